This is an optimization exercise on Yosys and OpenROAD, whose aim is small area, not a production implementation.
At most, simulation tests tie the RTL to the original design; equivalence was not proved.
The runs stand in the order in which they began. Some may have run side by side, so a run need not build on the results above it, and the first need not be the original design.
Not every run is shown, and edits may drop behaviour that the tests do not exercise.
For runs 5, 7 to 9, 14 to 19, 22 to 24 and 27, only the layout was checked, not whether the RTL still works.
No activity file was given, so power comes from the tool's default toggle rates.

**flow/config.mk**
```make
export PLATFORM = sky130hd
export DESIGN_NAME = memwb_stage
export DESIGN_NICKNAME = memwb_stage
export VERILOG_FILES = /design/flow/design.v
export SDC_FILE = /design/flow/constraint.sdc
export NUM_CORES = 4
export LEC_CHECK = 0
export CAP_MARGIN = 50
export CORE_MARGIN = 2
export CORE_UTILIZATION = 40
export SLEW_MARGIN = 20
```
**flow/constraint.sdc**
```tcl
create_clock -name core_clock -period 3.5 [get_ports {clk}]
set_input_delay 0.7000 -clock core_clock [delete_from_list [all_inputs] [get_ports {clk}]]
set_output_delay 0.7000 -clock core_clock [all_outputs]
set_load 0.01 [all_outputs]
```
**flow/run.sh**
```bash
#!/bin/bash
# synth_recipe.tcl (not shown) runs the flow's synth.tcl, then flattens the netlist and writes it again
# the make line also repeats each setting of config.mk as NAME=value (left out here)
make -C /OpenROAD-flow-scripts/flow DESIGN_CONFIG=/design/flow/config.mk WORK_HOME=/design/flow/orfs CLKGATE_MAP_FILE= SYNTH_SCRIPT=/design/flow/synth_recipe.tcl finish
```
**flow/design.v**
```verilog
module memwb_stage #(
  parameter int MEM_WORDS   = 64,
  parameter int MEM_LATENCY = 2
) (
  input  logic         clk,
  input  logic         reset,
  input  logic [3:0]   ctrl_MEM,
  input  logic [31:0]  ALU_out_MEM,
  input  logic [31:0]  write_data_MEM,
  input  logic [4:0]   reg_dst_MEM,
  output logic         mem_stall,
  output logic [1:0]   ctrl_WB,
  output logic [31:0]  read_data_WB,
  output logic [31:0]  ALU_out_WB,
  output logic [4:0]   reg_dst_WB,
  output logic         misalign_WB
);
  localparam int IDX_W = $clog2(MEM_WORDS);
  localparam logic [3:0] LAT_M1 = (MEM_LATENCY > 0) ? 4'(MEM_LATENCY - 1) : 4'd0;
  typedef enum logic {IDLE, BUSY} state_t;
  state_t      state_q, state_d;
  logic [3:0]  cnt_q, cnt_d;
  logic [31:0] mem [MEM_WORDS];
  logic             access, is_store, misal, commit, stall, mem_we;
  logic [IDX_W-1:0] idx;
  logic [31:0]      rdata;
  logic [1:0]  ctrl_wb_q, ctrl_wb_d;
  logic [31:0] read_data_wb_q, read_data_wb_d;
  logic [31:0] alu_out_wb_q, alu_out_wb_d;
  logic [4:0]  reg_dst_wb_q, reg_dst_wb_d;
  logic        misalign_wb_q, misalign_wb_d;
  always_comb begin
    access   = ctrl_MEM[1] | ctrl_MEM[0];
    is_store = ctrl_MEM[0];
    idx      = ALU_out_MEM[IDX_W+1:2];
    misal    = access & (ALU_out_MEM[1:0] != 2'b00);
    rdata    = misal ? 32'h0 : mem[idx];
  end
  always_comb begin
    state_d = state_q;
    cnt_d   = cnt_q;
    stall   = 1'b0;
    commit  = 1'b0;
    unique case (state_q)
      IDLE: begin
        if (access && (MEM_LATENCY > 0)) begin
          state_d = BUSY;
          cnt_d   = LAT_M1;
          stall   = 1'b1;
        end else begin
          commit  = 1'b1;
        end
      end
      BUSY: begin
        if (cnt_q != 4'd0) begin
          cnt_d = cnt_q - 4'd1;
          stall = 1'b1;
        end else begin
          state_d = IDLE;
          commit  = 1'b1;
        end
      end
      default: state_d = IDLE;
    endcase
  end
  assign mem_we = commit & is_store & ~misal & ~reset;
  always_comb begin
    ctrl_wb_d      = 2'b00;
    misalign_wb_d  = 1'b0;
    read_data_wb_d = read_data_wb_q;
    alu_out_wb_d   = alu_out_wb_q;
    reg_dst_wb_d   = reg_dst_wb_q;
    if (!stall) begin
      ctrl_wb_d      = ctrl_MEM[3:2];
      misalign_wb_d  = misal;
      read_data_wb_d = rdata;
      alu_out_wb_d   = ALU_out_MEM;
      reg_dst_wb_d   = reg_dst_MEM;
    end
  end
  always_ff @(posedge clk) begin
    if (reset) begin
      state_q        <= IDLE;
      cnt_q          <= 4'd0;
      ctrl_wb_q      <= 2'b00;
      read_data_wb_q <= 32'h0;
      alu_out_wb_q   <= 32'h0;
      reg_dst_wb_q   <= 5'd0;
      misalign_wb_q  <= 1'b0;
    end else begin
      state_q        <= state_d;
      cnt_q          <= cnt_d;
      ctrl_wb_q      <= ctrl_wb_d;
      read_data_wb_q <= read_data_wb_d;
      alu_out_wb_q   <= alu_out_wb_d;
      reg_dst_wb_q   <= reg_dst_wb_d;
      misalign_wb_q  <= misalign_wb_d;
    end
  end
  always_ff @(posedge clk) begin
    if (mem_we) mem[idx] <= write_data_MEM;
  end
  assign mem_stall    = stall;
  assign ctrl_WB      = ctrl_wb_q;
  assign read_data_WB = read_data_wb_q;
  assign ALU_out_WB   = alu_out_wb_q;
  assign reg_dst_WB   = reg_dst_wb_q;
  assign misalign_WB  = misalign_wb_q;
endmodule
```
==> impl_results.md, run 1 <==
* Outcome: finished clean
* Yosys top cell by area: edfxtp_1
* Commonest cells in the netlist: 2048 x edfxtp_1, 580 x mux2i_1, 340 x nand2_1
* Area Overhead vs Synth at 19.0%
* GR Overflow Total at 0
* Unrepaired setup endpoints after global routing: no
* Top routing layer in use: met5
* Clk Latency, worst-skew pair at 860 ps
* DR WL met2 at 118000 um
* First-pass GRT wire length at 341000 um
* Syn. warnings at 1
* Final std cells w/o fill at 8045
* Switch share at 22.0%
* Crit path kind: reg -> out
* I/O pins at 148
* Largest net degree at the start of global routing at 99
* Worst Path Max Fanout at 4
* Post-cts resize count at 1
* Synth area leaders: edfxtp_1 74%, mux2i_1 7.0%, mux4_2 2.6%
* Net Count, Synth at 4819
* Prevailing post-synth register cell: edfxtp_1
* Syn_area_per_cell at 17.5 um^2
* R2R setup slack at 600 ps
* Synth cell types at 51
* CP startpoint kind: flip-flop
* Cell Chain, Critical Path: inv_1, ha_1, nor3b_2, a21o_1, inv_2, clkdlybuf4s50_1
* Arr. time, crit path at 2690 ps
* #FFs+latches synth at 2125
* DIE HEIGHT at 459 um
* Net Sw Power at 11.9 mW
* Post-synth ARST share at 0%
* Worst hold-check path type: in -> reg
* PwrDens at 547 nW/um^2
* Leakage at 32.3 nW
* Final antenna-violating net count at 0
* Initial DRC count at 5365
* Post-synthesis sequential area ratio at 76.0%
* Max stage delay on crit path at 610 ps
* Fin crit share at 96.9%
* Clock sink count at 2125
* Combinational power share at 6.4%
* Gpl congestion at 0.906
* Clock Skew at 51.4 ps
* Final Cell Area at 98600 um^2
* Flop pwr share at 51.8%
* Vias in the first global route at 45119
* Clock share of power at 41.8%
* Nets@finish at 5239
* Endpoint type of the worst setup path: output port
* Min Tclk post-route at 3390 ps
* Core area at 207000 um^2
* Hold buffer count at CTS at 0
* Drt pass-1 iters at 8
* Cell Rows at 167
* Placed cell area at 91700 um^2
* Critical-path top delay cell: clkdlybuf4s50_1
* Top-area cell type share of the netlist area at 74.2%
* Fmax achieved at 0.295 GHz
* Met3 routed WL at 17300 um
* Post-Route M1 WL at 98100 um
* H-tree levels at 4
* Internal Power at 42.1 mW
* Slew @ Worst Pin at 870 ps
* Postcts setup bufs at 0
* DRC at 0
* VDD IR max at 0.383 mV
* DR vias/cell at 5.76
* Clk root buf: clkbuf_16
* Share of layout cells above drive strength 1 at 18.3%
* WL final at 243000 um
* Max-slew violation count at 0
* Number of enable flip-flop cells after synthesis at 2048
* Initial antenna violation count at 24
* Final setup fails at 0
* Worst path required time at 2800 ps
* Mapped Area at 82900 um^2
* Most numerous cell in the Yosys netlist: edfxtp_1
* Number of buffers created by CTS at 209
* DIE AREA at 211000 um^2
* Post-Place Cells at 7656
* DP Wirelength at 158000 um
* CTS tree: built
* Wire per inst at 30.2 um
* DR vias at 46357
* Post-Syn Instances at 4743
* Global-route usage over all layers at 22.8%
* Fin. Hold Viols at 0
* Slew headroom at 41.9%
* Clock-pin transition on the worst setup and hold timing paths at 60 ps
* Max clock buf depth at 3
* Max-cap violations at 0
* Die W at 459 um
* Port-buffer cells at 147
* Initial Util at 40.1%
## through the flow
step | hold slack, ps | setup TNS [ps] | setup slack, ps | power, mW | util [%]
after detailed placement | 444 | -77.2 | -77.2 | 32.0 | 44.4
after floorplan | 476 | -488900 | -286 | 30.1 | -
after CTS | 108 | 0 | 40.8 | 54.3 | 47.7
after global placement | 439 | -2430 | -535 | 31.9 | 44.1
final | 146 | 0 | 108 | 54.0 | 47.7
after global routing | 121 | 0 | 15.6 | 55.4 | 47.7
## final timing paths
| kind | start | cells past startpoint | endpoint |
|---|---|---|---|
| worst max-delay path | cnt_q[0]$_SDFFE_PP0P_ | 6 | mem_stall |
| worst min-delay path | write_data_MEM[9] | 1 | mem[13][9]$_DFFE_PP_ |
| worst max register to register | cnt_q[0]$_SDFFE_PP0P_ | 10 | mem[56][30]$_DFFE_PP_ |
| worst min register to register | reg_dst_wb_q[2]$_SDFFE_PP0N_ | 2 | reg_dst_wb_q[2]$_SDFFE_PP0N_ |
## cell usage in the layout (no fill, tap or decap), types with 37 or more instances in the layout
cell	n
buf_4	237
o21ai_0	65
nand2_1	339
mux2i_1	580
nand2b_1	192
a221oi_1	190
clkbuf_16	211
o22ai_1	129
mux4_2	96
dfxtp_1	77
o221a_1	38
buf_12	157
a21oi_1	135
clkinv_1	50
nor2_4	66
o22a_1	160
edfxtp_1	2048
clkinv_2	37
clkdlybuf4s50_1	111
## cell families after synthesis
| logic type | count (synthesis) | share of synthesized area (%) |
|---|---|---|
| fa+ha+maj | 1 | 0.0151 |
| simple gates | 694 | 4.01 |
| flops | 2125 | 76.0 |
| buf+inv | 336 | 1.94 |
| mux | 704 | 9.99 |
| compound gates | 883 | 8.02 |
## layer usage
metal	vias to the layer above	track usage (%)
met5	-	0
met4	8	8.80
met3	360	3.78
li1	19951	-
met2	1857	37.4
met1	24181	30.4
## cell type report
| cell class | instances | area [um^2] |
|---|---|---|
| Antenna cell | 7 | 17.5 |
| Fill cell | 17160 | 108000 |
| Timing Repair Buffer | 540 | 6420 |
| Clock buffer | 247 | 5420 |
| Multi-Input combinational cell | 2282 | 18900 |
| Clock inverter | 135 | 1470 |
| Tap cell | 2704 | 3380 |
| Sequential cell | 2125 | 63000 |
| Inverter | 5 | 21.3 |
## registers in the layout (all words and copies together) (netlist names)
name	cells
alu_out_wb_q	32
state_q	1
mem	2048
misalign_wb_q	1
reg_dst_wb_q	5
cnt_q	4
read_data_wb_q	32
ctrl_wb_q	2
## worst max-delay path: cells and delay by family (launching register included)
kind	cells	cell delay, ps
flip-flops	1	370
AO/OA/AOI/OAI	1	210
AND/OR/NAND/NOR	1	190
buffers and inverters	3	860
adder cells (fa/ha/maj)	1	230
## power groups by stage
stage          combinational [mW]  sequential, mW  clock (mW)
2_1_floorplan                1.52            28.5           0
3_3_place_gp                 3.35            28.5           0
3_5_place_dp                 3.47            28.5           0
4_1_cts                      3.48            28.0        22.9
5_1_grt                      3.62            28.0        23.8
6_report                     3.46            28.0        22.6
==> run 2, diff against run 1 <==
==> flow/design.v (replaced) <==
module memwb_stage (
  input  logic         clk,
  input  logic         reset,
  input  logic [3:0]   ctrl_MEM,
  input  logic [31:0]  ALU_out_MEM,
  input  logic [31:0]  write_data_MEM,
  input  logic [4:0]   reg_dst_MEM,
  output logic         mem_stall,
  output logic [1:0]   ctrl_WB,
  output logic [31:0]  read_data_WB,
  output logic [31:0]  ALU_out_WB,
  output logic [4:0]   reg_dst_WB,
  output logic         misalign_WB
);
  localparam int NT = 22;   
  logic [31:0] ring [64];
  logic [5:0]  rot;
  logic        b1, b2;
  logic        wb_pend;
  logic [5:0]  wb_addr;
  logic [31:0] wb_data;
  logic [1:0]  ctrl_wb_q;
  logic        misalign_wb_q;
  logic [31:0] read_data_wb_q;
  logic [31:0] alu_out_wb_q;
  logic [4:0]  reg_dst_wb_q;
  logic        access, misal, stall, commit, st_commit, byp, drain;
  logic [5:0]  addr, rslot, wslot;
  logic [NT-1:0] tsel, wsel;
  logic        hsel, bsel;
  logic [31:0] rdata;
  always_comb begin
    access    = ctrl_MEM[1] | ctrl_MEM[0];
    misal     = access & (ALU_out_MEM[1:0] != 2'b00);
    stall     = b1 | (~b2 & access);
    commit    = ~stall & ~reset;
    st_commit = commit & ctrl_MEM[0] & ~misal;
    addr      = ALU_out_MEM[7:2];
    rslot     = addr + rot;
    wslot     = wb_addr + rot + 6'd1;
    byp       = wb_pend & (wb_addr == addr);
    for (int k = 0; k < NT; k++) begin
      tsel[k] = (rslot == 6'(3 * k)) & ~misal & ~byp;
      wsel[k] = (wslot == 6'(3 * k)) & wb_pend;
    end
    drain = |wsel;
    bsel  = byp & ~misal;
    hsel  = ~(|tsel) & ~byp & ~misal;
    rdata = {32{hsel}} & read_data_wb_q | {32{bsel}} & wb_data;
    for (int k = 0; k < NT; k++) rdata = rdata | {32{tsel[k]}} & ring[3 * k];
  end
  always_ff @(posedge clk) begin
    rot <= rot + 6'd1;
    for (int j = 0; j < 64; j++) begin
      if (j % 3 == 0)
        ring[j] <= wsel[j / 3] ? wb_data : ring[(j + 63) % 64];
      else
        ring[j] <= ring[(j + 63) % 64];
    end
    wb_pend <= st_commit | (wb_pend & ~drain);
    if (st_commit) begin
      wb_addr <= addr;
      wb_data <= write_data_MEM;
    end
    b1 <= ~reset & ~b1 & ~b2 & access;
    b2 <= ~reset & b1;
    ctrl_wb_q      <= commit ? ctrl_MEM[3:2] : 2'b00;
    misalign_wb_q  <= commit & misal;
    read_data_wb_q <= rdata;
    alu_out_wb_q   <= ALU_out_MEM;
    reg_dst_wb_q   <= reg_dst_MEM;
  end
  assign mem_stall    = stall;
  assign ctrl_WB      = ctrl_wb_q;
  assign read_data_WB = read_data_wb_q;
  assign ALU_out_WB   = alu_out_wb_q;
  assign reg_dst_WB   = reg_dst_wb_q;
  assign misalign_WB  = misalign_wb_q;
endmodule
==> run 2 against run 1 <==
The layout now fails its checks (negative setup slack); routed wire length decreased by 31%; synthesized cell count down 15%; synthesized area shrank 28%; global-route usage shrank 1.1 points; register-to-register slack worse by 580 ps; critical path type is now in -> reg; critical endpoint is now read_data_wb_q[25]$_DFF_P_.
==> impl_results.md, run 2 <==
* Max clock buf depth at 3 (unchanged)
* Slew headroom at 42.2% (+0.33 points)
* WL final at 167000 um (-31%)
* Worst Path Max Fanout at 16 (+12)
* Vias in the first global route at 33939 (-25%)
* Most common cell after layout, fill and taps aside: dfxtp_1
* Arr. time, crit path at 4220 ps (+1530 ps)
* Syn_area_per_cell at 14.6 um^2 (-16%)
* Synth cell types at 81 (+59%)
* Wire per inst at 25.1 um (-17%)
* GR Overflow Total at 0 (unchanged)
* Synth area leaders: dfxtp_1 72%, mux2_2 12%, a22oi_1 1.9%
* Hold buffer count at CTS at 0 (unchanged)
* Ant diodes at 0 (-7)
* Crit path kind: in -> reg
* Min Tclk post-route at 3520 ps (+124 ps)
* Critical path's top delay family: compound AO/OA/AOI/OAI gates
* Syn. warnings at 2 (+1)
* Placed cell area at 66500 um^2 (-27%)
* Cell Rows at 141 (-16%)
* Fin. Hold Viols at 0 (unchanged)
* CP startpoint: ALU_out_MEM[5]
* Worst path required time at 4200 ps (+1400 ps)
* Clk Latency, worst-skew pair at 850 ps (about the same)
* H-tree levels at 4 (unchanged)
* Post-Syn Instances at 4052 (-15%)
* Failed Checks: negative setup slack
* Clock-pin transition on the worst setup and hold timing paths at 60 ps (about the same)
* Initial antenna violation count at 3 (-88%)
* Drt pass-1 iters at 6 (-2)
* Most numerous cell in the Yosys netlist: dfxtp_1
* Yosys top cell by area: dfxtp_1
* Largest net degree at the start of global routing at 34 (-66%)
* DIE AREA at 151000 um^2 (-28%)
* Fin Setup TNS at -16.2 ps (-16.2 ps)
* Nets@finish at 4662 (-11%)
* CTS tree: built
* Cell Chain, Critical Path: clkdlybuf4s50_1, ha_1, buf_12, xnor2_2, buf_4, o22ai_1, buf_2, a222oi_1, o22ai_2, a221oi_2, buf_4, o22ai_1, a211o_1
* PwrDens at 667 nW/um^2 (+22%)
* Final Cell Area at 73700 um^2 (-25%)
* Commonest cells in the netlist: 2129 x dfxtp_1, 653 x mux2_2, 168 x clkbuf_1
* Leakage at 30.0 nW (-7.1%)
* Most used routing layer: met2
* RR Endpoint: read_data_wb_q[25]$_DFF_P_
* DRC at 0 (unchanged)
* R2R setup slack at 20 ps (-580 ps)
* Max reg flops at 2048 (unchanged)
* DR vias/cell at 5.11 (-11%)
* First-pass GRT wire length at 239000 um (-30%)
* Critical path buffers and inverters at 5 (+2)
* WP depth at 13 (+7)
* Pre-CTS setup slack at -1220 ps (-1140 ps)
* DR vias at 34103 (-26%)
* Number of buffers created by CTS at 201 (-3.8%)
* Fmax achieved at 0.284 GHz (-3.5%)
* Max stage delay on crit path at 690 ps (+80 ps)
* Fin crit share at 100% (+3.5 points)
* Clock Skew at 48.4 ps (-3.07 ps)
* Met3 Use GR at 3.87% (+0.091 points)
* WHS Path Cells at 1 (unchanged)
* RR Startpoint: rot[3]$_DFF_P_
* WHS Endpoint: alu_out_wb_q[4]$_DFF_P_
* CP startpoint kind: input pin
* Hold path start: ALU_out_MEM[4]
* Met2 GRT Util at 33.5% (-3.8 points)
* Met1 Usage GRT at 30.8% (+0.38 points)
* Top-area cell type share of the netlist area at 71.9% (-2.3 points)
* Worst hold-check path type: in -> reg
* I/O pins at 148 (unchanged)
* Unrepaired setup endpoints after global routing: yes
* DP Wirelength at 109000 um (-31%)
* Post-synthesis sequential area ratio at 73.8% (-2.2 points)
* Final setup margin at -16.2 ps (-124 ps)
* Max-slew violation count at 0 (unchanged)
* Core area at 147000 um^2 (-29%)
* Final antenna-violating net count at 0 (unchanged)
* Max-cap violations at 0 (unchanged)
* Clock sink count at 2167 (+2.0%)
* Outcome: finished with violations
* Endpoint type of the worst setup path: flip-flop
* Port-buffer cells at 147 (unchanged)
* Initial Util at 40.2% (+0.080 points)
* Net Count, Synth at 4140 (-14%)
* Global-route usage over all layers at 21.7% (-1.1 points)
* Share of layout cells above drive strength 1 at 31.2% (+13 points)
* Biggest register: ring
* Most frequent cells in the layout: 2126 x dfxtp_1, 653 x mux2_2, 323 x buf_4
* VDD IR max at 0.549 mV (+43%)
* Mapped Area at 59300 um^2 (-28%)
* Prevailing post-synth register cell: dfxtp_1
* Critical-path top delay cell: a222oi_1
* Fillcell total at 12513 (-27%)
* Die W at 389 um (-15%)
* Slew @ Worst Pin at 865 ps (-4.40 ps)
* Number of enable flip-flop cells after synthesis at 38 (-98%)
* Post-synth ARST share at 0% (unchanged)
* Final setup fails at 1 (+1)
* Gpl congestion at 0.929 (+2.5%)
* #FFs+latches synth at 2167 (+2.0%)
* Area Overhead vs Synth at 24.2%
* DIE HEIGHT at 389 um (-15%)
* Clk root buf: clkbuf_16
* Reg2Reg Depth at 12 (+2)
* Initial DRC count at 2753 (-49%)
==> run 2: power breakdown <==
| part | internal (mW) | switching [mW] |
|---|---|---|
| registers | 25.5 | 0.303 |
| logic | 0.576 | 0.601 |
| clock network | 12.8 | 9.34 |
| total | 38.9 | 10.2 |
==> run 2: through the flow <==
step	power, mW	util (%)	cells	hold WS, ps
after floorplan	26.7	-	4052	310
after global placement	27.4	45.0	6287	310
after detailed placement	27.5	45.1	6295	312
after CTS	49.5	49.8	6672	254
after global routing	50.6	49.9	6675	160
final	49.2	49.9	6675	189
==> run 2: worst max path at each step <==
stage | end
detailed placement | read_data_wb_q[30]$_DFF_P_
global route | read_data_wb_q[17]$_DFF_P_
finish | read_data_wb_q[25]$_DFF_P_
CTS | read_data_wb_q[29]$_DFF_P_
global placement | read_data_wb_q[30]$_DFF_P_
floorplan | read_data_wb_q[20]$_DFF_P_
==> run 2: routing by layer <==
layer / part of all wire, % / vias to the layer above
li1: - / 15457
met1: 47 / 17369
met2: 45 / 994
met3: 5.7 / 283
met4: 2.9 / 0
met5: 0 / -
==> run 2: cells by family (layout without fill, tap and decap cells) <==
logic type	count (synthesis)	in the layout	synth area share (%)
AO/OA/AOI/OAI	540	540	7.30
XOR/XNOR	22	22	0.382
adder cells (fa/ha/maj)	13	13	0.300
buffers and inverters	262	955	1.85
flip-flops	2167	2167	73.8
multiplexers	705	705	13.4
AND/OR/NAND/NOR	343	343	2.98
==> run 2: layout make-up <==
class                           instances  area (um^2)  area share (%)
Clock buffer                          310         6080            8.26
Sequential cell                      2167        43800            59.4
Multi-Input combinational cell       1623        14900            20.3
Clock inverter                         64          762            1.03
Tap cell                             1930         2410            3.28
Timing Repair Buffer                  562         5640            7.65
Inverter                               19         71.3          0.0968
==> run 2: what timing repair did <==
item | CTS | global route
pin swaps | 4 | 18
setup endpoints to repair | 13 | 437
resized for setup | 16 | 36
setup buffers | 3 | 3
==> run 3, diff against run 2 <==
--- a/flow/design.v
+++ b/flow/design.v
@@ -27,4 +27,7 @@
   logic        access, misal, stall, commit, st_commit, byp, drain;
-  logic [5:0]  addr, rslot, wslot;
-  logic [NT-1:0] tsel, wsel;
+  logic [5:0]  addr, rslot;
+  logic [NT-1:0] tsel, we_q, wen_q, we_d;
+  logic        pend_d;
+  logic [5:0]  waddr_d, wslot_d;
+  logic [31:0] wd_pos, wd_neg;
   logic        hsel, bsel;
@@ -39,3 +42,5 @@
     rslot     = addr + rot;
-    wslot     = wb_addr + rot + 6'd1;
+    pend_d    = st_commit | (wb_pend & ~drain);
+    waddr_d   = st_commit ? addr : wb_addr;
+    wslot_d   = waddr_d + rot + 6'd2;
     byp       = wb_pend & (wb_addr == addr);
@@ -43,5 +48,4 @@
       tsel[k] = (rslot == 6'(3 * k)) & ~misal & ~byp;
-      wsel[k] = (wslot == 6'(3 * k)) & wb_pend;
+      we_d[k] = (wslot_d == 6'(3 * k)) & pend_d;
     end
-    drain = |wsel;
     bsel  = byp & ~misal;
@@ -49,4 +53,8 @@
     rdata = {32{hsel}} & read_data_wb_q | {32{bsel}} & wb_data;
-    for (int k = 0; k < NT; k++) rdata = rdata | {32{tsel[k]}} & ring[3 * k];
+    for (int k = 0; k < NT; k++)
+      rdata = rdata | {32{tsel[k]}} & (ring[3 * k] ^ {32{k[0]}});
+    wd_pos = wb_data;
+    wd_neg = ~wb_data;
   end
+  assign drain = |we_q;
   always_ff @(posedge clk) begin
@@ -55,3 +63,4 @@
       if (j % 3 == 0)
-        ring[j] <= wsel[j / 3] ? wb_data : ring[(j + 63) % 64];
+        ring[j] <= ~((ring[(j + 63) % 64] | {32{we_q[j / 3]}}) &
+                     (((j / 3) % 2 == 1 ? wd_pos : wd_neg) | {32{wen_q[j / 3]}}));
       else
@@ -59,3 +68,5 @@
     end
-    wb_pend <= st_commit | (wb_pend & ~drain);
+    we_q    <= we_d;
+    wen_q   <= ~we_d;
+    wb_pend <= pend_d;
     if (st_commit) begin
--- a/flow/config.mk
+++ b/flow/config.mk
@@ -7,2 +7,3 @@
 export LEC_CHECK = 0
+export ABC_AREA = 1
 export CAP_MARGIN = 50
==> run 3 against run 2 <==
Now clean on timing, DRC and antenna; sequential power is 28% higher; clock skew is 20 ps lower; die area is 0.36% lower; final cell count is 12% higher; total power is 21% higher; worst setup slack better by 300 ps; global-route usage is 3.6 points higher; first-iteration DRC count is 38% higher; maximum frequency is 9.2% higher; routed wire length is 17% higher; register-to-register slack better by 410 ps; critical path type unchanged; largest power group unchanged.
==> impl_results.md, run 3 <==
* Die W at 388 um (-0.18%)
* Crit path kind: in -> reg
* H-tree levels at 4 (unchanged)
* Max reg flops at 2048 (unchanged)
* Vias in the first global route at 39220 (+16%)
* First-pass GRT wire length at 277000 um (+16%)
* Post-synthesis compound-gate area fraction at 8.00% (+0.70 points)
* Share of layout cells above drive strength 1 at 13.1% (-18 points)
* Syn. warnings at 2 (unchanged)
* Simple-Gate Fraction of Synth Area at 12.2% (+9.2 points)
* Global-route usage over all layers at 25.4% (+3.6 points)
* Final setup margin at 280 ps (+296 ps)
* Prevailing post-synth register cell: dfxtp_1
* Arr. time, crit path at 3920 ps (-300 ps)
* Critical-path top delay cell: clkdlybuf4s50_1
* Cell Chain, Critical Path: clkdlybuf4s50_1, nor2_4, nor2_1, inv_1, nand2_2, nor2_2, nand3_4, nand2_1, o21ai_1, ha_1, inv_1, ha_2, fa_2, nand2_1, nand2_1, a21oi_2, xor2_1, xor2_1, buf_4, nor2_1, nand2_1, nor2_1, inv_1
* Slew headroom at 45.9% (+3.7 points)
* Largest net degree at the start of global routing at 48 (+41%)
* WL final at 195000 um (+17%)
* DR vias/cell at 5.38 (+5.3%)
* Largest family of logic cells by synthesized area: simple AND/OR/NAND/NOR gates
* Commonest cells in the netlist: 2179 x dfxtp_1, 704 x o22ai_1, 539 x nand3_1
* Max-cap violations at 0 (unchanged)
* DIE AREA at 151000 um^2 (-0.36%)
* Final antenna-violating net count at 0 (unchanged)
* #FFs+latches synth at 2211 (+2.0%)
* Clk Latency, worst-skew pair at 840 ps (about the same)
* Number of buffers created by CTS at 207 (+3.0%)
* Min Tclk post-route at 3220 ps (-296 ps)
* Worst path required time at 4200 ps (about the same)
* Unrepaired setup endpoints after global routing: no
* Cell Rows at 141 (unchanged)
* Max clock buf depth at 3 (unchanged)
* Biggest register: ring
* Initial Util at 40.2% (-0.052 points)
* DIE HEIGHT at 388 um (-0.18%)
* Net Count, Synth at 5150 (+24%)
* Initial antenna violation count at 2 (-1)
* Synth cell types at 35 (-57%)
* Outcome: finished clean
* Fin crit share at 92.0% (-8.5 points)
* Synth area leaders: dfxtp_1 74%, o22ai_1 7.5%, nand3_1 4.6%
* Post-synthesis sequential area ratio at 75.5% (+1.7 points)
* Clock-pin transition on the worst setup and hold timing paths at 60 ps (about the same)
* CP startpoint kind: input pin
* Xor and xnor area share after synthesis at 0.205% (-0.18 points)
* DRC at 0 (unchanged)
* Initial DRC count at 3807 (+38%)
* Leakage at 30.7 nW (+2.5%)
* GR Overflow Total at 0 (unchanged)
* Slew @ Worst Pin at 812 ps (-53.3 ps)
* Worst Path Max Fanout at 10 (-6)
* Fin. Hold Viols at 0 (unchanged)
* Worst hold-check path type: in -> reg
* DP Wirelength at 119000 um (+9.0%)
* Top-area cell type share of the netlist area at 73.8% (+2.0 points)
* Multiplexer area fraction after synthesis at 0% (-13 points)
* PwrDens at 820 nW/um^2 (+23%)
* Post-synthesis adder-cell area fraction at 0.385% (+0.086 points)
* Post-synth ARST share at 0% (unchanged)
* Clock Skew at 28.8 ps (-19.5 ps)
* Most numerous cell in the Yosys netlist: dfxtp_1
* Clk root buf: clkbuf_16
* Port-buffer cells at 147 (unchanged)
* Fin Setup TNS at 0 ps (+16.2 ps)
* Most common cell after layout, fill and taps aside: dfxtp_1
* VDD IR max at 0.579 mV (+5.5%)
* Worst path most repeated cell: nand2_1
* Most frequent cells in the layout: 2135 x dfxtp_1, 704 x o22ai_1, 538 x nand3_1
* Wire per inst at 26.3 um (+4.7%)
* Pre-CTS setup slack at -578 ps (+640 ps)
* Max stage delay on crit path at 460 ps (-230 ps)
* Drt pass-1 iters at 8 (+2)
* Postcts setup bufs at 0 (-3)
* Core area at 147000 um^2 (-0.24%)
* Yosys top cell by area: dfxtp_1
* Mapped Area at 59100 um^2 (-0.37%)
* CTS tree: built
* DR vias at 40039 (+17%)
* Post-Syn Instances at 5058 (+25%)
* Final setup fails at 0 (-1)
* Number of enable flip-flop cells after synthesis at 32 (-16%)
* Fmax achieved at 0.311 GHz (+9.2%)
* Endpoint type of the worst setup path: flip-flop
* Syn_area_per_cell at 11.7 um^2 (-20%)
* I/O pins at 148 (unchanged)
* Gpl congestion at 0.834 (-10%)
* Nets@finish at 5440 (+17%)
* Area Overhead vs Synth at 22.5%
* Max-slew violation count at 0 (unchanged)
* Clock sink count at 2211 (+2.0%)
-- run 3: cell count changes after synthesis, sizes merged, moves of 154 or more --
cell / before / now
o22ai: 7 / 704
nand3b: 5 / 205
inv: 19 / 191
nand3: 36 / 541
nand2: 102 / 394
a22oi: 154 / 0
nor2: 51 / 348
mux2: 704 / 0
-- run 3: worst max-delay path, delay by kind of cell --
kind,cells,cell delay (ps)
adders and majority gates,3,790
and+or+nand+nor,11,1150
AOI/OAI and AO/OA,2,210
xor gates and xnor gates,2,290
buffers and inverters,5,780
-- run 3: what timing repair did --
item	in CTS	in global routing
endpoints found under the setup margin	0	12
hold buffers	0	0
resized for setup	0	1
-- run 3: metal layers --
metal  track usage (%)  wire length, um  share of wire [%]
met1              33.8            83900                 43
met2              39.8            88200                 45
met3              4.97            14700                7.5
met4              11.7             8590                4.4
met5                 0                0                  0
-- run 3: stage by stage --
step	instance area (um^2)	std cells	utilization [%]	hold WS [ps]	total power, mW
global route	72300	7443	49.2	285	61.2
finish	72300	7444	49.2	301	59.3
floorplan	59100	5058	-	310	34.5
detailed placement	65200	7069	44.3	312	36.5
CTS	72300	7443	49.2	256	59.4
global placement	64400	7031	43.8	310	36.3
-- run 3: final cells by class --
class                      instances  area (um^2)
fill                           13013        74800
sequential                      2211        44600
multi-input combinational       2297        12400
clock buffer                     308         6230
timing repair buffer             440         5020
tap                             1930         2410
clock inverter                    66          876
inverter                         191          717
antenna                            1         2.50
-- run 3: worst paths after layout --
check,slack [ps],endpoint,start,depth (start not counted)
worst min-delay path,300,alu_out_wb_q[13]$_DFF_P_,ALU_out_MEM[13],1
worst min register to register,310,ring[2][0]$_DFF_P_,ring[1][0]$_DFF_P_,0
worst max-delay path,280,wen_q[13]$_DFF_P_,ctrl_MEM[0],23
worst max register to register,430,read_data_wb_q[17]$_DFF_P_,rot[0]$_DFF_P_,15
-- run 3: kinds of logic after synthesis --
kind of cell	after synthesis
fa+ha+maj	17
compound gates	767
flops	2211
xor+xnor	13
simple gates	1500
buf+inv	550
-- run 3: where the power goes --
group          internal (mW)  total (mW)  switching, mW
Clock                   13.4        23.1           9.71
Sequential              30.9        33.1           2.13
Combinational           1.54        3.13           1.59
==> run 4, diff against run 3 <==
--- a/flow/config.mk
+++ b/flow/config.mk
@@ -8,5 +8,7 @@
 export ABC_AREA = 1
-export CAP_MARGIN = 50
+export CAP_MARGIN = 20
 export CORE_MARGIN = 2
-export CORE_UTILIZATION = 40
+export CORE_UTILIZATION = 60
+export CTS_BUF_LIST = sky130_fd_sc_hd__clkbuf_8
+export CTS_CLUSTER_SIZE = 20
 export SLEW_MARGIN = 20
==> run 4 against run 3 <==
Worst setup slack worse by 37 ps; non-clock buffer count decreased by 6; clock skew increased by 13 ps; die area shrank 33%; total power decreased by 5.0%; combinational power fell by 4%; largest cell class unchanged; largest power group unchanged.
==> impl_results.md, run 4 <==
* Tot Pwr at 56.3 mW (-5.0%)
* Outcome: finished clean
* Gpl congestion at 0.862 (+3.4%)
* Largest net degree at the start of global routing at 45 (-6.3%)
* H-tree levels at 5 (+1)
* Pre-CTS setup slack at -709 ps (-130 ps)
* Most frequent cells in the layout: 2135 x dfxtp_1, 704 x o22ai_1, 538 x nand3_1
* Slew headroom at 17.6% (-28 points)
* Clock sink count at 2211 (unchanged)
* Critical path's top delay family: simple AND/OR/NAND/NOR gates
* VDD IR max at 0.603 mV (+4.1%)
* Clk root buf: clkbuf_8
* Drt pass-1 iters at 5 (-3)
* Fmax achieved at 0.307 GHz (-1.1%)
* Worst path required time at 4380 ps (+180 ps)
* RR Startpoint: rot[0]$_DFF_P_
* Synth area leaders: dfxtp_1 74%, o22ai_1 7.5%, nand3_1 4.6%
* Post-Syn Instances at 5058 (unchanged)
* Fillcell total at 7098 (-45%)
* WL final at 187000 um (-4.6%)
* Arr. time, crit path at 4140 ps (+220 ps)
* Initial antenna violation count at 2 (unchanged)
* Mapped Area at 59100 um^2 (unchanged)
* #FFs+latches synth at 2211 (unchanged)
* Leakage at 30.8 nW (+0.10%)
* Worst Path Max Fanout at 12 (+2)
* Fin. Hold Viols at 0 (unchanged)
* Clock Skew at 42.1 ps (+13.3 ps)
* Top-area cell type share of the netlist area at 73.8% (unchanged)
* Most numerous cell in the Yosys netlist: dfxtp_1
* Worst hold-check path type: in -> reg
* Share of layout cells above drive strength 1 at 14.6% (+1.5 points)
* DIE HEIGHT at 318 um (-18%)
* Final antenna-violating net count at 0 (unchanged)
* I/O pins at 148 (unchanged)
* DR vias/cell at 5.78 (+7.4%)
* Core area at 98000 um^2 (-33%)
* Synth cell types at 35 (unchanged)
* DR vias at 40400 (+0.90%)
* Unrepaired setup endpoints after global routing: no
* GR Overflow Total at 0 (unchanged)
* Number of buffers created by CTS at 338 (+63%)
* Syn. warnings at 2 (unchanged)
* RR Endpoint: read_data_wb_q[30]$_DFF_P_
* Final setup margin at 243 ps (-36.9 ps)
* Fin crit share at 93.1% (+1.1 points)
* Vias in the first global route at 39566 (+0.88%)
* Initial DRC count at 4154 (+9.1%)
* Endpoint type of the worst setup path: flip-flop
* Area Overhead vs Synth at 19.0%
* DIE AREA at 101000 um^2 (-33%)
* Syn_area_per_cell at 11.7 um^2 (unchanged)
* Global-route usage over all layers at 36.4% (+11 points)
* Net Count, Synth at 5150 (unchanged)
* Clock-pin transition on the worst setup and hold timing paths at 60 ps (about the same)
* Postcts setup bufs at 0 (unchanged)
* Die W at 318 um (-18%)
* Nets@finish at 5565 (+2.3%)
* DP Wirelength at 109000 um (-8.4%)
* CTS tree: built
* Max-cap violations at 0 (unchanged)
* Hold path start: ALU_out_MEM[31]
* Clk Latency, worst-skew pair at 980 ps (+140 ps)
* Area of the multi-input gates at 12500 um^2 (+0.20%)
* Biggest register: ring
* Max-slew violation count at 0 (unchanged)
* Storage element area at 44600 um^2 (about the same)
* Critical-path top delay cell: fa_1
* Max stage delay on crit path at 430 ps (-30 ps)
* First-pass GRT wire length at 267000 um (-3.6%)
* Port-buffer cells at 147 (unchanged)
* WHS Path Cells at 1 (unchanged)
* Final std cells w/o fill at 6995 (-6.0%)
* WHS Endpoint: alu_out_wb_q[31]$_DFF_P_
* Worst path most repeated cell: nand2_1
* Yosys top cell by area: dfxtp_1
* Post-synth ARST share at 0% (unchanged)
* Prevailing post-synth register cell: dfxtp_1
* Reg2Reg Depth at 16 (+1)
* Max reg flops at 2048 (unchanged)
* Wire per inst at 26.7 um (+1.5%)
* Critical path buffers and inverters at 4 (-1)
* PwrDens at 802 nW/um^2 (-2.3%)
* Final setup fails at 0 (unchanged)
* Crit path kind: reg -> reg
* Slew @ Worst Pin at 1240 ps (+423 ps)
* CP startpoint kind: flip-flop
* Max clock buf depth at 4 (+1)
* DRC at 0 (unchanged)
* Cell Chain, Critical Path: ha_1, fa_1, xnor2_1, buf_4, nor2_2, inv_2, nor2_4, buf_12, nand2_1, nand2_1, nor2_1, nand2_1, nor2_4, buf_4, nand3_1, nand2_1
* R2R setup slack at 240 ps (-190 ps)
* Number of enable flip-flop cells after synthesis at 32 (unchanged)
* Post-Place Cells at 6420 (-9.2%)
* Cell Rows at 115 (-18%)
* Commonest cells in the netlist: 2179 x dfxtp_1, 704 x o22ai_1, 539 x nand3_1
* Most common cell after layout, fill and taps aside: dfxtp_1
* Post-synthesis sequential area ratio at 75.5% (unchanged)
* Min Tclk post-route at 3260 ps (+36.9 ps)
* Initial Util at 60.3% (+20 points)
[run 4: cell counts after synthesis]
No cell type changed its count.
[run 4: worst max path at each step]
| stage | slack, ps | from | cells after the start | end |
|---|---|---|---|---|
| 2_1_floorplan | -30 | ctrl_MEM[0] | 23 | wen_q[9]$_DFF_P_ |
| 3_3_place_gp | -670 | ctrl_MEM[0] | 22 | wen_q[2]$_DFF_P_ |
| 3_5_place_dp | -710 | ctrl_MEM[0] | 22 | wen_q[2]$_DFF_P_ |
| 4_1_cts | 280 | rot[0]$_DFF_P_ | 16 | read_data_wb_q[30]$_DFF_P_ |
| 5_1_grt | 20 | b2$_DFF_P_ | 21 | wen_q[9]$_DFF_P_ |
| 6_report | 240 | rot[0]$_DFF_P_ | 16 | read_data_wb_q[30]$_DFF_P_ |
[run 4: kinds of logic after synthesis]
family,after synthesis,share of synthesized area (%)
XOR/XNOR,13,0.205
adder cells (fa/ha/maj),17,0.385
AND/OR/NAND/NOR,1500,12.2
AO/OA/AOI/OAI,767,8.00
flip-flops,2211,75.5
buffers and inverters,550,3.76
[run 4: final cells by class]
| class | count | area share (%) |
|---|---|---|
| diodes | 5 | 0.0178 |
| clock inverters | 155 | 0.999 |
| repair buffers | 434 | 6.32 |
| clock buffers | 415 | 8.13 |
| flip-flops and latches | 2211 | 63.5 |
| multi-input cells | 2297 | 17.7 |
| well taps | 1287 | 2.29 |
| inverters | 191 | 1.02 |
[run 4: metal layers]
metal	vias up	part of all wire [%]	wire length (um)	GRT usage, %
met5	-	0	0	0
met4	0	4.0	7410	15.6
met3	451	8.3	15500	6.06
met2	2018	45	83500	56.5
met1	19814	43	80000	50.7
li1	18117	-	-	-
[run 4: stage by stage]
stage	setup TNS, ps	util (%)	area [um^2]	hold WS [ps]
6_report	0	71.7	70300	189
2_1_floorplan	-44.8	-	59100	310
3_3_place_gp	-34920	65.1	63800	310
3_5_place_dp	-38900	65.2	63800	312
4_1_cts	0	71.7	70300	133
5_1_grt	0	71.7	70300	144
[run 4: power by group]
group,internal [mW],switching [mW],total [mW]
Clock,10.7,9.48,20.2
Sequential,30.9,2.20,33.1
Combinational,1.51,1.49,3.00
[run 4: timing repair]
action | in CTS | in global routing
gates resized for setup | 0 | 4
endpoints found under the setup margin | 0 | 15
hold buffers | 0 | 0
hold endpoints to repair | 0 | 0
==> run 5, diff against run 4 <==
--- a/flow/design.v
+++ b/flow/design.v
@@ -1 +1,41 @@
+module memwb_port (
+  input  logic p, we, x, wen,
+  output logic y
+);
+  assign y = ~((p | we) & (x | wen));
+endmodule
+module memwb_aoi222 (
+  input  logic s0, d0, s1, d1, s2, d2,
+  output logic y
+);
+  assign y = ~((s0 & d0) | (s1 & d1) | (s2 & d2));
+endmodule
+module memwb_oai22 (
+  input  logic sn0, d0, sn1, d1,
+  output logic y
+);
+  assign y = ~((sn0 | d0) & (sn1 | d1));
+endmodule
+module memwb_rdbit (
+  input  logic [12:0] s,
+  input  logic [12:0] d,
+  input  logic [10:0] sn,
+  input  logic [10:0] dn,
+  output logic        y
+);
+  logic [4:0] n;   
+  logic [5:0] p;   
+  memwb_aoi222 u_n0 (.s0(s[0]), .d0(d[0]), .s1(s[1]), .d1(d[1]), .s2(s[2]), .d2(d[2]), .y(n[0]));
+  memwb_aoi222 u_n1 (.s0(s[3]), .d0(d[3]), .s1(s[4]), .d1(d[4]), .s2(s[5]), .d2(d[5]), .y(n[1]));
+  memwb_aoi222 u_n2 (.s0(s[6]), .d0(d[6]), .s1(s[7]), .d1(d[7]), .s2(s[8]), .d2(d[8]), .y(n[2]));
+  memwb_aoi222 u_n3 (.s0(s[9]), .d0(d[9]), .s1(s[10]), .d1(d[10]), .s2(s[11]), .d2(d[11]), .y(n[3]));
+  assign n[4] = ~(s[12] & d[12]);
+  memwb_oai22 u_p0 (.sn0(sn[0]), .d0(dn[0]), .sn1(sn[1]), .d1(dn[1]), .y(p[0]));
+  memwb_oai22 u_p1 (.sn0(sn[2]), .d0(dn[2]), .sn1(sn[3]), .d1(dn[3]), .y(p[1]));
+  memwb_oai22 u_p2 (.sn0(sn[4]), .d0(dn[4]), .sn1(sn[5]), .d1(dn[5]), .y(p[2]));
+  memwb_oai22 u_p3 (.sn0(sn[6]), .d0(dn[6]), .sn1(sn[7]), .d1(dn[7]), .y(p[3]));
+  memwb_oai22 u_p4 (.sn0(sn[8]), .d0(dn[8]), .sn1(sn[9]), .d1(dn[9]), .y(p[4]));
+  assign p[5] = ~(sn[10] | dn[10]);
+  assign y = ~(n[0] & n[1] & n[2] & n[3] & n[4]) | (|p);
+endmodule
 module memwb_stage (
@@ -26,10 +66,9 @@
   logic [4:0]  reg_dst_wb_q;
-  logic        access, misal, stall, commit, st_commit, byp, drain;
-  logic [5:0]  addr, rslot;
-  logic [NT-1:0] tsel, we_q, wen_q, we_d;
-  logic        pend_d;
-  logic [5:0]  waddr_d, wslot_d;
-  logic [31:0] wd_pos, wd_neg;
-  logic        hsel, bsel;
-  logic [31:0] rdata;
+  logic          access, misal, stall, commit, st_commit, byp, drain;
+  logic [5:0]    addr, rslot, wslot;
+  logic [NT-1:0] tsel, we, wen;
+  logic          hsel, bsel;
+  logic [31:0]   wd_pos, wd_neg, rdata;
+  logic [NT*32-1:0] port_y;
+  genvar pk, pb, b, i;
   always_comb begin
@@ -42,5 +81,3 @@
     rslot     = addr + rot;
-    pend_d    = st_commit | (wb_pend & ~drain);
-    waddr_d   = st_commit ? addr : wb_addr;
-    wslot_d   = waddr_d + rot + 6'd2;
+    wslot     = wb_addr + rot + 6'd1;
     byp       = wb_pend & (wb_addr == addr);
@@ -48,9 +85,8 @@
       tsel[k] = (rslot == 6'(3 * k)) & ~misal & ~byp;
-      we_d[k] = (wslot_d == 6'(3 * k)) & pend_d;
+      we[k]   = (wslot == 6'(3 * k)) & wb_pend;
     end
-    bsel  = byp & ~misal;
-    hsel  = ~(|tsel) & ~byp & ~misal;
-    rdata = {32{hsel}} & read_data_wb_q | {32{bsel}} & wb_data;
-    for (int k = 0; k < NT; k++)
-      rdata = rdata | {32{tsel[k]}} & (ring[3 * k] ^ {32{k[0]}});
+    wen    = ~we;
+    drain  = |we;
+    bsel   = byp & ~misal;
+    hsel   = ~(|tsel) & ~byp & ~misal;
     wd_pos = wb_data;
@@ -58,3 +94,26 @@
   end
-  assign drain = |we_q;
+  for (b = 0; b < 32; b++) begin : g_rd
+    logic [12:0] s, d;
+    logic [10:0] sn, dn;
+    for (i = 0; i < 11; i++) begin : g_t
+      assign s[i]  = tsel[2 * i];
+      assign d[i]  = ring[6 * i][b];
+      assign sn[i] = ~tsel[2 * i + 1];
+      assign dn[i] = ring[6 * i + 3][b];
+    end
+    assign s[11] = hsel;
+    assign d[11] = read_data_wb_q[b];
+    assign s[12] = bsel;
+    assign d[12] = wb_data[b];
+    memwb_rdbit u_rd (.s(s), .d(d), .sn(sn), .dn(dn), .y(rdata[b]));
+  end
+  for (pk = 0; pk < NT; pk++) begin : g_port
+    for (pb = 0; pb < 32; pb++) begin : g_bit
+      memwb_port u_p (
+        .p(ring[(3 * pk + 63) % 64][pb]), .we(we[pk]),
+        .x(pk % 2 == 1 ? wd_pos[pb] : wd_neg[pb]), .wen(wen[pk]),
+        .y(port_y[32 * pk + pb])
+      );
+    end
+  end
   always_ff @(posedge clk) begin
@@ -62,11 +121,6 @@
     for (int j = 0; j < 64; j++) begin
-      if (j % 3 == 0)
-        ring[j] <= ~((ring[(j + 63) % 64] | {32{we_q[j / 3]}}) &
-                     (((j / 3) % 2 == 1 ? wd_pos : wd_neg) | {32{wen_q[j / 3]}}));
-      else
-        ring[j] <= ring[(j + 63) % 64];
+      if (j % 3 == 0) ring[j] <= port_y[32 * (j / 3) +: 32];
+      else            ring[j] <= ring[(j + 63) % 64];
     end
-    we_q    <= we_d;
-    wen_q   <= ~we_d;
-    wb_pend <= pend_d;
+    wb_pend <= st_commit | (wb_pend & ~drain);
     if (st_commit) begin
--- a/flow/config.mk
+++ b/flow/config.mk
@@ -7,3 +7,2 @@
 export LEC_CHECK = 0
-export ABC_AREA = 1
 export CAP_MARGIN = 20
@@ -12,3 +11,5 @@
 export CTS_BUF_LIST = sky130_fd_sc_hd__clkbuf_8
+export CTS_CLUSTER_DIAMETER = 60
 export CTS_CLUSTER_SIZE = 20
 export SLEW_MARGIN = 20
+export SYNTH_HIERARCHICAL = 1
==> run 5 against run 4 <==
The layout now fails its checks (negative setup slack); global-route usage is 1.5 points lower; largest cell class unchanged; final cell count is 23% lower; maximum frequency is 9.8% lower.
==> impl_results.md, run 5 <==
* Multiplexer area fraction after synthesis at 0.0557% (+0.056 points)
* I/O pins at 148 (unchanged)
* DP Wirelength at 103000 um (-5.8%)
* DIE AREA at 92300 um^2 (-8.6%)
* Endpoint type of the worst setup path: flip-flop
* Fillcell total at 6020 (-15%)
* DRC at 0 (unchanged)
* Fin. Hold Viols at 0 (unchanged)
* Placed cell area at 59900 um^2 (-6.1%)
* Simple-Gate Fraction of Synth Area at 3.20% (-9.0 points)
* PwrDens at 626 nW/um^2 (-22%)
* Final Cell Area at 62500 um^2 (-11%)
* Unrepaired setup endpoints after global routing: yes
* Max clock buf depth at 3 (-1)
* CP startpoint: rot[0]$_DFF_P_
* Outcome: finished with violations
* Top routing layer in use: met4
* Die W at 304 um (-4.4%)
* Post-synth ARST share at 0% (unchanged)
* Mapped Area at 53900 um^2 (-8.7%)
* Clock-pin transition on the worst setup and hold timing paths at 110 ps (+50 ps)
* CP startpoint kind: flip-flop
* Final antenna-violating net count at 0 (unchanged)
* Number of enable flip-flop cells after synthesis at 38 (+19%)
* Worst Path Max Fanout at 15 (+3)
* Arr. time, crit path at 4340 ps (+200 ps)
* Final core utilization at 70.4% (-1.3 points)
* CTS tree: built
* Largest net degree at the start of global routing at 33 (-27%)
* Max-cap violations at 0 (unchanged)
* Pre-CTS setup slack at -1050 ps (-346 ps)
* Max-slew violation count at 0 (unchanged)
* Biggest register: ring
* Hold buffer count at CTS at 0 (unchanged)
* Initial Util at 60.7% (+0.44 points)
* Post-synthesis adder-cell area fraction at 0.329% (-0.056 points)
* Largest family of logic cells by synthesized area: compound AO/OA/AOI/OAI gates
* Max reg flops at 2048 (unchanged)
* Initial DRC count at 3928 (-5.4%)
* Reg2Reg Depth at 15 (-1)
* Fmax achieved at 0.277 GHz (-9.8%)
* Area of the multi-input gates at 10100 um^2 (-19%)
* Gpl congestion at 0.899 (+4.4%)
* Prevailing post-synth register cell: dfxtp_1
* Final setup margin at -111 ps (-354 ps)
* Syn. warnings at 9 (+7)
* Post-synthesis sequential area ratio at 81.2% (+5.7 points)
* Wire per inst at 30.5 um (+15%)
* Yosys top cell by area: dfxtp_1
* Hold WS at 75.9 ps (-113 ps)
* Post-synthesis compound-gate area fraction at 13.9% (+5.9 points)
* Clk Latency, worst-skew pair at 870 ps (-110 ps)
* Most common cell after layout, fill and taps aside: dfxtp_1
* Slew headroom at 31.6% (+14 points)
* Global-route usage over all layers at 34.9% (-1.5 points)
* Port-buffer cells at 147 (unchanged)
* DR vias at 34195 (-15%)
* DR WL met2 at 74200 um (-11%)
* Post-Syn Instances at 3665 (-28%)
* Min Tclk post-route at 3610 ps (+354 ps)
* Synth area leaders: dfxtp_1 79%, o22ai_1 10%, a222oi_1 2.4%
* Synth cell types at 58 (+66%)
* CP endpoint: read_data_wb_q[23]$_DFF_P_
* Clock sink count at 2167 (-2.0%)
* Most numerous cell in the Yosys netlist: dfxtp_1
* Final setup fails at 2 (+2)
* Number of buffers created by CTS at 131 (-61%)
* RR Startpoint: rot[0]$_DFF_P_
* Vias in the first global route at 34507 (-13%)
* Clk root buf: clkbuf_8
* Leakage at 24.5 nW (-20%)
* #FFs+latches synth at 2167 (-2.0%)
* R2R setup slack at -110 ps (-350 ps)
* Storage element area at 43800 um^2 (-2.0%)
* Worst hold-check path type: in -> reg
* Post-Route M1 WL at 67700 um (-15%)
* Hold path start: ALU_out_MEM[3]
* Xor and xnor area share after synthesis at 0.404% (+0.20 points)
* Slew @ Worst Pin at 1020 ps (-213 ps)
* Fin crit share at 103% (+10 points)
* Commonest cells in the netlist: 2129 x dfxtp_1, 865 x o22ai_1, 128 x a222oi_1
* Crit path kind: reg -> reg
* VDD IR max at 0.498 mV (-17%)
* Clock Skew at 38.6 ps (-3.52 ps)
* Failed Checks: negative setup slack
* Worst path required time at 4230 ps (-150 ps)
* DR vias/cell at 6.34 (+9.8%)
* Core area at 88800 um^2 (-9.4%)
* Syn_area_per_cell at 14.7 um^2 (+26%)
* Most frequent cells in the layout: 2127 x dfxtp_1, 865 x o22ai_1, 183 x buf_4
* RR Endpoint: read_data_wb_q[23]$_DFF_P_
* Top-area cell type share of the netlist area at 79.0% (+5.2 points)
* DIE HEIGHT at 304 um (-4.4%)
* GR Overflow Total at 0 (unchanged)
* Fin Setup TNS at -140 ps (-140 ps)
* Cell Rows at 109 (-5.2%)
* Drt pass-1 iters at 8 (+3)
* Nets@finish at 4263 (-23%)
* Net Count, Synth at 3753 (-27%)
* Met3 routed WL at 15700 um (+0.98%)
* Area Overhead vs Synth at 16.0%
* First-pass GRT wire length at 235000 um (-12%)
* WL final at 165000 um (-12%)
* Share of layout cells above drive strength 1 at 13.6% (-1.0 points)
* H-tree levels at 4 (-1)
* Initial antenna violation count at 2 (unchanged)
## run 5: timing repair
| action | CTS | global route |
|---|---|---|
| gates resized for setup | 13 | 36 |
| setup endpoints to repair | 31 | 32 |
| pin swaps | 2 | 14 |
| setup buffers | 2 | 1 |
## run 5: modules after synthesis (local to each module, per instance)
module,cells,copies in the design,flip-flops and latches,area [um^2]
memwb_stage,2513,1,2167,45900
memwb_rdbit,5,32,0,42.5
memwb_aoi222,1,128,0,10.0
memwb_oai22,1,160,0,6.26
memwb_port,1,704,0,6.26
## run 5: worst min path at each step
| stage | slack (ps) | depth (start not counted) | end |
|---|---|---|---|
| 2_1_floorplan | 310 | 0 | ring[11][0]$_DFF_P_ |
| 3_3_place_gp | 310 | 0 | ring[62][21]$_DFF_P_ |
| 3_5_place_dp | 310 | 0 | ring[17][29]$_DFF_P_ |
| 4_1_cts | 170 | 1 | alu_out_wb_q[2]$_DFF_P_ |
| 5_1_grt | 70 | 1 | alu_out_wb_q[3]$_DFF_P_ |
| 6_report | 80 | 1 | alu_out_wb_q[3]$_DFF_P_ |
## run 5: layout make-up
type                            count  area share, %
Clock buffer                      141           3.10
Multi-Input combinational cell   1392           16.2
Clock inverter                     41          0.550
Antenna cell                        2        0.00800
Sequential cell                  2167           70.0
Tap cell                         1165           2.33
Timing Repair Buffer              419           7.39
Inverter                           64          0.468
## run 5: critical path, cell delays in order, from the launching register on
cell and delay, ps:
dfxtp_2 360, ha_4 160, fa_2 340, buf_4 170
a21o_4 220, and3_1 190, o211ai_1 160, o211a_1 220
buf_4 130, nand4b_1 170, buf_4 140, inv_2 40
buf_4 210, a222oi_1 460, nor4b_4 350, nand4_1 140
## run 5: per-stage QoR
step / cells / total power [mW]
3_5_place_dp: 5204 / 28.3
4_1_cts: 5388 / 39.2
2_1_floorplan: 3665 / 27.5
3_3_place_gp: 5204 / 28.2
6_report: 5391 / 39.2
5_1_grt: 5391 / 40.3
## run 5: power breakdown
| part | switching, mW | total, mW | leakage (nW) | internal (mW) |
|---|---|---|---|---|
| Sequential | 0.597 | 26.7 | 18.0 | 26.1 |
| Combinational | 0.513 | 1.12 | 5.27 | 0.609 |
| Clock | 7.30 | 11.4 | 1.26 | 4.06 |
## run 5: cells by family (layout without fill, tap and decap cells)
family | count (synthesis) | count (layout)
mux | 3 | 3
simple gates | 266 | 266
fa+ha+maj | 13 | 13
flops | 2167 | 2167
xor+xnor | 24 | 24
other cells | 0 | 2
compound gates | 1086 | 1086
buf+inv | 106 | 665
## run 5: per-layer routing
metal / global-route usage (%) / vias to the layer above
met3: 6.83 / 404
met5: 0 / -
met1: 48.0 / 17116
met2: 54.5 / 1914
li1: - / 14761
met4: 14.8 / 0
==> run 6, diff against run 5 <==
--- a/flow/design.v
+++ b/flow/design.v
@@ -19,9 +19,10 @@
 module memwb_rdbit (
-  input  logic [12:0] s,
-  input  logic [12:0] d,
+  input  logic [10:0] s,
+  input  logic [10:0] d,
   input  logic [10:0] sn,
   input  logic [10:0] dn,
+  input  logic        tapok, hsel, hd, bsel, bd,
   output logic        y
 );
-  logic [4:0] n;   
+  logic [3:0] n;   
   logic [5:0] p;   
@@ -30,4 +31,3 @@
   memwb_aoi222 u_n2 (.s0(s[6]), .d0(d[6]), .s1(s[7]), .d1(d[7]), .s2(s[8]), .d2(d[8]), .y(n[2]));
-  memwb_aoi222 u_n3 (.s0(s[9]), .d0(d[9]), .s1(s[10]), .d1(d[10]), .s2(s[11]), .d2(d[11]), .y(n[3]));
-  assign n[4] = ~(s[12] & d[12]);
+  assign n[3] = ~((s[9] & d[9]) | (s[10] & d[10]));
   memwb_oai22 u_p0 (.sn0(sn[0]), .d0(dn[0]), .sn1(sn[1]), .d1(dn[1]), .y(p[0]));
@@ -38,3 +38,28 @@
   assign p[5] = ~(sn[10] | dn[10]);
-  assign y = ~(n[0] & n[1] & n[2] & n[3] & n[4]) | (|p);
+  assign y = tapok & (~(&n) | (|p)) | hsel & hd | bsel & bd;
+endmodule
+module memwb_tapdec (
+  input  logic [5:0]  addr,
+  input  logic [5:0]  rot,
+  output logic [21:0] hit
+);
+  logic [5:0] h, g, p;
+  logic [1:0] e0;           
+  logic [3:0] e [1:5];      
+  assign h = addr ^ rot;
+  assign g = addr & rot;
+  assign p = addr | rot;
+  assign e0[0] = ~h[0];
+  assign e0[1] = h[0];
+  for (genvar i = 1; i < 6; i++) begin : g_e
+    assign e[i][0] = ~(h[i] ^ p[i - 1]);    
+    assign e[i][1] = ~(h[i] ^ g[i - 1]);    
+    assign e[i][2] = (h[i] ^ p[i - 1]);     
+    assign e[i][3] = (h[i] ^ g[i - 1]);     
+  end
+  for (genvar k = 0; k < 22; k++) begin : g_hit
+    localparam logic [5:0] K = 6'(3 * k);
+    assign hit[k] = e0[K[0]] & e[1][{K[1], K[0]}] & e[2][{K[2], K[1]}] &
+                    e[3][{K[3], K[2]}] & e[4][{K[4], K[3]}] & e[5][{K[5], K[4]}];
+  end
 endmodule
@@ -67,5 +92,6 @@
   logic          access, misal, stall, commit, st_commit, byp, drain;
-  logic [5:0]    addr, rslot, wslot;
-  logic [NT-1:0] tsel, we, wen;
-  logic          hsel, bsel;
+  logic [5:0]    addr, wslot;
+  logic [NT-1:0] we, wen;
+  logic          hsel, bsel, tapok, anyhit;
+  logic [NT-1:0] hit;
   logic [31:0]   wd_pos, wd_neg, rdata;
@@ -80,3 +106,2 @@
     addr      = ALU_out_MEM[7:2];
-    rslot     = addr + rot;
     wslot     = wb_addr + rot + 6'd1;
@@ -84,3 +109,2 @@
     for (int k = 0; k < NT; k++) begin
-      tsel[k] = (rslot == 6'(3 * k)) & ~misal & ~byp;
       we[k]   = (wslot == 6'(3 * k)) & wb_pend;
@@ -89,4 +113,6 @@
     drain  = |we;
+    anyhit = |hit;
+    tapok  = ~byp & ~misal;
     bsel   = byp & ~misal;
-    hsel   = ~(|tsel) & ~byp & ~misal;
+    hsel   = ~anyhit & ~byp & ~misal;
     wd_pos = wb_data;
@@ -94,16 +120,16 @@
   end
+  memwb_tapdec u_dec (.addr(addr), .rot(rot), .hit(hit));
   for (b = 0; b < 32; b++) begin : g_rd
-    logic [12:0] s, d;
-    logic [10:0] sn, dn;
+    logic [10:0] s, d, sn, dn;
     for (i = 0; i < 11; i++) begin : g_t
-      assign s[i]  = tsel[2 * i];
+      assign s[i]  = hit[2 * i];
       assign d[i]  = ring[6 * i][b];
-      assign sn[i] = ~tsel[2 * i + 1];
+      assign sn[i] = ~hit[2 * i + 1];
       assign dn[i] = ring[6 * i + 3][b];
     end
-    assign s[11] = hsel;
-    assign d[11] = read_data_wb_q[b];
-    assign s[12] = bsel;
-    assign d[12] = wb_data[b];
-    memwb_rdbit u_rd (.s(s), .d(d), .sn(sn), .dn(dn), .y(rdata[b]));
+    memwb_rdbit u_rd (
+      .s(s), .d(d), .sn(sn), .dn(dn), .tapok(tapok),
+      .hsel(hsel), .hd(read_data_wb_q[b]), .bsel(bsel), .bd(wb_data[b]),
+      .y(rdata[b])
+    );
   end
==> flow/flow/run.sh (new file) <==
#!/bin/bash
# The standard layout, with two changes: ports are buffered with the smallest
# buffer, and clock tree synthesis uses clkbuf_8 clusters without dummy loads.
set -euo pipefail
export BUFFER_PORTS_ARGS="-buffer_cell sky130_fd_sc_hd__buf_1"
export CTS_ARGS="-sink_clustering_enable -repair_clock_nets -buf_list sky130_fd_sc_hd__clkbuf_8 -sink_clustering_size 20 -sink_clustering_max_diameter 60 -dont_use_dummy_load"
bash standard.sh > standard_flow.log 2>&1
==> flow/standard.sh (new file) <==
#!/bin/bash
# synth_recipe.tcl (not shown) runs the flow's synth.tcl, then flattens the netlist and writes it again
# the make line also repeats each setting of config.mk as NAME=value (left out here)
make -C /OpenROAD-flow-scripts/flow DESIGN_CONFIG=/design/flow/config.mk WORK_HOME=/design/flow/orfs CLKGATE_MAP_FILE= SYNTH_SCRIPT=/design/flow/synth_recipe.tcl "${@:-finish}"
removed: flow/run.sh
==> run 6 against run 5 <==
The run now finishes clean; final area fell by 3.0%; sequential share of layout area rose by 2.1 points; largest cell class unchanged; die area grew 0.19%; total power decreased by 6.6%; sequential power decreased by 5%; largest power group unchanged; synthesized cell count up 0.16%; critical path depth fell by 5.
==> impl_results.md, run 6 <==
* Slew headroom at 27.5% (-4.1 points)
* Leakage at 23.9 nW (-2.6%)
* CP startpoint kind: flip-flop
* Vias in the first global route at 34915 (+1.2%)
* Area Overhead vs Synth at 12.3%
* DR vias/cell at 6.50 (+2.4%)
* WL final at 174000 um (+5.6%)
* Number of buffers created by CTS at 132 (+0.76%)
* Die W at 304 um (about the same)
* Initial Util at 60.3% (-0.44 points)
* Max-slew violation count at 0 (unchanged)
* Syn. warnings at 11 (+2)
* Crit path kind: reg -> reg
* First-pass GRT wire length at 245000 um (+4.0%)
* Clk Latency, worst-skew pair at 870 ps (about the same)
* GR Overflow Total at 0 (unchanged)
* I/O pins at 148 (unchanged)
* Nets@finish at 4265 (+0.047%)
* CTS tree: built
* Yosys top cell by area: dfxtp_1
* Prevailing post-synth register cell: dfxtp_1
* DRC at 0 (unchanged)
* Post-Syn Instances at 3671 (+0.16%)
* Fillcell total at 6481 (+7.7%)
* Worst path required time at 4250 ps (+20 ps)
* Post-synth ARST share at 0% (unchanged)
* Unrepaired setup endpoints after global routing: no
* Fin Setup TNS at 0 ps (+140 ps)
* Synth area leaders: dfxtp_1 79%, o22ai_1 10%, edfxtp_1 2.1%
* Min Tclk post-route at 3380 ps (-233 ps)
* Max clock buf depth at 3 (unchanged)
* Max reg flops at 2048 (unchanged)
* Clock sink count at 2167 (unchanged)
* Worst Path Max Fanout at 25 (+10)
* Most frequent cells in the layout: 2128 x dfxtp_1, 866 x o22ai_1, 147 x buf_1
* H-tree levels at 4 (unchanged)
* Commonest cells in the netlist: 2129 x dfxtp_1, 866 x o22ai_1, 96 x a222oi_1
* Top-area cell type share of the netlist area at 78.9% (-0.15 points)
* Global-route usage over all layers at 37.0% (+2.1 points)
* Clock Skew at 109 ps (+70.0 ps)
* Net Count, Synth at 3763 (+0.27%)
* Post-synthesis sequential area ratio at 81.0% (-0.15 points)
* Max-cap violations at 0 (unchanged)
* Final std cells w/o fill at 5349 (-0.78%)
* Fin crit share at 96.5% (-6.7 points)
* Cell Rows at 110 (+0.92%)
* DIE AREA at 92500 um^2 (+0.19%)
* Most numerous cell in the Yosys netlist: dfxtp_1
* Critical path's top delay family: buffers and inverters
* Fmax achieved at 0.296 GHz (+6.9%)
* Fin. Hold Viols at 0 (unchanged)
* Biggest register: ring
* Critical-path top delay cell: dfxtp_1
* Area of the multi-input gates at 10100 um^2 (+0.11%)
* Most common cell after layout, fill and taps aside: dfxtp_1
* Worst path most repeated cell: buf_4
* Final antenna-violating net count at 0 (unchanged)
* #FFs+latches synth at 2167 (unchanged)
* PwrDens at 603 nW/um^2 (-3.7%)
* Port-buffer cells at 147 (unchanged)
* Tot Pwr at 36.6 mW (-6.6%)
* Final setup fails at 0 (-2)
* Initial antenna violation count at 6 (+4)
* Clk root buf: clkbuf_8
* Drt pass-1 iters at 8 (unchanged)
* VDD IR max at 0.431 mV (-13%)
* Synth cell types at 63 (+8.6%)
* Core area at 89600 um^2 (+0.92%)
* Largest net degree at the start of global routing at 36 (+9.1%)
* Syn_area_per_cell at 14.7 um^2 (about the same)
* Number of enable flip-flop cells after synthesis at 38 (unchanged)
* Post-Place Cells at 5152 (-1.0%)
* Outcome: finished clean
* Slew @ Worst Pin at 1080 ps (+63.0 ps)
* Wire per inst at 32.5 um (+6.4%)
* Endpoint type of the worst setup path: flip-flop
* DP Wirelength at 102000 um (-0.96%)
* Critical path buffers and inverters at 4 (-1)
* Worst hold-check path type: in -> reg
* Cell Chain, Critical Path: inv_1, fa_2, nand2b_4, o41ai_1, nor3_2, buf_4, nor3_4, clkinvlp_4, buf_4, o22ai_1
* Max stage delay on crit path at 520 ps (+60 ps)
* Initial DRC count at 3981 (+1.3%)
* DIE HEIGHT at 304 um (about the same)
* Gpl congestion at 0.880 (-2.2%)
* Share of layout cells above drive strength 1 at 11.1% (-2.5 points)
* DR vias at 34753 (+1.6%)
* Mapped Area at 54000 um^2 (+0.19%)
* Arr. time, crit path at 4120 ps (-220 ps)
* Storage element area at 43800 um^2 (about the same)
* Clock-pin transition on the worst setup and hold timing paths at 100 ps (about the same)
-- run 6: cell families (layout without fill, tap and decap cells) --
kind of cell	after synthesis	after routing	share of synthesized area (%)
flip-flops	2167	2167	81.0
AO/OA/AOI/OAI	1085	1085	14.3
AND/OR/NAND/NOR	273	273	2.89
buffers and inverters	95	595	0.727
XOR/XNOR	33	33	0.686
adder cells (fa/ha/maj)	17	17	0.408
multiplexers	1	1	0.0185
other	0	2	0
-- run 6: modules after synthesis, one instance, submodules excluded --
module / times used / cells / area (um^2) / flops+latches
memwb_stage: 1 / 2405 / 45200 / 2167
memwb_port: 704 / 1 / 6.26 / 0
memwb_oai22: 160 / 1 / 6.26 / 0
memwb_rdbit: 32 / 7 / 57.6 / 0
memwb_tapdec: 1 / 82 / 613 / 0
memwb_aoi222: 96 / 1 / 10.0 / 0
-- run 6: layout make-up --
cell class                 instances  share of cell area (%)
clock buffer                     132                    2.99
tap                             1176                    2.42
inverter                          87                   0.588
timing repair buffer             376                    5.17
multi-input combinational       1409                    16.7
antenna                            2                 0.00825
sequential                      2167                    72.1
-- run 6: final timing paths --
path | startpoint | endpoint | slack (ps) | cells past startpoint
hold / removal | write_data_MEM[11] | wb_data[11]$_DFFE_PP_ | 100 | 1
setup reg to reg | rot[1]$_DFF_P_ | ring[51][14]$_DFF_P_ | 120 | 10
hold reg to reg | ring[58][11]$_DFF_P_ | ring[59][11]$_DFF_P_ | 280 | 0
setup / recovery | rot[1]$_DFF_P_ | ring[51][14]$_DFF_P_ | 120 | 10
-- run 6: layer usage --
layer  vias up  GRT usage, %  wire, um
met5         -             0        44
met4         6          18.5      9750
met3       557          8.08     16300
met2      2016          57.7     77800
met1     17438          49.2     69900
li1      14736             -         -
-- run 6: where the power goes --
part | switching (mW) | internal (mW)
combinational | 0.399 | 0.301
sequential | 0.230 | 25.2
clock | 7.02 | 3.42
-- run 6: per-stage QoR --
stage | cell area (um^2) | hold WS, ps | utilization [%] | setup slack, ps
floorplan | 54200 | 310 | - | -153
finish | 60700 | 100 | 67.7 | 122
CTS | 60700 | 44.1 | 67.7 | 33.4
detailed placement | 58200 | 312 | 65.0 | -34.5
global placement | 58200 | 310 | 65.0 | -92.9
global route | 60700 | 75.6 | 67.7 | 30.8
-- run 6: timing repair --
item                                    CTS  global route
resized for setup                         0             1
setup buffers                             0             2
hold buffers                             61             0
endpoints found under the hold margin    61             0
endpoints found under the setup margin    0            22
==> run 7, diff against run 6 <==
--- a/flow/design.v
+++ b/flow/design.v
@@ -85,2 +85,3 @@
   logic [5:0]  wb_addr;
+  logic [5:0]  wb_slot;    
   logic [31:0] wb_data;
@@ -92,3 +93,3 @@
   logic          access, misal, stall, commit, st_commit, byp, drain;
-  logic [5:0]    addr, wslot;
+  logic [5:0]    addr;
   logic [NT-1:0] we, wen;
@@ -106,6 +107,5 @@
     addr      = ALU_out_MEM[7:2];
-    wslot     = wb_addr + rot + 6'd1;
     byp       = wb_pend & (wb_addr == addr);
     for (int k = 0; k < NT; k++) begin
-      we[k]   = (wslot == 6'(3 * k)) & wb_pend;
+      we[k]   = (wb_slot == 6'(3 * k)) & wb_pend;
     end
@@ -151,2 +151,3 @@
     wb_pend <= st_commit | (wb_pend & ~drain);
+    wb_slot <= st_commit ? addr + rot + 6'd2 : wb_slot + 6'd1;
     if (st_commit) begin
==> flow/flow/run.sh (replaced) <==
#!/bin/bash
# The standard layout, with two changes: ports are buffered with the smallest
# buffer, and clock tree synthesis uses clkbuf_8 clusters under a clkbuf_16 root, without dummy loads.
set -euo pipefail
export BUFFER_PORTS_ARGS="-buffer_cell sky130_fd_sc_hd__buf_1"
export CTS_ARGS="-sink_clustering_enable -repair_clock_nets -buf_list sky130_fd_sc_hd__clkbuf_8 -sink_clustering_size 20 -sink_clustering_max_diameter 60 -dont_use_dummy_load -root_buf sky130_fd_sc_hd__clkbuf_16"
bash standard.sh > standard_flow.log 2>&1
==> run 7 against run 6 <==
Non-clock buffer count is 88 lower; largest power group unchanged; synthesized cell count about the same; via count is 0.74% lower; final area decreased by 1.5%; die area about the same; clock skew fell by 22 ps; first-iteration DRC count rose by 8.5%; critical endpoint is now read_data_wb_q[23]$_DFF_P_; routed wire length up 0.28%; global-route usage increased by 0.12 points; sequential power grew 19%; total power rose by 17%.
==> impl_results.md, run 7 <==
* Outcome: finished clean
* Flop pwr share at 70.5% (+1.0 points)
* Area of the multi-input gates at 10000 um^2 (-1.3%)
* Slew headroom at 20.9% (-6.6 points)
* PwrDens at 715 nW/um^2 (+19%)
* Reg2Reg Depth at 12 (+2)
* Max clock buf depth at 3 (unchanged)
* Worst path required time at 4090 ps (-160 ps)
* Pre-CTS setup slack at -57.1 ps (-22.6 ps)
* Drt pass-1 iters at 7 (-1)
* Clock Skew at 87.1 ps (-21.5 ps)
* Hold WS at 63.7 ps (-36.7 ps)
* Final setup margin at 172 ps (+50.4 ps)
* DR vias at 34496 (-0.74%)
* Min Tclk post-route at 3330 ps (-50.4 ps)
* Global-route usage over all layers at 37.1% (+0.12 points)
* DR vias/cell at 6.56 (+0.98%)
* DP Wirelength at 99300 um (-2.4%)
* Syn. warnings at 11 (unchanged)
* Port-buffer cells at 147 (unchanged)
* VDD IR max at 0.522 mV (+21%)
* Vias in the first global route at 34436 (-1.4%)
* Max-cap violations at 0 (unchanged)
* Hold path start: ALU_out_MEM[30]
* Top-area cell type share of the netlist area at 79.1% (+0.16 points)
* Net Count, Synth at 3768 (+0.13%)
* Endpoint type of the worst setup path: flip-flop
* Syn_area_per_cell at 14.7 um^2 (+0.16%)
* Initial antenna violation count at 3 (-3)
* Prevailing post-synth register cell: dfxtp_1
* Clk root buf: clkbuf_16
* CTS tree: built
* #FFs+latches synth at 2173 (+0.28%)
* Share of layout cells above drive strength 1 at 10.4% (-0.73 points)
* Yosys top cell by area: dfxtp_1
* WHS Endpoint: alu_out_wb_q[30]$_DFF_P_
* Most frequent cells in the layout: 2135 x dfxtp_1, 866 x o22ai_1, 147 x buf_1
* DIE AREA at 92500 um^2 (about the same)
* Switch share at 22.8% (+1.9 points)
* Fin crit share at 95.1% (-1.4 points)
* Fillcell total at 6580 (+1.5%)
* Core area at 89600 um^2 (unchanged)
* Number of enable flip-flop cells after synthesis at 38 (unchanged)
* Worst hold-check path type: in -> reg
* DIE HEIGHT at 304 um (about the same)
* Final setup fails at 0 (unchanged)
* Synth cell types at 54 (-14%)
* Clock share of power at 24.7% (-3.8 points)
* Initial Util at 60.3% (about the same)
* Slew @ Worst Pin at 1180 ps (+97.8 ps)
* H-tree levels at 4 (unchanged)
* Wire per inst at 33.1 um (+2.0%)
* Initial DRC count at 4320 (+8.5%)
* Synth area leaders: dfxtp_1 79%, o22ai_1 10%, edfxtp_1 2.1%
* CP startpoint kind: flip-flop
* RR Startpoint: rot[4]$_DFF_P_
* Biggest register: ring
* Commonest cells in the netlist: 2135 x dfxtp_1, 866 x o22ai_1, 96 x a222oi_1
* Combinational power share at 4.7% (+2.8 points)
* GR Overflow Total at 0 (unchanged)
* Nets@finish at 4182 (-1.9%)
* Fmax achieved at 0.301 GHz (+1.5%)
* Post-synthesis sequential area ratio at 81.2% (+0.16 points)
* Leakage at 23.6 nW (-1.2%)
* Clock-pin transition on the worst setup and hold timing paths at 110 ps (about the same)
* First-pass GRT wire length at 245000 um (+0.19%)
* Area Overhead vs Synth at 10.5%
* Postcts setup bufs at 0 (unchanged)
* Die W at 304 um (about the same)
* Clk Latency, worst-skew pair at 730 ps (-140 ps)
* Max reg flops at 2048 (unchanged)
* DRC at 0 (unchanged)
* Mapped Area at 54100 um^2 (about the same)
* I/O pins at 148 (unchanged)
* Final antenna-violating net count at 0 (unchanged)
* R2R setup slack at 170 ps (+50 ps)
* WL final at 174000 um (+0.28%)
* CP startpoint: rot[4]$_DFF_P_
* Post-Syn Instances at 3668 (-0.082%)
* Fin. Hold Viols at 0 (unchanged)
* WHS Path Cells at 1 (unchanged)
* Most numerous cell in the Yosys netlist: dfxtp_1
* Net Sw Power at 9.74 mW (+27%)
* Internal Power at 33.0 mW (+14%)
* Worst Path Max Fanout at 29 (+16%)
* Unrepaired setup endpoints after global routing: no
* Max-slew violation count at 0 (unchanged)
* Hold buffer count at CTS at 0 (-100%)
* Number of buffers created by CTS at 134 (+1.5%)
* Storage element area at 43900 um^2 (+0.27%)
* Post-synth ARST share at 0% (unchanged)
* Arr. time, crit path at 3920 ps (-200 ps)
* Tot Pwr at 42.7 mW (+17%)
* Post-cts resize count at 0 (unchanged)
* Gpl congestion at 0.894 (+1.6%)
* RR Endpoint: read_data_wb_q[23]$_DFF_P_
* Clock sink count at 2173 (+0.28%)
* Most common cell after layout, fill and taps aside: dfxtp_1
* Crit path kind: reg -> reg
* Largest net degree at the start of global routing at 34 (-5.6%)
* Cell Rows at 110 (unchanged)
## run 7: cell count changes after synthesis, moves of 3 or more
cell / change
xor2_1: +4
xnor2_1: +3
buf_4: +6
nand3_1: +4
and3_1: -3
buf_6: -3
nor2_1: -4
nor3_1: -3
or2_1: -3
dfxtp_1: +6
ha_1: +8
## run 7: per-layer routing
layer  global-route usage, %  up-vias  wire (um)
met5                       0        -         13
met4                    16.9        2       8760
met3                    10.1      504      20300
met2                    54.2     2164      74000
met1                    51.9    17332      71300
li1                        -    14494          -
## run 7: layout make-up
type                            count  area share, %
Antenna cell                        2        0.00837
Clock buffer                      134           3.10
Inverter                           87          0.546
Multi-Input combinational cell   1398           16.7
Sequential cell                  2173           73.4
Tap cell                         1176           2.46
Timing Repair Buffer              288           3.73
## run 7: worst max-delay path, stage by stage, from the launching register on
cell	delay [ps]
dfxtp_1	440
inv_1	70
ha_1	370
xor2_1	200
nand2_1	150
buf_4	180
nor3_4	830
nor4_1	90
nand3_1	180
nor4_4	60
buf_12	260
a22oi_1	260
nand2_1	90
## run 7: per-module statistics from Yosys (local to each module, per instance)
module	cell area, um^2	copies in the design
memwb_rdbit	57.6	32
memwb_stage	45200	1
memwb_oai22	6.26	160
memwb_aoi222	10.0	96
memwb_port	6.26	704
memwb_tapdec	613	1
## run 7: metrics by stage
stage               util, %  cells  area [um^2]  setup TNS (ps)
detailed placement     64.6   5122        57900            -164
global placement       64.6   5121        57900           -7850
CTS                    66.7   5256        59800               0
finish                 66.7   5258        59800               0
floorplan                 -   3668        54100               0
global route           66.7   5256        59800               0
## run 7: how the worst max path moves through the flow
| stage | endpoint | slack [ps] | cells after the start |
|---|---|---|---|
| final | read_data_wb_q[23]$_DFF_P_ | 170 | 12 |
| after global routing | read_data_wb_q[2]$_DFF_P_ | 90 | 12 |
| after CTS | read_data_wb_q[23]$_DFF_P_ | 290 | 12 |
| after detailed placement | read_data_wb_q[23]$_DFF_P_ | -60 | 14 |
| after global placement | read_data_wb_q[13]$_DFF_P_ | -280 | 13 |
| after floorplan | read_data_wb_q[0]$_DFF_P_ | 9 | 10 |
## run 7: cell families (layout without fill, tap and decap cells)
kind of cell / count (synthesis) / count (layout) / synth area share (%)
other: 0 / 2 / 0
XOR/XNOR: 38 / 38 / 0.738
buffers and inverters: 97 / 509 / 0.736
AO/OA/AOI/OAI: 1075 / 1075 / 14.0
AND/OR/NAND/NOR: 257 / 257 / 2.69
multiplexers: 3 / 3 / 0.0671
adder cells (fa/ha/maj): 25 / 25 / 0.592
flip-flops: 2173 / 2173 / 81.2
## run 7: power groups by stage
stage | clock, mW | sequential (mW) | combinational [mW]
after floorplan | 0 | 29.9 | 1.39
after global placement | 0 | 30.5 | 1.91
after detailed placement | 0 | 30.6 | 1.97
after CTS | 10.6 | 30.1 | 1.98
after global routing | 11.5 | 30.4 | 2.17
final | 10.6 | 30.1 | 2.02
==> run 8, diff against run 7 <==
==> flow/flow/run.sh (replaced) <==
#!/bin/bash
# The standard layout, with two changes: ports are buffered with the smallest
# buffer, and clock tree synthesis uses clkbuf_8 clusters without dummy loads.
set -euo pipefail
export BUFFER_PORTS_ARGS="-buffer_cell sky130_fd_sc_hd__buf_1"
export CTS_ARGS="-sink_clustering_enable -repair_clock_nets -buf_list sky130_fd_sc_hd__clkbuf_8 -sink_clustering_size 20 -sink_clustering_max_diameter 60 -dont_use_dummy_load"
bash standard.sh > standard_flow.log 2>&1
==> run 8 against run 7 <==
Largest cell class unchanged; via count rose by 0.34%; clock power barely moved; clock skew rose by 2.6 ps; highest routed layer unchanged; largest power group unchanged; still clean; clock-buffer cell count did not move; global-route usage rose by 0.19 points; critical endpoint unchanged.
==> impl_results.md, run 8 <==
* Number of buffers created by CTS at 134 (unchanged)
* Number of enable flip-flop cells after synthesis at 38 (unchanged)
* Die W at 304 um (unchanged)
* Syn. warnings at 11 (unchanged)
* Min Tclk post-route at 3330 ps (+0.911 ps)
* Initial Util at 60.3% (unchanged)
* Synth cell types at 54 (unchanged)
* Post-Syn Instances at 3668 (unchanged)
* Final antenna-violating net count at 0 (unchanged)
* Nets@finish at 4233 (+1.2%)
* Unrepaired setup endpoints after global routing: no
* Net Count, Synth at 3768 (unchanged)
* GR Overflow Total at 0 (unchanged)
* Biggest register: ring
* Most numerous cell in the Yosys netlist: dfxtp_1
* VDD IR max at 0.523 mV (+0.16%)
* Max reg flops at 2048 (unchanged)
* Flop pwr share at 70.5% (about the same)
* Share of layout cells above drive strength 1 at 10.2% (-0.13 points)
* Arr. time, crit path at 4050 ps (+130 ps)
* Mapped Area at 54100 um^2 (unchanged)
* Max-slew violation count at 0 (unchanged)
* I/O pins at 148 (unchanged)
* Core area at 89600 um^2 (unchanged)
* Clock-pin transition on the worst setup and hold timing paths at 110 ps (about the same)
* Net Sw Power at 9.77 mW (+0.31%)
* CP startpoint kind: flip-flop
* H-tree levels at 4 (unchanged)
* Clock share of power at 24.7% (about the same)
* #FFs+latches synth at 2173 (unchanged)
* Most common cell after layout, fill and taps aside: dfxtp_1
* Clock Skew at 89.7 ps (+2.57 ps)
* Internal Power at 33.0 mW (about the same)
* DIE HEIGHT at 304 um (unchanged)
* Clk root buf: clkbuf_8
* Initial antenna violation count at 4 (+1)
* Outcome: finished clean
* Tot Pwr at 42.8 mW (about the same)
* Worst hold-check path type: in -> reg
* Max clock buf depth at 3 (unchanged)
* Gpl congestion at 0.894 (unchanged)
* Wire per inst at 33.0 um (-0.58%)
* Largest net degree at the start of global routing at 34 (unchanged)
* WL final at 175000 um (+0.46%)
* Prevailing post-synth register cell: dfxtp_1
* Clock sink count at 2173 (unchanged)
* Commonest cells in the netlist: 2135 x dfxtp_1, 866 x o22ai_1, 96 x a222oi_1
* Slew @ Worst Pin at 1150 ps (-35.5 ps)
* Slew headroom at 23.3% (+2.4 points)
* Final std cells w/o fill at 5313 (+1.0%)
* Endpoint type of the worst setup path: flip-flop
* Combinational power share at 4.8% (about the same)
* Global-route usage over all layers at 37.3% (+0.19 points)
* Fin Setup TNS at 0 ps (unchanged)
* Fin. Hold Viols at 0 (unchanged)
* Fmax achieved at 0.300 GHz (about the same)
* Switch share at 22.8% (+0.051 points)
* Port-buffer cells at 147 (unchanged)
* Syn_area_per_cell at 14.7 um^2 (unchanged)
* Worst path required time at 4220 ps (+130 ps)
* PwrDens at 709 nW/um^2 (-0.76%)
* Top-area cell type share of the netlist area at 79.1% (unchanged)
* Vias in the first global route at 34670 (+0.68%)
* Placed cell area at 57900 um^2 (unchanged)
* Crit path kind: reg -> reg
* DP Wirelength at 99300 um (unchanged)
* DR vias at 34613 (+0.34%)
* Post-synth ARST share at 0% (unchanged)
* Yosys top cell by area: dfxtp_1
* DR vias/cell at 6.51 (-0.70%)
* Post-Place Cells at 5122 (unchanged)
* Area Overhead vs Synth at 11.5%
* First-pass GRT wire length at 247000 um (+0.61%)
* Drt pass-1 iters at 7 (unchanged)
* DRC at 0 (unchanged)
* Worst Path Max Fanout at 29 (unchanged)
* Most frequent cells in the layout: 2135 x dfxtp_1, 866 x o22ai_1, 147 x buf_1
* Final Cell Area at 60300 um^2 (+0.85%)
* Cell Rows at 110 (unchanged)
* Fin crit share at 95.1% (about the same)
* CTS tree: built
* DIE AREA at 92500 um^2 (unchanged)
* Postcts setup bufs at 0 (unchanged)
* Max-cap violations at 0 (unchanged)
* Synth area leaders: dfxtp_1 79%, o22ai_1 10%, edfxtp_1 2.1%
* Post-synthesis sequential area ratio at 81.2% (unchanged)
* Clk Latency, worst-skew pair at 870 ps (+140 ps)
* Final setup fails at 0 (unchanged)
* Fillcell total at 6524 (-0.85%)
* Leakage at 23.8 nW (+0.88%)
* Hold WS at 42.5 ps (-21.2 ps)
* Initial DRC count at 4424 (+2.4%)
run 8: kinds of logic after synthesis:
group,count (synthesis),share of synthesized area (%)
flops,2173,81.2
compound gates,1075,14.0
simple gates,257,2.69
buf+inv,97,0.736
xor+xnor,38,0.738
fa+ha+maj,25,0.592
mux,3,0.0671
run 8: power groups by stage:
stage	Combinational, mW	Clock, mW	Sequential (mW)
global placement	1.91	0	30.5
global route	2.22	11.5	30.4
finish	2.07	10.6	30.1
CTS	2.03	10.6	30.1
floorplan	1.39	0	29.9
detailed placement	1.97	0	30.6
run 8: worst paths after layout:
| path | from | endpoint | slack (ps) | cells after the start |
|---|---|---|---|---|
| setup reg to reg | rot[4]$_DFF_P_ | read_data_wb_q[23]$_DFF_P_ | 170 | 12 |
| setup / recovery | rot[4]$_DFF_P_ | read_data_wb_q[23]$_DFF_P_ | 170 | 12 |
| hold / removal | write_data_MEM[22] | wb_data[22]$_DFFE_PN_ | 40 | 1 |
| hold reg to reg | ring[55][29]$_DFF_P_ | ring[56][29]$_DFF_P_ | 270 | 0 |
run 8: worst max-delay path: stages, from the launching register on:
cell and delay, ps:
dfxtp_1 450, inv_1 70, ha_1 370, xor2_1 200
nand2_1 150, buf_4 180, nor3_4 830, nor4_1 90
nand3_1 180, nor4_4 60, buf_12 250, a22oi_1 260
nand2_1 90
run 8: stage by stage:
step / setup WS [ps] / utilization, %
after floorplan: 8.75 / -
after global placement: -284 / 64.6
after detailed placement: -57.1 / 64.6
after CTS: 289 / 67.3
after global routing: 86.9 / 67.3
final: 172 / 67.3
run 8: final cells by class:
cell class | count | area, um^2 | area share [%]
Clock buffer | 134 | 1840 | 3.06
Inverter | 87 | 327 | 0.542
Sequential cell | 2173 | 43900 | 72.8
Multi-Input combinational cell | 1398 | 10000 | 16.6
Tap cell | 1176 | 1470 | 2.44
Antenna cell | 6 | 15.0 | 0.0249
Timing Repair Buffer | 339 | 2740 | 4.55
run 8: timing repair:
item,4_1_cts,5_1_grt
resized for setup,0,0
hold buffers,51,0
endpoints found under the hold margin,51,0
run 8: routing by layer:
metal	routed length [um]	up-vias	GRT usage, %
met1	72600	17452	52.9
met3	19300	490	8.73
met4	8620	2	16.8
met5	12	-	0
li1	-	14599	-
met2	74600	2070	54.9
run 8: Yosys stat by module, one instance, submodules excluded:
| module | area [um^2] | flip-flops and latches | copies in the design | cells inside |
|---|---|---|---|---|
| memwb_port | 6.26 | 0 | 704 | 1 |
| memwb_oai22 | 6.26 | 0 | 160 | 1 |
| memwb_aoi222 | 10.0 | 0 | 96 | 1 |
| memwb_rdbit | 57.6 | 0 | 32 | 7 |
| memwb_tapdec | 613 | 0 | 1 | 82 |
| memwb_stage | 45200 | 2173 | 1 | 2402 |
==> run 9, diff against run 8 <==
==> flow/flow/run.sh (replaced) <==
#!/bin/bash
# The standard layout, with two changes: ports are buffered with the smallest
# buffer, and clock tree synthesis uses clkbuf_8 clusters under a clkbuf_16 root, without dummy loads.
set -euo pipefail
export BUFFER_PORTS_ARGS="-buffer_cell sky130_fd_sc_hd__buf_1"
export CTS_ARGS="-sink_clustering_enable -repair_clock_nets -buf_list sky130_fd_sc_hd__clkbuf_8 -sink_clustering_size 18 -sink_clustering_max_diameter 50 -dont_use_dummy_load -root_buf sky130_fd_sc_hd__clkbuf_16"
bash standard.sh > standard_flow.log 2>&1
--- a/flow/config.mk
+++ b/flow/config.mk
@@ -7,5 +7,5 @@
 export LEC_CHECK = 0
-export CAP_MARGIN = 20
+export CAP_MARGIN = 10
 export CORE_MARGIN = 2
-export CORE_UTILIZATION = 60
+export CORE_UTILIZATION = 70
 export CTS_BUF_LIST = sky130_fd_sc_hd__clkbuf_8
@@ -13,3 +13,3 @@
 export CTS_CLUSTER_SIZE = 20
-export SLEW_MARGIN = 20
+export SLEW_MARGIN = 10
 export SYNTH_HIERARCHICAL = 1
==> run 9 against run 8 <==
Synthesized area stayed put; sequential share of layout area is 1.1 points higher; non-clock buffer count is 68 lower; global-route usage is 5.0 points higher; final cell count is 3.9% lower; clock power hardly changed; register-to-register slack better by 30 ps; clock skew is 11 ps higher; utilization is 11 points higher; final area is 1.5% lower; flip-flop and latch count stayed put; critical path depth is 1 lower; largest power group unchanged; highest routed layer unchanged.
==> impl_results.md, run 9 <==
* First-pass GRT wire length at 236000 um (-4.2%)
* Xor and xnor area share after synthesis at 0.738% (unchanged)
* DP Wirelength at 93700 um (-5.7%)
* Syn. warnings at 11 (unchanged)
* Simple-Gate Fraction of Synth Area at 2.69% (unchanged)
* Gpl congestion at 0.906 (+1.3%)
* DR vias/cell at 6.84 (+5.0%)
* Mapped Area at 54100 um^2 (unchanged)
* #FFs+latches synth at 2173 (unchanged)
* Clock Skew at 100 ps (+10.6 ps)
* Clock sink count at 2173 (unchanged)
* Synth area leaders: dfxtp_1 79%, o22ai_1 10%, edfxtp_1 2.1%
* Slew headroom at 24.7% (+1.4 points)
* Max reg flops at 2048 (unchanged)
* Post-synth ARST share at 0% (unchanged)
* DIE AREA at 79500 um^2 (-14%)
* R2R setup slack at 210 ps (+30 ps)
* Slew @ Worst Pin at 1130 ps (-17.8 ps)
* Most numerous cell in the Yosys netlist: dfxtp_1
* Post-synthesis compound-gate area fraction at 14.0% (unchanged)
* Post-Place Cells at 4959 (-3.2%)
* Top-area cell type share of the netlist area at 79.1% (unchanged)
* Initial DRC count at 5182 (+17%)
* Area Overhead vs Synth at 9.82%
* Multiplexer area fraction after synthesis at 0.0671% (unchanged)
* Commonest cells in the netlist: 2135 x dfxtp_1, 866 x o22ai_1, 96 x a222oi_1
* Worst Path Max Fanout at 32 (+10%)
* Worst hold-check path type: in -> reg
* Post-synthesis sequential area ratio at 81.2% (unchanged)
* Vias in the first global route at 34260 (-1.2%)
* Clk Latency, worst-skew pair at 730 ps (-140 ps)
* Core area at 76200 um^2 (-15%)
* Max-cap violations at 0 (unchanged)
* Hold buffer count at CTS at 0 (-100%)
* Post-cts resize count at 0 (unchanged)
* Largest family of logic cells by synthesized area: compound AO/OA/AOI/OAI gates
* Share of layout cells above drive strength 1 at 10.2% (about the same)
* Clk root buf: clkbuf_16
* Outcome: finished clean
* I/O pins at 148 (unchanged)
* VDD IR max at 0.580 mV (+11%)
* Most frequent cells in the layout: 2135 x dfxtp_1, 866 x o22ai_1, 147 x buf_1
* Min Tclk post-route at 3290 ps (-34.0 ps)
* Worst path required time at 4010 ps (-210 ps)
* Cell Rows at 101 (-8.2%)
* DRC at 0 (unchanged)
* PwrDens at 724 nW/um^2 (+2.0%)
* Clock-pin transition on the worst setup and hold timing paths at 100 ps (about the same)
* Unrepaired setup endpoints after global routing: no
* Arr. time, crit path at 3810 ps (-240 ps)
* Final std cells w/o fill at 5106 (-3.9%)
* Net Count, Synth at 3768 (unchanged)
* Yosys top cell by area: dfxtp_1
* Most common cell after layout, fill and taps aside: dfxtp_1
* Syn_area_per_cell at 14.7 um^2 (unchanged)
* Initial antenna violation count at 0 (-4)
* DIE HEIGHT at 282 um (-7.3%)
* H-tree levels at 4 (unchanged)
* Fmax achieved at 0.304 GHz (+1.0%)
* Number of buffers created by CTS at 145 (+8.2%)
* Final antenna-violating net count at 0 (unchanged)
* Final Cell Area at 59400 um^2 (-1.5%)
* Largest net degree at the start of global routing at 39 (+15%)
* WHS Path Cells at 1 (unchanged)
* Synth cell types at 54 (unchanged)
* Port-buffer cells at 147 (unchanged)
* DR vias at 34937 (+0.94%)
* WL final at 170000 um (-2.9%)
* Number of enable flip-flop cells after synthesis at 38 (unchanged)
* Reg2Reg Depth at 11 (-1)
* CP startpoint kind: flip-flop
* Final core utilization at 77.9% (+11 points)
* Biggest register: ring
* Max-slew violation count at 0 (unchanged)
* Initial Util at 71.0% (+11 points)
* Fin crit share at 94.1% (-0.97 points)
* Die W at 282 um (-7.3%)
* Pre-CTS setup slack at -114 ps (-56.4 ps)
* Leakage at 23.5 nW (-1.2%)
* Final setup margin at 205 ps (+34.0 ps)
* Post-synthesis adder-cell area fraction at 0.592% (unchanged)
* GR Overflow Total at 0 (unchanged)
* Global-route usage over all layers at 42.3% (+5.0 points)
* Endpoint type of the worst setup path: flip-flop
* Final setup fails at 0 (unchanged)
* Postcts setup bufs at 0 (unchanged)
* Fin. Hold Viols at 0 (unchanged)
* Crit path kind: reg -> reg
* CTS tree: built
* Prevailing post-synth register cell: dfxtp_1
* Max clock buf depth at 3 (unchanged)
* Drt pass-1 iters at 6 (-1)
* Wire per inst at 33.3 um (+1.1%)
* Post-Syn Instances at 3668 (unchanged)
* Nets@finish at 4176 (-1.3%)
* Placed cell area at 57400 um^2 (-0.94%)
==> run 9: metrics by stage <==
stage	hold WS, ps	TNS [ps]	power (mW)
finish	61.4	0	43.0
global route	40.4	0	44.2
CTS	20.2	0	42.8
detailed placement	312	-2800	32.5
global placement	310	-49.3	32.3
floorplan	310	0	31.3
==> run 9: modules after synthesis (local to each module, per instance) <==
| module | times used | cells |
|---|---|---|
| memwb_aoi222 | 96 | 1 |
| memwb_oai22 | 160 | 1 |
| memwb_port | 704 | 1 |
| memwb_rdbit | 32 | 7 |
| memwb_stage | 1 | 2402 |
| memwb_tapdec | 1 | 82 |
==> run 9: cell families after synthesis <==
| family | Yosys count |
|---|---|
| fa+ha+maj | 25 |
| xor+xnor | 38 |
| simple gates | 257 |
| flops | 2173 |
| compound gates | 1075 |
| mux | 3 |
| buf+inv | 97 |
==> run 9: worst max-delay path: stages (launching register included) <==
cell and delay [ps]:
dfxtp_1 470, inv_1 80, ha_1 360, xnor2_1 260
nand2_1 200, nor3_4 840, nor4_1 150, nand3_1 180
nor4_4 60, buf_12 270, a22oi_1 220, nand2_1 70
==> run 9: layout make-up <==
class | count | area (um^2)
Inverter | 87 | 327
Clock buffer | 145 | 2010
Fill cell | 4681 | 16800
Multi-Input combinational cell | 1398 | 10000
Tap cell | 1030 | 1290
Sequential cell | 2173 | 43900
Timing Repair Buffer | 271 | 1870
Antenna cell | 2 | 5.00
==> run 9: metal layers <==
layer  track usage, %  wire (um)
met5            0.794         52
met4             19.9       9010
met3             13.8      24100
met2             61.5      72200
met1             57.6      64700
==> run 9: worst paths after layout <==
path | start | to
setup / recovery | rot[2]$_DFF_P_ | read_data_wb_q[9]$_DFF_P_
hold reg to reg | ring[40][2]$_DFF_P_ | ring[41][2]$_DFF_P_
hold / removal | ALU_out_MEM[12] | alu_out_wb_q[12]$_DFF_P_
setup reg to reg | rot[2]$_DFF_P_ | read_data_wb_q[9]$_DFF_P_
==> run 9: power breakdown <==
part | leakage [nW] | internal [mW] | switching [mW]
Clock | 1.05 | 3.77 | 7.04
Combinational | 4.49 | 0.939 | 1.08
Sequential | 18.0 | 28.5 | 1.63
==> run 10, diff against run 9 <==
--- a/flow/design.v
+++ b/flow/design.v
@@ -19,10 +19,9 @@
 module memwb_rdbit (
-  input  logic [10:0] s,
-  input  logic [10:0] d,
+  input  logic [12:0] s,
+  input  logic [12:0] d,
   input  logic [10:0] sn,
   input  logic [10:0] dn,
-  input  logic        tapok, hsel, hd, bsel, bd,
   output logic        y
 );
-  logic [3:0] n;   
+  logic [4:0] n;   
   logic [5:0] p;   
@@ -31,3 +30,4 @@
   memwb_aoi222 u_n2 (.s0(s[6]), .d0(d[6]), .s1(s[7]), .d1(d[7]), .s2(s[8]), .d2(d[8]), .y(n[2]));
-  assign n[3] = ~((s[9] & d[9]) | (s[10] & d[10]));
+  memwb_aoi222 u_n3 (.s0(s[9]), .d0(d[9]), .s1(s[10]), .d1(d[10]), .s2(s[11]), .d2(d[11]), .y(n[3]));
+  assign n[4] = ~(s[12] & d[12]);
   memwb_oai22 u_p0 (.sn0(sn[0]), .d0(dn[0]), .sn1(sn[1]), .d1(dn[1]), .y(p[0]));
@@ -38,3 +38,3 @@
   assign p[5] = ~(sn[10] | dn[10]);
-  assign y = tapok & (~(&n) | (|p)) | hsel & hd | bsel & bd;
+  assign y = ~(&n) | (|p);
 endmodule
@@ -96,3 +96,3 @@
   logic          hsel, bsel, tapok, anyhit;
-  logic [NT-1:0] hit;
+  logic [NT-1:0] hit, tsel;
   logic [31:0]   wd_pos, wd_neg, rdata;
@@ -115,2 +115,3 @@
     tapok  = ~byp & ~misal;
+    tsel   = hit & {NT{tapok}};
     bsel   = byp & ~misal;
@@ -122,14 +123,15 @@
   for (b = 0; b < 32; b++) begin : g_rd
-    logic [10:0] s, d, sn, dn;
+    logic [12:0] s, d;
+    logic [10:0] sn, dn;
     for (i = 0; i < 11; i++) begin : g_t
-      assign s[i]  = hit[2 * i];
+      assign s[i]  = tsel[2 * i];
       assign d[i]  = ring[6 * i][b];
-      assign sn[i] = ~hit[2 * i + 1];
+      assign sn[i] = ~tsel[2 * i + 1];
       assign dn[i] = ring[6 * i + 3][b];
     end
-    memwb_rdbit u_rd (
-      .s(s), .d(d), .sn(sn), .dn(dn), .tapok(tapok),
-      .hsel(hsel), .hd(read_data_wb_q[b]), .bsel(bsel), .bd(wb_data[b]),
-      .y(rdata[b])
-    );
+    assign s[11] = hsel;
+    assign d[11] = read_data_wb_q[b];
+    assign s[12] = bsel;
+    assign d[12] = wb_data[b];
+    memwb_rdbit u_rd (.s(s), .d(d), .sn(sn), .dn(dn), .y(rdata[b]));
   end
--- a/flow/config.mk
+++ b/flow/config.mk
@@ -10,5 +10,2 @@
 export CORE_UTILIZATION = 70
-export CTS_BUF_LIST = sky130_fd_sc_hd__clkbuf_8
-export CTS_CLUSTER_DIAMETER = 60
-export CTS_CLUSTER_SIZE = 20
 export SLEW_MARGIN = 10
==> run 10 against run 9 <==
Largest cell class unchanged; synthesized cell count is 0.33% higher; sequential power is 6% lower; first-iteration DRC count grew 3.1%; highest routed layer unchanged; sequential share of layout area hardly changed; largest power group unchanged; clock skew fell by 33 ps.
==> impl_results.md, run 10 <==
* Critical-path top delay cell: or4_4
* Tot Pwr at 40.8 mW (-5.2%)
* Biggest register: ring
* Syn. warnings at 11 (unchanged)
* Number of buffers created by CTS at 142 (-2.1%)
* Final core utilization at 77.9% (about the same)
* Met1 Usage GRT at 55.0% (-2.5 points)
* Hold path start: ALU_out_MEM[31]
* First-pass GRT wire length at 234000 um (-0.78%)
* RR Endpoint: read_data_wb_q[2]$_DFF_P_
* Combinational power share at 3.7% (-1.0 points)
* Largest net degree at the start of global routing at 34 (-13%)
* Net Count, Synth at 3780 (+0.32%)
* PwrDens at 686 nW/um^2 (-5.2%)
* Min Tclk post-route at 3310 ps (+14.9 ps)
* Met2 GRT Util at 63.3% (+1.7 points)
* Arr. time, crit path at 3940 ps (+130 ps)
* Most numerous cell in the Yosys netlist: dfxtp_1
* Synth cell types at 49 (-9.3%)
* Vias in the first global route at 34955 (+2.0%)
* Area Overhead vs Synth at 9.91% (about the same)
* Post-synthesis sequential area ratio at 81.2% (about the same)
* Unrepaired setup endpoints after global routing: no
* Clock share of power at 26.3% (+1.2 points)
* Commonest cells in the netlist: 2135 x dfxtp_1, 866 x o22ai_1, 128 x a222oi_1
* Outcome: finished clean
* Worst path required time at 4130 ps (+120 ps)
* DP Wirelength at 90100 um (-3.8%)
* CP startpoint kind: flip-flop
* Cell Rows at 101 (unchanged)
* Hold buffer count at CTS at 0 (unchanged)
* Fin. Hold Viols at 0 (unchanged)
* DRC at 0 (unchanged)
* Net Sw Power at 9.01 mW (-7.5%)
* Initial antenna violation count at 3 (+3)
* Most common cell after layout, fill and taps aside: dfxtp_1
* Mapped Area at 54000 um^2 (about the same)
* WL final at 167000 um (-1.9%)
* DIE HEIGHT at 282 um (about the same)
* Placed cell area at 57300 um^2 (about the same)
* Internal Power at 31.7 mW (-4.5%)
* Leakage at 23.1 nW (-1.8%)
* Slew headroom at 35.2% (+11 points)
* Clock Skew at 67.7 ps (-32.6 ps)
* Clock-pin transition on the worst setup and hold timing paths at 100 ps (about the same)
* Slew @ Worst Pin at 972 ps (-158 ps)
* Max-cap violations at 0 (unchanged)
* Clk Latency, worst-skew pair at 710 ps (-20 ps)
* RR Startpoint: rot[1]$_DFF_P_
* Most used routing layer: met2
* Prevailing post-synth register cell: dfxtp_1
* Worst path most repeated cell: nand4_1
* DR vias at 34635 (-0.86%)
* Clk root buf: clkbuf_16
* DIE AREA at 79400 um^2 (about the same)
* Reg2Reg Depth at 14 (+3)
* Hold WS at 62.7 ps (+1.30 ps)
* Syn_area_per_cell at 14.7 um^2 (-0.42%)
* Die W at 282 um (about the same)
* Max-slew violation count at 0 (unchanged)
* Max reg flops at 2048 (unchanged)
* Initial Util at 70.9% (about the same)
* Yosys top cell by area: dfxtp_1
* Top-area cell type share of the netlist area at 79.1% (about the same)
* Wire per inst at 32.8 um (-1.6%)
* Fmax achieved at 0.302 GHz (-0.45%)
* Final setup fails at 0 (unchanged)
* Post-Syn Instances at 3680 (+0.33%)
* Endpoint type of the worst setup path: flip-flop
* Crit path kind: reg -> reg
* Most frequent cells in the layout: 2131 x dfxtp_1, 866 x o22ai_1, 147 x buf_1
* Switch share at 22.1% (-0.56 points)
* #FFs+latches synth at 2173 (unchanged)
* CTS tree: built
* Final Cell Area at 59400 um^2 (about the same)
* Initial DRC count at 5342 (+3.1%)
* Worst hold-check path type: in -> reg
* Share of layout cells above drive strength 1 at 9.28% (-0.95 points)
* Fin crit share at 94.6% (+0.43 points)
* Post-synth ARST share at 0% (unchanged)
* WHS Endpoint: alu_out_wb_q[31]$_DFF_P_
* Core area at 76200 um^2 (unchanged)
* Max stage delay on crit path at 520 ps (-320 ps)
* Met3 Use GR at 12.0% (-1.8 points)
* Worst Path Max Fanout at 7 (-78%)
* Clock sink count at 2173 (unchanged)
* WHS Path Cells at 1 (unchanged)
* Synth area leaders: dfxtp_1 79%, o22ai_1 10%, a222oi_1 2.4%
* VDD IR max at 0.527 mV (-9.1%)
* Nets@finish at 4164 (-0.29%)
* Number of enable flip-flop cells after synthesis at 38 (unchanged)
* Final antenna-violating net count at 0 (unchanged)
* GR Overflow Total at 0 (unchanged)
* Global-route usage over all layers at 41.6% (-0.67 points)
* R2R setup slack at 190 ps (about the same)
* Max clock buf depth at 3 (unchanged)
* DR vias/cell at 6.80 (-0.61%)
* H-tree levels at 4 (unchanged)
* I/O pins at 148 (unchanged)
* Drt pass-1 iters at 7 (+1)
* Flop pwr share at 69.9% (-0.3 points)
* Port-buffer cells at 147 (unchanged)
* Gpl congestion at 0.869 (-4.1%)
* Cell Chain, Critical Path: inv_1, ha_4, xor2_1, or2_4, nor3_1, nor4_2, nand4_1, or4_4, nor3_4, buf_12, buf_4, a222oi_1, and4bb_1, nand4_1
## run 10: worst max-delay path by stage
stage	endpoint	start	cells past startpoint	slack [ps]
2_1_floorplan	read_data_wb_q[10]$_DFF_P_	ALU_out_MEM[6]	10	-30
3_3_place_gp	read_data_wb_q[11]$_DFF_P_	ALU_out_MEM[3]	14	-270
3_5_place_dp	read_data_wb_q[11]$_DFF_P_	ALU_out_MEM[3]	14	-310
4_1_cts	read_data_wb_q[4]$_DFF_P_	rot[1]$_DFF_P_	13	120
5_1_grt	read_data_wb_q[21]$_DFF_P_	rot[1]$_DFF_P_	14	4
6_report	read_data_wb_q[2]$_DFF_P_	rot[1]$_DFF_P_	14	190
## run 10: layer usage
| metal | vias to the layer above | part of all wire (%) |
|---|---|---|
| li1 | 14440 | - |
| met4 | 2 | 5.5 |
| met2 | 2657 | 44 |
| met3 | 610 | 13 |
| met1 | 16926 | 37 |
| met5 | - | 0.0078 |
## run 10: kinds of logic after synthesis
logic type	share of synthesized area, %
DFF	81.2
AOI/OAI and AO/OA	13.2
and+or+nand+nor	3.07
buffers and inverters	1.10
xor gates and xnor gates	0.723
adders and majority gates	0.593
muxes	0.0764
## run 10: timing repair
| item | 4_1_cts | 5_1_grt |
|---|---|---|
| setup buffers | 0 | 1 |
| gates resized for setup | 0 | 7 |
| endpoints found under the setup margin | 0 | 30 |
## run 10: modules after synthesis, one instance, submodules excluded
module        times used  cells  cell area (um^2)
memwb_stage            1   2446             45500
memwb_oai22          160      1              6.26
memwb_port           704      1              6.26
memwb_aoi222         128      1              10.0
memwb_tapdec           1     82               613
memwb_rdbit           32      5              37.5
## run 10: metrics by stage
step | worst slack (ps) | std cells | TNS [ps]
5_1_grt | 4.16 | 5092 | 0
2_1_floorplan | -25.1 | 3680 | -417
3_3_place_gp | -267 | 4948 | -7440
4_1_cts | 116 | 5090 | 0
6_report | 191 | 5093 | 0
3_5_place_dp | -309 | 4948 | -8260
## run 10: power groups by stage
stage	clock network (mW)	logic, mW	registers, mW
after floorplan	0	1.09	28.5
after global placement	0	1.38	28.9
after detailed placement	0	1.45	29.0
after CTS	10.7	1.47	28.4
after global routing	11.5	1.62	28.7
final	10.7	1.53	28.5
## run 10: critical path: cells and delay by family, from the launching register on
| family | cells | cell delay [ps] |
|---|---|---|
| and+or+nand+nor | 8 | 1780 |
| buffers and inverters | 3 | 460 |
| DFF | 1 | 390 |
| adders and majority gates | 1 | 290 |
| xor gates and xnor gates | 1 | 190 |
| AOI/OAI and AO/OA | 1 | 120 |
## run 10: area by class of cell
| cell class | instances | area [um^2] |
|---|---|---|
| Antenna cell | 1 | 2.50 |
| Clock buffer | 142 | 1970 |
| Fill cell | 4605 | 16800 |
| Inverter | 79 | 297 |
| Multi-Input combinational cell | 1383 | 9770 |
| Sequential cell | 2173 | 43900 |
| Tap cell | 1030 | 1290 |
| Timing Repair Buffer | 285 | 2160 |
==> run 11, diff against run 10 <==
--- a/flow/config.mk
+++ b/flow/config.mk
@@ -10,2 +10,3 @@
 export CORE_UTILIZATION = 70
+export GPL_TIMING_DRIVEN = 0
 export SLEW_MARGIN = 10
==> run 11 against run 10 <==
Largest power group unchanged; critical path depth down 6; synthesized area stayed put; non-clock buffer count down 34; maximum frequency down 6.6%; synthesized cell count unchanged; the layout now fails its checks (negative setup slack); register-to-register slack lost 230 ps.
==> impl_results.md, run 11 <==
* Unrepaired setup endpoints after global routing: yes
* Max clock buf depth at 3 (unchanged)
* Tot Pwr at 41.0 mW (+0.53%)
* Clock sink count at 2173 (unchanged)
* Global-route usage over all layers at 40.2% (-1.5 points)
* Internal Power at 31.8 mW (+0.20%)
* Fin Setup TNS at -178 ps (-178 ps)
* Cell Rows at 101 (unchanged)
* Crit path kind: reg -> reg
* CTS tree: built
* Clk root buf: clkbuf_16
* Combinational power share at 4.5% (+0.8 points)
* CP startpoint: wb_slot[0]$_DFF_P_
* Synth area leaders: dfxtp_1 79%, o22ai_1 10%, a222oi_1 2.4%
* Nets@finish at 4131 (-0.79%)
* DR vias at 34460 (-0.51%)
* Port-buffer cells at 147 (unchanged)
* DR vias/cell at 6.81 (+0.14%)
* Max stage delay on crit path at 780 ps (+260 ps)
* Post-Syn Instances at 3680 (unchanged)
* Biggest register: ring
* Worst path required time at 4010 ps (-120 ps)
* Final core utilization at 78.1% (+0.19 points)
* Initial antenna violation count at 2 (-1)
* Yosys top cell by area: dfxtp_1
* Final antenna-violating net count at 0 (unchanged)
* I/O pins at 148 (unchanged)
* #FFs+latches synth at 2173 (unchanged)
* Flop pwr share at 69.2% (-0.7 points)
* Failed Checks: negative setup slack
* Clock-pin transition on the worst setup and hold timing paths at 100 ps (about the same)
* DR WL met2 at 70800 um (-3.4%)
* Wire per inst at 32.0 um (-2.4%)
* Outcome: finished with violations
* Max-slew violation count at 0 (unchanged)
* RR Startpoint: wb_slot[0]$_DFF_P_
* Slew @ Worst Pin at 1440 ps (+471 ps)
* Die W at 282 um (unchanged)
* Gpl congestion at 0.908 (+4.5%)
* Max-cap violations at 0 (unchanged)
* DIE AREA at 79400 um^2 (unchanged)
* Top-area cell type share of the netlist area at 79.1% (unchanged)
* Storage element area at 43900 um^2 (about the same)
* Post-Place Cells at 4912 (-0.73%)
* Critical-path top delay cell: clkbuf_1
* Clock share of power at 26.3% (about the same)
* Fin. Hold Viols at 0 (unchanged)
* Top routing layer in use: met4
* Mapped Area at 54000 um^2 (unchanged)
* Core area at 76200 um^2 (unchanged)
* Post-synthesis sequential area ratio at 81.2% (unchanged)
* Post-Route M1 WL at 61100 um (-1.7%)
* DIE HEIGHT at 282 um (unchanged)
* VDD IR max at 0.482 mV (-8.5%)
* Met3 routed WL at 20600 um (-7.7%)
* Vias in the first global route at 34571 (-1.1%)
* Final std cells w/o fill at 5060 (-0.65%)
* Number of enable flip-flop cells after synthesis at 38 (unchanged)
* Prevailing post-synth register cell: dfxtp_1
* H-tree levels at 4 (unchanged)
* DP Wirelength at 90300 um (+0.20%)
* Commonest cells in the netlist: 2135 x dfxtp_1, 866 x o22ai_1, 128 x a222oi_1
* Area of the multi-input gates at 10100 um^2 (+2.9%)
* Switch share at 22.4% (+0.26 points)
* Synth cell types at 49 (unchanged)
* WL final at 162000 um (-3.0%)
* PwrDens at 688 nW/um^2 (+0.28%)
* Fillcell total at 4561 (-0.96%)
* Post-synth ARST share at 0% (unchanged)
* Net Count, Synth at 3780 (unchanged)
* CP startpoint kind: flip-flop
* Net Sw Power at 9.16 mW (+1.7%)
* GR Overflow Total at 0 (unchanged)
* Final setup margin at -43.2 ps (-234 ps)
* Initial Util at 70.9% (unchanged)
* Hold path start: ALU_out_MEM[26]
* Syn_area_per_cell at 14.7 um^2 (unchanged)
* Clock Skew at 76.7 ps (+8.98 ps)
* Slew headroom at 3.83% (-31 points)
* Share of layout cells above drive strength 1 at 8.81% (-0.47 points)
* Syn. warnings at 11 (unchanged)
* Arr. time, crit path at 4050 ps (+110 ps)
* Clk Latency, worst-skew pair at 710 ps (about the same)
* Area Overhead vs Synth at 10.2%
* Most common cell after layout, fill and taps aside: dfxtp_1
* Cell Chain, Critical Path: inv_1, ha_1, clkbuf_1, nand2_1, or3_4, buf_12, inv_4, o22ai_1
* Fmax achieved at 0.282 GHz (-6.6%)
* Initial DRC count at 4717 (-12%)
* Endpoint type of the worst setup path: flip-flop
* Worst Path Max Fanout at 32 (+25)
* Most numerous cell in the Yosys netlist: dfxtp_1
* Drt pass-1 iters at 9 (+2)
* Leakage at 23.1 nW (-0.22%)
* Max reg flops at 2048 (unchanged)
* First-pass GRT wire length at 228000 um (-2.9%)
* DRC at 0 (unchanged)
* Largest net degree at the start of global routing at 34 (unchanged)
* Most frequent cells in the layout: 2129 x dfxtp_1, 866 x o22ai_1, 146 x buf_1
* Fin crit share at 101% (+6.7 points)
* Final setup fails at 15 (+15)
* Pre-CTS setup slack at -1070 ps (-765 ps)
* Worst hold-check path type: in -> reg
* Number of buffers created by CTS at 142 (unchanged)
* Min Tclk post-route at 3540 ps (+234 ps)
-- run 11: cell counts after synthesis --
Identical to the previous run, type by type.
-- run 11: worst paths after layout --
check	end	depth (start not counted)	slack [ps]
worst max-delay path	ring[42][27]$_DFF_P_	8	-40
worst min-delay path	alu_out_wb_q[26]$_DFF_P_	1	50
worst max register to register	ring[42][27]$_DFF_P_	8	-40
worst min register to register	ring[17][26]$_DFF_P_	0	290
-- run 11: final cells by class --
type	count	area share, %
Sequential cell	2173	73.8
Multi-Input combinational cell	1384	16.9
Clock buffer	142	3.30
Timing Repair Buffer	207	2.84
Tap cell	1030	2.17
Inverter	79	0.534
Buffer	44	0.502
Antenna cell	1	0.00420
-- run 11: kinds of logic after synthesis --
| kind of cell | share of synthesized area (%) |
|---|---|
| DFF | 81.2 |
| AOI/OAI and AO/OA | 13.2 |
| and+or+nand+nor | 3.07 |
| buffers and inverters | 1.10 |
| xor gates and xnor gates | 0.723 |
| adders and majority gates | 0.593 |
| muxes | 0.0764 |
-- run 11: modules after synthesis, one instance, submodules excluded --
module	flops+latches	copies in the design
memwb_port	0	704
memwb_aoi222	0	128
memwb_stage	2173	1
memwb_tapdec	0	1
memwb_oai22	0	160
memwb_rdbit	0	32
-- run 11: worst max-delay path: cells and delay by family, from the launching register on --
kind,cells,cell delay [ps]
buf+inv,4,1790
simple gates,2,780
fa+ha+maj,1,160
flops,1,370
compound gates,1,220
-- run 11: repair_timing --
item                       4_1_cts  5_1_grt
setup endpoints to repair       95       53
setup buffers                    5        0
gates cloned                     1        0
pin swaps                        2        5
resized for setup                3       42
hold buffers                     0        0
-- run 11: per-stage QoR --
step | area [um^2] | hold WS [ps]
after floorplan | 54100 | 310
after global placement | 56000 | 310
after detailed placement | 57300 | 312
after CTS | 59300 | 29.0
after global routing | 59500 | 43.1
final | 59500 | 47.0
-- run 11: per-layer routing --
metal  GRT usage (%)  up-vias
met5               0        -
li1                -    14375
met1            53.6    16924
met2            60.8     2522
met3            10.7      639
met4            20.6        0
-- run 11: power groups by stage --
| stage | clock, mW | combinational [mW] | sequential [mW] |
|---|---|---|---|
| 2_1_floorplan | 0 | 1.09 | 28.5 |
| 3_3_place_gp | 0 | 1.45 | 28.7 |
| 3_5_place_dp | 0 | 1.68 | 28.8 |
| 4_1_cts | 10.7 | 1.73 | 28.3 |
| 5_1_grt | 11.6 | 1.93 | 28.6 |
| 6_report | 10.8 | 1.84 | 28.4 |
==> run 12, diff against run 11 <==
==> flow/flow/run.sh (replaced) <==
#!/bin/bash
# The standard layout, with two changes: ports are buffered with the smallest
# buffer, and clock tree synthesis uses clkbuf_8 clusters under a clkbuf_16 root, without dummy loads.
set -euo pipefail
export BUFFER_PORTS_ARGS="-buffer_cell sky130_fd_sc_hd__buf_1"
export CTS_ARGS="-sink_clustering_enable -repair_clock_nets -buf_list sky130_fd_sc_hd__clkbuf_8 -sink_clustering_size 20 -sink_clustering_max_diameter 60 -dont_use_dummy_load -root_buf sky130_fd_sc_hd__clkbuf_16"
bash standard.sh > standard_flow.log 2>&1
--- a/flow/config.mk
+++ b/flow/config.mk
@@ -7,7 +7,9 @@
 export LEC_CHECK = 0
-export CAP_MARGIN = 10
+export CAP_MARGIN = 20
 export CORE_MARGIN = 2
-export CORE_UTILIZATION = 70
-export GPL_TIMING_DRIVEN = 0
-export SLEW_MARGIN = 10
+export CORE_UTILIZATION = 60
+export CTS_BUF_LIST = sky130_fd_sc_hd__clkbuf_8
+export CTS_CLUSTER_DIAMETER = 60
+export CTS_CLUSTER_SIZE = 20
+export SLEW_MARGIN = 20
 export SYNTH_HIERARCHICAL = 1
==> run 12 against run 11 <==
Now clean on timing, DRC and antenna; worst hold slack improved by 16 ps; critical path depth grew 5; clock skew grew 4.8 ps; sequential share of layout area is 0.096 points higher.
==> impl_results.md, run 12 <==
* Outcome: finished clean
* Worst hold-check path type: in -> reg
* Biggest register: ring
* VDD IR max at 0.508 mV (+5.4%)
* Tot Pwr at 40.5 mW (-1.1%)
* Largest net degree at the start of global routing at 33 (-2.9%)
* WL final at 173000 um (+6.7%)
* Final setup fails at 0 (-15)
* Mapped Area at 54000 um^2 (unchanged)
* Global-route usage over all layers at 36.7% (-3.5 points)
* #FFs+latches synth at 2173 (unchanged)
* DIE AREA at 92400 um^2 (+16%)
* DIE HEIGHT at 304 um (+7.9%)
* Max reg flops at 2048 (unchanged)
* Max-cap violations at 0 (unchanged)
* H-tree levels at 4 (unchanged)
* Clk root buf: clkbuf_16
* DR vias at 34145 (-0.91%)
* Most frequent cells in the layout: 2134 x dfxtp_1, 866 x o22ai_1, 147 x buf_1
* Nets@finish at 4157 (+0.63%)
* Post-Syn Instances at 3680 (unchanged)
* Final core utilization at 66.3% (-12 points)
* Max-slew violation count at 0 (unchanged)
* Unrepaired setup endpoints after global routing: no
* Initial antenna violation count at 4 (+2)
* Initial DRC count at 4536 (-3.8%)
* Hold buffer count at CTS at 0 (unchanged)
* Placed cell area at 57600 um^2 (+0.48%)
* DP Wirelength at 93800 um (+3.8%)
* Vias in the first global route at 34472 (-0.29%)
* Clock Skew at 81.4 ps (+4.77 ps)
* Max clock buf depth at 3 (unchanged)
* Endpoint type of the worst setup path: flip-flop
* Worst Path Max Fanout at 23 (-28%)
* Net Count, Synth at 3780 (unchanged)
* Hold WS at 63.4 ps (+16.4 ps)
* Die W at 304 um (+7.9%)
* Post-synthesis sequential area ratio at 81.2% (unchanged)
* Crit path kind: reg -> reg
* Drt pass-1 iters at 6 (-3)
* Area of the multi-input gates at 9760 um^2 (-2.9%)
* Slew headroom at 32.1% (+28 points)
* CP startpoint kind: flip-flop
* DR vias/cell at 6.52 (-4.2%)
* Storage element area at 43900 um^2 (about the same)
* DRC at 0 (unchanged)
* Final Cell Area at 59400 um^2 (-0.16%)
* Syn. warnings at 11 (unchanged)
* Fillcell total at 6448 (+41%)
* Most common cell after layout, fill and taps aside: dfxtp_1
* Synth cell types at 49 (unchanged)
* Yosys top cell by area: dfxtp_1
* Post-synth ARST share at 0% (unchanged)
* Leakage at 23.1 nW (about the same)
* Clk Latency, worst-skew pair at 740 ps (+30 ps)
* Slew @ Worst Pin at 1020 ps (-424 ps)
* Final antenna-violating net count at 0 (unchanged)
* Fin Setup TNS at 0 ps (+178 ps)
* Number of enable flip-flop cells after synthesis at 38 (unchanged)
* Top-area cell type share of the netlist area at 79.1% (unchanged)
* Clock sink count at 2173 (unchanged)
* Gpl congestion at 0.886 (-2.4%)
* Core area at 89600 um^2 (+18%)
* GR Overflow Total at 0 (unchanged)
* PwrDens at 682 nW/um^2 (-0.97%)
* Initial Util at 60.3% (-11 points)
* Fin crit share at 92.8% (-8.5 points)
* Synth area leaders: dfxtp_1 79%, o22ai_1 10%, a222oi_1 2.4%
* Cell Rows at 110 (+8.9%)
* CTS tree: built
* I/O pins at 148 (unchanged)
* Number of buffers created by CTS at 132 (-7.0%)
* Port-buffer cells at 147 (unchanged)
* Fmax achieved at 0.308 GHz (+9.1%)
* Worst path required time at 4150 ps (+140 ps)
* Syn_area_per_cell at 14.7 um^2 (unchanged)
* Most numerous cell in the Yosys netlist: dfxtp_1
* Wire per inst at 33.0 um (+3.1%)
* Prevailing post-synth register cell: dfxtp_1
* First-pass GRT wire length at 243000 um (+6.8%)
* Area Overhead vs Synth at 10.0%
* Share of layout cells above drive strength 1 at 8.98% (+0.17 points)
* Min Tclk post-route at 3250 ps (-297 ps)
* Clock-pin transition on the worst setup and hold timing paths at 110 ps (about the same)
* Commonest cells in the netlist: 2135 x dfxtp_1, 866 x o22ai_1, 128 x a222oi_1
* Fin. Hold Viols at 0 (unchanged)
* Arr. time, crit path at 3900 ps (-150 ps)
-- run 12: cell counts after synthesis --
Identical to the previous run, type by type.
-- run 12: routing by layer --
metal / up-vias / global-route usage [%] / share of wire [%] / routed length (um)
li1: 14432 / - / - / -
met1: 17084 / 49.9 / 41 / 70000
met2: 2105 / 56.3 / 44 / 76500
met3: 522 / 9.03 / 10 / 17900
met4: 2 / 15.6 / 4.7 / 8200
met5: - / 0 / 0.0058 / 10
-- run 12: metrics by stage --
step                      setup WS, ps  std cells
after floorplan                  -25.1       3680
after global placement            -287       5099
after detailed placement          -249       5099
after CTS                          241       5231
after global routing              26.2       5232
final                              253       5235
-- run 12: repair_timing --
action | CTS | global route
setup buffers | 0 | 0
resized for setup | 0 | 1
setup endpoints to repair | 0 | 1
-- run 12: per-module statistics from Yosys (local to each module, per instance) --
module / cell area (um^2) / cells inside / times used / flops+latches
memwb_aoi222: 10.0 / 1 / 128 / 0
memwb_tapdec: 613 / 82 / 1 / 0
memwb_stage: 45500 / 2446 / 1 / 2173
memwb_rdbit: 37.5 / 5 / 32 / 0
memwb_oai22: 6.26 / 1 / 160 / 0
memwb_port: 6.26 / 1 / 704 / 0
-- run 12: power breakdown --
group          switching (mW)  internal (mW)
Sequential               1.12           27.3
Clock                    7.08           3.45
Combinational           0.813          0.689
-- run 12: critical path, cell delays in order (launching register included) --
cell and delay (ps):
dfxtp_1 330, inv_1 60, ha_4 280, xor2_1 160
or2_1 250, nor3_1 130, nor4_1 330, nand4_1 140
or4_4 510, nor3_4 280, buf_12 300, a222oi_1 140
and4bb_1 210, nand4_1 80
-- run 12: cells by family after synthesis --
group | after synthesis | share of synthesized area, %
xor+xnor | 37 | 0.723
simple gates | 274 | 3.07
compound gates | 1043 | 13.2
buf+inv | 124 | 1.10
flops | 2173 | 81.2
mux | 4 | 0.0764
fa+ha+maj | 25 | 0.593
-- run 12: area by class of cell --
class,instances,share of cell area (%)
Tap cell,1176,2.48
Multi-Input combinational cell,1383,16.4
Inverter,79,0.499
Timing Repair Buffer,288,3.66
Sequential cell,2173,73.9
Antenna cell,4,0.0168
Clock buffer,132,3.08
-- run 12: path summary, 6_finish.rpt --
path	startpoint	end	slack [ps]	cells past startpoint
max	rot[1]$_DFF_P_	read_data_wb_q[7]$_DFF_P_	250	13
min	ALU_out_MEM[8]	alu_out_wb_q[8]$_DFF_P_	60	1
max reg2reg	rot[1]$_DFF_P_	read_data_wb_q[7]$_DFF_P_	250	13
min reg2reg	ring[22][9]$_DFF_P_	ring[23][9]$_DFF_P_	270	0
==> run 13, diff against run 12 <==
==> flow/flow/run.sh (replaced) <==
#!/bin/bash
# The standard layout, with two changes: ports are buffered with the smallest
# buffer, and clock tree synthesis uses clkbuf_8 clusters under a clkbuf_16 root, without dummy loads.
set -euo pipefail
export BUFFER_PORTS_ARGS="-buffer_cell sky130_fd_sc_hd__buf_1"
export CTS_ARGS="-sink_clustering_enable -repair_clock_nets -buf_list sky130_fd_sc_hd__clkbuf_8 -sink_clustering_size 20 -sink_clustering_max_diameter 55 -dont_use_dummy_load -root_buf sky130_fd_sc_hd__clkbuf_16"
bash standard.sh > standard_flow.log 2>&1
==> flow/config.mk (replaced) <==
export PLATFORM = sky130hd
export DESIGN_NAME = memwb_stage
export DESIGN_NICKNAME = memwb_stage
export VERILOG_FILES = /design/flow/design.v
export SDC_FILE = /design/flow/constraint.sdc
export NUM_CORES = 4
export LEC_CHECK = 0
export CAP_MARGIN = 0
export CORE_MARGIN = 2
export CORE_UTILIZATION = 65
export SLEW_MARGIN = 10
export SYNTH_HIERARCHICAL = 1
==> run 13 against run 12 <==
Clock-buffer cell count up 2; final cell count down 2.1%; final area down 0.12%; clock power about the same.
==> impl_results.md, run 13 <==
* Leakage at 23.1 nW (+0.11%)
* CP startpoint: rot[2]$_DFF_P_
* Most frequent cells in the layout: 2134 x dfxtp_1, 866 x o22ai_1, 147 x buf_1
* Met3 routed WL at 19700 um (+10%)
* First-pass GRT wire length at 238000 um (-1.9%)
* Top-area cell type share of the netlist area at 79.1% (unchanged)
* PwrDens at 682 nW/um^2 (about the same)
* Number of enable flip-flop cells after synthesis at 38 (unchanged)
* Commonest cells in the netlist: 2135 x dfxtp_1, 866 x o22ai_1, 128 x a222oi_1
* DR vias at 34638 (+1.4%)
* VDD IR max at 0.536 mV (+5.4%)
* RR Endpoint: read_data_wb_q[5]$_DFF_P_
* Post-synthesis sequential area ratio at 81.2% (unchanged)
* Crit path kind: reg -> reg
* Clock-pin transition on the worst setup and hold timing paths at 110 ps (about the same)
* WL final at 168000 um (-2.7%)
* Global-route usage over all layers at 38.9% (+2.2 points)
* Port-buffer cells at 147 (unchanged)
* Fin. Hold Viols at 0 (unchanged)
* DRC at 0 (unchanged)
* Drt pass-1 iters at 9 (+3)
* Fin Setup TNS at 0 ps (unchanged)
* CTS tree: built
* Final Cell Area at 59300 um^2 (-0.12%)
* Mapped Area at 54000 um^2 (unchanged)
* DR WL met2 at 74000 um (-3.2%)
* Initial antenna violation count at 5 (+1)
* CP startpoint kind: flip-flop
* Storage element area at 43900 um^2 (unchanged)
* Slew headroom at 37.6% (+5.5 points)
* RR Startpoint: rot[2]$_DFF_P_
* Clk root buf: clkbuf_16
* Yosys top cell by area: dfxtp_1
* Worst path required time at 4130 ps (-20 ps)
* Endpoint type of the worst setup path: flip-flop
* Fin crit share at 94.8% (+2.0 points)
* R2R setup slack at 180 ps (-70 ps)
* Syn. warnings at 11 (unchanged)
* Min Tclk post-route at 3320 ps (+71.0 ps)
* Prevailing post-synth register cell: dfxtp_1
* Worst hold-check path type: in -> reg
* Biggest register: ring
* Max-slew violation count at 0 (unchanged)
* DR vias/cell at 6.76 (+3.6%)
* Area of the multi-input gates at 9760 um^2 (about the same)
* DIE AREA at 85400 um^2 (-7.6%)
* Post-Syn Instances at 3680 (unchanged)
* Max-cap violations at 0 (unchanged)
* Synth area leaders: dfxtp_1 79%, o22ai_1 10%, a222oi_1 2.4%
* Clock sink count at 2173 (unchanged)
* Core area at 82200 um^2 (-8.2%)
* Final core utilization at 72.2% (+5.8 points)
* H-tree levels at 4 (unchanged)
* Top routing layer in use: met5
* Hold WS at 48.6 ps (-14.8 ps)
* Largest net degree at the start of global routing at 39 (+18%)
* Share of layout cells above drive strength 1 at 9.00% (+0.025 points)
* Initial Util at 65.7% (+5.4 points)
* DP Wirelength at 91600 um (-2.4%)
* Clk Latency, worst-skew pair at 710 ps (-30 ps)
* #FFs+latches synth at 2173 (unchanged)
* I/O pins at 148 (unchanged)
* Clock Skew at 69.9 ps (-11.6 ps)
* Syn_area_per_cell at 14.7 um^2 (unchanged)
* Unrepaired setup endpoints after global routing: no
* Worst Path Max Fanout at 18 (-22%)
* Most numerous cell in the Yosys netlist: dfxtp_1
* Fillcell total at 5557 (-14%)
* Outcome: finished clean
* Die W at 292 um (-3.9%)
* Slew @ Worst Pin at 936 ps (-82.5 ps)
* Fmax achieved at 0.301 GHz (-2.1%)
* Most common cell after layout, fill and taps aside: dfxtp_1
* DIE HEIGHT at 292 um (-3.9%)
* Post-synth ARST share at 0% (unchanged)
* Number of buffers created by CTS at 134 (+1.5%)
* Placed cell area at 57500 um^2 (-0.17%)
* Cell Rows at 105 (-4.5%)
* Area Overhead vs Synth at 9.87%
* Final antenna-violating net count at 0 (unchanged)
* Initial DRC count at 4701 (+3.6%)
* Final setup fails at 0 (unchanged)
* Synth cell types at 49 (unchanged)
* Wire per inst at 32.8 um (-0.68%)
* Vias in the first global route at 34682 (+0.61%)
* GR Overflow Total at 0 (unchanged)
* Arr. time, crit path at 3950 ps (+50 ps)
* Post-Route M1 WL at 64500 um (-7.9%)
* WHS Path Cells at 1 (unchanged)
* Net Count, Synth at 3780 (unchanged)
* Max reg flops at 2048 (unchanged)
* Nets@finish at 4157 (unchanged)
* Reg2Reg Depth at 13 (unchanged)
* Hold path start: reg_dst_MEM[4]
* WHS Endpoint: reg_dst_wb_q[4]$_DFF_P_
* Max clock buf depth at 3 (unchanged)
* Gpl congestion at 0.873 (-1.5%)
==> run 13: cell counts after synthesis <==
Identical to the previous run, type by type.
==> run 13: worst max path at each step <==
| stage | endpoint | cells past startpoint |
|---|---|---|
| after floorplan | read_data_wb_q[10]$_DFF_P_ | 10 |
| after global placement | read_data_wb_q[11]$_DFF_P_ | 15 |
| after detailed placement | read_data_wb_q[12]$_DFF_P_ | 15 |
| after CTS | read_data_wb_q[5]$_DFF_P_ | 14 |
| after global routing | read_data_wb_q[13]$_DFF_P_ | 13 |
| final | read_data_wb_q[5]$_DFF_P_ | 13 |
==> run 13: logic make-up (layout without fill, tap and decap cells) <==
kind of cell | after synthesis | in the layout | share of synthesized area [%]
muxes | 4 | 4 | 0.0764
adders and majority gates | 25 | 25 | 0.593
DFF | 2173 | 2173 | 81.2
buffers and inverters | 124 | 499 | 1.10
AOI/OAI and AO/OA | 1043 | 1043 | 13.2
and+or+nand+nor | 274 | 274 | 3.07
xor gates and xnor gates | 37 | 37 | 0.723
other | 0 | 1 | 0
==> run 13: routing by layer <==
metal  GRT usage, %  up-vias
met3           9.57      616
met5              0        -
met2           59.4     2325
met4           19.1        6
li1               -    14432
met1           52.3    17259
==> run 13: metrics by stage <==
step,setup WS [ps],cells,total power [mW]
final,182,5126,40.4
after global routing,0.690,5125,41.7
after CTS,190,5125,40.4
after detailed placement,-267,4991,30.4
after global placement,-247,4991,30.3
after floorplan,-25.1,3680,29.6
==> run 13: cell type report <==
type / instances / share of cell area, %
Multi-Input combinational cell: 1383 / 16.5
Tap cell: 1070 / 2.26
Inverter: 79 / 0.500
Clock buffer: 134 / 3.13
Antenna cell: 1 / 0.00422
Sequential cell: 2173 / 73.9
Timing Repair Buffer: 286 / 3.72
==> run 13: repair_timing <==
action	4_1_cts	5_1_grt
setup buffers	0	0
endpoints found under the setup margin	0	28
hold buffers	0	0
resized for setup	0	2
==> run 13: power by group <==
part / switching, mW / total (mW) / internal (mW)
combinational: 0.792 / 1.49 / 0.696
sequential: 1.13 / 28.5 / 27.3
clock: 6.99 / 10.5 / 3.50
==> run 13: critical path, cell delays in order (launching register included) <==
cell and delay [ps]:
dfxtp_1 460, inv_1 110, ha_4 310, xnor2_1 90, nand2_1 140, nor3_1 100, nor4_1 350, nand4_1 170
or4_4 520, nor3_4 300, buf_12 250, a222oi_1 120, and4bb_1 220, nand4_1 90
==> run 13: modules after synthesis (local to each module, per instance) <==
module / flops+latches / cell area, um^2
memwb_tapdec: 0 / 613
memwb_oai22: 0 / 6.26
memwb_rdbit: 0 / 37.5
memwb_aoi222: 0 / 10.0
memwb_port: 0 / 6.26
memwb_stage: 2173 / 45500
==> run 14, diff against run 13 <==
--- a/flow/design.v
+++ b/flow/design.v
@@ -18,23 +18,38 @@
 endmodule
+module memwb_nand4 (
+  input  logic a, b, c, d,
+  output logic y
+);
+  assign y = ~(a & b & c & d);
+endmodule
+module memwb_or4 (
+  input  logic a, b, c, d,
+  output logic y
+);
+  assign y = a | b | c | d;
+endmodule
 module memwb_rdbit (
-  input  logic [12:0] s,
-  input  logic [12:0] d,
-  input  logic [10:0] sn,
-  input  logic [10:0] dn,
+  input  logic [11:0] s,
+  input  logic [11:0] d,
+  input  logic [11:0] sn,
+  input  logic [11:0] dn,
   output logic        y
 );
-  logic [4:0] n;   
+  logic [3:0] n;   
   logic [5:0] p;   
-  memwb_aoi222 u_n0 (.s0(s[0]), .d0(d[0]), .s1(s[1]), .d1(d[1]), .s2(s[2]), .d2(d[2]), .y(n[0]));
-  memwb_aoi222 u_n1 (.s0(s[3]), .d0(d[3]), .s1(s[4]), .d1(d[4]), .s2(s[5]), .d2(d[5]), .y(n[1]));
-  memwb_aoi222 u_n2 (.s0(s[6]), .d0(d[6]), .s1(s[7]), .d1(d[7]), .s2(s[8]), .d2(d[8]), .y(n[2]));
-  memwb_aoi222 u_n3 (.s0(s[9]), .d0(d[9]), .s1(s[10]), .d1(d[10]), .s2(s[11]), .d2(d[11]), .y(n[3]));
-  assign n[4] = ~(s[12] & d[12]);
-  memwb_oai22 u_p0 (.sn0(sn[0]), .d0(dn[0]), .sn1(sn[1]), .d1(dn[1]), .y(p[0]));
-  memwb_oai22 u_p1 (.sn0(sn[2]), .d0(dn[2]), .sn1(sn[3]), .d1(dn[3]), .y(p[1]));
-  memwb_oai22 u_p2 (.sn0(sn[4]), .d0(dn[4]), .sn1(sn[5]), .d1(dn[5]), .y(p[2]));
-  memwb_oai22 u_p3 (.sn0(sn[6]), .d0(dn[6]), .sn1(sn[7]), .d1(dn[7]), .y(p[3]));
-  memwb_oai22 u_p4 (.sn0(sn[8]), .d0(dn[8]), .sn1(sn[9]), .d1(dn[9]), .y(p[4]));
-  assign p[5] = ~(sn[10] | dn[10]);
-  assign y = ~(&n) | (|p);
+  for (genvar i = 0; i < 4; i++) begin : g_n
+    memwb_aoi222 u_n (
+      .s0(s[3 * i]), .d0(d[3 * i]), .s1(s[3 * i + 1]), .d1(d[3 * i + 1]),
+      .s2(s[3 * i + 2]), .d2(d[3 * i + 2]), .y(n[i])
+    );
+  end
+  for (genvar i = 0; i < 6; i++) begin : g_p
+    memwb_oai22 u_p (
+      .sn0(sn[2 * i]), .d0(dn[2 * i]), .sn1(sn[2 * i + 1]), .d1(dn[2 * i + 1]), .y(p[i])
+    );
+  end
+  logic a, o;
+  memwb_nand4 u_a (.a(n[0]), .b(n[1]), .c(n[2]), .d(n[3]), .y(a));
+  memwb_or4   u_o (.a(p[0]), .b(p[1]), .c(p[2]), .d(p[3]), .y(o));
+  memwb_or4   u_y (.a(o), .b(p[4]), .c(p[5]), .d(a), .y(y));
 endmodule
@@ -123,4 +138,3 @@
   for (b = 0; b < 32; b++) begin : g_rd
-    logic [12:0] s, d;
-    logic [10:0] sn, dn;
+    logic [11:0] s, d, sn, dn;
     for (i = 0; i < 11; i++) begin : g_t
@@ -131,6 +145,6 @@
     end
-    assign s[11] = hsel;
-    assign d[11] = read_data_wb_q[b];
-    assign s[12] = bsel;
-    assign d[12] = wb_data[b];
+    assign s[11]  = hsel;
+    assign d[11]  = read_data_wb_q[b];
+    assign sn[11] = ~bsel;
+    assign dn[11] = wd_neg[b];
     memwb_rdbit u_rd (.s(s), .d(d), .sn(sn), .dn(dn), .y(rdata[b]));
==> flow/flow/run.sh (replaced) <==
#!/bin/bash
# The standard layout, with two changes: ports are buffered with the smallest
# buffer, and clock tree synthesis uses clkbuf_8 clusters under a clkbuf_16 root, without dummy loads.
set -euo pipefail
export BUFFER_PORTS_ARGS="-buffer_cell sky130_fd_sc_hd__buf_1"
export CTS_ARGS="-sink_clustering_enable -repair_clock_nets -buf_list sky130_fd_sc_hd__clkbuf_8 -sink_clustering_size 20 -sink_clustering_max_diameter 60 -dont_use_dummy_load -root_buf sky130_fd_sc_hd__clkbuf_16"
bash standard.sh > standard_flow.log 2>&1
--- a/flow/config.mk
+++ b/flow/config.mk
@@ -7,6 +7,9 @@
 export LEC_CHECK = 0
-export CAP_MARGIN = 0
+export CAP_MARGIN = 20
 export CORE_MARGIN = 2
-export CORE_UTILIZATION = 65
-export SLEW_MARGIN = 10
+export CORE_UTILIZATION = 60
+export CTS_BUF_LIST = sky130_fd_sc_hd__clkbuf_8
+export CTS_CLUSTER_DIAMETER = 60
+export CTS_CLUSTER_SIZE = 20
+export SLEW_MARGIN = 20
 export SYNTH_HIERARCHICAL = 1
==> run 14 against run 13 <==
Worst hold slack gained 9.3 ps; clock power is essentially flat; synthesized cell count shrank 0.84%; maximum frequency shrank 0.67%; worst setup slack lost 22 ps; sequential power is essentially flat; utilization shrank 5.1 points; critical path depth shrank 1; final area is essentially flat; final cell count grew 1.7%; largest power group unchanged; highest routed layer is now met4.
==> impl_results.md, run 14 <==
* Cell Rows at 109 (+3.8%)
* Share of layout cells above drive strength 1 at 9.47% (+0.47 points)
* Final antenna-violating net count at 0 (unchanged)
* Wire per inst at 32.8 um (+0.15%)
* WL final at 171000 um (+1.8%)
* Global-route usage over all layers at 36.8% (-2.1 points)
* DR vias/cell at 6.54 (-3.2%)
* Yosys top cell by area: dfxtp_1
* Mapped Area at 53700 um^2 (-0.60%)
* CP startpoint kind: flip-flop
* Slew @ Worst Pin at 946 ps (+10.1 ps)
* Port-buffer cells at 147 (unchanged)
* Storage element area at 43900 um^2 (about the same)
* Max-cap violations at 0 (unchanged)
* RR Startpoint: rot[2]$_DFF_P_
* Area of the multi-input gates at 9430 um^2 (-3.4%)
* Post-cts resize count at 0 (unchanged)
* Most frequent cells in the layout: 2135 x dfxtp_1, 898 x o22ai_1, 147 x buf_1
* Arr. time, crit path at 3920 ps (-30 ps)
* Max stage delay on crit path at 520 ps (about the same)
* Fin. Hold Viols at 0 (unchanged)
* Synth cell types at 47 (-4.1%)
* Initial DRC count at 4164 (-11%)
* Unrepaired setup endpoints after global routing: no
* R2R setup slack at 160 ps (-20 ps)
* Worst Path Max Fanout at 16 (-2)
* Critical path's top delay family: simple AND/OR/NAND/NOR gates
* Area Overhead vs Synth at 10.6%
* DP Wirelength at 96800 um (+5.7%)
* Final setup margin at 160 ps (-22.4 ps)
* Clk root buf: clkbuf_16
* Postcts setup bufs at 0 (unchanged)
* Net Sw Power at 8.97 mW (+0.65%)
* Most common cell after layout, fill and taps aside: dfxtp_1
* PwrDens at 681 nW/um^2 (about the same)
* Flop pwr share at 70.4% (about the same)
* Reg2Reg Depth at 12 (-1)
* Hold path start: ALU_out_MEM[10]
* DIE HEIGHT at 303 um (+3.7%)
* Fmax achieved at 0.299 GHz (-0.67%)
* #FFs+latches synth at 2173 (unchanged)
* Initial Util at 60.7% (-5.0 points)
* Slew headroom at 36.9% (-0.67 points)
* VDD IR max at 0.469 mV (-12%)
* Biggest register: ring
* Cell Chain, Critical Path: inv_1, ha_4, xnor2_1, nand2_1, buf_4, nor3_2, or4_4, nor3_4, buf_12, a222oi_1, nand4_1, or4_1
* Pre-CTS setup slack at -225 ps (+41.4 ps)
* Endpoint type of the worst setup path: flip-flop
* First-pass GRT wire length at 239000 um (+0.37%)
* Max clock buf depth at 3 (unchanged)
* DR vias at 34086 (-1.6%)
* Synth area leaders: dfxtp_1 80%, o22ai_1 10%, a222oi_1 2.4%
* Clock share of power at 25.9% (about the same)
* Commonest cells in the netlist: 2135 x dfxtp_1, 898 x o22ai_1, 128 x a222oi_1
* Max reg flops at 2048 (unchanged)
* GR Overflow Total at 0 (unchanged)
* Initial antenna violation count at 0 (-5)
* Clk Latency, worst-skew pair at 740 ps (+30 ps)
* Fin crit share at 95.4% (+0.64 points)
* Hold buffer count at CTS at 0 (unchanged)
* Max-slew violation count at 0 (unchanged)
* Syn_area_per_cell at 14.7 um^2 (+0.25%)
* Largest net degree at the start of global routing at 34 (-13%)
* Leakage at 23.4 nW (+1.6%)
* Number of buffers created by CTS at 131 (-2.2%)
* Vias in the first global route at 34227 (-1.3%)
* Final setup fails at 0 (unchanged)
* CTS tree: built
* Switch share at 22.2% (+0.15 points)
* Net Count, Synth at 3749 (-0.82%)
* CP startpoint: rot[2]$_DFF_P_
* Die W at 303 um (+3.7%)
* Min Tclk post-route at 3340 ps (+22.4 ps)
* Critical path buffers and inverters at 3 (+1)
* Drt pass-1 iters at 8 (-1)
* Syn. warnings at 11 (unchanged)
* Post-Syn Instances at 3649 (-0.84%)
* Core area at 88500 um^2 (+7.6%)
* Hold WS at 57.9 ps (+9.30 ps)
* Internal Power at 31.5 mW (-0.23%)
* WHS Path Cells at 1 (unchanged)
* Worst hold-check path type: in -> reg
* DRC at 0 (unchanged)
* Prevailing post-synth register cell: dfxtp_1
* I/O pins at 148 (unchanged)
* Clock sink count at 2173 (unchanged)
* Nets@finish at 4147 (-0.24%)
* RR Endpoint: read_data_wb_q[16]$_DFF_P_
* Outcome: finished clean
* Most numerous cell in the Yosys netlist: dfxtp_1
* Gpl congestion at 0.899 (+3.0%)
* Post-synth ARST share at 0% (unchanged)
* Top-area cell type share of the netlist area at 79.6% (+0.47 points)
* Critical-path top delay cell: or4_1
* Post-synthesis sequential area ratio at 81.7% (+0.49 points)
* Fillcell total at 6355 (+14%)
* Clock-pin transition on the worst setup and hold timing paths at 120 ps (about the same)
* Clock Skew at 135 ps (+64.9 ps)
* WHS Endpoint: alu_out_wb_q[10]$_DFF_P_
* Combinational power share at 3.7% (about the same)
* Crit path kind: reg -> reg
* DIE AREA at 91900 um^2 (+7.6%)
* Worst path required time at 4080 ps (-50 ps)
* Number of enable flip-flop cells after synthesis at 38 (unchanged)
* H-tree levels at 4 (unchanged)
## run 14: changes by cell type after synthesis, sizes merged
cell	before	now
o211a	32	0
or4	2	66
nor2	11	12
and2	15	14
and4bb	32	0
nand2	71	41
nor3	59	27
o22ai	866	898
and3	3	2
## run 14: routing by layer
| layer | vias up | global-route usage [%] | part of all wire [%] |
|---|---|---|---|
| li1 | 14408 | - | - |
| met1 | 17091 | 51.1 | 41 |
| met2 | 2139 | 55.1 | 44 |
| met3 | 448 | 8.80 | 11 |
| met4 | 0 | 16.7 | 4.6 |
| met5 | - | 0 | 0 |
## run 14: per-module statistics from Yosys, one instance, submodules excluded, excerpt
module	cells	times used
memwb_aoi222	1	128
memwb_nand4	1	32
memwb_or4	1	64
memwb_oai22	1	192
memwb_tapdec	82	1
memwb_port	1	704
memwb_stage	2447	1
## run 14: power by group through the flow
stage / Combinational (mW) / Clock, mW / Sequential, mW
floorplan: 1.08 / 0 / 28.5
global placement: 1.42 / 0 / 28.9
finish: 1.50 / 10.5 / 28.5
global route: 1.61 / 11.4 / 28.7
detailed placement: 1.46 / 0 / 28.9
CTS: 1.47 / 10.5 / 28.4
## run 14: worst max-delay path by stage
stage	to	slack, ps	cells past startpoint
2_1_floorplan	read_data_wb_q[0]$_DFF_P_	20	10
3_3_place_gp	read_data_wb_q[14]$_DFF_P_	-210	14
3_5_place_dp	read_data_wb_q[16]$_DFF_P_	-230	13
4_1_cts	read_data_wb_q[16]$_DFF_P_	230	12
5_1_grt	read_data_wb_q[8]$_DFF_P_	40	12
6_report	read_data_wb_q[16]$_DFF_P_	160	12
## run 14: through the flow
| stage | TNS [ps] | total power, mW | std cells | area, um^2 | util, % |
|---|---|---|---|---|---|
| floorplan | 0 | 29.6 | 3649 | 53800 | - |
| global placement | -6310 | 30.3 | 5079 | 57600 | 65.0 |
| detailed placement | -5420 | 30.4 | 5079 | 57600 | 65.0 |
| CTS | 0 | 40.4 | 5210 | 59400 | 67.1 |
| global route | 0 | 41.6 | 5210 | 59400 | 67.1 |
| finish | 0 | 40.4 | 5212 | 59400 | 67.1 |
## run 14: cell families (layout without fill, tap and decap cells)
family                     count (synthesis)  after routing  synth area share (%)
muxes                                      4              4                0.0769
AOI/OAI and AO/OA                       1043           1043                  13.1
DFF                                     2173           2173                  81.7
adders and majority gates                 25             25                 0.597
and+or+nand+nor                          243            243                  2.71
buffers and inverters                    124            520                  1.11
other                                      0              2                     0
xor gates and xnor gates                  37             37                 0.727
## run 14: cell type report
type                            count  share of cell area (%)
Sequential cell                  2173                    73.9
Multi-Input combinational cell   1352                    15.9
Timing Repair Buffer              310                    4.21
Clock buffer                      131                    3.06
Tap cell                         1165                    2.45
Inverter                           79                   0.499
Antenna cell                        2                 0.00843
==> run 15, diff against run 14 <==
==> flow/flow/run.sh (replaced) <==
#!/bin/bash
# The standard layout, with two changes: ports are buffered with the smallest
# buffer, and clock tree synthesis uses clkbuf_8 clusters under a clkbuf_16 root, without dummy loads.
set -euo pipefail
export BUFFER_PORTS_ARGS="-buffer_cell sky130_fd_sc_hd__buf_1"
export CTS_ARGS="-sink_clustering_enable -repair_clock_nets -buf_list sky130_fd_sc_hd__clkbuf_8 -sink_clustering_size 20 -sink_clustering_max_diameter 55 -dont_use_dummy_load -root_buf sky130_fd_sc_hd__clkbuf_16"
bash standard.sh > standard_flow.log 2>&1
--- a/flow/config.mk
+++ b/flow/config.mk
@@ -10,5 +10,3 @@
 export CORE_UTILIZATION = 60
-export CTS_BUF_LIST = sky130_fd_sc_hd__clkbuf_8
-export CTS_CLUSTER_DIAMETER = 60
-export CTS_CLUSTER_SIZE = 20
+export GPL_ROUTABILITY_DRIVEN = 0
 export SLEW_MARGIN = 20
==> run 15 against run 14 <==
Largest cell class unchanged; clock power hardly changed; critical path type unchanged; utilization is 0.092 points higher; via count hardly changed; worst setup slack better by 55 ps; final cell count hardly changed; clock-buffer cell count is 6 higher; combinational power hardly changed; maximum frequency is 1.7% higher; synthesized cell count stayed put; total power is 0.55% higher; critical endpoint is now read_data_wb_q[19]$_DFF_P_.
==> impl_results.md, run 15 <==
* Outcome: finished clean
* Most frequent cells in the layout: 2135 x dfxtp_1, 898 x o22ai_1, 147 x buf_1
* Clock-pin transition on the worst setup and hold timing paths at 110 ps (about the same)
* Port-buffer cells at 147 (unchanged)
* #FFs+latches synth at 2173 (unchanged)
* Wire per inst at 32.7 um (-0.30%)
* Max clock buf depth at 3 (unchanged)
* RR Startpoint: rot[3]$_DFF_P_
* Fmax achieved at 0.304 GHz (+1.7%)
* Mapped Area at 53700 um^2 (unchanged)
* DR WL met2 at 73600 um (-1.5%)
* PwrDens at 684 nW/um^2 (+0.41%)
* Worst Path Max Fanout at 16 (unchanged)
* Number of enable flip-flop cells after synthesis at 38 (unchanged)
* Global-route usage over all layers at 36.9% (+0.083 points)
* Top routing layer in use: met4
* Leakage at 23.5 nW (+0.16%)
* Met3 routed WL at 19300 um (+2.6%)
* Cell Chain, Critical Path: inv_1, ha_4, xor2_1, nand2_1, nor3_1, nor4_2, nand4_1, or4_4, nor3_4, buf_12, a222oi_1, nand4_1, or4_1
* Arr. time, crit path at 3860 ps (-60 ps)
* GR Overflow Total at 0 (unchanged)
* Commonest cells in the netlist: 2135 x dfxtp_1, 898 x o22ai_1, 128 x a222oi_1
* DIE HEIGHT at 303 um (unchanged)
* Most numerous cell in the Yosys netlist: dfxtp_1
* Worst hold-check path type: in -> reg
* Slew headroom at 36.7% (-0.22 points)
* Clock Skew at 101 ps (-34.2 ps)
* Prevailing post-synth register cell: dfxtp_1
* Share of layout cells above drive strength 1 at 9.51% (+0.045 points)
* Postcts setup bufs at 0 (unchanged)
* First-pass GRT wire length at 240000 um (about the same)
* Post-synthesis sequential area ratio at 81.7% (unchanged)
* VDD IR max at 0.459 mV (-2.3%)
* Hold path start: reg_dst_MEM[2]
* CP startpoint kind: flip-flop
* Worst path required time at 4070 ps (about the same)
* Clk root buf: clkbuf_16
* Net Count, Synth at 3749 (unchanged)
* Largest net degree at the start of global routing at 34 (unchanged)
* Slew @ Worst Pin at 950 ps (+3.25 ps)
* Number of buffers created by CTS at 137 (+4.6%)
* Drt pass-1 iters at 10 (+2)
* Post-synth ARST share at 0% (unchanged)
* Min Tclk post-route at 3290 ps (-55.0 ps)
* Area Overhead vs Synth at 10.7%
* Yosys top cell by area: dfxtp_1
* Biggest register: ring
* Syn. warnings at 11 (unchanged)
* Top-area cell type share of the netlist area at 79.6% (unchanged)
* Final antenna-violating net count at 0 (unchanged)
* Nets@finish at 4149 (+0.048%)
* Tot Pwr at 40.7 mW (+0.55%)
* DR vias/cell at 6.54 (about the same)
* H-tree levels at 4 (unchanged)
* Crit path kind: reg -> reg
* Core area at 88500 um^2 (unchanged)
* Critical-path top delay cell: or4_1
* Cell Rows at 109 (unchanged)
* Max reg flops at 2048 (unchanged)
* Max-cap violations at 0 (unchanged)
* CP startpoint: rot[3]$_DFF_P_
* Initial antenna violation count at 3 (+3)
* Post-cts resize count at 0 (unchanged)
* Post-Route M1 WL at 69300 um (-0.45%)
* DP Wirelength at 95800 um (-0.98%)
* WL final at 171000 um (-0.24%)
* Max-slew violation count at 0 (unchanged)
* Post-Syn Instances at 3649 (unchanged)
* Clk Latency, worst-skew pair at 750 ps (about the same)
* Die W at 303 um (unchanged)
* Fin crit share at 93.9% (-1.6 points)
* Clock sink count at 2173 (unchanged)
* Syn_area_per_cell at 14.7 um^2 (unchanged)
* Synth cell types at 47 (unchanged)
* Final setup fails at 0 (unchanged)
* Most common cell after layout, fill and taps aside: dfxtp_1
* Fillcell total at 6421 (+1.0%)
* Max stage delay on crit path at 510 ps (about the same)
* DRC at 0 (unchanged)
* Vias in the first global route at 34128 (-0.29%)
* CTS tree: built
* DIE AREA at 91900 um^2 (unchanged)
* DR vias at 34087 (+0.0029%)
* Initial Util at 60.7% (unchanged)
* Hold buffer count at CTS at 0 (unchanged)
* Endpoint type of the worst setup path: flip-flop
* Unrepaired setup endpoints after global routing: no
* I/O pins at 148 (unchanged)
* Worst path most repeated cell: nand4_1
* Initial DRC count at 4099 (-1.6%)
* Synth area leaders: dfxtp_1 80%, o22ai_1 10%, a222oi_1 2.4%
* Fin. Hold Viols at 0 (unchanged)
* Hold WS at 46.7 ps (-11.2 ps)
-- run 15: routing by layer --
layer	global-route usage, %	vias up
met5	0.259	-
met4	16.9	0
met3	9.49	490
met2	54.8	2181
met1	51.0	16992
li1	-	14424
-- run 15: cell families after synthesis --
kind of cell / synth area share [%]
flops: 81.7
buf+inv: 1.11
fa+ha+maj: 0.597
compound gates: 13.1
xor+xnor: 0.727
mux: 0.0769
simple gates: 2.71
-- run 15: worst max-delay path: cells and delay by family (launching register included) --
kind / cells / cell delay [ps]
compound gates: 1 / 380
simple gates: 8 / 1530
fa+ha+maj: 1 / 310
flops: 1 / 470
buf+inv: 2 / 270
xor+xnor: 1 / 190
-- run 15: where the power goes --
group	internal, mW	total (mW)	leakage (nW)	switching [mW]
Combinational	0.699	1.50	4.47	0.804
Sequential	27.3	28.5	18.0	1.12
Clock	3.57	10.7	0.990	7.12
Total	31.6	40.7	23.5	9.04
-- run 15: cell type report --
class,instances,area (um^2),area share [%]
tap,1165,1460,2.45
multi-input combinational,1352,9430,15.9
antenna,3,7.51,0.0126
clock buffer,137,1900,3.19
sequential,2173,43900,73.8
inverter,79,297,0.499
timing repair buffer,306,2500,4.20
-- run 15: path summary, 6_finish.rpt --
kind | end | cells past startpoint | slack [ps]
setup / recovery | read_data_wb_q[19]$_DFF_P_ | 13 | 210
hold / removal | reg_dst_wb_q[2]$_DFF_P_ | 1 | 50
setup reg to reg | read_data_wb_q[19]$_DFF_P_ | 13 | 210
hold reg to reg | ring[26][13]$_DFF_P_ | 0 | 270
-- run 15: modules after synthesis (local to each module, per instance), excerpt --
module | cells | copies in the design | flops+latches | area (um^2)
memwb_tapdec | 82 | 1 | 0 | 613
memwb_or4 | 1 | 64 | 0 | 7.51
memwb_stage | 2447 | 1 | 2173 | 45500
memwb_nand4 | 1 | 32 | 0 | 6.26
memwb_oai22 | 1 | 192 | 0 | 6.26
memwb_port | 1 | 704 | 0 | 6.26
memwb_aoi222 | 1 | 128 | 0 | 10.0
-- run 15: metrics by stage --
| stage | utilization (%) | setup slack [ps] | cells | TNS [ps] | cell area, um^2 |
|---|---|---|---|---|---|
| final | 67.2 | 215 | 5215 | 0 | 59500 |
| after global routing | 67.2 | 55.0 | 5213 | 0 | 59500 |
| after CTS | 67.2 | 305 | 5212 | 0 | 59500 |
| after detailed placement | 65.0 | -291 | 5075 | -8380 | 57600 |
| after global placement | 65.0 | -200 | 5075 | -5840 | 57600 |
| after floorplan | - | 21.4 | 3649 | 0 | 53800 |
==> run 16, diff against run 15 <==
==> flow/flow/run.sh (replaced) <==
#!/bin/bash
# The standard layout, with three changes: ports are buffered with the
# smallest buffer; after the floorplan, the ring's flip-flops are placed in
# regular lanes (flow/place_ring.tcl) before the standard placement places the
# rest; and clock tree synthesis uses clkbuf_8 clusters under a clkbuf_16
# root, without dummy loads.
set -euo pipefail
export BUFFER_PORTS_ARGS="-buffer_cell sky130_fd_sc_hd__buf_1"
export CTS_ARGS="-sink_clustering_enable -repair_clock_nets -buf_list sky130_fd_sc_hd__clkbuf_8 -sink_clustering_size 18 -sink_clustering_max_diameter 50 -dont_use_dummy_load -root_buf sky130_fd_sc_hd__clkbuf_16"
R=orfs/results/sky130hd/memwb_stage/base
bash standard.sh floorplan > standard_floorplan.log 2>&1
PLACE_IN=$R/2_floorplan.odb PLACE_OUT=$R/2_floorplan_ring.odb \
  openroad -no_init -exit flow/place_ring.tcl > place_ring.log 2>&1
mv $R/2_floorplan_ring.odb $R/2_floorplan.odb
bash standard.sh > standard_flow.log 2>&1
==> flow/flow/place_ring.tcl (new file) <==
# Place the ring's flip-flops in lanes: bit b of the 64 word slots goes to
# rows 3b+1 (slots 0..31, left to right) and 3b+2 (slots 63..32, left to
# right), so that the ring closes at both ends and each slot's 32 bits share
# one column. Rows 0, 3b+3 and the rows above the lanes are left to the other
# cells. The flip-flops are fixed; the standard flow places the rest.
set in  $::env(PLACE_IN)
set out $::env(PLACE_OUT)
read_db $in
set block [ord::get_db_block]
set rows [lsort -command {apply {{a b} {expr {[lindex [$a getOrigin] 1] - [lindex [$b getOrigin] 1]}}}} [$block getRows]]
set site_w [[[lindex $rows 0] getSite] getWidth]

# blocked x intervals per row (the tap cells placed by the floorplan)
array set blocked {}
foreach inst [$block getInsts] {
  if {![$inst isPlaced]} continue
  set bb [$inst getBBox]
  set y [$bb yMin]
  lappend blocked($y) [list [$bb xMin] [$bb xMax]]
}

proc place_row {row names} {
  global blocked site_w block
  set ox [lindex [$row getOrigin] 0]
  set y [lindex [$row getOrigin] 1]
  set xmax [expr {$ox + [$row getSiteCount] * $site_w}]
  set obs {}
  if {[info exists blocked($y)]} { set obs [lsort -integer -index 0 $blocked($y)] }
  set x $ox
  foreach name $names {
    set inst [$block findInst $name]
    if {$inst == "NULL"} { error "no instance $name" }
    set w [[$inst getMaster] getWidth]
    set moved 1
    while {$moved} {
      set moved 0
      foreach o $obs {
        if {$x < [lindex $o 1] && $x + $w > [lindex $o 0]} {
          set x [lindex $o 1]
          set moved 1
        }
      }
    }
    if {$x + $w > $xmax} { error "row at y=$y overflows" }
    $inst setOrient [$row getOrient]
    $inst setLocation $x $y
    $inst setPlacementStatus FIRM
    set x [expr {$x + $w}]
  }
}

for {set b 0} {$b < 32} {incr b} {
  set a {}
  set c {}
  for {set j 0} {$j < 32} {incr j} { lappend a "ring\\\[$j\\\]\\\[$b\\\]\$_DFF_P_" }
  for {set j 63} {$j >= 32} {incr j -1} { lappend c "ring\\\[$j\\\]\\\[$b\\\]\$_DFF_P_" }
  place_row [lindex $rows [expr {3 * $b + 1}]] $a
  place_row [lindex $rows [expr {3 * $b + 2}]] $c
}
write_db $out
--- a/flow/config.mk
+++ b/flow/config.mk
@@ -10,3 +10,5 @@
 export CORE_UTILIZATION = 60
-export GPL_ROUTABILITY_DRIVEN = 0
+export CTS_BUF_LIST = sky130_fd_sc_hd__clkbuf_8
+export CTS_CLUSTER_DIAMETER = 60
+export CTS_CLUSTER_SIZE = 20
 export SLEW_MARGIN = 20
==> run 16 against run 15 <==
Worst hold slack gained 33 ps; via count shrank 7.6%; sequential share of layout area shrank 0.062 points; die area is the same; sequential power grew 2%; synthesized cell count is the same; first-iteration DRC count grew 31%; total power grew 2.3%; global-route usage shrank 3.3 points; clock power is essentially flat; final cell count grew 1.4%; register-to-register slack gained 30 ps.
==> impl_results.md, run 16 <==
* Final setup margin at 242 ps (+26.9 ps)
* Mapped Area at 53700 um^2 (unchanged)
* Max clock buf depth at 3 (unchanged)
* Cell Chain, Critical Path: inv_1, ha_1, inv_1, or2_1, nor3_1, nor4_1, nand4_1, or4_4, nor3_4, buf_12, a222oi_1, nand4_1, or4_1
* DP Wirelength at 123000 um (+28%)
* CP startpoint kind: flip-flop
* #FFs+latches synth at 2173 (unchanged)
* Vias in the first global route at 29291 (-14%)
* Initial Util at 60.7% (unchanged)
* Share of layout cells above drive strength 1 at 9.71% (+0.19 points)
* Flop pwr share at 70.2% (+0.2 points)
* Endpoint type of the worst setup path: flip-flop
* Top-area cell type share of the netlist area at 79.6% (unchanged)
* Internal Power at 31.9 mW (+0.89%)
* GR Overflow Total at 0 (unchanged)
* Initial DRC count at 5368 (+31%)
* Initial antenna violation count at 2 (-1)
* Syn_area_per_cell at 14.7 um^2 (unchanged)
* PwrDens at 699 nW/um^2 (+2.2%)
* Synth area leaders: dfxtp_1 80%, o22ai_1 10%, a222oi_1 2.4%
* First-pass GRT wire length at 218000 um (-8.8%)
* CTS tree: built
* Clk Latency, worst-skew pair at 740 ps (about the same)
* Min Tclk post-route at 3260 ps (-26.9 ps)
* Post-Place Cells at 5138 (+1.2%)
* Met2 GRT Util at 31.3% (-24 points)
* WHS Path Cells at 1 (unchanged)
* Most numerous cell in the Yosys netlist: dfxtp_1
* Worst Path Max Fanout at 32 (+16)
* Post-synth ARST share at 0% (unchanged)
* I/O pins at 148 (unchanged)
* Most used routing layer: met1
* DRC at 0 (unchanged)
* Drt pass-1 iters at 10 (unchanged)
* Fin. Hold Viols at 0 (unchanged)
* DR vias/cell at 5.96 (-8.9%)
* Wire per inst at 29.6 um (-9.5%)
* DR vias at 31499 (-7.6%)
* Critical-path top delay cell: or4_1
* Clock share of power at 25.9% (-0.4 points)
* Switch share at 23.3% (+1.1 points)
* H-tree levels at 4 (unchanged)
* Global-route usage over all layers at 33.6% (-3.3 points)
* Max stage delay on crit path at 490 ps (-20 ps)
* Crit path kind: reg -> reg
* Prevailing post-synth register cell: dfxtp_1
* Largest net degree at the start of global routing at 34 (unchanged)
* Final std cells w/o fill at 5288 (+1.4%)
* Pre-CTS setup slack at -241 ps (+49.4 ps)
* Hold WS at 80.2 ps (+33.5 ps)
* Biggest register: ring
* Final setup fails at 0 (unchanged)
* Cell Rows at 109 (unchanged)
* Final antenna-violating net count at 0 (unchanged)
* Slew headroom at 44.5% (+7.9 points)
* Area Overhead vs Synth at 10.8% (about the same)
* Max-cap violations at 0 (unchanged)
* Worst path required time at 4130 ps (+60 ps)
* Net Sw Power at 9.70 mW (+7.3%)
* Most frequent cells in the layout: 2134 x dfxtp_1, 898 x o22ai_1, 199 x buf_4
* Number of enable flip-flop cells after synthesis at 38 (unchanged)
* Max reg flops at 2048 (unchanged)
* Clk root buf: clkbuf_16
* Nets@finish at 4223 (+1.8%)
* DIE HEIGHT at 303 um (unchanged)
* Clock Skew at 96.4 ps (-4.20 ps)
* Max-slew violation count at 0 (unchanged)
* Yosys top cell by area: dfxtp_1
* Fin Setup TNS at 0 ps (unchanged)
* Post-synthesis sequential area ratio at 81.7% (unchanged)
* Hold buffer count at CTS at 0 (unchanged)
* Clock sink count at 2173 (unchanged)
* Reg2Reg Depth at 13 (unchanged)
* Fmax achieved at 0.307 GHz (+0.82%)
* Fin crit share at 93.1% (-0.77 points)
* Leakage at 23.7 nW (+0.96%)
* Gpl congestion at 0.949
* Net Count, Synth at 3749 (unchanged)
* Commonest cells in the netlist: 2135 x dfxtp_1, 898 x o22ai_1, 128 x a222oi_1
* Combinational power share at 3.9% (+0.2 points)
* Unrepaired setup endpoints after global routing: no
* Port-buffer cells at 147 (unchanged)
* Number of buffers created by CTS at 148 (+8.0%)
* Arr. time, crit path at 3890 ps (+30 ps)
* Slew @ Worst Pin at 832 ps (-118 ps)
* Clock-pin transition on the worst setup and hold timing paths at 100 ps (about the same)
* Die W at 303 um (unchanged)
* Core area at 88500 um^2 (unchanged)
* Synth cell types at 47 (unchanged)
* VDD IR max at 0.432 mV (-5.8%)
* Syn. warnings at 11 (unchanged)
* Most common cell after layout, fill and taps aside: dfxtp_1
* Worst hold-check path type: in -> reg
* Met3 Use GR at 22.4% (+13 points)
* DIE AREA at 91900 um^2 (unchanged)
* Outcome: finished clean
* Met1 Usage GRT at 57.6% (+6.6 points)
* WL final at 157000 um (-8.2%)
* Post-Syn Instances at 3649 (unchanged)
## run 16: logic make-up (layout without fill, tap and decap cells)
kind of cell | count (synthesis) | after routing | synth area share [%]
flip-flops | 2173 | 2173 | 81.7
AND/OR/NAND/NOR | 243 | 243 | 2.71
buffers and inverters | 124 | 596 | 1.11
adder cells (fa/ha/maj) | 25 | 25 | 0.597
other | 0 | 2 | 0
multiplexers | 4 | 4 | 0.0769
XOR/XNOR | 37 | 37 | 0.727
AO/OA/AOI/OAI | 1043 | 1043 | 13.1
## run 16: worst paths after layout
kind	startpoint	to	slack, ps
worst max-delay path	rot[0]$_DFF_P_	read_data_wb_q[5]$_DFF_P_	240
worst min-delay path	ALU_out_MEM[27]	alu_out_wb_q[27]$_DFF_P_	80
worst max register to register	rot[0]$_DFF_P_	read_data_wb_q[5]$_DFF_P_	240
worst min register to register	ring[19][31]$_DFF_P_	ring[20][31]$_DFF_P_	290
## run 16: Yosys stat by module (local to each module, per instance), excerpt
| module | area [um^2] | cells inside | times used |
|---|---|---|---|
| memwb_port | 6.26 | 1 | 704 |
| memwb_oai22 | 6.26 | 1 | 192 |
| memwb_tapdec | 613 | 82 | 1 |
| memwb_or4 | 7.51 | 1 | 64 |
| memwb_aoi222 | 10.0 | 1 | 128 |
| memwb_stage | 45500 | 2447 | 1 |
## run 16: power groups by stage
stage	Clock [mW]	Combinational, mW	Sequential [mW]
final	10.8	1.62	29.2
after global routing	11.4	1.72	29.3
after CTS	10.8	1.58	29.0
after detailed placement	0	1.57	29.6
after global placement	0	1.54	29.6
after floorplan	0	1.08	28.5
## run 16: cell type report
class	count	area [um^2]
flip-flops and latches	2173	43900
fillers	5440	29000
multi-input cells	1352	9320
repair buffers	369	2510
clock buffers	148	2050
well taps	1165	1460
inverters	79	297
diodes	2	5.00
## run 16: timing repair
action                     CTS  global route
setup buffers                0             0
setup endpoints to repair    0             4
gates resized for setup      0             1
hold endpoints to repair     0             0
## run 16: per-layer routing
metal / part of all wire, % / vias up
li1: - / 14557
met1: 49 / 14375
met2: 29 / 2400
met3: 21 / 165
met4: 1.3 / 2
met5: 0.0083 / -
## run 16: critical path: cells and delay by family, from the launching register on
kind	cells	cell delay, ps
AOI/OAI and AO/OA	1	430
adders and majority gates	1	300
buffers and inverters	3	280
DFF	1	450
and+or+nand+nor	8	1700
## run 16: metrics by stage
stage | cell area (um^2) | utilization (%) | power [mW]
5_1_grt | 59500 | 67.2 | 42.4
3_3_place_gp | 57500 | 64.9 | 31.1
2_1_floorplan | 53800 | - | 29.6
6_report | 59500 | 67.2 | 41.6
3_5_place_dp | 57500 | 64.9 | 31.1
4_1_cts | 59500 | 67.2 | 41.4
==> run 17, diff against run 16 <==
==> flow/flow/run.sh (replaced) <==
#!/bin/bash
# The standard layout, with three changes: ports are buffered with the
# smallest buffer; the buffers that timing-driven global placement adds while
# the placement is still rough are not kept (the later repair steps buffer and
# size from the final placement); and clock tree synthesis uses clkbuf_8
# clusters under a clkbuf_16 root, without dummy loads.
set -euo pipefail
export BUFFER_PORTS_ARGS="-buffer_cell sky130_fd_sc_hd__buf_1"
export GPL_KEEP_OVERFLOW=0
export CTS_ARGS="-sink_clustering_enable -repair_clock_nets -buf_list sky130_fd_sc_hd__clkbuf_8 -sink_clustering_size 20 -sink_clustering_max_diameter 55 -dont_use_dummy_load -root_buf sky130_fd_sc_hd__clkbuf_16"
bash standard.sh > standard_flow.log 2>&1
removed: flow/flow/place_ring.tcl
==> run 17 against run 16 <==
Final cell count is 2.9% lower; combinational power hardly changed; die area stayed put; maximum frequency is 8.3% lower; clock-buffer cell count is 10 lower; sequential share of layout area is 0.078 points higher; global-route usage is 4.0 points higher; now fails the layout checks on negative setup slack; final area hardly changed; first-iteration DRC count is 8.1% lower; sequential power is 2% lower.
==> impl_results.md, run 17 <==
* Combinational power share at 3.9% (about the same)
* Most frequent cells in the layout: 2130 x dfxtp_1, 898 x o22ai_1, 145 x buf_1
* Prevailing post-synth register cell: dfxtp_1
* Outcome: finished with violations
* GR Overflow Total at 0 (unchanged)
* Post-Syn Instances at 3649 (unchanged)
* Mapped Area at 53700 um^2 (unchanged)
* Clock-pin transition on the worst setup and hold timing paths at 120 ps (+20 ps)
* Arr. time, crit path at 4210 ps (+320 ps)
* Share of layout cells above drive strength 1 at 8.44% (-1.3 points)
* Post-synthesis sequential area ratio at 81.7% (unchanged)
* Worst Path Max Fanout at 9 (-72%)
* Final setup margin at -52.2 ps (-294 ps)
* Flop pwr share at 69.9% (-0.3 points)
* Port-buffer cells at 147 (unchanged)
* Nets@finish at 4072 (-3.6%)
* Drt pass-1 iters at 7 (-3)
* Hold WS at 64.0 ps (-16.1 ps)
* Post-Place Cells at 4991 (-2.9%)
* Commonest cells in the netlist: 2135 x dfxtp_1, 898 x o22ai_1, 128 x a222oi_1
* Number of enable flip-flop cells after synthesis at 38 (unchanged)
* Syn_area_per_cell at 14.7 um^2 (unchanged)
* Worst hold-check path type: in -> reg
* Worst path required time at 4160 ps (+30 ps)
* Pre-CTS setup slack at -1000 ps (-761 ps)
* Fmax achieved at 0.282 GHz (-8.3%)
* Clock sink count at 2173 (unchanged)
* Wire per inst at 34.1 um (+15%)
* Top-area cell type share of the netlist area at 79.6% (unchanged)
* CP startpoint kind: flip-flop
* Most numerous cell in the Yosys netlist: dfxtp_1
* DR vias/cell at 6.69 (+12%)
* Core area at 88500 um^2 (unchanged)
* Slew @ Worst Pin at 1020 ps (+190 ps)
* Die W at 303 um (unchanged)
* WL final at 175000 um (+12%)
* Fin. Hold Viols at 0 (unchanged)
* I/O pins at 148 (unchanged)
* Post-synth ARST share at 0% (unchanged)
* Initial Util at 60.7% (unchanged)
* Max clock buf depth at 3 (unchanged)
* #FFs+latches synth at 2173 (unchanged)
* Initial antenna violation count at 3 (+1)
* Global-route usage over all layers at 37.6% (+4.0 points)
* Crit path kind: reg -> reg
* Area of the multi-input gates at 9770 um^2 (+4.8%)
* Max-cap violations at 0 (unchanged)
* Yosys top cell by area: dfxtp_1
* DR vias at 34350 (+9.1%)
* VDD IR max at 0.494 mV (+14%)
* Storage element area at 43900 um^2 (about the same)
* Fin crit share at 101% (+8.4 points)
* Fillcell total at 6233 (+15%)
* CTS tree: built
* DP Wirelength at 101000 um (-18%)
* Internal Power at 31.6 mW (-0.81%)
* Final setup fails at 9 (+9)
* Synth cell types at 47 (unchanged)
* Net Sw Power at 9.10 mW (-6.2%)
* DIE HEIGHT at 303 um (unchanged)
* Switch share at 22.3% (-0.98 points)
* First-pass GRT wire length at 242000 um (+11%)
* Largest net degree at the start of global routing at 33 (-2.9%)
* Min Tclk post-route at 3550 ps (+294 ps)
* DIE AREA at 91900 um^2 (unchanged)
* Area Overhead vs Synth at 10.7% (about the same)
* DRC at 0 (unchanged)
* Most common cell after layout, fill and taps aside: dfxtp_1
* Fin Setup TNS at -164 ps (-164 ps)
* Clock Skew at 87.3 ps (-9.17 ps)
* Endpoint type of the worst setup path: flip-flop
* H-tree levels at 4 (unchanged)
* Synth area leaders: dfxtp_1 80%, o22ai_1 10%, a222oi_1 2.4%
* Final core utilization at 67.2% (about the same)
* Syn. warnings at 11 (unchanged)
* Max reg flops at 2048 (unchanged)
* Final antenna-violating net count at 0 (unchanged)
* Failed Checks: negative setup slack
* Clock share of power at 26.2% (+0.3 points)
* Number of buffers created by CTS at 138 (-6.8%)
* Vias in the first global route at 33986 (+16%)
* Cell Rows at 109 (unchanged)
* Gpl congestion at 0.904 (-4.8%)
* Initial DRC count at 4934 (-8.1%)
* Max-slew violation count at 0 (unchanged)
* Clk root buf: clkbuf_16
* Biggest register: ring
* Leakage at 23.4 nW (-1.4%)
* PwrDens at 685 nW/um^2 (-2.0%)
* Net Count, Synth at 3749 (unchanged)
* Clk Latency, worst-skew pair at 730 ps (about the same)
* Final std cells w/o fill at 5136 (-2.9%)
* Slew headroom at 31.6% (-13 points)
[run 17: cell counts after synthesis]
No cell type changed its count.
[run 17: logic make-up after synthesis]
| group | after synthesis | synth area share (%) |
|---|---|---|
| AO/OA/AOI/OAI | 1043 | 13.1 |
| AND/OR/NAND/NOR | 243 | 2.71 |
| buffers and inverters | 124 | 1.11 |
| adder cells (fa/ha/maj) | 25 | 0.597 |
| flip-flops | 2173 | 81.7 |
| multiplexers | 4 | 0.0769 |
| XOR/XNOR | 37 | 0.727 |
[run 17: power groups by stage]
| stage | Combinational [mW] | Sequential, mW | Clock (mW) |
|---|---|---|---|
| after CTS | 1.55 | 28.4 | 10.7 |
| final | 1.60 | 28.5 | 10.7 |
| after global routing | 1.70 | 28.7 | 11.6 |
| after detailed placement | 1.54 | 28.9 | 0 |
| after floorplan | 1.08 | 28.5 | 0 |
| after global placement | 1.29 | 28.9 | 0 |
[run 17: per-stage QoR]
stage | power, mW | cell area (um^2)
finish | 40.7 | 59500
global route | 41.9 | 59500
CTS | 40.7 | 59300
detailed placement | 30.5 | 57300
global placement | 30.2 | 55500
floorplan | 29.6 | 53800
[run 17: modules after synthesis, one instance, submodules excluded, excerpt]
module,area [um^2],cells,flip-flops and latches,copies in the design
memwb_aoi222,10.0,1,0,128
memwb_or4,7.51,1,0,64
memwb_tapdec,613,82,0,1
memwb_stage,45500,2447,2173,1
memwb_port,6.26,1,0,704
memwb_oai22,6.26,1,0,192
memwb_nand4,6.26,1,0,32
[run 17: final timing paths]
path	from	to	slack, ps	cells after the start
max	rot[1]$_DFF_P_	read_data_wb_q[1]$_DFF_P_	-50	14
min	ALU_out_MEM[11]	alu_out_wb_q[11]$_DFF_P_	60	1
max reg2reg	rot[1]$_DFF_P_	read_data_wb_q[1]$_DFF_P_	-50	14
min reg2reg	ring[61][13]$_DFF_P_	ring[62][13]$_DFF_P_	290	0
[run 17: what timing repair did]
action                                  CTS  global route
hold buffers                              0             0
gates resized for setup                  12            24
endpoints found under the setup margin   32            32
pin swaps                                 0             4
setup buffers                             0             6
[run 17: critical path: stages (launching register included)]
cell      delay [ps]
dfxtp_2          390
inv_1             90
ha_4             290
xor2_1           240
or2_4            260
nor3_2            90
nor4_1           420
nand4_1          170
or4_4            520
nor3_4           300
buf_8            220
buf_8            200
a222oi_1         120
nand4_1          130
or4_1            120
[run 17: area by class of cell]
cell class | instances | share of cell area, %
Sequential cell | 2173 | 73.8
Multi-Input combinational cell | 1352 | 16.4
Timing Repair Buffer | 228 | 3.49
Clock buffer | 138 | 3.21
Tap cell | 1165 | 2.45
Inverter | 79 | 0.596
Antenna cell | 1 | 0.00421
[run 17: routing by layer]
metal  GRT usage, %  routed length [um]  up-vias
met2           57.2               77000     2356
li1               -                   -    14270
met1           50.4               68900    17089
met3           9.34               19600      633
met4           18.7                9850        2
met5          0.362                  48        -
==> run 18, diff against run 17 <==
--- a/flow/design.v
+++ b/flow/design.v
@@ -110,3 +110,4 @@
   logic [NT-1:0] we, wen;
-  logic          hsel, bsel, tapok, anyhit;
+  logic          hsel, bsel, tapok;
+  logic          attap_q, attap_d;   
   logic [NT-1:0] hit, tsel;
@@ -128,3 +129,3 @@
     drain  = |we;
-    anyhit = |hit;
+    attap_d = ((addr + rot + 6'd1) % 6'd3) == 6'd0;
     tapok  = ~byp & ~misal;
@@ -132,3 +133,3 @@
     bsel   = byp & ~misal;
-    hsel   = ~anyhit & ~byp & ~misal;
+    hsel   = (b1 | b2) & ~attap_q & ~byp & ~misal;
     wd_pos = wb_data;
@@ -177,2 +178,3 @@
     read_data_wb_q <= rdata;
+    attap_q        <= attap_d;
     alu_out_wb_q   <= ALU_out_MEM;
==> flow/flow/run.sh (replaced) <==
#!/bin/bash
# The standard layout, with two changes: ports are buffered with the smallest
# buffer, and clock tree synthesis uses clkbuf_8 clusters under a clkbuf_16 root, without dummy loads.
set -euo pipefail
export BUFFER_PORTS_ARGS="-buffer_cell sky130_fd_sc_hd__buf_1"
export CTS_ARGS="-sink_clustering_enable -repair_clock_nets -buf_list sky130_fd_sc_hd__clkbuf_8 -sink_clustering_size 20 -sink_clustering_max_diameter 55 -dont_use_dummy_load -root_buf sky130_fd_sc_hd__clkbuf_16"
bash standard.sh > standard_flow.log 2>&1
==> run 18 against run 17 <==
Via count rose by 3.3%; combinational power is 77% higher; utilization increased by 0.50 points; final cell count up 5.0%; flip-flop and latch count is 1 higher; synthesized area rose by 1.2%; still fails the layout checks on negative setup slack; sequential share of layout area fell by 1.6 points; register-to-register slack got worse by 1400 ps; critical path depth grew 14; clock power is essentially flat; total power rose by 14%; final area grew 2.3%.
==> impl_results.md, run 18 <==
* Most used routing layer: met2
* DR vias at 35493 (+3.3%)
* Clock-pin transition on the worst setup and hold timing paths at 110 ps (about the same)
* Cell Rows at 110 (+0.92%)
* Post-synthesis sequential area ratio at 80.8% (-0.90 points)
* Unrepaired setup endpoints after global routing: yes
* Hold WS at 64.0 ps (-0.0708 ps)
* Syn. warnings at 11 (unchanged)
* Crit path kind: reg -> reg
* Clock sink count at 2174 (+0.046%)
* Min Tclk post-route at 4970 ps (+1420 ps)
* Most common cell after layout, fill and taps aside: dfxtp_1
* Hold path start: reg_dst_MEM[2]
* Largest net degree at the start of global routing at 36 (+9.1%)
* Endpoint type of the worst setup path: flip-flop
* Max-slew violation count at 0 (unchanged)
* VDD IR max at 0.480 mV (-2.9%)
* Net Count, Synth at 3829 (+2.1%)
* Number of buffers created by CTS at 137 (-0.72%)
* WP depth at 28 (+14)
* Max clock buf depth at 3 (unchanged)
* DR vias/cell at 6.58 (-1.6%)
* Failed Checks: negative setup slack
* #FFs+latches synth at 2174 (+0.046%)
* H-tree levels at 4 (unchanged)
* Worst path most repeated cell: buf_4
* Most frequent cells in the layout: 2135 x dfxtp_1, 897 x o22ai_1, 191 x buf_4
* Slew @ Worst Pin at 994 ps (-27.9 ps)
* Port-buffer cells at 147 (unchanged)
* Fin crit share at 142% (+40 points)
* Max stage delay on crit path at 580 ps (+60 ps)
* CP endpoint: attap_q$_DFF_P_
* Pre-CTS setup slack at -2080 ps (-1080 ps)
* Clock Skew at 124 ps (+37.2 ps)
* Commonest cells in the netlist: 2136 x dfxtp_1, 897 x o22ai_1, 128 x a222oi_1
* Tot Pwr at 46.2 mW (+14%)
* DP Wirelength at 101000 um (+0.19%)
* Final setup margin at -1470 ps (-1420 ps)
* GR Overflow Total at 0 (unchanged)
* First-pass GRT wire length at 248000 um (+2.3%)
* Core area at 89900 um^2 (+1.5%)
* Synth area leaders: dfxtp_1 79%, o22ai_1 10%, a222oi_1 2.4%
* Initial antenna violation count at 4 (+1)
* Hold buffer count at CTS at 0 (unchanged)
* Worst Path Max Fanout at 3 (-6)
* Number of enable flip-flop cells after synthesis at 38 (unchanged)
* Fmax achieved at 0.201 GHz (-28%)
* Synth cell types at 73 (+55%)
* Final setup fails at 1 (-8)
* Post-synth ARST share at 0% (unchanged)
* RR Endpoint: attap_q$_DFF_P_
* Share of layout cells above drive strength 1 at 12.0% (+3.5 points)
* Prevailing post-synth register cell: dfxtp_1
* CP startpoint kind: flip-flop
* Met2 GRT Util at 56.3% (-0.91 points)
* Mapped Area at 54300 um^2 (+1.2%)
* WL final at 176000 um (+0.60%)
* Flop pwr share at 70.8% (+0.9 points)
* Syn_area_per_cell at 14.6 um^2 (-0.87%)
* Critical-path top delay cell: fa_2
* Final antenna-violating net count at 0 (unchanged)
* Max reg flops at 2048 (unchanged)
* Reg2Reg Depth at 28 (+14)
* Met3 Use GR at 9.58% (+0.24 points)
* Met1 Usage GRT at 50.7% (+0.33 points)
* Combinational power share at 6.2% (+2.3 points)
* Global-route usage over all layers at 37.1% (-0.48 points)
* CP startpoint: rot[0]$_DFF_P_
* DRC at 0 (unchanged)
* Switch share at 23.3% (+0.99 points)
* Outcome: finished with violations
* Vias in the first global route at 35481 (+4.4%)
* Critical path's top delay family: buffers and inverters
* Gpl congestion at 0.889 (-1.6%)
* I/O pins at 148 (unchanged)
* Leakage at 24.1 nW (+3.2%)
* DIE HEIGHT at 305 um (+0.57%)
* Nets@finish at 4322 (+6.1%)
* Internal Power at 35.5 mW (+12%)
* Yosys top cell by area: dfxtp_1
* Fin Setup TNS at -1470 ps (-1300 ps)
* Die W at 305 um (+0.57%)
* PwrDens at 760 nW/um^2 (+11%)
* R2R setup slack at -1470 ps (-1420 ps)
* Drt pass-1 iters at 7 (unchanged)
* Post-Syn Instances at 3724 (+2.1%)
* DIE AREA at 93000 um^2 (+1.1%)
* Fin. Hold Viols at 0 (unchanged)
* Biggest register: ring
* Worst path required time at 4080 ps (-80 ps)
* Worst hold-check path type: in -> reg
* Critical path buffers and inverters at 11 (+8)
* Slew headroom at 33.7% (+2.1 points)
* Most numerous cell in the Yosys netlist: dfxtp_1
* Clk root buf: clkbuf_16
* Clk Latency, worst-skew pair at 750 ps (+20 ps)
* Max-cap violations at 0 (unchanged)
* Net Sw Power at 10.8 mW (+19%)
* Clock share of power at 23.0% (-3.2 points)
* CTS tree: built
* Final core utilization at 67.7% (+0.50 points)
* Initial Util at 60.4% (-0.22 points)
* RR Startpoint: rot[0]$_DFF_P_
* Top-area cell type share of the netlist area at 78.7% (-0.88 points)
* Arr. time, crit path at 5540 ps (+1330 ps)
* Area Overhead vs Synth at 12.0%
* Wire per inst at 32.7 um (-4.2%)
* Initial DRC count at 4566 (-7.5%)
[run 18: power by group through the flow]
stage | clock (mW) | sequential, mW | combinational, mW
2_1_floorplan | 0 | 32.3 | 1.83
3_3_place_gp | 0 | 33.0 | 2.60
3_5_place_dp | 0 | 33.2 | 2.68
4_1_cts | 10.7 | 32.7 | 2.77
5_1_grt | 11.6 | 33.2 | 3.03
6_report | 10.6 | 32.8 | 2.84
[run 18: what timing repair did]
| item | CTS | global route |
|---|---|---|
| setup buffers | 11 | 2 |
| pin swaps | 9 | 9 |
| resized for setup | 12 | 1 |
| endpoints found under the setup margin | 1 | 1 |
[run 18: kinds of logic after synthesis]
logic type	count (synthesis)	share of synthesized area [%]
compound gates	1075	13.4
xor+xnor	46	0.947
fa+ha+maj	30	0.705
buf+inv	119	1.07
flops	2174	80.8
mux	4	0.0783
simple gates	276	3.00
[run 18: layout make-up]
| class | count | area (um^2) |
|---|---|---|
| diodes | 2 | 5.00 |
| clock buffers | 137 | 1900 |
| fillers | 6445 | 29000 |
| inverters | 77 | 289 |
| multi-input cells | 1431 | 10100 |
| flip-flops and latches | 2174 | 43900 |
| well taps | 1176 | 1470 |
| repair buffers | 396 | 3140 |
[run 18: how the worst min path moves through the flow]
stage	to	slack (ps)	depth (start not counted)
after floorplan	ring[11][0]$_DFF_P_	310	0
after global placement	ring[23][22]$_DFF_P_	310	0
after detailed placement	ring[35][2]$_DFF_P_	310	0
after CTS	alu_out_wb_q[21]$_DFF_P_	20	1
after global routing	alu_out_wb_q[23]$_DFF_P_	30	1
final	reg_dst_wb_q[2]$_DFF_P_	60	1
[run 18: metrics by stage]
step,instances,instance area (um^2)
2_1_floorplan,3724,54400
3_3_place_gp,5241,58800
3_5_place_dp,5241,58800
4_1_cts,5389,60800
5_1_grt,5391,60800
6_report,5393,60800
[run 18: layer usage]
metal / wire length (um) / part of all wire [%]
met2: 76900 / 44
met3: 20600 / 12
met5: 0 / 0
met4: 8380 / 4.8
met1: 70600 / 40
[run 18: Yosys stat by module (local to each module, per instance), excerpt]
module,flops+latches,area (um^2),copies in the design
memwb_or4,0,7.51,64
memwb_tapdec,0,613,1
memwb_stage,2174,46100,1
memwb_aoi222,0,10.0,128
memwb_oai22,0,6.26,192
memwb_nand4,0,6.26,32
memwb_port,0,6.26,704
==> run 19, diff against run 18 <==
==> flow/flow/run.sh (replaced) <==
#!/bin/bash
# The standard layout, with three changes: ports are buffered with the
# smallest buffer; the buffers that timing-driven global placement adds while
# the placement is still rough are not kept (the later repair steps buffer and
# size from the final placement); and clock tree synthesis uses clkbuf_8
# clusters under a clkbuf_16 root, without dummy loads.
set -euo pipefail
export BUFFER_PORTS_ARGS="-buffer_cell sky130_fd_sc_hd__buf_1"
export GPL_KEEP_OVERFLOW=0
export CTS_ARGS="-sink_clustering_enable -repair_clock_nets -buf_list sky130_fd_sc_hd__clkbuf_8 -sink_clustering_size 20 -sink_clustering_max_diameter 55 -dont_use_dummy_load -root_buf sky130_fd_sc_hd__clkbuf_16"
bash standard.sh > standard_flow.log 2>&1
==> run 19 against run 18 <==
Total power is 0.25% higher; critical path type unchanged; via count is 1.4% lower; still fails the layout checks on negative setup slack; combinational power is 3% higher.
==> impl_results.md, run 19 <==
* Most numerous cell in the Yosys netlist: dfxtp_1
* DIE HEIGHT at 305 um (unchanged)
* Max-cap violations at 0 (unchanged)
* Clk root buf: clkbuf_16
* Gpl congestion at 0.838 (-5.8%)
* Net Count, Synth at 3829 (unchanged)
* Syn. warnings at 11 (unchanged)
* Endpoint type of the worst setup path: flip-flop
* Synth area leaders: dfxtp_1 79%, o22ai_1 10%, a222oi_1 2.4%
* Share of layout cells above drive strength 1 at 9.19% (-2.8 points)
* Number of buffers created by CTS at 138 (+0.73%)
* Yosys top cell by area: dfxtp_1
* Mapped Area at 54300 um^2 (unchanged)
* Max-slew violation count at 0 (unchanged)
* Final setup margin at -1700 ps (-234 ps)
* Vias in the first global route at 34788 (-2.0%)
* Fin crit share at 149% (+6.7 points)
* Initial antenna violation count at 1 (-3)
* Port-buffer cells at 147 (unchanged)
* Clock Skew at 124 ps (-0.817 ps)
* WL final at 177000 um (+0.43%)
* H-tree levels at 4 (unchanged)
* CP startpoint kind: flip-flop
* Syn_area_per_cell at 14.6 um^2 (unchanged)
* Min Tclk post-route at 5200 ps (+234 ps)
* WHS Path Cells at 1 (unchanged)
* First-pass GRT wire length at 247000 um (-0.21%)
* Post-synthesis sequential area ratio at 80.8% (unchanged)
* Clk Latency, worst-skew pair at 760 ps (about the same)
* Die W at 305 um (unchanged)
* Largest net degree at the start of global routing at 34 (-5.6%)
* Clock-pin transition on the worst setup and hold timing paths at 110 ps (about the same)
* Clock sink count at 2174 (unchanged)
* Wire per inst at 33.7 um (+3.1%)
* Leakage at 23.7 nW (-1.8%)
* Worst Path Max Fanout at 5 (+2)
* Most frequent cells in the layout: 2135 x dfxtp_1, 897 x o22ai_1, 147 x buf_1
* Drt pass-1 iters at 7 (unchanged)
* DP Wirelength at 102000 um (+0.57%)
* Final setup fails at 2 (+1)
* PwrDens at 768 nW/um^2 (+1.1%)
* Arr. time, crit path at 5740 ps (+200 ps)
* Worst path required time at 4040 ps (-40 ps)
* Number of enable flip-flop cells after synthesis at 38 (unchanged)
* DIE AREA at 93000 um^2 (unchanged)
* Initial Util at 60.4% (unchanged)
* I/O pins at 148 (unchanged)
* Cell Rows at 110 (unchanged)
* Pre-CTS setup slack at -2900 ps (-822 ps)
* Synth cell types at 73 (unchanged)
* Max reg flops at 2048 (unchanged)
* Crit path kind: reg -> reg
* DR vias at 34988 (-1.4%)
* Failed Checks: negative setup slack
* Prevailing post-synth register cell: dfxtp_1
* VDD IR max at 0.450 mV (-6.1%)
* DR vias/cell at 6.66 (+1.2%)
* Fin. Hold Viols at 0 (unchanged)
* Core area at 89900 um^2 (unchanged)
* Post-Syn Instances at 3724 (unchanged)
* Max clock buf depth at 3 (unchanged)
* CP startpoint: rot[0]$_DFF_P_
* #FFs+latches synth at 2174 (unchanged)
* Most common cell after layout, fill and taps aside: dfxtp_1
* Final antenna-violating net count at 0 (unchanged)
* Slew @ Worst Pin at 924 ps (-70.3 ps)
* Fmax achieved at 0.192 GHz (-4.5%)
* Worst path most repeated cell: buf_4
* Biggest register: ring
* Top-area cell type share of the netlist area at 78.7% (unchanged)
* Commonest cells in the netlist: 2136 x dfxtp_1, 897 x o22ai_1, 128 x a222oi_1
* Fillcell total at 6459 (+0.22%)
* Reg2Reg Depth at 29 (+3.6%)
* Worst hold-check path type: in -> reg
* Max stage delay on crit path at 650 ps (+70 ps)
* Unrepaired setup endpoints after global routing: yes
* Hold path start: ALU_out_MEM[26]
* Initial DRC count at 4724 (+3.5%)
* Nets@finish at 4178 (-3.3%)
* DRC at 0 (unchanged)
* Critical-path top delay cell: fa_2
* CTS tree: built
* Global-route usage over all layers at 37.3% (+0.23 points)
* Fin Setup TNS at -1720 ps (-252 ps)
* GR Overflow Total at 0 (unchanged)
* Slew headroom at 38.3% (+4.5 points)
* RR Startpoint: rot[0]$_DFF_P_
* Post-synth ARST share at 0% (unchanged)
* Outcome: finished with violations
* Area Overhead vs Synth at 11.1%
-- run 19: cell counts after synthesis --
No cell type changed its count.
-- run 19: routing by layer --
metal / GRT usage (%) / wire, um
met1: 49.7 / 69900
met2: 57.0 / 78800
met5: 0 / 59
met3: 9.60 / 19400
met4: 18.5 / 9030
-- run 19: power by group --
part | internal [mW] | total [mW] | leakage [nW] | switching, mW
sequential | 30.5 | 32.8 | 18.0 | 2.28
combinational | 1.37 | 2.92 | 4.67 | 1.55
clock | 3.60 | 10.7 | 0.997 | 7.07
-- run 19: what timing repair did --
action | in CTS | in global routing
setup endpoints to repair | 36 | 20
hold buffers | 0 | 0
setup buffers | 30 | 3
pin swaps | 17 | 10
gates resized for setup | 18 | 13
-- run 19: area by class of cell --
type	instances	area, um^2	share of cell area, %
antenna	5	12.5	0.0207
sequential	2174	43900	72.8
timing repair buffer	251	2230	3.70
tap	1176	1470	2.44
multi-input combinational	1431	10500	17.3
clock buffer	138	1910	3.17
inverter	77	344	0.570
-- run 19: worst max-delay path, delay by kind of cell, from the launching register on --
family | cells | cell delay [ps]
compound gates | 6 | 820
simple gates | 6 | 920
flops | 1 | 350
buf+inv | 11 | 1400
fa+ha+maj | 4 | 1150
mux | 1 | 110
xor+xnor | 1 | 330
-- run 19: Yosys stat by module, one instance, submodules excluded, excerpt --
module        copies in the design  area, um^2  cells
memwb_aoi222                   128        10.0      1
memwb_port                     704        6.26      1
memwb_oai22                    192        6.26      1
memwb_stage                      1       46100   2522
memwb_tapdec                     1         613     82
memwb_or4                       64        7.51      1
memwb_nand4                     32        6.26      1
-- run 19: stage by stage --
step                      std cells  util [%]  power [mW]  instance area, um^2  hold WS [ps]
after floorplan                3724         -        34.1                54400           310
after global placement         5005      62.5        35.3                56100           310
after detailed placement       5076      64.5        35.8                58000           312
after CTS                      5244      67.0        46.2                60200          13.3
after global routing           5249      67.1        47.9                60300          14.2
final                          5252      67.1        46.4                60300          50.8
-- run 19: worst paths after layout --
kind	end	slack, ps
setup / recovery	attap_q$_DFF_P_	-1700
hold / removal	alu_out_wb_q[26]$_DFF_P_	50
setup reg to reg	attap_q$_DFF_P_	-1700
hold reg to reg	ring[26][20]$_DFF_P_	250
-- run 19: kinds of logic (layout without fill, tap and decap cells) --
group                    after synthesis  in the layout  synth area share, %
AO/OA/AOI/OAI                       1075           1075                 13.4
XOR/XNOR                              46             46                0.947
adder cells (fa/ha/maj)               30             30                0.705
buffers and inverters                119            466                 1.07
flip-flops                          2174           2174                 80.8
multiplexers                           4              4               0.0783
other                                  0              5                    0
AND/OR/NAND/NOR                      276            276                 3.00
==> run 20, diff against run 19 <==
--- a/flow/design.v
+++ b/flow/design.v
@@ -112,2 +112,4 @@
   logic          attap_q, attap_d;   
+  logic [5:0]    slot;
+  logic [3:0]    wsum;
   logic [NT-1:0] hit, tsel;
@@ -129,3 +131,6 @@
     drain  = |we;
-    attap_d = ((addr + rot + 6'd1) % 6'd3) == 6'd0;
+    slot  = addr + rot;
+    wsum  = 4'(slot[0]) + 4'(slot[2]) + 4'(slot[4]) +
+            4'({slot[1], 1'b0}) + 4'({slot[3], 1'b0}) + 4'({slot[5], 1'b0});
+    attap_d = (slot == 6'd63) | (wsum == 4'd2) | (wsum == 4'd5) | (wsum == 4'd8);
     tapok  = ~byp & ~misal;
==> flow/flow/run.sh (replaced) <==
#!/bin/bash
# The standard layout, with two changes: ports are buffered with the smallest
# buffer, and clock tree synthesis uses clkbuf_8 clusters under a clkbuf_16 root, without dummy loads.
set -euo pipefail
export BUFFER_PORTS_ARGS="-buffer_cell sky130_fd_sc_hd__buf_1"
export CTS_ARGS="-sink_clustering_enable -repair_clock_nets -buf_list sky130_fd_sc_hd__clkbuf_8 -sink_clustering_size 20 -sink_clustering_max_diameter 55 -dont_use_dummy_load -root_buf sky130_fd_sc_hd__clkbuf_16"
bash standard.sh > standard_flow.log 2>&1
==> run 20 against run 19 <==
Now clean on timing, DRC and antenna; non-clock buffer count increased by 49; die area decreased by 0.84%; sequential power decreased by 6.7%; flip-flop and latch count unchanged; synthesized area decreased by 0.85%; utilization about the same; synthesized cell count decreased by 1.9%; first-iteration DRC count increased by 1.1%; critical path type unchanged; largest power group unchanged.
==> impl_results.md, run 20 <==
* Post-synth ARST share at 0% (unchanged)
* Largest net degree at the start of global routing at 34 (unchanged)
* Initial DRC count at 4778 (+1.1%)
* Final setup fails at 0 (-2)
* Post-synthesis sequential area ratio at 81.5% (+0.69 points)
* Worst path required time at 4090 ps (+50 ps)
* Endpoint type of the worst setup path: flip-flop
* I/O pins at 148 (unchanged)
* PwrDens at 724 nW/um^2 (-5.8%)
* Postcts setup bufs at 0 (-100%)
* Initial Util at 60.8% (+0.32 points)
* Max reg flops at 2048 (unchanged)
* Yosys top cell by area: dfxtp_1
* Fin. Hold Viols at 0 (unchanged)
* DR WL met2 at 74800 um (-5.2%)
* Arr. time, crit path at 3880 ps (-1860 ps)
* Drt pass-1 iters at 9 (+2)
* Most common cell after layout, fill and taps aside: dfxtp_1
* Met3 routed WL at 19300 um (-0.20%)
* Core area at 88600 um^2 (-1.4%)
* Reg2Reg Depth at 11 (-62%)
* Area Overhead vs Synth at 10.5%
* #FFs+latches synth at 2174 (unchanged)
* H-tree levels at 4 (unchanged)
* Global-route usage over all layers at 36.4% (-0.90 points)
* Nets@finish at 4150 (-0.67%)
* Storage element area at 43900 um^2 (about the same)
* Clk Latency, worst-skew pair at 730 ps (-30 ps)
* DIE AREA at 92200 um^2 (-0.84%)
* DP Wirelength at 98000 um (-3.8%)
* Die W at 304 um (-0.42%)
* Clk root buf: clkbuf_16
* DRC at 0 (unchanged)
* Clock sink count at 2174 (unchanged)
* R2R setup slack at 200 ps (+1900 ps)
* Biggest register: ring
* Clock-pin transition on the worst setup and hold timing paths at 110 ps (about the same)
* Critical path's top delay family: simple AND/OR/NAND/NOR gates
* Final antenna-violating net count at 0 (unchanged)
* Commonest cells in the netlist: 2136 x dfxtp_1, 897 x o22ai_1, 128 x a222oi_1
* Critical-path top delay cell: dfxtp_1
* Port-buffer cells at 147 (unchanged)
* Net Count, Synth at 3755 (-1.9%)
* Worst Path Max Fanout at 14 (+9)
* Vias in the first global route at 34190 (-1.7%)
* Mapped Area at 53900 um^2 (-0.85%)
* CTS tree: built
* WL final at 172000 um (-2.8%)
* Top routing layer in use: met4
* WHS Path Cells at 1 (unchanged)
* Hold path start: reg_dst_MEM[0]
* Final setup margin at 203 ps (+1900 ps)
* VDD IR max at 0.491 mV (+9.2%)
* Worst path most repeated cell: or4_1
* Post-Route M1 WL at 69400 um (-0.64%)
* Pre-CTS setup slack at -184 ps (+2720 ps)
* Fin crit share at 94.2% (-54 points)
* Max-cap violations at 0 (unchanged)
* Syn. warnings at 11 (unchanged)
* Synth area leaders: dfxtp_1 79%, o22ai_1 10%, a222oi_1 2.4%
* Unrepaired setup endpoints after global routing: no
* Post-Syn Instances at 3653 (-1.9%)
* DR vias at 34174 (-2.3%)
* First-pass GRT wire length at 241000 um (-2.4%)
* Fmax achieved at 0.303 GHz (+58%)
* Crit path kind: reg -> reg
* Max stage delay on crit path at 530 ps (-120 ps)
* Fin Setup TNS at 0 ps (+1720 ps)
* Initial antenna violation count at 1 (unchanged)
* Slew @ Worst Pin at 1010 ps (+83.4 ps)
* DIE HEIGHT at 304 um (-0.42%)
* Cell Rows at 109 (-0.91%)
* Post-cts resize count at 0 (-18)
* RR Startpoint: rot[1]$_DFF_P_
* Synth cell types at 55 (-25%)
* Prevailing post-synth register cell: dfxtp_1
* Top-area cell type share of the netlist area at 79.4% (+0.67 points)
* Hold WS at 57.6 ps (+6.78 ps)
* DR vias/cell at 6.56 (-1.6%)
* Max-slew violation count at 0 (unchanged)
* Fillcell total at 6428 (-0.48%)
* WHS Endpoint: reg_dst_wb_q[0]$_DFF_P_
* Critical path buffers and inverters at 3 (-8)
* RR Endpoint: read_data_wb_q[3]$_DFF_P_
* Outcome: finished clean
* Most frequent cells in the layout: 2136 x dfxtp_1, 897 x o22ai_1, 147 x buf_1
* Hold buffer count at CTS at 0 (unchanged)
* Wire per inst at 33.0 um (-2.1%)
* Slew headroom at 32.9% (-5.4 points)
* GR Overflow Total at 0 (unchanged)
* Area of the multi-input gates at 9520 um^2 (-9.0%)
* Gpl congestion at 0.894 (+6.7%)
* Most numerous cell in the Yosys netlist: dfxtp_1
* Clock Skew at 73.3 ps (-50.4 ps)
* Leakage at 23.5 nW (-1.1%)
* Cell Chain, Critical Path: inv_1, ha_1, xor2_1, or2_0, buf_4, nor3_2, nand2_2, buf_12, o22ai_1, or4_1, or4_1
* Min Tclk post-route at 3300 ps (-1900 ps)
* Number of buffers created by CTS at 135 (-2.2%)
* Share of layout cells above drive strength 1 at 9.29% (+0.11 points)
* CP startpoint kind: flip-flop
* Worst hold-check path type: in -> reg
* Max clock buf depth at 3 (unchanged)
* Syn_area_per_cell at 14.7 um^2 (+1.1%)
* Number of enable flip-flop cells after synthesis at 38 (unchanged)
## run 20: power by group
group	internal, mW	switching (mW)
sequential	28.8	1.75
combinational	0.923	1.00
clock	3.53	7.06
## run 20: area by class of cell
cell class / instances / area share [%]
Timing Repair Buffer: 300 / 4.18
Antenna cell: 1 / 0.00420
Sequential cell: 2174 / 73.8
Inverter: 74 / 0.467
Tap cell: 1165 / 2.45
Clock buffer: 135 / 3.14
Multi-Input combinational cell: 1363 / 16.0
## run 20: per-module statistics from Yosys, one instance, submodules excluded, excerpt
| module | cell area (um^2) | times used |
|---|---|---|
| memwb_port | 6.26 | 704 |
| memwb_oai22 | 6.26 | 192 |
| memwb_tapdec | 613 | 1 |
| memwb_stage | 45700 | 1 |
| memwb_aoi222 | 10.0 | 128 |
| memwb_nand4 | 6.26 | 32 |
| memwb_or4 | 7.51 | 64 |
## run 20: kinds of logic (layout without fill, tap and decap cells)
group                      count (synthesis)  after routing  synth area share [%]
xor gates and xnor gates                  38             38                 0.767
buffers and inverters                    116            509                  1.06
adders and majority gates                 27             27                 0.669
muxes                                      6              6                 0.116
and+or+nand+nor                          246            246                  2.78
DFF                                     2174           2174                  81.5
AOI/OAI and AO/OA                       1046           1046                  13.1
other                                      0              1                     0
## run 20: metal layers
metal | track usage (%) | vias up
li1 | - | 14427
met1 | 49.3 | 17002
met2 | 55.0 | 2180
met3 | 9.90 | 565
met4 | 16.7 | 0
met5 | 0 | -
## run 20: worst max-delay path by stage
stage,end,start,cells past startpoint
2_1_floorplan,read_data_wb_q[0]$_DFF_P_,ALU_out_MEM[3],8
3_3_place_gp,read_data_wb_q[3]$_DFF_P_,ALU_out_MEM[3],12
3_5_place_dp,read_data_wb_q[25]$_DFF_P_,ALU_out_MEM[3],12
4_1_cts,read_data_wb_q[8]$_DFF_P_,rot[1]$_DFF_P_,11
5_1_grt,read_data_wb_q[1]$_DFF_P_,rot[1]$_DFF_P_,11
6_report,read_data_wb_q[3]$_DFF_P_,rot[1]$_DFF_P_,11
## run 20: per-stage QoR
stage | utilization, % | area [um^2] | instances | power (mW)
2_1_floorplan | - | 53900 | 3653 | 31.6
3_3_place_gp | 65.0 | 57600 | 5076 | 32.7
3_5_place_dp | 65.0 | 57600 | 5076 | 32.9
4_1_cts | 67.1 | 59500 | 5211 | 43.0
5_1_grt | 67.1 | 59500 | 5211 | 44.4
6_report | 67.1 | 59500 | 5212 | 43.1
==> run 21, diff against run 20 <==
==> flow/flow/run.sh (replaced) <==
#!/bin/bash
# The standard layout, with three changes: ports are buffered with the
# smallest buffer; the buffers that timing-driven global placement adds while
# the placement is still rough are not kept (the later repair steps buffer and
# size from the final placement); and clock tree synthesis uses clkbuf_8
# clusters under a clkbuf_16 root, without dummy loads.
set -euo pipefail
export BUFFER_PORTS_ARGS="-buffer_cell sky130_fd_sc_hd__buf_1"
export GPL_KEEP_OVERFLOW=0
export CTS_ARGS="-sink_clustering_enable -repair_clock_nets -buf_list sky130_fd_sc_hd__clkbuf_8 -sink_clustering_size 20 -sink_clustering_max_diameter 55 -dont_use_dummy_load -root_buf sky130_fd_sc_hd__clkbuf_16"
bash standard.sh > standard_flow.log 2>&1
==> run 21 against run 20 <==
Synthesized cell count is the same; clock power about the same; final cell count fell by 1.5%; flip-flop and latch count unchanged; clock-buffer cell count increased by 1; total power is essentially flat; worst setup slack worse by 51 ps; final area fell by 0.48%; non-clock buffer count decreased by 80; worst hold slack improved by 6.4 ps; register-to-register slack worse by 50 ps; utilization decreased by 0.32 points; largest power group unchanged.
==> impl_results.md, run 21 <==
* Outcome: finished clean
* Fin crit share at 95.7% (+1.5 points)
* Final std cells w/o fill at 5134 (-1.5%)
* Max clock buf depth at 3 (unchanged)
* Most numerous cell in the Yosys netlist: dfxtp_1
* Final setup fails at 0 (unchanged)
* Hold buffer count at CTS at 0 (unchanged)
* Post-synth ARST share at 0% (unchanged)
* Critical path's top delay family: simple AND/OR/NAND/NOR gates
* Most common cell after layout, fill and taps aside: dfxtp_1
* Area Overhead vs Synth at 9.98%
* WL final at 170000 um (-1.2%)
* Clk root buf: clkbuf_16
* Mapped Area at 53900 um^2 (unchanged)
* Fin Setup TNS at 0 ps (unchanged)
* Max-cap violations at 0 (unchanged)
* DIE AREA at 92200 um^2 (unchanged)
* Synth area leaders: dfxtp_1 79%, o22ai_1 10%, a222oi_1 2.4%
* Final Cell Area at 59200 um^2 (-0.48%)
* Slew @ Worst Pin at 969 ps (-37.5 ps)
* Number of buffers created by CTS at 136 (+0.74%)
* Endpoint type of the worst setup path: flip-flop
* Biggest register: ring
* DRC at 0 (unchanged)
* Wire per inst at 33.1 um (+0.25%)
* DP Wirelength at 99000 um (+1.0%)
* Min Tclk post-route at 3350 ps (+51.1 ps)
* Placed cell area at 57300 um^2 (-0.60%)
* DR vias/cell at 6.59 (+0.48%)
* Die W at 304 um (unchanged)
* Critical path buffers and inverters at 2 (-1)
* Clock-pin transition on the worst setup and hold timing paths at 110 ps (about the same)
* First-pass GRT wire length at 238000 um (-1.2%)
* Critical-path top delay cell: or4_1
* Max reg flops at 2048 (unchanged)
* Crit path kind: reg -> reg
* Syn. warnings at 11 (unchanged)
* Worst Path Max Fanout at 19 (+5)
* Final antenna-violating net count at 0 (unchanged)
* Nets@finish at 4071 (-1.9%)
* Worst path required time at 4070 ps (-20 ps)
* Tot Pwr at 43.1 mW (about the same)
* Max stage delay on crit path at 520 ps (about the same)
* GR Overflow Total at 0 (unchanged)
* Commonest cells in the netlist: 2136 x dfxtp_1, 897 x o22ai_1, 128 x a222oi_1
* Post-Place Cells at 4993 (-1.6%)
* Net Count, Synth at 3755 (unchanged)
* Fmax achieved at 0.299 GHz (-1.5%)
* Initial antenna violation count at 5 (+4)
* Number of enable flip-flop cells after synthesis at 38 (unchanged)
* Gpl congestion at 0.888 (-0.66%)
* Drt pass-1 iters at 9 (unchanged)
* Slew headroom at 35.1% (+2.3 points)
* Fin. Hold Viols at 0 (unchanged)
* Cell Rows at 109 (unchanged)
* Port-buffer cells at 147 (unchanged)
* Final core utilization at 66.8% (-0.32 points)
* Top-area cell type share of the netlist area at 79.4% (unchanged)
* Clock sink count at 2174 (unchanged)
* Synth cell types at 55 (unchanged)
* Post-Syn Instances at 3653 (unchanged)
* H-tree levels at 4 (unchanged)
* Prevailing post-synth register cell: dfxtp_1
* Post-synthesis sequential area ratio at 81.5% (unchanged)
* CTS tree: built
* VDD IR max at 0.489 mV (-0.48%)
* Yosys top cell by area: dfxtp_1
* Syn_area_per_cell at 14.7 um^2 (unchanged)
* Arr. time, crit path at 3910 ps (+30 ps)
* DIE HEIGHT at 304 um (unchanged)
* Unrepaired setup endpoints after global routing: no
* #FFs+latches synth at 2174 (unchanged)
* Core area at 88600 um^2 (unchanged)
* Initial Util at 60.8% (unchanged)
* DR vias at 33825 (-1.0%)
* I/O pins at 148 (unchanged)
* PwrDens at 728 nW/um^2 (+0.55%)
* Share of layout cells above drive strength 1 at 7.54% (-1.8 points)
* Max-slew violation count at 0 (unchanged)
* CP startpoint kind: flip-flop
* Clock Skew at 76.1 ps (+2.86 ps)
* Worst path most repeated cell: or4_1
* Leakage at 23.3 nW (-0.48%)
* Clk Latency, worst-skew pair at 720 ps (about the same)
* Cell Chain, Critical Path: inv_1, ha_1, xor2_1, or2_0, nor3_1, nand2_4, buf_12, o22ai_1, or4_1, or4_1
* Largest net degree at the start of global routing at 34 (unchanged)
* Worst hold-check path type: in -> reg
* Initial DRC count at 4735 (-0.90%)
* Global-route usage over all layers at 36.1% (-0.39 points)
* Most frequent cells in the layout: 2136 x dfxtp_1, 897 x o22ai_1, 146 x buf_1
* Vias in the first global route at 33724 (-1.4%)
[run 21: logic make-up after synthesis]
family | after synthesis | synth area share [%]
buffers and inverters | 116 | 1.06
AND/OR/NAND/NOR | 246 | 2.78
AO/OA/AOI/OAI | 1046 | 13.1
multiplexers | 6 | 0.116
XOR/XNOR | 38 | 0.767
flip-flops | 2174 | 81.5
adder cells (fa/ha/maj) | 27 | 0.669
[run 21: final timing paths]
check / startpoint / endpoint / slack [ps] / cells past startpoint
max: rot[1]$_DFF_P_ / read_data_wb_q[13]$_DFF_P_ / 150 / 10
min: ALU_out_MEM[15] / alu_out_wb_q[15]$_DFF_P_ / 60 / 1
max reg2reg: rot[1]$_DFF_P_ / read_data_wb_q[13]$_DFF_P_ / 150 / 10
min reg2reg: ring[15][9]$_DFF_P_ / ring[16][9]$_DFF_P_ / 290 / 0
[run 21: report_power, final]
group / total [mW] / leakage (nW) / switching (mW) / internal (mW)
Combinational: 1.97 / 4.34 / 1.04 / 0.929
Sequential: 30.5 / 18.0 / 1.68 / 28.8
Clock: 10.6 / 0.983 / 7.10 / 3.55
[run 21: repair_timing]
action                                  in CTS  in global routing
setup buffers                                0                  3
pin swaps                                    0                  1
endpoints found under the setup margin      22                 15
resized for setup                            1                  1
[run 21: per-layer routing]
| metal | track usage (%) | part of all wire [%] | up-vias |
|---|---|---|---|
| met5 | 0 | 0 | - |
| met4 | 15.2 | 4.4 | 0 |
| met3 | 9.15 | 11 | 478 |
| met2 | 55.2 | 44 | 2073 |
| met1 | 49.1 | 40 | 16994 |
| li1 | - | - | 14280 |
[run 21: through the flow]
step	setup WS (ps)	hold WS (ps)
after detailed placement	-898	312
after global placement	-8170	310
after global routing	2.41	38.1
after floorplan	167	310
final	152	63.9
after CTS	113	17.0
[run 21: Yosys stat by module (local to each module, per instance), excerpt]
module	cell area, um^2	cells inside	flip-flops and latches	copies in the design
memwb_or4	7.51	1	0	64
memwb_oai22	6.26	1	0	192
memwb_tapdec	613	82	0	1
memwb_aoi222	10.0	1	0	128
memwb_stage	45700	2451	2174	1
memwb_port	6.26	1	0	704
memwb_nand4	6.26	1	0	32
[run 21: final cells by class]
class | instances | area [um^2]
tap | 1165 | 1460
multi-input combinational | 1363 | 9720
inverter | 74 | 333
fill | 6370 | 29400
antenna | 2 | 5.00
sequential | 2174 | 43900
clock buffer | 136 | 1880
timing repair buffer | 220 | 1930
==> run 22, diff against run 21 <==
--- a/flow/design.v
+++ b/flow/design.v
@@ -24,3 +24,3 @@
 endmodule
-module memwb_or4 (
+module memwb_and4 (
   input  logic a, b, c, d,
@@ -28,3 +28,9 @@
 );
-  assign y = a | b | c | d;
+  assign y = a & b & c & d;
+endmodule
+module memwb_nor2 (
+  input  logic a, b,
+  output logic y
+);
+  assign y = ~(a | b);
 endmodule
@@ -50,6 +56,9 @@
   end
-  logic a, o;
-  memwb_nand4 u_a (.a(n[0]), .b(n[1]), .c(n[2]), .d(n[3]), .y(a));
-  memwb_or4   u_o (.a(p[0]), .b(p[1]), .c(p[2]), .d(p[3]), .y(o));
-  memwb_or4   u_y (.a(o), .b(p[4]), .c(p[5]), .d(a), .y(y));
+  logic [2:0] q;   
+  logic       a;
+  memwb_nor2  u_q0 (.a(p[0]), .b(p[1]), .y(q[0]));
+  memwb_nor2  u_q1 (.a(p[2]), .b(p[3]), .y(q[1]));
+  memwb_nor2  u_q2 (.a(p[4]), .b(p[5]), .y(q[2]));
+  memwb_and4  u_a  (.a(n[0]), .b(n[1]), .c(n[2]), .d(n[3]), .y(a));
+  memwb_nand4 u_y  (.a(q[0]), .b(q[1]), .c(q[2]), .d(a), .y(y));
 endmodule
==> run 22 against run 21 <==
Still clean; worst hold slack worse by 3.1 ps; sequential power about the same; via count up 0.83%; routed wire length about the same; synthesized area up 0.30%; combinational power about the same; die area up 0.29%; synthesized cell count up 1.8%; maximum frequency down 2.0%; clock skew up 18 ps; critical path type unchanged.
==> impl_results.md, run 22 <==
* Leakage at 23.0 nW (-1.4%)
* Syn_area_per_cell at 14.5 um^2 (-1.4%)
* Hold buffer count at CTS at 0 (unchanged)
* Cell Chain, Critical Path: and3_1, nand3_4, buf_12, inv_4, nor4_1, and3_1, a31o_1
* Share of layout cells above drive strength 1 at 7.42% (-0.12 points)
* Endpoint type of the worst setup path: flip-flop
* Mapped Area at 54000 um^2 (+0.30%)
* #FFs+latches synth at 2174 (unchanged)
* VDD IR max at 0.480 mV (-1.9%)
* Initial DRC count at 4496 (-5.0%)
* Area of the multi-input gates at 9880 um^2 (+1.7%)
* Fillcell total at 6501 (+2.1%)
* Gpl congestion at 0.862 (-2.9%)
* Fin crit share at 97.6% (+1.9 points)
* Final core utilization at 66.3% (-0.48 points)
* Storage element area at 43900 um^2 (unchanged)
* Port-buffer cells at 147 (unchanged)
* Post-synthesis sequential area ratio at 81.3% (-0.24 points)
* Largest net degree at the start of global routing at 37 (+8.8%)
* WL final at 170000 um (about the same)
* Clk Latency, worst-skew pair at 740 ps (+20 ps)
* Max clock buf depth at 3 (unchanged)
* CTS tree: built
* Slew headroom at 40.2% (+5.1 points)
* Tot Pwr at 43.2 mW (+0.32%)
* Critical path's top delay family: simple AND/OR/NAND/NOR gates
* Arr. time, crit path at 4030 ps (+120 ps)
* Global-route usage over all layers at 36.1% (+0.069 points)
* Fin. Hold Viols at 0 (unchanged)
* DP Wirelength at 98800 um (-0.22%)
* Net Count, Synth at 3819 (+1.7%)
* GR Overflow Total at 0 (unchanged)
* Max-cap violations at 0 (unchanged)
* Core area at 89600 um^2 (+1.1%)
* Worst path required time at 4120 ps (+50 ps)
* Prevailing post-synth register cell: dfxtp_1
* Clock-pin transition on the worst setup and hold timing paths at 110 ps (about the same)
* DRC at 0 (unchanged)
* DIE HEIGHT at 304 um (+0.15%)
* Drt pass-1 iters at 6 (-3)
* Initial antenna violation count at 1 (-4)
* DR vias/cell at 6.55 (-0.66%)
* Area Overhead vs Synth at 10.0% (about the same)
* CP startpoint kind: flip-flop
* Wire per inst at 32.6 um (-1.5%)
* Syn. warnings at 11 (unchanged)
* Clock sink count at 2174 (unchanged)
* Cell Rows at 110 (+0.92%)
* Outcome: finished clean
* Fmax achieved at 0.293 GHz (-2.0%)
* Most common cell after layout, fill and taps aside: dfxtp_1
* Yosys top cell by area: dfxtp_1
* Synth area leaders: dfxtp_1 79%, o22ai_1 10%, a222oi_1 2.4%
* Post-synth ARST share at 0% (unchanged)
* Most numerous cell in the Yosys netlist: dfxtp_1
* DR vias at 34107 (+0.83%)
* Critical-path top delay cell: dfxtp_1
* PwrDens at 728 nW/um^2 (about the same)
* Worst path most repeated cell: and3_1
* I/O pins at 148 (unchanged)
* H-tree levels at 4 (unchanged)
* Number of enable flip-flop cells after synthesis at 38 (unchanged)
* Min Tclk post-route at 3410 ps (+66.6 ps)
* DIE AREA at 92400 um^2 (+0.29%)
* Final setup fails at 0 (unchanged)
* Max reg flops at 2048 (unchanged)
* Most frequent cells in the layout: 2136 x dfxtp_1, 897 x o22ai_1, 147 x buf_1
* Critical path buffers and inverters at 2 (unchanged)
* Clk root buf: clkbuf_16
* Unrepaired setup endpoints after global routing: no
* Post-Syn Instances at 3717 (+1.8%)
* Nets@finish at 4135 (+1.6%)
* First-pass GRT wire length at 239000 um (+0.45%)
* Synth cell types at 55 (unchanged)
* Pre-CTS setup slack at -675 ps (+223 ps)
* Worst Path Max Fanout at 33 (+14)
* Max-slew violation count at 0 (unchanged)
* Final antenna-violating net count at 0 (unchanged)
* Die W at 304 um (+0.15%)
* Worst hold-check path type: in -> reg
* Initial Util at 60.3% (-0.47 points)
* Number of buffers created by CTS at 139 (+2.2%)
* Top-area cell type share of the netlist area at 79.2% (-0.24 points)
* Vias in the first global route at 34040 (+0.94%)
* Final setup margin at 85.5 ps (-66.6 ps)
* Crit path kind: reg -> reg
* Max stage delay on crit path at 720 ps (+200 ps)
* Slew @ Worst Pin at 890 ps (-79.8 ps)
* Clock Skew at 93.6 ps (+17.5 ps)
* Commonest cells in the netlist: 2136 x dfxtp_1, 897 x o22ai_1, 128 x a222oi_1
* Biggest register: ring
run 22: changes by cell type after synthesis:
cell and change:
nor2_1 +96, or4_1 -64, and4_1 +32
run 22: path summary, 6_finish.rpt:
check	start	slack (ps)	end	depth (start not counted)
worst max-delay path	wb_slot[4]$_DFF_P_	90	wb_pend$_DFF_P_	7
worst min-delay path	ALU_out_MEM[27]	60	alu_out_wb_q[27]$_DFF_P_	1
worst max register to register	wb_slot[4]$_DFF_P_	90	wb_pend$_DFF_P_	7
worst min register to register	ring[43][15]$_DFF_P_	240	ring[44][15]$_DFF_P_	0
run 22: timing repair:
item	in CTS	in global routing
setup buffers	0	0
gates resized for setup	0	2
setup endpoints to repair	0	11
run 22: per-layer routing:
metal  global-route usage (%)  wire length, um  part of all wire, %  vias to the layer above
met5                        0                0                    0                        -
met4                     16.7             8360                  4.9                        0
met1                     48.1            67100                   39                    17073
met3                     8.31            17800                   10                      535
met2                     56.5            76700                   45                     2104
li1                         -                -                    -                    14395
run 22: worst register-to-register path: stages (launching register included):
cell and delay, ps:
dfxtp_1 720, and3_1 540, nand3_4 460, buf_12 360, inv_4 740, nor4_1 130
and3_1 200, a31o_1 200
run 22: Yosys stat by module, one instance, submodules excluded, a selection:
module / copies in the design / cells inside / flops+latches / cell area (um^2)
memwb_tapdec: 1 / 82 / 0 / 613
memwb_and4: 32 / 1 / 0 / 8.76
memwb_oai22: 192 / 1 / 0 / 6.26
memwb_nor2: 96 / 1 / 0 / 3.75
memwb_stage: 1 / 2451 / 2174 / 45700
memwb_nand4: 32 / 1 / 0 / 6.26
memwb_aoi222: 128 / 1 / 0 / 10.0
memwb_port: 704 / 1 / 0 / 6.26
run 22: kinds of logic (layout without fill, tap and decap cells):
| family | Yosys count | count (layout) | share of synthesized area, % |
|---|---|---|---|
| DFF | 2174 | 2174 | 81.3 |
| AOI/OAI and AO/OA | 1046 | 1046 | 13.0 |
| and+or+nand+nor | 310 | 310 | 3.07 |
| buffers and inverters | 116 | 430 | 1.06 |
| xor gates and xnor gates | 38 | 38 | 0.764 |
| adders and majority gates | 27 | 27 | 0.667 |
| muxes | 6 | 6 | 0.116 |
| other | 0 | 4 | 0 |
run 22: metrics by stage:
stage          TNS (ps)  cells  instance area, um^2  hold slack, ps
6_report              0   5211                59400            60.8
5_1_grt               0   5209                59400            26.2
2_1_floorplan         0   3717                54000             310
3_3_place_gp   -2264080   4998                55800             309
3_5_place_dp     -19670   5068                57500             312
4_1_cts               0   5207                59400            19.7
run 22: cell type report:
| cell class | count | share of cell area (%) |
|---|---|---|
| Multi-Input combinational cell | 1427 | 16.6 |
| Sequential cell | 2174 | 73.9 |
| Antenna cell | 4 | 0.0168 |
| Tap cell | 1176 | 2.48 |
| Inverter | 74 | 0.560 |
| Timing Repair Buffer | 217 | 3.22 |
| Clock buffer | 139 | 3.24 |
run 22: power breakdown:
group          switching [mW]  internal [mW]
combinational            1.03          0.929
clock                    7.14           3.62
sequential               1.71           28.8
==> run 23, diff against run 22 <==
--- a/flow/config.mk
+++ b/flow/config.mk
@@ -9,6 +9,3 @@
 export CORE_MARGIN = 2
-export CORE_UTILIZATION = 60
-export CTS_BUF_LIST = sky130_fd_sc_hd__clkbuf_8
-export CTS_CLUSTER_DIAMETER = 60
-export CTS_CLUSTER_SIZE = 20
+export CORE_UTILIZATION = 55
 export SLEW_MARGIN = 20
==> run 23 against run 22 <==
Sequential share of layout area is 0.34 points lower; clock-buffer cell count is 4 higher; worst setup slack better by 91 ps; via count is 2.2% lower; critical path type unchanged; critical endpoint unchanged; largest power group unchanged; highest routed layer unchanged.
==> impl_results.md, run 23 <==
* Area Overhead vs Synth at 10.6%
* DR vias/cell at 6.27 (-4.2%)
* Syn_area_per_cell at 14.5 um^2 (unchanged)
* Pre-CTS setup slack at -641 ps (+33.4 ps)
* Post-synth ARST share at 0% (unchanged)
* Initial DRC count at 4138 (-8.0%)
* Biggest register: ring
* Fillcell total at 7601 (+17%)
* #FFs+latches synth at 2174 (unchanged)
* Top-area cell type share of the netlist area at 79.2% (unchanged)
* Global-route usage over all layers at 33.2% (-2.9 points)
* Clock Skew at 93.1 ps (-0.572 ps)
* Max clock buf depth at 3 (unchanged)
* Final std cells w/o fill at 5318 (+2.1%)
* Cell Rows at 114 (+3.6%)
* Die W at 317 um (+4.4%)
* Slew headroom at 37.5% (-2.7 points)
* Fmax achieved at 0.301 GHz (+2.7%)
* Most common cell after layout, fill and taps aside: dfxtp_1
* Max-slew violation count at 0 (unchanged)
* Slew @ Worst Pin at 930 ps (+40.2 ps)
* Initial Util at 55.7% (-4.6 points)
* Unrepaired setup endpoints after global routing: no
* Min Tclk post-route at 3320 ps (-90.5 ps)
* Final setup fails at 0 (unchanged)
* Most frequent cells in the layout: 2136 x dfxtp_1, 897 x o22ai_1, 147 x buf_1
* Drt pass-1 iters at 6 (unchanged)
* Gpl congestion at 0.788 (-8.5%)
* Storage element area at 43900 um^2 (unchanged)
* First-pass GRT wire length at 233000 um (-2.5%)
* Outcome: finished clean
* CTS tree: built
* Post-Place Cells at 5173 (+2.1%)
* Commonest cells in the netlist: 2136 x dfxtp_1, 897 x o22ai_1, 128 x a222oi_1
* Clock sink count at 2174 (unchanged)
* Leakage at 23.1 nW (+0.32%)
* Max-cap violations at 0 (unchanged)
* Syn. warnings at 11 (unchanged)
* Clk Latency, worst-skew pair at 750 ps (about the same)
* Number of enable flip-flop cells after synthesis at 38 (unchanged)
* Worst Path Max Fanout at 20 (-39%)
* WL final at 169000 um (-0.70%)
* Arr. time, crit path at 3940 ps (-90 ps)
* Core area at 97000 um^2 (+8.3%)
* Final antenna-violating net count at 0 (unchanged)
* Post-Syn Instances at 3717 (unchanged)
* Endpoint type of the worst setup path: flip-flop
* Worst hold-check path type: in -> reg
* H-tree levels at 4 (unchanged)
* Postcts setup bufs at 0 (unchanged)
* DRC at 0 (unchanged)
* Fin crit share at 95.0% (-2.6 points)
* Nets@finish at 4144 (+0.22%)
* Initial antenna violation count at 3 (+2)
* Share of layout cells above drive strength 1 at 7.60% (+0.18 points)
* Fin. Hold Viols at 0 (unchanged)
* Max reg flops at 2048 (unchanged)
* Crit path kind: reg -> reg
* Wire per inst at 31.7 um (-2.7%)
* Clk root buf: clkbuf_16
* Clock-pin transition on the worst setup and hold timing paths at 110 ps (about the same)
* Prevailing post-synth register cell: dfxtp_1
* Final setup margin at 176 ps (+90.5 ps)
* Hold buffer count at CTS at 0 (unchanged)
* Synth cell types at 55 (unchanged)
* DR vias at 33357 (-2.2%)
* VDD IR max at 0.440 mV (-8.3%)
* I/O pins at 148 (unchanged)
* Net Count, Synth at 3819 (unchanged)
* Port-buffer cells at 147 (unchanged)
* DIE AREA at 101000 um^2 (+9.0%)
* Number of buffers created by CTS at 143 (+2.9%)
* Worst path required time at 4120 ps (about the same)
* GR Overflow Total at 0 (unchanged)
* PwrDens at 725 nW/um^2 (-0.41%)
* CP startpoint kind: flip-flop
* DIE HEIGHT at 317 um (+4.4%)
* DP Wirelength at 98500 um (-0.32%)
* Area of the multi-input gates at 9880 um^2 (about the same)
* Post-synthesis sequential area ratio at 81.3% (unchanged)
* Most numerous cell in the Yosys netlist: dfxtp_1
* Mapped Area at 54000 um^2 (unchanged)
* Yosys top cell by area: dfxtp_1
* Largest net degree at the start of global routing at 33 (-11%)
* Synth area leaders: dfxtp_1 79%, o22ai_1 10%, a222oi_1 2.4%
* Vias in the first global route at 31853 (-6.4%)
[run 23: metal layers]
metal / global-route usage [%] / routed length [um] / vias up
met5: 0 / 0 / -
met4: 11.7 / 5850 / 0
met3: 6.65 / 15000 / 365
met2: 52.6 / 77500 / 1679
met1: 45.7 / 70500 / 16884
li1: - / - / 14429
[run 23: what timing repair did]
item,4_1_cts,5_1_grt
hold endpoints to repair,0,0
endpoints found under the setup margin,0,27
resized for setup,0,1
[run 23: cell type report]
cell class,count,area share [%]
antenna,2,0.00838
clock buffer,143,3.31
inverter,74,0.557
multi-input combinational,1427,16.5
sequential,2174,73.5
tap,1276,2.67
timing repair buffer,222,3.39
[run 23: worst max-delay path, cell delays in order, from the launching register on]
cell	delay (ps)
dfxtp_1	530
nor2_1	810
nand3_4	510
buf_12	380
inv_4	420
nor4_1	110
and3_1	220
a31o_1	210
[run 23: final timing paths]
path / end / startpoint / slack [ps] / cells after the start
worst min-delay path: alu_out_wb_q[28]$_DFF_P_ / ALU_out_MEM[28] / 50 / 1
worst max register to register: wb_pend$_DFF_P_ / wb_slot[2]$_DFF_P_ / 180 / 7
worst max-delay path: wb_pend$_DFF_P_ / wb_slot[2]$_DFF_P_ / 180 / 7
worst min register to register: ring[23][12]$_DFF_P_ / ring[22][12]$_DFF_P_ / 280 / 0
[run 23: Yosys stat by module (local to each module, per instance), a selection]
module	flops+latches	cell area [um^2]
memwb_tapdec	0	613
memwb_aoi222	0	10.0
memwb_and4	0	8.76
memwb_nand4	0	6.26
memwb_oai22	0	6.26
memwb_port	0	6.26
[run 23: cells by family (layout without fill, tap and decap cells)]
family | count (synthesis) | count (layout) | share of synthesized area, %
xor gates and xnor gates | 38 | 38 | 0.764
buffers and inverters | 116 | 439 | 1.06
other | 0 | 2 | 0
muxes | 6 | 6 | 0.116
adders and majority gates | 27 | 27 | 0.667
AOI/OAI and AO/OA | 1046 | 1046 | 13.0
DFF | 2174 | 2174 | 81.3
and+or+nand+nor | 310 | 310 | 3.07
[run 23: report_power, final]
part           switching [mW]  internal [mW]
sequential               1.64           28.8
combinational            1.01          0.933
clock                    7.17           3.72
total                    9.81           33.5
[run 23: metrics by stage]
step	hold slack [ps]	total power [mW]	setup TNS, ps	cell area, um^2	utilization (%)
CTS	19.1	43.3	0	59700	61.6
finish	48.0	43.3	0	59700	61.6
detailed placement	312	32.8	-17900	57700	59.5
global route	30.5	44.8	0	59700	61.6
global placement	310	32.5	-2354460	55900	57.6
floorplan	310	31.6	0	54000	-
==> run 24, diff against run 23 <==
--- a/flow/design.v
+++ b/flow/design.v
@@ -120,5 +120,2 @@
   logic          hsel, bsel, tapok;
-  logic          attap_q, attap_d;   
-  logic [5:0]    slot;
-  logic [3:0]    wsum;
   logic [NT-1:0] hit, tsel;
@@ -140,6 +137,2 @@
     drain  = |we;
-    slot  = addr + rot;
-    wsum  = 4'(slot[0]) + 4'(slot[2]) + 4'(slot[4]) +
-            4'({slot[1], 1'b0}) + 4'({slot[3], 1'b0}) + 4'({slot[5], 1'b0});
-    attap_d = (slot == 6'd63) | (wsum == 4'd2) | (wsum == 4'd5) | (wsum == 4'd8);
     tapok  = ~byp & ~misal;
@@ -147,3 +140,3 @@
     bsel   = byp & ~misal;
-    hsel   = (b1 | b2) & ~attap_q & ~byp & ~misal;
+    hsel   = (b1 | b2) & ~misal;
     wd_pos = wb_data;
@@ -192,3 +185,2 @@
     read_data_wb_q <= rdata;
-    attap_q        <= attap_d;
     alu_out_wb_q   <= ALU_out_MEM;
--- a/flow/config.mk
+++ b/flow/config.mk
@@ -9,3 +9,6 @@
 export CORE_MARGIN = 2
-export CORE_UTILIZATION = 55
+export CORE_UTILIZATION = 60
+export CTS_BUF_LIST = sky130_fd_sc_hd__clkbuf_8
+export CTS_CLUSTER_DIAMETER = 60
+export CTS_CLUSTER_SIZE = 20
 export SLEW_MARGIN = 20
==> run 24 against run 23 <==
Still clean; maximum frequency shrank 1.6%; first-iteration DRC count grew 13%; worst hold slack gained 14 ps; worst setup slack lost 55 ps; synthesized cell count shrank 0.27%; final area shrank 0.94%; register-to-register slack lost 60 ps; largest power group unchanged.
==> impl_results.md, run 24 <==
* Max stage delay on crit path at 720 ps (-90 ps)
* Mapped Area at 53800 um^2 (-0.33%)
* Slew @ Worst Pin at 940 ps (+10.3 ps)
* CP startpoint: wb_slot[4]$_DFF_P_
* Fmax achieved at 0.296 GHz (-1.6%)
* First-pass GRT wire length at 239000 um (+2.4%)
* RR Startpoint: wb_slot[4]$_DFF_P_
* Fin crit share at 96.6% (+1.6 points)
* DIE AREA at 92100 um^2 (-8.5%)
* Crit path kind: reg -> reg
* Number of enable flip-flop cells after synthesis at 38 (unchanged)
* Outcome: finished clean
* Clk root buf: clkbuf_16
* Worst Path Max Fanout at 33 (+65%)
* Clock sink count at 2173 (-0.046%)
* Clock-pin transition on the worst setup and hold timing paths at 110 ps (about the same)
* Initial DRC count at 4686 (+13%)
* PwrDens at 744 nW/um^2 (+2.6%)
* Final antenna-violating net count at 0 (unchanged)
* DR vias at 34168 (+2.4%)
* Simple-Gate Fraction of Synth Area at 2.95% (-0.12 points)
* Synth cell types at 47 (-15%)
* Critical path's top delay family: simple AND/OR/NAND/NOR gates
* Largest family of logic cells by synthesized area: compound AO/OA/AOI/OAI gates
* Critical path buffers and inverters at 2 (unchanged)
* Most numerous cell in the Yosys netlist: dfxtp_1
* Post-synthesis compound-gate area fraction at 13.0% (-0.024 points)
* WL final at 172000 um (+2.0%)
* Yosys top cell by area: dfxtp_1
* Leakage at 22.9 nW (-0.97%)
* DIE HEIGHT at 304 um (-4.4%)
* Largest net degree at the start of global routing at 37 (+12%)
* CP startpoint kind: flip-flop
* Post-synth ARST share at 0% (unchanged)
* Vias in the first global route at 33912 (+6.5%)
* VDD IR max at 0.466 mV (+5.8%)
* Max reg flops at 2048 (unchanged)
* Global-route usage over all layers at 36.9% (+3.7 points)
* Nets@finish at 4112 (-0.77%)
* DR vias/cell at 6.60 (+5.2%)
* Max-slew violation count at 0 (unchanged)
* Number of buffers created by CTS at 137 (-4.2%)
* Fin. Hold Viols at 0 (unchanged)
* #FFs+latches synth at 2173 (-0.046%)
* Cell Rows at 109 (-4.4%)
* Clock Skew at 86.8 ps (-6.26 ps)
* Area Overhead vs Synth at 9.87%
* H-tree levels at 4 (unchanged)
* Fillcell total at 6401 (-16%)
* Net Count, Synth at 3807 (-0.31%)
* Clk Latency, worst-skew pair at 740 ps (about the same)
* Unrepaired setup endpoints after global routing: no
* Final core utilization at 66.7% (+5.2 points)
* CTS tree: built
* Die W at 304 um (-4.4%)
* DP Wirelength at 97900 um (-0.54%)
* Pre-CTS setup slack at -578 ps (+63.7 ps)
* Most common cell after layout, fill and taps aside: dfxtp_1
* Gpl congestion at 0.833 (+5.7%)
* Fin Setup TNS at 0 ps (unchanged)
* Top-area cell type share of the netlist area at 79.4% (+0.22 points)
* Initial antenna violation count at 0 (-3)
* Wire per inst at 33.3 um (+4.8%)
* Core area at 88600 um^2 (-8.6%)
* Syn. warnings at 11 (unchanged)
* Critical-path top delay cell: inv_4
* Max-cap violations at 0 (unchanged)
* Slew headroom at 37.3% (-0.22 points)
* Worst hold-check path type: in -> reg
* Prevailing post-synth register cell: dfxtp_1
* Max clock buf depth at 3 (unchanged)
* DRC at 0 (unchanged)
* Final setup margin at 121 ps (-55.4 ps)
* Cell Chain, Critical Path: nand2_1, nor2_1, nand2_4, buf_12, inv_4, nor4_1, and3_1, a31o_1
* Endpoint type of the worst setup path: flip-flop
* Syn_area_per_cell at 14.5 um^2 (about the same)
* I/O pins at 148 (unchanged)
* R2R setup slack at 120 ps (-60 ps)
* Drt pass-1 iters at 8 (+2)
* Worst path required time at 4100 ps (-20 ps)
* Xor and xnor area share after synthesis at 0.741% (-0.023 points)
* Min Tclk post-route at 3380 ps (+55.4 ps)
* Share of layout cells above drive strength 1 at 7.16% (-0.44 points)
* Final setup fails at 0 (unchanged)
* Commonest cells in the netlist: 2135 x dfxtp_1, 897 x o22ai_1, 128 x a222oi_1
* Hold path start: reg_dst_MEM[0]
* Most frequent cells in the layout: 2135 x dfxtp_1, 897 x o22ai_1, 147 x buf_1
* Initial Util at 60.7% (+5.0 points)
* Multiplexer area fraction after synthesis at 0.0790% (-0.037 points)
* Post-Syn Instances at 3707 (-0.27%)
* Arr. time, crit path at 3980 ps (+40 ps)
* GR Overflow Total at 0 (unchanged)
* Biggest register: ring
* Post-synthesis adder-cell area fraction at 0.595% (-0.072 points)
* Synth area leaders: dfxtp_1 79%, o22ai_1 10%, a222oi_1 2.4%
* Tot Pwr at 44.0 mW (+1.7%)
* Post-synthesis sequential area ratio at 81.5% (+0.23 points)
* Port-buffer cells at 147 (unchanged)
run 24: cell count changes in the layout (fill, tap and decap cells not counted), moves of 3 or more:
cell	delta
and3_1	-4
buf_12	+4
buf_16	-4
buf_4	-4
buf_6	-8
clkbuf_8	-6
nand2_1	+3
nand3_1	-6
nand3_4	+3
nor4_4	-3
xor2_1	+3
run 24: through the flow:
step                      hold WS, ps  instances  instance area, um^2
after floorplan                   310       3707                53800
after global placement            310       4975                55500
after detailed placement          312       5038                57200
after CTS                        29.7       5175                59100
after global routing             27.0       5175                59200
final                            62.4       5176                59200
run 24: timing repair:
| action | in CTS | in global routing |
|---|---|---|
| setup buffers | 0 | 0 |
| endpoints found under the setup margin | 0 | 40 |
| hold buffers | 0 | 0 |
| endpoints found under the hold margin | 0 | 0 |
| resized for setup | 0 | 3 |
run 24: worst register-to-register path: cells and delay by family (launching register included):
family | cells | cell delay, ps
simple gates | 5 | 1410
buf+inv | 2 | 1050
flops | 1 | 660
compound gates | 1 | 210
run 24: where the power goes:
group	switching, mW	total, mW	internal (mW)
registers	1.86	31.1	29.3
logic	1.16	2.17	1.02
clock network	7.11	10.7	3.57
run 24: final cells by class:
| cell class | count | area (um^2) | share of cell area (%) |
|---|---|---|---|
| multi-input combinational | 1414 | 9700 | 16.4 |
| clock buffer | 137 | 1900 | 3.21 |
| inverter | 76 | 343 | 0.580 |
| tap | 1165 | 1460 | 2.46 |
| timing repair buffer | 210 | 1870 | 3.16 |
| sequential | 2173 | 43900 | 74.2 |
| antenna | 1 | 2.50 | 0.00423 |
run 24: final timing paths:
| kind | to | depth (start not counted) |
|---|---|---|
| setup / recovery | wb_pend$_DFF_P_ | 8 |
| hold / removal | reg_dst_wb_q[0]$_DFF_P_ | 1 |
| setup reg to reg | wb_pend$_DFF_P_ | 8 |
| hold reg to reg | ring[5][5]$_DFF_P_ | 0 |
run 24: Yosys stat by module, one instance, submodules excluded, excerpt:
module	flip-flops and latches	area, um^2	times used
memwb_stage	2173	45500	1
memwb_tapdec	0	613	1
memwb_port	0	6.26	704
memwb_and4	0	8.76	32
memwb_nand4	0	6.26	32
memwb_aoi222	0	10.0	128
run 24: cells by family (layout without fill, tap and decap cells):
group / Yosys count / count (layout)
AO/OA/AOI/OAI: 1044 / 1044
multiplexers: 4 / 4
flip-flops: 2173 / 2173
XOR/XNOR: 38 / 38
other: 0 / 1
adder cells (fa/ha/maj): 25 / 25
AND/OR/NAND/NOR: 303 / 303
buffers and inverters: 120 / 423
run 24: layer usage:
metal	wire length, um	vias up	global-route usage [%]
met5	0	-	0
met4	8900	0	17.3
met3	19300	586	9.26
met2	76000	2283	56.6
met1	68100	16973	49.6
li1	-	14326	-
==> run 25, diff against run 24 <==
--- a/flow/design.v
+++ b/flow/design.v
@@ -24,3 +24,3 @@
 endmodule
-module memwb_and4 (
+module memwb_or4 (
   input  logic a, b, c, d,
@@ -28,9 +28,3 @@
 );
-  assign y = a & b & c & d;
-endmodule
-module memwb_nor2 (
-  input  logic a, b,
-  output logic y
-);
-  assign y = ~(a | b);
+  assign y = a | b | c | d;
 endmodule
@@ -56,9 +50,6 @@
   end
-  logic [2:0] q;   
-  logic       a;
-  memwb_nor2  u_q0 (.a(p[0]), .b(p[1]), .y(q[0]));
-  memwb_nor2  u_q1 (.a(p[2]), .b(p[3]), .y(q[1]));
-  memwb_nor2  u_q2 (.a(p[4]), .b(p[5]), .y(q[2]));
-  memwb_and4  u_a  (.a(n[0]), .b(n[1]), .c(n[2]), .d(n[3]), .y(a));
-  memwb_nand4 u_y  (.a(q[0]), .b(q[1]), .c(q[2]), .d(a), .y(y));
+  logic a, o;
+  memwb_nand4 u_a (.a(n[0]), .b(n[1]), .c(n[2]), .d(n[3]), .y(a));
+  memwb_or4   u_o (.a(p[0]), .b(p[1]), .c(p[2]), .d(p[3]), .y(o));
+  memwb_or4   u_y (.a(o), .b(p[4]), .c(p[5]), .d(a), .y(y));
 endmodule
==> run 25 against run 24 <==
Synthesized cell count decreased by 1.7%; final area decreased by 0.61%; die area decreased by 0.29%; first-iteration DRC count decreased by 8.5%; via count decreased by 1.2%; routed wire length decreased by 2.9%; sequential power about the same; clock skew decreased by 7.1 ps; largest cell class unchanged.
==> impl_results.md, run 25 <==
* Post-Place Cells at 4959 (-1.6%)
* Biggest register: ring
* Wire per inst at 32.8 um (-1.4%)
* CTS tree: built
* Worst Path Max Fanout at 19 (-42%)
* Synth cell types at 47 (unchanged)
* H-tree levels at 4 (unchanged)
* DR vias at 33772 (-1.2%)
* Fillcell total at 6354 (-0.73%)
* Synth area leaders: dfxtp_1 80%, o22ai_1 10%, a222oi_1 2.4%
* Postcts setup bufs at 0 (unchanged)
* DP Wirelength at 92900 um (-5.2%)
* Critical-path top delay cell: nor4_2
* Top-area cell type share of the netlist area at 79.6% (+0.24 points)
* GR Overflow Total at 0 (unchanged)
* Final antenna-violating net count at 0 (unchanged)
* Hold buffer count at CTS at 0 (unchanged)
* Cell Rows at 109 (unchanged)
* Unrepaired setup endpoints after global routing: no
* Syn_area_per_cell at 14.7 um^2 (+1.5%)
* Fmax achieved at 0.296 GHz (+0.19%)
* Port-buffer cells at 147 (unchanged)
* WHS Endpoint: alu_out_wb_q[15]$_DFF_P_
* Worst path required time at 4030 ps (-70 ps)
* Initial Util at 60.6% (-0.087 points)
* WL final at 167000 um (-2.9%)
* Most common cell after layout, fill and taps aside: dfxtp_1
* Die W at 303 um (-0.15%)
* Leakage at 23.0 nW (+0.76%)
* Clock-pin transition on the worst setup and hold timing paths at 110 ps (about the same)
* Commonest cells in the netlist: 2135 x dfxtp_1, 897 x o22ai_1, 128 x a222oi_1
* Clock Skew at 79.8 ps (-7.05 ps)
* Clock sink count at 2173 (unchanged)
* Max reg flops at 2048 (unchanged)
* Share of layout cells above drive strength 1 at 6.97% (-0.19 points)
* DIE AREA at 91900 um^2 (-0.29%)
* Largest net degree at the start of global routing at 36 (-2.7%)
* Max clock buf depth at 3 (unchanged)
* Max stage delay on crit path at 550 ps (-170 ps)
* Ant diodes at 0 (-1)
* Slew headroom at 29.6% (-7.7 points)
* Vias in the first global route at 33311 (-1.8%)
* Clk Latency, worst-skew pair at 730 ps (about the same)
* Hold WS at 60.9 ps (-1.51 ps)
* Fin crit share at 96.4% (-0.18 points)
* Most frequent cells in the layout: 2135 x dfxtp_1, 897 x o22ai_1, 146 x buf_1
* First-pass GRT wire length at 234000 um (-2.2%)
* DRC at 0 (unchanged)
* Crit path kind: reg -> reg
* Yosys top cell by area: dfxtp_1
* Outcome: finished clean
* VDD IR max at 0.475 mV (+2.0%)
* Global-route usage over all layers at 36.0% (-0.98 points)
* Fin Setup TNS at 0 ps (unchanged)
* DR vias/cell at 6.62 (+0.35%)
* Prevailing post-synth register cell: dfxtp_1
* Initial antenna violation count at 1 (+1)
* Post-synthesis sequential area ratio at 81.7% (+0.24 points)
* Max-cap violations at 0 (unchanged)
* Min Tclk post-route at 3370 ps (-6.44 ps)
* RR Endpoint: read_data_wb_q[31]$_DFF_P_
* Fin. Hold Viols at 0 (unchanged)
* #FFs+latches synth at 2173 (unchanged)
* PwrDens at 749 nW/um^2 (+0.76%)
* Reg2Reg Depth at 9 (+1)
* Clk root buf: clkbuf_16
* Post-Syn Instances at 3643 (-1.7%)
* Gpl congestion at 0.864 (+3.7%)
* Most numerous cell in the Yosys netlist: dfxtp_1
* Mapped Area at 53700 um^2 (-0.30%)
* Worst hold-check path type: in -> reg
* I/O pins at 148 (unchanged)
* WHS Path Cells at 1 (unchanged)
* Max-slew violation count at 0 (unchanged)
* RR Startpoint: wb_addr[0]$_DFFE_PN_
* Core area at 88500 um^2 (-0.15%)
* DIE HEIGHT at 303 um (-0.15%)
* Net Count, Synth at 3743 (-1.7%)
* R2R setup slack at 130 ps (about the same)
* Nets@finish at 4035 (-1.9%)
* Final std cells w/o fill at 5098 (-1.5%)
* Initial DRC count at 4286 (-8.5%)
* Cell Chain, Critical Path: xor2_1, nor4_2, nor2_4, buf_16, and2_4, buf_12, a222oi_1, nand4_1, or4_1
* Hold path start: ALU_out_MEM[15]
* Number of enable flip-flop cells after synthesis at 38 (unchanged)
* Drt pass-1 iters at 8 (unchanged)
* Final setup fails at 0 (unchanged)
* Post-synth ARST share at 0% (unchanged)
* Number of buffers created by CTS at 138 (+0.73%)
* Syn. warnings at 11 (unchanged)
* Arr. time, crit path at 3910 ps (-70 ps)
* Endpoint type of the worst setup path: flip-flop
* Area Overhead vs Synth at 9.53%
* Slew @ Worst Pin at 1050 ps (+111 ps)
* CP startpoint kind: flip-flop
[run 25: layout make-up]
| type | instances | area (um^2) | share of cell area (%) |
|---|---|---|---|
| sequential | 2173 | 43900 | 74.6 |
| multi-input combinational | 1350 | 9590 | 16.3 |
| tap | 1165 | 1460 | 2.48 |
| timing repair buffer | 196 | 1620 | 2.75 |
| inverter | 76 | 338 | 0.575 |
| clock buffer | 138 | 1910 | 3.25 |
[run 25: how the worst max path moves through the flow]
stage	startpoint	to	slack, ps	depth (start not counted)
CTS	wb_addr[0]$_DFFE_PN_	read_data_wb_q[2]$_DFF_P_	210	8
floorplan	ALU_out_MEM[3]	read_data_wb_q[0]$_DFF_P_	180	9
global route	wb_addr[5]$_DFFE_PN_	read_data_wb_q[17]$_DFF_P_	40	10
global placement	ctrl_MEM[0]	read_data_wb_q[7]$_DFF_P_	-4280	5
detailed placement	ALU_out_MEM[7]	read_data_wb_q[3]$_DFF_P_	-970	9
finish	wb_addr[0]$_DFFE_PN_	read_data_wb_q[31]$_DFF_P_	130	9
[run 25: cells by family after synthesis]
family	share of synthesized area, %
flip-flops	81.7
AO/OA/AOI/OAI	13.1
AND/OR/NAND/NOR	2.66
buffers and inverters	1.11
XOR/XNOR	0.744
adder cells (fa/ha/maj)	0.597
multiplexers	0.0792
[run 25: layer usage]
metal / routed length, um / vias to the layer above / track usage (%)
met1: 67400 / 17046 / 48.7
li1: - / 14182 / -
met5: 11 / - / 0
met4: 7760 / 2 / 16.7
met2: 74900 / 2061 / 55.3
met3: 17100 / 481 / 8.38
[run 25: where the power goes]
part	switching, mW	leakage, nW	internal (mW)	total, mW
clock	7.12	0.997	3.60	10.7
sequential	1.92	18.0	29.3	31.2
combinational	1.12	4.03	1.01	2.13
total	10.2	23.0	33.9	44.1
[run 25: what timing repair did]
| item | CTS | global route |
|---|---|---|
| resized for setup | 7 | 1 |
| cloned | 0 | 0 |
| endpoints found under the setup margin | 32 | 4 |
[run 25: Yosys stat by module (local to each module, per instance), excerpt]
module | cells | area (um^2) | flops+latches
memwb_tapdec | 82 | 613 | 0
memwb_aoi222 | 1 | 10.0 | 0
memwb_oai22 | 1 | 6.26 | 0
memwb_or4 | 1 | 7.51 | 0
memwb_port | 1 | 6.26 | 0
memwb_nand4 | 1 | 6.26 | 0
memwb_stage | 2441 | 45500 | 2173
[run 25: through the flow]
step                      instance area [um^2]  utilization [%]  worst slack [ps]  power (mW)
final                                    58800             66.4               127        44.1
after floorplan                          53700                -               178        32.3
after CTS                                58800             66.4               207        44.0
after global placement                   55400             62.6             -4280        33.4
after global routing                     58800             66.4              39.2        45.5
after detailed placement                 56800             64.2              -973        33.7
[run 25: worst max-delay path: cells and delay by family (launching register included)]
family / cells / cell delay [ps]
xor+xnor: 1 / 190
flops: 1 / 390
buf+inv: 2 / 490
simple gates: 5 / 1670
compound gates: 1 / 470
==> run 26, diff against run 25 <==
--- a/flow/flow/run.sh
+++ b/flow/flow/run.sh
@@ -9,3 +9,3 @@
 export GPL_KEEP_OVERFLOW=0
-export CTS_ARGS="-sink_clustering_enable -repair_clock_nets -buf_list sky130_fd_sc_hd__clkbuf_8 -sink_clustering_size 20 -sink_clustering_max_diameter 55 -dont_use_dummy_load -root_buf sky130_fd_sc_hd__clkbuf_16"
+export CTS_ARGS="-sink_clustering_enable -repair_clock_nets -buf_list sky130_fd_sc_hd__clkbuf_8 -sink_clustering_size 20 -sink_clustering_max_diameter 60 -dont_use_dummy_load -root_buf sky130_fd_sc_hd__clkbuf_16"
 bash standard.sh > standard_flow.log 2>&1
==> run 26 against run 25 <==
Sequential share of layout area is 0.060 points higher; synthesized cell count stayed put; still clean; clock power hardly changed; global-route usage is 0.060 points lower.
==> impl_results.md, run 26 <==
* Outcome: finished clean
* H-tree levels at 4 (unchanged)
* Clock-pin transition on the worst setup and hold timing paths at 110 ps (about the same)
* Drt pass-1 iters at 8 (unchanged)
* Arr. time, crit path at 3920 ps (about the same)
* Largest net degree at the start of global routing at 36 (unchanged)
* Max stage delay on crit path at 480 ps (-70 ps)
* CTS tree: built
* Slew headroom at 29.7% (+0.11 points)
* Critical-path top delay cell: a222oi_1
* Post-synth ARST share at 0% (unchanged)
* Critical path's top delay family: simple AND/OR/NAND/NOR gates
* Yosys top cell by area: dfxtp_1
* PwrDens at 748 nW/um^2 (-0.18%)
* Max clock buf depth at 3 (unchanged)
* Clock sink count at 2173 (unchanged)
* Share of layout cells above drive strength 1 at 6.87% (-0.096 points)
* Most numerous cell in the Yosys netlist: dfxtp_1
* #FFs+latches synth at 2173 (unchanged)
* Min Tclk post-route at 3390 ps (+14.1 ps)
* Syn. warnings at 11 (unchanged)
* Vias in the first global route at 33120 (-0.57%)
* Critical path buffers and inverters at 3 (+1)
* First-pass GRT wire length at 233000 um (-0.18%)
* Slew @ Worst Pin at 1050 ps (-1.60 ps)
* Global-route usage over all layers at 35.9% (-0.060 points)
* Initial antenna violation count at 2 (+1)
* Crit path kind: in -> reg
* Clock Skew at 94.7 ps (+15.0 ps)
* Wire per inst at 32.7 um (-0.25%)
* VDD IR max at 0.470 mV (-1.0%)
* Final Cell Area at 58700 um^2 (about the same)
* Leakage at 23.0 nW (-0.12%)
* DR vias/cell at 6.59 (-0.46%)
* Fin crit share at 96.8% (+0.40 points)
* RR Startpoint: wb_addr[0]$_DFFE_PN_
* Clk Latency, worst-skew pair at 730 ps (about the same)
* Core area at 88500 um^2 (unchanged)
* Max reg flops at 2048 (unchanged)
* DIE HEIGHT at 303 um (unchanged)
* Unrepaired setup endpoints after global routing: no
* Endpoint type of the worst setup path: flip-flop
* Postcts setup bufs at 0 (unchanged)
* CP startpoint kind: input pin
* Worst Path Max Fanout at 19 (unchanged)
* Area Overhead vs Synth at 9.44% (about the same)
* Synth area leaders: dfxtp_1 80%, o22ai_1 10%, a222oi_1 2.4%
* Max-slew violation count at 0 (unchanged)
* DR vias at 33605 (-0.49%)
* Gpl congestion at 0.864 (unchanged)
* Nets@finish at 4032 (-0.074%)
* Prevailing post-synth register cell: dfxtp_1
* Synth cell types at 47 (unchanged)
* Placed cell area at 56800 um^2 (unchanged)
* Cell Rows at 109 (unchanged)
* Cell Chain, Critical Path: buf_1, xnor2_1, nand4_1, nor4_2, nor2_4, buf_12, and2_4, buf_12, a222oi_1, nand4_1, or4_1
* Clk root buf: clkbuf_16
* Number of enable flip-flop cells after synthesis at 38 (unchanged)
* Initial Util at 60.6% (unchanged)
* Max-cap violations at 0 (unchanged)
* Initial DRC count at 4616 (+7.7%)
* DIE AREA at 91900 um^2 (unchanged)
* Number of buffers created by CTS at 135 (-2.2%)
* Fin. Hold Viols at 0 (unchanged)
* Post-Syn Instances at 3643 (unchanged)
* GR Overflow Total at 0 (unchanged)
* Commonest cells in the netlist: 2135 x dfxtp_1, 897 x o22ai_1, 128 x a222oi_1
* Die W at 303 um (unchanged)
* Hold path start: ALU_out_MEM[31]
* Mapped Area at 53700 um^2 (unchanged)
* Worst path required time at 4030 ps (about the same)
* Fmax achieved at 0.295 GHz (-0.42%)
* Syn_area_per_cell at 14.7 um^2 (unchanged)
* I/O pins at 148 (unchanged)
* Worst hold-check path type: in -> reg
* Biggest register: ring
* Tot Pwr at 43.9 mW (-0.26%)
* Final setup fails at 0 (unchanged)
* Post-synthesis sequential area ratio at 81.7% (unchanged)
* WL final at 167000 um (-0.29%)
* DP Wirelength at 92900 um (unchanged)
* DRC at 0 (unchanged)
* Net Count, Synth at 3743 (unchanged)
* Top-area cell type share of the netlist area at 79.6% (unchanged)
* CP startpoint: ALU_out_MEM[7]
* R2R setup slack at 160 ps (+30 ps)
* Final antenna-violating net count at 0 (unchanged)
* Most common cell after layout, fill and taps aside: dfxtp_1
* Port-buffer cells at 147 (unchanged)
* Most frequent cells in the layout: 2135 x dfxtp_1, 897 x o22ai_1, 147 x buf_1
run 26: cell counts after synthesis:
Identical to the previous run, type by type.
run 26: through the flow:
step | instances | hold slack [ps] | setup TNS (ps) | util [%] | worst slack (ps)
finish | 5096 | 64.7 | 0 | 66.4 | 113
global route | 5095 | 35.8 | 0 | 66.4 | 13.1
CTS | 5094 | 24.8 | 0 | 66.3 | 192
detailed placement | 4959 | 312 | -30260 | 64.2 | -973
global placement | 4911 | 310 | -1789940 | 62.6 | -4280
floorplan | 3643 | 310 | 0 | - | 178
run 26: per-module statistics from Yosys, one instance, submodules excluded, excerpt:
| module | area (um^2) | copies in the design | cells inside | flops+latches |
|---|---|---|---|---|
| memwb_aoi222 | 10.0 | 128 | 1 | 0 |
| memwb_nand4 | 6.26 | 32 | 1 | 0 |
| memwb_oai22 | 6.26 | 192 | 1 | 0 |
| memwb_or4 | 7.51 | 64 | 1 | 0 |
| memwb_port | 6.26 | 704 | 1 | 0 |
| memwb_stage | 45500 | 1 | 2441 | 2173 |
| memwb_tapdec | 613 | 1 | 82 | 0 |
run 26: worst paths after layout:
kind	endpoint	cells past startpoint
worst max-delay path	read_data_wb_q[31]$_DFF_P_	11
worst max register to register	read_data_wb_q[31]$_DFF_P_	9
worst min register to register	ring[8][9]$_DFF_P_	0
worst min-delay path	alu_out_wb_q[31]$_DFF_P_	1
run 26: what timing repair did:
action,4_1_cts,5_1_grt
hold buffers,0,0
resized for setup,7,0
endpoints found under the setup margin,32,0
run 26: where the power goes:
part	internal, mW	total, mW	leakage (nW)	switching (mW)
combinational	1.01	2.13	4.02	1.11
clock	3.53	10.6	0.976	7.08
sequential	29.3	31.2	18.0	1.92
total	33.8	43.9	23.0	10.1
run 26: layer usage:
metal	share of wire (%)	vias to the layer above	track usage (%)
met3	10	484	8.47
met4	4.6	2	15.7
met2	45	2055	55.6
met1	40	16909	48.5
li1	-	14155	-
met5	0.0060	-	0
run 26: logic make-up after synthesis:
group	count (synthesis)	share of synthesized area, %
buffers and inverters	120	1.11
adder cells (fa/ha/maj)	25	0.597
AND/OR/NAND/NOR	239	2.66
multiplexers	4	0.0792
AO/OA/AOI/OAI	1044	13.1
flip-flops	2173	81.7
XOR/XNOR	38	0.744
run 26: final cells by class:
| class | instances | area (um^2) |
|---|---|---|
| repair buffers | 196 | 1610 |
| fillers | 6360 | 29800 |
| well taps | 1165 | 1460 |
| clock buffers | 135 | 1870 |
| diodes | 1 | 2.50 |
| inverters | 76 | 338 |
| multi-input cells | 1350 | 9590 |
| flip-flops and latches | 2173 | 43900 |
==> run 27, diff against run 26 <==
--- a/flow/design.v
+++ b/flow/design.v
@@ -110,3 +110,5 @@
   logic [NT-1:0] we, wen;
-  logic          hsel, bsel, tapok;
+  logic          hsel, bsel;
+  logic          just_q;       
+  logic [NT-1:0] stale;
   logic [NT-1:0] hit, tsel;
@@ -128,4 +130,4 @@
     drain  = |we;
-    tapok  = ~byp & ~misal;
-    tsel   = hit & {NT{tapok}};
+    for (int k = 0; k < NT; k++) stale[k] = just_q & (wb_slot == 6'(3 * k + 1));
+    tsel   = hit & ~stale & {NT{~misal}};
     bsel   = byp & ~misal;
@@ -166,2 +168,3 @@
     wb_pend <= st_commit | (wb_pend & ~drain);
+    just_q  <= st_commit;
     wb_slot <= st_commit ? addr + rot + 6'd2 : wb_slot + 6'd1;
--- a/flow/flow/run.sh
+++ b/flow/flow/run.sh
@@ -9,3 +9,3 @@
 export GPL_KEEP_OVERFLOW=0
-export CTS_ARGS="-sink_clustering_enable -repair_clock_nets -buf_list sky130_fd_sc_hd__clkbuf_8 -sink_clustering_size 20 -sink_clustering_max_diameter 60 -dont_use_dummy_load -root_buf sky130_fd_sc_hd__clkbuf_16"
+export CTS_ARGS="-sink_clustering_enable -repair_clock_nets -buf_list sky130_fd_sc_hd__clkbuf_8 -sink_clustering_size 20 -sink_clustering_max_diameter 55 -dont_use_dummy_load -root_buf sky130_fd_sc_hd__clkbuf_16"
 bash standard.sh > standard_flow.log 2>&1
==> run 27 against run 26 <==
Via count grew 3.3%; final cell count rose by 2.6%; total power fell by 0.61%; sequential share of layout area is 1.8 points lower; global-route usage is 0.68 points higher; synthesized cell count up 0.80%; maximum frequency fell by 0.49%; synthesized area increased by 0.40%; flip-flop and latch count up 1; register-to-register slack lost 60 ps; worst setup slack lost 17 ps; utilization increased by 1.6 points.
==> impl_results.md, run 27 <==
* Cell Rows at 109 (unchanged)
* Clock Skew at 80.1 ps (-14.6 ps)
* DIE HEIGHT at 304 um (+0.20%)
* Core area at 88600 um^2 (+0.15%)
* Most frequent cells in the layout: 2130 x dfxtp_1, 897 x o22ai_1, 147 x buf_1
* Clk Latency, worst-skew pair at 750 ps (+20 ps)
* Min Tclk post-route at 3400 ps (+16.6 ps)
* Gpl congestion at 0.879 (+1.7%)
* Final setup margin at 96.3 ps (-16.6 ps)
* DP Wirelength at 106000 um (+14%)
* Flop pwr share at 70.4% (-0.6 points)
* Hold WS at 69.9 ps (+5.15 ps)
* H-tree levels at 4 (unchanged)
* Slew headroom at 38.7% (+9.0 points)
* Initial antenna violation count at 3 (+1)
* Internal Power at 33.5 mW (-0.81%)
* Post-synth ARST share at 0% (unchanged)
* Largest net degree at the start of global routing at 34 (-5.6%)
* Post-synthesis sequential area ratio at 81.5% (-0.29 points)
* Post-Place Cells at 5075 (+2.3%)
* Most common cell after layout, fill and taps aside: dfxtp_1
* Biggest register: ring
* Post-Syn Instances at 3672 (+0.80%)
* WL final at 173000 um (+3.5%)
* Final Cell Area at 60200 um^2 (+2.5%)
* Clock sink count at 2174 (+0.046%)
* Final core utilization at 67.9% (+1.6 points)
* Synth area leaders: dfxtp_1 79%, o22ai_1 10%, a222oi_1 2.4%
* Fin Setup TNS at 0 ps (unchanged)
* Worst Path Max Fanout at 6 (-13)
* Max reg flops at 2048 (unchanged)
* Crit path kind: reg -> reg
* Met1 Usage GRT at 49.9% (+1.4 points)
* GR Overflow Total at 0 (unchanged)
* VDD IR max at 0.697 mV (+48%)
* Vias in the first global route at 34578 (+4.4%)
* Initial DRC count at 4809 (+4.2%)
* Share of layout cells above drive strength 1 at 9.48% (+2.6 points)
* Tot Pwr at 43.7 mW (-0.61%)
* Placed cell area at 58200 um^2 (+2.4%)
* Final antenna-violating net count at 0 (unchanged)
* Final setup fails at 0 (unchanged)
* Yosys top cell by area: dfxtp_1
* DRC at 0 (unchanged)
* Arr. time, crit path at 4000 ps (+80 ps)
* Clk root buf: clkbuf_16
* CTS tree: built
* Clock share of power at 24.5% (+0.3 points)
* Max-cap violations at 0 (unchanged)
* DR vias/cell at 6.64 (+0.69%)
* Number of enable flip-flop cells after synthesis at 38 (unchanged)
* Prevailing post-synth register cell: dfxtp_1
* Initial Util at 60.8% (+0.15 points)
* Leakage at 23.6 nW (+2.5%)
* Combinational power share at 5.1% (+0.3 points)
* Wire per inst at 33.0 um (+0.92%)
* DIE AREA at 92200 um^2 (+0.40%)
* Fmax achieved at 0.294 GHz (-0.49%)
* Mapped Area at 53900 um^2 (+0.40%)
* Pre-CTS setup slack at -1050 ps (-81.3 ps)
* First-pass GRT wire length at 243000 um (+4.0%)
* Fin crit share at 97.2% (+0.47 points)
* Syn. warnings at 11 (unchanged)
* Switch share at 23.2% (+0.15 points)
* #FFs+latches synth at 2174 (+0.046%)
* Port-buffer cells at 147 (unchanged)
* PwrDens at 725 nW/um^2 (-3.0%)
* Net Sw Power at 10.1 mW (about the same)
* Commonest cells in the netlist: 2136 x dfxtp_1, 898 x o22ai_1, 128 x a222oi_1
* Cell Chain, Critical Path: inv_1, ha_1, xor2_1, or2_1, nor3_1, o211ai_1, buf_4, buf_4, buf_4, o22ai_1, or4_1, or4_1
* R2R setup slack at 100 ps (-60 ps)
* I/O pins at 148 (unchanged)
* DR vias at 34715 (+3.3%)
* Fin. Hold Viols at 0 (unchanged)
* Critical-path top delay cell: or4_1
* Met2 GRT Util at 55.0% (-0.61 points)
* Final std cells w/o fill at 5228 (+2.6%)
* Worst hold-check path type: in -> reg
* Net Count, Synth at 3772 (+0.77%)
* Syn_area_per_cell at 14.7 um^2 (-0.39%)
* Global-route usage over all layers at 36.6% (+0.68 points)
* Top-area cell type share of the netlist area at 79.3% (-0.28 points)
* Synth cell types at 56 (+19%)
* Worst path required time at 4090 ps (+60 ps)
* Drt pass-1 iters at 7 (-1)
* Max stage delay on crit path at 500 ps (+20 ps)
* Clock-pin transition on the worst setup and hold timing paths at 100 ps (about the same)
* Nets@finish at 4165 (+3.3%)
* Most used routing layer: met2
* Ant diodes at 0 (-1)
* Die W at 304 um (+0.20%)
* Outcome: finished clean
* Unrepaired setup endpoints after global routing: no
* Max-slew violation count at 0 (unchanged)
* Endpoint type of the worst setup path: flip-flop
* Worst path most repeated cell: buf_4
* Slew @ Worst Pin at 916 ps (-135 ps)
* Max clock buf depth at 3 (unchanged)
* Area Overhead vs Synth at 11.7%
* Most numerous cell in the Yosys netlist: dfxtp_1
* Hold buffer count at CTS at 0 (unchanged)
* Number of buffers created by CTS at 138 (+2.2%)
* Met3 Use GR at 9.23% (+0.77 points)
* CP startpoint kind: flip-flop
## run 27: changes by cell type in the layout (fill, tap and decap cells not counted), sizes merged, moves of 3 or more
cell,previous run,this run
buf,196,304
nand3,15,27
and2,15,4
nor2,17,8
o211ai,1,10
a31oi,2,7
inv,76,80
o211a,0,4
clkbuf,135,138
xor2,18,15
## run 27: metal layers
| layer | up-vias | part of all wire [%] |
|---|---|---|
| li1 | 14526 | - |
| met1 | 17315 | 40 |
| met2 | 2307 | 43 |
| met3 | 563 | 11 |
| met4 | 4 | 5.2 |
| met5 | - | 0.014 |
## run 27: what timing repair did
action,in CTS,in global routing
gates resized for setup,8,7
setup buffers,13,2
setup endpoints to repair,162,46
pin swaps,6,2
gates cloned,0,0
## run 27: area by class of cell
class	instances	area [um^2]
Sequential cell	2174	43900
Fill cell	6306	28400
Multi-Input combinational cell	1367	9800
Timing Repair Buffer	304	2790
Clock buffer	138	1910
Tap cell	1165	1460
Inverter	80	355
## run 27: critical path, delay by kind of cell, from the launching register on
kind / cells / cell delay [ps]
AND/OR/NAND/NOR: 4 / 1280
buffers and inverters: 4 / 730
flip-flops: 1 / 390
AO/OA/AOI/OAI: 2 / 350
adder cells (fa/ha/maj): 1 / 310
XOR/XNOR: 1 / 200
## run 27: power by group through the flow
stage	registers, mW	logic (mW)	clock network (mW)
after detailed placement	31.2	2.10	0
after global placement	31.1	1.77	0
after CTS	30.7	2.19	10.7
after floorplan	30.4	1.51	0
final	30.7	2.25	10.7
after global routing	31.0	2.40	11.6
## run 27: cells by family after synthesis
group | count (synthesis) | share of synthesized area (%)
compound gates | 1071 | 13.4
simple gates | 231 | 2.55
xor+xnor | 36 | 0.708
buf+inv | 131 | 1.19
mux | 4 | 0.0882
fa+ha+maj | 25 | 0.594
flops | 2174 | 81.5
## run 27: worst paths after layout
path | start | to | cells past startpoint
setup / recovery | rot[1]$_DFF_P_ | read_data_wb_q[16]$_DFF_P_ | 12
hold / removal | ALU_out_MEM[12] | alu_out_wb_q[12]$_DFF_P_ | 1
setup reg to reg | rot[1]$_DFF_P_ | read_data_wb_q[16]$_DFF_P_ | 12
hold reg to reg | ring[10][27]$_DFF_P_ | ring[11][27]$_DFF_P_ | 0
## run 27: per-module statistics from Yosys (local to each module, per instance), a selection
module	cell area, um^2	copies in the design
memwb_stage	45700	1
memwb_tapdec	613	1
memwb_aoi222	10.0	128
memwb_or4	7.51	64
memwb_nand4	6.26	32
memwb_oai22	6.26	192
memwb_port	6.26	704
==> run 28, diff against run 27 <==
--- a/flow/design.v
+++ b/flow/design.v
@@ -110,5 +110,3 @@
   logic [NT-1:0] we, wen;
-  logic          hsel, bsel;
-  logic          just_q;       
-  logic [NT-1:0] stale;
+  logic          hsel, bsel, tapok;
   logic [NT-1:0] hit, tsel;
@@ -130,4 +128,4 @@
     drain  = |we;
-    for (int k = 0; k < NT; k++) stale[k] = just_q & (wb_slot == 6'(3 * k + 1));
-    tsel   = hit & ~stale & {NT{~misal}};
+    tapok  = ~byp & ~misal;
+    tsel   = hit & {NT{tapok}};
     bsel   = byp & ~misal;
@@ -168,3 +166,2 @@
     wb_pend <= st_commit | (wb_pend & ~drain);
-    just_q  <= st_commit;
     wb_slot <= st_commit ? addr + rot + 6'd2 : wb_slot + 6'd1;
--- a/flow/flow/run.sh
+++ b/flow/flow/run.sh
@@ -9,3 +9,3 @@
 export GPL_KEEP_OVERFLOW=0
-export CTS_ARGS="-sink_clustering_enable -repair_clock_nets -buf_list sky130_fd_sc_hd__clkbuf_8 -sink_clustering_size 20 -sink_clustering_max_diameter 55 -dont_use_dummy_load -root_buf sky130_fd_sc_hd__clkbuf_16"
+export CTS_ARGS="-sink_clustering_enable -repair_clock_nets -buf_list sky130_fd_sc_hd__clkbuf_8 -sink_clustering_size 20 -sink_clustering_max_diameter 60 -dont_use_dummy_load -root_buf sky130_fd_sc_hd__clkbuf_16"
 bash standard.sh > standard_flow.log 2>&1
--- a/flow/config.mk
+++ b/flow/config.mk
@@ -9,6 +9,3 @@
 export CORE_MARGIN = 2
-export CORE_UTILIZATION = 60
-export CTS_BUF_LIST = sky130_fd_sc_hd__clkbuf_8
-export CTS_CLUSTER_DIAMETER = 60
-export CTS_CLUSTER_SIZE = 20
+export CORE_UTILIZATION = 65
 export SLEW_MARGIN = 20
==> run 28 against run 27 <==
The layout now fails its checks (negative setup slack); clock skew up 3.3 ps; maximum frequency fell by 3.5%; critical endpoint is now wb_pend$_DFF_P_; synthesized cell count shrank 0.79%; sequential share of layout area grew 1.9 points; die area down 8.0%; largest power group unchanged; highest routed layer unchanged.
==> impl_results.md, run 28 <==
* Outcome: finished with violations
* Failed Checks: negative setup slack
* Yosys top cell by area: dfxtp_1
* Wire per inst at 33.8 um (+2.4%)
* Syn_area_per_cell at 14.7 um^2 (+0.39%)
* Prevailing post-synth register cell: dfxtp_1
* Gpl congestion at 0.864 (-1.7%)
* I/O pins at 148 (unchanged)
* Mapped Area at 53700 um^2 (-0.40%)
* GR Overflow Total at 0 (unchanged)
* Critical path's top delay family: simple AND/OR/NAND/NOR gates
* Critical path buffers and inverters at 3 (-1)
* WL final at 169000 um (-2.2%)
* CP startpoint kind: flip-flop
* Die W at 291 um (-4.1%)
* Max reg flops at 2048 (unchanged)
* Post-synth ARST share at 0% (unchanged)
* Nets@finish at 4023 (-3.4%)
* H-tree levels at 3 (-1)
* Hold WS at 88.7 ps (+18.8 ps)
* Fillcell total at 5523 (-12%)
* Final setup fails at 1 (+1)
* Arr. time, crit path at 4100 ps (+100 ps)
* Slew @ Worst Pin at 1040 ps (+121 ps)
* Hold path start: reg_dst_MEM[1]
* Top-area cell type share of the netlist area at 79.6% (+0.28 points)
* Post-synthesis sequential area ratio at 81.7% (+0.29 points)
* Number of enable flip-flop cells after synthesis at 38 (unchanged)
* Fmax achieved at 0.283 GHz (-3.5%)
* DR vias/cell at 6.81 (+2.6%)
* Biggest register: ring
* Unrepaired setup endpoints after global routing: no
* Critical-path top delay cell: ha_1
* Clk root buf: clkbuf_16
* Cell Chain, Critical Path: inv_1, ha_1, nand3_4, buf_12, inv_6, nor4_1, and3_1, a31o_1
* R2R setup slack at -30 ps (-120 ps)
* Endpoint type of the worst setup path: flip-flop
* Crit path kind: reg -> reg
* Most numerous cell in the Yosys netlist: dfxtp_1
* WHS Path Cells at 1 (unchanged)
* Worst path required time at 4070 ps (-20 ps)
* DIE HEIGHT at 291 um (-4.1%)
* Worst Path Max Fanout at 33 (+27)
* Most common cell after layout, fill and taps aside: dfxtp_1
* DP Wirelength at 92200 um (-13%)
* Synth area leaders: dfxtp_1 80%, o22ai_1 10%, a222oi_1 2.4%
* Clock sink count at 2173 (-0.046%)
* Number of buffers created by CTS at 121 (-12%)
* Initial Util at 65.5% (+4.7 points)
* Clock-pin transition on the worst setup and hold timing paths at 120 ps (+20 ps)
* Area Overhead vs Synth at 9.32%
* Drt pass-1 iters at 7 (unchanged)
* PwrDens at 745 nW/um^2 (+2.8%)
* Global-route usage over all layers at 39.0% (+2.4 points)
* Leakage at 23.1 nW (-2.2%)
* DR vias at 33995 (-2.1%)
* RR Endpoint: wb_pend$_DFF_P_
* Post-Syn Instances at 3643 (-0.79%)
* DRC at 0 (unchanged)
* Synth cell types at 47 (-16%)
* Core area at 82000 um^2 (-7.5%)
* Most frequent cells in the layout: 2135 x dfxtp_1, 897 x o22ai_1, 147 x buf_1
* #FFs+latches synth at 2173 (-0.046%)
* DIE AREA at 84900 um^2 (-8.0%)
* Final antenna-violating net count at 0 (unchanged)
* Max-cap violations at 0 (unchanged)
* Hold buffer count at CTS at 0 (unchanged)
* Initial antenna violation count at 3 (unchanged)
* Pre-CTS setup slack at -1090 ps (-35.2 ps)
* Largest net degree at the start of global routing at 35 (+2.9%)
* Final setup margin at -27.6 ps (-124 ps)
* Reg2Reg Depth at 8 (-4)
* Min Tclk post-route at 3530 ps (+124 ps)
* WHS Endpoint: reg_dst_wb_q[1]$_DFF_P_
* Max clock buf depth at 3 (unchanged)
* Net Count, Synth at 3743 (-0.77%)
* Worst hold-check path type: in -> reg
* VDD IR max at 0.523 mV (-25%)
* First-pass GRT wire length at 237000 um (-2.3%)
* Cell Rows at 105 (-3.7%)
* Clk Latency, worst-skew pair at 700 ps (-50 ps)
* Fin. Hold Viols at 0 (unchanged)
* Share of layout cells above drive strength 1 at 6.71% (-2.8 points)
* Port-buffer cells at 147 (unchanged)
* Commonest cells in the netlist: 2135 x dfxtp_1, 897 x o22ai_1, 128 x a222oi_1
* Initial DRC count at 4835 (+0.54%)
* CTS tree: built
* Fin crit share at 101% (+3.5 points)
* Max-slew violation count at 0 (unchanged)
* Final core utilization at 71.6% (+3.6 points)
* Syn. warnings at 11 (unchanged)
* Slew headroom at 30.9% (-7.8 points)
* Max stage delay on crit path at 730 ps (+230 ps)
* RR Startpoint: wb_slot[0]$_DFF_P_
* Clock Skew at 83.4 ps (+3.30 ps)
* Vias in the first global route at 33646 (-2.7%)
run 28: changes by cell type in the layout (fill, tap and decap cells not counted), sizes merged, moves of 4 or more:
cell    previous run  this run
a31oi              7         2
and2               4        15
buf              304       201
clkbuf           138       121
inv               80        76
nand3             27        15
nor2               8        17
o211a              4         0
o211ai            10         1
run 28: repair_timing:
action	CTS	global route
gates cloned	0	0
gates resized for setup	4	3
setup endpoints to repair	33	39
pin swaps	0	1
setup buffers	0	0
run 28: where the power goes:
part	total [mW]	internal (mW)	leakage (nW)	switching, mW
registers	31.2	29.3	18.0	1.92
logic	2.18	1.02	4.14	1.16
clock network	10.3	3.37	0.916	6.97
run 28: modules after synthesis, one instance, submodules excluded, a selection:
module | cell area, um^2 | times used | flops+latches | cells inside
memwb_oai22 | 6.26 | 192 | 0 | 1
memwb_or4 | 7.51 | 64 | 0 | 1
memwb_aoi222 | 10.0 | 128 | 0 | 1
memwb_tapdec | 613 | 1 | 0 | 82
memwb_port | 6.26 | 704 | 0 | 1
memwb_stage | 45500 | 1 | 2173 | 2441
memwb_nand4 | 6.26 | 32 | 0 | 1
run 28: per-stage QoR:
step	area, um^2	TNS (ps)	std cells	power, mW
floorplan	53700	0	3643	32.3
global placement	55300	-1849030	4816	33.3
detailed placement	56900	-32450	4870	33.7
CTS	58700	0	4991	43.6
global route	58700	0	4991	45.1
finish	58700	-27.6	4992	43.7
run 28: logic make-up after synthesis:
logic type | Yosys count | share of synthesized area (%)
and+or+nand+nor | 239 | 2.66
AOI/OAI and AO/OA | 1044 | 13.1
buffers and inverters | 120 | 1.11
muxes | 4 | 0.0792
DFF | 2173 | 81.7
adders and majority gates | 25 | 0.597
xor gates and xnor gates | 38 | 0.744
run 28: cell type report:
cell class / instances / area, um^2 / share of cell area (%)
flip-flops and latches: 2173 / 43900 / 74.8
multi-input cells: 1350 / 9570 / 16.3
repair buffers: 201 / 1780 / 3.04
clock buffers: 121 / 1770 / 3.01
well taps: 1070 / 1340 / 2.28
inverters: 76 / 340 / 0.580
diodes: 1 / 2.50 / 0.00426
run 28: per-layer routing:
layer	GRT usage, %	part of all wire, %	routed length (um)	vias up
li1	-	-	-	14153
met1	52.7	39	65300	16831
met2	57.7	43	72400	2423
met3	11.7	13	21800	582
met4	18.6	5.5	9240	6
met5	0	0.044	74	-
run 28: worst max-delay path by stage:
stage	startpoint	to	slack [ps]	depth (start not counted)
6_report	wb_slot[0]$_DFF_P_	wb_pend$_DFF_P_	-30	8
5_1_grt	wb_pend$_DFF_P_	read_data_wb_q[2]$_DFF_P_	20	8
4_1_cts	ALU_out_MEM[7]	read_data_wb_q[28]$_DFF_P_	70	10
3_5_place_dp	ALU_out_MEM[7]	read_data_wb_q[28]$_DFF_P_	-1090	9
3_3_place_gp	ctrl_MEM[0]	read_data_wb_q[27]$_DFF_P_	-4340	5
2_1_floorplan	ALU_out_MEM[3]	read_data_wb_q[0]$_DFF_P_	180	9
==> run 29, diff against run 28 <==
--- a/flow/config.mk
+++ b/flow/config.mk
@@ -9,3 +9,5 @@
 export CORE_MARGIN = 2
-export CORE_UTILIZATION = 65
+export CORE_UTILIZATION = 60
+export PLACE_DENSITY = 0.7
+export SETUP_SLACK_MARGIN = 0.1
 export SLEW_MARGIN = 20
==> run 29 against run 28 <==
The run now finishes clean; sequential share of layout area is essentially flat; final area is essentially flat; clock skew grew 23 ps; non-clock buffer count shrank 8; clock-buffer cell count grew 9; synthesized cell count is the same; die area grew 8.2%; largest cell class unchanged; highest routed layer unchanged.
==> impl_results.md, run 29 <==
* Outcome: finished clean
* Most frequent cells in the layout: 2135 x dfxtp_1, 897 x o22ai_1, 146 x buf_1
* Post-synthesis sequential area ratio at 81.7% (unchanged)
* Most numerous cell in the Yosys netlist: dfxtp_1
* Min Tclk post-route at 3320 ps (-205 ps)
* Top-area cell type share of the netlist area at 79.6% (unchanged)
* Yosys top cell by area: dfxtp_1
* Fmax achieved at 0.301 GHz (+6.2%)
* Worst hold-check path type: in -> reg
* GR Overflow Total at 0 (unchanged)
* CTS tree: built
* CP startpoint kind: flip-flop
* Fillcell total at 6433 (+16%)
* Wire per inst at 32.0 um (-5.5%)
* Post-synth ARST share at 0% (unchanged)
* First-pass GRT wire length at 227000 um (-4.2%)
* Max-cap violations at 0 (unchanged)
* Most common cell after layout, fill and taps aside: dfxtp_1
* Clock share of power at 23.9% (+0.2 points)
* Cell Rows at 109 (+3.8%)
* Clock sink count at 2173 (unchanged)
* Area of the multi-input gates at 9620 um^2 (+0.54%)
* Synth cell types at 47 (unchanged)
* Drt pass-1 iters at 7 (unchanged)
* Die W at 303 um (+4.0%)
* Crit path kind: reg -> reg
* Gpl congestion at 0.821 (-4.9%)
* DIE AREA at 91900 um^2 (+8.2%)
* Number of enable flip-flop cells after synthesis at 38 (unchanged)
* Syn. warnings at 11 (unchanged)
* Prevailing post-synth register cell: dfxtp_1
* Worst path required time at 4100 ps (+30 ps)
* DRC at 0 (unchanged)
* #FFs+latches synth at 2173 (unchanged)
* Ant diodes at 0 (-1)
* Number of buffers created by CTS at 130 (+7.4%)
* Slew headroom at 37.2% (+6.3 points)
* Max clock buf depth at 3 (unchanged)
* Arr. time, crit path at 3920 ps (-180 ps)
* DR vias/cell at 6.60 (-3.1%)
* Post-Place Cells at 4956 (+1.8%)
* Slew @ Worst Pin at 942 ps (-94.7 ps)
* Initial DRC count at 4668 (-3.5%)
* Biggest register: ring
* Core area at 88500 um^2 (+8.0%)
* Final antenna-violating net count at 0 (unchanged)
* Storage element area at 43900 um^2 (unchanged)
* Postcts setup bufs at 0 (unchanged)
* Net Count, Synth at 3743 (unchanged)
* H-tree levels at 4 (+1)
* Syn_area_per_cell at 14.7 um^2 (unchanged)
* Commonest cells in the netlist: 2135 x dfxtp_1, 897 x o22ai_1, 128 x a222oi_1
* Max reg flops at 2048 (unchanged)
* Post-Syn Instances at 3643 (unchanged)
* Placed cell area at 56700 um^2 (-0.22%)
* Synth area leaders: dfxtp_1 80%, o22ai_1 10%, a222oi_1 2.4%
* Fin. Hold Viols at 0 (unchanged)
* Unrepaired setup endpoints after global routing: no
* Leakage at 22.9 nW (-0.55%)
* Worst Path Max Fanout at 32 (-3.0%)
* Clock-pin transition on the worst setup and hold timing paths at 110 ps (about the same)
* Hold buffer count at CTS at 0 (unchanged)
* Max-slew violation count at 0 (unchanged)
* Clk Latency, worst-skew pair at 740 ps (+40 ps)
* Fin Setup TNS at 0 ps (+27.6 ps)
* Net Sw Power at 10.1 mW (about the same)
* Share of layout cells above drive strength 1 at 6.73% (+0.024 points)
* Initial antenna violation count at 2 (-1)
* Initial Util at 60.6% (-4.8 points)
* Endpoint type of the worst setup path: flip-flop
* Final setup fails at 0 (-1)
* DP Wirelength at 88300 um (-4.2%)
* Switch share at 23.0% (about the same)
* Combinational power share at 4.8% (-0.2 points)
* Flop pwr share at 71.3% (about the same)
* Largest net degree at the start of global routing at 37 (+5.7%)
* I/O pins at 148 (unchanged)
* Global-route usage over all layers at 35.1% (-3.9 points)
* Fin crit share at 94.9% (-5.9 points)
* Nets@finish at 4024 (+0.025%)
* WL final at 163000 um (-3.7%)
* Area Overhead vs Synth at 9.28% (about the same)
* Final Cell Area at 58700 um^2 (about the same)
* Internal Power at 33.7 mW (about the same)
* VDD IR max at 0.469 mV (-10%)
* Final std cells w/o fill at 5087 (+1.9%)
* Vias in the first global route at 32321 (-3.9%)
* DIE HEIGHT at 303 um (+4.0%)
* DR vias at 33560 (-1.3%)
* Port-buffer cells at 147 (unchanged)
* Clock Skew at 106 ps (+22.9 ps)
* Final core utilization at 66.3% (-5.3 points)
* PwrDens at 746 nW/um^2 (about the same)
* Mapped Area at 53700 um^2 (unchanged)
* Hold WS at 49.1 ps (-39.6 ps)
* Clk root buf: clkbuf_16
## run 29: cell count changes in the layout (fill, tap and decap cells not counted), moves of 2 or more
cell       delta
buf_12        -2
buf_16        -7
clkbuf_16     -8
clkbuf_8     +17
inv_4         +2
nand2_4       -6
nand2_8       +6
## run 29: Yosys stat by module, one instance, submodules excluded, a selection
module / flops+latches / cells / area, um^2 / copies in the design
memwb_or4: 0 / 1 / 7.51 / 64
memwb_tapdec: 0 / 82 / 613 / 1
memwb_oai22: 0 / 1 / 6.26 / 192
memwb_nand4: 0 / 1 / 6.26 / 32
memwb_aoi222: 0 / 1 / 10.0 / 128
memwb_stage: 2173 / 2441 / 45500 / 1
memwb_port: 0 / 1 / 6.26 / 704
## run 29: power groups by stage
stage          Combinational [mW]  Clock [mW]  Sequential, mW
6_report                     2.10        10.5            31.2
5_1_grt                      2.27        11.4            31.6
3_5_place_dp                 2.04           0            31.6
3_3_place_gp                 1.78           0            31.6
4_1_cts                      2.05        10.5            31.1
2_1_floorplan                1.53           0            30.8
## run 29: worst paths after layout
kind | end | from | slack [ps] | depth (start not counted)
hold reg to reg | ring[14][6]$_DFF_P_ | ring[13][6]$_DFF_P_ | 270 | 0
setup reg to reg | read_data_wb_q[16]$_DFF_P_ | wb_pend$_DFF_P_ | 180 | 8
setup / recovery | read_data_wb_q[16]$_DFF_P_ | wb_pend$_DFF_P_ | 180 | 8
hold / removal | alu_out_wb_q[29]$_DFF_P_ | ALU_out_MEM[29] | 50 | 1
## run 29: what timing repair did
| action | CTS | global route |
|---|---|---|
| resized for setup | 9 | 3 |
| endpoints found under the hold margin | 0 | 0 |
| endpoints found under the setup margin | 32 | 40 |
## run 29: critical path, stage by stage (launching register included)
cell     delay, ps
dfxtp_1        570
nand4_1        220
nor4_4         320
nor2_4         230
buf_16         230
nand2_8        380
o22ai_1        150
or4_1          580
or4_1          520
## run 29: metrics by stage
step	setup slack [ps]	power, mW
6_report	177	43.8
5_1_grt	107	45.2
4_1_cts	146	43.7
3_5_place_dp	-1080	33.7
3_3_place_gp	-4390	33.4
2_1_floorplan	178	32.3
## run 29: routing by layer
| layer | global-route usage (%) | vias to the layer above | part of all wire, % |
|---|---|---|---|
| li1 | - | 14167 | - |
| met1 | 48.7 | 16627 | 40 |
| met2 | 52.7 | 2240 | 44 |
| met3 | 7.84 | 524 | 12 |
| met4 | 16.7 | 2 | 5.2 |
| met5 | 0 | - | 0.0080 |
## run 29: kinds of logic (layout without fill, tap and decap cells)
logic type	count (synthesis)	count (layout)	share of synthesized area, %
XOR/XNOR	38	38	0.744
AO/OA/AOI/OAI	1044	1044	13.1
AND/OR/NAND/NOR	239	239	2.66
flip-flops	2173	2173	81.7
adder cells (fa/ha/maj)	25	25	0.597
multiplexers	4	4	0.0792
buffers and inverters	120	399	1.11
## run 29: layout make-up
cell class | count | share of cell area (%)
clock buffers | 130 | 3.07
well taps | 1165 | 2.48
inverters | 76 | 0.580
repair buffers | 193 | 2.66
multi-input cells | 1350 | 16.4
flip-flops and latches | 2173 | 74.8

[static timing again, ports no longer ideal]
Ports are ideal in the flow. The routed layouts listed here were re-timed in OpenROAD.
Step 1: set_driving_cell puts a clkbuf_16 on clk and a buf_2 on each other input, an assumption about the parent block.
Step 2, shift: input delay + t, output delay - t, t = (earliest + latest rising clock arrival at the registers) / 2. This alone moves slack from input paths to output paths.
Three values: no drivers, after step 1, after step 2; two values: the first two.
run | t (ns) | setup WS [ns] | worst hold slack (ns) | worst setup path after step 2 | worst register clock-pin slew, ns | worst slew at a driven data input, ns
run 1 | 0.923 | 0.108 / 0.018 / -0.103 | 0.146 / 0.105 / 0.448 | input to register | 0.07 / 0.07 | 0.09
run 2 | 0.899 | -0.016 / 0.017 / -0.855 | 0.189 / 0.130 / 0.297 | input to register | 0.07 / 0.07 | 0.07
run 3 | 0.905 | 0.280 / 0.331 / -0.574 | 0.301 / 0.248 / 0.308 | input to register | 0.07 / 0.07 | 0.08
run 4 | 1.013 | 0.243 / 0.243 / -0.634 | 0.189 / 0.148 / 0.295 | input to register | 0.07 / 0.07 | 0.11
run 5 | 0.913 | -0.111 / -0.111 / -0.847 | 0.076 / 0.027 / 0.321 | input to register | 0.12 / 0.12 | 0.05
run 6 | 0.885 | 0.122 / 0.122 / -0.570 | 0.100 / 0.056 / 0.281 | input to register | 0.12 / 0.12 | 0.05
run 7 | 0.764 | 0.172 / 0.172 / -0.180 | 0.064 / 0.015 / 0.267 | input to register | 0.12 / 0.12 | 0.05
run 8 | 0.896 | 0.172 / 0.172 / -0.178 | 0.043 / -0.001 / 0.269 | input to register | 0.12 / 0.12 | 0.05
run 9 | 0.746 | 0.205 / 0.205 / -0.174 | 0.061 / 0.023 / 0.273 | input to register | 0.11 / 0.11 | 0.07
run 10 | 0.756 | 0.191 / 0.191 / -0.272 | 0.063 / 0.020 / 0.286 | input to register | 0.11 / 0.11 | 0.04
run 11 | 0.756 | -0.043 / -0.043 / -0.630 | 0.047 / 0.002 / 0.291 | input to register | 0.11 / 0.11 | 0.04
run 12 | 0.768 | 0.253 / 0.253 / -0.306 | 0.063 / 0.020 / 0.273 | input to register | 0.12 / 0.12 | 0.04
run 13 | 0.758 | 0.182 / 0.182 / -0.330 | 0.049 / 0.002 / 0.280 | input to register | 0.12 / 0.12 | 0.05
run 14 | 0.737 | 0.160 / 0.160 / -0.250 | 0.058 / 0.017 / 0.279 | input to register | 0.12 / 0.12 | 0.05
run 15 | 0.773 | 0.215 / 0.215 / -0.381 | 0.047 / -0.002 / 0.274 | input to register | 0.12 / 0.12 | 0.05
run 16 | 0.759 | 0.242 / 0.242 / -0.315 | 0.080 / 0.037 / 0.286 | input to register | 0.11 / 0.11 | 0.12
run 17 | 0.762 | -0.052 / -0.052 / -0.676 | 0.064 / 0.018 / 0.286 | input to register | 0.12 / 0.12 | 0.04
run 18 | 0.752 | -1.468 / -1.468 / -2.020 | 0.064 / 0.022 / 0.284 | input to register | 0.12 / 0.12 | 0.04
run 19 | 0.766 | -1.702 / -1.702 / -2.376 | 0.051 / 0.007 / 0.252 | input to register | 0.12 / 0.12 | 0.05
run 20 | 0.772 | 0.203 / 0.203 / -0.212 | 0.058 / 0.008 / 0.294 | input to register | 0.12 / 0.12 | 0.05
run 21 | 0.762 | 0.152 / 0.152 / -0.377 | 0.064 / 0.014 / 0.288 | input to register | 0.12 / 0.12 | 0.05
run 22 | 0.772 | 0.085 / 0.085 / -0.423 | 0.061 / 0.015 / 0.238 | input to register | 0.12 / 0.12 | 0.04
run 23 | 0.767 | 0.176 / 0.176 / -0.414 | 0.048 / 0.002 / 0.282 | input to register | 0.12 / 0.12 | 0.04
run 24 | 0.768 | 0.121 / 0.121 / -0.205 | 0.062 / 0.018 / 0.242 | input to register | 0.12 / 0.12 | 0.04
run 25 | 0.757 | 0.127 / 0.127 / -0.490 | 0.061 / 0.022 / 0.279 | input to register | 0.12 / 0.12 | 0.10
run 26 | 0.752 | 0.113 / 0.152 / -0.600 | 0.065 / 0.024 / 0.281 | input to register | 0.12 / 0.12 | 0.10
run 27 | 0.761 | 0.096 / 0.096 / -0.501 | 0.070 / 0.028 / 0.240 | input to register | 0.12 / 0.12 | 0.10
run 28 | 0.727 | -0.028 / -0.028 / -0.557 | 0.089 / 0.039 / 0.300 | input to register | 0.12 / 0.12 | 0.11
run 29 | 0.762 | 0.177 / 0.177 / -0.408 | 0.049 / 0.000 / 0.272 | input to register | 0.12 / 0.12 | 0.05
Met with ideal ports but missed after step 2: setup timing in 22 of these runs. For run 4, which loses most, drivers alone change the setup slack by 0.000 ns; drivers and shift together by -0.877 ns.
